Context: an optimization exercise on an open-source flow, tuned for small area, a short achievable clock period and few clock cycles per item. The choices shown serve that exercise and are no tape-out recipe.
RTL that was checked went through simulation tests only; none was proved equivalent to the original.
The runs stand in the order in which they began. Some may have run side by side, so a run need not build on the results above it, and the first need not be the original design.
Not every run is shown, and edits may drop behaviour that the tests do not exercise.
No functional check of the RTL was part of runs 1 to 7, 13 to 15, 17, 21 to 23 and 25.

File: design/flow/constraint.sdc
create_clock -name core_clock -period 5.5 [get_ports {clk}]
set_input_delay 1.1000 -clock core_clock [delete_from_list [all_inputs] [get_ports {clk}]]
set_output_delay 1.1000 -clock core_clock [all_outputs]
set_load 0.01 [all_outputs]
File: design/flow/config.mk
export PLATFORM = sky130hd
export DESIGN_NAME = matrixTpu
export DESIGN_NICKNAME = matrixTpu
export VERILOG_FILES = /design/flow/design.v
export SDC_FILE = /design/flow/constraint.sdc
export NUM_CORES = 4
export LEC_CHECK = 0
export CAP_MARGIN = 20
export CORE_MARGIN = 2
export CORE_UTILIZATION = 40
export SLEW_MARGIN = 20
File: design/flow/design.v
`timescale 1ns/1ps
package tpuPkg;
    localparam int WrReqWidth  = 14;
    localparam int ResultWidth = 71;
endpackage
`timescale 1ns/1ps
module matrixTpu (
    input  logic         clk,
    input  logic         rst,
    input  logic [13:0]  wrReq,     
    input  logic         start,
    output logic         busy,
    output logic [70:0]  result,    
    output logic         done
);
    logic       wrEn, wrSel;
    logic [3:0] wrAddr;
    logic [7:0] wrData;
    assign wrData = wrReq[7:0];
    assign wrAddr = wrReq[11:8];
    assign wrSel  = wrReq[12];
    assign wrEn   = wrReq[13];
    logic bsy;
    logic wAcc, aAcc, startAcc;
    assign wAcc     = wrEn && !bsy && !wrSel;
    assign aAcc     = wrEn && !bsy &&  wrSel;
    assign startAcc = start && !bsy;
    logic [7:0] wMem [0:15];
    logic [6:0] aMem [0:15];
    always_ff @(posedge clk) begin
        if (wAcc) wMem[wrAddr] <= wrData;
        if (aAcc) aMem[wrAddr] <= wrData[6:0];
    end
    logic [3:0] vld;        
    logic [3:0] pend;       
    logic [3:0] bld;        
    logic [7:0] nxt;        
    logic [1:0] ptr;        
    logic [1:0] rk;         
    logic       inj, injRep;
    logic [1:0] injRow, injK;
    logic [6:0] injA;
    assign injRep = bsy && !vld[ptr] && !pend[ptr];
    assign inj    = aAcc || injRep;
    assign injRow = bsy ? ptr : wrAddr[3:2];
    assign injK   = bsy ? rk  : wrAddr[1:0];
    assign injA   = bsy ? aMem[{ptr, rk}] : wrData[6:0];
    logic        r0v;
    logic [1:0]  r0r, r0k;
    logic [6:0]  r0a;
    logic        p1v;
    logic [1:0]  p1r, p1k;
    logic [59:0] p1p;
    logic [3:0] vldNext, pendNext, bldNext;
    logic [7:0] nxtNext;
    always_comb begin
        vldNext  = vld;
        pendNext = pend;
        bldNext  = bld;
        nxtNext  = nxt;
        if (p1v && p1k == 2'd3 && pend[p1r]) begin
            pendNext[p1r] = 1'b0;
            vldNext[p1r]  = 1'b1;
        end
        if (inj) begin
            vldNext[injRow] = 1'b0;
            if (injK == 2'd0) begin
                bldNext[injRow]       = 1'b1;
                pendNext[injRow]      = 1'b0;
                nxtNext[injRow*2 +: 2] = 2'd1;
            end else if (bld[injRow] && injK == nxt[injRow*2 +: 2]) begin
                if (injK == 2'd3) begin
                    bldNext[injRow]  = 1'b0;
                    pendNext[injRow] = 1'b1;
                end else begin
                    nxtNext[injRow*2 +: 2] = injK + 2'd1;
                end
            end else begin
                bldNext[injRow]  = 1'b0;
                pendNext[injRow] = 1'b0;
            end
        end
        if (wAcc) begin
            vldNext  = '0;
            pendNext = '0;
            bldNext  = '0;
        end
    end
    always_ff @(posedge clk or posedge rst) begin
        if (rst) begin
            vld  <= '0;
            pend <= '0;
            bld  <= '0;
            nxt  <= '0;
            r0v  <= 1'b0;
            p1v  <= 1'b0;
            rk   <= '0;
        end else begin
            vld  <= vldNext;
            pend <= pendNext;
            bld  <= bldNext;
            nxt  <= nxtNext;
            r0v  <= inj;
            p1v  <= r0v;
            if (injRep) rk <= rk + 2'd1;
        end
    end
    always_ff @(posedge clk) begin
        if (inj) begin
            r0r <= injRow;
            r0k <= injK;
            r0a <= injA;
        end
        p1r <= r0r;
        p1k <= r0k;
    end
    for (genvar c = 0; c < 4; c++) begin : gMul
        localparam logic [1:0] C = c;
        logic signed [7:0]  w;
        logic signed [14:0] prod;
        assign w    = wMem[{r0k, C}];
        assign prod = w * $signed({1'b0, r0a});
        always_ff @(posedge clk) begin
            p1p[c*15 +: 15] <= prod;
        end
    end
    logic [16:0] acc [0:15];       
    for (genvar c = 0; c < 4; c++) begin : gAcc
        localparam logic [1:0] C = c;
        logic [16:0] base, sum;
        assign base = (p1k == 2'd0) ? 17'd0 : acc[{p1r, C}];
        assign sum  = base + {{2{p1p[c*15+14]}}, p1p[c*15 +: 15]};
        always_ff @(posedge clk) begin
            if (p1v) acc[{p1r, C}] <= sum;
        end
    end
    logic       outValid, doneR;
    logic [1:0] outRow;
    logic       emit;
    assign emit = (bsy || startAcc) && vldNext[ptr];
    always_ff @(posedge clk or posedge rst) begin
        if (rst) begin
            bsy      <= 1'b0;
            ptr      <= '0;
            outValid <= 1'b0;
            outRow   <= '0;
            doneR    <= 1'b0;
        end else begin
            outValid <= emit;
            doneR    <= emit && ptr == 2'd3;
            if (emit) begin
                outRow <= ptr;
                ptr    <= ptr + 2'd1;
            end
            if (startAcc) bsy <= 1'b1;
            if (emit && ptr == 2'd3) bsy <= 1'b0;
        end
    end
    logic [67:0] data;
    for (genvar c = 0; c < 4; c++) begin : gOut
        localparam logic [1:0] C = c;
        logic [16:0] s;
        assign s = acc[{outRow, C}];
        assign data[c*17 +: 17] = s[16] ? 17'd0 : s;    
    end
    assign busy   = bsy;
    assign done   = doneR;
    assign result = {outValid, outRow, data};
endmodule
File: design/flow/run.sh
#!/bin/bash
# synth_recipe.tcl (not shown) runs the flow's synth.tcl, then flattens the netlist and writes it again
# the make line also repeats each setting of config.mk as NAME=value (left out here)
make -C /OpenROAD-flow-scripts/flow DESIGN_CONFIG=/design/flow/config.mk WORK_HOME=/design/flow/orfs CLKGATE_MAP_FILE= SYNTH_SCRIPT=/design/flow/synth_recipe.tcl finish
==> results of run 1 <==
==> final timing paths <==
| path | depth (start not counted) | from | endpoint |
|---|---|---|---|
| setup reg to reg | 17 | register | p1p[14] |
| hold / removal | 0 | r0r[1] | p1r[1] |
| max in group asynchronous | 3 | rst | rk[0] |
| hold reg to reg | 0 | r0r[1] | p1r[1] |
| min in group asynchronous | 3 | rst | nxt[1] |
| setup / recovery | 17 | register | p1p[14] |
==> flip-flops by register name (all words and copies together), names as in the netlist, 4 cells and up, named ones only <==
name	count
aMem	112
acc	272
bld	4
nxt	8
p1p	60
pend	4
r0a	7
vld	4
wMem	128
==> per-layer routing <==
layer / vias to the layer above / GRT usage / part of all wire
li1: 9801 / - / -
met1: 10800 / 0.226 / 0.44
met2: 391 / 0.289 / 0.50
met3: 91 / 0.0250 / 0.040
met4: 2 / 0.0383 / 0.015
met5: - / 0 / 0.00010
==> through the flow <==
stage	setup WS [ps]	std cells	TNS, ps	area, µm²	util
4_1_cts	110	4042	0	41400	0.459
6_report	261	4043	0	41500	0.459
2_1_floorplan	-1330	2691	-181270	36600	-
3_3_place_gp	222	3912	0	39100	0.433
3_5_place_dp	161	3912	0	39100	0.433
5_1_grt	11.4	4043	0	41500	0.459
==> synthesized netlist by cell type, types with 15 or more instances <==
cell type,count
sky130_fd_sc_hd__a21oi_1,79
sky130_fd_sc_hd__and2_1,233
sky130_fd_sc_hd__clkbuf_1,66
sky130_fd_sc_hd__dfrtp_1,31
sky130_fd_sc_hd__dfxtp_1,66
sky130_fd_sc_hd__edfxtp_1,523
sky130_fd_sc_hd__fa_1,180
sky130_fd_sc_hd__ha_1,191
sky130_fd_sc_hd__inv_1,360
sky130_fd_sc_hd__mux4_2,200
sky130_fd_sc_hd__nand2_1,115
sky130_fd_sc_hd__nand2b_1,17
sky130_fd_sc_hd__nand3_1,15
sky130_fd_sc_hd__nor2_1,94
sky130_fd_sc_hd__nor2b_1,83
sky130_fd_sc_hd__nor3_1,36
sky130_fd_sc_hd__o21a_1,19
sky130_fd_sc_hd__o21ai_0,34
sky130_fd_sc_hd__xnor2_1,101
sky130_fd_sc_hd__xor2_1,17
==> cell usage in the layout, fill, tap and decap left out, types with 33 or more instances in the layout <==
cell,count
sky130_fd_sc_hd__nor2_1,94
sky130_fd_sc_hd__nor2b_1,83
sky130_fd_sc_hd__o21ai_0,33
sky130_fd_sc_hd__edfxtp_1,523
sky130_fd_sc_hd__nand2_1,115
sky130_fd_sc_hd__clkdlybuf4s50_1,85
sky130_fd_sc_hd__dfxtp_1,63
sky130_fd_sc_hd__ha_1,191
sky130_fd_sc_hd__mux4_2,200
sky130_fd_sc_hd__inv_1,360
sky130_fd_sc_hd__buf_4,47
sky130_fd_sc_hd__clkbuf_16,72
sky130_fd_sc_hd__fa_1,180
sky130_fd_sc_hd__and2_1,233
sky130_fd_sc_hd__xnor2_1,101
sky130_fd_sc_hd__a21oi_1,79
==> repair_timing <==
item	in CTS	in global routing
hold endpoints to repair	0	0
setup buffers	0	1
gates resized for setup	0	3
setup endpoints to repair	0	7
==> area by class of cell <==
| cell class | count | area [µm²] |
|---|---|---|
| clock buffers | 91 | 1950 |
| clock inverters | 39 | 433 |
| fillers | 7895 | 48800 |
| inverters | 361 | 1360 |
| multi-input cells | 1614 | 17000 |
| flip-flops and latches | 620 | 17800 |
| well taps | 1176 | 1470 |
| repair buffers | 142 | 1400 |
==> kinds of logic (layout without fill, tap and decap cells) <==
| family | after synthesis | count (layout) | synth area share |
|---|---|---|---|
| adder cells (fa/ha/maj) | 371 | 371 | 0.164 |
| XOR/XNOR | 119 | 119 | 0.0287 |
| AND/OR/NAND/NOR | 647 | 647 | 0.0959 |
| multiplexers | 224 | 224 | 0.131 |
| flip-flops | 620 | 620 | 0.487 |
| buffers and inverters | 457 | 633 | 0.0481 |
| AO/OA/AOI/OAI | 249 | 249 | 0.0451 |
| other | 1 | 4 | 0.000103 |
==> critical path, cell delays in order, from the launching register on <==
cell                       delay [ps]
sky130_fd_sc_hd__dfxtp_4          410
sky130_fd_sc_hd__buf_6            210
sky130_fd_sc_hd__mux4_2           600
sky130_fd_sc_hd__nand2_1          190
sky130_fd_sc_hd__inv_1             70
sky130_fd_sc_hd__fa_1             530
sky130_fd_sc_hd__inv_1            130
sky130_fd_sc_hd__fa_1             550
sky130_fd_sc_hd__inv_1             50
sky130_fd_sc_hd__fa_1             530
sky130_fd_sc_hd__inv_1             60
sky130_fd_sc_hd__fa_1             520
sky130_fd_sc_hd__inv_1             40
sky130_fd_sc_hd__ha_1             380
sky130_fd_sc_hd__and3_1           180
sky130_fd_sc_hd__a211oi_1         360
sky130_fd_sc_hd__a21oi_1          140
sky130_fd_sc_hd__xnor2_1          140
==> impl_metrics.csv, run 1 <==
group,metric,value,unit
status,outcome,"timing/DRC/antenna clean",
sta,timing_max_transition_violations_final,0,
synth,yosysWarnings,1,
die,top_level_ports,90,
clocking,worstSkewPairLatency,630,ps
synth,synth_edf_count,523,
die,die-height,306,µm
placement,post-dp-hpwl,54400,µm
job,max_cap_viol_count,0,
clocking,cts_inserted_buffers,70,
die,die_width,306,µm
sta,max_slew_margin,0.320,
synth,synth_seq_area_share,0.487,
synth,synth_top_flop_cell,"sky130_fd_sc_hd__edfxtp_1",
clocking,clk_path_buf_depth,3,
sta,final.min_clock_period,5240,ps
die,row_count,110,
synth,largest_cells_by_area_after_synthesis,"sky130_fd_sc_hd__edfxtp_1, sky130_fd_sc_hd__mux4_2, sky130_fd_sc_hd__fa_1",
detailed_routing,detail_route.iter0.violations,1282,
detailed_routing,drt.antenna.violating_nets,0,
synth,syn_area,36500,µm²
sta,worst_hold_slack,353,ps
synth,ys_async_sr_fraction,0.0500,
synth,netlist.top_cell.by_area,"sky130_fd_sc_hd__edfxtp_1",
clocking,cts_num_sinks,620,
detailed_routing,route.detailed.drc,0,
clocking,hold_buffers,0,
clocking,htreeDepth,3,
cells_and_area,syn2layout_area_growth,13.5,%
clocking,tritoncts,"done",
detailed_routing,final_wirelength,77200,µm
detailed_routing,mean_number_of_vias_per_cell,5.21,
global_routing,antenna_found_initial,1,
sta,final_hold_viol_count,0,
synth,netlist-cell-type-count,75,
worst_hold_path,timing.hold.worst.class,"register to register",
synth,yosysTopAreaCellShare,0.430,
global_routing,first_pass_grt_wire_length,124000,µm
sta,fmax,191,MHz
synth,post_synth.cell_area_avg,13.6,µm²
detailed_routing,avgRoutedWirePerCell,19.1,µm
cells_and_area,nNetsFinal,3197,
sta,min_period_over_period,0.953,
detailed_routing,drtPass1Iterations,5,
setup_path,worst-endpoint-required,6000,ps
synth,yosys_register_bits,620,
sta,worst_slew_pin_slew,1020,ps
global_routing,grt_start_max_net_pins,69,
global_routing,grt-ovfl-total,0,
die,design.die.area,93800,µm²
clocking,cts-root-buf,"sky130_fd_sc_hd__clkbuf_16",
setup_path,worstSetupPathType,"register to register",
clocking,clkTransAtPathRegs,60,ps
sta,finalClockSkew,30.7,ps
cells_and_area,n_antenna_cell,0,
die,floorplan.initialDensity,0.405,
die,floorplan.core_area,90300,µm²
setup_path,cp.arrival,5740,ps
placement,final_replace_weighted_congestion,0.821,
global_routing,grt_util_all_layers,0.168,
sta,setup_viol_count_final,0,
detailed_routing,vias,21100,
placement,placement.io_buffers,85,
synth,synthesis.instances,2688,
setup_path,worstSetupEndpointType,"register",
setup_path,setup.reg_to_reg.worst_slack,260,ps
setup_path,cp_max_fo,11,
cells_and_area,drive_gt1_frac,0.143,
sta,rsz_0062_raised_after_global_routing,"no",
global_routing,first_global_vias,22600,
setup_path,start_kind,"register",
Power of run 1 is not shown: default switching activity piles up to over one toggle a cycle in this logic, so the estimate is an artifact.
==> run 2: changes to the inputs <==
==> design/flow/design.v (replaced) <==
`timescale 1ns/1ps
package tpuPkg;
    localparam int WrReqWidth  = 14;
    localparam int ResultWidth = 71;
endpackage
`timescale 1ns/1ps
module mulCsa (
    input  logic [7:0]  w,
    input  logic [3:0]  one,
    input  logic [3:0]  two,
    input  logic [2:0]  neg,
    output logic [15:0] s,
    output logic [15:0] c
);
    logic s1;
    logic c2;
    assign s1 = (((one[0] & w[4]) | (two[0] & w[3])) ^ neg[0]) ^ (((one[1] & w[2]) | (two[1] & w[1])) ^ neg[1]);
    assign c2 = (((one[0] & w[4]) | (two[0] & w[3])) ^ neg[0]) & (((one[1] & w[2]) | (two[1] & w[1])) ^ neg[1]);
    logic s3;
    logic c4;
    assign s3 = (((one[0] & w[5]) | (two[0] & w[4])) ^ neg[0]) ^ (((one[1] & w[3]) | (two[1] & w[2])) ^ neg[1]);
    assign c4 = (((one[0] & w[5]) | (two[0] & w[4])) ^ neg[0]) & (((one[1] & w[3]) | (two[1] & w[2])) ^ neg[1]);
    logic s5;
    logic c6;
    assign s5 = (((one[0] & w[6]) | (two[0] & w[5])) ^ neg[0]) ^ (((one[1] & w[4]) | (two[1] & w[3])) ^ neg[1]) ^ (((one[2] & w[2]) | (two[2] & w[1])) ^ neg[2]);
    assign c6 = ((((one[0] & w[6]) | (two[0] & w[5])) ^ neg[0]) & (((one[1] & w[4]) | (two[1] & w[3])) ^ neg[1])) | ((((one[0] & w[6]) | (two[0] & w[5])) ^ neg[0]) & (((one[2] & w[2]) | (two[2] & w[1])) ^ neg[2])) | ((((one[1] & w[4]) | (two[1] & w[3])) ^ neg[1]) & (((one[2] & w[2]) | (two[2] & w[1])) ^ neg[2]));
    logic s7;
    logic c8;
    assign s7 = (((one[0] & w[7]) | (two[0] & w[6])) ^ neg[0]) ^ (((one[1] & w[5]) | (two[1] & w[4])) ^ neg[1]) ^ (((one[2] & w[3]) | (two[2] & w[2])) ^ neg[2]);
    assign c8 = ((((one[0] & w[7]) | (two[0] & w[6])) ^ neg[0]) & (((one[1] & w[5]) | (two[1] & w[4])) ^ neg[1])) | ((((one[0] & w[7]) | (two[0] & w[6])) ^ neg[0]) & (((one[2] & w[3]) | (two[2] & w[2])) ^ neg[2])) | ((((one[1] & w[5]) | (two[1] & w[4])) ^ neg[1]) & (((one[2] & w[3]) | (two[2] & w[2])) ^ neg[2]));
    logic s9;
    logic c10;
    assign s9 = ~(((one[0] & w[7]) | (two[0] & w[7])) ^ neg[0]) ^ (((one[1] & w[6]) | (two[1] & w[5])) ^ neg[1]) ^ (((one[2] & w[4]) | (two[2] & w[3])) ^ neg[2]);
    assign c10 = (~(((one[0] & w[7]) | (two[0] & w[7])) ^ neg[0]) & (((one[1] & w[6]) | (two[1] & w[5])) ^ neg[1])) | (~(((one[0] & w[7]) | (two[0] & w[7])) ^ neg[0]) & (((one[2] & w[4]) | (two[2] & w[3])) ^ neg[2])) | ((((one[1] & w[6]) | (two[1] & w[5])) ^ neg[1]) & (((one[2] & w[4]) | (two[2] & w[3])) ^ neg[2]));
    logic s11;
    logic c12;
    assign s11 = (((one[1] & w[7]) | (two[1] & w[6])) ^ neg[1]) ^ (((one[2] & w[5]) | (two[2] & w[4])) ^ neg[2]);
    assign c12 = (((one[1] & w[7]) | (two[1] & w[6])) ^ neg[1]) & (((one[2] & w[5]) | (two[2] & w[4])) ^ neg[2]);
    logic s13;
    logic c14;
    assign s13 = ~(((one[1] & w[7]) | (two[1] & w[7])) ^ neg[1]) ^ (((one[2] & w[6]) | (two[2] & w[5])) ^ neg[2]);
    assign c14 = ~(((one[1] & w[7]) | (two[1] & w[7])) ^ neg[1]) & (((one[2] & w[6]) | (two[2] & w[5])) ^ neg[2]);
    logic s15;
    logic c16;
    assign s15 = (((one[0] & w[2]) | (two[0] & w[1])) ^ neg[0]) ^ (((one[1] & w[0]) | (two[1] & 1'b0)) ^ neg[1]);
    assign c16 = (((one[0] & w[2]) | (two[0] & w[1])) ^ neg[0]) & (((one[1] & w[0]) | (two[1] & 1'b0)) ^ neg[1]);
    logic s17;
    logic c18;
    assign s17 = (((one[0] & w[3]) | (two[0] & w[2])) ^ neg[0]) ^ (((one[1] & w[1]) | (two[1] & w[0])) ^ neg[1]);
    assign c18 = (((one[0] & w[3]) | (two[0] & w[2])) ^ neg[0]) & (((one[1] & w[1]) | (two[1] & w[0])) ^ neg[1]);
    logic s19;
    logic c20;
    assign s19 = (((one[2] & w[0]) | (two[2] & 1'b0)) ^ neg[2]) ^ neg[2] ^ s1;
    assign c20 = ((((one[2] & w[0]) | (two[2] & 1'b0)) ^ neg[2]) & neg[2]) | ((((one[2] & w[0]) | (two[2] & 1'b0)) ^ neg[2]) & s1) | (neg[2] & s1);
    logic s21;
    logic c22;
    assign s21 = (((one[2] & w[1]) | (two[2] & w[0])) ^ neg[2]) ^ s3 ^ c2;
    assign c22 = ((((one[2] & w[1]) | (two[2] & w[0])) ^ neg[2]) & s3) | ((((one[2] & w[1]) | (two[2] & w[0])) ^ neg[2]) & c2) | (s3 & c2);
    logic s23;
    logic c24;
    assign s23 = ((one[3] & w[0]) | (two[3] & 1'b0)) ^ s5 ^ c4;
    assign c24 = (((one[3] & w[0]) | (two[3] & 1'b0)) & s5) | (((one[3] & w[0]) | (two[3] & 1'b0)) & c4) | (s5 & c4);
    logic s25;
    logic c26;
    assign s25 = ((one[3] & w[1]) | (two[3] & w[0])) ^ s7 ^ c6;
    assign c26 = (((one[3] & w[1]) | (two[3] & w[0])) & s7) | (((one[3] & w[1]) | (two[3] & w[0])) & c6) | (s7 & c6);
    logic s27;
    logic c28;
    assign s27 = ((one[3] & w[2]) | (two[3] & w[1])) ^ s9 ^ c8;
    assign c28 = (((one[3] & w[2]) | (two[3] & w[1])) & s9) | (((one[3] & w[2]) | (two[3] & w[1])) & c8) | (s9 & c8);
    logic s29;
    logic c30;
    assign s29 = ((one[3] & w[3]) | (two[3] & w[2])) ^ s11 ^ c10;
    assign c30 = (((one[3] & w[3]) | (two[3] & w[2])) & s11) | (((one[3] & w[3]) | (two[3] & w[2])) & c10) | (s11 & c10);
    logic s31;
    logic c32;
    assign s31 = ((one[3] & w[4]) | (two[3] & w[3])) ^ s13 ^ c12;
    assign c32 = (((one[3] & w[4]) | (two[3] & w[3])) & s13) | (((one[3] & w[4]) | (two[3] & w[3])) & c12) | (s13 & c12);
    logic s33;
    logic c34;
    assign s33 = (((one[2] & w[7]) | (two[2] & w[6])) ^ neg[2]) ^ ((one[3] & w[5]) | (two[3] & w[4])) ^ c14;
    assign c34 = ((((one[2] & w[7]) | (two[2] & w[6])) ^ neg[2]) & ((one[3] & w[5]) | (two[3] & w[4]))) | ((((one[2] & w[7]) | (two[2] & w[6])) ^ neg[2]) & c14) | (((one[3] & w[5]) | (two[3] & w[4])) & c14);
    logic s35;
    logic c36;
    assign s35 = ~(((one[2] & w[7]) | (two[2] & w[7])) ^ neg[2]) ^ ((one[3] & w[6]) | (two[3] & w[5]));
    assign c36 = ~(((one[2] & w[7]) | (two[2] & w[7])) ^ neg[2]) & ((one[3] & w[6]) | (two[3] & w[5]));
    assign s[0] = (((one[0] & w[0]) | (two[0] & 1'b0)) ^ neg[0]);
    assign c[0] = neg[0];
    assign s[1] = (((one[0] & w[1]) | (two[0] & w[0])) ^ neg[0]);
    assign c[1] = 1'b0;
    assign s[2] = neg[1];
    assign c[2] = s15;
    assign s[3] = s17;
    assign c[3] = c16;
    assign s[4] = s19;
    assign c[4] = c18;
    assign s[5] = s21;
    assign c[5] = c20;
    assign s[6] = s23;
    assign c[6] = c22;
    assign s[7] = s25;
    assign c[7] = c24;
    assign s[8] = s27;
    assign c[8] = c26;
    assign s[9] = s29;
    assign c[9] = c28;
    assign s[10] = s31;
    assign c[10] = c30;
    assign s[11] = s33;
    assign c[11] = c32;
    assign s[12] = s35;
    assign c[12] = c34;
    assign s[13] = ((one[3] & w[7]) | (two[3] & w[6]));
    assign c[13] = c36;
    assign s[14] = ~((one[3] & w[7]) | (two[3] & w[7]));
    assign c[14] = 1'b0;
    assign s[15] = 1'b0;
    assign c[15] = 1'b0;
endmodule
`timescale 1ns/1ps
module matrixTpu (
    input  logic         clk,
    input  logic         rst,
    input  logic [13:0]  wrReq,     
    input  logic         start,
    output logic         busy,
    output logic [70:0]  result,    
    output logic         done
);
    logic       wrEn, wrSel;
    logic [3:0] wrAddr;
    logic [7:0] wrData;
    assign wrData = wrReq[7:0];
    assign wrAddr = wrReq[11:8];
    assign wrSel  = wrReq[12];
    assign wrEn   = wrReq[13];
    logic bsy;
    logic wAcc, aAcc, startAcc;
    assign wAcc     = wrEn && !bsy && !wrSel;
    assign aAcc     = wrEn && !bsy &&  wrSel;
    assign startAcc = start && !bsy;
    logic [7:0] wMem [0:15];
    logic [6:0] aMem [0:15];
    always_ff @(posedge clk) begin
        if (wAcc) wMem[wrAddr] <= wrData;
        if (aAcc) aMem[wrAddr] <= wrData[6:0];
    end
    logic [3:0] vld;        
    logic [3:0] pend;       
    logic       bldG;       
    logic [1:0] curR, nxtK;
    logic [1:0] ptr;        
    logic [1:0] rk;         
    logic       inj, injRep;
    logic [1:0] injRow, injK;
    assign injRep = bsy && !vld[ptr] && !pend[ptr] && !(c2v && c2r == ptr);
    assign inj    = aAcc || injRep;
    assign injRow = bsy ? ptr : wrAddr[3:2];
    assign injK   = bsy ? rk  : wrAddr[1:0];
    logic        r0v;
    logic [1:0]  r0r, r0k;
    logic [3:0]  r0one, r0two;    
    logic [2:0]  r0neg;
    logic [31:0] r0w;
    logic        p1v;
    logic [1:0]  p1r, p1k;
    logic        p1fresh;    
    logic [63:0] p1s, p1c;
    logic        cmpl;      
    logic        c2v;       
    logic [1:0]  c2r;
    assign cmpl = p1v && p1k == 2'd3 && pend[p1r];
    always_ff @(posedge clk or posedge rst) begin
        if (rst) begin
            vld  <= '0;
            pend <= '0;
            bldG <= 1'b0;
            curR <= '0;
            nxtK <= '0;
            r0v  <= 1'b0;
            p1v  <= 1'b0;
            rk   <= '0;
        end else begin
            r0v <= inj;
            p1v <= r0v;
            if (injRep) rk <= rk + 2'd1;
            if (cmpl) begin
                pend[p1r] <= 1'b0;
            end
            if (c2v) begin
                vld[c2r] <= 1'b1;
            end
            if (inj) begin
                vld[injRow]  <= 1'b0;
                pend[injRow] <= 1'b0;
                if (injK == 2'd0) begin
                    bldG <= 1'b1;
                    curR <= injRow;
                    nxtK <= 2'd1;
                end else if (bldG && injRow == curR && injK == nxtK) begin
                    if (injK == 2'd3) begin
                        bldG         <= 1'b0;
                        pend[injRow] <= 1'b1;
                    end else begin
                        nxtK <= injK + 2'd1;
                    end
                end else begin
                    bldG <= 1'b0;
                end
            end
            if (wAcc) begin
                vld  <= '0;
                pend <= '0;
                bldG <= 1'b0;
            end
        end
    end
    logic [6:0] injA;
    logic [7:0] ax;
    logic [3:0] dOne, dTwo;
    logic [2:0] dNeg;
    assign injA = bsy ? aMem[{ptr, rk}] : wrData[6:0];
    assign ax   = {1'b0, injA};
    always_comb begin
        for (int i = 0; i < 4; i++) begin
            logic b2, b1, b0;
            b2 = ax[2*i+1];
            b1 = ax[2*i];
            b0 = (i == 0) ? 1'b0 : ax[2*i-1];
            dOne[i] = b1 ^ b0;
            dTwo[i] = (b2 & !b1 & !b0) | (!b2 & b1 & b0);
            if (i < 3) dNeg[i] = b2;
        end
    end
    always_ff @(posedge clk) begin
        r0r <= injRow;
        r0k <= injK;
        r0one <= dOne;
        r0two <= dTwo;
        r0neg <= dNeg;
        for (int c = 0; c < 4; c++) begin
            r0w[c*8 +: 8] <= wMem[injK*4 + c];
        end
        p1r <= r0r;
        p1k <= r0k;
        p1fresh <= (r0k == 2'd0);
    end
    for (genvar c = 0; c < 4; c++) begin : gMul
        logic [15:0] s, cy;
        mulCsa mul_inst (
            .w   (r0w[c*8 +: 8]),
            .one (r0one),
            .two (r0two),
            .neg (r0neg),
            .s   (s),
            .c   (cy)
        );
        always_ff @(posedge clk) begin
            p1s[c*16 +: 16] <= s;
            p1c[c*16 +: 16] <= cy;
        end
    end
    localparam logic [16:0] FreshBase = 17'd44032;
    logic [67:0] ws, wc;            
    logic [67:0] wsNew, wcNew;
    for (genvar c = 0; c < 4; c++) begin : gAcc
        logic [16:0] bs, bc, ps, pc, t1, t2;
        assign bs = p1fresh ? FreshBase : ws[c*17 +: 17];
        assign bc = p1fresh ? 17'd0     : wc[c*17 +: 17];
        assign ps = {1'b0, p1s[c*16 +: 16]};
        assign pc = {1'b0, p1c[c*16 +: 16]};
        assign t1 = bs ^ bc ^ ps;
        assign t2 = {(bs[15:0] & bc[15:0]) | (bs[15:0] & ps[15:0]) | (bc[15:0] & ps[15:0]), 1'b0};
        assign wsNew[c*17 +: 17] = t1 ^ t2 ^ pc;
        assign wcNew[c*17 +: 17] = {(t1[15:0] & t2[15:0]) | (t1[15:0] & pc[15:0]) | (t2[15:0] & pc[15:0]), 1'b0};
    end
    always_ff @(posedge clk) begin
        if (p1v) begin
            ws <= wsNew;
            wc <= wcNew;
        end
    end
    logic [63:0] fin;               
    logic [15:0] acc [0:15];        
    for (genvar c = 0; c < 4; c++) begin : gFin
        logic [16:0] sum;
        assign sum = ws[c*17 +: 17] + wc[c*17 +: 17];
        assign fin[c*16 +: 16] = sum[16] ? 16'd0 : sum[15:0];    
    end
    always_ff @(posedge clk or posedge rst) begin
        if (rst) begin
            c2v <= 1'b0;
        end else begin
            c2v <= cmpl && !wAcc && !(inj && injRow == p1r);
        end
    end
    always_ff @(posedge clk) begin
        c2r <= p1r;
        if (c2v) begin
            for (int c = 0; c < 4; c++) begin
                acc[c2r*4 + c] <= fin[c*16 +: 16];
            end
        end
    end
    logic        outValid, doneR;
    logic [1:0]  outRow;
    logic [63:0] outData;
    logic        emit, byp, rowOk;
    assign byp   = c2v && c2r == ptr;
    assign rowOk = vld[ptr] || byp;
    assign emit = bsy ? rowOk
                      : (startAcc && rowOk && !wAcc && !(aAcc && wrAddr[3:2] == 2'd0));
    always_ff @(posedge clk or posedge rst) begin
        if (rst) begin
            bsy      <= 1'b0;
            ptr      <= '0;
            outValid <= 1'b0;
            outRow   <= '0;
            doneR    <= 1'b0;
        end else begin
            outValid <= emit;
            doneR    <= emit && ptr == 2'd3;
            if (emit) begin
                outRow <= ptr;
                ptr    <= ptr + 2'd1;
            end
            if (startAcc) bsy <= 1'b1;
            if (emit && ptr == 2'd3) bsy <= 1'b0;
        end
    end
    always_ff @(posedge clk) begin
        for (int c = 0; c < 4; c++) begin
            outData[c*16 +: 16] <= byp ? fin[c*16 +: 16] : acc[ptr*4 + c];
        end
    end
    assign busy   = bsy;
    assign done   = doneR;
    assign result = {outValid, outRow,
                     1'b0, outData[63:48], 1'b0, outData[47:32],
                     1'b0, outData[31:16], 1'b0, outData[15:0]};
endmodule
--- a/design/flow/config.mk
+++ b/design/flow/config.mk
@@ -5,7 +5,9 @@
 export SDC_FILE = /design/flow/constraint.sdc
 export NUM_CORES = 4
 export LEC_CHECK = 0
+export ABC_CLOCK_PERIOD_IN_PS = 2500
 export CAP_MARGIN = 20
 export CORE_MARGIN = 2
 export CORE_UTILIZATION = 40
+export SETUP_SLACK_MARGIN = 2.8
 export SLEW_MARGIN = 20
==> run 2 against run 1 <==
Net effect: design area rose by 9.3%; register-to-register slack improved by 2600 ps; utilization rose by 0.31 points; wire length rose by 6.4%; synthesized area rose by 7.7%; synthesized cell count fell by 3.2%; die area rose by 7.6%; sequential share of layout area rose by 10 points; setup slack improved by 2600 ps; clock skew fell by 7.0 ps; non-clock buffer count fell by 3; global-route usage fell by 0.64 points.
==> impl_metrics.csv, run 2 <==
group,metric,value,unit
synth,ys_async_sr_fraction,0.0285,
global_routing,first_pass_grt_wire_length,129000,µm
global_routing,antenna_found_initial,2,
clocking,worstSkewPairLatency,670,ps
detailed_routing,final_wirelength,82200,µm
setup_path,cp_num_buf_inv,2,
global_routing,grt-ovfl-total,0,
cells_and_area,drive_gt1_frac,0.164,
clocking,tritoncts,"done",
setup_path,cpLargestDelayFamily,"compound AO/OA/AOI/OAI gates",
clocking,hold_buffers,0,
synth,largest_cells_by_area_after_synthesis,"sky130_fd_sc_hd__edfxtp_1, sky130_fd_sc_hd__dfxtp_1, sky130_fd_sc_hd__fa_1",
setup_path,worst-endpoint-required,5900,ps
setup_path,start_kind,"register",
synth,synthesis.instances,2602,
cells_and_area,largest_register_ffs,256,
global_routing,grt_util_all_layers,0.162,
cells_and_area,layout.cells.most_common,"sky130_fd_sc_hd__edfxtp_1",
setup_path,critical-path-max-stage-delay,390,ps
detailed_routing,drt.antenna.violating_nets,0,
cells_and_area,nNetsFinal,2969,
synth,yosysTopAreaCellShare,0.479,
synth,netlist-cell-type-count,75,
die,floorplan.initialDensity,0.402,
detailed_routing,detail_route.iter0.violations,1614,
clocking,clk_path_buf_depth,3,
sta,setup_viol_count_final,0,
setup_path,cp.arrival,3060,ps
detailed_routing,vias,21500,
sta,fmax,376,MHz
die,top_level_ports,90,
detailed_routing,route.detailed.drc,0,
synth,post-synth-top-count-cell,"sky130_fd_sc_hd__edfxtp_1",
clocking,cts_inserted_buffers,91,
setup_path,worstSetupEndpointType,"register",
sta,setup_tns,0,ps
setup_path,cp_max_fo,15,
status,outcome,"timing/DRC/antenna clean",
synth,synth_seq_area_share,0.609,
job,max_cap_viol_count,0,
placement,final_replace_weighted_congestion,0.832,
die,die_width,318,µm
sta,min_period_over_period,0.484,
cells_and_area,multiInputGateArea,14800,µm²
synth,synth_top_flop_cell,"sky130_fd_sc_hd__edfxtp_1",
global_routing,first_global_vias,22700,
sta,finalClockSkew,23.7,ps
synth,synth_edf_count,628,
cells_and_area,sequential_area,24000,µm²
die,die-height,318,µm
sta,max_slew_margin,0.269,
placement,post-dp-hpwl,52400,µm
clocking,cts_num_sinks,877,
cells_and_area,fillers,8428,
cells_and_area,syn2layout_area_growth,15.1,%
cells_and_area,mostFrequentLayoutCells,"sky130_fd_sc_hd__edfxtp_1, sky130_fd_sc_hd__dfxtp_1, sky130_fd_sc_hd__fa_1, sky130_fd_sc_hd__nand2_1, sky130_fd_sc_hd__mux4_2",
synth,yosysWarnings,1,
synth,post_synth.cell_area_avg,15.1,µm²
synth,yosys_register_bits,877,
die,design.die.area,101000,µm²
die,row_count,115,
sta,final.min_clock_period,2660,ps
sta,final_hold_viol_count,0,
sta,timing_max_transition_violations_final,0,
cells_and_area,registers_with_the_most_flip_flops,"acc x256, wMem x128, aMem x112",
synth,netlist.top_cell.by_area,"sky130_fd_sc_hd__edfxtp_1",
setup_path,worst_path_cell_with_the_longest_stage_delay,"sky130_fd_sc_hd__edfxtp_1",
worst_hold_path,timing.hold.worst.class,"register to register",
sta,rsz_0062_raised_after_global_routing,"yes",
clocking,cts-root-buf,"sky130_fd_sc_hd__clkbuf_16",
global_routing,grt_start_max_net_pins,133,
sta,worst_slew_pin_slew,1090,ps
synth,syn_area,39400,µm²
cells_and_area,largest_register,"acc",
clocking,htreeDepth,3,
synth,yosys-top-cells-count,"sky130_fd_sc_hd__edfxtp_1, sky130_fd_sc_hd__dfxtp_1, sky130_fd_sc_hd__fa_1",
detailed_routing,avgRoutedWirePerCell,20.3,µm
detailed_routing,drtPass1Iterations,5,
clocking,clkTransAtPathRegs,60,ps
setup_path,cell_breakdown_of_the_critical_path,"ha_2 -> a21oi_1 -> o21ai_1 -> a211o_1 -> a221o_1 -> nor3_4 -> buf_4 -> clkbuf_16 -> nor3_2",
detailed_routing,mean_number_of_vias_per_cell,5.29,
placement,placement.io_buffers,85,
die,floorplan.core_area,98000,µm²
setup_path,worstSetupPathType,"register to register",
==> run 2: metal layers <==
layer,vias to the layer above,global-route usage,part of all wire
met5,-,0,0.00024
met4,4,0.0483,0.018
met3,103,0.0260,0.047
met1,11000,0.221,0.45
met2,525,0.267,0.49
li1,9777,-,-
==> run 2: repair_timing <==
action,4_1_cts,5_1_grt
endpoints found under the setup margin,526,401
resized for setup,49,56
cloned,2,3
setup buffers,8,7
pin swaps,7,11
==> run 2: path summary, 6_finish.rpt <==
kind                        start    endpoint  slack, ps  depth (start not counted)
max                         ws[9]  acc[0][14]       2840                          9
max reg2reg                 ws[9]  acc[0][14]       2840                          9
min in group asynchronous     rst      ptr[1]        950                          2
min reg2reg                r0r[0]      p1r[0]        330                          0
min                        r0r[0]      p1r[0]        330                          0
max in group asynchronous     rst         p1v       3850                          2
==> run 2: per-stage QoR <==
step / utilization / instance area, µm² / setup WS (ps) / cells / hold WS [ps]
after floorplan: - / 39500 / 2060 / 2605 / 310
after global placement: 0.424 / 41500 / 1880 / 3861 / 313
after detailed placement: 0.424 / 41500 / 1820 / 3861 / 314
after CTS: 0.459 / 45000 / 2780 / 4041 / 330
after global routing: 0.463 / 45300 / 2720 / 4051 / 341
final: 0.463 / 45300 / 2840 / 4052 / 330
==> run 2: layout make-up <==
class,instances,share of cell area
Sequential cell,877,0.529
Multi-Input combinational cell,1480,0.326
Clock buffer,122,0.0562
Tap cell,1287,0.0355
Timing Repair Buffer,139,0.0310
Clock inverter,48,0.0134
Inverter,98,0.00812
Antenna cell,1,0.0000552
==> run 2: kinds of logic (layout without fill, tap and decap cells) <==
| kind of cell | Yosys count | after routing | share of synthesized area |
|---|---|---|---|
| fa+ha+maj | 265 | 265 | 0.112 |
| buf+inv | 251 | 407 | 0.0272 |
| compound gates | 385 | 385 | 0.0676 |
| mux | 159 | 159 | 0.0848 |
| other cells | 1 | 5 | 0.0000953 |
| simple gates | 491 | 494 | 0.0604 |
| xor+xnor | 173 | 173 | 0.0385 |
| flops | 877 | 877 | 0.609 |
Power of run 2 is not shown: the default activity estimate is doubtful for this run.
==> run 3: changes to the inputs <==
--- a/design/flow/config.mk
+++ b/design/flow/config.mk
@@ -9,5 +9,7 @@
 export CAP_MARGIN = 20
 export CORE_MARGIN = 2
 export CORE_UTILIZATION = 40
+export CTS_BUF_LIST = sky130_fd_sc_hd__clkbuf_8 sky130_fd_sc_hd__clkbuf_4
+export CTS_CLUSTER_SIZE = 40
 export SETUP_SLACK_MARGIN = 2.8
 export SLEW_MARGIN = 20
==> run 3 against run 2 <==
Net effect: critical path depth fell by 5; critical endpoint is now wMem[3][7]; critical path type is now input port to register; setup slack worse by 57 ps; clock-buffer cell count up 106; via count grew 0.97%; register-to-register slack better by 50 ps; still clean.
==> impl_metrics.csv, run 3 <==
group,metric,value,unit
global_routing,grt_start_max_net_pins,133,
cells_and_area,registers_with_the_most_flip_flops,"acc x256, wMem x128, aMem x112",
clocking,cts-root-buf,"sky130_fd_sc_hd__clkbuf_8",
clocking,cts_inserted_buffers,144,
clocking,worstSkewPairLatency,820,ps
sta,worst_slew_pin_slew,1080,ps
sta,final.min_clock_period,2720,ps
cells_and_area,layout_utilization,0.461,
detailed_routing,vias,21700,
synth,synthesis.instances,2602,
global_routing,first_global_vias,23000,
sta,timing.final.ws_setup,2780,ps
sta,min_period_over_period,0.494,
die,row_count,115,
clocking,cts_num_sinks,877,
sta,max_slew_margin,0.280,
placement,placement.io_buffers,85,
global_routing,grt-ovfl-total,0,
placement,final_replace_weighted_congestion,0.832,
clocking,hold_buffers,0,
sta,final_hold_viol_count,0,
synth,yosysTopAreaCellShare,0.479,
cells_and_area,syn2layout_area_growth,14.8,%
global_routing,first_pass_grt_wire_length,130000,µm
synth,synth_top_flop_cell,"sky130_fd_sc_hd__edfxtp_1",
cells_and_area,nNetsFinal,3017,
synth,yosys-top-cells-count,"sky130_fd_sc_hd__edfxtp_1, sky130_fd_sc_hd__dfxtp_1, sky130_fd_sc_hd__fa_1",
synth,synth_seq_area_share,0.609,
detailed_routing,drtPass1Iterations,7,
clocking,tritoncts,"done",
setup_path,worstSetupEndpointType,"register",
detailed_routing,mean_number_of_vias_per_cell,5.22,
cells_and_area,largest_register,"acc",
synth,syn_area,39400,µm²
synth,post-synth-top-count-cell,"sky130_fd_sc_hd__edfxtp_1",
placement,detailed_place.area,41500,µm²
cells_and_area,drive_gt1_frac,0.191,
status,outcome,"timing/DRC/antenna clean",
synth,ys_async_sr_fraction,0.0285,
synth,synth_edf_count,628,
worst_hold_path,timing.hold.worst.class,"register to register",
sta,timing_max_transition_violations_final,0,
die,floorplan.initialDensity,0.402,
global_routing,antenna_found_initial,4,
cells_and_area,mostFrequentLayoutCells,"sky130_fd_sc_hd__edfxtp_1, sky130_fd_sc_hd__dfxtp_1, sky130_fd_sc_hd__clkbuf_8, sky130_fd_sc_hd__fa_1",
clocking,clk_path_buf_depth,3,
detailed_routing,route.detailed.drc,0,
synth,post_synth.cell_area_avg,15.1,µm²
die,floorplan.core_area,98000,µm²
die,top_level_ports,90,
detailed_routing,detail_route.iter0.violations,1585,
placement,setup_ws_pre_cts,1820,ps
clocking,clkTransAtPathRegs,60,ps
cells_and_area,layout.cells.most_common,"sky130_fd_sc_hd__edfxtp_1",
synth,netlist-cell-type-count,75,
global_routing,grt_util_all_layers,0.163,
setup_path,worstSetupPathType,"input port to register",
setup_path,start_kind,"input port",
detailed_routing,final_wirelength,82500,µm
synth,yosys_register_bits,877,
cells_and_area,layout.cell_area.non_filler,45200,µm²
setup_path,worst-endpoint-required,5910,ps
detailed_routing,drt.antenna.violating_nets,0,
sta,rsz_0062_raised_after_global_routing,"yes",
sta,setup_viol_count_final,0,
synth,netlist.top_cell.by_area,"sky130_fd_sc_hd__edfxtp_1",
die,design.die.area,101000,µm²
cells_and_area,largest_register_ffs,256,
detailed_routing,avgRoutedWirePerCell,19.9,µm
job,max_cap_viol_count,0,
sta,finalClockSkew,46.5,ps
setup_path,cp.arrival,3130,ps
sta,setup_tns,0,ps
placement,post-dp-hpwl,52400,µm
synth,yosysWarnings,1,
sta,fmax,368,MHz
synth,largest_cells_by_area_after_synthesis,"sky130_fd_sc_hd__edfxtp_1, sky130_fd_sc_hd__dfxtp_1, sky130_fd_sc_hd__fa_1",
clocking,htreeDepth,4,
die,die_width,318,µm
setup_path,cp_max_fo,8,
die,die-height,318,µm
-- run 3: cell type report --
class	instances	area, µm²
clock inverter	41	455
fill	8509	52800
clock buffer	228	2720
tap	1287	1610
inverter	98	368
timing repair buffer	134	1280
sequential	877	24000
multi-input combinational	1480	14700
antenna	2	5.00
-- run 3: path summary, 6_finish.rpt --
path / from / to / slack, ps / cells past startpoint
min in group asynchronous: rst / ptr[1] / 820 / 2
max reg2reg: r0two[0] / gAcc[2].ps[8] / 2890 / 5
min reg2reg: r0r[0] / p1r[0] / 330 / 0
max in group asynchronous: rst / p1v / 3980 / 2
max: wrReq[10] / wMem[3][7] / 2780 / 4
min: r0r[0] / p1r[0] / 330 / 0
-- run 3: routing by layer --
layer	wire length (µm)	GRT usage
met5	19	0
met4	1860	0.0557
met3	3860	0.0311
met2	39700	0.267
met1	37000	0.219
-- run 3: logic make-up (layout without fill, tap and decap cells) --
logic type | count (synthesis) | after routing | share of synthesized area
flops | 877 | 877 | 0.609
compound gates | 385 | 385 | 0.0676
fa+ha+maj | 265 | 265 | 0.112
simple gates | 491 | 494 | 0.0604
mux | 159 | 159 | 0.0848
buf+inv | 251 | 501 | 0.0272
other cells | 1 | 6 | 0.0000953
xor+xnor | 173 | 173 | 0.0385
-- run 3: timing repair --
action / in CTS / in global routing
gates cloned: 2 / 1
endpoints found under the setup margin: 424 / 397
gates resized for setup: 97 / 54
pin swaps: 5 / 10
setup buffers: 6 / 6
-- run 3: critical path, stage by stage --
cell                              delay, ps
sky130_fd_sc_hd__clkdlybuf4s50_1        560
sky130_fd_sc_hd__or2_2                  450
sky130_fd_sc_hd__nand2b_1               330
sky130_fd_sc_hd__nor2_1                 680
-- run 3: per-stage QoR --
step                      std cells  hold WS [ps]
final                          4147           332
after global routing           4147           340
after CTS                      4138           328
after detailed placement       3861           314
after global placement         3861           313
after floorplan                2605           310
Power of run 3 is not shown: the default activity estimate is doubtful for this run.
==> run 4: changes to the inputs <==
--- a/design/flow/config.mk
+++ b/design/flow/config.mk
@@ -9,7 +9,7 @@
 export CAP_MARGIN = 20
 export CORE_MARGIN = 2
 export CORE_UTILIZATION = 40
-export CTS_BUF_LIST = sky130_fd_sc_hd__clkbuf_8 sky130_fd_sc_hd__clkbuf_4
-export CTS_CLUSTER_SIZE = 40
+export CTS_CLUSTER_DIAMETER = 150
+export CTS_CLUSTER_SIZE = 30
 export SETUP_SLACK_MARGIN = 2.8
 export SLEW_MARGIN = 20
==> run 4 against run 3 <==
Net effect: clock skew decreased by 18 ps; utilization decreased by 1.9 points; wire length decreased by 2.4%; via count decreased by 3.1%; cell count decreased by 4.8%; sequential share of layout area increased by 2.3 points; non-clock buffer count increased by 4; design area decreased by 4.2%; flip-flop and latch count unchanged; hold slack improved by 8.5 ps; global-route usage decreased by 0.65 points; synthesized area unchanged.
==> impl_metrics.csv, run 4 <==
group,metric,value,unit
detailed_routing,mean_number_of_vias_per_cell,5.32,
sta,setup_tns,0,ps
cells_and_area,syn2layout_area_growth,9.95,%
setup_path,worstSetupEndpointType,"register",
die,die-height,318,µm
placement,final_replace_weighted_congestion,0.832,
clocking,clk_path_buf_depth,3,
job,max_cap_viol_count,0,
sta,timing_max_transition_violations_final,0,
setup_path,cp_num_buf_inv,1,
setup_path,cp.arrival,2950,ps
synth,netlist.top_cell.by_area,"sky130_fd_sc_hd__edfxtp_1",
setup_path,worst_path_cell_with_the_longest_stage_delay,"sky130_fd_sc_hd__nor2_1",
placement,setup_ws_pre_cts,1820,ps
synth,post-synth-top-count-cell,"sky130_fd_sc_hd__edfxtp_1",
die,row_count,115,
setup_path,cp_max_fo,8,
synth,ys_async_sr_fraction,0.0285,
setup_path,cell_breakdown_of_the_critical_path,"clkdlybuf4s50_1 -> and3_1 -> nand3_1 -> nor2_1",
sta,rsz_0062_raised_after_global_routing,"yes",
worst_hold_path,timing.hold.worst.class,"register to register",
clocking,worstSkewPairLatency,610,ps
global_routing,antenna_found_initial,2,
placement,post-dp-hpwl,52400,µm
placement,placement.io_buffers,85,
global_routing,first_pass_grt_wire_length,126000,µm
clocking,tritoncts,"done",
sta,fmax,370,MHz
die,die_width,318,µm
sta,worst_hold_slack,341,ps
sta,max_slew_margin,0.309,
synth,yosysTopAreaCellShare,0.479,
detailed_routing,drt.antenna.violating_nets,0,
setup_path,worst-endpoint-required,5750,ps
detailed_routing,final_wirelength,80600,µm
synth,yosys-top-cells-count,"sky130_fd_sc_hd__edfxtp_1, sky130_fd_sc_hd__dfxtp_1, sky130_fd_sc_hd__fa_1",
detailed_routing,drtPass1Iterations,5,
setup_path,start_kind,"input port",
sta,min_period_over_period,0.492,
global_routing,first_global_vias,21900,
status,outcome,"timing/DRC/antenna clean",
detailed_routing,vias,21000,
die,top_level_ports,90,
synth,yosysWarnings,1,
sta,final_hold_viol_count,0,
cells_and_area,final-instance-count-excl-fill,3946,
setup_path,critical-path-max-stage-delay,750,ps
synth,post_synth.cell_area_avg,15.1,µm²
cells_and_area,layout.cells.most_common,"sky130_fd_sc_hd__edfxtp_1",
cells_and_area,registers_with_the_most_flip_flops,"acc x256, wMem x128, aMem x112",
sta,timing.final.ws_setup,2800,ps
clocking,hold_buffers,0,
synth,synth_top_flop_cell,"sky130_fd_sc_hd__edfxtp_1",
cells_and_area,nNetsFinal,2912,
die,floorplan.core_area,98000,µm²
cells_and_area,largest_register,"acc",
synth,syn_area,39400,µm²
clocking,cts-root-buf,"sky130_fd_sc_hd__clkbuf_16",
placement,post-place-cells,3861,
die,design.die.area,101000,µm²
synth,largest_cells_by_area_after_synthesis,"sky130_fd_sc_hd__edfxtp_1, sky130_fd_sc_hd__dfxtp_1, sky130_fd_sc_hd__fa_1",
clocking,cts_inserted_buffers,35,
cells_and_area,drive_gt1_frac,0.133,
synth,synthesis.instances,2602,
global_routing,grt_util_all_layers,0.157,
sta,setup_viol_count_final,0,
synth,synth_seq_area_share,0.609,
detailed_routing,detail_route.iter0.violations,1647,
cells_and_area,mostFrequentLayoutCells,"sky130_fd_sc_hd__edfxtp_1, sky130_fd_sc_hd__dfxtp_1, sky130_fd_sc_hd__fa_1, sky130_fd_sc_hd__nand2_1, sky130_fd_sc_hd__mux4_2",
setup_path,cpLargestDelayFamily,"simple AND/OR/NAND/NOR gates",
cells_and_area,largest_register_ffs,256,
detailed_routing,route.detailed.drc,0,
detailed_routing,avgRoutedWirePerCell,20.4,µm
clocking,clkTransAtPathRegs,110,ps
global_routing,grt-ovfl-total,0,
clocking,htreeDepth,2,
sta,finalClockSkew,28.5,ps
synth,yosys_register_bits,877,
clocking,cts_num_sinks,877,
sta,worst_slew_pin_slew,1040,ps
synth,synth_edf_count,628,
synth,netlist-cell-type-count,75,
die,floorplan.initialDensity,0.402,
setup_path,worstSetupPathType,"input port to register",
sta,final.min_clock_period,2700,ps
global_routing,grt_start_max_net_pins,133,
==> run 4: cell count changes in the layout (fill, tap and decap cells not counted), moves of 4 or more <==
cell / before / now
sky130_fd_sc_hd__clkbuf_1: 0 / 24
sky130_fd_sc_hd__clkinv_2: 7 / 0
sky130_fd_sc_hd__bufinv_16: 6 / 0
sky130_fd_sc_hd__clkbuf_8: 161 / 0
sky130_fd_sc_hd__clkinv_1: 12 / 0
sky130_fd_sc_hd__clkdlybuf4s50_1: 13 / 80
sky130_fd_sc_hd__nor2_1: 125 / 108
sky130_fd_sc_hd__clkbuf_4: 67 / 0
sky130_fd_sc_hd__dlygate4sd2_1: 68 / 1
sky130_fd_sc_hd__inv_12: 4 / 0
sky130_fd_sc_hd__nor2_2: 13 / 25
sky130_fd_sc_hd__inv_8: 5 / 0
sky130_fd_sc_hd__clkbuf_16: 0 / 36
sky130_fd_sc_hd__nor2_4: 2 / 7
==> run 4: routing by layer <==
| metal | share of wire | GRT usage | vias up |
|---|---|---|---|
| li1 | - | - | 9600 |
| met1 | 0.46 | 0.220 | 10900 |
| met2 | 0.49 | 0.264 | 443 |
| met3 | 0.040 | 0.0176 | 79 |
| met4 | 0.016 | 0.0338 | 4 |
| met5 | 0.00025 | 0 | - |
==> run 4: per-stage QoR <==
stage,area (µm²),util
after floorplan,39500,-
after global placement,41500,0.424
after detailed placement,41500,0.424
after CTS,42900,0.438
after global routing,43300,0.442
final,43300,0.442
==> run 4: worst paths after layout <==
path / cells past startpoint / to / startpoint / slack (ps)
setup / recovery: 4 / wMem[15][7] / wrReq[13] / 2800
hold / removal: 0 / p1r[0] / r0r[0] / 340
setup reg to reg: 8 / acc[2][15] / wc[35] / 2810
hold reg to reg: 0 / p1r[0] / r0r[0] / 340
max in group asynchronous: 2 / p1v / rst / 3810
min in group asynchronous: 2 / outValid / rst / 990
==> run 4: area by class of cell <==
class | instances | area (µm²)
Inverter | 98 | 368
Antenna cell | 2 | 5.00
Timing Repair Buffer | 138 | 1410
Fill cell | 8590 | 54700
Sequential cell | 877 | 24000
Clock inverter | 5 | 78.8
Multi-Input combinational cell | 1480 | 14800
Tap cell | 1287 | 1610
Clock buffer | 59 | 966
==> run 4: kinds of logic after synthesis <==
kind of cell	Yosys count	share of synthesized area
and+or+nand+nor	491	0.0604
muxes	159	0.0848
buffers and inverters	251	0.0272
DFF	877	0.609
AOI/OAI and AO/OA	385	0.0676
xor gates and xnor gates	173	0.0385
other	1	0.0000953
adders and majority gates	265	0.112
==> run 4: what timing repair did <==
item / in CTS / in global routing
resized for setup: 43 / 71
endpoints found under the setup margin: 528 / 472
pin swaps: 6 / 14
setup buffers: 6 / 9
gates cloned: 2 / 2
==> run 4: worst register-to-register path, delay by kind of cell (launching register included) <==
kind	cells	cell delay [ps]
compound gates	4	900
xor+xnor	1	330
fa+ha+maj	2	670
flops	1	440
simple gates	1	100
Power of run 4 is not shown: the default activity estimate is doubtful for this run.
==> run 5: changes to the inputs <==
--- a/design/flow/config.mk
+++ b/design/flow/config.mk
@@ -8,8 +8,9 @@
 export ABC_CLOCK_PERIOD_IN_PS = 2500
 export CAP_MARGIN = 20
 export CORE_MARGIN = 2
-export CORE_UTILIZATION = 40
-export CTS_CLUSTER_DIAMETER = 150
+export CORE_UTILIZATION = 65
+export CTS_CLUSTER_DIAMETER = 100
 export CTS_CLUSTER_SIZE = 30
+export PLACE_DENSITY = 0.75
 export SETUP_SLACK_MARGIN = 2.8
 export SLEW_MARGIN = 20
==> run 5 against run 4 <==
Net effect: hold slack better by 9.1 ps; clock skew is 11 ps higher; die area is 38% lower; setup slack worse by 100 ps; design area is 1.1% lower; critical path type unchanged.
==> impl_metrics.csv, run 5 <==
group,metric,value,unit
setup_path,timing.rr.start,"ws[11]",
clocking,clkTransAtPathRegs,120,ps
die,floorplan.initialDensity,0.655,
status,outcome,"timing/DRC/antenna clean",
sta,max_slew_margin,0.268,
setup_path,rr_endpoint,"acc[0][6]",
synth,synth_seq_area_share,0.609,
die,floorplan.core_area,60100,µm²
sta,worst_slew_pin_slew,1100,ps
cells_and_area,drive_gt1_frac,0.137,
clocking,cts-root-buf,"sky130_fd_sc_hd__clkbuf_16",
sta,min_period_over_period,0.510,
synth,netlist.top_cell.by_area,"sky130_fd_sc_hd__edfxtp_1",
setup_path,start_kind,"input port",
job,max_cap_viol_count,0,
synth,yosysTopAreaCellShare,0.479,
synth,yosys-top-cells-count,"sky130_fd_sc_hd__edfxtp_1, sky130_fd_sc_hd__dfxtp_1, sky130_fd_sc_hd__fa_1",
setup_path,worstSetupPathType,"input port to register",
synth,synthesis.instances,2602,
global_routing,grt-ovfl-total,0,
worst_hold_path,hold_end,"p1r[1]",
clocking,clk_path_buf_depth,3,
placement,placement.io_buffers,85,
setup_path,worst-endpoint-required,5770,ps
die,design.die.area,62500,µm²
detailed_routing,detail_route.iter0.violations,1892,
worst_hold_path,worst_hold_startpoint,"r0r[1]",
detailed_routing,avgRoutedWirePerCell,23.3,µm
cells_and_area,registers_with_the_most_flip_flops,"acc x256, wMem x128, aMem x112",
synth,largest_cells_by_area_after_synthesis,"sky130_fd_sc_hd__edfxtp_1, sky130_fd_sc_hd__dfxtp_1, sky130_fd_sc_hd__fa_1",
setup_path,setup.reg_to_reg.worst_slack,2770,ps
synth,ys_async_sr_fraction,0.0285,
worst_hold_path,hold_path_depth,0,
cells_and_area,largest_register,"acc",
detailed_routing,drtPass1Iterations,5,
cells_and_area,final-instance-count-excl-fill,3457,
die,row_count,90,
synth,synth_edf_count,628,
synth,netlist-cell-type-count,75,
clocking,worstSkewPairLatency,600,ps
clocking,tritoncts,"done",
sta,setup_viol_count_final,0,
setup_path,cp_max_fo,11,
worst_hold_path,timing.hold.worst.class,"register to register",
placement,post-place-cells,3356,
detailed_routing,route.detailed.drc,0,
die,die_width,250,µm
die,die-height,250,µm
detailed_routing,mean_number_of_vias_per_cell,6.22,
die,top_level_ports,90,
sta,setup_tns,0,ps
cells_and_area,syn2layout_area_growth,8.76,%
placement,post-dp-hpwl,52200,µm
synth,yosys_register_bits,877,
cells_and_area,layout.cells.most_common,"sky130_fd_sc_hd__edfxtp_1",
sta,finalClockSkew,39.5,ps
clocking,cts_inserted_buffers,36,
synth,post-synth-top-count-cell,"sky130_fd_sc_hd__edfxtp_1",
setup_path,number_of_cell_instances_on_the_worst_register_to_register_path,8,
synth,yosysWarnings,1,
cells_and_area,nNetsFinal,2929,
sta,rsz_0062_raised_after_global_routing,"yes",
detailed_routing,vias,21500,
setup_path,cp.arrival,3070,ps
detailed_routing,drt.antenna.violating_nets,0,
setup_path,worstSetupEndpointType,"register",
global_routing,grt_util_all_layers,0.256,
sta,fmax,356,MHz
synth,syn_area,39400,µm²
sta,timing_max_transition_violations_final,0,
synth,post_synth.cell_area_avg,15.1,µm²
detailed_routing,final_wirelength,80600,µm
cells_and_area,mostFrequentLayoutCells,"sky130_fd_sc_hd__edfxtp_1, sky130_fd_sc_hd__dfxtp_1, sky130_fd_sc_hd__fa_1, sky130_fd_sc_hd__nand2_1, sky130_fd_sc_hd__nor2_1",
global_routing,first_global_vias,21900,
sta,final.min_clock_period,2810,ps
sta,final_hold_viol_count,0,
cells_and_area,largest_register_ffs,256,
global_routing,antenna_found_initial,0,
clocking,htreeDepth,2,
clocking,cts_num_sinks,877,
synth,synth_top_flop_cell,"sky130_fd_sc_hd__edfxtp_1",
global_routing,grt_start_max_net_pins,77,
global_routing,first_pass_grt_wire_length,124000,µm
placement,final_replace_weighted_congestion,0.879,
run 5: cell count changes in the layout (fill, tap and decap cells not counted), moves of 6 or more:
cell,before,now
sky130_fd_sc_hd__nor2_2,25,17
sky130_fd_sc_hd__nor2_1,108,119
sky130_fd_sc_hd__buf_4,37,52
sky130_fd_sc_hd__o31ai_1,51,59
sky130_fd_sc_hd__buf_12,10,4
sky130_fd_sc_hd__o31ai_2,8,0
run 5: kinds of logic after synthesis:
family                     count (synthesis)  synth area share
buffers and inverters                    251            0.0272
AOI/OAI and AO/OA                        385            0.0676
muxes                                    159            0.0848
adders and majority gates                265             0.112
xor gates and xnor gates                 173            0.0385
other                                      1         0.0000953
DFF                                      877             0.609
and+or+nand+nor                          491            0.0604
run 5: repair_timing:
action / in CTS / in global routing
pin swaps: 7 / 10
gates cloned: 4 / 2
hold buffers: 0 / 0
gates resized for setup: 38 / 64
endpoints found under the setup margin: 538 / 499
setup buffers: 14 / 15
run 5: worst max-delay path, cell delays in order:
cell,delay [ps]
sky130_fd_sc_hd__dlygate4sd2_1,660
sky130_fd_sc_hd__nand2b_1,350
sky130_fd_sc_hd__or3_1,560
sky130_fd_sc_hd__nor2_2,410
run 5: cell type report:
cell class,instances,area [µm²]
Clock inverter,6,100
Multi-Input combinational cell,1481,14800
Fill cell,3917,17300
Inverter,98,368
Sequential cell,877,24000
Clock buffer,59,1030
Timing Repair Buffer,153,1500
Tap cell,782,978
Antenna cell,1,2.50
run 5: worst max-delay path by stage:
stage,from,to,slack (ps),cells past startpoint
floorplan,c2v,acc[0][0],2060,1
global placement,wrReq[9],nxtK[1],1920,7
detailed placement,wrReq[9],nxtK[1],1760,7
CTS,wrReq[13],wMem[9][5],2590,4
global route,wrReq[8],aMem[1][4],2620,4
finish,wrReq[9],aMem[14][1],2690,4
run 5: routing by layer:
| layer | part of all wire | up-vias | track usage |
|---|---|---|---|
| met5 | 0 | - | 0 |
| li1 | - | 9640 | - |
| met2 | 0.49 | 649 | 0.419 |
| met4 | 0.025 | 0 | 0.0737 |
| met3 | 0.051 | 104 | 0.0247 |
| met1 | 0.43 | 11100 | 0.373 |
run 5: through the flow:
step | worst slack [ps] | hold WS [ps] | utilization | instance area (µm²)
2_1_floorplan | 2060 | 310 | - | 39500
3_3_place_gp | 1920 | 311 | 0.680 | 40900
3_5_place_dp | 1760 | 318 | 0.680 | 40900
4_1_cts | 2590 | 358 | 0.705 | 42400
5_1_grt | 2620 | 359 | 0.712 | 42800
6_report | 2690 | 350 | 0.712 | 42800
Power of run 5 is not shown: default switching activity piles up to over one toggle a cycle in this logic, so the estimate is an artifact.
==> run 6: changes to the inputs <==
--- a/design/flow/design.v
+++ b/design/flow/design.v
@@ -261,18 +261,24 @@
         end
     end
     localparam logic [16:0] FreshBase = 17'd44032;
-    logic [67:0] ws, wc;            
-    logic [67:0] wsNew, wcNew;
+    logic [67:0] ws;                
+    logic [15:0] wc;                
+    logic [67:0] wsNew;
+    logic [15:0] wcNew;
     for (genvar c = 0; c < 4; c++) begin : gAcc
-        logic [16:0] bs, bc, ps, pc, t1, t2;
+        logic [16:0] bs, ps, pc, x, y;
+        logic [4:1]  bc;
         assign bs = p1fresh ? FreshBase : ws[c*17 +: 17];
-        assign bc = p1fresh ? 17'd0     : wc[c*17 +: 17];
+        assign bc = p1fresh ? 4'd0      : wc[c*4 +: 4];
         assign ps = {1'b0, p1s[c*16 +: 16]};
         assign pc = {1'b0, p1c[c*16 +: 16]};
-        assign t1 = bs ^ bc ^ ps;
-        assign t2 = {(bs[15:0] & bc[15:0]) | (bs[15:0] & ps[15:0]) | (bc[15:0] & ps[15:0]), 1'b0};
-        assign wsNew[c*17 +: 17] = t1 ^ t2 ^ pc;
-        assign wcNew[c*17 +: 17] = {(t1[15:0] & t2[15:0]) | (t1[15:0] & pc[15:0]) | (t2[15:0] & pc[15:0]), 1'b0};
+        assign x = bs ^ ps ^ pc;
+        assign y = {(bs[15:0] & ps[15:0]) | (bs[15:0] & pc[15:0]) | (ps[15:0] & pc[15:0]), 1'b0};
+        assign {wcNew[c*4 + 0], wsNew[c*17 +  0 +: 4]} = {1'b0, x[3:0]}   + {1'b0, y[3:0]};
+        assign {wcNew[c*4 + 1], wsNew[c*17 +  4 +: 4]} = {1'b0, x[7:4]}   + {1'b0, y[7:4]}   + {4'd0, bc[1]};
+        assign {wcNew[c*4 + 2], wsNew[c*17 +  8 +: 4]} = {1'b0, x[11:8]}  + {1'b0, y[11:8]}  + {4'd0, bc[2]};
+        assign {wcNew[c*4 + 3], wsNew[c*17 + 12 +: 4]} = {1'b0, x[15:12]} + {1'b0, y[15:12]} + {4'd0, bc[3]};
+        assign wsNew[c*17 + 16] = x[16] ^ y[16] ^ bc[4];
     end
     always_ff @(posedge clk) begin
         if (p1v) begin
@@ -284,7 +290,8 @@
     logic [15:0] acc [0:15];        
     for (genvar c = 0; c < 4; c++) begin : gFin
         logic [16:0] sum;
-        assign sum = ws[c*17 +: 17] + wc[c*17 +: 17];
+        assign sum = ws[c*17 +: 17] + {wc[c*4 + 3], 3'd0, wc[c*4 + 2], 3'd0,
+                                       wc[c*4 + 1], 3'd0, wc[c*4 + 0], 4'd0};
         assign fin[c*16 +: 16] = sum[16] ? 16'd0 : sum[15:0];    
     end
     always_ff @(posedge clk or posedge rst) begin
--- a/design/flow/config.mk
+++ b/design/flow/config.mk
@@ -8,9 +8,8 @@
 export ABC_CLOCK_PERIOD_IN_PS = 2500
 export CAP_MARGIN = 20
 export CORE_MARGIN = 2
-export CORE_UTILIZATION = 65
+export CORE_UTILIZATION = 40
 export CTS_CLUSTER_DIAMETER = 100
 export CTS_CLUSTER_SIZE = 30
-export PLACE_DENSITY = 0.75
 export SETUP_SLACK_MARGIN = 2.8
 export SLEW_MARGIN = 20
==> run 6 against run 5 <==
Net effect: critical path type unchanged; sequential share of layout area rose by 0.10 points; fmax rose by 4.7%; hold slack lost 12 ps; register-to-register slack better by 120 ps; highest routed layer is now met5; still clean on timing, DRC and antenna; design area decreased by 6.2%; first-iteration DRC count down 27%.
==> impl_metrics.csv, run 6 <==
group,metric,value,unit
status,outcome,"timing/DRC/antenna clean",
synth,syn_area,36600,µm²
synth,yosysWarnings,1,
global_routing,first_pass_grt_wire_length,112000,µm
die,die_width,307,µm
placement,post-dp-hpwl,46500,µm
sta,min_period_over_period,0.487,
detailed_routing,drtPass1Iterations,5,
cells_and_area,largest_register_ffs,256,
detailed_routing,detail_route.iter0.violations,1387,
setup_path,setup.reg_to_reg.worst_slack,2890,ps
cells_and_area,layout.cells.most_common,"sky130_fd_sc_hd__edfxtp_1",
cells_and_area,nNetsFinal,2689,
clocking,hold_buffers,0,
die,die-height,307,µm
sta,rsz_0062_raised_after_global_routing,"yes",
detailed_routing,vias,18700,
synth,yosys_register_bits,829,
clocking,htreeDepth,2,
setup_path,cp_max_fo,14,
synth,synthesis.instances,2412,
sta,max_slew_margin,0.346,
cells_and_area,drive_gt1_frac,0.127,
placement,placement.io_buffers,85,
sta,final_hold_viol_count,0,
global_routing,grt_start_max_net_pins,104,
synth,ys_async_sr_fraction,0.0302,
synth,netlist.top_cell.by_area,"sky130_fd_sc_hd__edfxtp_1",
cells_and_area,registers_with_the_most_flip_flops,"acc x256, wMem x128, aMem x112",
sta,worst_slew_pin_slew,979,ps
setup_path,worst-endpoint-required,5750,ps
setup_path,cell_breakdown_of_the_critical_path,"clkdlybuf4s50_1 -> inv_1 -> nand3_2 -> or3_1 -> nor2_2",
die,floorplan.core_area,91200,µm²
synth,largest_cells_by_area_after_synthesis,"sky130_fd_sc_hd__edfxtp_1, sky130_fd_sc_hd__dfxtp_1, sky130_fd_sc_hd__mux4_2",
synth,synth_edf_count,580,
clocking,clkTransAtPathRegs,110,ps
sta,setup_viol_count_final,0,
synth,netlist-cell-type-count,65,
sta,finalClockSkew,52.2,ps
detailed_routing,avgRoutedWirePerCell,19.4,µm
setup_path,worst_path_cell_with_the_longest_stage_delay,"sky130_fd_sc_hd__or3_1",
cells_and_area,n_antenna_cell,0,
synth,yosysTopAreaCellShare,0.475,
setup_path,cp.arrival,2930,ps
clocking,clk_path_buf_depth,3,
sta,setup_tns,0,ps
die,design.die.area,94000,µm²
detailed_routing,final_wirelength,71100,µm
global_routing,grt_util_all_layers,0.151,
job,max_cap_viol_count,0,
die,top_level_ports,90,
synth,post-synth-top-count-cell,"sky130_fd_sc_hd__edfxtp_1",
setup_path,cpLargestDelayFamily,"simple AND/OR/NAND/NOR gates",
setup_path,worstSetupEndpointType,"register",
global_routing,grt-ovfl-total,0,
cells_and_area,syn2layout_area_growth,9.63,%
die,floorplan.initialDensity,0.402,
detailed_routing,mean_number_of_vias_per_cell,5.12,
worst_hold_path,timing.hold.worst.class,"register to register",
clocking,tritoncts,"done",
placement,final_replace_weighted_congestion,0.777,
sta,timing_max_transition_violations_final,0,
sta,final.min_clock_period,2680,ps
synth,synth_top_flop_cell,"sky130_fd_sc_hd__edfxtp_1",
sta,fmax,373,MHz
setup_path,start_kind,"input port",
setup_path,worstSetupPathType,"input port to register",
cells_and_area,largest_register,"acc",
clocking,cts_inserted_buffers,35,
detailed_routing,drt.antenna.violating_nets,0,
clocking,cts_num_sinks,829,
clocking,worstSkewPairLatency,600,ps
synth,synth_seq_area_share,0.615,
global_routing,first_global_vias,19600,
synth,post_synth.cell_area_avg,15.2,µm²
die,row_count,111,
clocking,cts-root-buf,"sky130_fd_sc_hd__clkbuf_16",
detailed_routing,route.detailed.drc,0,
global_routing,antenna_found_initial,1,
synth,yosys-top-cells-count,"sky130_fd_sc_hd__edfxtp_1, sky130_fd_sc_hd__dfxtp_1, sky130_fd_sc_hd__inv_1",
setup_path,critical-path-max-stage-delay,570,ps
cells_and_area,mostFrequentLayoutCells,"sky130_fd_sc_hd__edfxtp_1, sky130_fd_sc_hd__dfxtp_1, sky130_fd_sc_hd__inv_1, sky130_fd_sc_hd__fa_1, sky130_fd_sc_hd__mux4_2",
setup_path,cp_num_buf_inv,2,
-- run 6: cell count changes in the layout (fill, tap and decap cells not counted), sizes merged, moves of 24 or more --
cell,before,now
a21oi,63,18
edfxtp,628,580
fa,148,120
inv,102,203
nand2,126,82
nor2,140,95
nor2b,86,62
o21ai,61,31
xor2,58,88
-- run 6: stage by stage --
stage | utilization | hold WS [ps] | setup WS [ps] | cell area [µm²] | instances
finish | 0.440 | 338 | 2820 | 40200 | 3660
global route | 0.440 | 348 | 2720 | 40200 | 3660
CTS | 0.439 | 342 | 2750 | 40100 | 3656
detailed placement | 0.425 | 314 | 1770 | 38800 | 3586
global placement | 0.425 | 310 | 1850 | 38800 | 3586
floorplan | - | 310 | 2810 | 36700 | 2415
-- run 6: routing by layer --
metal	up-vias	share of wire	GRT usage
met5	-	0.000098	0
met4	2	0.017	0.0327
met3	74	0.039	0.0196
met2	364	0.49	0.255
met1	9590	0.46	0.211
li1	8704	-	-
-- run 6: cell type report --
class | count | area, µm²
clock buffer | 56 | 976
tap | 1186 | 1480
clock inverter | 8 | 129
multi-input combinational | 1248 | 12900
timing repair buffer | 134 | 1340
fill | 7977 | 51100
inverter | 199 | 747
sequential | 829 | 22600
-- run 6: cells by family (layout without fill, tap and decap cells) --
logic type / after synthesis / in the layout / share of synthesized area
other cells: 1 / 4 / 0.000102
xor+xnor: 195 / 195 / 0.0466
compound gates: 268 / 268 / 0.0538
simple gates: 370 / 370 / 0.0503
buf+inv: 338 / 397 / 0.0380
flops: 829 / 829 / 0.615
mux: 186 / 186 / 0.0949
fa+ha+maj: 225 / 225 / 0.101
-- run 6: path summary, 6_finish.rpt --
path,startpoint,end,cells after the start
max,wrReq[12],wMem[8][6],5
min,r0r[0],p1r[0],0
max reg2reg,p1fresh,wc[15],7
min reg2reg,r0r[0],p1r[0],0
max in group asynchronous,rst,ptr[1],3
min in group asynchronous,rst,c2v,2
-- run 6: what timing repair did --
action                                  in CTS  in global routing
endpoints found under the setup margin     243                124
resized for setup                           37                 18
setup buffers                                5                  2
gates cloned                                 1                  1
pin swaps                                    0                  2
Power of run 6 is not shown: the default activity estimate is doubtful for this run.
==> run 7: changes to the inputs <==
==> design/flow/config.mk (replaced) <==
export PLATFORM = sky130hd
export DESIGN_NAME = matrixTpu
export DESIGN_NICKNAME = matrixTpu
export VERILOG_FILES = /design/flow/design.v
export SDC_FILE = /design/flow/constraint.sdc
export NUM_CORES = 4
export LEC_CHECK = 0
export ABC_CLOCK_PERIOD_IN_PS = 2200
export CAP_MARGIN = 20
export CORE_MARGIN = 2
export CORE_UTILIZATION = 40
export CTS_CLUSTER_DIAMETER = 100
export CTS_CLUSTER_SIZE = 30
export SETUP_SLACK_MARGIN = 3.0
export SLEW_MARGIN = 20
==> run 7 against run 6 <==
Net effect: largest cell class unchanged; non-clock buffer count rose by 23; cell count grew 0.63%; fmax up 4.5%; highest routed layer unchanged; clock skew shrank 23 ps; first-iteration DRC count fell by 4.2%; design area rose by 1.6%; flip-flop and latch count stayed put; still clean; via count grew 1.5%.
==> impl_metrics.csv, run 7 <==
group,metric,value,unit
cells_and_area,mostFrequentLayoutCells,"sky130_fd_sc_hd__edfxtp_1, sky130_fd_sc_hd__dfxtp_1, sky130_fd_sc_hd__inv_1, sky130_fd_sc_hd__mux4_2",
sta,min_period_over_period,0.466,
sta,finalClockSkew,29.1,ps
detailed_routing,drt.antenna.violating_nets,0,
cells_and_area,fillers,7944,
clocking,cts-root-buf,"sky130_fd_sc_hd__clkbuf_16",
die,die_width,307,µm
global_routing,antenna_found_initial,3,
clocking,worstSkewPairLatency,610,ps
sta,final_hold_viol_count,0,
synth,synth_edf_count,580,
clocking,cts_num_sinks,829,
sta,worst_slew_pin_slew,990,ps
worst_hold_path,worst_hold_startpoint,"r0r[0]",
setup_path,worstSetupPathType,"input port to register",
clocking,htreeDepth,2,
sta,rsz_0062_raised_after_global_routing,"yes",
sta,timing_max_transition_violations_final,0,
synth,yosysTopAreaCellShare,0.475,
cells_and_area,nNetsFinal,2712,
clocking,tritoncts,"done",
synth,largest_cells_by_area_after_synthesis,"sky130_fd_sc_hd__edfxtp_1, sky130_fd_sc_hd__dfxtp_1, sky130_fd_sc_hd__mux4_2",
die,top_level_ports,90,
synth,netlist-cell-type-count,65,
synth,synth_seq_area_share,0.615,
placement,final_replace_weighted_congestion,0.764,
die,floorplan.core_area,91200,µm²
synth,synth_top_flop_cell,"sky130_fd_sc_hd__edfxtp_1",
die,floorplan.initialDensity,0.402,
cells_and_area,n_antenna_cell,0,
placement,placement.io_buffers,85,
setup_path,cp.arrival,2820,ps
global_routing,first_global_vias,19900,
setup_path,setup.reg_to_reg.worst_slack,2970,ps
status,outcome,"timing/DRC/antenna clean",
sta,fmax,390,MHz
cells_and_area,largest_register,"acc",
worst_hold_path,hold_end,"p1r[0]",
clocking,clk_path_buf_depth,3,
die,design.die.area,94000,µm²
cells_and_area,multiInputGateArea,13300,µm²
placement,setup_ws_pre_cts,1810,ps
die,die-height,307,µm
global_routing,grt-ovfl-total,0,
cells_and_area,largest_register_ffs,256,
setup_path,timing.rr.start,"p1fresh",
synth,syn_area,36600,µm²
global_routing,first_pass_grt_wire_length,115000,µm
setup_path,start_kind,"input port",
setup_path,number_of_cell_instances_on_the_worst_register_to_register_path,8,
global_routing,grt_util_all_layers,0.156,
detailed_routing,route.top_layer_used,"met5",
sta,setup_viol_count_final,0,
clocking,cts_inserted_buffers,35,
detailed_routing,final_wirelength,73300,µm
synth,synthesis.instances,2412,
synth,yosys-top-cells-count,"sky130_fd_sc_hd__edfxtp_1, sky130_fd_sc_hd__dfxtp_1, sky130_fd_sc_hd__inv_1",
cells_and_area,sequential_area,22600,µm²
cells_and_area,layout.cells.most_common,"sky130_fd_sc_hd__edfxtp_1",
synth,post-synth-top-count-cell,"sky130_fd_sc_hd__edfxtp_1",
worst_hold_path,timing.hold.worst.class,"register to register",
synth,yosysWarnings,1,
detailed_routing,avgRoutedWirePerCell,19.9,µm
clocking,clkTransAtPathRegs,110,ps
synth,yosys_register_bits,829,
setup_path,cp_max_fo,7,
die,row_count,111,
detailed_routing,route.detailed.drc,0,
sta,final.min_clock_period,2560,ps
sta,setup_tns,0,ps
detailed_routing,drtPass1Iterations,5,
synth,ys_async_sr_fraction,0.0302,
worst_hold_path,hold_path_depth,0,
placement,post-dp-hpwl,46500,µm
cells_and_area,syn2layout_area_growth,11.4,%
detailed_routing,detail_route.iter0.violations,1329,
cells_and_area,registers_with_the_most_flip_flops,"acc x256, wMem x128, aMem x112",
setup_path,worstSetupEndpointType,"register",
detailed_routing,mean_number_of_vias_per_cell,5.16,
synth,post_synth.cell_area_avg,15.2,µm²
global_routing,grt_start_max_net_pins,104,
cells_and_area,drive_gt1_frac,0.171,
detailed_routing,met3WireLength,3000,µm
detailed_routing,vias,19000,
setup_path,rr_endpoint,"wc[15]",
sta,timing.final.ws_setup,2940,ps
detailed_routing,met1Wirelength,33500,µm
synth,netlist.top_cell.by_area,"sky130_fd_sc_hd__edfxtp_1",
sta,max_slew_margin,0.338,
detailed_routing,met2_wirelength,35600,µm
setup_path,worst-endpoint-required,5760,ps
job,max_cap_viol_count,0,
==> run 7: how the worst max path moves through the flow <==
stage	startpoint	to	cells after the start
4_1_cts	bsy	busy	1
2_1_floorplan	wrReq[8]	r0w[10]	4
3_5_place_dp	wrReq[12]	wMem[0][5]	5
6_report	wrReq[13]	aMem[11][2]	4
5_1_grt	p1fresh	wc[15]	8
3_3_place_gp	wrReq[12]	wMem[8][7]	5
==> run 7: routing by layer <==
layer / vias to the layer above / GRT usage
met4: 2 / 0.0361
met5: - / 0
met3: 82 / 0.0206
li1: 8767 / -
met2: 399 / 0.261
met1: 9761 / 0.216
==> run 7: cell type report <==
type	instances	area share
clock buffer	55	0.0238
timing repair buffer	157	0.0394
sequential	829	0.553
tap	1186	0.0364
inverter	199	0.0184
clock inverter	9	0.00276
multi-input combinational	1248	0.327
==> run 7: critical path, cell delays in order <==
cell                              delay, ps
sky130_fd_sc_hd__clkdlybuf4s50_1        540
sky130_fd_sc_hd__and3b_1                340
sky130_fd_sc_hd__nand3b_1               260
sky130_fd_sc_hd__nor2_1                 570
==> run 7: cells by family after synthesis <==
| logic type | count (synthesis) | share of synthesized area |
|---|---|---|
| DFF | 829 | 0.615 |
| buffers and inverters | 338 | 0.0380 |
| other | 1 | 0.000102 |
| muxes | 186 | 0.0949 |
| adders and majority gates | 225 | 0.101 |
| AOI/OAI and AO/OA | 268 | 0.0538 |
| and+or+nand+nor | 370 | 0.0503 |
| xor gates and xnor gates | 195 | 0.0466 |
==> run 7: per-stage QoR <==
step	instance area, µm²	std cells	utilization	hold WS, ps
4_1_cts	40400	3671	0.443	339
6_report	40800	3683	0.447	338
3_5_place_dp	38800	3582	0.425	312
5_1_grt	40800	3683	0.447	349
2_1_floorplan	36800	2415	-	310
3_3_place_gp	38800	3582	0.425	312
==> run 7: repair_timing <==
item,in CTS,in global routing
setup endpoints to repair,531,259
hold buffers,0,0
gates resized for setup,167,73
gates cloned,4,1
hold endpoints to repair,0,0
pin swaps,10,17
setup buffers,21,11
Power of run 7 is not shown: the default activity estimate is doubtful for this run.
==> run 8: changes to the inputs <==
--- a/design/flow/design.v
+++ b/design/flow/design.v
@@ -153,7 +153,7 @@
     logic [1:0] rk;         
     logic       inj, injRep;
     logic [1:0] injRow, injK;
-    assign injRep = bsy && !vld[ptr] && !pend[ptr] && !(c2v && c2r == ptr);
+    assign injRep = bsy && !vld[ptr] && !pend[ptr];
     assign inj    = aAcc || injRep;
     assign injRow = bsy ? ptr : wrAddr[3:2];
     assign injK   = bsy ? rk  : wrAddr[1:0];
@@ -167,9 +167,32 @@
     logic        p1fresh;    
     logic [63:0] p1s, p1c;
     logic        cmpl;      
-    logic        c2v;       
-    logic [1:0]  c2r;
     assign cmpl = p1v && p1k == 2'd3 && pend[p1r];
+    localparam logic [1:0] InWork = 2'd3;
+    logic [1:0] hold [0:3];
+    logic [1:0] wRow;       
+    logic       wHeld;      
+    logic [2:0] used;
+    logic       copy;       
+    logic [1:0] freeS;
+    assign wHeld = vld[wRow] && hold[wRow] == InWork;
+    always_comb begin
+        for (int t = 0; t < 3; t++) begin
+            used[t] = 1'b0;
+            for (int r = 0; r < 4; r++) begin
+                if (vld[r] && hold[r] == t) used[t] = 1'b1;
+            end
+        end
+    end
+    assign freeS = !used[0] ? 2'd0 : !used[1] ? 2'd1 : 2'd2;
+    assign copy  = wHeld && !(&used);
+    always_ff @(posedge clk) begin
+        if (copy) hold[wRow] <= freeS;
+        if (cmpl) begin
+            hold[p1r] <= InWork;
+            wRow      <= p1r;
+        end
+    end
     always_ff @(posedge clk or posedge rst) begin
         if (rst) begin
             vld  <= '0;
@@ -184,11 +207,12 @@
             r0v <= inj;
             p1v <= r0v;
             if (injRep) rk <= rk + 2'd1;
+            if (p1v && wHeld && !copy) begin
+                vld[wRow] <= 1'b0;
+            end
             if (cmpl) begin
                 pend[p1r] <= 1'b0;
-            end
-            if (c2v) begin
-                vld[c2r] <= 1'b1;
+                vld[p1r]  <= 1'b1;
             end
             if (inj) begin
                 vld[injRow]  <= 1'b0;
@@ -286,35 +310,24 @@
             wc <= wcNew;
         end
     end
-    logic [63:0] fin;               
-    logic [15:0] acc [0:15];        
+    logic [63:0] fin;
+    logic [63:0] slot [0:2];
     for (genvar c = 0; c < 4; c++) begin : gFin
         logic [16:0] sum;
         assign sum = ws[c*17 +: 17] + {wc[c*4 + 3], 3'd0, wc[c*4 + 2], 3'd0,
                                        wc[c*4 + 1], 3'd0, wc[c*4 + 0], 4'd0};
         assign fin[c*16 +: 16] = sum[16] ? 16'd0 : sum[15:0];    
     end
-    always_ff @(posedge clk or posedge rst) begin
-        if (rst) begin
-            c2v <= 1'b0;
-        end else begin
-            c2v <= cmpl && !wAcc && !(inj && injRow == p1r);
-        end
-    end
     always_ff @(posedge clk) begin
-        c2r <= p1r;
-        if (c2v) begin
-            for (int c = 0; c < 4; c++) begin
-                acc[c2r*4 + c] <= fin[c*16 +: 16];
-            end
-        end
+        if (copy) slot[freeS] <= fin;
     end
     logic        outValid, doneR;
     logic [1:0]  outRow;
     logic [63:0] outData;
-    logic        emit, byp, rowOk;
-    assign byp   = c2v && c2r == ptr;
-    assign rowOk = vld[ptr] || byp;
+    logic        emit, rowOk;
+    logic [1:0]  src;
+    assign rowOk = vld[ptr];
+    assign src   = hold[ptr];
     assign emit = bsy ? rowOk
                       : (startAcc && rowOk && !wAcc && !(aAcc && wrAddr[3:2] == 2'd0));
     always_ff @(posedge clk or posedge rst) begin
@@ -336,9 +349,7 @@
         end
     end
     always_ff @(posedge clk) begin
-        for (int c = 0; c < 4; c++) begin
-            outData[c*16 +: 16] <= byp ? fin[c*16 +: 16] : acc[ptr*4 + c];
-        end
+        outData <= (src == InWork) ? fin : slot[src];
     end
     assign busy   = bsy;
     assign done   = doneR;
==> run 8 against run 7 <==
Net effect: wire length up 2.4%; clock-buffer cell count decreased by 5; setup slack worse by 64 ps; design area decreased by 1.3%; clock skew is 13 ps higher.
==> impl_metrics.csv, run 8 <==
group,metric,value,unit
clocking,clkTransAtPathRegs,110,ps
sta,min_period_over_period,0.478,
die,die-height,299,µm
worst_hold_path,worst_hold_startpoint,"r0r[0]",
setup_path,rr_endpoint,"ws[39]",
sta,final.min_clock_period,2630,ps
synth,yosys_register_bits,774,
clocking,clk_path_buf_depth,3,
cells_and_area,largest_register_ffs,192,
setup_path,worst-endpoint-required,5920,ps
cells_and_area,n_antenna_cell,0,
sta,timing_max_transition_violations_final,0,
die,die_width,299,µm
die,top_level_ports,90,
clocking,cts_inserted_buffers,31,
setup_path,timing.rr.start,"p1fresh",
detailed_routing,met1Wirelength,32800,µm
global_routing,first_pass_grt_wire_length,118000,µm
clocking,cts_num_sinks,774,
synth,synth_top_flop_cell,"sky130_fd_sc_hd__edfxtp_1",
sta,final_hold_viol_count,0,
setup_path,worstSetupPathType,"register to register",
detailed_routing,mean_number_of_vias_per_cell,5.15,
cells_and_area,largest_register,"slot",
placement,placement.io_buffers,85,
cells_and_area,fillers,7717,
sta,rsz_0062_raised_after_global_routing,"yes",
setup_path,start_kind,"register",
detailed_routing,avgRoutedWirePerCell,19.3,µm
status,outcome,"timing/DRC/antenna clean",
sta,setup_viol_count_final,0,
placement,final_replace_weighted_congestion,0.784,
detailed_routing,route.detailed.drc,0,
detailed_routing,met3WireLength,3100,µm
cells_and_area,sequential_area,20800,µm²
clocking,hold_buffers,0,
worst_hold_path,timing.hold.worst.class,"register to register",
cells_and_area,drive_gt1_frac,0.184,
synth,netlist.top_cell.by_area,"sky130_fd_sc_hd__edfxtp_1",
sta,worst_slew_pin_slew,916,ps
sta,setup_tns,0,ps
detailed_routing,route.top_layer_used,"met5",
clocking,htreeDepth,1,
die,floorplan.initialDensity,0.402,
worst_hold_path,hold_path_depth,0,
cells_and_area,registers_with_the_most_flip_flops,"slot x192, wMem x128, aMem x112",
cells_and_area,layout_utilization,0.466,
global_routing,grt-ovfl-total,0,
setup_path,cp.arrival,3050,ps
synth,post_synth.cell_area_avg,13.5,µm²
cells_and_area,syn2layout_area_growth,16.0,%
synth,netlist-cell-type-count,64,
synth,yosysWarnings,1,
global_routing,grt_start_max_net_pins,67,
die,floorplan.core_area,86500,µm²
cells_and_area,layout.cells.most_common,"sky130_fd_sc_hd__edfxtp_1",
cells_and_area,nNetsFinal,2961,
placement,post-dp-hpwl,47000,µm
synth,synth_seq_area_share,0.598,
cells_and_area,multiInputGateArea,13700,µm²
synth,synthesis.instances,2569,
die,design.die.area,89300,µm²
synth,ys_async_sr_fraction,0.0310,
detailed_routing,final_wirelength,75100,µm
sta,finalClockSkew,41.7,ps
cells_and_area,final-instance-count-excl-fill,3899,
global_routing,first_global_vias,20800,
detailed_routing,drt.antenna.violating_nets,0,
placement,post-place-cells,3701,
sta,max_slew_margin,0.389,
clocking,tritoncts,"done",
die,row_count,108,
sta,fmax,380,MHz
global_routing,grt_util_all_layers,0.165,
setup_path,worstSetupEndpointType,"register",
global_routing,antenna_found_initial,1,
detailed_routing,detail_route.iter0.violations,1330,
clocking,cts-root-buf,"sky130_fd_sc_hd__clkbuf_16",
setup_path,cp_max_fo,6,
synth,yosys-top-cells-count,"sky130_fd_sc_hd__edfxtp_1, sky130_fd_sc_hd__nand2_1, sky130_fd_sc_hd__dfxtp_1",
setup_path,number_of_cell_instances_on_the_worst_register_to_register_path,9,
job,max_cap_viol_count,0,
detailed_routing,vias,20100,
synth,post-synth-top-count-cell,"sky130_fd_sc_hd__edfxtp_1",
clocking,worstSkewPairLatency,670,ps
cells_and_area,mostFrequentLayoutCells,"sky130_fd_sc_hd__edfxtp_1, sky130_fd_sc_hd__nand2_1, sky130_fd_sc_hd__dfxtp_1, sky130_fd_sc_hd__inv_1, sky130_fd_sc_hd__xnor2_1",
detailed_routing,drtPass1Iterations,5,
synth,yosysTopAreaCellShare,0.448,
worst_hold_path,hold_end,"p1r[0]",
setup_path,setup.reg_to_reg.worst_slack,2870,ps
synth,largest_cells_by_area_after_synthesis,"sky130_fd_sc_hd__edfxtp_1, sky130_fd_sc_hd__dfxtp_1, sky130_fd_sc_hd__fa_1",
synth,synth_edf_count,518,
detailed_routing,met2_wirelength,37700,µm
synth,syn_area,34800,µm²
run 8: changes by cell type in the layout (fill, tap and decap cells not counted), moves of 31 or more:
cell,before,now
sky130_fd_sc_hd__edfxtp_1,580,518
sky130_fd_sc_hd__a31oi_1,4,35
sky130_fd_sc_hd__buf_4,46,118
sky130_fd_sc_hd__mux4_2,108,52
sky130_fd_sc_hd__nand2_1,82,243
sky130_fd_sc_hd__a221o_1,0,32
sky130_fd_sc_hd__nor2_1,65,32
sky130_fd_sc_hd__and3_1,7,40
sky130_fd_sc_hd__nor2_4,12,46
sky130_fd_sc_hd__o31ai_1,35,0
sky130_fd_sc_hd__a21oi_1,9,49
run 8: cells by family after synthesis:
kind of cell               share of synthesized area
muxes                                         0.0518
xor gates and xnor gates                      0.0492
buffers and inverters                         0.0381
other                                       0.000108
DFF                                            0.598
and+or+nand+nor                               0.0822
adders and majority gates                      0.107
AOI/OAI and AO/OA                             0.0732
run 8: worst max-delay path by stage:
| stage | startpoint | to | slack, ps |
|---|---|---|---|
| 2_1_floorplan | wrReq[12] | wMem[8][0] | 2860 |
| 3_3_place_gp | wrReq[8] | nxtK[1] | 1680 |
| 3_5_place_dp | wrReq[8] | nxtK[1] | 1630 |
| 4_1_cts | p1fresh | ws[39] | 2840 |
| 5_1_grt | p1fresh | ws[39] | 2810 |
| 6_report | p1fresh | ws[39] | 2870 |
run 8: worst max-delay path, cell delays in order, from the launching register on:
cell	delay, ps
sky130_fd_sc_hd__dfxtp_4	400
sky130_fd_sc_hd__buf_12	130
sky130_fd_sc_hd__buf_6	110
sky130_fd_sc_hd__buf_12	130
sky130_fd_sc_hd__buf_16	140
sky130_fd_sc_hd__nand2b_4	160
sky130_fd_sc_hd__fa_2	360
sky130_fd_sc_hd__fa_2	360
sky130_fd_sc_hd__fa_2	540
sky130_fd_sc_hd__inv_2	30
run 8: timing repair:
item,4_1_cts,5_1_grt
setup buffers,77,51
pin swaps,47,69
gates cloned,8,4
gates resized for setup,264,121
endpoints found under the setup margin,742,459
run 8: area by class of cell:
| cell class | count | area share |
|---|---|---|
| clock buffer | 50 | 0.0215 |
| clock inverter | 8 | 0.00239 |
| inverter | 179 | 0.0169 |
| multi-input combinational | 1472 | 0.340 |
| sequential | 774 | 0.517 |
| tap | 1155 | 0.0359 |
| timing repair buffer | 260 | 0.0663 |
| timing repair inverter | 1 | 0.000186 |
run 8: metrics by stage:
step | setup slack (ps) | cell area, µm² | hold slack (ps)
6_report | 2870 | 40300 | 341
4_1_cts | 2840 | 39300 | 345
3_3_place_gp | 1680 | 36800 | 312
3_5_place_dp | 1630 | 36800 | 315
5_1_grt | 2810 | 40300 | 346
2_1_floorplan | 2860 | 34900 | 310
run 8: routing by layer:
| metal | vias to the layer above | GRT usage |
|---|---|---|
| met5 | - | 0 |
| met4 | 2 | 0.0330 |
| met3 | 96 | 0.0168 |
| met2 | 441 | 0.294 |
| met1 | 10200 | 0.219 |
| li1 | 9354 | - |
Testbench counts for the RTL of run 8, summed over its fixed seeds: cycles 2,944, jobs 128.
Power of run 8 is not shown: the default activity estimate is doubtful for this run.
==> run 9: changes to the inputs <==
--- a/design/flow/config.mk
+++ b/design/flow/config.mk
@@ -11,5 +11,5 @@
 export CORE_UTILIZATION = 40
 export CTS_CLUSTER_DIAMETER = 100
 export CTS_CLUSTER_SIZE = 30
-export SETUP_SLACK_MARGIN = 3.0
+export SETUP_SLACK_MARGIN = 3.2
 export SLEW_MARGIN = 20
==> run 9 against run 8 <==
Net effect: cell count increased by 2.0%; still clean; synthesized area unchanged; die area unchanged; hold slack got worse by 0.71 ps; fmax increased by 5.6%; flip-flop and latch count unchanged; via count increased by 2.1%; design area increased by 3.6%; critical path depth decreased by 2; setup slack improved by 140 ps; register-to-register slack improved by 140 ps; clock skew decreased by 4.1 ps.
==> impl_metrics.csv, run 9 <==
group,metric,value,unit
detailed_routing,detail_route.iter0.violations,1470,
clocking,cts_inserted_buffers,34,
cells_and_area,largest_register,"slot",
clocking,hold_buffers,0,
die,floorplan.initialDensity,0.402,
detailed_routing,final_wirelength,78200,µm
setup_path,cp_max_fo,7,
synth,post-synth-top-count-cell,"sky130_fd_sc_hd__edfxtp_1",
cells_and_area,fillers,7472,
die,top_level_ports,90,
detailed_routing,mean_number_of_vias_per_cell,5.16,
cells_and_area,final-instance-count-excl-fill,3978,
clocking,cts_num_sinks,774,
sta,rsz_0062_raised_after_global_routing,"yes",
synth,yosysWarnings,1,
synth,synthXorXnorAreaFrac,0.0492,
cells_and_area,mostFrequentLayoutCells,"sky130_fd_sc_hd__edfxtp_1, sky130_fd_sc_hd__nand2_1, sky130_fd_sc_hd__dfxtp_1, sky130_fd_sc_hd__inv_1, sky130_fd_sc_hd__buf_4",
global_routing,first_global_vias,21200,
sta,final.min_clock_period,2490,ps
cells_and_area,syn2layout_area_growth,20.2,%
die,die_width,299,µm
cells_and_area,nNetsFinal,3037,
setup_path,cell_breakdown_of_the_critical_path,"buf_12 -> buf_16 -> buf_12 -> mux4_2 -> mux4_2 -> mux2_4 -> ha_4",
global_routing,grt.met1_usage,0.222,
global_routing,grt.met2_usage,0.301,
setup_path,worstSetupEndpointType,"register",
synth,ys_async_sr_fraction,0.0310,
global_routing,first_pass_grt_wire_length,121000,µm
detailed_routing,route.detailed.drc,0,
clocking,cts-root-buf,"sky130_fd_sc_hd__clkbuf_16",
global_routing,antenna_found_initial,2,
setup_path,worst-endpoint-required,6050,ps
clocking,clk_path_buf_depth,3,
job,max_cap_viol_count,0,
die,die-height,299,µm
die,design.die.area,89300,µm²
synth,post_synth.cell_area_avg,13.5,µm²
synth,largest_cells_by_area_after_synthesis,"sky130_fd_sc_hd__edfxtp_1, sky130_fd_sc_hd__dfxtp_1, sky130_fd_sc_hd__fa_1",
sta,max_slew_margin,0.418,
placement,placement.io_buffers,85,
setup_path,cp_num_buf_inv,3,
setup_path,cpLargestDelayFamily,"multiplexers",
global_routing,top_usage_layer,"met2",
synth,multiplexer_fraction_of_the_synthesized_cell_area,0.0518,
synth,yosys_register_bits,774,
sta,setup_viol_count_final,0,
setup_path,cp.arrival,3040,ps
die,row_count,108,
placement,final_replace_weighted_congestion,0.803,
clocking,worstSkewPairLatency,610,ps
synth,synth_simple_gate_area_frac,0.0822,
cells_and_area,layout.cells.most_common,"sky130_fd_sc_hd__edfxtp_1",
placement,post-place-cells,3700,
global_routing,grt_start_max_net_pins,66,
detailed_routing,drt.antenna.violating_nets,0,
setup_path,critical-path-max-stage-delay,570,ps
synth,synth_top_flop_cell,"sky130_fd_sc_hd__edfxtp_1",
sta,fmax,402,MHz
sta,timing.final.ws_setup,3010,ps
cells_and_area,registers_with_the_most_flip_flops,"slot x192, wMem x128, aMem x112",
cells_and_area,drive_gt1_frac,0.265,
clocking,clkTransAtPathRegs,120,ps
setup_path,start_kind,"register",
global_routing,grt-ovfl-total,0,
detailed_routing,vias,20500,
synth,yosysTopAreaCellShare,0.448,
setup_path,worst_path_cell_with_the_longest_stage_delay,"sky130_fd_sc_hd__dfrtp_4",
detailed_routing,avgRoutedWirePerCell,19.7,µm
synth,synthesis.instances,2569,
sta,timing_max_transition_violations_final,0,
worst_hold_path,timing.hold.worst.class,"register to register",
synth,synth_comb_area_leader,"adder cells",
global_routing,gr-usage-met3,0.0233,
setup_path,worstSetupPathType,"register to register",
cells_and_area,largest_register_ffs,192,
status,outcome,"timing/DRC/antenna clean",
sta,finalClockSkew,37.6,ps
clocking,tritoncts,"done",
placement,setup_ws_pre_cts,1600,ps
sta,min_period_over_period,0.453,
synth,yosys-top-cells-count,"sky130_fd_sc_hd__edfxtp_1, sky130_fd_sc_hd__nand2_1, sky130_fd_sc_hd__dfxtp_1",
clocking,htreeDepth,2,
synth,syn_area,34800,µm²
sta,setup_tns,0,ps
sta,worst_slew_pin_slew,874,ps
synth,netlist.top_cell.by_area,"sky130_fd_sc_hd__edfxtp_1",
placement,post-dp-hpwl,47100,µm
cells_and_area,layout_utilization,0.483,
synth,synth_compound_area_frac,0.0732,
synth,synth_seq_area_share,0.598,
sta,final_hold_viol_count,0,
global_routing,grt_util_all_layers,0.171,
synth,netlist-cell-type-count,64,
die,floorplan.core_area,86500,µm²
detailed_routing,drtPass1Iterations,5,
synth,synth_edf_count,518,
synth,yosys.area_share.adder,0.107,
## run 9: cell count changes in the layout (fill, tap and decap cells not counted), moves of 15 or more
| cell | previous run | this run |
|---|---|---|
| sky130_fd_sc_hd__buf_2 | 0 | 15 |
| sky130_fd_sc_hd__buf_4 | 118 | 155 |
| sky130_fd_sc_hd__buf_6 | 20 | 39 |
| sky130_fd_sc_hd__clkbuf_2 | 2 | 24 |
| sky130_fd_sc_hd__nor2b_1 | 71 | 36 |
| sky130_fd_sc_hd__nor2b_4 | 14 | 43 |
| sky130_fd_sc_hd__dlygate4sd2_1 | 68 | 5 |
| sky130_fd_sc_hd__clkdlybuf4s15_1 | 2 | 19 |
## run 9: through the flow
stage | instance area [µm²] | hold slack [ps]
2_1_floorplan | 35300 | 310
3_3_place_gp | 37000 | 316
3_5_place_dp | 37000 | 314
4_1_cts | 40600 | 342
5_1_grt | 41800 | 353
6_report | 41800 | 340
## run 9: final timing paths
check                            start       end  slack, ps  cells after the start
worst max-delay path             rk[0]  r0one[3]       3010                      7
worst max register to register   rk[0]  r0one[3]       3010                      7
worst min register to register  r0r[0]    p1r[0]        340                      0
worst min-delay path            r0r[0]    p1r[0]        340                      0
max in group asynchronous          rst       p1v       4320                      3
min in group asynchronous          rst     doneR        720                      2
## run 9: area by class of cell
type	instances	area [µm²]	share of cell area
Sequential cell	774	20900	0.499
Multi-Input combinational cell	1474	14300	0.343
Timing Repair Buffer	329	3320	0.0795
Tap cell	1155	1450	0.0346
Clock buffer	50	932	0.0223
Inverter	179	694	0.0166
Clock inverter	12	171	0.00410
Timing Repair inverter	3	23.8	0.000569
Antenna cell	2	5.00	0.000120
## run 9: layer usage
layer	wire length, µm	part of all wire	vias to the layer above
met1	33300	0.43	10400
met5	12	0.00015	-
met4	1980	0.025	2
met3	3620	0.046	116
met2	39300	0.50	492
li1	-	-	9510
## run 9: cell families after synthesis
family / Yosys count
and+or+nand+nor: 592
adders and majority gates: 225
AOI/OAI and AO/OA: 359
muxes: 99
buffers and inverters: 327
DFF: 774
xor gates and xnor gates: 192
other: 1
## run 9: timing repair
| action | in CTS | in global routing |
|---|---|---|
| resized for setup | 495 | 194 |
| setup buffers | 127 | 69 |
| setup endpoints to repair | 887 | 488 |
| gates cloned | 13 | 4 |
| pin swaps | 100 | 110 |
| hold endpoints to repair | 0 | 0 |
Power of run 9 is not shown: the default activity estimate is doubtful for this run.
==> run 10: changes to the inputs <==
==> design/flow/config.mk (replaced) <==
export PLATFORM = sky130hd
export DESIGN_NAME = matrixTpu
export DESIGN_NICKNAME = matrixTpu
export VERILOG_FILES = /design/flow/design.v
export SDC_FILE = /design/flow/constraint.sdc
export NUM_CORES = 4
export LEC_CHECK = 0
export ABC_CLOCK_PERIOD_IN_PS = 2000
export CAP_MARGIN = 20
export CORE_MARGIN = 2
export CORE_UTILIZATION = 40
export CTS_CLUSTER_DIAMETER = 100
export CTS_CLUSTER_SIZE = 30
export SETUP_SLACK_MARGIN = 3.6
export SLEW_MARGIN = 20
==> run 10 against run 9 <==
Net effect: setup slack lost 95 ps; cell count grew 4.0%; via count grew 5.6%; synthesized cell count is the same; fmax shrank 3.7%; critical path depth grew 2; die area is the same; design area grew 8.9%; hold slack gained 2.6 ps; utilization grew 4.3 points.
==> impl_metrics.csv, run 10 <==
group,metric,value,unit
status,outcome,"timing/DRC/antenna clean",
clocking,cts_inserted_buffers,34,
clocking,hold_buffers,0,
detailed_routing,detail_route.iter0.violations,1353,
synth,synth_edf_count,518,
sta,timing_max_transition_violations_final,0,
cells_and_area,mostFrequentLayoutCells,"sky130_fd_sc_hd__edfxtp_1, sky130_fd_sc_hd__nand2_1, sky130_fd_sc_hd__buf_6, sky130_fd_sc_hd__dfxtp_1, sky130_fd_sc_hd__buf_4",
synth,netlist.top_cell.by_area,"sky130_fd_sc_hd__edfxtp_1",
synth,largest_cells_by_area_after_synthesis,"sky130_fd_sc_hd__edfxtp_1, sky130_fd_sc_hd__dfxtp_1, sky130_fd_sc_hd__fa_1",
placement,final_replace_weighted_congestion,0.774,
cells_and_area,layout.cells.most_common,"sky130_fd_sc_hd__edfxtp_1",
synth,yosysWarnings,1,
detailed_routing,route.detailed.drc,0,
cells_and_area,layout_utilization,0.526,
clocking,worstSkewPairLatency,610,ps
clocking,htreeDepth,2,
setup_path,number_of_cell_instances_on_the_worst_register_to_register_path,9,
detailed_routing,avgRoutedWirePerCell,21.2,µm
detailed_routing,mean_number_of_vias_per_cell,5.23,
setup_path,worstSetupEndpointType,"register",
setup_path,timing.rr.start,"wc[5]",
cells_and_area,nNetsFinal,3201,
global_routing,first_pass_grt_wire_length,132000,µm
job,max_cap_viol_count,0,
synth,yosysTopAreaCellShare,0.448,
clocking,clk_path_buf_depth,3,
synth,post-synth-top-count-cell,"sky130_fd_sc_hd__edfxtp_1",
synth,yosys-top-cells-count,"sky130_fd_sc_hd__edfxtp_1, sky130_fd_sc_hd__nand2_1, sky130_fd_sc_hd__dfxtp_1",
synth,ys_async_sr_fraction,0.0310,
synth,syn_area,34800,µm²
sta,finalClockSkew,54.7,ps
cells_and_area,largest_register_ffs,192,
die,die_width,299,µm
clocking,cts-root-buf,"sky130_fd_sc_hd__clkbuf_16",
cells_and_area,final-instance-count-excl-fill,4139,
synth,synth_seq_area_share,0.598,
worst_hold_path,timing.hold.worst.class,"register to register",
setup_path,cp_max_fo,5,
clocking,cts_num_sinks,774,
detailed_routing,drtPass1Iterations,5,
sta,setup_tns,0,ps
synth,post_synth.cell_area_avg,13.5,µm²
detailed_routing,drt.antenna.violating_nets,0,
die,row_count,108,
placement,post-dp-hpwl,47700,µm
global_routing,grt_util_all_layers,0.191,
setup_path,worstSetupPathType,"register to register",
synth,netlist-cell-type-count,64,
detailed_routing,final_wirelength,87600,µm
global_routing,first_global_vias,22300,
sta,final_hold_viol_count,0,
cells_and_area,largest_register,"slot",
sta,final.min_clock_period,2580,ps
sta,max_slew_margin,0.412,
global_routing,antenna_found_initial,2,
cells_and_area,registers_with_the_most_flip_flops,"slot x192, wMem x128, aMem x112",
setup_path,start_kind,"register",
detailed_routing,vias,21700,
clocking,clkTransAtPathRegs,120,ps
clocking,tritoncts,"done",
setup_path,cp.arrival,3060,ps
cells_and_area,fillers,7085,
synth,synth_top_flop_cell,"sky130_fd_sc_hd__edfxtp_1",
placement,placement.io_buffers,85,
sta,min_period_over_period,0.470,
cells_and_area,syn2layout_area_growth,30.8,%
setup_path,worst-endpoint-required,5970,ps
placement,post-place-cells,3703,
die,design.die.area,89300,µm²
sta,worst_slew_pin_slew,882,ps
cells_and_area,n_antenna_cell,0,
cells_and_area,drive_gt1_frac,0.381,
die,top_level_ports,90,
synth,synthesis.instances,2569,
sta,fmax,387,MHz
global_routing,grt-ovfl-total,0,
die,floorplan.core_area,86500,µm²
sta,setup_viol_count_final,0,
synth,yosys_register_bits,774,
die,die-height,299,µm
global_routing,grt_start_max_net_pins,66,
sta,rsz_0062_raised_after_global_routing,"yes",
setup_path,setup.worst_path.start,"wc[5]",
die,floorplan.initialDensity,0.402,
worst_hold_path,hold_path_depth,0,
worst_hold_path,worst_hold_startpoint,"r0r[1]",
## run 10: area by class of cell
cell class / instances / area (µm²) / share of cell area
inverters: 179 / 704 / 0.0155
clock inverters: 14 / 153 / 0.00336
flip-flops and latches: 774 / 20900 / 0.460
repair inverters: 2 / 15.0 / 0.000330
well taps: 1155 / 1450 / 0.0318
repair buffers: 495 / 6070 / 0.133
multi-input cells: 1473 / 15200 / 0.335
clock buffers: 47 / 921 / 0.0203
## run 10: metrics by stage
stage | setup slack [ps] | area, µm² | hold slack (ps)
3_5_place_dp | 1340 | 38300 | 316
6_report | 2920 | 45500 | 343
5_1_grt | 2830 | 45500 | 347
4_1_cts | 2970 | 43500 | 341
2_1_floorplan | 2970 | 36800 | 310
3_3_place_gp | 1400 | 38200 | 315
## run 10: cell families after synthesis
group,after synthesis,synth area share
multiplexers,99,0.0518
adder cells (fa/ha/maj),225,0.107
buffers and inverters,327,0.0381
AO/OA/AOI/OAI,359,0.0732
other,1,0.000108
flip-flops,774,0.598
XOR/XNOR,192,0.0492
AND/OR/NAND/NOR,592,0.0822
## run 10: metal layers
layer  vias to the layer above  track usage  share of wire
li1                       9878            -              -
met1                     11100        0.247           0.42
met2                       561        0.337           0.51
met3                       129       0.0216          0.044
met4                         2       0.0543          0.027
met5                         -            0        0.00014
## run 10: repair_timing
item	in CTS	in global routing
cloned	32	16
setup endpoints to repair	993	874
resized for setup	754	242
setup buffers	237	90
pin swaps	133	156
## run 10: path summary, 6_finish.rpt
kind                               end  slack, ps
setup / recovery           outData[24]       2920
hold / removal                  p1r[1]        340
setup reg to reg           outData[24]       2920
hold reg to reg                 p1r[1]        340
max in group asynchronous          p1v       4260
min in group asynchronous        rk[1]        880
## run 10: critical path, stage by stage (launching register included)
cell	delay, ps
sky130_fd_sc_hd__edfxtp_1	460
sky130_fd_sc_hd__ha_4	300
sky130_fd_sc_hd__a41o_1	200
sky130_fd_sc_hd__a31o_2	180
sky130_fd_sc_hd__nand4_1	200
sky130_fd_sc_hd__xnor2_4	300
sky130_fd_sc_hd__buf_12	150
sky130_fd_sc_hd__buf_16	130
sky130_fd_sc_hd__nor2_4	40
sky130_fd_sc_hd__mux4_2	500
Power of run 10 is not shown: the default activity estimate is doubtful for this run.
==> run 11: changes to the inputs <==
==> design/flow/config.mk (replaced) <==
export PLATFORM = sky130hd
export DESIGN_NAME = matrixTpu
export DESIGN_NICKNAME = matrixTpu
export VERILOG_FILES = /design/flow/design.v
export SDC_FILE = /design/flow/constraint.sdc
export NUM_CORES = 4
export LEC_CHECK = 0
export ABC_CLOCK_PERIOD_IN_PS = 2200
export CAP_MARGIN = 20
export CORE_MARGIN = 2
export CORE_UTILIZATION = 55
export CTS_CLUSTER_DIAMETER = 100
export CTS_CLUSTER_SIZE = 30
export SETUP_SLACK_MARGIN = 3.2
export SLEW_MARGIN = 20
==> run 11 against run 10 <==
Net effect: still clean on timing, DRC and antenna; clock-buffer cell count rose by 2; synthesized area did not move; wire length fell by 10%; die area fell by 27%; flip-flop and latch count did not move; fmax rose by 2.3%; design area fell by 9.2%; synthesized cell count did not move; clock skew fell by 33 ps; sequential share of layout area rose by 4.5 points; first-iteration DRC count fell by 1.0%; highest routed layer is now met4.
==> impl_metrics.csv, run 11 <==
group,metric,value,unit
cells_and_area,sequential_area,20900,µm²
placement,final_replace_weighted_congestion,0.797,
synth,netlist.top_cell.by_area,"sky130_fd_sc_hd__edfxtp_1",
detailed_routing,route.detailed.drc,0,
synth,synth_edf_count,518,
status,outcome,"timing/DRC/antenna clean",
worst_hold_path,timing.hold.worst.class,"register to register",
setup_path,start_kind,"register",
sta,final.min_clock_period,2530,ps
synth,netlist-cell-type-count,64,
sta,final_hold_viol_count,0,
die,die-height,255,µm
global_routing,grt-ovfl-total,0,
detailed_routing,detail_route.iter0.violations,1339,
setup_path,worst-endpoint-required,5860,ps
sta,rsz_0062_raised_after_global_routing,"yes",
clocking,clkTransAtPathRegs,120,ps
synth,synthesis.instances,2569,
clocking,cts_inserted_buffers,34,
die,design.die.area,65200,µm²
synth,synth_seq_area_share,0.598,
placement,post-place-cells,3394,
synth,yosysTopAreaCellShare,0.448,
detailed_routing,final_wirelength,78500,µm
cells_and_area,syn2layout_area_growth,18.8,%
sta,timing.final.ws_setup,2970,ps
die,row_count,92,
global_routing,antenna_found_initial,1,
sta,max_slew_margin,0.342,
synth,yosysWarnings,1,
synth,post-synth-top-count-cell,"sky130_fd_sc_hd__edfxtp_1",
cells_and_area,nNetsFinal,3017,
synth,yosys-top-cells-count,"sky130_fd_sc_hd__edfxtp_1, sky130_fd_sc_hd__nand2_1, sky130_fd_sc_hd__dfxtp_1",
synth,syn_area,34800,µm²
placement,setup_ws_pre_cts,1720,ps
detailed_routing,mean_number_of_vias_per_cell,5.60,
die,die_width,255,µm
job,max_cap_viol_count,0,
clocking,tritoncts,"done",
synth,post_synth.cell_area_avg,13.5,µm²
sta,min_period_over_period,0.459,
die,floorplan.core_area,62700,µm²
cells_and_area,largest_register,"slot",
cells_and_area,fillers,4580,
detailed_routing,avgRoutedWirePerCell,21.5,µm
cells_and_area,n_antenna_cell,0,
global_routing,grt_util_all_layers,0.237,
sta,setup_tns,0,ps
sta,worst_slew_pin_slew,984,ps
die,top_level_ports,90,
cells_and_area,registers_with_the_most_flip_flops,"slot x192, wMem x128, aMem x112",
synth,ys_async_sr_fraction,0.0310,
cells_and_area,drive_gt1_frac,0.252,
placement,placement.io_buffers,85,
global_routing,first_global_vias,20800,
cells_and_area,largest_register_ffs,192,
detailed_routing,vias,20400,
setup_path,cp_max_fo,6,
synth,largest_cells_by_area_after_synthesis,"sky130_fd_sc_hd__edfxtp_1, sky130_fd_sc_hd__dfxtp_1, sky130_fd_sc_hd__fa_1",
clocking,htreeDepth,2,
sta,finalClockSkew,21.5,ps
cells_and_area,layout.cells.most_common,"sky130_fd_sc_hd__edfxtp_1",
clocking,worstSkewPairLatency,590,ps
setup_path,worstSetupPathType,"register to register",
detailed_routing,drt.antenna.violating_nets,0,
setup_path,cp.arrival,2890,ps
clocking,cts_num_sinks,774,
synth,yosys_register_bits,774,
cells_and_area,multiInputGateArea,14200,µm²
clocking,clk_path_buf_depth,3,
sta,setup_viol_count_final,0,
sta,timing_max_transition_violations_final,0,
global_routing,first_pass_grt_wire_length,121000,µm
synth,synth_top_flop_cell,"sky130_fd_sc_hd__edfxtp_1",
global_routing,grt_start_max_net_pins,68,
die,floorplan.initialDensity,0.554,
sta,fmax,396,MHz
setup_path,worstSetupEndpointType,"register",
cells_and_area,mostFrequentLayoutCells,"sky130_fd_sc_hd__edfxtp_1, sky130_fd_sc_hd__nand2_1, sky130_fd_sc_hd__dfxtp_1, sky130_fd_sc_hd__inv_1, sky130_fd_sc_hd__xnor2_1",
detailed_routing,drtPass1Iterations,5,
clocking,cts-root-buf,"sky130_fd_sc_hd__clkbuf_16",
clocking,hold_buffers,0,
cells_and_area,final-instance-count-excl-fill,3644,
placement,post-dp-hpwl,48300,µm
-- run 11: what timing repair did --
item                                    4_1_cts  5_1_grt
pin swaps                                   101       94
endpoints found under the setup margin      848      516
setup buffers                               113       61
cloned                                       16        1
resized for setup                           467      218
-- run 11: logic make-up (layout without fill, tap and decap cells) --
group | after synthesis | after routing | synth area share
AND/OR/NAND/NOR | 592 | 593 | 0.0822
other | 1 | 4 | 0.000108
buffers and inverters | 327 | 551 | 0.0381
AO/OA/AOI/OAI | 359 | 360 | 0.0732
flip-flops | 774 | 774 | 0.598
adder cells (fa/ha/maj) | 225 | 225 | 0.107
multiplexers | 99 | 99 | 0.0518
XOR/XNOR | 192 | 192 | 0.0492
-- run 11: critical path: stages (launching register included) --
cell                      delay [ps]
sky130_fd_sc_hd__dfxtp_4         370
sky130_fd_sc_hd__buf_12          140
sky130_fd_sc_hd__buf_6           110
sky130_fd_sc_hd__buf_12          140
sky130_fd_sc_hd__nor2b_4         110
sky130_fd_sc_hd__fa_1            420
sky130_fd_sc_hd__inv_2            80
sky130_fd_sc_hd__fa_2            200
sky130_fd_sc_hd__inv_2            50
sky130_fd_sc_hd__fa_2            350
sky130_fd_sc_hd__a21o_1          190
sky130_fd_sc_hd__a21o_1          150
-- run 11: final timing paths --
| kind | startpoint | endpoint | slack [ps] | cells after the start |
|---|---|---|---|---|
| min in group asynchronous | rst | doneR | 1030 | 2 |
| min | r0r[0] | p1r[0] | 340 | 0 |
| min reg2reg | r0r[0] | p1r[0] | 340 | 0 |
| max in group asynchronous | rst | p1v | 3760 | 2 |
| max | p1fresh | wc[5] | 2970 | 11 |
| max reg2reg | p1fresh | wc[5] | 2970 | 11 |
-- run 11: metrics by stage --
stage          hold WS (ps)   util  area (µm²)
5_1_grt                 342  0.658       41300
6_report                337  0.658       41300
3_3_place_gp            315  0.585       36700
4_1_cts                 338  0.641       40200
2_1_floorplan           310      -       35300
3_5_place_dp            314  0.585       36700
-- run 11: metal layers --
| metal | global-route usage | share of wire | up-vias |
|---|---|---|---|
| met5 | 0 | 0 | - |
| met4 | 0.0609 | 0.020 | 0 |
| met3 | 0.0230 | 0.036 | 84 |
| met2 | 0.411 | 0.51 | 407 |
| met1 | 0.324 | 0.44 | 10400 |
| li1 | - | - | 9484 |
-- run 11: area by class of cell --
class / instances / share of cell area
inverters: 179 / 0.0165
multi-input cells: 1473 / 0.344
clock inverters: 10 / 0.00282
repair buffers: 311 / 0.0819
flip-flops and latches: 774 / 0.505
well taps: 846 / 0.0256
repair inverters: 2 / 0.000364
clock buffers: 49 / 0.0235
Power of run 11 is not shown: the default activity estimate is doubtful for this run.
==> run 12: changes to the inputs <==
--- a/design/flow/config.mk
+++ b/design/flow/config.mk
@@ -5,10 +5,11 @@
 export SDC_FILE = /design/flow/constraint.sdc
 export NUM_CORES = 4
 export LEC_CHECK = 0
+export ABC_AREA = 1
 export ABC_CLOCK_PERIOD_IN_PS = 2200
 export CAP_MARGIN = 20
 export CORE_MARGIN = 2
-export CORE_UTILIZATION = 55
+export CORE_UTILIZATION = 40
 export CTS_CLUSTER_DIAMETER = 100
 export CTS_CLUSTER_SIZE = 30
 export SETUP_SLACK_MARGIN = 3.2
==> run 12 against run 11 <==
Net effect: flip-flop and latch count did not move; wire length up 13%; clock-buffer cell count grew 2; still clean on timing, DRC and antenna; fmax up 0.41%; cell count rose by 30%; synthesized area grew 4.1%; die area grew 42%; global-route usage fell by 5.3 points; setup slack better by 10 ps; critical path type unchanged; first-iteration DRC count rose by 35%; clock skew is 37 ps higher; critical path depth fell by 3.
==> impl_metrics.csv, run 12 <==
group,metric,value,unit
status,outcome,"timing/DRC/antenna clean",
synth,ys_async_sr_fraction,0.0310,
synth,post_synth.cell_area_avg,10.6,µm²
clocking,tritoncts,"done",
setup_path,worst-endpoint-required,5850,ps
clocking,cts-root-buf,"sky130_fd_sc_hd__clkbuf_16",
cells_and_area,drive_gt1_frac,0.153,
worst_hold_path,timing.hold.worst.class,"register to register",
setup_path,worst_path_cell_with_the_longest_stage_delay,"sky130_fd_sc_hd__fa_2",
setup_path,critical_path.most_common_cell,"sky130_fd_sc_hd__fa_2",
detailed_routing,drt.antenna.violating_nets,0,
setup_path,worstSetupPathType,"register to register",
synth,yosysTopAreaCellShare,0.430,
detailed_routing,route.detailed.drc,0,
global_routing,grt-ovfl-total,0,
die,top_level_ports,90,
setup_path,worstSetupEndpointType,"register",
placement,detailed_place.area,38300,µm²
global_routing,first_pass_grt_wire_length,135000,µm
sta,setup_viol_count_final,0,
clocking,clkTransAtPathRegs,110,ps
placement,placement.io_buffers,85,
setup_path,cell_breakdown_of_the_critical_path,"buf_12 -> buf_16 -> nor2_4 -> fa_1 -> inv_2 -> fa_2 -> fa_2 -> inv_1",
cells_and_area,largest_register,"slot",
synth,synth_seq_area_share,0.575,
synth,synth_top_flop_cell,"sky130_fd_sc_hd__edfxtp_1",
placement,final_replace_weighted_congestion,0.820,
synth,post-synth-top-count-cell,"sky130_fd_sc_hd__edfxtp_1",
detailed_routing,avgRoutedWirePerCell,18.7,µm
die,floorplan.initialDensity,0.402,
die,die_width,305,µm
die,design.die.area,92800,µm²
sta,setup_tns,0,ps
setup_path,start_kind,"register",
clocking,worstSkewPairLatency,640,ps
cells_and_area,mostFrequentLayoutCells,"sky130_fd_sc_hd__edfxtp_1, sky130_fd_sc_hd__nand2_1, sky130_fd_sc_hd__inv_1, sky130_fd_sc_hd__nand3_1, sky130_fd_sc_hd__nor2_1",
cells_and_area,nNetsFinal,3758,
global_routing,grt_start_max_net_pins,65,
synth,netlist-cell-type-count,46,
cells_and_area,layout.cell_area.non_filler,41700,µm²
sta,final_hold_viol_count,0,
synth,netlist.top_cell.by_area,"sky130_fd_sc_hd__edfxtp_1",
sta,fmax,397,MHz
die,die-height,305,µm
clocking,htreeDepth,2,
cells_and_area,layout.cells.most_common,"sky130_fd_sc_hd__edfxtp_1",
job,max_cap_viol_count,0,
synth,synthesis.instances,3405,
synth,syn_area,36200,µm²
sta,timing_max_transition_violations_final,0,
detailed_routing,mean_number_of_vias_per_cell,5.14,
synth,yosysWarnings,1,
clocking,cts_inserted_buffers,35,
synth,synth_edf_count,518,
clocking,cts_num_sinks,774,
die,floorplan.core_area,89900,µm²
synth,largest_cells_by_area_after_synthesis,"sky130_fd_sc_hd__edfxtp_1, sky130_fd_sc_hd__dfxtp_1, sky130_fd_sc_hd__fa_1",
setup_path,critical-path-max-stage-delay,530,ps
sta,max_slew_margin,0.378,
detailed_routing,drtPass1Iterations,7,
synth,yosys-top-cells-count,"sky130_fd_sc_hd__edfxtp_1, sky130_fd_sc_hd__nand2_1, sky130_fd_sc_hd__inv_1",
cells_and_area,largest_register_ffs,192,
detailed_routing,final_wirelength,88400,µm
sta,rsz_0062_raised_after_global_routing,"yes",
cells_and_area,registers_with_the_most_flip_flops,"slot x192, wMem x128, aMem x112",
global_routing,antenna_found_initial,1,
placement,post-dp-hpwl,52500,µm
setup_path,cp.arrival,2870,ps
synth,yosys_register_bits,774,
clocking,clk_path_buf_depth,3,
cells_and_area,syn2layout_area_growth,15.4,%
global_routing,first_global_vias,23500,
detailed_routing,vias,24200,
sta,worst_slew_pin_slew,932,ps
sta,finalClockSkew,58.1,ps
detailed_routing,detail_route.iter0.violations,1809,
setup_path,cp_max_fo,7,
sta,min_period_over_period,0.458,
sta,final.min_clock_period,2520,ps
global_routing,grt_util_all_layers,0.185,
die,row_count,110,
## run 12: cell types whose count changed in the layout (fill, tap and decap cells not counted), sizes merged, moves of 58 or more
cell | before | now
xnor2 | 125 | 22
o22ai | 4 | 144
a22oi | 86 | 0
inv | 184 | 408
a21oi | 56 | 114
nor2 | 87 | 299
nor2b | 97 | 0
mux4 | 60 | 0
buf | 229 | 151
o21ai | 47 | 253
nand3 | 27 | 262
xor2 | 67 | 151
nand2 | 243 | 521
## run 12: critical path, delay by kind of cell (launching register included)
kind	cells	cell delay, ps
adder cells (fa/ha/maj)	3	1420
flip-flops	1	440
buffers and inverters	4	350
AND/OR/NAND/NOR	1	40
## run 12: repair_timing
action | in CTS | in global routing
gates cloned | 15 | 6
setup endpoints to repair | 849 | 508
resized for setup | 455 | 150
pin swaps | 43 | 50
hold buffers | 0 | 0
setup buffers | 52 | 33
## run 12: final cells by class
cell class,instances,area [µm²]
fill,8234,48100
sequential,774,20900
multi-input combinational,2081,14200
timing repair buffer,211,2320
inverter,407,1610
tap,1176,1470
clock buffer,51,978
clock inverter,12,183
timing repair inverter,6,63.8
antenna,1,2.50
## run 12: worst paths after layout
path                       slack, ps  depth (start not counted)  startpoint      to
setup / recovery                2980                          8     p1fresh  ws[26]
hold / removal                   340                          0      r0r[0]  p1r[0]
setup reg to reg                2980                          8     p1fresh  ws[26]
hold reg to reg                  340                          0      r0r[0]  p1r[0]
max in group asynchronous       3850                          2         rst     p1v
min in group asynchronous        980                          2         rst    bldG
## run 12: stage by stage
step | worst slack, ps | utilization | hold WS (ps) | std cells
global route | 2930 | 0.464 | 347 | 4719
detailed placement | 1800 | 0.426 | 312 | 4549
floorplan | 2070 | - | 310 | 3408
global placement | 1760 | 0.426 | 312 | 4549
CTS | 3000 | 0.455 | 338 | 4679
finish | 2980 | 0.464 | 337 | 4719
## run 12: logic make-up (layout without fill, tap and decap cells)
kind of cell / count (synthesis) / after routing / synth area share
AO/OA/AOI/OAI: 523 / 525 / 0.0794
XOR/XNOR: 173 / 173 / 0.0438
adder cells (fa/ha/maj): 225 / 225 / 0.103
buffers and inverters: 558 / 687 / 0.0633
flip-flops: 774 / 774 / 0.575
other: 1 / 5 / 0.000104
AND/OR/NAND/NOR: 1151 / 1154 / 0.136
## run 12: routing by layer
| metal | track usage | wire [µm] | vias up |
|---|---|---|---|
| met3 | 0.0204 | 4370 | 120 |
| met5 | 0 | 0 | - |
| met1 | 0.252 | 39300 | 11800 |
| met2 | 0.309 | 41900 | 625 |
| met4 | 0.0573 | 2790 | 0 |
| li1 | - | - | 11700 |
Power of run 12 is not shown: the default activity estimate is doubtful for this run.
==> run 13: changes to the inputs <==
--- a/design/flow/design.v
+++ b/design/flow/design.v
@@ -153,7 +153,9 @@
     logic [1:0] rk;         
     logic       inj, injRep;
     logic [1:0] injRow, injK;
-    assign injRep = bsy && !vld[ptr] && !pend[ptr];
+    logic       repOk;
+    logic [6:0] repA;
+    assign injRep = bsy && repOk && !vld[ptr] && !pend[ptr];
     assign inj    = aAcc || injRep;
     assign injRow = bsy ? ptr : wrAddr[3:2];
     assign injK   = bsy ? rk  : wrAddr[1:0];
@@ -188,9 +190,15 @@
     assign copy  = wHeld && !(&used);
     always_ff @(posedge clk) begin
         if (copy) hold[wRow] <= freeS;
-        if (cmpl) begin
-            hold[p1r] <= InWork;
-            wRow      <= p1r;
+        if (cmpl) hold[p1r] <= InWork;
+    end
+    always_ff @(posedge clk or posedge rst) begin
+        if (rst) begin
+            wRow  <= '0;
+            repOk <= 1'b0;
+        end else begin
+            if (cmpl) wRow <= p1r;
+            repOk <= bsy;
         end
     end
     always_ff @(posedge clk or posedge rst) begin
@@ -243,7 +251,13 @@
     logic [7:0] ax;
     logic [3:0] dOne, dTwo;
     logic [2:0] dNeg;
-    assign injA = bsy ? aMem[{ptr, rk}] : wrData[6:0];
+    logic [1:0] ptrB, rkN;
+    assign ptrB = (bsy && vld[ptr]) ? ptr + 2'd1 : ptr;    
+    assign rkN  = injRep ? rk + 2'd1 : rk;
+    always_ff @(posedge clk) begin
+        repA <= aMem[{ptrB, rkN}];
+    end
+    assign injA = bsy ? repA : wrData[6:0];
     assign ax   = {1'b0, injA};
     always_comb begin
         for (int i = 0; i < 4; i++) begin
--- a/design/flow/config.mk
+++ b/design/flow/config.mk
@@ -5,7 +5,6 @@
 export SDC_FILE = /design/flow/constraint.sdc
 export NUM_CORES = 4
 export LEC_CHECK = 0
-export ABC_AREA = 1
 export ABC_CLOCK_PERIOD_IN_PS = 2200
 export CAP_MARGIN = 20
 export CORE_MARGIN = 2
==> run 13 against run 12 <==
Net effect: still clean; global-route usage down 0.11 points; via count down 6.8%; non-clock buffer count up 121; register-to-register slack worse by 40 ps; die area down 0.90%; clock skew down 30 ps; hold slack about the same; wire length up 1.2%; setup slack worse by 40 ps; synthesized cell count down 19%; flip-flop and latch count up 6; largest cell class unchanged.
==> impl_metrics.csv, run 13 <==
group,metric,value,unit
global_routing,antenna_found_initial,3,
synth,ys_async_sr_fraction,0.0346,
die,die_width,303,µm
detailed_routing,avgRoutedWirePerCell,21.5,µm
die,top_level_ports,90,
global_routing,first_pass_grt_wire_length,133000,µm
synth,synthesis.instances,2758,
die,die-height,303,µm
synth,yosysTopAreaCellShare,0.432,
sta,timing_max_transition_violations_final,0,
synth,netlist-cell-type-count,65,
sta,min_period_over_period,0.465,
synth,synth_seq_area_share,0.584,
sta,worst_slew_pin_slew,959,ps
die,row_count,109,
setup_path,timing.rr.start,"p1fresh",
clocking,cts-root-buf,"sky130_fd_sc_hd__clkbuf_16",
cells_and_area,registers_with_the_most_flip_flops,"slot x192, wMem x128, aMem x112",
setup_path,setup.reg_to_reg.worst_slack,2940,ps
setup_path,worst_path_cell_with_the_longest_stage_delay,"sky130_fd_sc_hd__fa_2",
cells_and_area,largest_register,"slot",
global_routing,grt_start_max_net_pins,66,
setup_path,worstSetupEndpointType,"register",
detailed_routing,drt.antenna.violating_nets,0,
die,floorplan.initialDensity,0.404,
synth,syn_area,35800,µm²
synth,yosys.area_share.adder,0.104,
synth,synth_top_flop_cell,"sky130_fd_sc_hd__edfxtp_1",
sta,final.min_clock_period,2560,ps
die,design.die.area,92000,µm²
worst_hold_path,hold_path_depth,0,
setup_path,number_of_cell_instances_on_the_worst_register_to_register_path,8,
synth,netlist.top_cell.by_area,"sky130_fd_sc_hd__edfxtp_1",
clocking,clk_path_buf_depth,3,
detailed_routing,final_wirelength,89500,µm
worst_hold_path,timing.hold.worst.class,"register to register",
global_routing,first_global_vias,23100,
die,floorplan.core_area,88600,µm²
cells_and_area,nNetsFinal,3208,
synth,yosys_register_bits,780,
synth,synth_simple_gate_area_frac,0.0900,
synth,synth_compound_area_frac,0.0853,
detailed_routing,detail_route.iter0.violations,1682,
setup_path,worstSetupPathType,"register to register",
synth,post-synth-top-count-cell,"sky130_fd_sc_hd__edfxtp_1",
synth,synth_edf_count,516,
placement,final_replace_weighted_congestion,0.830,
clocking,cts_inserted_buffers,31,
setup_path,worst-endpoint-required,5940,ps
cells_and_area,mostFrequentLayoutCells,"sky130_fd_sc_hd__edfxtp_1, sky130_fd_sc_hd__nand2_1, sky130_fd_sc_hd__dfxtp_1, sky130_fd_sc_hd__inv_1, sky130_fd_sc_hd__buf_4",
clocking,clkTransAtPathRegs,110,ps
setup_path,cell_breakdown_of_the_critical_path,"buf_12 -> buf_12 -> nor2b_4 -> fa_1 -> inv_1 -> fa_2 -> fa_2 -> inv_2",
worst_hold_path,hold_end,"p1r[0]",
detailed_routing,mean_number_of_vias_per_cell,5.44,
setup_path,cp_max_fo,7,
cells_and_area,largest_register_ffs,192,
global_routing,grt-ovfl-total,0,
worst_hold_path,worst_hold_startpoint,"r0r[0]",
synth,multiplexer_fraction_of_the_synthesized_cell_area,0.0495,
sta,fmax,391,MHz
detailed_routing,route.detailed.drc,0,
cells_and_area,layout.cells.most_common,"sky130_fd_sc_hd__edfxtp_1",
cells_and_area,fillers,7616,
synth,synthXorXnorAreaFrac,0.0485,
detailed_routing,vias,22600,
sta,worst_hold_slack,337,ps
setup_path,critical-path-max-stage-delay,570,ps
synth,largest_cells_by_area_after_synthesis,"sky130_fd_sc_hd__edfxtp_1, sky130_fd_sc_hd__dfxtp_1, sky130_fd_sc_hd__fa_1",
clocking,worstSkewPairLatency,660,ps
cells_and_area,drive_gt1_frac,0.262,
synth,yosys-top-cells-count,"sky130_fd_sc_hd__edfxtp_1, sky130_fd_sc_hd__nand2_1, sky130_fd_sc_hd__dfxtp_1",
global_routing,grt_util_all_layers,0.184,
setup_path,rr_endpoint,"ws[43]",
sta,rsz_0062_raised_after_global_routing,"yes",
clocking,cts_num_sinks,780,
detailed_routing,drtPass1Iterations,5,
placement,post-dp-hpwl,51600,µm
synth,post_synth.cell_area_avg,13.0,µm²
clocking,htreeDepth,1,
sta,setup_viol_count_final,0,
cells_and_area,syn2layout_area_growth,19.8,%
setup_path,start_kind,"register",
cells_and_area,sequential_area,21000,µm²
sta,max_slew_margin,0.361,
sta,setup_tns,0,ps
synth,yosysWarnings,1,
job,max_cap_viol_count,0,
cells_and_area,multiInputGateArea,15400,µm²
sta,finalClockSkew,27.6,ps
sta,final_hold_viol_count,0,
synth,synth_comb_area_leader,"adder cells",
setup_path,cp.arrival,3000,ps
placement,placement.io_buffers,85,
clocking,tritoncts,"done",
status,outcome,"timing/DRC/antenna clean",
run 13: timing repair:
action / in CTS / in global routing
hold buffers: 0 / 0
gates resized for setup: 538 / 207
setup buffers: 119 / 68
setup endpoints to repair: 832 / 530
gates cloned: 16 / 14
pin swaps: 64 / 100
run 13: critical path, delay by kind of cell, from the launching register on:
| family | cells | cell delay, ps |
|---|---|---|
| AND/OR/NAND/NOR | 1 | 40 |
| adder cells (fa/ha/maj) | 3 | 1410 |
| buffers and inverters | 4 | 380 |
| flip-flops | 1 | 540 |
run 13: per-layer routing:
layer | track usage | vias to the layer above | wire, µm
met4 | 0.0561 | 4 | 2720
met5 | 0 | - | 27
met1 | 0.240 | 11500 | 37300
met3 | 0.0216 | 166 | 4320
li1 | - | 10200 | -
met2 | 0.320 | 681 | 45100
run 13: logic make-up (layout without fill, tap and decap cells):
logic type	count (synthesis)	after routing
buffers and inverters	345	566
XOR/XNOR	196	196
multiplexers	92	94
AO/OA/AOI/OAI	443	445
flip-flops	780	780
adder cells (fa/ha/maj)	225	225
other	1	5
AND/OR/NAND/NOR	676	681
run 13: area by class of cell:
type / count / area share
diodes: 1 / 0.0000583
clock buffers: 48 / 0.0198
clock inverters: 10 / 0.00283
inverters: 176 / 0.0157
multi-input cells: 1645 / 0.360
flip-flops and latches: 780 / 0.489
well taps: 1165 / 0.0340
repair buffers: 332 / 0.0793
run 13: how the worst max path moves through the flow:
| stage | start | end | slack, ps | cells past startpoint |
|---|---|---|---|---|
| 6_report | p1fresh | ws[43] | 2940 | 8 |
| 3_3_place_gp | wrReq[9] | nxtK[1] | 1810 | 8 |
| 5_1_grt | p1fresh | wc[10] | 2860 | 10 |
| 4_1_cts | ws[59] | outData[55] | 2990 | 9 |
| 3_5_place_dp | wrReq[8] | nxtK[1] | 1740 | 7 |
| 2_1_floorplan | vld[3] | slot[2][0] | 2790 | 7 |
run 13: through the flow:
step | area, µm² | utilization | setup WS [ps] | instances
2_1_floorplan | 36400 | - | 2790 | 2761
3_3_place_gp | 38200 | 0.430 | 1810 | 3881
3_5_place_dp | 38200 | 0.430 | 1740 | 3881
4_1_cts | 41100 | 0.464 | 2990 | 4074
5_1_grt | 42900 | 0.484 | 2860 | 4157
6_report | 42900 | 0.484 | 2940 | 4157
Power of run 13 is not shown: the default activity estimate is doubtful for this run.
==> run 14: changes to the inputs <==
--- a/design/flow/config.mk
+++ b/design/flow/config.mk
@@ -11,5 +11,5 @@
 export CORE_UTILIZATION = 40
 export CTS_CLUSTER_DIAMETER = 100
 export CTS_CLUSTER_SIZE = 30
-export SETUP_SLACK_MARGIN = 3.2
+export SETUP_SLACK_MARGIN = 3.4
 export SLEW_MARGIN = 20
==> run 14 against run 13 <==
Net effect: sequential share of layout area is 3.1 points lower; critical path type unchanged; critical endpoint is now repA[2]; wire length up 5.2%; highest routed layer is now met4; utilization grew 3.4 points.
==> impl_metrics.csv, run 14 <==
group,metric,value,unit
status,outcome,"timing/DRC/antenna clean",
synth,post_synth.cell_area_avg,13.0,µm²
clocking,cts-root-buf,"sky130_fd_sc_hd__clkbuf_16",
synth,yosysWarnings,1,
cells_and_area,mostFrequentLayoutCells,"sky130_fd_sc_hd__edfxtp_1, sky130_fd_sc_hd__nand2_1, sky130_fd_sc_hd__dfxtp_1, sky130_fd_sc_hd__inv_1, sky130_fd_sc_hd__buf_4",
detailed_routing,final_wirelength,94100,µm
detailed_routing,avgRoutedWirePerCell,22.2,µm
clocking,cts_num_sinks,780,
sta,finalClockSkew,45.2,ps
global_routing,grt_start_max_net_pins,68,
synth,netlist.top_cell.by_area,"sky130_fd_sc_hd__edfxtp_1",
synth,post-synth-top-count-cell,"sky130_fd_sc_hd__edfxtp_1",
sta,timing_max_transition_violations_final,0,
global_routing,first_pass_grt_wire_length,141000,µm
synth,netlist-cell-type-count,65,
cells_and_area,fillers,7273,
synth,synth_simple_gate_area_frac,0.0900,
setup_path,worstSetupEndpointType,"register",
sta,final.min_clock_period,2560,ps
setup_path,cp.arrival,3060,ps
clocking,htreeDepth,2,
detailed_routing,mean_number_of_vias_per_cell,5.44,
detailed_routing,vias,23100,
placement,post-dp-hpwl,50900,µm
synth,synth_top_flop_cell,"sky130_fd_sc_hd__edfxtp_1",
detailed_routing,detail_route.iter0.violations,2127,
sta,fmax,390,MHz
synth,yosysTopAreaCellShare,0.432,
cells_and_area,syn2layout_area_growth,28.2,%
clocking,clkTransAtPathRegs,120,ps
global_routing,antenna_found_initial,1,
synth,synth_edf_count,516,
synth,synth_compound_area_frac,0.0853,
cells_and_area,largest_register,"slot",
clocking,hold_buffers,0,
synth,yosys_register_bits,780,
setup_path,worst-endpoint-required,6000,ps
die,floorplan.core_area,88600,µm²
synth,ys_async_sr_fraction,0.0346,
die,die-height,303,µm
die,top_level_ports,90,
detailed_routing,drtPass1Iterations,7,
sta,rsz_0062_raised_after_global_routing,"yes",
cells_and_area,registers_with_the_most_flip_flops,"slot x192, wMem x128, aMem x112",
sta,setup_tns,0,ps
setup_path,worstSetupPathType,"register to register",
sta,min_period_over_period,0.466,
clocking,tritoncts,"done",
synth,synth_seq_area_share,0.584,
synth,largest_cells_by_area_after_synthesis,"sky130_fd_sc_hd__edfxtp_1, sky130_fd_sc_hd__dfxtp_1, sky130_fd_sc_hd__fa_1",
detailed_routing,drt.antenna.violating_nets,0,
clocking,worstSkewPairLatency,630,ps
synth,yosys.area_share.adder,0.104,
synth,syn_area,35800,µm²
global_routing,grt-ovfl-total,0,
synth,multiplexer_fraction_of_the_synthesized_cell_area,0.0495,
synth,synthesis.instances,2758,
setup_path,cp_max_fo,8,
global_routing,first_global_vias,23800,
cells_and_area,nNetsFinal,3293,
placement,final_replace_weighted_congestion,0.840,
cells_and_area,drive_gt1_frac,0.338,
die,row_count,109,
synth,synth_comb_area_leader,"adder cells",
die,design.die.area,92000,µm²
setup_path,start_kind,"register",
job,max_cap_viol_count,0,
sta,max_slew_margin,0.376,
sta,worst_slew_pin_slew,933,ps
detailed_routing,route.detailed.drc,0,
global_routing,grt_util_all_layers,0.198,
worst_hold_path,timing.hold.worst.class,"register to register",
clocking,cts_inserted_buffers,34,
cells_and_area,largest_register_ffs,192,
cells_and_area,layout.cells.most_common,"sky130_fd_sc_hd__edfxtp_1",
synth,synthXorXnorAreaFrac,0.0485,
die,die_width,303,µm
sta,setup_viol_count_final,0,
placement,placement.io_buffers,85,
sta,final_hold_viol_count,0,
clocking,clk_path_buf_depth,3,
die,floorplan.initialDensity,0.404,
synth,yosys-top-cells-count,"sky130_fd_sc_hd__edfxtp_1, sky130_fd_sc_hd__nand2_1, sky130_fd_sc_hd__dfxtp_1",
==> run 14: logic make-up after synthesis <==
| kind of cell | Yosys count |
|---|---|
| fa+ha+maj | 225 |
| buf+inv | 345 |
| other cells | 1 |
| xor+xnor | 196 |
| compound gates | 443 |
| mux | 92 |
| flops | 780 |
| simple gates | 676 |
==> run 14: path summary, 6_finish.rpt <==
path	cells past startpoint	from	slack (ps)	end
hold reg to reg	0	r0r[0]	330	p1r[0]
min in group asynchronous	2	rst	840	doneR
setup / recovery	8	ptr[1]	2940	repA[2]
max in group asynchronous	2	rst	4190	p1v
setup reg to reg	8	ptr[1]	2940	repA[2]
hold / removal	0	r0r[0]	330	p1r[0]
==> run 14: worst max-delay path, cell delays in order, from the launching register on <==
cell and delay [ps]:
sky130_fd_sc_hd__dfrtp_4 490, sky130_fd_sc_hd__mux4_2 650, sky130_fd_sc_hd__buf_12 190, sky130_fd_sc_hd__buf_6 110
sky130_fd_sc_hd__and2_4 220, sky130_fd_sc_hd__buf_4 160, sky130_fd_sc_hd__mux4_1 260, sky130_fd_sc_hd__a22oi_1 200
sky130_fd_sc_hd__o211ai_1 130
==> run 14: through the flow <==
stage / area (µm²) / std cells / hold WS, ps / utilization / setup WS, ps
floorplan: 37000 / 2761 / 310 / - / 2790
global placement: 38600 / 3875 / 312 / 0.435 / 1880
detailed placement: 38600 / 3875 / 313 / 0.435 / 1840
CTS: 43800 / 4154 / 326 / 0.494 / 3050
global route: 46000 / 4243 / 328 / 0.518 / 2910
finish: 46000 / 4243 / 328 / 0.518 / 2940
==> run 14: layout make-up <==
| type | instances | area, µm² | share of cell area |
|---|---|---|---|
| diodes | 1 | 2.50 | 0.0000544 |
| clock buffers | 51 | 957 | 0.0208 |
| clock inverters | 11 | 156 | 0.00340 |
| inverters | 176 | 696 | 0.0151 |
| multi-input cells | 1648 | 16500 | 0.359 |
| flip-flops and latches | 780 | 21000 | 0.458 |
| well taps | 1165 | 1460 | 0.0317 |
| repair buffers | 410 | 5150 | 0.112 |
| repair inverters | 1 | 7.51 | 0.000163 |
==> run 14: metal layers <==
| layer | global-route usage | share of wire |
|---|---|---|
| met5 | 0 | 0 |
| met4 | 0.0607 | 0.037 |
| met3 | 0.0228 | 0.055 |
| met2 | 0.350 | 0.50 |
| met1 | 0.256 | 0.40 |
==> run 14: what timing repair did <==
item | CTS | global route
endpoints found under the setup margin | 950 | 697
pin swaps | 113 | 143
resized for setup | 753 | 283
cloned | 40 | 15
setup buffers | 177 | 73
Power of run 14 is not shown: the default activity estimate is doubtful for this run.
==> run 15: changes to the inputs <==
--- a/design/flow/design.v
+++ b/design/flow/design.v
@@ -149,16 +149,16 @@
     logic [3:0] pend;       
     logic       bldG;       
     logic [1:0] curR, nxtK;
-    logic [1:0] ptr;        
     logic [1:0] rk;         
     logic       inj, injRep;
     logic [1:0] injRow, injK;
-    logic       repOk;
+    logic [1:0] repRow;     
+    logic       repOk, repNeed;
+    logic [1:0] repRowD;
     logic [6:0] repA;
-    assign injRep = bsy && repOk && !vld[ptr] && !pend[ptr];
+    assign injRow = bsy ? repRow : wrAddr[3:2];
+    assign injK   = bsy ? rk     : wrAddr[1:0];
     assign inj    = aAcc || injRep;
-    assign injRow = bsy ? ptr : wrAddr[3:2];
-    assign injK   = bsy ? rk  : wrAddr[1:0];
     logic        r0v;
     logic [1:0]  r0r, r0k;
     logic [3:0]  r0one, r0two;    
@@ -170,35 +170,94 @@
     logic [63:0] p1s, p1c;
     logic        cmpl;      
     assign cmpl = p1v && p1k == 2'd3 && pend[p1r];
-    localparam logic [1:0] InWork = 2'd3;
+    localparam logic [1:0] InA = 2'd0, InB = 2'd1, InOut = 2'd2, InWork = 2'd3;
     logic [1:0] hold [0:3];
     logic [1:0] wRow;       
     logic       wHeld;      
-    logic [2:0] used;
+    logic [2:0] used;       
+    logic       outHeld;    
+    logic [1:0] outOwner;   
     logic       copy;       
-    logic [1:0] freeS;
+    logic [1:0] copyTo;
+    logic [3:0] em;         
+    logic       emit, load;
+    logic [1:0] emitRow, loadSel;
     assign wHeld = vld[wRow] && hold[wRow] == InWork;
     always_comb begin
-        for (int t = 0; t < 3; t++) begin
-            used[t] = 1'b0;
-            for (int r = 0; r < 4; r++) begin
-                if (vld[r] && hold[r] == t) used[t] = 1'b1;
+        used     = '0;
+        outOwner = '0;
+        for (int r = 0; r < 4; r++) begin
+            if (vld[r] && hold[r] == InA)   used[0] = 1'b1;
+            if (vld[r] && hold[r] == InB)   used[1] = 1'b1;
+            if (vld[r] && hold[r] == InOut) begin
+                used[2]  = 1'b1;
+                outOwner = r[1:0];
             end
         end
     end
-    assign freeS = !used[0] ? 2'd0 : !used[1] ? 2'd1 : 2'd2;
-    assign copy  = wHeld && !(&used);
+    assign outHeld = used[2];
+    assign copyTo = !used[2] ? InOut : !used[0] ? InA : InB;
+    assign copy   = wHeld && !(&used) && !load;
+    logic [3:0] cand;
+    logic       wkCand;
+    logic [1:0] slotRow;
+    logic       slotAny;
+    assign cand   = vld & ~em;
+    assign wkCand = wHeld && !em[wRow];
+    always_comb begin
+        slotAny = 1'b0;
+        slotRow = '0;
+        for (int r = 3; r >= 0; r--) begin
+            if (cand[r] && !hold[r][1]) begin
+                slotAny = 1'b1;
+                slotRow = r[1:0];
+            end
+        end
+        repNeed = 1'b0;
+        repRow  = '0;
+        for (int r = 3; r >= 0; r--) begin
+            if (!em[r] && !vld[r]) begin
+                repNeed = 1'b1;
+                repRow  = r[1:0];
+            end
+        end
+    end
+    always_comb begin
+        emit    = 1'b0;
+        load    = 1'b0;
+        emitRow = outOwner;
+        loadSel = InWork;
+        if (!bsy) begin
+            emit = startAcc && outHeld && !wAcc && !(aAcc && wrAddr[3:2] == outOwner);
+        end else if (outHeld && !em[outOwner]) begin
+            emit = 1'b1;
+        end else if (wkCand) begin
+            emit    = 1'b1;
+            load    = 1'b1;
+            emitRow = wRow;
+            loadSel = InWork;
+        end else if (slotAny) begin
+            emit    = 1'b1;
+            load    = 1'b1;
+            emitRow = slotRow;
+            loadSel = hold[slotRow];
+        end
+    end
+    assign injRep = bsy && repOk && repNeed && repRow == repRowD && !(|pend) && !wkCand;
     always_ff @(posedge clk) begin
-        if (copy) hold[wRow] <= freeS;
+        if (copy) hold[wRow] <= copyTo;
+        if (load) hold[emitRow] <= InOut;
         if (cmpl) hold[p1r] <= InWork;
     end
     always_ff @(posedge clk or posedge rst) begin
         if (rst) begin
-            wRow  <= '0;
-            repOk <= 1'b0;
+            wRow    <= '0;
+            repOk   <= 1'b0;
+            repRowD <= '0;
         end else begin
             if (cmpl) wRow <= p1r;
-            repOk <= bsy;
+            repOk   <= bsy;
+            repRowD <= repRow;
         end
     end
     always_ff @(posedge clk or posedge rst) begin
@@ -215,9 +274,12 @@
             r0v <= inj;
             p1v <= r0v;
             if (injRep) rk <= rk + 2'd1;
-            if (p1v && wHeld && !copy) begin
+            if (p1v && wHeld && !copy && !(load && loadSel == InWork)) begin
                 vld[wRow] <= 1'b0;
             end
+            if (load && outHeld) begin
+                vld[outOwner] <= 1'b0;
+            end
             if (cmpl) begin
                 pend[p1r] <= 1'b0;
                 vld[p1r]  <= 1'b1;
@@ -251,11 +313,10 @@
     logic [7:0] ax;
     logic [3:0] dOne, dTwo;
     logic [2:0] dNeg;
-    logic [1:0] ptrB, rkN;
-    assign ptrB = (bsy && vld[ptr]) ? ptr + 2'd1 : ptr;    
-    assign rkN  = injRep ? rk + 2'd1 : rk;
+    logic [1:0] rkN;
+    assign rkN = injRep ? rk + 2'd1 : rk;
     always_ff @(posedge clk) begin
-        repA <= aMem[{ptrB, rkN}];
+        repA <= aMem[{repRow, rkN}];
     end
     assign injA = bsy ? repA : wrData[6:0];
     assign ax   = {1'b0, injA};
@@ -325,7 +386,7 @@
         end
     end
     logic [63:0] fin;
-    logic [63:0] slot [0:2];
+    logic [63:0] slotA, slotB;
     for (genvar c = 0; c < 4; c++) begin : gFin
         logic [16:0] sum;
         assign sum = ws[c*17 +: 17] + {wc[c*4 + 3], 3'd0, wc[c*4 + 2], 3'd0,
@@ -333,37 +394,41 @@
         assign fin[c*16 +: 16] = sum[16] ? 16'd0 : sum[15:0];    
     end
     always_ff @(posedge clk) begin
-        if (copy) slot[freeS] <= fin;
+        if (copy && copyTo == InA) slotA <= fin;
+        if (copy && copyTo == InB) slotB <= fin;
     end
     logic        outValid, doneR;
     logic [1:0]  outRow;
     logic [63:0] outData;
-    logic        emit, rowOk;
-    logic [1:0]  src;
-    assign rowOk = vld[ptr];
-    assign src   = hold[ptr];
-    assign emit = bsy ? rowOk
-                      : (startAcc && rowOk && !wAcc && !(aAcc && wrAddr[3:2] == 2'd0));
+    logic        last;
+    assign last = (em | (4'd1 << emitRow)) == 4'hf;
     always_ff @(posedge clk or posedge rst) begin
         if (rst) begin
             bsy      <= 1'b0;
-            ptr      <= '0;
+            em       <= '0;
             outValid <= 1'b0;
             outRow   <= '0;
             doneR    <= 1'b0;
         end else begin
             outValid <= emit;
-            doneR    <= emit && ptr == 2'd3;
+            doneR    <= emit && last;
             if (emit) begin
-                outRow <= ptr;
-                ptr    <= ptr + 2'd1;
+                outRow      <= emitRow;
+                em[emitRow] <= 1'b1;
             end
             if (startAcc) bsy <= 1'b1;
-            if (emit && ptr == 2'd3) bsy <= 1'b0;
+            if (emit && last) begin
+                bsy <= 1'b0;
+                em  <= '0;
+            end
         end
     end
     always_ff @(posedge clk) begin
-        outData <= (src == InWork) ? fin : slot[src];
+        if (load) begin
+            outData <= (loadSel == InA) ? slotA : (loadSel == InB) ? slotB : fin;
+        end else if (copy && copyTo == InOut) begin
+            outData <= fin;
+        end
     end
     assign busy   = bsy;
     assign done   = doneR;
--- a/design/flow/config.mk
+++ b/design/flow/config.mk
@@ -11,5 +11,5 @@
 export CORE_UTILIZATION = 40
 export CTS_CLUSTER_DIAMETER = 100
 export CTS_CLUSTER_SIZE = 30
-export SETUP_SLACK_MARGIN = 3.4
+export SETUP_SLACK_MARGIN = 3.2
 export SLEW_MARGIN = 20
==> run 15 against run 14 <==
Net effect: cell count increased by 0.49%; critical endpoint is now repA[4]; synthesized area shrank 2.2%; synthesized cell count is 0.62% higher; still clean; setup slack got worse by 240 ps.
==> impl_metrics.csv, run 15 <==
group,metric,value,unit
synth,yosys-top-cells-count,"sky130_fd_sc_hd__edfxtp_1, sky130_fd_sc_hd__nand2_1, sky130_fd_sc_hd__nor2_1",
detailed_routing,final_wirelength,94200,µm
setup_path,start_kind,"register",
cells_and_area,largest_register_ffs,128,
sta,min_period_over_period,0.509,
synth,post-synth-top-count-cell,"sky130_fd_sc_hd__edfxtp_1",
die,row_count,108,
sta,rsz_0062_raised_after_global_routing,"yes",
placement,final_replace_weighted_congestion,0.833,
detailed_routing,detail_route.iter0.violations,1864,
die,top_level_ports,90,
synth,yosysWarnings,1,
synth,largest_cells_by_area_after_synthesis,"sky130_fd_sc_hd__edfxtp_1, sky130_fd_sc_hd__dfxtp_1, sky130_fd_sc_hd__fa_1",
clocking,tritoncts,"done",
detailed_routing,mean_number_of_vias_per_cell,5.42,
synth,synth_edf_count,516,
clocking,cts_inserted_buffers,30,
detailed_routing,vias,23100,
clocking,htreeDepth,1,
synth,post_synth.cell_area_avg,12.6,µm²
sta,worst_slew_pin_slew,971,ps
synth,netlist-cell-type-count,88,
sta,setup_viol_count_final,0,
synth,synth_top_flop_cell,"sky130_fd_sc_hd__edfxtp_1",
synth,ys_async_sr_fraction,0.0431,
die,die-height,300,µm
clocking,cts_num_sinks,720,
synth,netlist.top_cell.by_area,"sky130_fd_sc_hd__edfxtp_1",
clocking,cts-root-buf,"sky130_fd_sc_hd__clkbuf_16",
setup_path,critical-path-max-stage-delay,470,ps
cells_and_area,fillers,7287,
setup_path,cp_max_fo,7,
sta,final_hold_viol_count,0,
global_routing,first_global_vias,23200,
job,max_cap_viol_count,0,
sta,finalClockSkew,48.7,ps
clocking,hold_buffers,0,
die,design.die.area,90000,µm²
detailed_routing,drt.antenna.violating_nets,0,
cells_and_area,mostFrequentLayoutCells,"sky130_fd_sc_hd__edfxtp_1, sky130_fd_sc_hd__nand2_1, sky130_fd_sc_hd__buf_4, sky130_fd_sc_hd__dfxtp_1, sky130_fd_sc_hd__inv_1",
setup_path,worstSetupEndpointType,"register",
global_routing,grt_util_all_layers,0.192,
cells_and_area,nNetsFinal,3326,
setup_path,worst-endpoint-required,6080,ps
setup_path,worst_path_cell_with_the_longest_stage_delay,"sky130_fd_sc_hd__dfrtp_2",
sta,timing_max_transition_violations_final,0,
setup_path,cell_breakdown_of_the_critical_path,"buf_6 -> nand2_2 -> or3_4 -> a41oi_4 -> buf_6 -> or3_4 -> buf_12 -> buf_4 -> mux2i_1 -> a22oi_1 -> nand4b_1 -> a32oi_1",
setup_path,worstSetupPathType,"register to register",
placement,placement.io_buffers,85,
sta,max_slew_margin,0.352,
status,outcome,"timing/DRC/antenna clean",
cells_and_area,drive_gt1_frac,0.306,
global_routing,grt-ovfl-total,0,
setup_path,cp_num_buf_inv,4,
detailed_routing,drtPass1Iterations,7,
worst_hold_path,timing.hold.worst.class,"register to register",
cells_and_area,n_antenna_cell,0,
detailed_routing,avgRoutedWirePerCell,22.1,µm
setup_path,cp.arrival,3380,ps
global_routing,antenna_found_initial,1,
sta,fmax,357,MHz
synth,yosys_register_bits,720,
die,floorplan.core_area,86800,µm²
clocking,worstSkewPairLatency,680,ps
synth,synthesis.instances,2775,
sta,setup_tns,0,ps
detailed_routing,route.detailed.drc,0,
cells_and_area,syn2layout_area_growth,26.7,%
synth,synth_seq_area_share,0.563,
clocking,clk_path_buf_depth,3,
synth,yosysTopAreaCellShare,0.442,
cells_and_area,largest_register,"wMem",
setup_path,cpLargestDelayFamily,"simple AND/OR/NAND/NOR gates",
synth,syn_area,35100,µm²
placement,post-dp-hpwl,53100,µm
die,die_width,300,µm
cells_and_area,registers_with_the_most_flip_flops,"wMem x128, aMem x112, ws x68",
global_routing,grt_start_max_net_pins,81,
clocking,clkTransAtPathRegs,120,ps
global_routing,first_pass_grt_wire_length,137000,µm
cells_and_area,layout.cells.most_common,"sky130_fd_sc_hd__edfxtp_1",
die,floorplan.initialDensity,0.404,
sta,final.min_clock_period,2800,ps
## run 15: cell types whose count changed after synthesis, sizes merged, moves of 32 or more
| cell | delta |
|---|---|
| inv | -32 |
| nor2 | +60 |
| nand2 | -60 |
| a21oi | -36 |
| mux2i | +94 |
| dfxtp | -64 |
| mux4 | -57 |
| a21o | +33 |
## run 15: cells by family (layout without fill, tap and decap cells)
kind of cell	count (synthesis)	after routing	share of synthesized area
AOI/OAI and AO/OA	471	473	0.103
xor gates and xnor gates	188	188	0.0470
adders and majority gates	224	224	0.106
DFF	720	720	0.563
other	1	4	0.000107
muxes	135	135	0.0410
and+or+nand+nor	717	724	0.102
buffers and inverters	319	641	0.0385
## run 15: metal layers
metal  wire, µm  global-route usage
met4       2320              0.0392
met5         11                   0
met2      47000               0.326
met3       4190              0.0176
met1      40700               0.268
## run 15: final timing paths
| check | start | end | slack [ps] | depth (start not counted) |
|---|---|---|---|---|
| worst max-delay path | vld[1] | repA[4] | 2700 | 12 |
| worst min-delay path | r0r[1] | p1r[1] | 330 | 0 |
| worst max register to register | vld[1] | repA[4] | 2700 | 12 |
| worst min register to register | r0r[1] | p1r[1] | 330 | 0 |
| max in group asynchronous | rst | p1v | 4330 | 3 |
| min in group asynchronous | rst | outRow[0] | 840 | 3 |
## run 15: what timing repair did
item | 4_1_cts | 5_1_grt
gates resized for setup | 698 | 290
setup buffers | 169 | 108
setup endpoints to repair | 860 | 690
cloned | 18 | 33
pin swaps | 178 | 184
## run 15: cell type report
type / instances / area (µm²) / share of cell area
Tap cell: 1155 / 1450 / 0.0325
Clock inverter: 11 / 140 / 0.00316
Timing Repair Buffer: 442 / 4970 / 0.112
Clock buffer: 45 / 807 / 0.0182
Sequential cell: 720 / 19800 / 0.446
Inverter: 143 / 541 / 0.0122
Multi-Input combinational cell: 1748 / 16700 / 0.376
## run 15: metrics by stage
step                      instances  area (µm²)   util  setup WS (ps)  hold WS [ps]
after floorplan                2778       35800      -           1990           310
after global placement         3880       37400  0.431           1930           314
after detailed placement       3880       37400  0.431           1940           316
after CTS                      4123       41500  0.479           2760           329
after global routing           4264       44400  0.512           2600           345
final                          4264       44400  0.512           2700           327
Power of run 15 is not shown: the default activity estimate is doubtful for this run.
==> run 16: changes to the inputs <==
==> design/flow/design.v: back to that of run 8 <==
--- a/design/flow/config.mk
+++ b/design/flow/config.mk
@@ -13,3 +13,4 @@
 export CTS_CLUSTER_SIZE = 30
 export SETUP_SLACK_MARGIN = 3.2
 export SLEW_MARGIN = 20
+export TNS_END_PERCENT = 10
==> run 16 against run 15 <==
Net effect: clock skew is 22 ps higher; clock-buffer cell count is 7 higher; setup slack better by 240 ps; highest routed layer unchanged.
==> impl_metrics.csv, run 16 <==
group,metric,value,unit
synth,netlist-cell-type-count,64,
die,die-height,299,µm
synth,yosys-top-cells-count,"sky130_fd_sc_hd__edfxtp_1, sky130_fd_sc_hd__nand2_1, sky130_fd_sc_hd__dfxtp_1",
sta,min_period_over_period,0.466,
worst_hold_path,timing.hold.worst.class,"register to register",
sta,timing_max_transition_violations_final,0,
synth,yosysWarnings,1,
sta,setup_tns,0,ps
synth,syn_area,34800,µm²
synth,synth_edf_count,518,
placement,setup_ws_pre_cts,1280,ps
cells_and_area,registers_with_the_most_flip_flops,"slot x192, wMem x128, aMem x112",
synth,post_synth.cell_area_avg,13.5,µm²
synth,netlist.top_cell.by_area,"sky130_fd_sc_hd__edfxtp_1",
sta,setup_viol_count_final,0,
setup_path,cp_num_buf_inv,1,
sta,worst_slew_pin_slew,969,ps
die,design.die.area,89300,µm²
setup_path,start_kind,"input port",
setup_path,critical-path-max-stage-delay,630,ps
cells_and_area,syn2layout_area_growth,16.2,%
die,floorplan.core_area,86500,µm²
setup_path,cp.arrival,2870,ps
detailed_routing,final_wirelength,74900,µm
die,floorplan.initialDensity,0.402,
clocking,cts-root-buf,"sky130_fd_sc_hd__clkbuf_16",
placement,post-place-cells,3703,
placement,final_replace_weighted_congestion,0.762,
sta,final_hold_viol_count,0,
clocking,cts_inserted_buffers,31,
die,die_width,299,µm
global_routing,grt_util_all_layers,0.167,
global_routing,grt-ovfl-total,0,
global_routing,first_pass_grt_wire_length,119000,µm
sta,max_slew_margin,0.352,
placement,post-dp-hpwl,46600,µm
die,row_count,108,
setup_path,worst-endpoint-required,5810,ps
cells_and_area,mostFrequentLayoutCells,"sky130_fd_sc_hd__edfxtp_1, sky130_fd_sc_hd__nand2_1, sky130_fd_sc_hd__dfxtp_1, sky130_fd_sc_hd__inv_1, sky130_fd_sc_hd__buf_4",
status,outcome,"timing/DRC/antenna clean",
sta,timing.final.ws_setup,2940,ps
clocking,clk_path_buf_depth,3,
setup_path,cell_breakdown_of_the_critical_path,"clkdlybuf4s50_1 -> nand2_1 -> nor2_1 -> nand2_1 -> nor2_1",
sta,fmax,390,MHz
detailed_routing,avgRoutedWirePerCell,19.1,µm
global_routing,grt_start_max_net_pins,66,
cells_and_area,layout.cells.most_common,"sky130_fd_sc_hd__edfxtp_1",
synth,synth_top_flop_cell,"sky130_fd_sc_hd__edfxtp_1",
detailed_routing,drt.antenna.violating_nets,0,
detailed_routing,vias,20000,
placement,placement.io_buffers,85,
clocking,hold_buffers,0,
detailed_routing,detail_route.iter0.violations,1203,
global_routing,antenna_found_initial,2,
clocking,clkTransAtPathRegs,110,ps
sta,finalClockSkew,70.8,ps
synth,yosysTopAreaCellShare,0.448,
detailed_routing,route.detailed.drc,0,
cells_and_area,final-instance-count-excl-fill,3914,
cells_and_area,drive_gt1_frac,0.179,
sta,final.min_clock_period,2560,ps
clocking,cts_num_sinks,774,
setup_path,worst_path_cell_with_the_longest_stage_delay,"sky130_fd_sc_hd__nor2_1",
setup_path,worstSetupPathType,"input port to register",
synth,synthesis.instances,2569,
cells_and_area,largest_register,"slot",
setup_path,cpLargestDelayFamily,"simple AND/OR/NAND/NOR gates",
clocking,worstSkewPairLatency,680,ps
detailed_routing,drtPass1Iterations,7,
synth,synth_seq_area_share,0.598,
global_routing,first_global_vias,21000,
sta,rsz_0062_raised_after_global_routing,"yes",
setup_path,worstSetupEndpointType,"register",
cells_and_area,largest_register_ffs,192,
die,top_level_ports,90,
synth,largest_cells_by_area_after_synthesis,"sky130_fd_sc_hd__edfxtp_1, sky130_fd_sc_hd__dfxtp_1, sky130_fd_sc_hd__fa_1",
synth,yosys_register_bits,774,
setup_path,cp_max_fo,7,
clocking,htreeDepth,1,
synth,ys_async_sr_fraction,0.0310,
cells_and_area,nNetsFinal,2975,
detailed_routing,mean_number_of_vias_per_cell,5.12,
synth,post-synth-top-count-cell,"sky130_fd_sc_hd__edfxtp_1",
clocking,tritoncts,"done",
job,max_cap_viol_count,0,
==> run 16: layout make-up <==
type | instances | area [µm²]
sequential | 774 | 20800
timing repair inverter | 2 | 12.5
inverter | 179 | 683
antenna | 1 | 2.50
multi-input combinational | 1473 | 13600
clock inverter | 6 | 85.1
clock buffer | 52 | 875
timing repair buffer | 272 | 2850
tap | 1155 | 1450
fill | 7585 | 46100
==> run 16: per-stage QoR <==
step	util	cell area [µm²]	hold slack (ps)
floorplan	-	34900	310
global placement	0.426	36900	317
detailed placement	0.426	36900	318
CTS	0.461	39900	344
global route	0.467	40400	348
finish	0.467	40400	341
==> run 16: what timing repair did <==
item,4_1_cts,5_1_grt
pin swaps,66,21
gates resized for setup,322,50
setup endpoints to repair,844,814
cloned,15,2
setup buffers,103,32
==> run 16: final timing paths <==
check	end	cells after the start	slack, ps	startpoint
max in group asynchronous	p1v	2	3930	rst
setup reg to reg	outData[58]	11	2960	ws[55]
hold / removal	p1r[0]	0	340	r0r[0]
setup / recovery	aMem[0][5]	5	2940	wrReq[12]
min in group asynchronous	outValid	2	900	rst
hold reg to reg	p1r[0]	0	340	r0r[0]
==> run 16: kinds of logic (layout without fill, tap and decap cells) <==
kind of cell               count (synthesis)  count (layout)  synth area share
other                                      1               5          0.000108
DFF                                      774             774             0.598
AOI/OAI and AO/OA                        359             360            0.0732
muxes                                     99              99            0.0518
and+or+nand+nor                          592             593            0.0822
buffers and inverters                    327             511            0.0381
xor gates and xnor gates                 192             192            0.0492
adders and majority gates                225             225             0.107
==> run 16: layer usage <==
metal / vias to the layer above / wire length (µm) / track usage
met1: 10200 / 33500 / 0.222
met4: 2 / 1560 / 0.0401
met3: 95 / 2610 / 0.0177
met2: 374 / 37300 / 0.293
li1: 9392 / - / -
met5: - / 7 / 0
Testbench counts for the RTL of run 16, summed over its fixed seeds: cycles 2,944, jobs 128.
Power of run 16 is not shown: the default activity estimate is doubtful for this run.
==> run 17: changes to the inputs <==
--- a/design/flow/design.v
+++ b/design/flow/design.v
@@ -145,77 +145,123 @@
         if (wAcc) wMem[wrAddr] <= wrData;
         if (aAcc) aMem[wrAddr] <= wrData[6:0];
     end
-    logic [3:0] vld;        
-    logic [3:0] pend;       
-    logic       bldG;       
+    localparam logic [1:0] HOut = 2'd0, HA = 2'd1, HB = 2'd2, HWork = 2'd3;
+    logic [3:0] hv;                 
+    logic [1:0] hr [0:3];           
+    logic [3:0] pend;               
+    logic       bldG;               
     logic [1:0] curR, nxtK;
-    logic [1:0] ptr;        
-    logic [1:0] rk;         
-    logic       inj, injRep;
-    logic [1:0] injRow, injK;
-    assign injRep = bsy && !vld[ptr] && !pend[ptr];
-    assign inj    = aAcc || injRep;
-    assign injRow = bsy ? ptr : wrAddr[3:2];
-    assign injK   = bsy ? rk  : wrAddr[1:0];
+    logic [3:0] em;                 
+    logic [1:0] phase;              
+    logic       emit, load, last;
+    logic [1:0] src, emitRow;
     logic        r0v;
     logic [1:0]  r0r, r0k;
-    logic [3:0]  r0one, r0two;    
+    logic [3:0]  r0one, r0two;      
     logic [2:0]  r0neg;
     logic [31:0] r0w;
     logic        p1v;
     logic [1:0]  p1r, p1k;
-    logic        p1fresh;    
+    logic        p1fresh;           
     logic [63:0] p1s, p1c;
-    logic        cmpl;      
+    logic        cmpl;              
     assign cmpl = p1v && p1k == 2'd3 && pend[p1r];
-    localparam logic [1:0] InWork = 2'd3;
-    logic [1:0] hold [0:3];
-    logic [1:0] wRow;       
-    logic       wHeld;      
-    logic [2:0] used;
-    logic       copy;       
-    logic [1:0] freeS;
-    assign wHeld = vld[wRow] && hold[wRow] == InWork;
+    logic       copy;
+    logic [1:0] copyTo;
+    assign copyTo = !hv[HOut] ? HOut : !hv[HA] ? HA : HB;
+    assign copy   = hv[HWork] && !(hv[HOut] && hv[HA] && hv[HB]) && !bsy && !startAcc;
     always_comb begin
-        for (int t = 0; t < 3; t++) begin
-            used[t] = 1'b0;
-            for (int r = 0; r < 4; r++) begin
-                if (vld[r] && hold[r] == t) used[t] = 1'b1;
+        emit    = 1'b0;
+        load    = 1'b0;
+        src     = HWork;
+        emitRow = hr[HOut];
+        if (!bsy) begin
+            emit = startAcc && hv[HOut] && !wAcc && !(aAcc && wrAddr[3:2] == hr[HOut]);
+        end else begin
+            case (phase)
+                2'd1:    src = HA;
+                2'd2:    src = HB;
+                default: src = HWork;
+            endcase
+            emit    = hv[src];
+            load    = hv[src];
+            emitRow = hr[src];
+        end
+    end
+    assign last = (em | (4'd1 << emitRow)) == 4'hf;
+    logic [1:0] rk;                 
+    logic       repOk, repNeed, injRep;
+    logic [1:0] repRow, repRowD;
+    logic [6:0] repA;
+    always_comb begin
+        repNeed = 1'b0;
+        repRow  = '0;
+        for (int r = 3; r >= 0; r--) begin
+            if (!em[r]) begin
+                repNeed = 1'b1;
+                repRow  = r[1:0];
             end
         end
     end
-    assign freeS = !used[0] ? 2'd0 : !used[1] ? 2'd1 : 2'd2;
-    assign copy  = wHeld && !(&used);
+    assign injRep = bsy && phase == 2'd3 && !hv[HWork] && !(|pend) && repNeed
+                    && repOk && repRow == repRowD;
+    logic       inj;
+    logic [1:0] injRow, injK;
+    assign inj    = aAcc || injRep;
+    assign injRow = bsy ? repRow : wrAddr[3:2];
+    assign injK   = bsy ? rk     : wrAddr[1:0];
+    logic [1:0] rkN;
+    assign rkN = injRep ? rk + 2'd1 : rk;
     always_ff @(posedge clk) begin
-        if (copy) hold[wRow] <= freeS;
-        if (cmpl) begin
-            hold[p1r] <= InWork;
-            wRow      <= p1r;
-        end
+        repA <= aMem[{repRow, rkN}];
+    end
+    logic [1:0] hrNext [0:3];
+    always_comb begin
+        for (int h = 0; h < 4; h++) hrNext[h] = hr[h];
+        if (copy) hrNext[copyTo] = hr[HWork];
+        if (load) hrNext[HOut] = hr[src];
+        if (cmpl) hrNext[HWork] = p1r;
+    end
+    always_ff @(posedge clk) begin
+        if (copy) hr[copyTo] <= hr[HWork];
+        if (load) hr[HOut] <= hr[src];
+        if (cmpl) hr[HWork] <= p1r;
     end
     always_ff @(posedge clk or posedge rst) begin
         if (rst) begin
-            vld  <= '0;
-            pend <= '0;
-            bldG <= 1'b0;
-            curR <= '0;
-            nxtK <= '0;
-            r0v  <= 1'b0;
-            p1v  <= 1'b0;
-            rk   <= '0;
+            hv      <= '0;
+            pend    <= '0;
+            bldG    <= 1'b0;
+            curR    <= '0;
+            nxtK    <= '0;
+            r0v     <= 1'b0;
+            p1v     <= 1'b0;
+            rk      <= '0;
+            repOk   <= 1'b0;
+            repRowD <= '0;
         end else begin
-            r0v <= inj;
-            p1v <= r0v;
+            r0v     <= inj;
+            p1v     <= r0v;
+            repOk   <= bsy;
+            repRowD <= repRow;
             if (injRep) rk <= rk + 2'd1;
-            if (p1v && wHeld && !copy) begin
-                vld[wRow] <= 1'b0;
+            if (p1v) hv[HWork] <= 1'b0;
+            if (copy) begin
+                hv[copyTo] <= 1'b1;
+                hv[HWork]  <= 1'b0;
+            end
+            if (load) begin
+                hv[HOut] <= 1'b1;
+                hv[src]  <= 1'b0;
             end
             if (cmpl) begin
                 pend[p1r] <= 1'b0;
-                vld[p1r]  <= 1'b1;
+                hv[HWork] <= 1'b1;
             end
             if (inj) begin
-                vld[injRow]  <= 1'b0;
+                for (int h = 0; h < 4; h++) begin
+                    if (hrNext[h] == injRow) hv[h] <= 1'b0;
+                end
                 pend[injRow] <= 1'b0;
                 if (injK == 2'd0) begin
                     bldG <= 1'b1;
@@ -233,7 +279,7 @@
                 end
             end
             if (wAcc) begin
-                vld  <= '0;
+                hv   <= '0;
                 pend <= '0;
                 bldG <= 1'b0;
             end
@@ -243,7 +289,7 @@
     logic [7:0] ax;
     logic [3:0] dOne, dTwo;
     logic [2:0] dNeg;
-    assign injA = bsy ? aMem[{ptr, rk}] : wrData[6:0];
+    assign injA = bsy ? repA : wrData[6:0];
     assign ax   = {1'b0, injA};
     always_comb begin
         for (int i = 0; i < 4; i++) begin
@@ -311,7 +357,7 @@
         end
     end
     logic [63:0] fin;
-    logic [63:0] slot [0:2];
+    logic [63:0] slotA, slotB;
     for (genvar c = 0; c < 4; c++) begin : gFin
         logic [16:0] sum;
         assign sum = ws[c*17 +: 17] + {wc[c*4 + 3], 3'd0, wc[c*4 + 2], 3'd0,
@@ -319,37 +365,45 @@
         assign fin[c*16 +: 16] = sum[16] ? 16'd0 : sum[15:0];    
     end
     always_ff @(posedge clk) begin
-        if (copy) slot[freeS] <= fin;
+        if (copy && copyTo == HA) slotA <= fin;
+        if (copy && copyTo == HB) slotB <= fin;
     end
     logic        outValid, doneR;
     logic [1:0]  outRow;
     logic [63:0] outData;
-    logic        emit, rowOk;
-    logic [1:0]  src;
-    assign rowOk = vld[ptr];
-    assign src   = hold[ptr];
-    assign emit = bsy ? rowOk
-                      : (startAcc && rowOk && !wAcc && !(aAcc && wrAddr[3:2] == 2'd0));
     always_ff @(posedge clk or posedge rst) begin
         if (rst) begin
             bsy      <= 1'b0;
-            ptr      <= '0;
+            em       <= '0;
+            phase    <= '0;
             outValid <= 1'b0;
             outRow   <= '0;
             doneR    <= 1'b0;
         end else begin
             outValid <= emit;
-            doneR    <= emit && ptr == 2'd3;
+            doneR    <= emit && last;
             if (emit) begin
-                outRow <= ptr;
-                ptr    <= ptr + 2'd1;
+                outRow      <= emitRow;
+                em[emitRow] <= 1'b1;
+            end
+            if (bsy && phase != 2'd3) phase <= phase + 2'd1;
+            if (startAcc) begin
+                bsy   <= 1'b1;
+                phase <= 2'd1;
+            end
+            if (emit && last) begin
+                bsy   <= 1'b0;
+                em    <= '0;
+                phase <= 2'd0;
             end
-            if (startAcc) bsy <= 1'b1;
-            if (emit && ptr == 2'd3) bsy <= 1'b0;
         end
     end
     always_ff @(posedge clk) begin
-        outData <= (src == InWork) ? fin : slot[src];
+        if (load) begin
+            outData <= (src == HA) ? slotA : (src == HB) ? slotB : fin;
+        end else if (copy && copyTo == HOut) begin
+            outData <= fin;
+        end
     end
     assign busy   = bsy;
     assign done   = doneR;
--- a/design/flow/config.mk
+++ b/design/flow/config.mk
@@ -13,4 +13,3 @@
 export CTS_CLUSTER_SIZE = 30
 export SETUP_SLACK_MARGIN = 3.2
 export SLEW_MARGIN = 20
-export TNS_END_PERCENT = 10
==> run 17 against run 16 <==
Net effect: still clean; fmax fell by 0.93%; global-route usage rose by 1.3 points; critical path depth rose by 3; register-to-register slack got worse by 50 ps; first-iteration DRC count rose by 36%; cell count rose by 7.3%; critical endpoint is now wc[13]; setup slack got worse by 24 ps; synthesized area rose by 0.37%.
==> impl_metrics.csv, run 17 <==
group,metric,value,unit
die,die_width,299,µm
die,top_level_ports,90,
placement,post-dp-hpwl,51600,µm
job,max_cap_viol_count,0,
setup_path,worst_path_cell_with_the_longest_stage_delay,"sky130_fd_sc_hd__fa_1",
synth,synth_top_flop_cell,"sky130_fd_sc_hd__edfxtp_1",
synth,yosys-top-cells-count,"sky130_fd_sc_hd__edfxtp_1, sky130_fd_sc_hd__nand2_1, sky130_fd_sc_hd__inv_1",
setup_path,crit_path_depth,8,
sta,setup_tns,0,ps
cells_and_area,largest_register_ffs,128,
cells_and_area,syn2layout_area_growth,19.1,%
synth,netlist.top_cell.by_area,"sky130_fd_sc_hd__edfxtp_1",
cells_and_area,mostFrequentLayoutCells,"sky130_fd_sc_hd__edfxtp_1, sky130_fd_sc_hd__nand2_1, sky130_fd_sc_hd__inv_1, sky130_fd_sc_hd__dfxtp_1, sky130_fd_sc_hd__buf_4",
die,design.die.area,89600,µm²
global_routing,top_usage_layer,"met2",
cells_and_area,n_antenna_cell,0,
worst_hold_path,hold_path_depth,0,
detailed_routing,detail_route.iter0.violations,1641,
clocking,cts-root-buf,"sky130_fd_sc_hd__clkbuf_16",
detailed_routing,avgRoutedWirePerCell,20.2,µm
setup_path,cpLargestDelayFamily,"adder cells",
die,die-height,299,µm
setup_path,number_of_cell_instances_on_the_worst_register_to_register_path,8,
detailed_routing,final_wirelength,84900,µm
synth,largest_cells_by_area_after_synthesis,"sky130_fd_sc_hd__edfxtp_1, sky130_fd_sc_hd__dfxtp_1, sky130_fd_sc_hd__fa_1",
detailed_routing,drt.antenna.violating_nets,0,
global_routing,grt_util_all_layers,0.180,
cells_and_area,registers_with_the_most_flip_flops,"wMem x128, aMem x112, ws x68",
sta,finalClockSkew,45.0,ps
setup_path,setup.worst_path.start,"p1fresh",
global_routing,first_global_vias,22900,
cells_and_area,nNetsFinal,3264,
cells_and_area,layout_utilization,0.480,
detailed_routing,mean_number_of_vias_per_cell,5.32,
synth,yosys_register_bits,720,
worst_hold_path,hold_end,"p1r[0]",
sta,worst_hold_slack,338,ps
synth,yosysWarnings,2,
placement,placement.io_buffers,85,
detailed_routing,drtPass1Iterations,5,
setup_path,cell_breakdown_of_the_critical_path,"buf_12 -> nand2b_4 -> fa_1 -> inv_1 -> fa_2 -> fa_2 -> a21o_1 -> a21o_1",
setup_path,worst-endpoint-required,5910,ps
synth,post_synth.cell_area_avg,12.3,µm²
clocking,clk_path_buf_depth,3,
sta,setup_viol_count_final,0,
setup_path,timing.rr.start,"p1fresh",
global_routing,grt.met1_usage,0.235,
sta,worst_slew_pin_slew,1010,ps
synth,synth_edf_count,524,
sta,final.min_clock_period,2590,ps
clocking,htreeDepth,1,
sta,rsz_0062_raised_after_global_routing,"yes",
detailed_routing,vias,22400,
global_routing,first_pass_grt_wire_length,129000,µm
synth,netlist-cell-type-count,80,
synth,post-synth-top-count-cell,"sky130_fd_sc_hd__edfxtp_1",
clocking,cts_num_sinks,720,
clocking,hold_buffers,0,
global_routing,gr-usage-met3,0.0188,
cells_and_area,largest_register,"wMem",
sta,final_hold_viol_count,0,
placement,final_replace_weighted_congestion,0.842,
synth,synth_seq_area_share,0.568,
cells_and_area,multiInputGateArea,15200,µm²
setup_path,start_kind,"register",
status,outcome,"timing/DRC/antenna clean",
worst_hold_path,timing.hold.worst.class,"register to register",
cells_and_area,drive_gt1_frac,0.245,
global_routing,grt.met2_usage,0.319,
sta,fmax,387,MHz
cells_and_area,layout.cells.most_common,"sky130_fd_sc_hd__edfxtp_1",
die,floorplan.initialDensity,0.403,
worst_hold_path,worst_hold_startpoint,"r0r[0]",
setup_path,setup.reg_to_reg.worst_slack,2910,ps
cells_and_area,fillers,7573,
die,floorplan.core_area,86600,µm²
synth,ys_async_sr_fraction,0.0431,
sta,max_slew_margin,0.324,
setup_path,rr_endpoint,"wc[13]",
synth,yosysTopAreaCellShare,0.451,
setup_path,cp_max_fo,6,
global_routing,grt-ovfl-total,0,
setup_path,worstSetupEndpointType,"register",
sta,timing_max_transition_violations_final,0,
synth,synthesis.instances,2834,
setup_path,cp_num_buf_inv,2,
clocking,worstSkewPairLatency,670,ps
setup_path,critical-path-max-stage-delay,480,ps
setup_path,worstSetupPathType,"register to register",
die,row_count,108,
detailed_routing,route.detailed.drc,0,
clocking,cts_inserted_buffers,30,
global_routing,antenna_found_initial,1,
setup_path,cp.arrival,3000,ps
cells_and_area,sequential_area,19900,µm²
clocking,clkTransAtPathRegs,120,ps
clocking,tritoncts,"done",
sta,min_period_over_period,0.470,
synth,syn_area,34900,µm²
global_routing,grt_start_max_net_pins,68,
run 17: layer usage:
metal / up-vias / part of all wire
met1: 11400 / 0.43
met5: - / 0.00014
met3: 120 / 0.037
li1: 10300 / -
met4: 2 / 0.027
met2: 485 / 0.50
run 17: per-stage QoR:
stage	area, µm²	cells	setup slack, ps
after detailed placement	37100	3944	1530
after floorplan	35300	2837	2000
after global routing	41500	4199	2830
after CTS	39800	4111	2890
final	41500	4199	2910
after global placement	37100	3944	1590
run 17: area by class of cell:
| class | count | share of cell area |
|---|---|---|
| Clock buffer | 41 | 0.0193 |
| Tap cell | 1155 | 0.0348 |
| Inverter | 249 | 0.0227 |
| Timing Repair inverter | 1 | 0.000181 |
| Multi-Input combinational cell | 1703 | 0.366 |
| Sequential cell | 720 | 0.478 |
| Clock inverter | 15 | 0.00509 |
| Timing Repair Buffer | 315 | 0.0739 |
run 17: cells by family (layout without fill, tap and decap cells):
group	count (synthesis)	count (layout)	synth area share
other	1	4	0.000108
XOR/XNOR	191	191	0.0480
AND/OR/NAND/NOR	723	725	0.101
multiplexers	73	73	0.0312
flip-flops	720	720	0.568
AO/OA/AOI/OAI	482	483	0.0967
adder cells (fa/ha/maj)	227	227	0.107
buffers and inverters	417	621	0.0481
run 17: how the worst max path moves through the flow:
stage / endpoint / slack, ps
2_1_floorplan: slotB[0] / 2000
3_3_place_gp: nxtK[1] / 1590
3_5_place_dp: nxtK[1] / 1530
4_1_cts: wc[13] / 2890
5_1_grt: wc[13] / 2830
6_report: wc[13] / 2910
run 17: what timing repair did:
item	4_1_cts	5_1_grt
gates cloned	10	5
setup buffers	101	83
setup endpoints to repair	852	528
pin swaps	86	119
endpoints found under the hold margin	0	0
resized for setup	521	196
Power of run 17 is not shown: the default activity estimate is doubtful for this run.
==> run 18: changes to the inputs <==
==> design/flow/design.v: back to that of run 8 <==
--- a/design/flow/config.mk
+++ b/design/flow/config.mk
@@ -5,7 +5,7 @@
 export SDC_FILE = /design/flow/constraint.sdc
 export NUM_CORES = 4
 export LEC_CHECK = 0
-export ABC_CLOCK_PERIOD_IN_PS = 2200
+export ABC_CLOCK_PERIOD_IN_PS = 1800
 export CAP_MARGIN = 20
 export CORE_MARGIN = 2
 export CORE_UTILIZATION = 40
==> run 18 against run 17 <==
Net effect: critical endpoint is now r0one[3]; utilization up 0.35 points; still clean on timing, DRC and antenna; first-iteration DRC count down 10%; cell count down 5.3%; synthesized cell count down 9.4%; via count down 8.2%; global-route usage down 0.87 points; clock skew down 7.5 ps.
==> impl_metrics.csv, run 18 <==
group,metric,value,unit
setup_path,number_of_cell_instances_on_the_worst_register_to_register_path,7,
synth,synth_seq_area_share,0.598,
setup_path,cpLargestDelayFamily,"multiplexers",
synth,syn_area,34800,µm²
setup_path,rr_endpoint,"r0one[3]",
clocking,htreeDepth,2,
synth,synthesis.instances,2569,
detailed_routing,drtPass1Iterations,5,
detailed_routing,route.detailed.drc,0,
setup_path,timing.rr.start,"rk[0]",
sta,finalClockSkew,37.6,ps
synth,post_synth.cell_area_avg,13.5,µm²
synth,yosysWarnings,1,
synth,yosys_register_bits,774,
synth,post-synth-top-count-cell,"sky130_fd_sc_hd__edfxtp_1",
die,die-height,299,µm
detailed_routing,avgRoutedWirePerCell,19.7,µm
setup_path,start_kind,"register",
synth,ys_async_sr_fraction,0.0310,
setup_path,worst-endpoint-required,6050,ps
synth,yosysTopAreaCellShare,0.448,
setup_path,cell_breakdown_of_the_critical_path,"buf_12 -> buf_16 -> buf_12 -> mux4_2 -> mux4_2 -> mux2_4 -> ha_4",
global_routing,grt_util_all_layers,0.171,
worst_hold_path,hold_path_depth,0,
clocking,cts-root-buf,"sky130_fd_sc_hd__clkbuf_16",
sta,setup_tns,0,ps
worst_hold_path,hold_end,"p1r[0]",
clocking,clkTransAtPathRegs,120,ps
synth,synth_top_flop_cell,"sky130_fd_sc_hd__edfxtp_1",
setup_path,critical-path-max-stage-delay,570,ps
job,max_cap_viol_count,0,
cells_and_area,largest_register_ffs,192,
die,die_width,299,µm
cells_and_area,largest_register,"slot",
sta,final_hold_viol_count,0,
sta,max_slew_margin,0.418,
die,floorplan.initialDensity,0.402,
worst_hold_path,worst_hold_startpoint,"r0r[0]",
synth,netlist-cell-type-count,64,
setup_path,cp.arrival,3040,ps
detailed_routing,mean_number_of_vias_per_cell,5.16,
cells_and_area,nNetsFinal,3037,
placement,placement.io_buffers,85,
synth,synth_edf_count,518,
setup_path,worstSetupEndpointType,"register",
sta,worst_slew_pin_slew,874,ps
cells_and_area,registers_with_the_most_flip_flops,"slot x192, wMem x128, aMem x112",
die,top_level_ports,90,
clocking,clk_path_buf_depth,3,
setup_path,setup.worst_path.start,"rk[0]",
cells_and_area,layout.cells.most_common,"sky130_fd_sc_hd__edfxtp_1",
synth,netlist.top_cell.by_area,"sky130_fd_sc_hd__edfxtp_1",
setup_path,setup.reg_to_reg.worst_slack,3010,ps
die,design.die.area,89300,µm²
sta,rsz_0062_raised_after_global_routing,"yes",
sta,fmax,402,MHz
setup_path,cp_max_fo,7,
sta,final.min_clock_period,2490,ps
worst_hold_path,timing.hold.worst.class,"register to register",
clocking,hold_buffers,0,
global_routing,grt-ovfl-total,0,
clocking,cts_num_sinks,774,
status,outcome,"timing/DRC/antenna clean",
synth,yosys-top-cells-count,"sky130_fd_sc_hd__edfxtp_1, sky130_fd_sc_hd__nand2_1, sky130_fd_sc_hd__dfxtp_1",
placement,final_replace_weighted_congestion,0.803,
cells_and_area,drive_gt1_frac,0.265,
global_routing,first_global_vias,21200,
detailed_routing,vias,20500,
setup_path,worstSetupPathType,"register to register",
die,row_count,108,
cells_and_area,mostFrequentLayoutCells,"sky130_fd_sc_hd__edfxtp_1, sky130_fd_sc_hd__nand2_1, sky130_fd_sc_hd__dfxtp_1, sky130_fd_sc_hd__inv_1, sky130_fd_sc_hd__buf_4",
synth,largest_cells_by_area_after_synthesis,"sky130_fd_sc_hd__edfxtp_1, sky130_fd_sc_hd__dfxtp_1, sky130_fd_sc_hd__fa_1",
placement,post-dp-hpwl,47100,µm
global_routing,grt_start_max_net_pins,66,
global_routing,antenna_found_initial,2,
setup_path,cp_num_buf_inv,3,
die,floorplan.core_area,86500,µm²
detailed_routing,detail_route.iter0.violations,1470,
clocking,worstSkewPairLatency,610,ps
global_routing,first_pass_grt_wire_length,121000,µm
detailed_routing,drt.antenna.violating_nets,0,
sta,setup_viol_count_final,0,
clocking,tritoncts,"done",
cells_and_area,syn2layout_area_growth,20.2,%
clocking,cts_inserted_buffers,34,
setup_path,worst_path_cell_with_the_longest_stage_delay,"sky130_fd_sc_hd__dfrtp_4",
detailed_routing,final_wirelength,78200,µm
sta,min_period_over_period,0.453,
sta,timing_max_transition_violations_final,0,
-- run 18: area by class of cell --
class,count,area [µm²]
timing repair inverter,3,23.8
clock buffer,50,932
timing repair buffer,329,3320
inverter,179,694
tap,1155,1450
multi-input combinational,1474,14300
clock inverter,12,171
antenna,2,5.00
sequential,774,20900
fill,7472,44700
-- run 18: worst max-delay path by stage --
stage                     cells after the start          end  slack (ps)
final                                         7     r0one[3]        3010
after global routing                          8  outData[20]        2940
after CTS                                     8       ws[39]        2980
after detailed placement                      8      nxtK[1]        1600
after global placement                        8      nxtK[1]        1670
after floorplan                               4   slot[1][0]        2970
-- run 18: through the flow --
step           area (µm²)  std cells  utilization  setup WS, ps  hold slack [ps]
2_1_floorplan       35300       2572            -          2970              310
3_3_place_gp        37000       3700        0.428          1670              316
3_5_place_dp        37000       3700        0.428          1600              314
4_1_cts             40600       3902        0.469          2980              342
5_1_grt             41800       3977        0.483          2940              353
6_report            41800       3978        0.483          3010              340
-- run 18: routing by layer --
layer	GRT usage	wire, µm
met2	0.301	39300
met5	0	12
met3	0.0233	3620
met4	0.0482	1980
met1	0.222	33300
-- run 18: cell families after synthesis --
logic type | after synthesis | synth area share
DFF | 774 | 0.598
and+or+nand+nor | 592 | 0.0822
AOI/OAI and AO/OA | 359 | 0.0732
buffers and inverters | 327 | 0.0381
adders and majority gates | 225 | 0.107
xor gates and xnor gates | 192 | 0.0492
muxes | 99 | 0.0518
other | 1 | 0.000108
-- run 18: timing repair --
action                                  CTS  global route
setup buffers                           127            69
pin swaps                               100           110
gates cloned                             13             4
resized for setup                       495           194
endpoints found under the setup margin  887           488
Testbench counts for the RTL of run 18, summed over its fixed seeds: cycles 2,944, jobs 128.
Power of run 18 is not shown: the default activity estimate is doubtful for this run.
==> run 19: changes to the inputs <==
==> design/flow/config.mk (replaced) <==
export PLATFORM = sky130hd
export DESIGN_NAME = matrixTpu
export DESIGN_NICKNAME = matrixTpu
export VERILOG_FILES = /design/flow/design.v
export SDC_FILE = /design/flow/constraint.sdc
export NUM_CORES = 4
export LEC_CHECK = 0
export ABC_CLOCK_PERIOD_IN_PS = 2200
export CAP_MARGIN = 5
export CORE_MARGIN = 2
export CORE_UTILIZATION = 40
export CTS_CLUSTER_DIAMETER = 100
export CTS_CLUSTER_SIZE = 30
export SETUP_SLACK_MARGIN = 3.2
export SLEW_MARGIN = 5
==> run 19 against run 18 <==
Net effect: critical endpoint is now ws[39]; highest routed layer unchanged; cell count about the same; global-route usage unchanged; non-clock buffer count decreased by 1; setup slack about the same; design area barely moved; via count grew 0.37%.
==> impl_metrics.csv, run 19 <==
group,metric,value,unit
setup_path,setup.worst_path.start,"p1fresh",
synth,netlist.top_cell.by_area,"sky130_fd_sc_hd__edfxtp_1",
worst_hold_path,timing.hold.worst.class,"register to register",
synth,yosysWarnings,1,
cells_and_area,drive_gt1_frac,0.265,
detailed_routing,avgRoutedWirePerCell,19.7,µm
synth,yosys-top-cells-count,"sky130_fd_sc_hd__edfxtp_1, sky130_fd_sc_hd__nand2_1, sky130_fd_sc_hd__dfxtp_1",
setup_path,cp.arrival,2840,ps
clocking,tritoncts,"done",
cells_and_area,largest_register_ffs,192,
sta,setup_tns,0,ps
detailed_routing,drt.antenna.violating_nets,0,
cells_and_area,nNetsFinal,3036,
synth,yosys_register_bits,774,
cells_and_area,registers_with_the_most_flip_flops,"slot x192, wMem x128, aMem x112",
global_routing,grt-ovfl-total,0,
synth,synth_seq_area_share,0.598,
sta,timing_max_transition_violations_final,0,
detailed_routing,vias,20600,
detailed_routing,final_wirelength,78200,µm
detailed_routing,route.detailed.drc,0,
die,row_count,108,
global_routing,grt_start_max_net_pins,66,
clocking,clk_path_buf_depth,3,
cells_and_area,layout_utilization,0.483,
placement,placement.io_buffers,85,
clocking,worstSkewPairLatency,610,ps
sta,rsz_0062_raised_after_global_routing,"yes",
synth,post_synth.cell_area_avg,13.5,µm²
die,floorplan.core_area,86500,µm²
detailed_routing,drtPass1Iterations,5,
die,top_level_ports,90,
clocking,cts_inserted_buffers,34,
setup_path,start_kind,"register",
global_routing,first_pass_grt_wire_length,121000,µm
detailed_routing,detail_route.iter0.violations,1419,
cells_and_area,layout.cells.most_common,"sky130_fd_sc_hd__edfxtp_1",
sta,final.min_clock_period,2490,ps
status,outcome,"timing/DRC/antenna clean",
setup_path,timing.rr.start,"p1fresh",
die,floorplan.initialDensity,0.402,
sta,fmax,402,MHz
setup_path,worst-endpoint-required,5850,ps
cells_and_area,largest_register,"slot",
sta,worst_slew_pin_slew,938,ps
synth,netlist-cell-type-count,64,
global_routing,grt_util_all_layers,0.171,
placement,detailed_place.area,37000,µm²
sta,worst_hold_slack,341,ps
synth,largest_cells_by_area_after_synthesis,"sky130_fd_sc_hd__edfxtp_1, sky130_fd_sc_hd__dfxtp_1, sky130_fd_sc_hd__fa_1",
sta,max_slew_margin,0.374,
synth,synthesis.instances,2569,
sta,min_period_over_period,0.453,
clocking,cts-root-buf,"sky130_fd_sc_hd__clkbuf_16",
setup_path,critical-path-max-stage-delay,530,ps
die,die-height,299,µm
worst_hold_path,worst_hold_startpoint,"r0r[0]",
placement,final_replace_weighted_congestion,0.803,
synth,syn_area,34800,µm²
global_routing,first_global_vias,21200,
synth,yosysTopAreaCellShare,0.448,
clocking,cts_num_sinks,774,
placement,post-dp-hpwl,47100,µm
synth,synth_top_flop_cell,"sky130_fd_sc_hd__edfxtp_1",
clocking,htreeDepth,2,
job,max_cap_viol_count,0,
sta,final_hold_viol_count,0,
die,design.die.area,89300,µm²
synth,ys_async_sr_fraction,0.0310,
cells_and_area,syn2layout_area_growth,20.1,%
synth,synth_edf_count,518,
clocking,clkTransAtPathRegs,110,ps
synth,post-synth-top-count-cell,"sky130_fd_sc_hd__edfxtp_1",
cells_and_area,layout.cell_area.non_filler,41800,µm²
setup_path,cp_max_fo,6,
setup_path,worst_path_cell_with_the_longest_stage_delay,"sky130_fd_sc_hd__fa_2",
sta,setup_viol_count_final,0,
detailed_routing,mean_number_of_vias_per_cell,5.18,
setup_path,worstSetupPathType,"register to register",
global_routing,antenna_found_initial,2,
cells_and_area,mostFrequentLayoutCells,"sky130_fd_sc_hd__edfxtp_1, sky130_fd_sc_hd__nand2_1, sky130_fd_sc_hd__dfxtp_1, sky130_fd_sc_hd__inv_1, sky130_fd_sc_hd__buf_4",
setup_path,worstSetupEndpointType,"register",
die,die_width,299,µm
setup_path,cell_breakdown_of_the_critical_path,"buf_6 -> buf_12 -> buf_12 -> nor2b_4 -> fa_1 -> inv_1 -> fa_2 -> fa_2 -> inv_1",
sta,finalClockSkew,35.5,ps
## run 19: cell counts after synthesis
Identical to the previous run, type by type.
## run 19: cell families (layout without fill, tap and decap cells)
group / Yosys count / count (layout) / share of synthesized area
flops: 774 / 774 / 0.598
simple gates: 592 / 594 / 0.0822
other cells: 1 / 5 / 0.000108
fa+ha+maj: 225 / 225 / 0.107
mux: 99 / 99 / 0.0518
compound gates: 359 / 360 / 0.0732
xor+xnor: 192 / 192 / 0.0492
buf+inv: 327 / 572 / 0.0381
## run 19: path summary, 6_finish.rpt
check                      slack, ps       to  cells after the start
min                              340   p1r[0]                      0
max in group asynchronous       3830      p1v                      2
max                             3010   ws[39]                      9
min in group asynchronous        990  pend[0]                      2
max reg2reg                     3010   ws[39]                      9
min reg2reg                      340   p1r[0]                      0
## run 19: per-layer routing
layer	GRT usage	share of wire	routed length, µm
met1	0.222	0.43	33300
met5	0	0.00015	12
met2	0.301	0.51	39600
met3	0.0233	0.044	3430
met4	0.0482	0.023	1820
## run 19: layout make-up
type | count | area [µm²]
Antenna cell | 1 | 2.50
Clock inverter | 12 | 171
Timing Repair inverter | 3 | 23.8
Clock buffer | 50 | 932
Tap cell | 1155 | 1450
Fill cell | 7474 | 44700
Inverter | 179 | 694
Sequential cell | 774 | 20900
Timing Repair Buffer | 328 | 3310
Multi-Input combinational cell | 1474 | 14300
## run 19: stage by stage
stage	setup slack, ps	instances
4_1_cts	2980	3902
3_5_place_dp	1600	3700
3_3_place_gp	1670	3700
5_1_grt	2940	3976
2_1_floorplan	2970	2572
6_report	3010	3976
## run 19: critical path, delay by kind of cell, from the launching register on
family,cells,cell delay [ps]
adders and majority gates,3,1340
buffers and inverters,5,490
DFF,1,400
and+or+nand+nor,1,30
## run 19: repair_timing
item	CTS	global route
pin swaps	100	110
resized for setup	495	194
setup endpoints to repair	887	488
hold buffers	0	0
setup buffers	127	69
cloned	13	4
Power of run 19 is not shown: the default activity estimate is doubtful for this run.
==> run 20: changes to the inputs <==
--- a/design/flow/config.mk
+++ b/design/flow/config.mk
@@ -6,10 +6,10 @@
 export NUM_CORES = 4
 export LEC_CHECK = 0
 export ABC_CLOCK_PERIOD_IN_PS = 2200
-export CAP_MARGIN = 5
+export CAP_MARGIN = 20
 export CORE_MARGIN = 2
-export CORE_UTILIZATION = 40
+export CORE_UTILIZATION = 30
 export CTS_CLUSTER_DIAMETER = 100
 export CTS_CLUSTER_SIZE = 30
 export SETUP_SLACK_MARGIN = 3.2
-export SLEW_MARGIN = 5
+export SLEW_MARGIN = 20
==> run 20 against run 19 <==
Net effect: first-iteration DRC count decreased by 5.3%; utilization is 12 points lower; clock-buffer cell count grew 1; wire length shrank 3.2%; register-to-register slack got worse by 50 ps; critical path depth is 1 lower; setup slack got worse by 53 ps; die area is 33% higher; via count fell by 2.9%; non-clock buffer count decreased by 40.
==> impl_metrics.csv, run 20 <==
group,metric,value,unit
setup_path,worstSetupPathType,"register to register",
synth,synthesis.instances,2569,
clocking,tritoncts,"done",
die,die-height,344,µm
global_routing,grt-ovfl-total,0,
synth,netlist.top_cell.by_area,"sky130_fd_sc_hd__edfxtp_1",
detailed_routing,final_wirelength,75700,µm
die,top_level_ports,90,
detailed_routing,drtPass1Iterations,5,
setup_path,worst-endpoint-required,5890,ps
global_routing,antenna_found_initial,0,
sta,final_hold_viol_count,0,
status,outcome,"timing/DRC/antenna clean",
synth,synth_edf_count,518,
synth,yosysWarnings,1,
sta,setup_tns,0,ps
synth,synth_top_flop_cell,"sky130_fd_sc_hd__edfxtp_1",
cells_and_area,layout.cells.most_common,"sky130_fd_sc_hd__edfxtp_1",
synth,syn_area,34800,µm²
synth,post_synth.cell_area_avg,13.5,µm²
cells_and_area,mostFrequentLayoutCells,"sky130_fd_sc_hd__edfxtp_1, sky130_fd_sc_hd__nand2_1, sky130_fd_sc_hd__dfxtp_1, sky130_fd_sc_hd__inv_1, sky130_fd_sc_hd__xnor2_1",
die,row_count,124,
placement,final_replace_weighted_congestion,0.755,
detailed_routing,mean_number_of_vias_per_cell,4.66,
synth,yosys_register_bits,774,
clocking,clk_path_buf_depth,3,
worst_hold_path,timing.hold.worst.class,"register to register",
cells_and_area,drive_gt1_frac,0.252,
setup_path,critical-path-max-stage-delay,530,ps
detailed_routing,vias,20000,
setup_path,cell_breakdown_of_the_critical_path,"buf_6 -> buf_8 -> nor2b_4 -> fa_1 -> inv_1 -> fa_2 -> fa_2 -> inv_1",
clocking,cts-root-buf,"sky130_fd_sc_hd__clkbuf_16",
cells_and_area,syn2layout_area_growth,19.9,%
synth,post-synth-top-count-cell,"sky130_fd_sc_hd__edfxtp_1",
synth,yosys-top-cells-count,"sky130_fd_sc_hd__edfxtp_1, sky130_fd_sc_hd__nand2_1, sky130_fd_sc_hd__dfxtp_1",
die,floorplan.initialDensity,0.303,
setup_path,worstSetupEndpointType,"register",
sta,max_slew_margin,0.311,
die,design.die.area,119000,µm²
setup_path,cp.arrival,2930,ps
cells_and_area,largest_register,"slot",
sta,rsz_0062_raised_after_global_routing,"yes",
synth,synth_seq_area_share,0.598,
synth,netlist-cell-type-count,64,
global_routing,first_global_vias,20400,
detailed_routing,avgRoutedWirePerCell,17.6,µm
sta,final.min_clock_period,2540,ps
synth,yosysTopAreaCellShare,0.448,
clocking,clkTransAtPathRegs,110,ps
sta,setup_viol_count_final,0,
clocking,worstSkewPairLatency,620,ps
placement,post-dp-hpwl,46500,µm
cells_and_area,largest_register_ffs,192,
placement,placement.io_buffers,85,
job,max_cap_viol_count,0,
setup_path,start_kind,"register",
sta,min_period_over_period,0.462,
clocking,hold_buffers,0,
die,die_width,344,µm
detailed_routing,detail_route.iter0.violations,1344,
clocking,htreeDepth,2,
clocking,cts_num_sinks,774,
synth,largest_cells_by_area_after_synthesis,"sky130_fd_sc_hd__edfxtp_1, sky130_fd_sc_hd__dfxtp_1, sky130_fd_sc_hd__fa_1",
cells_and_area,nNetsFinal,2991,
setup_path,worst_path_cell_with_the_longest_stage_delay,"sky130_fd_sc_hd__dfxtp_4",
cells_and_area,registers_with_the_most_flip_flops,"slot x192, wMem x128, aMem x112",
sta,fmax,393,MHz
die,floorplan.core_area,115000,µm²
sta,worst_slew_pin_slew,1030,ps
sta,finalClockSkew,43.8,ps
detailed_routing,route.detailed.drc,0,
global_routing,first_pass_grt_wire_length,117000,µm
global_routing,grt_util_all_layers,0.125,
synth,ys_async_sr_fraction,0.0310,
global_routing,grt_start_max_net_pins,68,
clocking,cts_inserted_buffers,34,
cells_and_area,layout_utilization,0.363,
setup_path,cp_max_fo,7,
sta,timing_max_transition_violations_final,0,
detailed_routing,drt.antenna.violating_nets,0,
run 20: cell count changes in the layout (fill, tap and decap cells not counted), moves of 11 or more:
cell and change:
sky130_fd_sc_hd__buf_4 -52, sky130_fd_sc_hd__buf_2 +31, sky130_fd_sc_hd__dfxtp_2 +19, sky130_fd_sc_hd__dfxtp_1 -18, sky130_fd_sc_hd__clkbuf_2 -17, sky130_fd_sc_hd__clkdlybuf4s15_1 -15, sky130_fd_sc_hd__nor2_2 -13, sky130_fd_sc_hd__buf_6 +11
run 20: logic make-up (layout without fill, tap and decap cells):
family | count (synthesis) | after routing | share of synthesized area
AOI/OAI and AO/OA | 359 | 359 | 0.0732
xor gates and xnor gates | 192 | 192 | 0.0492
adders and majority gates | 225 | 225 | 0.107
buffers and inverters | 327 | 529 | 0.0381
DFF | 774 | 774 | 0.598
muxes | 99 | 99 | 0.0518
other | 1 | 6 | 0.000108
and+or+nand+nor | 592 | 593 | 0.0822
run 20: worst paths after layout:
check / startpoint / end / slack (ps) / cells past startpoint
max: p1fresh / ws[13] / 2960 / 8
min: r0r[1] / p1r[1] / 340 / 0
min in group asynchronous: rst / vld[2] / 1000 / 2
max in group asynchronous: rst / p1v / 3790 / 2
max reg2reg: p1fresh / ws[13] / 2960 / 8
min reg2reg: r0r[1] / p1r[1] / 340 / 0
run 20: worst max-delay path: cells and delay by family (launching register included):
family	cells	cell delay (ps)
fa+ha+maj	3	1370
buf+inv	4	360
flops	1	530
simple gates	1	40
run 20: timing repair:
action                                  4_1_cts  5_1_grt
cloned                                        9        4
gates resized for setup                     515      192
setup buffers                                95       58
hold endpoints to repair                      0        0
pin swaps                                    78       90
endpoints found under the setup margin      811      624
run 20: per-layer routing:
layer	wire (µm)	vias to the layer above	global-route usage
met4	1710	0	0.0364
met3	2570	75	0.0162
met2	37800	328	0.216
met1	33600	10200	0.164
met5	0	-	0
li1	-	9432	-
run 20: through the flow:
step / setup slack (ps) / area [µm²] / instances / hold slack [ps]
detailed placement: 1550 / 37500 / 4059 / 314
CTS: 2950 / 40700 / 4225 / 339
global route: 2900 / 41700 / 4287 / 349
floorplan: 2970 / 35300 / 2572 / 310
finish: 2960 / 41700 / 4289 / 338
global placement: 1570 / 37500 / 4059 / 311
run 20: layout make-up:
cell class	count	area, µm²
inverter	179	684
clock inverter	11	174
multi-input combinational	1472	14100
tap	1512	1890
timing repair buffer	288	3030
fill	10900	73000
sequential	774	20900
clock buffer	51	916
antenna	2	5.00
Power of run 20 is not shown: the default activity estimate is doubtful for this run.
==> run 21: changes to the inputs <==
==> design/flow/design.v: back to that of run 17 <==
--- a/design/flow/config.mk
+++ b/design/flow/config.mk
@@ -8,8 +8,8 @@
 export ABC_CLOCK_PERIOD_IN_PS = 2200
 export CAP_MARGIN = 20
 export CORE_MARGIN = 2
-export CORE_UTILIZATION = 30
+export CORE_UTILIZATION = 40
 export CTS_CLUSTER_DIAMETER = 100
 export CTS_CLUSTER_SIZE = 30
-export SETUP_SLACK_MARGIN = 3.2
+export SETUP_SLACK_MARGIN = 3.0
 export SLEW_MARGIN = 20
==> run 21 against run 20 <==
Net effect: die area shrank 24%; first-iteration DRC count grew 35%; synthesized cell count grew 10%; clock skew grew 6.5 ps; design area shrank 4.8%; via count grew 8.1%; synthesized area grew 0.37%; cell count shrank 5.0%; largest cell class unchanged.
==> impl_metrics.csv, run 21 <==
group,metric,value,unit
clocking,clkTransAtPathRegs,120,ps
sta,rsz_0062_raised_after_global_routing,"yes",
sta,max_slew_margin,0.404,
cells_and_area,drive_gt1_frac,0.147,
sta,timing_max_transition_violations_final,0,
global_routing,first_pass_grt_wire_length,124000,µm
setup_path,worstSetupEndpointType,"register",
job,max_cap_viol_count,0,
sta,fmax,387,MHz
clocking,htreeDepth,1,
clocking,cts_num_sinks,720,
cells_and_area,mostFrequentLayoutCells,"sky130_fd_sc_hd__edfxtp_1, sky130_fd_sc_hd__nand2_1, sky130_fd_sc_hd__inv_1, sky130_fd_sc_hd__dfxtp_1, sky130_fd_sc_hd__a22oi_1",
die,top_level_ports,90,
die,floorplan.initialDensity,0.403,
cells_and_area,layout.cells.most_common,"sky130_fd_sc_hd__edfxtp_1",
setup_path,critical-path-max-stage-delay,470,ps
placement,post-dp-hpwl,51100,µm
die,die-height,299,µm
setup_path,start_kind,"register",
detailed_routing,route.detailed.drc,0,
cells_and_area,fillers,7679,
clocking,cts-root-buf,"sky130_fd_sc_hd__clkbuf_16",
synth,largest_cells_by_area_after_synthesis,"sky130_fd_sc_hd__edfxtp_1, sky130_fd_sc_hd__dfxtp_1, sky130_fd_sc_hd__fa_1",
placement,placement.io_buffers,85,
synth,synth_top_flop_cell,"sky130_fd_sc_hd__edfxtp_1",
detailed_routing,avgRoutedWirePerCell,19.7,µm
global_routing,grt_start_max_net_pins,67,
synth,syn_area,34900,µm²
setup_path,worst-endpoint-required,5910,ps
synth,synthesis.instances,2834,
status,outcome,"timing/DRC/antenna clean",
sta,worst_slew_pin_slew,891,ps
synth,post_synth.cell_area_avg,12.3,µm²
detailed_routing,drt.antenna.violating_nets,0,
setup_path,cpLargestDelayFamily,"adder cells",
sta,finalClockSkew,50.3,ps
synth,yosysTopAreaCellShare,0.451,
global_routing,antenna_found_initial,1,
global_routing,grt-ovfl-total,0,
clocking,clk_path_buf_depth,3,
die,floorplan.core_area,86600,µm²
synth,post-synth-top-count-cell,"sky130_fd_sc_hd__edfxtp_1",
cells_and_area,largest_register,"wMem",
synth,netlist-cell-type-count,80,
setup_path,cp.arrival,2990,ps
sta,final.min_clock_period,2580,ps
global_routing,grt_util_all_layers,0.173,
sta,final_hold_viol_count,0,
worst_hold_path,timing.hold.worst.class,"register to register",
clocking,cts_inserted_buffers,30,
detailed_routing,vias,21600,
detailed_routing,final_wirelength,80300,µm
synth,netlist.top_cell.by_area,"sky130_fd_sc_hd__edfxtp_1",
detailed_routing,detail_route.iter0.violations,1815,
clocking,tritoncts,"done",
setup_path,cell_breakdown_of_the_critical_path,"buf_16 -> nand2b_4 -> fa_1 -> inv_1 -> fa_2 -> fa_2 -> a21o_1 -> a21o_1",
synth,yosys_register_bits,720,
die,design.die.area,89600,µm²
sta,setup_viol_count_final,0,
synth,synth_seq_area_share,0.568,
cells_and_area,registers_with_the_most_flip_flops,"wMem x128, aMem x112, ws x68",
detailed_routing,mean_number_of_vias_per_cell,5.31,
setup_path,cp_max_fo,5,
cells_and_area,syn2layout_area_growth,13.7,%
cells_and_area,largest_register_ffs,128,
die,row_count,108,
synth,synth_edf_count,524,
detailed_routing,drtPass1Iterations,5,
setup_path,worstSetupPathType,"register to register",
cells_and_area,n_antenna_cell,0,
global_routing,first_global_vias,22200,
placement,final_replace_weighted_congestion,0.830,
clocking,hold_buffers,0,
setup_path,cp_num_buf_inv,2,
die,die_width,299,µm
setup_path,worst_path_cell_with_the_longest_stage_delay,"sky130_fd_sc_hd__fa_1",
synth,yosysWarnings,2,
cells_and_area,nNetsFinal,3140,
cells_and_area,layout_utilization,0.458,
synth,yosys-top-cells-count,"sky130_fd_sc_hd__edfxtp_1, sky130_fd_sc_hd__nand2_1, sky130_fd_sc_hd__inv_1",
sta,min_period_over_period,0.470,
sta,setup_tns,0,ps
clocking,worstSkewPairLatency,660,ps
synth,ys_async_sr_fraction,0.0431,
[run 21: changes by cell type after synthesis, moves of 27 or more]
cell	before	now
sky130_fd_sc_hd__mux4_2	52	25
sky130_fd_sc_hd__nor2b_1	97	48
sky130_fd_sc_hd__nand2_1	243	295
sky130_fd_sc_hd__nor2_1	87	126
sky130_fd_sc_hd__and2_1	10	37
sky130_fd_sc_hd__inv_1	179	246
sky130_fd_sc_hd__a221o_1	32	0
sky130_fd_sc_hd__a22oi_1	86	134
sky130_fd_sc_hd__dfxtp_1	232	165
[run 21: layout make-up]
class | instances | area, µm² | area share
flip-flops and latches | 720 | 19800 | 0.500
clock buffers | 44 | 836 | 0.0211
multi-input cells | 1700 | 14400 | 0.363
repair buffers | 195 | 2090 | 0.0526
well taps | 1155 | 1450 | 0.0364
inverters | 249 | 935 | 0.0236
clock inverters | 11 | 130 | 0.00328
[run 21: worst paths after layout]
kind / depth (start not counted) / endpoint / from / slack, ps
worst max register to register: 8 / wc[13] / p1fresh / 2920
worst min register to register: 0 / p1r[0] / r0r[0] / 340
min in group asynchronous: 3 / r0v / rst / 820
max in group asynchronous: 3 / rk[1] / rst / 4340
worst min-delay path: 0 / p1r[0] / r0r[0] / 340
worst max-delay path: 8 / wc[13] / p1fresh / 2920
[run 21: logic make-up after synthesis]
family / after synthesis / share of synthesized area
AOI/OAI and AO/OA: 482 / 0.0967
xor gates and xnor gates: 191 / 0.0480
adders and majority gates: 227 / 0.107
buffers and inverters: 417 / 0.0481
DFF: 720 / 0.568
muxes: 73 / 0.0312
other: 1 / 0.000108
and+or+nand+nor: 723 / 0.101
[run 21: through the flow]
| stage | hold WS (ps) | setup WS, ps | std cells | instance area (µm²) |
|---|---|---|---|---|
| global placement | 312 | 1820 | 3945 | 36900 |
| global route | 358 | 2860 | 4074 | 39700 |
| detailed placement | 318 | 1800 | 3946 | 36900 |
| CTS | 347 | 2590 | 4038 | 38600 |
| floorplan | 310 | 2000 | 2837 | 35000 |
| finish | 342 | 2920 | 4074 | 39700 |
[run 21: metal layers]
layer | GRT usage | routed length [µm] | up-vias
met5 | 0 | 13 | -
met4 | 0.0440 | 2070 | 2
met3 | 0.0165 | 3490 | 126
met2 | 0.302 | 40200 | 548
met1 | 0.232 | 34600 | 10900
li1 | - | - | 10100
[run 21: timing repair]
item	in CTS	in global routing
setup buffers	29	33
gates resized for setup	183	153
pin swaps	23	62
gates cloned	8	3
endpoints found under the setup margin	577	359
Power of run 21 is not shown: the default activity estimate is doubtful for this run.
==> run 22: changes to the inputs <==
--- a/design/flow/design.v
+++ b/design/flow/design.v
@@ -188,7 +188,8 @@
             emitRow = hr[src];
         end
     end
-    assign last = (em | (4'd1 << emitRow)) == 4'hf;
+    logic [1:0] nEm;                
+    assign last = nEm == 2'd3;
     logic [1:0] rk;                 
     logic       repOk, repNeed, injRep;
     logic [1:0] repRow, repRowD;
@@ -332,23 +333,24 @@
     end
     localparam logic [16:0] FreshBase = 17'd44032;
     logic [67:0] ws;                
-    logic [15:0] wc;                
+    logic [19:0] wc;                
     logic [67:0] wsNew;
-    logic [15:0] wcNew;
+    logic [19:0] wcNew;
     for (genvar c = 0; c < 4; c++) begin : gAcc
         logic [16:0] bs, ps, pc, x, y;
-        logic [4:1]  bc;
+        logic [5:1]  bc;
         assign bs = p1fresh ? FreshBase : ws[c*17 +: 17];
-        assign bc = p1fresh ? 4'd0      : wc[c*4 +: 4];
+        assign bc = p1fresh ? 5'd0      : wc[c*5 +: 5];
         assign ps = {1'b0, p1s[c*16 +: 16]};
         assign pc = {1'b0, p1c[c*16 +: 16]};
         assign x = bs ^ ps ^ pc;
         assign y = {(bs[15:0] & ps[15:0]) | (bs[15:0] & pc[15:0]) | (ps[15:0] & pc[15:0]), 1'b0};
-        assign {wcNew[c*4 + 0], wsNew[c*17 +  0 +: 4]} = {1'b0, x[3:0]}   + {1'b0, y[3:0]};
-        assign {wcNew[c*4 + 1], wsNew[c*17 +  4 +: 4]} = {1'b0, x[7:4]}   + {1'b0, y[7:4]}   + {4'd0, bc[1]};
-        assign {wcNew[c*4 + 2], wsNew[c*17 +  8 +: 4]} = {1'b0, x[11:8]}  + {1'b0, y[11:8]}  + {4'd0, bc[2]};
-        assign {wcNew[c*4 + 3], wsNew[c*17 + 12 +: 4]} = {1'b0, x[15:12]} + {1'b0, y[15:12]} + {4'd0, bc[3]};
-        assign wsNew[c*17 + 16] = x[16] ^ y[16] ^ bc[4];
+        assign {wcNew[c*5 + 0], wsNew[c*17 +  0 +: 3]} = {1'b0, x[2:0]}   + {1'b0, y[2:0]};
+        assign {wcNew[c*5 + 1], wsNew[c*17 +  3 +: 3]} = {1'b0, x[5:3]}   + {1'b0, y[5:3]}   + {3'd0, bc[1]};
+        assign {wcNew[c*5 + 2], wsNew[c*17 +  6 +: 3]} = {1'b0, x[8:6]}   + {1'b0, y[8:6]}   + {3'd0, bc[2]};
+        assign {wcNew[c*5 + 3], wsNew[c*17 +  9 +: 3]} = {1'b0, x[11:9]}  + {1'b0, y[11:9]}  + {3'd0, bc[3]};
+        assign {wcNew[c*5 + 4], wsNew[c*17 + 12 +: 3]} = {1'b0, x[14:12]} + {1'b0, y[14:12]} + {3'd0, bc[4]};
+        assign wsNew[c*17 + 15 +: 2] = x[16:15] + y[16:15] + {1'b0, bc[5]};
     end
     always_ff @(posedge clk) begin
         if (p1v) begin
@@ -360,8 +362,8 @@
     logic [63:0] slotA, slotB;
     for (genvar c = 0; c < 4; c++) begin : gFin
         logic [16:0] sum;
-        assign sum = ws[c*17 +: 17] + {wc[c*4 + 3], 3'd0, wc[c*4 + 2], 3'd0,
-                                       wc[c*4 + 1], 3'd0, wc[c*4 + 0], 4'd0};
+        assign sum = ws[c*17 +: 17] + {1'b0, wc[c*5 + 4], 2'd0, wc[c*5 + 3], 2'd0,
+                                       wc[c*5 + 2], 2'd0, wc[c*5 + 1], 2'd0, wc[c*5 + 0], 3'd0};
         assign fin[c*16 +: 16] = sum[16] ? 16'd0 : sum[15:0];    
     end
     always_ff @(posedge clk) begin
@@ -375,6 +377,7 @@
         if (rst) begin
             bsy      <= 1'b0;
             em       <= '0;
+            nEm      <= '0;
             phase    <= '0;
             outValid <= 1'b0;
             outRow   <= '0;
@@ -385,6 +388,7 @@
             if (emit) begin
                 outRow      <= emitRow;
                 em[emitRow] <= 1'b1;
+                nEm         <= nEm + 2'd1;
             end
             if (bsy && phase != 2'd3) phase <= phase + 2'd1;
             if (startAcc) begin
--- a/design/flow/config.mk
+++ b/design/flow/config.mk
@@ -11,5 +11,5 @@
 export CORE_UTILIZATION = 40
 export CTS_CLUSTER_DIAMETER = 100
 export CTS_CLUSTER_SIZE = 30
-export SETUP_SLACK_MARGIN = 3.0
+export SETUP_SLACK_MARGIN = 3.2
 export SLEW_MARGIN = 20
==> run 22 against run 21 <==
Net effect: critical path depth rose by 1; clock-buffer cell count rose by 4; non-clock buffer count rose by 158; synthesized cell count rose by 6.6%; still clean; critical endpoint is now repA[4]; utilization rose by 2.6 points; register-to-register slack improved by 30 ps; hold slack got worse by 4.3 ps; largest cell class unchanged.
==> impl_metrics.csv, run 22 <==
group,metric,value,unit
synth,yosys_register_bits,726,
global_routing,antenna_found_initial,3,
clocking,clk_path_buf_depth,3,
die,top_level_ports,90,
cells_and_area,drive_gt1_frac,0.244,
die,design.die.area,93100,µm²
sta,max_slew_margin,0.473,
cells_and_area,syn2layout_area_growth,19.9,%
synth,post_synth.cell_area_avg,12.0,µm²
synth,yosysWarnings,2,
synth,multiplexer_fraction_of_the_synthesized_cell_area,0.0271,
sta,fmax,391,MHz
clocking,tritoncts,"done",
setup_path,start_kind,"register",
global_routing,first_pass_grt_wire_length,139000,µm
setup_path,critical-path-max-stage-delay,500,ps
job,max_cap_viol_count,0,
worst_hold_path,timing.hold.worst.class,"register to register",
sta,worst_slew_pin_slew,791,ps
sta,rsz_0062_raised_after_global_routing,"yes",
placement,final_replace_weighted_congestion,0.803,
synth,synthXorXnorAreaFrac,0.0466,
detailed_routing,vias,24100,
synth,largest_cells_by_area_after_synthesis,"sky130_fd_sc_hd__edfxtp_1, sky130_fd_sc_hd__dfxtp_1, sky130_fd_sc_hd__fa_1",
synth,synth_edf_count,528,
setup_path,cp.arrival,3090,ps
die,die_width,305,µm
placement,placement.io_buffers,85,
synth,synth_simple_gate_area_frac,0.104,
synth,netlist.top_cell.by_area,"sky130_fd_sc_hd__edfxtp_1",
detailed_routing,drt.antenna.violating_nets,0,
synth,synth_seq_area_share,0.551,
synth,yosys.area_share.adder,0.109,
clocking,worstSkewPairLatency,680,ps
synth,ys_async_sr_fraction,0.0455,
status,outcome,"timing/DRC/antenna clean",
worst_hold_path,hold_end,"p1r[1]",
synth,synth_compound_area_frac,0.109,
detailed_routing,drtPass1Iterations,6,
die,row_count,110,
synth,post-synth-top-count-cell,"sky130_fd_sc_hd__edfxtp_1",
synth,yosys-top-cells-count,"sky130_fd_sc_hd__edfxtp_1, sky130_fd_sc_hd__inv_1, sky130_fd_sc_hd__nand2_1",
sta,min_period_over_period,0.465,
clocking,clkTransAtPathRegs,100,ps
setup_path,worstSetupEndpointType,"register",
sta,final_hold_viol_count,0,
global_routing,first_global_vias,24400,
clocking,cts_inserted_buffers,30,
die,die-height,305,µm
clocking,cts_num_sinks,726,
cells_and_area,nNetsFinal,3471,
global_routing,grt_start_max_net_pins,59,
setup_path,cp_num_buf_inv,3,
die,floorplan.core_area,89900,µm²
setup_path,setup.reg_to_reg.worst_slack,2940,ps
synth,syn_area,36300,µm²
detailed_routing,mean_number_of_vias_per_cell,5.45,
synth,synth_top_flop_cell,"sky130_fd_sc_hd__edfxtp_1",
synth,synthesis.instances,3020,
synth,yosysTopAreaCellShare,0.437,
synth,synth_comb_area_leader,"compound AO/OA/AOI/OAI gates",
setup_path,timing.rr.start,"repRowD[0]",
cells_and_area,largest_register,"wMem",
placement,post-dp-hpwl,55500,µm
sta,finalClockSkew,65.0,ps
worst_hold_path,worst_hold_startpoint,"r0r[1]",
cells_and_area,layout.cells.most_common,"sky130_fd_sc_hd__edfxtp_1",
setup_path,rr_endpoint,"repA[4]",
global_routing,grt-ovfl-total,0,
cells_and_area,largest_register_ffs,128,
worst_hold_path,hold_path_depth,0,
detailed_routing,route.detailed.drc,0,
clocking,cts-root-buf,"sky130_fd_sc_hd__clkbuf_16",
sta,setup_viol_count_final,0,
cells_and_area,mostFrequentLayoutCells,"sky130_fd_sc_hd__edfxtp_1, sky130_fd_sc_hd__inv_1, sky130_fd_sc_hd__nand2_1, sky130_fd_sc_hd__buf_4, sky130_fd_sc_hd__dfxtp_1",
setup_path,number_of_cell_instances_on_the_worst_register_to_register_path,9,
detailed_routing,final_wirelength,93500,µm
clocking,htreeDepth,1,
sta,setup_tns,0,ps
setup_path,worstSetupPathType,"register to register",
global_routing,grt_util_all_layers,0.189,
synth,netlist-cell-type-count,90,
die,floorplan.initialDensity,0.404,
setup_path,worst_path_cell_with_the_longest_stage_delay,"sky130_fd_sc_hd__or4_1",
setup_path,cell_breakdown_of_the_critical_path,"and3b_2 -> nor3b_4 -> buf_12 -> o31ai_4 -> buf_4 -> clkbuf_16 -> or4_1 -> o211ai_1 -> nor4_2",
setup_path,worst-endpoint-required,6030,ps
sta,timing_max_transition_violations_final,0,
detailed_routing,avgRoutedWirePerCell,21.2,µm
cells_and_area,fillers,7760,
setup_path,cp_max_fo,18,
setup_path,cpLargestDelayFamily,"simple AND/OR/NAND/NOR gates",
detailed_routing,detail_route.iter0.violations,2169,
sta,final.min_clock_period,2560,ps
cells_and_area,registers_with_the_most_flip_flops,"wMem x128, aMem x112, ws x68",
sta,worst_hold_slack,338,ps
## run 22: cell count changes after synthesis, moves of 17 or more
cell	delta
sky130_fd_sc_hd__a21oi_1	-30
sky130_fd_sc_hd__inv_1	+38
sky130_fd_sc_hd__and2_1	-17
sky130_fd_sc_hd__mux4_2	-23
sky130_fd_sc_hd__nand2_1	-74
sky130_fd_sc_hd__mux2i_1	+40
sky130_fd_sc_hd__nor2b_1	+24
sky130_fd_sc_hd__a22oi_1	-23
sky130_fd_sc_hd__nor2_1	+53
sky130_fd_sc_hd__o31ai_1	+23
## run 22: metrics by stage
step	instances	utilization	worst slack, ps	cell area, µm²
2_1_floorplan	3023	-	2030	36700
3_3_place_gp	4140	0.428	1480	38500
3_5_place_dp	4140	0.428	1480	38500
4_1_cts	4332	0.465	2980	41800
5_1_grt	4419	0.484	2900	43500
6_report	4419	0.484	2940	43500
## run 22: routing by layer
metal / track usage / routed length [µm] / vias up
li1: - / - / 11000
met1: 0.248 / 39800 / 12300
met2: 0.332 / 47200 / 690
met3: 0.0209 / 4420 / 117
met4: 0.0495 / 2130 / 2
met5: 0 / 13 / -
## run 22: repair_timing
| action | CTS | global route |
|---|---|---|
| setup buffers | 122 | 76 |
| hold buffers | 0 | 0 |
| cloned | 14 | 10 |
| endpoints found under the setup margin | 839 | 481 |
| endpoints found under the hold margin | 0 | 0 |
| pin swaps | 99 | 107 |
| resized for setup | 553 | 224 |
## run 22: worst max path at each step
stage	start	to	slack [ps]	cells past startpoint
6_report	repRowD[0]	repA[4]	2940	9
3_3_place_gp	wrReq[9]	nxtK[1]	1480	9
2_1_floorplan	start	slotA[0]	2030	3
4_1_cts	pend[3]	repA[4]	2980	8
3_5_place_dp	wrReq[9]	nxtK[1]	1480	9
5_1_grt	phase[0]	repA[3]	2900	8
## run 22: cell type report
cell class	instances	area, µm²	share of cell area
multi-input combinational	1819	16400	0.378
sequential	726	20000	0.461
clock inverter	8	118	0.00271
clock buffer	48	818	0.0188
inverter	288	1090	0.0252
tap	1176	1470	0.0338
timing repair buffer	353	3510	0.0808
antenna	1	2.50	0.0000576
## run 22: logic make-up after synthesis
kind of cell,after synthesis
AO/OA/AOI/OAI,543
AND/OR/NAND/NOR,746
multiplexers,92
adder cells (fa/ha/maj),236
other,1
XOR/XNOR,193
flip-flops,726
buffers and inverters,483
## run 22: worst reg2reg max path, delay by kind of cell, from the launching register on
family / cells / cell delay [ps]
AO/OA/AOI/OAI: 2 / 270
buffers and inverters: 3 / 570
flip-flops: 1 / 460
AND/OR/NAND/NOR: 4 / 1140
Power of run 22 is not shown: the default activity estimate is doubtful for this run.
==> run 23: changes to the inputs <==
--- a/design/flow/config.mk
+++ b/design/flow/config.mk
@@ -5,11 +5,12 @@
 export SDC_FILE = /design/flow/constraint.sdc
 export NUM_CORES = 4
 export LEC_CHECK = 0
+export ABC_AREA = 1
 export ABC_CLOCK_PERIOD_IN_PS = 2200
 export CAP_MARGIN = 20
 export CORE_MARGIN = 2
 export CORE_UTILIZATION = 40
 export CTS_CLUSTER_DIAMETER = 100
 export CTS_CLUSTER_SIZE = 30
-export SETUP_SLACK_MARGIN = 3.2
+export SETUP_SLACK_MARGIN = 3.3
 export SLEW_MARGIN = 20
==> run 23 against run 22 <==
Net effect: still clean on timing, DRC and antenna; cell count rose by 8.5%; via count grew 0.43%; design area down 0.26%; setup slack better by 140 ps; hold slack improved by 4.8 ps; first-iteration DRC count is 14% lower; critical path depth down 7; fmax rose by 6.0%; synthesized cell count increased by 11%; clock-buffer cell count down 4; global-route usage grew 0.72 points; utilization grew 1.4 points; largest cell class unchanged; highest routed layer is now met4.
==> impl_metrics.csv, run 23 <==
group,metric,value,unit
status,outcome,"timing/DRC/antenna clean",
clocking,hold_buffers,0,
sta,finalClockSkew,54.3,ps
detailed_routing,detail_route.iter0.violations,1856,
detailed_routing,vias,24200,
clocking,cts-root-buf,"sky130_fd_sc_hd__clkbuf_16",
clocking,cts_num_sinks,726,
synth,yosysTopAreaCellShare,0.449,
synth,post-synth-top-count-cell,"sky130_fd_sc_hd__inv_1",
synth,synthesis.instances,3355,
clocking,cts_inserted_buffers,31,
placement,post-dp-hpwl,52400,µm
synth,post_synth.cell_area_avg,10.5,µm²
cells_and_area,mostFrequentLayoutCells,"sky130_fd_sc_hd__edfxtp_1, sky130_fd_sc_hd__inv_1, sky130_fd_sc_hd__nand2_1, sky130_fd_sc_hd__nor2_1, sky130_fd_sc_hd__dfxtp_1",
setup_path,cpLargestDelayFamily,"flip-flops",
global_routing,grt-ovfl-total,0,
synth,synth_seq_area_share,0.566,
clocking,htreeDepth,1,
die,row_count,108,
detailed_routing,drtPass1Iterations,7,
sta,max_slew_margin,0.322,
die,die_width,301,µm
die,floorplan.core_area,87200,µm²
cells_and_area,largest_register_ffs,128,
cells_and_area,largest_register,"wMem",
sta,timing_max_transition_violations_final,0,
clocking,clkTransAtPathRegs,110,ps
detailed_routing,avgRoutedWirePerCell,19.7,µm
global_routing,antenna_found_initial,0,
cells_and_area,drive_gt1_frac,0.224,
die,design.die.area,90600,µm²
synth,syn_area,35300,µm²
sta,min_period_over_period,0.439,
die,floorplan.initialDensity,0.405,
synth,ys_async_sr_fraction,0.0455,
setup_path,worst_path_cell_with_the_longest_stage_delay,"sky130_fd_sc_hd__dfrtp_2",
setup_path,cp_max_fo,4,
detailed_routing,final_wirelength,94500,µm
die,top_level_ports,90,
synth,netlist-cell-type-count,49,
sta,setup_viol_count_final,0,
detailed_routing,route.detailed.drc,0,
cells_and_area,layout.cells.most_common,"sky130_fd_sc_hd__edfxtp_1",
sta,fmax,414,MHz
synth,netlist.top_cell.by_area,"sky130_fd_sc_hd__edfxtp_1",
clocking,tritoncts,"done",
synth,synth_top_flop_cell,"sky130_fd_sc_hd__edfxtp_1",
clocking,clk_path_buf_depth,3,
sta,worst_slew_pin_slew,1020,ps
cells_and_area,fillers,7660,
detailed_routing,mean_number_of_vias_per_cell,5.05,
sta,final_hold_viol_count,0,
worst_hold_path,timing.hold.worst.class,"register to register",
sta,rsz_0062_raised_after_global_routing,"yes",
setup_path,worstSetupEndpointType,"output pin",
cells_and_area,syn2layout_area_growth,22.9,%
synth,yosys_register_bits,726,
setup_path,setup.reg_to_reg.worst_slack,3130,ps
cells_and_area,registers_with_the_most_flip_flops,"wMem x128, aMem x112, ws x68",
sta,setup_tns,0,ps
setup_path,worst-endpoint-required,4400,ps
synth,yosys-top-cells-count,"sky130_fd_sc_hd__inv_1, sky130_fd_sc_hd__edfxtp_1, sky130_fd_sc_hd__nand2_1",
cells_and_area,multiInputGateArea,14700,µm²
sta,final.min_clock_period,2410,ps
setup_path,cp_num_buf_inv,2,
sta,worst_hold_slack,343,ps
synth,synth_edf_count,528,
die,die-height,301,µm
job,max_cap_viol_count,0,
clocking,worstSkewPairLatency,670,ps
global_routing,first_pass_grt_wire_length,138000,µm
cells_and_area,nNetsFinal,3865,
global_routing,first_global_vias,23400,
setup_path,cp.arrival,1310,ps
global_routing,grt_util_all_layers,0.196,
placement,final_replace_weighted_congestion,0.833,
detailed_routing,drt.antenna.violating_nets,0,
synth,yosysWarnings,2,
setup_path,worstSetupPathType,"register to output pin",
cells_and_area,sequential_area,20000,µm²
setup_path,critical-path-max-stage-delay,440,ps
global_routing,grt_start_max_net_pins,74,
setup_path,cell_breakdown_of_the_critical_path,"buf_12 -> buf_6",
synth,largest_cells_by_area_after_synthesis,"sky130_fd_sc_hd__edfxtp_1, sky130_fd_sc_hd__dfxtp_1, sky130_fd_sc_hd__fa_1",
setup_path,start_kind,"register",
placement,placement.io_buffers,85,
run 23: changes by cell type in the layout (fill, tap and decap cells not counted), sizes merged, moves of 64 or more:
| cell | delta |
|---|---|
| nor2b | -73 |
| o21ai | +72 |
| inv | +286 |
| a22oi | -110 |
| nand3 | +183 |
| o22ai | +135 |
| xnor2 | -95 |
| nand2 | +274 |
| nor2 | +138 |
| xor2 | +66 |
| mux2i | -64 |
run 23: path summary, 6_finish.rpt:
| check | start | end | cells after the start |
|---|---|---|---|
| worst max-delay path | bsy | busy | 2 |
| worst min-delay path | r0r[1] | p1r[1] | 0 |
| worst max register to register | phase[0] | outData[15] | 14 |
| worst min register to register | r0r[1] | p1r[1] | 0 |
| max in group asynchronous | rst | bsy | 3 |
| min in group asynchronous | rst | hv[0] | 3 |
run 23: logic make-up (layout without fill, tap and decap cells):
group / after synthesis / in the layout / synth area share
flops: 726 / 726 / 0.566
simple gates: 1102 / 1114 / 0.134
mux: 2 / 2 / 0.000567
buf+inv: 704 / 970 / 0.0791
other cells: 1 / 7 / 0.000106
compound gates: 419 / 420 / 0.0675
xor+xnor: 165 / 165 / 0.0410
fa+ha+maj: 236 / 236 / 0.112
run 23: area by class of cell:
class | instances | share of cell area
sequential | 726 | 0.461
multi-input combinational | 1941 | 0.340
timing repair buffer | 323 | 0.0843
inverter | 580 | 0.0543
tap | 1155 | 0.0333
clock buffer | 44 | 0.0195
clock inverter | 14 | 0.00387
timing repair inverter | 9 | 0.00352
antenna | 3 | 0.000173
run 23: layer usage:
| metal | up-vias | part of all wire | track usage |
|---|---|---|---|
| met5 | - | 0 | 0 |
| met2 | 756 | 0.49 | 0.332 |
| met1 | 11700 | 0.42 | 0.269 |
| met4 | 0 | 0.045 | 0.0561 |
| met3 | 179 | 0.049 | 0.0201 |
| li1 | 11500 | - | - |
run 23: metrics by stage:
| stage | instance area (µm²) | instances | worst slack [ps] | utilization |
|---|---|---|---|---|
| global route | 43300 | 4792 | 3030 | 0.497 |
| CTS | 41100 | 4696 | 3060 | 0.471 |
| detailed placement | 37600 | 4502 | 1830 | 0.432 |
| floorplan | 35900 | 3358 | 2090 | - |
| finish | 43400 | 4795 | 3090 | 0.497 |
| global placement | 37600 | 4502 | 1870 | 0.432 |
run 23: timing repair:
action                                  4_1_cts  5_1_grt
resized for setup                           529      282
endpoints found under the setup margin      782      529
pin swaps                                    73      104
setup buffers                                97       69
gates cloned                                 39       27
Power of run 23 is not shown: the default activity estimate is doubtful for this run.
==> run 24: changes to the inputs <==
==> design/flow/design.v: back to that of run 8 <==
==> run 24 against run 23 <==
Net effect: still clean on timing, DRC and antenna; first-iteration DRC count grew 10%; via count shrank 0.48%; wire length shrank 9.1%; setup slack lost 41 ps; clock skew shrank 11 ps; global-route usage shrank 1.5 points; register-to-register slack lost 80 ps; utilization shrank 3.9 points; critical path type is now register to register; critical endpoint is now ws[60].
==> impl_metrics.csv, run 24 <==
group,metric,value,unit
sta,min_period_over_period,0.446,
placement,post-dp-hpwl,53100,µm
cells_and_area,largest_register,"slot",
sta,timing_max_transition_violations_final,0,
detailed_routing,detail_route.iter0.violations,2045,
clocking,cts_num_sinks,774,
die,top_level_ports,90,
setup_path,worstSetupEndpointType,"register",
setup_path,worst-endpoint-required,5860,ps
setup_path,cp_max_fo,4,
sta,setup_tns,0,ps
synth,synthesis.instances,3405,
cells_and_area,layout_utilization,0.459,
synth,yosys-top-cells-count,"sky130_fd_sc_hd__edfxtp_1, sky130_fd_sc_hd__nand2_1, sky130_fd_sc_hd__inv_1",
placement,setup_ws_pre_cts,2150,ps
cells_and_area,mostFrequentLayoutCells,"sky130_fd_sc_hd__edfxtp_1, sky130_fd_sc_hd__nand2_1, sky130_fd_sc_hd__inv_1, sky130_fd_sc_hd__nand3_1, sky130_fd_sc_hd__nor2_1",
placement,placement.io_buffers,85,
sta,timing.final.ws_setup,3050,ps
detailed_routing,avgRoutedWirePerCell,18.3,µm
die,design.die.area,92800,µm²
detailed_routing,route.detailed.drc,0,
sta,finalClockSkew,43.7,ps
cells_and_area,registers_with_the_most_flip_flops,"slot x192, wMem x128, aMem x112",
clocking,cts-root-buf,"sky130_fd_sc_hd__clkbuf_16",
setup_path,cell_breakdown_of_the_critical_path,"buf_8 -> buf_6 -> nor2_4 -> fa_1 -> inv_1 -> fa_2 -> fa_2 -> inv_2",
job,max_cap_viol_count,0,
synth,yosysWarnings,1,
clocking,hold_buffers,0,
die,floorplan.initialDensity,0.402,
die,floorplan.core_area,89900,µm²
die,die_width,305,µm
synth,post-synth-top-count-cell,"sky130_fd_sc_hd__edfxtp_1",
clocking,cts_inserted_buffers,34,
cells_and_area,syn2layout_area_growth,14.0,%
worst_hold_path,timing.hold.worst.class,"register to register",
cells_and_area,drive_gt1_frac,0.144,
detailed_routing,drt.antenna.violating_nets,0,
sta,final.min_clock_period,2450,ps
clocking,clk_path_buf_depth,3,
synth,netlist-cell-type-count,46,
synth,yosys_register_bits,774,
sta,worst_slew_pin_slew,992,ps
synth,largest_cells_by_area_after_synthesis,"sky130_fd_sc_hd__edfxtp_1, sky130_fd_sc_hd__dfxtp_1, sky130_fd_sc_hd__fa_1",
synth,synth_top_flop_cell,"sky130_fd_sc_hd__edfxtp_1",
global_routing,grt_util_all_layers,0.182,
setup_path,worst_path_cell_with_the_longest_stage_delay,"sky130_fd_sc_hd__fa_2",
synth,synth_edf_count,518,
synth,yosysTopAreaCellShare,0.430,
setup_path,start_kind,"register",
detailed_routing,mean_number_of_vias_per_cell,5.12,
sta,worst_hold_slack,340,ps
setup_path,critical-path-max-stage-delay,540,ps
clocking,worstSkewPairLatency,600,ps
detailed_routing,drtPass1Iterations,7,
global_routing,first_pass_grt_wire_length,134000,µm
global_routing,grt-ovfl-total,0,
synth,ys_async_sr_fraction,0.0310,
clocking,clkTransAtPathRegs,110,ps
detailed_routing,final_wirelength,85900,µm
global_routing,first_global_vias,23200,
setup_path,cp.arrival,2820,ps
global_routing,grt_start_max_net_pins,70,
synth,netlist.top_cell.by_area,"sky130_fd_sc_hd__edfxtp_1",
setup_path,worstSetupPathType,"register to register",
cells_and_area,largest_register_ffs,192,
sta,max_slew_margin,0.334,
detailed_routing,vias,24100,
setup_path,critical_path.most_common_cell,"sky130_fd_sc_hd__fa_2",
global_routing,antenna_found_initial,3,
status,outcome,"timing/DRC/antenna clean",
sta,setup_viol_count_final,0,
synth,synth_seq_area_share,0.575,
sta,fmax,408,MHz
clocking,htreeDepth,2,
die,die-height,305,µm
die,row_count,110,
clocking,tritoncts,"done",
synth,syn_area,36200,µm²
synth,post_synth.cell_area_avg,10.6,µm²
cells_and_area,nNetsFinal,3742,
sta,final_hold_viol_count,0,
cells_and_area,layout.cells.most_common,"sky130_fd_sc_hd__edfxtp_1",
sta,rsz_0062_raised_after_global_routing,"yes",
placement,final_replace_weighted_congestion,0.841,
-- run 24: changes by cell type in the layout (fill, tap and decap cells not counted), moves of 49 or more --
cell,previous run,this run
sky130_fd_sc_hd__inv_1,513,373
sky130_fd_sc_hd__nand3_1,149,253
sky130_fd_sc_hd__nand2_1,417,494
sky130_fd_sc_hd__o21ai_0,108,179
sky130_fd_sc_hd__buf_4,130,62
sky130_fd_sc_hd__a21oi_1,65,114
-- run 24: path summary, 6_finish.rpt --
| kind | startpoint | endpoint | slack, ps | cells after the start |
|---|---|---|---|---|
| hold reg to reg | r0r[1] | p1r[1] | 340 | 0 |
| min in group asynchronous | rst | outValid | 980 | 2 |
| hold / removal | r0r[1] | p1r[1] | 340 | 0 |
| setup / recovery | p1fresh | ws[60] | 3050 | 8 |
| setup reg to reg | p1fresh | ws[60] | 3050 | 8 |
| max in group asynchronous | rst | p1v | 3860 | 2 |
-- run 24: cells by family after synthesis --
| group | synth area share |
|---|---|
| simple gates | 0.136 |
| flops | 0.575 |
| buf+inv | 0.0633 |
| compound gates | 0.0794 |
| fa+ha+maj | 0.103 |
| xor+xnor | 0.0438 |
| other cells | 0.000104 |
-- run 24: critical path: cells and delay by family, from the launching register on --
| kind | cells | cell delay (ps) |
|---|---|---|
| fa+ha+maj | 3 | 1350 |
| buf+inv | 4 | 380 |
| flops | 1 | 450 |
| simple gates | 1 | 40 |
-- run 24: timing repair --
action,in CTS,in global routing
pin swaps,19,9
endpoints found under the setup margin,846,642
cloned,12,4
hold endpoints to repair,0,0
resized for setup,462,134
setup buffers,43,27
-- run 24: layer usage --
layer,part of all wire,vias up,global-route usage
li1,-,11600,-
met1,0.46,11700,0.257
met2,0.47,619,0.299
met3,0.048,116,0.0193
met4,0.025,2,0.0482
met5,0.00013,-,0
-- run 24: layout make-up --
class | count | area [µm²]
Fill cell | 8244 | 48700
Sequential cell | 774 | 20900
Multi-Input combinational cell | 2079 | 14000
Timing Repair Buffer | 201 | 2180
Inverter | 407 | 1620
Tap cell | 1176 | 1470
Clock buffer | 52 | 940
Clock inverter | 9 | 121
Timing Repair inverter | 3 | 20.0
Antenna cell | 1 | 2.50
-- run 24: stage by stage --
step           area (µm²)  cells
2_1_floorplan       36700   3408
3_3_place_gp        38400   4554
3_5_place_dp        38400   4554
4_1_cts             40500   4670
5_1_grt             41200   4702
6_report            41200   4702
Testbench counts for the RTL of run 24, summed over its fixed seeds: cycles 2,944, jobs 128.
Power of run 24 is not shown: the default activity estimate is doubtful for this run.
==> run 25: changes to the inputs <==
==> design/flow/design.v: back to that of run 17 <==
==> run 25 against run 24 <==
Net effect: wire length up 8.4%; hold slack better by 3.6 ps; design area up 6.8%; critical path type is now register to output pin; critical endpoint is now busy.
==> impl_metrics.csv, run 25 <==
group,metric,value,unit
worst_hold_path,worst_hold_startpoint,"r0v",
status,outcome,"timing/DRC/antenna clean",
cells_and_area,layout_utilization,0.506,
setup_path,worst-endpoint-required,4400,ps
die,row_count,108,
synth,post-synth-top-count-cell,"sky130_fd_sc_hd__inv_1",
detailed_routing,final_wirelength,93100,µm
setup_path,number_of_cell_instances_on_the_worst_register_to_register_path,15,
cells_and_area,registers_with_the_most_flip_flops,"wMem x128, aMem x112, ws x68",
setup_path,timing.rr.start,"bsy",
sta,timing.final.ws_setup,3070,ps
sta,setup_viol_count_final,0,
cells_and_area,fillers,7493,
clocking,tritoncts,"done",
cells_and_area,largest_register,"wMem",
cells_and_area,multiInputGateArea,15300,µm²
clocking,htreeDepth,1,
job,max_cap_viol_count,0,
sta,min_period_over_period,0.441,
cells_and_area,nNetsFinal,3859,
synth,synth_top_flop_cell,"sky130_fd_sc_hd__edfxtp_1",
cells_and_area,largest_register_ffs,128,
setup_path,worstSetupEndpointType,"output pin",
die,top_level_ports,90,
global_routing,grt_start_max_net_pins,69,
sta,worst_slew_pin_slew,911,ps
worst_hold_path,hold_end,"p1v",
cells_and_area,mostFrequentLayoutCells,"sky130_fd_sc_hd__edfxtp_1, sky130_fd_sc_hd__inv_1, sky130_fd_sc_hd__nand2_1, sky130_fd_sc_hd__nor2_1, sky130_fd_sc_hd__dfxtp_1",
setup_path,setup.reg_to_reg.worst_slack,3080,ps
synth,netlist-cell-type-count,49,
sta,final_hold_viol_count,0,
global_routing,antenna_found_initial,2,
sta,timing_max_transition_violations_final,0,
detailed_routing,avgRoutedWirePerCell,19.4,µm
setup_path,rr_endpoint,"outData[1]",
placement,final_replace_weighted_congestion,0.836,
sta,finalClockSkew,49.7,ps
placement,setup_ws_pre_cts,2040,ps
setup_path,start_kind,"register",
setup_path,worstSetupPathType,"register to output pin",
cells_and_area,drive_gt1_frac,0.257,
synth,yosys_register_bits,720,
synth,yosysWarnings,2,
detailed_routing,drtPass1Iterations,6,
detailed_routing,route.detailed.drc,0,
cells_and_area,sequential_area,19800,µm²
synth,synth_seq_area_share,0.565,
synth,yosysTopAreaCellShare,0.448,
clocking,hold_buffers,0,
synth,largest_cells_by_area_after_synthesis,"sky130_fd_sc_hd__edfxtp_1, sky130_fd_sc_hd__dfxtp_1, sky130_fd_sc_hd__fa_1",
placement,post-dp-hpwl,50400,µm
sta,max_slew_margin,0.391,
placement,placement.io_buffers,85,
sta,setup_tns,0,ps
die,floorplan.core_area,86900,µm²
synth,post_synth.cell_area_avg,10.5,µm²
die,floorplan.initialDensity,0.404,
detailed_routing,vias,24300,
synth,ys_async_sr_fraction,0.0431,
die,die_width,300,µm
clocking,clk_path_buf_depth,3,
detailed_routing,drt.antenna.violating_nets,0,
clocking,cts-root-buf,"sky130_fd_sc_hd__clkbuf_16",
synth,netlist.top_cell.by_area,"sky130_fd_sc_hd__edfxtp_1",
clocking,worstSkewPairLatency,660,ps
synth,syn_area,35100,µm²
global_routing,first_global_vias,22900,
setup_path,cp_max_fo,4,
sta,fmax,412,MHz
synth,synth_edf_count,524,
detailed_routing,mean_number_of_vias_per_cell,5.06,
synth,synthesis.instances,3334,
global_routing,grt-ovfl-total,0,
setup_path,cp.arrival,1330,ps
detailed_routing,detail_route.iter0.violations,1806,
clocking,cts_inserted_buffers,29,
sta,rsz_0062_raised_after_global_routing,"yes",
worst_hold_path,timing.hold.worst.class,"register to register",
die,design.die.area,90100,µm²
sta,worst_hold_slack,343,ps
clocking,clkTransAtPathRegs,120,ps
cells_and_area,n_antenna_cell,0,
clocking,cts_num_sinks,720,
worst_hold_path,hold_path_depth,0,
sta,final.min_clock_period,2430,ps
global_routing,first_pass_grt_wire_length,131000,µm
global_routing,grt_util_all_layers,0.184,
cells_and_area,syn2layout_area_growth,25.4,%
cells_and_area,layout.cells.most_common,"sky130_fd_sc_hd__edfxtp_1",
synth,yosys-top-cells-count,"sky130_fd_sc_hd__inv_1, sky130_fd_sc_hd__edfxtp_1, sky130_fd_sc_hd__nand2_1",
die,die-height,300,µm
## run 25: routing by layer
metal	routed length, µm	global-route usage	up-vias	part of all wire
met5	13	0	-	0.00014
met4	2960	0.0395	2	0.032
met3	5150	0.0166	140	0.055
met2	46100	0.316	767	0.50
met1	38800	0.255	11800	0.42
li1	-	-	11500	-
## run 25: how the worst max path moves through the flow
| stage | start | endpoint | cells past startpoint |
|---|---|---|---|
| after floorplan | start | slotA[0] | 3 |
| after global placement | wrReq[8] | nxtK[1] | 13 |
| after detailed placement | wrReq[8] | pend[0] | 8 |
| after CTS | bsy | busy | 2 |
| after global routing | phase[0] | outData[33] | 15 |
| final | bsy | busy | 2 |
## run 25: what timing repair did
action | in CTS | in global routing
setup buffers | 124 | 62
resized for setup | 593 | 429
endpoints found under the hold margin | 0 | 0
pin swaps | 125 | 145
endpoints found under the setup margin | 866 | 397
cloned | 28 | 43
## run 25: worst max-delay path, stage by stage, from the launching register on
cell and delay (ps):
sky130_fd_sc_hd__dfrtp_2 450, sky130_fd_sc_hd__buf_12 140, sky130_fd_sc_hd__buf_6 110
## run 25: cell families (layout without fill, tap and decap cells)
kind of cell,count (synthesis),after routing,synth area share
compound gates,430,431,0.0713
xor+xnor,182,182,0.0459
fa+ha+maj,227,227,0.107
buf+inv,707,988,0.0806
flops,720,720,0.565
mux,2,2,0.000571
other cells,1,4,0.000107
simple gates,1065,1084,0.130
## run 25: stage by stage
step,std cells,instance area (µm²)
4_1_cts,4688,41100
3_3_place_gp,4482,37500
3_5_place_dp,4482,37500
2_1_floorplan,3337,35700
5_1_grt,4793,44000
6_report,4793,44000
## run 25: layout make-up
cell class | count | area share
Sequential cell | 720 | 0.451
Multi-Input combinational cell | 1930 | 0.347
Timing Repair Buffer | 348 | 0.0948
Inverter | 581 | 0.0528
Tap cell | 1155 | 0.0328
Clock buffer | 44 | 0.0178
Clock inverter | 10 | 0.00205
Timing Repair inverter | 5 | 0.00165
Power of run 25 is not shown: the default activity estimate is doubtful for this run.
==> run 26: changes to the inputs <==
--- a/design/flow/design.v
+++ b/design/flow/design.v
@@ -188,7 +188,8 @@
             emitRow = hr[src];
         end
     end
-    assign last = (em | (4'd1 << emitRow)) == 4'hf;
+    logic [1:0] nEm;                
+    assign last = nEm == 2'd3;
     logic [1:0] rk;                 
     logic       repOk, repNeed, injRep;
     logic [1:0] repRow, repRowD;
@@ -203,17 +204,16 @@
             end
         end
     end
+    logic       injRepD;
     assign injRep = bsy && phase == 2'd3 && !hv[HWork] && !(|pend) && repNeed
-                    && repOk && repRow == repRowD;
+                    && repOk && repRow == repRowD && !injRepD;
     logic       inj;
     logic [1:0] injRow, injK;
     assign inj    = aAcc || injRep;
     assign injRow = bsy ? repRow : wrAddr[3:2];
     assign injK   = bsy ? rk     : wrAddr[1:0];
-    logic [1:0] rkN;
-    assign rkN = injRep ? rk + 2'd1 : rk;
     always_ff @(posedge clk) begin
-        repA <= aMem[{repRow, rkN}];
+        repA <= aMem[{repRow, rk}];
     end
     logic [1:0] hrNext [0:3];
     always_comb begin
@@ -239,11 +239,13 @@
             rk      <= '0;
             repOk   <= 1'b0;
             repRowD <= '0;
+            injRepD <= 1'b0;
         end else begin
             r0v     <= inj;
             p1v     <= r0v;
             repOk   <= bsy;
             repRowD <= repRow;
+            injRepD <= injRep;
             if (injRep) rk <= rk + 2'd1;
             if (p1v) hv[HWork] <= 1'b0;
             if (copy) begin
@@ -375,6 +377,7 @@
         if (rst) begin
             bsy      <= 1'b0;
             em       <= '0;
+            nEm      <= '0;
             phase    <= '0;
             outValid <= 1'b0;
             outRow   <= '0;
@@ -385,6 +388,7 @@
             if (emit) begin
                 outRow      <= emitRow;
                 em[emitRow] <= 1'b1;
+                nEm         <= nEm + 2'd1;
             end
             if (bsy && phase != 2'd3) phase <= phase + 2'd1;
             if (startAcc) begin
==> run 26 against run 25 <==
Net effect: flip-flop and latch count rose by 3; clock skew fell by 23 ps; sequential share of layout area rose by 2.5 points; hold slack got worse by 4.8 ps; highest routed layer is now met4.
==> impl_metrics.csv, run 26 <==
group,metric,value,unit
setup_path,rr_endpoint,"ws[64]",
cells_and_area,fillers,7821,
synth,netlist.top_cell.by_area,"sky130_fd_sc_hd__edfxtp_1",
cells_and_area,layout.cells.most_common,"sky130_fd_sc_hd__nand2_1",
sta,rsz_0062_raised_after_global_routing,"yes",
sta,fmax,422,MHz
cells_and_area,largest_register,"wMem",
sta,min_period_over_period,0.431,
setup_path,worst-endpoint-required,5890,ps
detailed_routing,drtPass1Iterations,5,
clocking,worstSkewPairLatency,660,ps
synth,syn_area,35200,µm²
sta,finalClockSkew,26.4,ps
synth,yosys-top-cells-count,"sky130_fd_sc_hd__nand2_1, sky130_fd_sc_hd__edfxtp_1, sky130_fd_sc_hd__inv_1",
synth,synth_top_flop_cell,"sky130_fd_sc_hd__edfxtp_1",
die,die_width,301,µm
sta,final_hold_viol_count,0,
cells_and_area,sequential_area,19900,µm²
cells_and_area,multiInputGateArea,14600,µm²
synth,yosysTopAreaCellShare,0.447,
synth,synth_seq_area_share,0.566,
synth,largest_cells_by_area_after_synthesis,"sky130_fd_sc_hd__edfxtp_1, sky130_fd_sc_hd__dfxtp_1, sky130_fd_sc_hd__nand2_1",
setup_path,critical-path-max-stage-delay,460,ps
sta,worst_slew_pin_slew,857,ps
setup_path,setup.reg_to_reg.worst_slack,3130,ps
placement,placement.io_buffers,85,
die,die-height,301,µm
synth,post_synth.cell_area_avg,10.3,µm²
clocking,cts_num_sinks,723,
clocking,clkTransAtPathRegs,110,ps
setup_path,start_kind,"register",
setup_path,worst_path_cell_with_the_longest_stage_delay,"sky130_fd_sc_hd__fa_1",
detailed_routing,detail_route.iter0.violations,1690,
placement,final_replace_weighted_congestion,0.840,
sta,worst_hold_slack,338,ps
worst_hold_path,timing.hold.worst.class,"register to register",
sta,setup_viol_count_final,0,
detailed_routing,drt.antenna.violating_nets,0,
status,outcome,"timing/DRC/antenna clean",
cells_and_area,mostFrequentLayoutCells,"sky130_fd_sc_hd__nand2_1, sky130_fd_sc_hd__edfxtp_1, sky130_fd_sc_hd__inv_1, sky130_fd_sc_hd__nor2_1, sky130_fd_sc_hd__dfxtp_1",
synth,ys_async_sr_fraction,0.0470,
setup_path,cell_breakdown_of_the_critical_path,"buf_12 -> buf_12 -> inv_16 -> nand2_4 -> fa_1 -> fa_2 -> inv_2 -> fa_2",
cells_and_area,drive_gt1_frac,0.184,
detailed_routing,avgRoutedWirePerCell,18.0,µm
setup_path,timing.rr.start,"p1fresh",
detailed_routing,final_wirelength,85600,µm
sta,timing_max_transition_violations_final,0,
setup_path,crit_path_end,"ws[64]",
setup_path,setup.worst_path.start,"p1fresh",
synth,post-synth-top-count-cell,"sky130_fd_sc_hd__nand2_1",
global_routing,grt_start_max_net_pins,65,
synth,yosysWarnings,2,
synth,synth_edf_count,524,
job,max_cap_viol_count,0,
global_routing,grt_util_all_layers,0.182,
worst_hold_path,worst_hold_startpoint,"r0r[0]",
cells_and_area,largest_register_ffs,128,
die,floorplan.core_area,86900,µm²
clocking,clk_path_buf_depth,3,
placement,post-dp-hpwl,49700,µm
clocking,cts_inserted_buffers,31,
sta,setup_tns,0,ps
detailed_routing,vias,23600,
global_routing,first_global_vias,22800,
detailed_routing,route.detailed.drc,0,
clocking,hold_buffers,0,
synth,synthesis.instances,3405,
setup_path,worstSetupPathType,"register to register",
die,row_count,108,
setup_path,cp.arrival,2760,ps
setup_path,worstSetupEndpointType,"register",
sta,final.min_clock_period,2370,ps
clocking,cts-root-buf,"sky130_fd_sc_hd__clkbuf_16",
setup_path,cp_max_fo,5,
cells_and_area,nNetsFinal,3829,
die,design.die.area,90300,µm²
clocking,htreeDepth,1,
synth,yosys_register_bits,723,
sta,max_slew_margin,0.428,
global_routing,grt-ovfl-total,0,
die,floorplan.initialDensity,0.405,
detailed_routing,mean_number_of_vias_per_cell,4.96,
cells_and_area,registers_with_the_most_flip_flops,"wMem x128, aMem x112, ws x68",
cells_and_area,syn2layout_area_growth,18.9,%
die,top_level_ports,90,
synth,netlist-cell-type-count,52,
setup_path,number_of_cell_instances_on_the_worst_register_to_register_path,8,
clocking,tritoncts,"done",
global_routing,first_pass_grt_wire_length,130000,µm
global_routing,antenna_found_initial,2,
[run 26: cell count changes in the layout (fill, tap and decap cells not counted), moves of 27 or more]
cell	delta
sky130_fd_sc_hd__buf_4	-41
sky130_fd_sc_hd__inv_1	-57
sky130_fd_sc_hd__nand2_1	+182
sky130_fd_sc_hd__nand3_1	-53
sky130_fd_sc_hd__nand3_2	-42
sky130_fd_sc_hd__nand3b_1	-27
sky130_fd_sc_hd__nor2_1	+152
sky130_fd_sc_hd__o21ai_0	+37
sky130_fd_sc_hd__o21bai_1	-28
[run 26: timing repair]
action / CTS / global route
cloned: 24 / 11
pin swaps: 81 / 80
setup endpoints to repair: 721 / 603
setup buffers: 73 / 43
gates resized for setup: 505 / 210
[run 26: area by class of cell]
cell class	count	share of cell area
Multi-Input combinational cell	2070	0.348
Sequential cell	723	0.476
Timing Repair Buffer	249	0.0653
Timing Repair inverter	8	0.00314
Tap cell	1155	0.0346
Clock buffer	46	0.0204
Inverter	501	0.0487
Clock inverter	12	0.00359
Antenna cell	2	0.000120
[run 26: cells by family (layout without fill, tap and decap cells)]
group | count (synthesis) | in the layout | share of synthesized area
muxes | 2 | 2 | 0.000569
AOI/OAI and AO/OA | 442 | 442 | 0.0729
adders and majority gates | 228 | 228 | 0.107
DFF | 723 | 723 | 0.566
xor gates and xnor gates | 168 | 168 | 0.0418
other | 1 | 6 | 0.000107
and+or+nand+nor | 1216 | 1226 | 0.141
buffers and inverters | 625 | 816 | 0.0711
[run 26: worst min path at each step]
| stage | end | slack (ps) | cells after the start |
|---|---|---|---|
| finish | p1r[0] | 340 | 0 |
| global route | p1r[1] | 350 | 0 |
| CTS | p1r[0] | 340 | 0 |
| detailed placement | p1r[0] | 310 | 0 |
| global placement | p1r[0] | 310 | 0 |
| floorplan | p1r[0] | 310 | 0 |
[run 26: worst max-delay path, delay by kind of cell (launching register included)]
kind          cells  cell delay, ps
simple gates      1              50
flops             1             370
fa+ha+maj         3            1230
buf+inv           4             460
[run 26: stage by stage]
stage	setup WS, ps	utilization	cells	cell area [µm²]
global placement	2000	0.432	4555	37500
detailed placement	1990	0.432	4555	37500
finish	3130	0.481	4766	41800
global route	3080	0.481	4766	41800
floorplan	2530	-	3408	35700
CTS	3090	0.464	4710	40300
[run 26: metal layers]
layer / global-route usage / wire length, µm / up-vias
li1: - / - / 11500
met1: 0.252 / 37800 / 11400
met2: 0.308 / 41300 / 580
met3: 0.0185 / 3940 / 123
met4: 0.0436 / 2520 / 0
met5: 0 / 0 / -
Testbench counts for the RTL of run 26, summed over its fixed seeds: cycles 2,944, jobs 128.
Power of run 26 is not shown: the default activity estimate is doubtful for this run.
==> run 27: changes to the inputs <==
--- a/design/flow/config.mk
+++ b/design/flow/config.mk
@@ -12,5 +12,5 @@
 export CORE_UTILIZATION = 40
 export CTS_CLUSTER_DIAMETER = 100
 export CTS_CLUSTER_SIZE = 30
-export SETUP_SLACK_MARGIN = 3.3
+export SETUP_SLACK_MARGIN = 3.5
 export SLEW_MARGIN = 20
==> run 27 against run 26 <==
Net effect: still clean on timing, DRC and antenna; sequential share of layout area down 3.4 points; setup slack worse by 45 ps; register-to-register slack worse by 20 ps; clock-buffer cell count down 3; critical path type is now register to output pin; synthesized area unchanged; synthesized cell count unchanged; fmax down 1.9%; cell count up 2.6%; first-iteration DRC count down 1.8%; design area up 7.7%; die area unchanged.
==> impl_metrics.csv, run 27 <==
group,metric,value,unit
cells_and_area,drive_gt1_frac,0.278,
clocking,tritoncts,"done",
worst_hold_path,hold_path_depth,0,
sta,worst_slew_pin_slew,884,ps
global_routing,first_global_vias,23300,
sta,finalClockSkew,32.9,ps
synth,post_synth.cell_area_avg,10.3,µm²
global_routing,grt_start_max_net_pins,66,
sta,final_hold_viol_count,0,
synth,synth_edf_count,524,
synth,synth_top_flop_cell,"sky130_fd_sc_hd__edfxtp_1",
cells_and_area,largest_register,"wMem",
synth,yosysTopAreaCellShare,0.447,
synth,synthesis.instances,3405,
sta,fmax,414,MHz
sta,max_slew_margin,0.411,
sta,min_period_over_period,0.439,
clocking,hold_buffers,0,
cells_and_area,syn2layout_area_growth,28.1,%
setup_path,timing.rr.start,"p1fresh",
synth,ys_async_sr_fraction,0.0470,
placement,post-dp-hpwl,49700,µm
sta,setup_viol_count_final,0,
global_routing,grt-ovfl-total,0,
die,floorplan.core_area,86900,µm²
sta,final.min_clock_period,2420,ps
detailed_routing,drt.antenna.violating_nets,0,
synth,post-synth-top-count-cell,"sky130_fd_sc_hd__nand2_1",
detailed_routing,drtPass1Iterations,5,
synth,synth_seq_area_share,0.566,
cells_and_area,nNetsFinal,3957,
setup_path,cp.arrival,1320,ps
synth,largest_cells_by_area_after_synthesis,"sky130_fd_sc_hd__edfxtp_1, sky130_fd_sc_hd__dfxtp_1, sky130_fd_sc_hd__nand2_1",
synth,netlist.top_cell.by_area,"sky130_fd_sc_hd__edfxtp_1",
placement,placement.io_buffers,85,
die,floorplan.initialDensity,0.405,
clocking,cts-root-buf,"sky130_fd_sc_hd__clkbuf_16",
worst_hold_path,hold_end,"p1r[1]",
cells_and_area,fillers,7400,
setup_path,worstSetupPathType,"register to output pin",
worst_hold_path,timing.hold.worst.class,"register to register",
cells_and_area,mostFrequentLayoutCells,"sky130_fd_sc_hd__edfxtp_1, sky130_fd_sc_hd__nand2_1, sky130_fd_sc_hd__inv_1, sky130_fd_sc_hd__nor2_1, sky130_fd_sc_hd__dfxtp_1",
global_routing,first_pass_grt_wire_length,137000,µm
job,max_cap_viol_count,0,
clocking,clk_path_buf_depth,3,
sta,timing_max_transition_violations_final,0,
detailed_routing,vias,24700,
detailed_routing,mean_number_of_vias_per_cell,5.05,
synth,yosys_register_bits,723,
sta,setup_tns,0,ps
synth,syn_area,35200,µm²
synth,yosys-top-cells-count,"sky130_fd_sc_hd__nand2_1, sky130_fd_sc_hd__edfxtp_1, sky130_fd_sc_hd__inv_1",
detailed_routing,avgRoutedWirePerCell,19.1,µm
setup_path,start_kind,"register",
detailed_routing,final_wirelength,93400,µm
worst_hold_path,worst_hold_startpoint,"r0r[1]",
sta,rsz_0062_raised_after_global_routing,"yes",
global_routing,antenna_found_initial,0,
global_routing,grt_util_all_layers,0.194,
die,row_count,108,
setup_path,number_of_cell_instances_on_the_worst_register_to_register_path,10,
clocking,clkTransAtPathRegs,110,ps
status,outcome,"timing/DRC/antenna clean",
clocking,worstSkewPairLatency,650,ps
placement,final_replace_weighted_congestion,0.804,
cells_and_area,registers_with_the_most_flip_flops,"wMem x128, aMem x112, ws x68",
setup_path,rr_endpoint,"ws[9]",
detailed_routing,route.detailed.drc,0,
die,design.die.area,90300,µm²
cells_and_area,layout.cells.most_common,"sky130_fd_sc_hd__edfxtp_1",
synth,yosysWarnings,2,
detailed_routing,detail_route.iter0.violations,1660,
setup_path,worstSetupEndpointType,"output pin",
die,die-height,301,µm
cells_and_area,sequential_area,19900,µm²
clocking,cts_num_sinks,723,
cells_and_area,multiInputGateArea,15900,µm²
setup_path,cp_max_fo,2,
setup_path,setup.reg_to_reg.worst_slack,3110,ps
cells_and_area,n_antenna_cell,0,
clocking,htreeDepth,1,
synth,netlist-cell-type-count,52,
cells_and_area,largest_register_ffs,128,
die,die_width,301,µm
setup_path,worst-endpoint-required,4400,ps
die,top_level_ports,90,
clocking,cts_inserted_buffers,31,
==> run 27: per-layer routing <==
metal	routed length (µm)	track usage	vias to the layer above	share of wire
li1	-	-	11800	-
met1	39900	0.263	12100	0.43
met2	46200	0.338	705	0.49
met3	4230	0.0157	148	0.045
met4	3070	0.0436	0	0.033
met5	0	0	-	0
==> run 27: final cells by class <==
class / instances / area share
Clock inverter: 14 / 0.00411
Timing Repair inverter: 14 / 0.00433
Clock buffer: 43 / 0.0187
Tap cell: 1155 / 0.0321
Sequential cell: 723 / 0.442
Timing Repair Buffer: 369 / 0.0989
Multi-Input combinational cell: 2072 / 0.353
Inverter: 501 / 0.0466
==> run 27: how the worst max path moves through the flow <==
| stage | startpoint | to |
|---|---|---|
| after floorplan | start | outData[0] |
| after global placement | wrReq[9] | bldG |
| after detailed placement | wrReq[9] | pend[3] |
| after CTS | bsy | busy |
| after global routing | bsy | busy |
| final | bsy | busy |
==> run 27: through the flow <==
stage	cell area [µm²]	hold slack (ps)	cells	utilization	setup WS [ps]
6_report	45000	332	4891	0.518	3080
5_1_grt	45000	335	4891	0.518	3040
4_1_cts	42300	329	4787	0.487	3070
3_3_place_gp	37800	313	4555	0.435	1940
2_1_floorplan	36000	310	3408	-	2530
3_5_place_dp	37800	312	4555	0.435	1900
==> run 27: cells by family (layout without fill, tap and decap cells) <==
kind of cell             after synthesis  count (layout)  synth area share
AND/OR/NAND/NOR                     1216            1228             0.141
flip-flops                           723             723             0.566
buffers and inverters                625             941            0.0711
AO/OA/AOI/OAI                        442             442            0.0729
adder cells (fa/ha/maj)              228             228             0.107
XOR/XNOR                             168             168            0.0418
multiplexers                           2               2          0.000569
other                                  1               4          0.000107
==> run 27: worst max-delay path: stages (launching register included) <==
cell and delay [ps]:
sky130_fd_sc_hd__dfrtp_2 450, sky130_fd_sc_hd__buf_12 130, sky130_fd_sc_hd__buf_6 110
==> run 27: timing repair <==
action,4_1_cts,5_1_grt
gates resized for setup,750,431
setup buffers,128,84
endpoints found under the hold margin,0,0
pin swaps,138,155
cloned,47,20
endpoints found under the setup margin,925,751
Power of run 27 is not shown: the default activity estimate is doubtful for this run.
==> run 28: changes to the inputs <==
--- a/design/flow/config.mk
+++ b/design/flow/config.mk
@@ -12,5 +12,6 @@
 export CORE_UTILIZATION = 40
 export CTS_CLUSTER_DIAMETER = 100
 export CTS_CLUSTER_SIZE = 30
-export SETUP_SLACK_MARGIN = 3.5
+export SETUP_SLACK_MARGIN = 3.3
 export SLEW_MARGIN = 20
+export TNS_END_PERCENT = 30
==> run 28 against run 27 <==
Net effect: synthesized area unchanged; utilization fell by 5.8 points; wire length is 14% lower; non-clock buffer count is 172 lower; hold slack barely moved; via count down 6.7%; first-iteration DRC count decreased by 8.3%; critical path depth increased by 6; clock-buffer cell count grew 4; setup slack lost 20 ps; sequential share of layout area grew 5.5 points; design area fell by 11%.
==> impl_metrics.csv, run 28 <==
group,metric,value,unit
sta,fmax,411,MHz
global_routing,grt-ovfl-total,0,
global_routing,first_global_vias,22800,
synth,yosysTopAreaCellShare,0.447,
synth,ys_async_sr_fraction,0.0470,
setup_path,start_kind,"register",
die,design.die.area,90300,µm²
synth,netlist.top_cell.by_area,"sky130_fd_sc_hd__edfxtp_1",
detailed_routing,met2_wirelength,37900,µm
sta,rsz_0062_raised_after_global_routing,"yes",
setup_path,worstSetupPathType,"register to register",
cells_and_area,fillers,8008,
placement,post-dp-hpwl,49900,µm
setup_path,setup.reg_to_reg.worst_slack,3060,ps
global_routing,first_pass_grt_wire_length,126000,µm
detailed_routing,final_wirelength,80000,µm
clocking,hold_buffers,0,
detailed_routing,avgRoutedWirePerCell,17.0,µm
clocking,htreeDepth,1,
job,max_cap_viol_count,0,
clocking,cts_num_sinks,723,
synth,post_synth.cell_area_avg,10.3,µm²
worst_hold_path,timing.hold.worst.class,"register to register",
sta,min_period_over_period,0.443,
sta,final_hold_viol_count,0,
setup_path,worst-endpoint-required,5940,ps
die,top_level_ports,90,
clocking,clk_path_buf_depth,3,
cells_and_area,syn2layout_area_growth,13.8,%
sta,timing_max_transition_violations_final,0,
cells_and_area,nNetsFinal,3769,
synth,synthesis.instances,3405,
global_routing,grt_start_max_net_pins,61,
cells_and_area,layout.cells.most_common,"sky130_fd_sc_hd__nand2_1",
die,floorplan.core_area,86900,µm²
detailed_routing,met1Wirelength,36800,µm
setup_path,cp_max_fo,4,
setup_path,number_of_cell_instances_on_the_worst_register_to_register_path,8,
sta,setup_viol_count_final,0,
synth,synth_edf_count,524,
synth,yosys_register_bits,723,
worst_hold_path,hold_path_depth,0,
die,floorplan.initialDensity,0.405,
worst_hold_path,hold_end,"p1r[1]",
cells_and_area,largest_register,"wMem",
cells_and_area,multiInputGateArea,13600,µm²
detailed_routing,drt.antenna.violating_nets,0,
cells_and_area,sequential_area,19900,µm²
synth,post-synth-top-count-cell,"sky130_fd_sc_hd__nand2_1",
status,outcome,"timing/DRC/antenna clean",
sta,setup_tns,0,ps
clocking,cts-root-buf,"sky130_fd_sc_hd__clkbuf_16",
clocking,clkTransAtPathRegs,120,ps
synth,largest_cells_by_area_after_synthesis,"sky130_fd_sc_hd__edfxtp_1, sky130_fd_sc_hd__dfxtp_1, sky130_fd_sc_hd__nand2_1",
die,die-height,301,µm
setup_path,timing.rr.start,"p1fresh",
synth,yosysWarnings,2,
synth,synth_top_flop_cell,"sky130_fd_sc_hd__edfxtp_1",
sta,worst_slew_pin_slew,948,ps
cells_and_area,drive_gt1_frac,0.125,
detailed_routing,mean_number_of_vias_per_cell,4.90,
placement,final_replace_weighted_congestion,0.852,
setup_path,rr_endpoint,"ws[5]",
die,die_width,301,µm
synth,yosys-top-cells-count,"sky130_fd_sc_hd__nand2_1, sky130_fd_sc_hd__edfxtp_1, sky130_fd_sc_hd__inv_1",
synth,synth_seq_area_share,0.566,
sta,max_slew_margin,0.367,
global_routing,grt_util_all_layers,0.175,
global_routing,antenna_found_initial,2,
setup_path,worstSetupEndpointType,"register",
detailed_routing,vias,23000,
detailed_routing,met3WireLength,3440,µm
cells_and_area,registers_with_the_most_flip_flops,"wMem x128, aMem x112, ws x68",
setup_path,cp.arrival,2870,ps
sta,finalClockSkew,69.7,ps
worst_hold_path,worst_hold_startpoint,"r0r[1]",
cells_and_area,largest_register_ffs,128,
detailed_routing,route.detailed.drc,0,
die,row_count,108,
sta,final.min_clock_period,2440,ps
detailed_routing,detail_route.iter0.violations,1523,
clocking,worstSkewPairLatency,670,ps
synth,syn_area,35200,µm²
detailed_routing,route.top_layer_used,"met5",
cells_and_area,mostFrequentLayoutCells,"sky130_fd_sc_hd__nand2_1, sky130_fd_sc_hd__edfxtp_1, sky130_fd_sc_hd__inv_1, sky130_fd_sc_hd__nor2_1, sky130_fd_sc_hd__dfxtp_1",
placement,placement.io_buffers,85,
synth,netlist-cell-type-count,52,
clocking,tritoncts,"done",
detailed_routing,drtPass1Iterations,5,
clocking,cts_inserted_buffers,31,
run 28: layer usage:
metal  vias up  track usage
li1      11400            -
met1     11100        0.242
met2       499        0.299
met3        88       0.0156
met4         2       0.0419
met5         -            0
run 28: per-stage QoR:
| step | util | hold WS (ps) | cell area (µm²) | instances | setup WS [ps] |
|---|---|---|---|---|---|
| final | 0.461 | 332 | 40000 | 4705 | 3060 |
| after global routing | 0.461 | 351 | 40000 | 4705 | 3020 |
| after CTS | 0.455 | 335 | 39500 | 4677 | 3050 |
| after detailed placement | 0.428 | 316 | 37200 | 4554 | 1680 |
| after global placement | 0.428 | 312 | 37200 | 4554 | 1690 |
| after floorplan | - | 310 | 35200 | 3408 | 2530 |
run 28: worst max-delay path, cell delays in order (launching register included):
cell and delay [ps]:
sky130_fd_sc_hd__dfxtp_4 400, sky130_fd_sc_hd__inv_8 110, sky130_fd_sc_hd__buf_16 130, sky130_fd_sc_hd__buf_12 100, sky130_fd_sc_hd__nand2_4 40, sky130_fd_sc_hd__fa_1 450
sky130_fd_sc_hd__fa_2 380, sky130_fd_sc_hd__fa_2 580, sky130_fd_sc_hd__inv_2 40
run 28: area by class of cell:
class | instances | share of cell area
clock buffer | 47 | 0.0216
timing repair buffer | 197 | 0.0498
clock inverter | 11 | 0.00403
inverter | 501 | 0.0495
tap | 1155 | 0.0361
timing repair inverter | 3 | 0.000625
antenna | 1 | 0.0000625
multi-input combinational | 2067 | 0.341
sequential | 723 | 0.498
run 28: timing repair:
item	CTS	global route
resized for setup	323	175
endpoints found under the setup margin	766	668
setup buffers	49	22
cloned	16	5
pin swaps	57	33
run 28: worst max-delay path by stage:
stage | startpoint | end | depth (start not counted) | slack, ps
after detailed placement | wrReq[9] | pend[3] | 11 | 1680
after global routing | p1fresh | ws[49] | 11 | 3020
after global placement | wrReq[9] | pend[3] | 11 | 1690
after CTS | bsy | busy | 1 | 3050
final | p1fresh | ws[5] | 8 | 3060
after floorplan | start | outData[0] | 3 | 2530
run 28: kinds of logic (layout without fill, tap and decap cells):
group	count (synthesis)	count (layout)	share of synthesized area
buf+inv	625	759	0.0711
mux	2	2	0.000569
other cells	1	5	0.000107
xor+xnor	168	168	0.0418
simple gates	1216	1223	0.141
compound gates	442	442	0.0729
fa+ha+maj	228	228	0.107
flops	723	723	0.566
Power of run 28 is not shown: the default activity estimate is doubtful for this run.
==> run 29: changes to the inputs <==
--- a/design/flow/config.mk
+++ b/design/flow/config.mk
@@ -12,6 +12,5 @@
 export CORE_UTILIZATION = 40
 export CTS_CLUSTER_DIAMETER = 100
 export CTS_CLUSTER_SIZE = 30
-export SETUP_SLACK_MARGIN = 3.3
+export SETUP_SLACK_MARGIN = 3.2
 export SLEW_MARGIN = 20
-export TNS_END_PERCENT = 30
==> run 29 against run 28 <==
Net effect: cell count fell by 0.45%; utilization down 0.35 points; non-clock buffer count is 18 lower; largest cell class unchanged.
==> impl_metrics.csv, run 29 <==
group,metric,value,unit
setup_path,worstSetupEndpointType,"register",
global_routing,grt-ovfl-total,0,
placement,placement.io_buffers,85,
synth,yosys_register_bits,723,
synth,synth_edf_count,524,
worst_hold_path,worst_hold_startpoint,"r0r[1]",
setup_path,critical-path-max-stage-delay,480,ps
cells_and_area,registers_with_the_most_flip_flops,"wMem x128, aMem x112, ws x68",
clocking,hold_buffers,0,
sta,final.min_clock_period,2380,ps
cells_and_area,sequential_area,19900,µm²
sta,final_hold_viol_count,0,
setup_path,worst-endpoint-required,5890,ps
detailed_routing,route.detailed.drc,0,
cells_and_area,largest_register,"wMem",
clocking,tritoncts,"done",
detailed_routing,mean_number_of_vias_per_cell,4.90,
cells_and_area,drive_gt1_frac,0.122,
clocking,clk_path_buf_depth,3,
sta,fmax,421,MHz
synth,yosysTopAreaCellShare,0.447,
detailed_routing,drt.antenna.violating_nets,0,
setup_path,cp_num_buf_inv,3,
worst_hold_path,timing.hold.worst.class,"register to register",
synth,post-synth-top-count-cell,"sky130_fd_sc_hd__nand2_1",
sta,min_period_over_period,0.432,
clocking,cts-root-buf,"sky130_fd_sc_hd__clkbuf_16",
synth,netlist.top_cell.by_area,"sky130_fd_sc_hd__edfxtp_1",
clocking,clkTransAtPathRegs,110,ps
setup_path,worstSetupPathType,"register to register",
setup_path,setup.reg_to_reg.worst_slack,3120,ps
synth,largest_cells_by_area_after_synthesis,"sky130_fd_sc_hd__edfxtp_1, sky130_fd_sc_hd__dfxtp_1, sky130_fd_sc_hd__nand2_1",
die,row_count,108,
synth,ys_async_sr_fraction,0.0470,
setup_path,timing.rr.start,"p1fresh",
setup_path,setup.worst_path.start,"p1fresh",
setup_path,cp_max_fo,5,
cells_and_area,layout.cells.most_common,"sky130_fd_sc_hd__nand2_1",
synth,yosysWarnings,2,
job,max_cap_viol_count,0,
sta,setup_viol_count_final,0,
cells_and_area,syn2layout_area_growth,12.9,%
detailed_routing,drtPass1Iterations,5,
die,top_level_ports,90,
sta,rsz_0062_raised_after_global_routing,"yes",
synth,post_synth.cell_area_avg,10.3,µm²
global_routing,grt_util_all_layers,0.175,
placement,final_replace_weighted_congestion,0.824,
synth,netlist-cell-type-count,52,
synth,synthesis.instances,3405,
clocking,worstSkewPairLatency,650,ps
clocking,cts_num_sinks,723,
cells_and_area,largest_register_ffs,128,
die,design.die.area,90300,µm²
detailed_routing,vias,23000,
setup_path,critical_path.most_common_cell,"sky130_fd_sc_hd__fa_2",
synth,synth_top_flop_cell,"sky130_fd_sc_hd__edfxtp_1",
cells_and_area,n_antenna_cell,0,
die,die-height,301,µm
setup_path,worst_path_cell_with_the_longest_stage_delay,"sky130_fd_sc_hd__fa_1",
global_routing,antenna_found_initial,2,
synth,synth_seq_area_share,0.566,
sta,timing_max_transition_violations_final,0,
cells_and_area,multiInputGateArea,13500,µm²
setup_path,cp.arrival,2770,ps
cells_and_area,fillers,8060,
global_routing,grt_start_max_net_pins,65,
cells_and_area,mostFrequentLayoutCells,"sky130_fd_sc_hd__nand2_1, sky130_fd_sc_hd__edfxtp_1, sky130_fd_sc_hd__inv_1, sky130_fd_sc_hd__nor2_1, sky130_fd_sc_hd__dfxtp_1",
cells_and_area,nNetsFinal,3750,
status,outcome,"timing/DRC/antenna clean",
clocking,cts_inserted_buffers,30,
sta,setup_tns,0,ps
die,die_width,301,µm
setup_path,cell_breakdown_of_the_critical_path,"buf_12 -> inv_16 -> nand2_4 -> fa_1 -> inv_1 -> fa_2 -> fa_2 -> xor2_1",
setup_path,start_kind,"register",
synth,syn_area,35200,µm²
sta,finalClockSkew,38.7,ps
setup_path,cpLargestDelayFamily,"adder cells",
detailed_routing,avgRoutedWirePerCell,17.2,µm
global_routing,first_global_vias,22800,
die,floorplan.initialDensity,0.405,
sta,max_slew_margin,0.373,
clocking,htreeDepth,1,
detailed_routing,detail_route.iter0.violations,1588,
sta,worst_slew_pin_slew,940,ps
synth,yosys-top-cells-count,"sky130_fd_sc_hd__nand2_1, sky130_fd_sc_hd__edfxtp_1, sky130_fd_sc_hd__inv_1",
detailed_routing,final_wirelength,80400,µm
placement,post-dp-hpwl,49600,µm
die,floorplan.core_area,86900,µm²
global_routing,first_pass_grt_wire_length,126000,µm
-- run 29: worst paths after layout --
path,cells past startpoint,end
setup / recovery,8,ws[61]
hold / removal,0,p1r[1]
setup reg to reg,8,ws[61]
hold reg to reg,0,p1r[1]
max in group asynchronous,3,rk[0]
min in group asynchronous,3,bsy
-- run 29: final cells by class --
cell class                 instances  area share
inverter                         501      0.0498
sequential                       723       0.501
tap                             1155      0.0364
clock inverter                    10     0.00309
timing repair inverter             4     0.00151
multi-input combinational       2066       0.340
clock buffer                      46      0.0228
timing repair buffer             179      0.0449
-- run 29: kinds of logic after synthesis --
logic type,synth area share
and+or+nand+nor,0.141
DFF,0.566
buffers and inverters,0.0711
AOI/OAI and AO/OA,0.0729
adders and majority gates,0.107
xor gates and xnor gates,0.0418
muxes,0.000569
other,0.000107
-- run 29: timing repair --
item,in CTS,in global routing
gates resized for setup,395,103
setup buffers,35,15
pin swaps,23,16
endpoints found under the setup margin,632,619
cloned,12,10
-- run 29: metrics by stage --
stage	worst slack, ps	utilization	cells	area, µm²	hold WS (ps)
final	3120	0.457	4684	39700	338
after detailed placement	1900	0.430	4556	37400	312
after CTS	3070	0.449	4659	39100	338
after floorplan	2530	-	3408	35500	310
after global placement	1930	0.430	4556	37400	311
after global routing	3060	0.457	4684	39700	352
-- run 29: layer usage --
| layer | track usage | vias to the layer above | wire length [µm] |
|---|---|---|---|
| li1 | - | 11300 | - |
| met1 | 0.242 | 11000 | 36500 |
| met4 | 0.0342 | 2 | 1440 |
| met5 | 0 | - | 13 |
| met3 | 0.0196 | 83 | 3960 |
| met2 | 0.298 | 548 | 38500 |
-- run 29: worst reg2reg max path: cells and delay by family, from the launching register on --
| family | cells | cell delay (ps) |
|---|---|---|
| flops | 1 | 380 |
| fa+ha+maj | 3 | 1230 |
| simple gates | 1 | 70 |
| xor+xnor | 1 | 160 |
| buf+inv | 3 | 340 |
Power of run 29 is not shown: the default activity estimate is doubtful for this run.
==> run 30: changes to the inputs <==
--- a/design/flow/config.mk
+++ b/design/flow/config.mk
@@ -12,5 +12,5 @@
 export CORE_UTILIZATION = 40
 export CTS_CLUSTER_DIAMETER = 100
 export CTS_CLUSTER_SIZE = 30
-export SETUP_SLACK_MARGIN = 3.2
+export SETUP_SLACK_MARGIN = 3.1
 export SLEW_MARGIN = 20
==> run 30 against run 29 <==
Net effect: design area is 1.7% lower; setup slack worse by 120 ps; via count down 0.27%; clock-buffer cell count unchanged; fmax is 4.7% lower; wire length is 2.5% lower; critical path type is now input port to register; largest cell class unchanged; highest routed layer is now met4.
==> impl_metrics.csv, run 30 <==
group,metric,value,unit
status,outcome,"timing/DRC/antenna clean",
die,floorplan.core_area,86900,µm²
sta,timing_max_transition_violations_final,0,
die,row_count,108,
die,die_width,301,µm
setup_path,cp_num_buf_inv,2,
detailed_routing,drt.antenna.violating_nets,0,
setup_path,setup.worst_path.start,"wrReq[9]",
die,floorplan.initialDensity,0.405,
setup_path,critical_path.most_common_cell,"sky130_fd_sc_hd__nor2_1",
global_routing,grt_util_all_layers,0.167,
setup_path,crit_path_end,"aMem[14][4]",
sta,max_slew_margin,0.309,
detailed_routing,drtPass1Iterations,5,
sta,final.min_clock_period,2490,ps
placement,post-place-cells,4556,
clocking,cts_num_sinks,723,
sta,finalClockSkew,43.2,ps
cells_and_area,fillers,8168,
clocking,cts-root-buf,"sky130_fd_sc_hd__clkbuf_16",
clocking,worstSkewPairLatency,650,ps
global_routing,first_pass_grt_wire_length,121000,µm
sta,rsz_0062_raised_after_global_routing,"yes",
detailed_routing,detail_route.iter0.violations,1785,
cells_and_area,drive_gt1_frac,0.0935,
cells_and_area,mostFrequentLayoutCells,"sky130_fd_sc_hd__nand2_1, sky130_fd_sc_hd__edfxtp_1, sky130_fd_sc_hd__inv_1, sky130_fd_sc_hd__nor2_1, sky130_fd_sc_hd__dfxtp_1",
synth,post_synth.cell_area_avg,10.3,µm²
setup_path,worstSetupPathType,"input port to register",
setup_path,crit_path_depth,5,
setup_path,cell_breakdown_of_the_critical_path,"clkdlybuf4s50_1 -> inv_1 -> nor2_1 -> nand2_1 -> nor2_1",
global_routing,grt-ovfl-total,0,
cells_and_area,layout.cell_area.non_filler,39100,µm²
sta,final_hold_viol_count,0,
detailed_routing,route.detailed.drc,0,
synth,netlist.top_cell.by_area,"sky130_fd_sc_hd__edfxtp_1",
setup_path,worst-endpoint-required,5770,ps
setup_path,start_kind,"input port",
die,design.die.area,90300,µm²
sta,setup_viol_count_final,0,
synth,syn_area,35200,µm²
setup_path,cp_max_fo,7,
setup_path,worstSetupEndpointType,"register",
die,die-height,301,µm
global_routing,grt_start_max_net_pins,68,
sta,min_period_over_period,0.453,
die,top_level_ports,90,
cells_and_area,multiInputGateArea,13200,µm²
placement,detailed_place.area,37200,µm²
cells_and_area,syn2layout_area_growth,11.1,%
placement,placement.io_buffers,85,
clocking,tritoncts,"done",
global_routing,first_global_vias,21900,
clocking,clk_path_buf_depth,3,
synth,ys_async_sr_fraction,0.0470,
cells_and_area,largest_register,"wMem",
sta,fmax,401,MHz
setup_path,worst_path_cell_with_the_longest_stage_delay,"sky130_fd_sc_hd__nor2_1",
setup_path,number_of_cell_instances_on_the_worst_register_to_register_path,7,
cells_and_area,layout_utilization,0.450,
synth,synth_seq_area_share,0.566,
cells_and_area,nNetsFinal,3738,
placement,final_replace_weighted_congestion,0.839,
setup_path,critical-path-max-stage-delay,590,ps
synth,yosysWarnings,2,
synth,post-synth-top-count-cell,"sky130_fd_sc_hd__nand2_1",
detailed_routing,final_wirelength,78400,µm
clocking,hold_buffers,0,
detailed_routing,mean_number_of_vias_per_cell,4.90,
setup_path,timing.rr.start,"p1fresh",
job,max_cap_viol_count,0,
detailed_routing,vias,22900,
sta,setup_tns,0,ps
global_routing,antenna_found_initial,1,
cells_and_area,n_antenna_cell,0,
synth,yosys_register_bits,723,
cells_and_area,sequential_area,19900,µm²
setup_path,rr_endpoint,"ws[30]",
clocking,htreeDepth,1,
placement,post-dp-hpwl,49700,µm
sta,worst_slew_pin_slew,1040,ps
clocking,clkTransAtPathRegs,120,ps
cells_and_area,largest_register_ffs,128,
worst_hold_path,timing.hold.worst.class,"register to register",
setup_path,cpLargestDelayFamily,"simple AND/OR/NAND/NOR gates",
synth,yosysTopAreaCellShare,0.447,
synth,synthesis.instances,3405,
setup_path,setup.reg_to_reg.worst_slack,3070,ps
detailed_routing,avgRoutedWirePerCell,16.8,µm
synth,synth_edf_count,524,
synth,synth_top_flop_cell,"sky130_fd_sc_hd__edfxtp_1",
synth,largest_cells_by_area_after_synthesis,"sky130_fd_sc_hd__edfxtp_1, sky130_fd_sc_hd__dfxtp_1, sky130_fd_sc_hd__nand2_1",
clocking,cts_inserted_buffers,30,
cells_and_area,final-instance-count-excl-fill,4672,
synth,yosys-top-cells-count,"sky130_fd_sc_hd__nand2_1, sky130_fd_sc_hd__edfxtp_1, sky130_fd_sc_hd__inv_1",
cells_and_area,layout.cells.most_common,"sky130_fd_sc_hd__nand2_1",
synth,netlist-cell-type-count,52,
setup_path,cp.arrival,2760,ps
cells_and_area,registers_with_the_most_flip_flops,"wMem x128, aMem x112, ws x68",
[run 30: changes by cell type in the layout (fill, tap and decap cells not counted), sizes merged]
cell           delta
buf              -48
clkbuf           +22
clkdlybuf4s15    +15
clkdlybuf4s50     +3
dlymetal6s2s      -3
inv               +2
bufbuf            -1
clkinv            +1
clkinvlp          -1
dlygate4sd2       -1
o21ai             -1
[run 30: cell families (layout without fill, tap and decap cells)]
kind of cell / count (synthesis) / in the layout / synth area share
adders and majority gates: 228 / 228 / 0.107
muxes: 2 / 2 / 0.000569
xor gates and xnor gates: 168 / 168 / 0.0418
and+or+nand+nor: 1216 / 1221 / 0.141
other: 1 / 4 / 0.000107
AOI/OAI and AO/OA: 442 / 442 / 0.0729
buffers and inverters: 625 / 729 / 0.0711
DFF: 723 / 723 / 0.566
[run 30: worst reg2reg max path: cells and delay by family (launching register included)]
family | cells | cell delay (ps)
adders and majority gates | 3 | 1410
DFF | 1 | 390
buffers and inverters | 3 | 310
and+or+nand+nor | 1 | 100
[run 30: worst min path at each step]
stage                 from     end  slack [ps]  depth (start not counted)
global placement    r0r[1]  p1r[1]         310                          0
floorplan           r0r[0]  p1r[0]         310                          0
detailed placement  r0r[0]  p1r[0]         310                          0
CTS                 r0r[1]  p1r[1]         340                          0
global route        r0r[1]  p1r[1]         350                          0
finish              r0r[1]  p1r[1]         340                          0
[run 30: through the flow]
stage | setup slack [ps] | hold slack (ps)
6_report | 3010 | 336
5_1_grt | 2940 | 348
4_1_cts | 3030 | 340
3_5_place_dp | 1520 | 314
3_3_place_gp | 1500 | 311
2_1_floorplan | 2530 | 310
[run 30: routing by layer]
layer | GRT usage | wire length, µm
met5 | 0 | 0
met4 | 0.0344 | 1490
met3 | 0.0163 | 3940
met2 | 0.273 | 36400
met1 | 0.242 | 36600
[run 30: layout make-up]
cell class / instances / share of cell area
repair buffers: 166 / 0.0395
flip-flops and latches: 723 / 0.509
multi-input cells: 2065 / 0.337
clock inverters: 10 / 0.00314
clock buffers: 46 / 0.0218
well taps: 1155 / 0.0370
inverters: 501 / 0.0503
repair inverters: 6 / 0.00151
[run 30: timing repair]
action | 4_1_cts | 5_1_grt
gates cloned | 6 | 11
setup buffers | 21 | 22
setup endpoints to repair | 610 | 326
resized for setup | 254 | 99
pin swaps | 6 | 7
Power of run 30 is not shown: the default activity estimate is doubtful for this run.
==> run 31: changes to the inputs <==
--- a/design/flow/config.mk
+++ b/design/flow/config.mk
@@ -10,7 +10,7 @@
 export CAP_MARGIN = 20
 export CORE_MARGIN = 2
 export CORE_UTILIZATION = 40
-export CTS_CLUSTER_DIAMETER = 100
-export CTS_CLUSTER_SIZE = 30
-export SETUP_SLACK_MARGIN = 3.1
+export CTS_CLUSTER_DIAMETER = 80
+export CTS_CLUSTER_SIZE = 20
+export SETUP_SLACK_MARGIN = 3.2
 export SLEW_MARGIN = 20
==> run 31 against run 30 <==
Net effect: setup slack improved by 79 ps; critical endpoint is now ws[30]; non-clock buffer count increased by 33; sequential share of layout area fell by 1.9 points; still clean on timing, DRC and antenna; critical path type is now register to register; hold slack worse by 3.7 ps; utilization is 1.8 points higher; highest routed layer is now met5; fmax is 3.3% higher; clock skew down 1.8 ps; flip-flop and latch count stayed put; wire length grew 6.7%; first-iteration DRC count shrank 16%; synthesized cell count unchanged; via count increased by 1.8%.
==> impl_metrics.csv, run 31 <==
group,metric,value,unit
sta,finalClockSkew,41.5,ps
die,floorplan.initialDensity,0.405,
synth,yosys-top-cells-count,"sky130_fd_sc_hd__nand2_1, sky130_fd_sc_hd__edfxtp_1, sky130_fd_sc_hd__inv_1",
sta,setup_tns,0,ps
die,top_level_ports,90,
sta,setup_viol_count_final,0,
sta,max_slew_margin,0.373,
synth,post_synth.cell_area_avg,10.3,µm²
job,max_cap_viol_count,0,
sta,worst_slew_pin_slew,939,ps
detailed_routing,final_wirelength,83700,µm
synth,synth_seq_area_share,0.566,
detailed_routing,avgRoutedWirePerCell,17.7,µm
die,row_count,108,
synth,synthesis.instances,3405,
cells_and_area,largest_register,"wMem",
status,outcome,"timing/DRC/antenna clean",
setup_path,start_kind,"register",
cells_and_area,layout_utilization,0.467,
synth,yosysWarnings,2,
placement,final_replace_weighted_congestion,0.824,
sta,final.min_clock_period,2410,ps
synth,synth_simple_gate_area_frac,0.141,
cells_and_area,syn2layout_area_growth,15.5,%
global_routing,grt-ovfl-total,0,
global_routing,grt_start_max_net_pins,65,
cells_and_area,mostFrequentLayoutCells,"sky130_fd_sc_hd__nand2_1, sky130_fd_sc_hd__edfxtp_1, sky130_fd_sc_hd__inv_1, sky130_fd_sc_hd__nor2_1, sky130_fd_sc_hd__dfxtp_1",
synth,yosys.area_share.adder,0.107,
detailed_routing,drtPass1Iterations,7,
clocking,cts_inserted_buffers,46,
sta,rsz_0062_raised_after_global_routing,"yes",
global_routing,grt_util_all_layers,0.180,
synth,synth_compound_area_frac,0.0729,
synth,syn_area,35200,µm²
global_routing,antenna_found_initial,2,
setup_path,cp.arrival,2800,ps
worst_hold_path,timing.hold.worst.class,"register to register",
detailed_routing,drt.antenna.violating_nets,0,
clocking,worstSkewPairLatency,620,ps
sta,timing_max_transition_violations_final,0,
synth,yosys_register_bits,723,
synth,netlist-cell-type-count,52,
sta,fmax,414,MHz
cells_and_area,largest_register_ffs,128,
setup_path,number_of_cell_instances_on_the_worst_register_to_register_path,7,
placement,post-dp-hpwl,49600,µm
detailed_routing,mean_number_of_vias_per_cell,4.92,
detailed_routing,detail_route.iter0.violations,1497,
synth,netlist.top_cell.by_area,"sky130_fd_sc_hd__edfxtp_1",
cells_and_area,fillers,7991,
synth,synth_top_flop_cell,"sky130_fd_sc_hd__edfxtp_1",
setup_path,cp_max_fo,5,
global_routing,first_pass_grt_wire_length,128000,µm
die,die-height,301,µm
setup_path,worstSetupPathType,"register to register",
cells_and_area,drive_gt1_frac,0.136,
die,design.die.area,90300,µm²
cells_and_area,sequential_area,19900,µm²
clocking,clkTransAtPathRegs,80,ps
placement,detailed_place.area,37400,µm²
synth,ys_async_sr_fraction,0.0470,
synth,largest_cells_by_area_after_synthesis,"sky130_fd_sc_hd__edfxtp_1, sky130_fd_sc_hd__dfxtp_1, sky130_fd_sc_hd__nand2_1",
clocking,cts-root-buf,"sky130_fd_sc_hd__clkbuf_16",
detailed_routing,vias,23300,
clocking,htreeDepth,2,
synth,yosysTopAreaCellShare,0.447,
die,die_width,301,µm
placement,placement.io_buffers,85,
synth,post-synth-top-count-cell,"sky130_fd_sc_hd__nand2_1",
clocking,cts_num_sinks,723,
worst_hold_path,hold_path_depth,0,
clocking,tritoncts,"done",
synth,multiplexer_fraction_of_the_synthesized_cell_area,0.000569,
synth,synthXorXnorAreaFrac,0.0418,
cells_and_area,registers_with_the_most_flip_flops,"wMem x128, aMem x112, ws x68",
synth,synth_edf_count,524,
detailed_routing,route.detailed.drc,0,
cells_and_area,nNetsFinal,3790,
cells_and_area,layout.cells.most_common,"sky130_fd_sc_hd__nand2_1",
clocking,clk_path_buf_depth,3,
cells_and_area,layout.cell_area.non_filler,40600,µm²
global_routing,first_global_vias,23100,
synth,synth_comb_area_leader,"simple AND/OR/NAND/NOR gates",
sta,min_period_over_period,0.439,
die,floorplan.core_area,86900,µm²
setup_path,worst-endpoint-required,5880,ps
sta,final_hold_viol_count,0,
setup_path,worstSetupEndpointType,"register",
cells_and_area,multiInputGateArea,13600,µm²
-- run 31: cells by family (layout without fill, tap and decap cells) --
family / Yosys count / in the layout
simple gates: 1216 / 1222
mux: 2 / 2
flops: 723 / 723
other cells: 1 / 5
buf+inv: 625 / 793
xor+xnor: 168 / 168
fa+ha+maj: 228 / 228
compound gates: 442 / 443
-- run 31: metal layers --
metal / track usage / up-vias / part of all wire
li1: - / 11400 / -
met1: 0.245 / 11100 / 0.45
met2: 0.298 / 633 / 0.47
met3: 0.0263 / 120 / 0.056
met4: 0.0535 / 2 / 0.026
met5: 0 / - / 0.00016
-- run 31: final cells by class --
cell class                 count  area share
multi-input combinational   2067       0.336
timing repair buffer         199      0.0511
antenna                        1   0.0000616
sequential                   723       0.490
timing repair inverter         7     0.00228
clock buffer                  72      0.0321
tap                         1155      0.0356
inverter                     501      0.0486
clock inverter                14     0.00422
-- run 31: path summary, 6_finish.rpt --
check / slack, ps / to / start
max: 3090 / ws[30] / p1fresh
min in group asynchronous: 900 / nEm[0] / rst
max reg2reg: 3090 / ws[30] / p1fresh
min reg2reg: 330 / p1r[0] / r0r[0]
min: 330 / p1r[0] / r0r[0]
max in group asynchronous: 4220 / p1v / rst
-- run 31: repair_timing --
item	in CTS	in global routing
gates cloned	16	13
setup buffers	41	26
hold buffers	0	0
pin swaps	22	32
resized for setup	416	107
endpoints found under the setup margin	658	587
-- run 31: critical path: stages, from the launching register on --
cell and delay (ps):
sky130_fd_sc_hd__dfxtp_4 380, sky130_fd_sc_hd__buf_12 190, sky130_fd_sc_hd__clkinv_16 100, sky130_fd_sc_hd__nand2_4 70
sky130_fd_sc_hd__fa_1 450, sky130_fd_sc_hd__fa_2 400, sky130_fd_sc_hd__fa_2 540, sky130_fd_sc_hd__inv_1 40
-- run 31: stage by stage --
step	worst slack [ps]	std cells	hold WS, ps
floorplan	2530	3408	310
global placement	1930	4556	311
detailed placement	1900	4556	312
CTS	3070	4699	334
global route	3050	4738	350
finish	3090	4739	333
Power of run 31 is not shown: the default activity estimate is doubtful for this run.
==> run 32: changes to the inputs <==
--- a/design/flow/config.mk
+++ b/design/flow/config.mk
@@ -9,8 +9,8 @@
 export ABC_CLOCK_PERIOD_IN_PS = 2200
 export CAP_MARGIN = 20
 export CORE_MARGIN = 2
-export CORE_UTILIZATION = 40
-export CTS_CLUSTER_DIAMETER = 80
-export CTS_CLUSTER_SIZE = 20
+export CORE_UTILIZATION = 50
+export CTS_CLUSTER_DIAMETER = 100
+export CTS_CLUSTER_SIZE = 30
 export SETUP_SLACK_MARGIN = 3.2
 export SLEW_MARGIN = 20
==> run 32 against run 31 <==
Net effect: design area shrank 3.3%; clock skew shrank 12 ps; via count grew 0.88%; critical endpoint is now ws[61]; largest cell class unchanged.
==> impl_metrics.csv, run 32 <==
group,metric,value,unit
status,outcome,"timing/DRC/antenna clean",
detailed_routing,final_wirelength,80600,µm
die,die_width,269,µm
detailed_routing,mean_number_of_vias_per_cell,5.27,
setup_path,cp_max_fo,20,
cells_and_area,drive_gt1_frac,0.117,
clocking,htreeDepth,1,
detailed_routing,avgRoutedWirePerCell,18.0,µm
setup_path,worstSetupPathType,"register to register",
placement,post-place-cells,4339,
synth,synth_top_flop_cell,"sky130_fd_sc_hd__edfxtp_1",
die,die-height,269,µm
worst_hold_path,timing.hold.worst.class,"register to register",
synth,largest_cells_by_area_after_synthesis,"sky130_fd_sc_hd__edfxtp_1, sky130_fd_sc_hd__dfxtp_1, sky130_fd_sc_hd__nand2_1",
synth,yosysWarnings,2,
synth,synth_edf_count,524,
sta,min_period_over_period,0.429,
synth,yosysTopAreaCellShare,0.447,
clocking,clkTransAtPathRegs,110,ps
die,design.die.area,72500,µm²
synth,netlist.top_cell.by_area,"sky130_fd_sc_hd__edfxtp_1",
die,floorplan.core_area,69800,µm²
job,max_cap_viol_count,0,
clocking,cts_inserted_buffers,30,
placement,post-dp-hpwl,50700,µm
global_routing,first_global_vias,23400,
sta,finalClockSkew,29.5,ps
placement,detailed_place.area,37100,µm²
synth,ys_async_sr_fraction,0.0470,
sta,rsz_0062_raised_after_global_routing,"yes",
cells_and_area,syn2layout_area_growth,11.7,%
setup_path,cell_breakdown_of_the_critical_path,"inv_16 -> nand2_1 -> fa_1 -> inv_1 -> fa_2 -> fa_2 -> xor2_1",
cells_and_area,mostFrequentLayoutCells,"sky130_fd_sc_hd__nand2_1, sky130_fd_sc_hd__edfxtp_1, sky130_fd_sc_hd__inv_1, sky130_fd_sc_hd__nor2_1, sky130_fd_sc_hd__dfxtp_1",
sta,timing_max_transition_violations_final,0,
sta,setup_viol_count_final,0,
cells_and_area,final-instance-count-excl-fill,4465,
sta,final_hold_viol_count,0,
cells_and_area,largest_register,"wMem",
clocking,cts_num_sinks,723,
setup_path,worst_path_cell_with_the_longest_stage_delay,"sky130_fd_sc_hd__fa_1",
setup_path,critical_path.most_common_cell,"sky130_fd_sc_hd__fa_2",
global_routing,antenna_found_initial,1,
synth,syn_area,35200,µm²
clocking,clk_path_buf_depth,3,
setup_path,cpLargestDelayFamily,"adder cells",
synth,yosys-top-cells-count,"sky130_fd_sc_hd__nand2_1, sky130_fd_sc_hd__edfxtp_1, sky130_fd_sc_hd__inv_1",
setup_path,worstSetupEndpointType,"register",
global_routing,grt_start_max_net_pins,65,
die,top_level_ports,90,
sta,fmax,424,MHz
detailed_routing,vias,23500,
setup_path,cp.arrival,2750,ps
cells_and_area,layout.cell_area.non_filler,39300,µm²
sta,max_slew_margin,0.404,
clocking,cts-root-buf,"sky130_fd_sc_hd__clkbuf_16",
setup_path,cp_num_buf_inv,2,
clocking,tritoncts,"done",
cells_and_area,registers_with_the_most_flip_flops,"wMem x128, aMem x112, ws x68",
setup_path,start_kind,"register",
sta,worst_slew_pin_slew,891,ps
die,row_count,97,
synth,yosys_register_bits,723,
global_routing,first_pass_grt_wire_length,128000,µm
global_routing,grt_util_all_layers,0.218,
placement,placement.io_buffers,85,
detailed_routing,drtPass1Iterations,5,
synth,post_synth.cell_area_avg,10.3,µm²
synth,netlist-cell-type-count,52,
sta,worst_hold_slack,340,ps
placement,final_replace_weighted_congestion,0.852,
setup_path,worst-endpoint-required,5890,ps
cells_and_area,largest_register_ffs,128,
detailed_routing,route.detailed.drc,0,
detailed_routing,drt.antenna.violating_nets,0,
synth,post-synth-top-count-cell,"sky130_fd_sc_hd__nand2_1",
synth,synth_seq_area_share,0.566,
synth,synthesis.instances,3405,
die,floorplan.initialDensity,0.504,
clocking,worstSkewPairLatency,640,ps
sta,setup_tns,0,ps
sta,final.min_clock_period,2360,ps
global_routing,grt-ovfl-total,0,
cells_and_area,layout.cells.most_common,"sky130_fd_sc_hd__nand2_1",
cells_and_area,nNetsFinal,3745,
setup_path,critical-path-max-stage-delay,490,ps
detailed_routing,detail_route.iter0.violations,1894,
run 32: metal layers:
| layer | GRT usage | vias to the layer above | part of all wire |
|---|---|---|---|
| li1 | - | 11300 | - |
| met1 | 0.301 | 11400 | 0.45 |
| met2 | 0.368 | 657 | 0.48 |
| met3 | 0.0218 | 100 | 0.050 |
| met4 | 0.0563 | 0 | 0.026 |
| met5 | 0 | - | 0 |
run 32: area by class of cell:
| class | count | area [µm²] |
|---|---|---|
| sequential | 723 | 19900 |
| multi-input combinational | 2066 | 13500 |
| fill | 5936 | 30500 |
| tap | 940 | 1180 |
| clock inverter | 10 | 119 |
| timing repair buffer | 174 | 1680 |
| antenna | 1 | 2.50 |
| inverter | 501 | 1960 |
| clock buffer | 46 | 853 |
| timing repair inverter | 4 | 42.5 |
run 32: final timing paths:
kind	end	slack, ps	cells past startpoint	startpoint
worst max-delay path	ws[61]	3140	7	p1fresh
worst min-delay path	p1r[0]	340	0	r0r[0]
worst max register to register	ws[61]	3140	7	p1fresh
worst min register to register	p1r[0]	340	0	r0r[0]
max in group asynchronous	p1v	4230	3	rst
min in group asynchronous	pend[0]	900	3	rst
run 32: what timing repair did:
action / CTS / global route
resized for setup: 399 / 95
endpoints found under the setup margin: 640 / 475
setup buffers: 31 / 19
pin swaps: 14 / 20
hold buffers: 0 / 0
cloned: 13 / 6
run 32: metrics by stage:
| step | setup slack, ps | utilization |
|---|---|---|
| finish | 3140 | 0.563 |
| global route | 3060 | 0.563 |
| CTS | 3150 | 0.555 |
| detailed placement | 1800 | 0.531 |
| global placement | 1860 | 0.531 |
| floorplan | 2530 | - |
run 32: cells by family (layout without fill, tap and decap cells):
family                     count (synthesis)  in the layout  share of synthesized area
adders and majority gates                228            228                      0.107
muxes                                      2              2                   0.000569
buffers and inverters                    625            735                     0.0711
xor gates and xnor gates                 168            168                     0.0418
AOI/OAI and AO/OA                        442            442                     0.0729
DFF                                      723            723                      0.566
other                                      1              5                   0.000107
and+or+nand+nor                         1216           1222                      0.141
Power of run 32 is not shown: the default activity estimate is doubtful for this run.

[re-timing with driven ports]
How much do the figures lean on ideal ports? The routed layouts below were timed once more, with nothing changed but the port constraints.
Step 1 (the two cells are an assumption about what drives the block):
set clk [get_ports {clk}]
set_driving_cell -lib_cell sky130_fd_sc_hd__clkbuf_16 $clk
set_driving_cell -lib_cell sky130_fd_sc_hd__buf_2 [delete_from_list [all_inputs] $clk]
Step 2 also shifts input and output timing later by t, the mid clock arrival at the registers, as if the neighbouring blocks saw the same clock.
Slacks: ideal / step 1 / step 2; pairs: ideal / step 1.
| run | t (ns) | setup WS [ns] | cell pins on the clock port's net |
|---|---|---|---|
| run 1 | 0.685 | 0.261 / 0.261 / 0.261 | 1 |
| run 2 | 0.722 | 2.839 / 2.791 / 2.174 | 1 |
| run 3 | 0.855 | 2.782 / 2.734 / 1.964 | 1 |
| run 4 | 0.664 | 2.796 / 2.808 / 2.155 | 1 |
| run 5 | 0.646 | 2.694 / 2.721 / 2.075 | 1 |
| run 6 | 0.641 | 2.821 / 2.814 / 2.220 | 1 |
| run 7 | 0.657 | 2.935 / 2.960 / 2.303 | 1 |
| run 8 | 0.714 | 2.871 / 2.871 / 2.342 | 1 |
| run 9 | 0.655 | 3.011 / 3.011 / 2.596 | 1 |
| run 10 | 0.642 | 2.916 / 2.916 / 2.571 | 1 |
| run 11 | 0.645 | 2.973 / 2.973 / 2.585 | 1 |
| run 12 | 0.662 | 2.984 / 2.984 / 2.566 | 1 |
| run 13 | 0.711 | 2.943 / 2.943 / 2.515 | 1 |
| run 14 | 0.671 | 2.939 / 2.939 / 2.508 | 1 |
| run 15 | 0.716 | 2.701 / 2.701 / 2.330 | 1 |
| run 16 | 0.707 | 2.938 / 2.957 / 2.267 | 1 |
| run 17 | 0.709 | 2.914 / 2.914 / 2.508 | 1 |
| run 18 | 0.655 | 3.011 / 3.011 / 2.596 | 1 |
| run 19 | 0.656 | 3.011 / 3.011 / 2.595 | 1 |
| run 20 | 0.665 | 2.958 / 2.958 / 2.556 | 1 |
| run 21 | 0.708 | 2.917 / 2.886 / 2.253 | 1 |
| run 22 | 0.707 | 2.943 / 2.943 / 2.500 | 1 |
| run 23 | 0.704 | 3.087 / 3.024 / 2.610 | 1 |
| run 24 | 0.643 | 3.046 / 3.046 / 2.752 | 1 |
| run 25 | 0.704 | 3.072 / 3.004 / 2.585 | 1 |
| run 26 | 0.703 | 3.130 / 3.073 / 2.691 | 1 |
| run 27 | 0.692 | 3.085 / 3.023 / 2.755 | 1 |
| run 28 | 0.692 | 3.064 / 3.046 / 2.449 | 1 |
| run 29 | 0.696 | 3.123 / 3.101 / 2.573 | 1 |
| run 30 | 0.686 | 3.007 / 2.999 / 2.313 | 1 |
| run 31 | 0.662 | 3.086 / 3.086 / 2.630 | 1 |
| run 32 | 0.688 | 3.141 / 3.133 / 2.671 | 1 |
After both steps setup and hold are still met in every run listed. For run 3, which loses most, drivers alone change the setup slack by -0.048 ns; drivers and shift together by -0.818 ns.
